Source: an optimization exercise on an open RTL-to-GDS flow (aim: small area, a short achievable clock period and few clock cycles per item). Production flows keep margins and buffers that such runs may drop.
The RTL was checked by simulation tests, not by an equivalence proof against the original design.
Runs are listed by start time; runs that overlapped did not see each other's results, and the first one shown may already differ from the original design.
The series may have gaps, and a smaller design here may also do less where the tests do not look.

==> flow/design.v <==
module karatsuba_mul_sequencer #(
  parameter int HW    = 64,
  parameter int CNT_W = 7
) (
  input  logic              clk,
  input  logic              rst_n,
  input  logic              in_valid,
  output logic              in_ready,
  input  logic [2*HW-1:0]   a,
  input  logic [2*HW-1:0]   b,
  output logic              out_valid,
  input  logic              out_ready,
  output logic [4*HW-1:0]   product,
  output logic              busy
);
  localparam int K = 32;
  localparam int N = 4;
  logic          run_r, fin_r, ov_r, pend_r, pfirst_r, first_r;
  logic [1:0]    cnt_r;
  logic [127:0]  a_r;
  logic [127:0]  b_r;
  logic [15:0]   one_r, two_r, neg_r;
  logic [128:0]  s_r, c_r;
  logic [K-1:0]  ls_r, lc_r;
  logic          cin_r;
  logic [95:0]  plo_r;
  logic [255:0]  product_r;
  logic last, accept, fin_done;
  assign last     = run_r & (cnt_r == 2'd3);
  assign in_ready = ~fin_r & (~run_r | (last & ~ov_r));
  assign accept   = in_valid & in_ready;
  assign fin_done = fin_r & ~ov_r;
  function automatic logic [47:0] enc(input logic [K-1:0] x, input logic p);
    logic [15:0] one, two, neg;
    logic b0, b1, bm;
    for (int t = 0; t < 16; t++) begin
      b1 = x[2*t+1];
      b0 = x[2*t];
      bm = (t == 0) ? p : x[2*t-1];
      one[t] = b0 ^ bm;
      two[t] = (b1 & ~b0 & ~bm) | (~b1 & b0 & bm);
      neg[t] = b1;
    end
    enc = {neg, two, one};
  endfunction
  logic [47:0] enc_ld, enc_nx;
  assign enc_ld = enc(b[K-1:0], 1'b0);
  assign enc_nx = enc(b_r[2*K-1:K], b_r[K-1]);
  logic [128:0] sg, cg;
  assign sg = {s_r[128] | first_r, s_r[127:0] & {128{~first_r}}};
  assign cg = c_r & {129{~first_r}};
  logic [128:0] aext, a2;
  assign aext = {a_r[127], a_r};
  assign a2   = {a_r, 1'b0};
  logic [128:0] u0;
  assign u0 = (((aext & {129{one_r[0]}}) | (a2 & {129{two_r[0]}})) ^ {129{neg_r[0]}}) ^ {1'b1, 128'd0};
  logic [128:0] u1;
  assign u1 = (((aext & {129{one_r[1]}}) | (a2 & {129{two_r[1]}})) ^ {129{neg_r[1]}}) ^ {1'b1, 128'd0};
  logic [128:0] u2;
  assign u2 = (((aext & {129{one_r[2]}}) | (a2 & {129{two_r[2]}})) ^ {129{neg_r[2]}}) ^ {1'b1, 128'd0};
  logic [128:0] u3;
  assign u3 = (((aext & {129{one_r[3]}}) | (a2 & {129{two_r[3]}})) ^ {129{neg_r[3]}}) ^ {1'b1, 128'd0};
  logic [128:0] u4;
  assign u4 = (((aext & {129{one_r[4]}}) | (a2 & {129{two_r[4]}})) ^ {129{neg_r[4]}}) ^ {1'b1, 128'd0};
  logic [128:0] u5;
  assign u5 = (((aext & {129{one_r[5]}}) | (a2 & {129{two_r[5]}})) ^ {129{neg_r[5]}}) ^ {1'b1, 128'd0};
  logic [128:0] u6;
  assign u6 = (((aext & {129{one_r[6]}}) | (a2 & {129{two_r[6]}})) ^ {129{neg_r[6]}}) ^ {1'b1, 128'd0};
  logic [128:0] u7;
  assign u7 = (((aext & {129{one_r[7]}}) | (a2 & {129{two_r[7]}})) ^ {129{neg_r[7]}}) ^ {1'b1, 128'd0};
  logic [128:0] u8;
  assign u8 = (((aext & {129{one_r[8]}}) | (a2 & {129{two_r[8]}})) ^ {129{neg_r[8]}}) ^ {1'b1, 128'd0};
  logic [128:0] u9;
  assign u9 = (((aext & {129{one_r[9]}}) | (a2 & {129{two_r[9]}})) ^ {129{neg_r[9]}}) ^ {1'b1, 128'd0};
  logic [128:0] u10;
  assign u10 = (((aext & {129{one_r[10]}}) | (a2 & {129{two_r[10]}})) ^ {129{neg_r[10]}}) ^ {1'b1, 128'd0};
  logic [128:0] u11;
  assign u11 = (((aext & {129{one_r[11]}}) | (a2 & {129{two_r[11]}})) ^ {129{neg_r[11]}}) ^ {1'b1, 128'd0};
  logic [128:0] u12;
  assign u12 = (((aext & {129{one_r[12]}}) | (a2 & {129{two_r[12]}})) ^ {129{neg_r[12]}}) ^ {1'b1, 128'd0};
  logic [128:0] u13;
  assign u13 = (((aext & {129{one_r[13]}}) | (a2 & {129{two_r[13]}})) ^ {129{neg_r[13]}}) ^ {1'b1, 128'd0};
  logic [128:0] u14;
  assign u14 = (((aext & {129{one_r[14]}}) | (a2 & {129{two_r[14]}})) ^ {129{neg_r[14]}}) ^ {1'b1, 128'd0};
  logic [128:0] u15;
  assign u15 = (((aext & {129{one_r[15]}}) | (a2 & {129{two_r[15]}})) ^ {129{neg_r[15]}}) ^ {1'b1, 128'd0};
  logic [15:0] nr;
  assign nr = neg_r;
  logic [2048:0] fs, fc;
  assign fs[0] = sg[0] ^ cg[0] ^ nr[0];
  assign fc[0] = (sg[0] & cg[0]) | (sg[0] & nr[0]) | (cg[0] & nr[0]);
  assign fs[1] = sg[1] ^ cg[1] ^ fc[0];
  assign fc[1] = (sg[1] & cg[1]) | (sg[1] & fc[0]) | (cg[1] & fc[0]);
  assign fs[2] = sg[2] ^ cg[2] ^ nr[1];
  assign fc[2] = (sg[2] & cg[2]) | (sg[2] & nr[1]) | (cg[2] & nr[1]);
  assign fs[3] = fs[2] ^ u0[2] ^ u1[0];
  assign fc[3] = (fs[2] & u0[2]) | (fs[2] & u1[0]) | (u0[2] & u1[0]);
  assign fs[4] = sg[3] ^ cg[3] ^ fc[2];
  assign fc[4] = (sg[3] & cg[3]) | (sg[3] & fc[2]) | (cg[3] & fc[2]);
  assign fs[5] = u0[3] ^ u1[1] ^ fs[4];
  assign fc[5] = (u0[3] & u1[1]) | (u0[3] & fs[4]) | (u1[1] & fs[4]);
  assign fs[6] = sg[4] ^ cg[4] ^ nr[2];
  assign fc[6] = (sg[4] & cg[4]) | (sg[4] & nr[2]) | (cg[4] & nr[2]);
  assign fs[7] = fs[6] ^ u0[4] ^ u1[2];
  assign fc[7] = (fs[6] & u0[4]) | (fs[6] & u1[2]) | (u0[4] & u1[2]);
  assign fs[8] = u2[0] ^ fc[4] ^ fs[7];
  assign fc[8] = (u2[0] & fc[4]) | (u2[0] & fs[7]) | (fc[4] & fs[7]);
  assign fs[9] = sg[5] ^ cg[5] ^ fc[6];
  assign fc[9] = (sg[5] & cg[5]) | (sg[5] & fc[6]) | (cg[5] & fc[6]);
  assign fs[10] = u0[5] ^ u1[3] ^ u2[1];
  assign fc[10] = (u0[5] & u1[3]) | (u0[5] & u2[1]) | (u1[3] & u2[1]);
  assign fs[11] = fs[9] ^ fc[7] ^ fs[10];
  assign fc[11] = (fs[9] & fc[7]) | (fs[9] & fs[10]) | (fc[7] & fs[10]);
  assign fs[12] = sg[6] ^ cg[6] ^ nr[3];
  assign fc[12] = (sg[6] & cg[6]) | (sg[6] & nr[3]) | (cg[6] & nr[3]);
  assign fs[13] = fs[12] ^ u0[6] ^ u1[4];
  assign fc[13] = (fs[12] & u0[6]) | (fs[12] & u1[4]) | (u0[6] & u1[4]);
  assign fs[14] = u2[2] ^ u3[0] ^ fc[9];
  assign fc[14] = (u2[2] & u3[0]) | (u2[2] & fc[9]) | (u3[0] & fc[9]);
  assign fs[15] = fc[10] ^ fs[13] ^ fs[14];
  assign fc[15] = (fc[10] & fs[13]) | (fc[10] & fs[14]) | (fs[13] & fs[14]);
  assign fs[16] = sg[7] ^ cg[7] ^ fc[12];
  assign fc[16] = (sg[7] & cg[7]) | (sg[7] & fc[12]) | (cg[7] & fc[12]);
  assign fs[17] = u0[7] ^ u1[5] ^ u2[3];
  assign fc[17] = (u0[7] & u1[5]) | (u0[7] & u2[3]) | (u1[5] & u2[3]);
  assign fs[18] = u3[1] ^ fs[16] ^ fc[13];
  assign fc[18] = (u3[1] & fs[16]) | (u3[1] & fc[13]) | (fs[16] & fc[13]);
  assign fs[19] = fc[14] ^ fs[17] ^ fs[18];
  assign fc[19] = (fc[14] & fs[17]) | (fc[14] & fs[18]) | (fs[17] & fs[18]);
  assign fs[20] = sg[8] ^ cg[8] ^ nr[4];
  assign fc[20] = (sg[8] & cg[8]) | (sg[8] & nr[4]) | (cg[8] & nr[4]);
  assign fs[21] = fs[20] ^ u0[8] ^ u1[6];
  assign fc[21] = (fs[20] & u0[8]) | (fs[20] & u1[6]) | (u0[8] & u1[6]);
  assign fs[22] = u2[4] ^ u3[2] ^ u4[0];
  assign fc[22] = (u2[4] & u3[2]) | (u2[4] & u4[0]) | (u3[2] & u4[0]);
  assign fs[23] = fc[16] ^ fc[17] ^ fs[21];
  assign fc[23] = (fc[16] & fc[17]) | (fc[16] & fs[21]) | (fc[17] & fs[21]);
  assign fs[24] = fs[22] ^ fc[18] ^ fs[23];
  assign fc[24] = (fs[22] & fc[18]) | (fs[22] & fs[23]) | (fc[18] & fs[23]);
  assign fs[25] = sg[9] ^ cg[9] ^ fc[20];
  assign fc[25] = (sg[9] & cg[9]) | (sg[9] & fc[20]) | (cg[9] & fc[20]);
  assign fs[26] = u0[9] ^ u1[7] ^ u2[5];
  assign fc[26] = (u0[9] & u1[7]) | (u0[9] & u2[5]) | (u1[7] & u2[5]);
  assign fs[27] = u3[3] ^ u4[1] ^ fs[25];
  assign fc[27] = (u3[3] & u4[1]) | (u3[3] & fs[25]) | (u4[1] & fs[25]);
  assign fs[28] = fc[21] ^ fc[22] ^ fs[26];
  assign fc[28] = (fc[21] & fc[22]) | (fc[21] & fs[26]) | (fc[22] & fs[26]);
  assign fs[29] = fs[27] ^ fc[23] ^ fs[28];
  assign fc[29] = (fs[27] & fc[23]) | (fs[27] & fs[28]) | (fc[23] & fs[28]);
  assign fs[30] = sg[10] ^ cg[10] ^ nr[5];
  assign fc[30] = (sg[10] & cg[10]) | (sg[10] & nr[5]) | (cg[10] & nr[5]);
  assign fs[31] = fs[30] ^ u0[10] ^ u1[8];
  assign fc[31] = (fs[30] & u0[10]) | (fs[30] & u1[8]) | (u0[10] & u1[8]);
  assign fs[32] = u2[6] ^ u3[4] ^ u4[2];
  assign fc[32] = (u2[6] & u3[4]) | (u2[6] & u4[2]) | (u3[4] & u4[2]);
  assign fs[33] = u5[0] ^ fc[25] ^ fc[26];
  assign fc[33] = (u5[0] & fc[25]) | (u5[0] & fc[26]) | (fc[25] & fc[26]);
  assign fs[34] = fs[31] ^ fs[32] ^ fc[27];
  assign fc[34] = (fs[31] & fs[32]) | (fs[31] & fc[27]) | (fs[32] & fc[27]);
  assign fs[35] = fs[33] ^ fc[28] ^ fs[34];
  assign fc[35] = (fs[33] & fc[28]) | (fs[33] & fs[34]) | (fc[28] & fs[34]);
  assign fs[36] = sg[11] ^ cg[11] ^ fc[30];
  assign fc[36] = (sg[11] & cg[11]) | (sg[11] & fc[30]) | (cg[11] & fc[30]);
  assign fs[37] = u0[11] ^ u1[9] ^ u2[7];
  assign fc[37] = (u0[11] & u1[9]) | (u0[11] & u2[7]) | (u1[9] & u2[7]);
  assign fs[38] = u3[5] ^ u4[3] ^ u5[1];
  assign fc[38] = (u3[5] & u4[3]) | (u3[5] & u5[1]) | (u4[3] & u5[1]);
  assign fs[39] = fs[36] ^ fc[31] ^ fc[32];
  assign fc[39] = (fs[36] & fc[31]) | (fs[36] & fc[32]) | (fc[31] & fc[32]);
  assign fs[40] = fs[37] ^ fs[38] ^ fc[33];
  assign fc[40] = (fs[37] & fs[38]) | (fs[37] & fc[33]) | (fs[38] & fc[33]);
  assign fs[41] = fs[39] ^ fc[34] ^ fs[40];
  assign fc[41] = (fs[39] & fc[34]) | (fs[39] & fs[40]) | (fc[34] & fs[40]);
  assign fs[42] = sg[12] ^ cg[12] ^ nr[6];
  assign fc[42] = (sg[12] & cg[12]) | (sg[12] & nr[6]) | (cg[12] & nr[6]);
  assign fs[43] = fs[42] ^ u0[12] ^ u1[10];
  assign fc[43] = (fs[42] & u0[12]) | (fs[42] & u1[10]) | (u0[12] & u1[10]);
  assign fs[44] = u2[8] ^ u3[6] ^ u4[4];
  assign fc[44] = (u2[8] & u3[6]) | (u2[8] & u4[4]) | (u3[6] & u4[4]);
  assign fs[45] = u5[2] ^ u6[0] ^ fc[36];
  assign fc[45] = (u5[2] & u6[0]) | (u5[2] & fc[36]) | (u6[0] & fc[36]);
  assign fs[46] = fc[37] ^ fc[38] ^ fs[43];
  assign fc[46] = (fc[37] & fc[38]) | (fc[37] & fs[43]) | (fc[38] & fs[43]);
  assign fs[47] = fs[44] ^ fs[45] ^ fc[39];
  assign fc[47] = (fs[44] & fs[45]) | (fs[44] & fc[39]) | (fs[45] & fc[39]);
  assign fs[48] = fs[46] ^ fc[40] ^ fs[47];
  assign fc[48] = (fs[46] & fc[40]) | (fs[46] & fs[47]) | (fc[40] & fs[47]);
  assign fs[49] = sg[13] ^ cg[13] ^ fc[42];
  assign fc[49] = (sg[13] & cg[13]) | (sg[13] & fc[42]) | (cg[13] & fc[42]);
  assign fs[50] = u0[13] ^ u1[11] ^ u2[9];
  assign fc[50] = (u0[13] & u1[11]) | (u0[13] & u2[9]) | (u1[11] & u2[9]);
  assign fs[51] = u3[7] ^ u4[5] ^ u5[3];
  assign fc[51] = (u3[7] & u4[5]) | (u3[7] & u5[3]) | (u4[5] & u5[3]);
  assign fs[52] = u6[1] ^ fs[49] ^ fc[43];
  assign fc[52] = (u6[1] & fs[49]) | (u6[1] & fc[43]) | (fs[49] & fc[43]);
  assign fs[53] = fc[44] ^ fc[45] ^ fs[50];
  assign fc[53] = (fc[44] & fc[45]) | (fc[44] & fs[50]) | (fc[45] & fs[50]);
  assign fs[54] = fs[51] ^ fs[52] ^ fc[46];
  assign fc[54] = (fs[51] & fs[52]) | (fs[51] & fc[46]) | (fs[52] & fc[46]);
  assign fs[55] = fs[53] ^ fc[47] ^ fs[54];
  assign fc[55] = (fs[53] & fc[47]) | (fs[53] & fs[54]) | (fc[47] & fs[54]);
  assign fs[56] = sg[14] ^ cg[14] ^ nr[7];
  assign fc[56] = (sg[14] & cg[14]) | (sg[14] & nr[7]) | (cg[14] & nr[7]);
  assign fs[57] = fs[56] ^ u0[14] ^ u1[12];
  assign fc[57] = (fs[56] & u0[14]) | (fs[56] & u1[12]) | (u0[14] & u1[12]);
  assign fs[58] = u2[10] ^ u3[8] ^ u4[6];
  assign fc[58] = (u2[10] & u3[8]) | (u2[10] & u4[6]) | (u3[8] & u4[6]);
  assign fs[59] = u5[4] ^ u6[2] ^ u7[0];
  assign fc[59] = (u5[4] & u6[2]) | (u5[4] & u7[0]) | (u6[2] & u7[0]);
  assign fs[60] = fc[49] ^ fc[50] ^ fc[51];
  assign fc[60] = (fc[49] & fc[50]) | (fc[49] & fc[51]) | (fc[50] & fc[51]);
  assign fs[61] = fs[57] ^ fs[58] ^ fs[59];
  assign fc[61] = (fs[57] & fs[58]) | (fs[57] & fs[59]) | (fs[58] & fs[59]);
  assign fs[62] = fc[52] ^ fs[60] ^ fc[53];
  assign fc[62] = (fc[52] & fs[60]) | (fc[52] & fc[53]) | (fs[60] & fc[53]);
  assign fs[63] = fs[61] ^ fc[54] ^ fs[62];
  assign fc[63] = (fs[61] & fc[54]) | (fs[61] & fs[62]) | (fc[54] & fs[62]);
  assign fs[64] = sg[15] ^ cg[15] ^ fc[56];
  assign fc[64] = (sg[15] & cg[15]) | (sg[15] & fc[56]) | (cg[15] & fc[56]);
  assign fs[65] = u0[15] ^ u1[13] ^ u2[11];
  assign fc[65] = (u0[15] & u1[13]) | (u0[15] & u2[11]) | (u1[13] & u2[11]);
  assign fs[66] = u3[9] ^ u4[7] ^ u5[5];
  assign fc[66] = (u3[9] & u4[7]) | (u3[9] & u5[5]) | (u4[7] & u5[5]);
  assign fs[67] = u6[3] ^ u7[1] ^ fs[64];
  assign fc[67] = (u6[3] & u7[1]) | (u6[3] & fs[64]) | (u7[1] & fs[64]);
  assign fs[68] = fc[57] ^ fc[58] ^ fc[59];
  assign fc[68] = (fc[57] & fc[58]) | (fc[57] & fc[59]) | (fc[58] & fc[59]);
  assign fs[69] = fs[65] ^ fs[66] ^ fs[67];
  assign fc[69] = (fs[65] & fs[66]) | (fs[65] & fs[67]) | (fs[66] & fs[67]);
  assign fs[70] = fc[60] ^ fs[68] ^ fc[61];
  assign fc[70] = (fc[60] & fs[68]) | (fc[60] & fc[61]) | (fs[68] & fc[61]);
  assign fs[71] = fs[69] ^ fc[62] ^ fs[70];
  assign fc[71] = (fs[69] & fc[62]) | (fs[69] & fs[70]) | (fc[62] & fs[70]);
  assign fs[72] = sg[16] ^ cg[16] ^ nr[8];
  assign fc[72] = (sg[16] & cg[16]) | (sg[16] & nr[8]) | (cg[16] & nr[8]);
  assign fs[73] = fs[72] ^ u0[16] ^ u1[14];
  assign fc[73] = (fs[72] & u0[16]) | (fs[72] & u1[14]) | (u0[16] & u1[14]);
  assign fs[74] = u2[12] ^ u3[10] ^ u4[8];
  assign fc[74] = (u2[12] & u3[10]) | (u2[12] & u4[8]) | (u3[10] & u4[8]);
  assign fs[75] = u5[6] ^ u6[4] ^ u7[2];
  assign fc[75] = (u5[6] & u6[4]) | (u5[6] & u7[2]) | (u6[4] & u7[2]);
  assign fs[76] = u8[0] ^ fc[64] ^ fc[65];
  assign fc[76] = (u8[0] & fc[64]) | (u8[0] & fc[65]) | (fc[64] & fc[65]);
  assign fs[77] = fc[66] ^ fs[73] ^ fs[74];
  assign fc[77] = (fc[66] & fs[73]) | (fc[66] & fs[74]) | (fs[73] & fs[74]);
  assign fs[78] = fs[75] ^ fc[67] ^ fc[68];
  assign fc[78] = (fs[75] & fc[67]) | (fs[75] & fc[68]) | (fc[67] & fc[68]);
  assign fs[79] = fs[76] ^ fs[77] ^ fc[69];
  assign fc[79] = (fs[76] & fs[77]) | (fs[76] & fc[69]) | (fs[77] & fc[69]);
  assign fs[80] = fc[70] ^ fs[78] ^ fs[79];
  assign fc[80] = (fc[70] & fs[78]) | (fc[70] & fs[79]) | (fs[78] & fs[79]);
  assign fs[81] = sg[17] ^ cg[17] ^ fc[72];
  assign fc[81] = (sg[17] & cg[17]) | (sg[17] & fc[72]) | (cg[17] & fc[72]);
  assign fs[82] = u0[17] ^ u1[15] ^ u2[13];
  assign fc[82] = (u0[17] & u1[15]) | (u0[17] & u2[13]) | (u1[15] & u2[13]);
  assign fs[83] = u3[11] ^ u4[9] ^ u5[7];
  assign fc[83] = (u3[11] & u4[9]) | (u3[11] & u5[7]) | (u4[9] & u5[7]);
  assign fs[84] = u6[5] ^ u7[3] ^ u8[1];
  assign fc[84] = (u6[5] & u7[3]) | (u6[5] & u8[1]) | (u7[3] & u8[1]);
  assign fs[85] = fs[81] ^ fc[73] ^ fc[74];
  assign fc[85] = (fs[81] & fc[73]) | (fs[81] & fc[74]) | (fc[73] & fc[74]);
  assign fs[86] = fc[75] ^ fs[82] ^ fs[83];
  assign fc[86] = (fc[75] & fs[82]) | (fc[75] & fs[83]) | (fs[82] & fs[83]);
  assign fs[87] = fs[84] ^ fc[76] ^ fs[85];
  assign fc[87] = (fs[84] & fc[76]) | (fs[84] & fs[85]) | (fc[76] & fs[85]);
  assign fs[88] = fc[77] ^ fs[86] ^ fc[78];
  assign fc[88] = (fc[77] & fs[86]) | (fc[77] & fc[78]) | (fs[86] & fc[78]);
  assign fs[89] = fs[87] ^ fc[79] ^ fs[88];
  assign fc[89] = (fs[87] & fc[79]) | (fs[87] & fs[88]) | (fc[79] & fs[88]);
  assign fs[90] = sg[18] ^ cg[18] ^ nr[9];
  assign fc[90] = (sg[18] & cg[18]) | (sg[18] & nr[9]) | (cg[18] & nr[9]);
  assign fs[91] = fs[90] ^ u0[18] ^ u1[16];
  assign fc[91] = (fs[90] & u0[18]) | (fs[90] & u1[16]) | (u0[18] & u1[16]);
  assign fs[92] = u2[14] ^ u3[12] ^ u4[10];
  assign fc[92] = (u2[14] & u3[12]) | (u2[14] & u4[10]) | (u3[12] & u4[10]);
  assign fs[93] = u5[8] ^ u6[6] ^ u7[4];
  assign fc[93] = (u5[8] & u6[6]) | (u5[8] & u7[4]) | (u6[6] & u7[4]);
  assign fs[94] = u8[2] ^ u9[0] ^ fc[81];
  assign fc[94] = (u8[2] & u9[0]) | (u8[2] & fc[81]) | (u9[0] & fc[81]);
  assign fs[95] = fc[82] ^ fc[83] ^ fc[84];
  assign fc[95] = (fc[82] & fc[83]) | (fc[82] & fc[84]) | (fc[83] & fc[84]);
  assign fs[96] = fs[91] ^ fs[92] ^ fs[93];
  assign fc[96] = (fs[91] & fs[92]) | (fs[91] & fs[93]) | (fs[92] & fs[93]);
  assign fs[97] = fs[94] ^ fc[85] ^ fs[95];
  assign fc[97] = (fs[94] & fc[85]) | (fs[94] & fs[95]) | (fc[85] & fs[95]);
  assign fs[98] = fc[86] ^ fs[96] ^ fc[87];
  assign fc[98] = (fc[86] & fs[96]) | (fc[86] & fc[87]) | (fs[96] & fc[87]);
  assign fs[99] = fs[97] ^ fc[88] ^ fs[98];
  assign fc[99] = (fs[97] & fc[88]) | (fs[97] & fs[98]) | (fc[88] & fs[98]);
  assign fs[100] = sg[19] ^ cg[19] ^ fc[90];
  assign fc[100] = (sg[19] & cg[19]) | (sg[19] & fc[90]) | (cg[19] & fc[90]);
  assign fs[101] = u0[19] ^ u1[17] ^ u2[15];
  assign fc[101] = (u0[19] & u1[17]) | (u0[19] & u2[15]) | (u1[17] & u2[15]);
  assign fs[102] = u3[13] ^ u4[11] ^ u5[9];
  assign fc[102] = (u3[13] & u4[11]) | (u3[13] & u5[9]) | (u4[11] & u5[9]);
  assign fs[103] = u6[7] ^ u7[5] ^ u8[3];
  assign fc[103] = (u6[7] & u7[5]) | (u6[7] & u8[3]) | (u7[5] & u8[3]);
  assign fs[104] = u9[1] ^ fs[100] ^ fc[91];
  assign fc[104] = (u9[1] & fs[100]) | (u9[1] & fc[91]) | (fs[100] & fc[91]);
  assign fs[105] = fc[92] ^ fc[93] ^ fc[94];
  assign fc[105] = (fc[92] & fc[93]) | (fc[92] & fc[94]) | (fc[93] & fc[94]);
  assign fs[106] = fs[101] ^ fs[102] ^ fs[103];
  assign fc[106] = (fs[101] & fs[102]) | (fs[101] & fs[103]) | (fs[102] & fs[103]);
  assign fs[107] = fc[95] ^ fs[104] ^ fc[96];
  assign fc[107] = (fc[95] & fs[104]) | (fc[95] & fc[96]) | (fs[104] & fc[96]);
  assign fs[108] = fs[105] ^ fs[106] ^ fc[97];
  assign fc[108] = (fs[105] & fs[106]) | (fs[105] & fc[97]) | (fs[106] & fc[97]);
  assign fs[109] = fs[107] ^ fc[98] ^ fs[108];
  assign fc[109] = (fs[107] & fc[98]) | (fs[107] & fs[108]) | (fc[98] & fs[108]);
  assign fs[110] = sg[20] ^ cg[20] ^ nr[10];
  assign fc[110] = (sg[20] & cg[20]) | (sg[20] & nr[10]) | (cg[20] & nr[10]);
  assign fs[111] = fs[110] ^ u0[20] ^ u1[18];
  assign fc[111] = (fs[110] & u0[20]) | (fs[110] & u1[18]) | (u0[20] & u1[18]);
  assign fs[112] = u2[16] ^ u3[14] ^ u4[12];
  assign fc[112] = (u2[16] & u3[14]) | (u2[16] & u4[12]) | (u3[14] & u4[12]);
  assign fs[113] = u5[10] ^ u6[8] ^ u7[6];
  assign fc[113] = (u5[10] & u6[8]) | (u5[10] & u7[6]) | (u6[8] & u7[6]);
  assign fs[114] = u8[4] ^ u9[2] ^ u10[0];
  assign fc[114] = (u8[4] & u9[2]) | (u8[4] & u10[0]) | (u9[2] & u10[0]);
  assign fs[115] = fc[100] ^ fc[101] ^ fc[102];
  assign fc[115] = (fc[100] & fc[101]) | (fc[100] & fc[102]) | (fc[101] & fc[102]);
  assign fs[116] = fc[103] ^ fs[111] ^ fs[112];
  assign fc[116] = (fc[103] & fs[111]) | (fc[103] & fs[112]) | (fs[111] & fs[112]);
  assign fs[117] = fs[113] ^ fs[114] ^ fc[104];
  assign fc[117] = (fs[113] & fs[114]) | (fs[113] & fc[104]) | (fs[114] & fc[104]);
  assign fs[118] = fs[115] ^ fc[105] ^ fc[106];
  assign fc[118] = (fs[115] & fc[105]) | (fs[115] & fc[106]) | (fc[105] & fc[106]);
  assign fs[119] = fs[116] ^ fc[107] ^ fs[117];
  assign fc[119] = (fs[116] & fc[107]) | (fs[116] & fs[117]) | (fc[107] & fs[117]);
  assign fs[120] = fs[118] ^ fc[108] ^ fs[119];
  assign fc[120] = (fs[118] & fc[108]) | (fs[118] & fs[119]) | (fc[108] & fs[119]);
  assign fs[121] = sg[21] ^ cg[21] ^ fc[110];
  assign fc[121] = (sg[21] & cg[21]) | (sg[21] & fc[110]) | (cg[21] & fc[110]);
  assign fs[122] = u0[21] ^ u1[19] ^ u2[17];
  assign fc[122] = (u0[21] & u1[19]) | (u0[21] & u2[17]) | (u1[19] & u2[17]);
  assign fs[123] = u3[15] ^ u4[13] ^ u5[11];
  assign fc[123] = (u3[15] & u4[13]) | (u3[15] & u5[11]) | (u4[13] & u5[11]);
  assign fs[124] = u6[9] ^ u7[7] ^ u8[5];
  assign fc[124] = (u6[9] & u7[7]) | (u6[9] & u8[5]) | (u7[7] & u8[5]);
  assign fs[125] = u9[3] ^ u10[1] ^ fs[121];
  assign fc[125] = (u9[3] & u10[1]) | (u9[3] & fs[121]) | (u10[1] & fs[121]);
  assign fs[126] = fc[111] ^ fc[112] ^ fc[113];
  assign fc[126] = (fc[111] & fc[112]) | (fc[111] & fc[113]) | (fc[112] & fc[113]);
  assign fs[127] = fc[114] ^ fs[122] ^ fs[123];
  assign fc[127] = (fc[114] & fs[122]) | (fc[114] & fs[123]) | (fs[122] & fs[123]);
  assign fs[128] = fs[124] ^ fs[125] ^ fc[115];
  assign fc[128] = (fs[124] & fs[125]) | (fs[124] & fc[115]) | (fs[125] & fc[115]);
  assign fs[129] = fs[126] ^ fc[116] ^ fs[127];
  assign fc[129] = (fs[126] & fc[116]) | (fs[126] & fs[127]) | (fc[116] & fs[127]);
  assign fs[130] = fc[117] ^ fc[118] ^ fs[128];
  assign fc[130] = (fc[117] & fc[118]) | (fc[117] & fs[128]) | (fc[118] & fs[128]);
  assign fs[131] = fs[129] ^ fc[119] ^ fs[130];
  assign fc[131] = (fs[129] & fc[119]) | (fs[129] & fs[130]) | (fc[119] & fs[130]);
  assign fs[132] = sg[22] ^ cg[22] ^ nr[11];
  assign fc[132] = (sg[22] & cg[22]) | (sg[22] & nr[11]) | (cg[22] & nr[11]);
  assign fs[133] = fs[132] ^ u0[22] ^ u1[20];
  assign fc[133] = (fs[132] & u0[22]) | (fs[132] & u1[20]) | (u0[22] & u1[20]);
  assign fs[134] = u2[18] ^ u3[16] ^ u4[14];
  assign fc[134] = (u2[18] & u3[16]) | (u2[18] & u4[14]) | (u3[16] & u4[14]);
  assign fs[135] = u5[12] ^ u6[10] ^ u7[8];
  assign fc[135] = (u5[12] & u6[10]) | (u5[12] & u7[8]) | (u6[10] & u7[8]);
  assign fs[136] = u8[6] ^ u9[4] ^ u10[2];
  assign fc[136] = (u8[6] & u9[4]) | (u8[6] & u10[2]) | (u9[4] & u10[2]);
  assign fs[137] = u11[0] ^ fc[121] ^ fc[122];
  assign fc[137] = (u11[0] & fc[121]) | (u11[0] & fc[122]) | (fc[121] & fc[122]);
  assign fs[138] = fc[123] ^ fc[124] ^ fs[133];
  assign fc[138] = (fc[123] & fc[124]) | (fc[123] & fs[133]) | (fc[124] & fs[133]);
  assign fs[139] = fs[134] ^ fs[135] ^ fs[136];
  assign fc[139] = (fs[134] & fs[135]) | (fs[134] & fs[136]) | (fs[135] & fs[136]);
  assign fs[140] = fc[125] ^ fc[126] ^ fs[137];
  assign fc[140] = (fc[125] & fc[126]) | (fc[125] & fs[137]) | (fc[126] & fs[137]);
  assign fs[141] = fc[127] ^ fs[138] ^ fs[139];
  assign fc[141] = (fc[127] & fs[138]) | (fc[127] & fs[139]) | (fs[138] & fs[139]);
  assign fs[142] = fc[128] ^ fs[140] ^ fc[129];
  assign fc[142] = (fc[128] & fs[140]) | (fc[128] & fc[129]) | (fs[140] & fc[129]);
  assign fs[143] = fs[141] ^ fc[130] ^ fs[142];
  assign fc[143] = (fs[141] & fc[130]) | (fs[141] & fs[142]) | (fc[130] & fs[142]);
  assign fs[144] = sg[23] ^ cg[23] ^ fc[132];
  assign fc[144] = (sg[23] & cg[23]) | (sg[23] & fc[132]) | (cg[23] & fc[132]);
  assign fs[145] = u0[23] ^ u1[21] ^ u2[19];
  assign fc[145] = (u0[23] & u1[21]) | (u0[23] & u2[19]) | (u1[21] & u2[19]);
  assign fs[146] = u3[17] ^ u4[15] ^ u5[13];
  assign fc[146] = (u3[17] & u4[15]) | (u3[17] & u5[13]) | (u4[15] & u5[13]);
  assign fs[147] = u6[11] ^ u7[9] ^ u8[7];
  assign fc[147] = (u6[11] & u7[9]) | (u6[11] & u8[7]) | (u7[9] & u8[7]);
  assign fs[148] = u9[5] ^ u10[3] ^ u11[1];
  assign fc[148] = (u9[5] & u10[3]) | (u9[5] & u11[1]) | (u10[3] & u11[1]);
  assign fs[149] = fs[144] ^ fc[133] ^ fc[134];
  assign fc[149] = (fs[144] & fc[133]) | (fs[144] & fc[134]) | (fc[133] & fc[134]);
  assign fs[150] = fc[135] ^ fc[136] ^ fs[145];
  assign fc[150] = (fc[135] & fc[136]) | (fc[135] & fs[145]) | (fc[136] & fs[145]);
  assign fs[151] = fs[146] ^ fs[147] ^ fs[148];
  assign fc[151] = (fs[146] & fs[147]) | (fs[146] & fs[148]) | (fs[147] & fs[148]);
  assign fs[152] = fc[137] ^ fs[149] ^ fc[138];
  assign fc[152] = (fc[137] & fs[149]) | (fc[137] & fc[138]) | (fs[149] & fc[138]);
  assign fs[153] = fc[139] ^ fs[150] ^ fs[151];
  assign fc[153] = (fc[139] & fs[150]) | (fc[139] & fs[151]) | (fs[150] & fs[151]);
  assign fs[154] = fc[140] ^ fc[141] ^ fs[152];
  assign fc[154] = (fc[140] & fc[141]) | (fc[140] & fs[152]) | (fc[141] & fs[152]);
  assign fs[155] = fs[153] ^ fc[142] ^ fs[154];
  assign fc[155] = (fs[153] & fc[142]) | (fs[153] & fs[154]) | (fc[142] & fs[154]);
  assign fs[156] = sg[24] ^ cg[24] ^ nr[12];
  assign fc[156] = (sg[24] & cg[24]) | (sg[24] & nr[12]) | (cg[24] & nr[12]);
  assign fs[157] = fs[156] ^ u0[24] ^ u1[22];
  assign fc[157] = (fs[156] & u0[24]) | (fs[156] & u1[22]) | (u0[24] & u1[22]);
  assign fs[158] = u2[20] ^ u3[18] ^ u4[16];
  assign fc[158] = (u2[20] & u3[18]) | (u2[20] & u4[16]) | (u3[18] & u4[16]);
  assign fs[159] = u5[14] ^ u6[12] ^ u7[10];
  assign fc[159] = (u5[14] & u6[12]) | (u5[14] & u7[10]) | (u6[12] & u7[10]);
  assign fs[160] = u8[8] ^ u9[6] ^ u10[4];
  assign fc[160] = (u8[8] & u9[6]) | (u8[8] & u10[4]) | (u9[6] & u10[4]);
  assign fs[161] = u11[2] ^ u12[0] ^ fc[144];
  assign fc[161] = (u11[2] & u12[0]) | (u11[2] & fc[144]) | (u12[0] & fc[144]);
  assign fs[162] = fc[145] ^ fc[146] ^ fc[147];
  assign fc[162] = (fc[145] & fc[146]) | (fc[145] & fc[147]) | (fc[146] & fc[147]);
  assign fs[163] = fc[148] ^ fs[157] ^ fs[158];
  assign fc[163] = (fc[148] & fs[157]) | (fc[148] & fs[158]) | (fs[157] & fs[158]);
  assign fs[164] = fs[159] ^ fs[160] ^ fs[161];
  assign fc[164] = (fs[159] & fs[160]) | (fs[159] & fs[161]) | (fs[160] & fs[161]);
  assign fs[165] = fc[149] ^ fs[162] ^ fc[150];
  assign fc[165] = (fc[149] & fs[162]) | (fc[149] & fc[150]) | (fs[162] & fc[150]);
  assign fs[166] = fc[151] ^ fs[163] ^ fs[164];
  assign fc[166] = (fc[151] & fs[163]) | (fc[151] & fs[164]) | (fs[163] & fs[164]);
  assign fs[167] = fc[152] ^ fc[153] ^ fs[165];
  assign fc[167] = (fc[152] & fc[153]) | (fc[152] & fs[165]) | (fc[153] & fs[165]);
  assign fs[168] = fs[166] ^ fc[154] ^ fs[167];
  assign fc[168] = (fs[166] & fc[154]) | (fs[166] & fs[167]) | (fc[154] & fs[167]);
  assign fs[169] = sg[25] ^ cg[25] ^ fc[156];
  assign fc[169] = (sg[25] & cg[25]) | (sg[25] & fc[156]) | (cg[25] & fc[156]);
  assign fs[170] = u0[25] ^ u1[23] ^ u2[21];
  assign fc[170] = (u0[25] & u1[23]) | (u0[25] & u2[21]) | (u1[23] & u2[21]);
  assign fs[171] = u3[19] ^ u4[17] ^ u5[15];
  assign fc[171] = (u3[19] & u4[17]) | (u3[19] & u5[15]) | (u4[17] & u5[15]);
  assign fs[172] = u6[13] ^ u7[11] ^ u8[9];
  assign fc[172] = (u6[13] & u7[11]) | (u6[13] & u8[9]) | (u7[11] & u8[9]);
  assign fs[173] = u9[7] ^ u10[5] ^ u11[3];
  assign fc[173] = (u9[7] & u10[5]) | (u9[7] & u11[3]) | (u10[5] & u11[3]);
  assign fs[174] = u12[1] ^ fs[169] ^ fc[157];
  assign fc[174] = (u12[1] & fs[169]) | (u12[1] & fc[157]) | (fs[169] & fc[157]);
  assign fs[175] = fc[158] ^ fc[159] ^ fc[160];
  assign fc[175] = (fc[158] & fc[159]) | (fc[158] & fc[160]) | (fc[159] & fc[160]);
  assign fs[176] = fc[161] ^ fs[170] ^ fs[171];
  assign fc[176] = (fc[161] & fs[170]) | (fc[161] & fs[171]) | (fs[170] & fs[171]);
  assign fs[177] = fs[172] ^ fs[173] ^ fc[162];
  assign fc[177] = (fs[172] & fs[173]) | (fs[172] & fc[162]) | (fs[173] & fc[162]);
  assign fs[178] = fs[174] ^ fs[175] ^ fc[163];
  assign fc[178] = (fs[174] & fs[175]) | (fs[174] & fc[163]) | (fs[175] & fc[163]);
  assign fs[179] = fc[164] ^ fs[176] ^ fc[165];
  assign fc[179] = (fc[164] & fs[176]) | (fc[164] & fc[165]) | (fs[176] & fc[165]);
  assign fs[180] = fs[177] ^ fs[178] ^ fc[166];
  assign fc[180] = (fs[177] & fs[178]) | (fs[177] & fc[166]) | (fs[178] & fc[166]);
  assign fs[181] = fc[167] ^ fs[179] ^ fs[180];
  assign fc[181] = (fc[167] & fs[179]) | (fc[167] & fs[180]) | (fs[179] & fs[180]);
  assign fs[182] = sg[26] ^ cg[26] ^ nr[13];
  assign fc[182] = (sg[26] & cg[26]) | (sg[26] & nr[13]) | (cg[26] & nr[13]);
  assign fs[183] = fs[182] ^ u0[26] ^ u1[24];
  assign fc[183] = (fs[182] & u0[26]) | (fs[182] & u1[24]) | (u0[26] & u1[24]);
  assign fs[184] = u2[22] ^ u3[20] ^ u4[18];
  assign fc[184] = (u2[22] & u3[20]) | (u2[22] & u4[18]) | (u3[20] & u4[18]);
  assign fs[185] = u5[16] ^ u6[14] ^ u7[12];
  assign fc[185] = (u5[16] & u6[14]) | (u5[16] & u7[12]) | (u6[14] & u7[12]);
  assign fs[186] = u8[10] ^ u9[8] ^ u10[6];
  assign fc[186] = (u8[10] & u9[8]) | (u8[10] & u10[6]) | (u9[8] & u10[6]);
  assign fs[187] = u11[4] ^ u12[2] ^ u13[0];
  assign fc[187] = (u11[4] & u12[2]) | (u11[4] & u13[0]) | (u12[2] & u13[0]);
  assign fs[188] = fc[169] ^ fc[170] ^ fc[171];
  assign fc[188] = (fc[169] & fc[170]) | (fc[169] & fc[171]) | (fc[170] & fc[171]);
  assign fs[189] = fc[172] ^ fc[173] ^ fs[183];
  assign fc[189] = (fc[172] & fc[173]) | (fc[172] & fs[183]) | (fc[173] & fs[183]);
  assign fs[190] = fs[184] ^ fs[185] ^ fs[186];
  assign fc[190] = (fs[184] & fs[185]) | (fs[184] & fs[186]) | (fs[185] & fs[186]);
  assign fs[191] = fs[187] ^ fc[174] ^ fc[175];
  assign fc[191] = (fs[187] & fc[174]) | (fs[187] & fc[175]) | (fc[174] & fc[175]);
  assign fs[192] = fs[188] ^ fc[176] ^ fs[189];
  assign fc[192] = (fs[188] & fc[176]) | (fs[188] & fs[189]) | (fc[176] & fs[189]);
  assign fs[193] = fs[190] ^ fc[177] ^ fc[178];
  assign fc[193] = (fs[190] & fc[177]) | (fs[190] & fc[178]) | (fc[177] & fc[178]);
  assign fs[194] = fs[191] ^ fs[192] ^ fc[179];
  assign fc[194] = (fs[191] & fs[192]) | (fs[191] & fc[179]) | (fs[192] & fc[179]);
  assign fs[195] = fs[193] ^ fc[180] ^ fs[194];
  assign fc[195] = (fs[193] & fc[180]) | (fs[193] & fs[194]) | (fc[180] & fs[194]);
  assign fs[196] = sg[27] ^ cg[27] ^ fc[182];
  assign fc[196] = (sg[27] & cg[27]) | (sg[27] & fc[182]) | (cg[27] & fc[182]);
  assign fs[197] = u0[27] ^ u1[25] ^ u2[23];
  assign fc[197] = (u0[27] & u1[25]) | (u0[27] & u2[23]) | (u1[25] & u2[23]);
  assign fs[198] = u3[21] ^ u4[19] ^ u5[17];
  assign fc[198] = (u3[21] & u4[19]) | (u3[21] & u5[17]) | (u4[19] & u5[17]);
  assign fs[199] = u6[15] ^ u7[13] ^ u8[11];
  assign fc[199] = (u6[15] & u7[13]) | (u6[15] & u8[11]) | (u7[13] & u8[11]);
  assign fs[200] = u9[9] ^ u10[7] ^ u11[5];
  assign fc[200] = (u9[9] & u10[7]) | (u9[9] & u11[5]) | (u10[7] & u11[5]);
  assign fs[201] = u12[3] ^ u13[1] ^ fs[196];
  assign fc[201] = (u12[3] & u13[1]) | (u12[3] & fs[196]) | (u13[1] & fs[196]);
  assign fs[202] = fc[183] ^ fc[184] ^ fc[185];
  assign fc[202] = (fc[183] & fc[184]) | (fc[183] & fc[185]) | (fc[184] & fc[185]);
  assign fs[203] = fc[186] ^ fc[187] ^ fs[197];
  assign fc[203] = (fc[186] & fc[187]) | (fc[186] & fs[197]) | (fc[187] & fs[197]);
  assign fs[204] = fs[198] ^ fs[199] ^ fs[200];
  assign fc[204] = (fs[198] & fs[199]) | (fs[198] & fs[200]) | (fs[199] & fs[200]);
  assign fs[205] = fs[201] ^ fc[188] ^ fs[202];
  assign fc[205] = (fs[201] & fc[188]) | (fs[201] & fs[202]) | (fc[188] & fs[202]);
  assign fs[206] = fc[189] ^ fc[190] ^ fs[203];
  assign fc[206] = (fc[189] & fc[190]) | (fc[189] & fs[203]) | (fc[190] & fs[203]);
  assign fs[207] = fs[204] ^ fc[191] ^ fs[205];
  assign fc[207] = (fs[204] & fc[191]) | (fs[204] & fs[205]) | (fc[191] & fs[205]);
  assign fs[208] = fc[192] ^ fs[206] ^ fc[193];
  assign fc[208] = (fc[192] & fs[206]) | (fc[192] & fc[193]) | (fs[206] & fc[193]);
  assign fs[209] = fs[207] ^ fc[194] ^ fs[208];
  assign fc[209] = (fs[207] & fc[194]) | (fs[207] & fs[208]) | (fc[194] & fs[208]);
  assign fs[210] = sg[28] ^ cg[28] ^ nr[14];
  assign fc[210] = (sg[28] & cg[28]) | (sg[28] & nr[14]) | (cg[28] & nr[14]);
  assign fs[211] = fs[210] ^ u0[28] ^ u1[26];
  assign fc[211] = (fs[210] & u0[28]) | (fs[210] & u1[26]) | (u0[28] & u1[26]);
  assign fs[212] = u2[24] ^ u3[22] ^ u4[20];
  assign fc[212] = (u2[24] & u3[22]) | (u2[24] & u4[20]) | (u3[22] & u4[20]);
  assign fs[213] = u5[18] ^ u6[16] ^ u7[14];
  assign fc[213] = (u5[18] & u6[16]) | (u5[18] & u7[14]) | (u6[16] & u7[14]);
  assign fs[214] = u8[12] ^ u9[10] ^ u10[8];
  assign fc[214] = (u8[12] & u9[10]) | (u8[12] & u10[8]) | (u9[10] & u10[8]);
  assign fs[215] = u11[6] ^ u12[4] ^ u13[2];
  assign fc[215] = (u11[6] & u12[4]) | (u11[6] & u13[2]) | (u12[4] & u13[2]);
  assign fs[216] = u14[0] ^ fc[196] ^ fc[197];
  assign fc[216] = (u14[0] & fc[196]) | (u14[0] & fc[197]) | (fc[196] & fc[197]);
  assign fs[217] = fc[198] ^ fc[199] ^ fc[200];
  assign fc[217] = (fc[198] & fc[199]) | (fc[198] & fc[200]) | (fc[199] & fc[200]);
  assign fs[218] = fs[211] ^ fs[212] ^ fs[213];
  assign fc[218] = (fs[211] & fs[212]) | (fs[211] & fs[213]) | (fs[212] & fs[213]);
  assign fs[219] = fs[214] ^ fs[215] ^ fc[201];
  assign fc[219] = (fs[214] & fs[215]) | (fs[214] & fc[201]) | (fs[215] & fc[201]);
  assign fs[220] = fc[202] ^ fs[216] ^ fs[217];
  assign fc[220] = (fc[202] & fs[216]) | (fc[202] & fs[217]) | (fs[216] & fs[217]);
  assign fs[221] = fc[203] ^ fc[204] ^ fs[218];
  assign fc[221] = (fc[203] & fc[204]) | (fc[203] & fs[218]) | (fc[204] & fs[218]);
  assign fs[222] = fs[219] ^ fc[205] ^ fs[220];
  assign fc[222] = (fs[219] & fc[205]) | (fs[219] & fs[220]) | (fc[205] & fs[220]);
  assign fs[223] = fc[206] ^ fs[221] ^ fc[207];
  assign fc[223] = (fc[206] & fs[221]) | (fc[206] & fc[207]) | (fs[221] & fc[207]);
  assign fs[224] = fs[222] ^ fc[208] ^ fs[223];
  assign fc[224] = (fs[222] & fc[208]) | (fs[222] & fs[223]) | (fc[208] & fs[223]);
  assign fs[225] = sg[29] ^ cg[29] ^ fc[210];
  assign fc[225] = (sg[29] & cg[29]) | (sg[29] & fc[210]) | (cg[29] & fc[210]);
  assign fs[226] = u0[29] ^ u1[27] ^ u2[25];
  assign fc[226] = (u0[29] & u1[27]) | (u0[29] & u2[25]) | (u1[27] & u2[25]);
  assign fs[227] = u3[23] ^ u4[21] ^ u5[19];
  assign fc[227] = (u3[23] & u4[21]) | (u3[23] & u5[19]) | (u4[21] & u5[19]);
  assign fs[228] = u6[17] ^ u7[15] ^ u8[13];
  assign fc[228] = (u6[17] & u7[15]) | (u6[17] & u8[13]) | (u7[15] & u8[13]);
  assign fs[229] = u9[11] ^ u10[9] ^ u11[7];
  assign fc[229] = (u9[11] & u10[9]) | (u9[11] & u11[7]) | (u10[9] & u11[7]);
  assign fs[230] = u12[5] ^ u13[3] ^ u14[1];
  assign fc[230] = (u12[5] & u13[3]) | (u12[5] & u14[1]) | (u13[3] & u14[1]);
  assign fs[231] = fs[225] ^ fc[211] ^ fc[212];
  assign fc[231] = (fs[225] & fc[211]) | (fs[225] & fc[212]) | (fc[211] & fc[212]);
  assign fs[232] = fc[213] ^ fc[214] ^ fc[215];
  assign fc[232] = (fc[213] & fc[214]) | (fc[213] & fc[215]) | (fc[214] & fc[215]);
  assign fs[233] = fs[226] ^ fs[227] ^ fs[228];
  assign fc[233] = (fs[226] & fs[227]) | (fs[226] & fs[228]) | (fs[227] & fs[228]);
  assign fs[234] = fs[229] ^ fs[230] ^ fc[216];
  assign fc[234] = (fs[229] & fs[230]) | (fs[229] & fc[216]) | (fs[230] & fc[216]);
  assign fs[235] = fc[217] ^ fs[231] ^ fs[232];
  assign fc[235] = (fc[217] & fs[231]) | (fc[217] & fs[232]) | (fs[231] & fs[232]);
  assign fs[236] = fc[218] ^ fc[219] ^ fs[233];
  assign fc[236] = (fc[218] & fc[219]) | (fc[218] & fs[233]) | (fc[219] & fs[233]);
  assign fs[237] = fc[220] ^ fs[234] ^ fs[235];
  assign fc[237] = (fc[220] & fs[234]) | (fc[220] & fs[235]) | (fs[234] & fs[235]);
  assign fs[238] = fc[221] ^ fs[236] ^ fc[222];
  assign fc[238] = (fc[221] & fs[236]) | (fc[221] & fc[222]) | (fs[236] & fc[222]);
  assign fs[239] = fs[237] ^ fc[223] ^ fs[238];
  assign fc[239] = (fs[237] & fc[223]) | (fs[237] & fs[238]) | (fc[223] & fs[238]);
  assign fs[240] = sg[30] ^ cg[30] ^ nr[15];
  assign fc[240] = (sg[30] & cg[30]) | (sg[30] & nr[15]) | (cg[30] & nr[15]);
  assign fs[241] = fs[240] ^ u0[30] ^ u1[28];
  assign fc[241] = (fs[240] & u0[30]) | (fs[240] & u1[28]) | (u0[30] & u1[28]);
  assign fs[242] = u2[26] ^ u3[24] ^ u4[22];
  assign fc[242] = (u2[26] & u3[24]) | (u2[26] & u4[22]) | (u3[24] & u4[22]);
  assign fs[243] = u5[20] ^ u6[18] ^ u7[16];
  assign fc[243] = (u5[20] & u6[18]) | (u5[20] & u7[16]) | (u6[18] & u7[16]);
  assign fs[244] = u8[14] ^ u9[12] ^ u10[10];
  assign fc[244] = (u8[14] & u9[12]) | (u8[14] & u10[10]) | (u9[12] & u10[10]);
  assign fs[245] = u11[8] ^ u12[6] ^ u13[4];
  assign fc[245] = (u11[8] & u12[6]) | (u11[8] & u13[4]) | (u12[6] & u13[4]);
  assign fs[246] = u14[2] ^ u15[0] ^ fc[225];
  assign fc[246] = (u14[2] & u15[0]) | (u14[2] & fc[225]) | (u15[0] & fc[225]);
  assign fs[247] = fc[226] ^ fc[227] ^ fc[228];
  assign fc[247] = (fc[226] & fc[227]) | (fc[226] & fc[228]) | (fc[227] & fc[228]);
  assign fs[248] = fc[229] ^ fc[230] ^ fs[241];
  assign fc[248] = (fc[229] & fc[230]) | (fc[229] & fs[241]) | (fc[230] & fs[241]);
  assign fs[249] = fs[242] ^ fs[243] ^ fs[244];
  assign fc[249] = (fs[242] & fs[243]) | (fs[242] & fs[244]) | (fs[243] & fs[244]);
  assign fs[250] = fs[245] ^ fs[246] ^ fc[231];
  assign fc[250] = (fs[245] & fs[246]) | (fs[245] & fc[231]) | (fs[246] & fc[231]);
  assign fs[251] = fc[232] ^ fs[247] ^ fc[233];
  assign fc[251] = (fc[232] & fs[247]) | (fc[232] & fc[233]) | (fs[247] & fc[233]);
  assign fs[252] = fs[248] ^ fs[249] ^ fc[234];
  assign fc[252] = (fs[248] & fs[249]) | (fs[248] & fc[234]) | (fs[249] & fc[234]);
  assign fs[253] = fc[235] ^ fs[250] ^ fc[236];
  assign fc[253] = (fc[235] & fs[250]) | (fc[235] & fc[236]) | (fs[250] & fc[236]);
  assign fs[254] = fs[251] ^ fs[252] ^ fc[237];
  assign fc[254] = (fs[251] & fs[252]) | (fs[251] & fc[237]) | (fs[252] & fc[237]);
  assign fs[255] = fs[253] ^ fc[238] ^ fs[254];
  assign fc[255] = (fs[253] & fc[238]) | (fs[253] & fs[254]) | (fc[238] & fs[254]);
  assign fs[256] = sg[31] ^ cg[31] ^ fc[240];
  assign fc[256] = (sg[31] & cg[31]) | (sg[31] & fc[240]) | (cg[31] & fc[240]);
  assign fs[257] = u0[31] ^ u1[29] ^ u2[27];
  assign fc[257] = (u0[31] & u1[29]) | (u0[31] & u2[27]) | (u1[29] & u2[27]);
  assign fs[258] = u3[25] ^ u4[23] ^ u5[21];
  assign fc[258] = (u3[25] & u4[23]) | (u3[25] & u5[21]) | (u4[23] & u5[21]);
  assign fs[259] = u6[19] ^ u7[17] ^ u8[15];
  assign fc[259] = (u6[19] & u7[17]) | (u6[19] & u8[15]) | (u7[17] & u8[15]);
  assign fs[260] = u9[13] ^ u10[11] ^ u11[9];
  assign fc[260] = (u9[13] & u10[11]) | (u9[13] & u11[9]) | (u10[11] & u11[9]);
  assign fs[261] = u12[7] ^ u13[5] ^ u14[3];
  assign fc[261] = (u12[7] & u13[5]) | (u12[7] & u14[3]) | (u13[5] & u14[3]);
  assign fs[262] = u15[1] ^ fs[256] ^ fc[241];
  assign fc[262] = (u15[1] & fs[256]) | (u15[1] & fc[241]) | (fs[256] & fc[241]);
  assign fs[263] = fc[242] ^ fc[243] ^ fc[244];
  assign fc[263] = (fc[242] & fc[243]) | (fc[242] & fc[244]) | (fc[243] & fc[244]);
  assign fs[264] = fc[245] ^ fc[246] ^ fs[257];
  assign fc[264] = (fc[245] & fc[246]) | (fc[245] & fs[257]) | (fc[246] & fs[257]);
  assign fs[265] = fs[258] ^ fs[259] ^ fs[260];
  assign fc[265] = (fs[258] & fs[259]) | (fs[258] & fs[260]) | (fs[259] & fs[260]);
  assign fs[266] = fs[261] ^ fc[247] ^ fs[262];
  assign fc[266] = (fs[261] & fc[247]) | (fs[261] & fs[262]) | (fc[247] & fs[262]);
  assign fs[267] = fs[263] ^ fc[248] ^ fc[249];
  assign fc[267] = (fs[263] & fc[248]) | (fs[263] & fc[249]) | (fc[248] & fc[249]);
  assign fs[268] = fs[264] ^ fs[265] ^ fc[250];
  assign fc[268] = (fs[264] & fs[265]) | (fs[264] & fc[250]) | (fs[265] & fc[250]);
  assign fs[269] = fc[251] ^ fs[266] ^ fs[267];
  assign fc[269] = (fc[251] & fs[266]) | (fc[251] & fs[267]) | (fs[266] & fs[267]);
  assign fs[270] = fc[252] ^ fs[268] ^ fc[253];
  assign fc[270] = (fc[252] & fs[268]) | (fc[252] & fc[253]) | (fs[268] & fc[253]);
  assign fs[271] = fs[269] ^ fc[254] ^ fs[270];
  assign fc[271] = (fs[269] & fc[254]) | (fs[269] & fs[270]) | (fc[254] & fs[270]);
  assign fs[272] = sg[32] ^ cg[32] ^ u0[32];
  assign fc[272] = (sg[32] & cg[32]) | (sg[32] & u0[32]) | (cg[32] & u0[32]);
  assign fs[273] = u1[30] ^ u2[28] ^ u3[26];
  assign fc[273] = (u1[30] & u2[28]) | (u1[30] & u3[26]) | (u2[28] & u3[26]);
  assign fs[274] = u4[24] ^ u5[22] ^ u6[20];
  assign fc[274] = (u4[24] & u5[22]) | (u4[24] & u6[20]) | (u5[22] & u6[20]);
  assign fs[275] = u7[18] ^ u8[16] ^ u9[14];
  assign fc[275] = (u7[18] & u8[16]) | (u7[18] & u9[14]) | (u8[16] & u9[14]);
  assign fs[276] = u10[12] ^ u11[10] ^ u12[8];
  assign fc[276] = (u10[12] & u11[10]) | (u10[12] & u12[8]) | (u11[10] & u12[8]);
  assign fs[277] = u13[6] ^ u14[4] ^ u15[2];
  assign fc[277] = (u13[6] & u14[4]) | (u13[6] & u15[2]) | (u14[4] & u15[2]);
  assign fs[278] = fc[256] ^ fc[257] ^ fc[258];
  assign fc[278] = (fc[256] & fc[257]) | (fc[256] & fc[258]) | (fc[257] & fc[258]);
  assign fs[279] = fc[259] ^ fc[260] ^ fc[261];
  assign fc[279] = (fc[259] & fc[260]) | (fc[259] & fc[261]) | (fc[260] & fc[261]);
  assign fs[280] = fs[272] ^ fs[273] ^ fs[274];
  assign fc[280] = (fs[272] & fs[273]) | (fs[272] & fs[274]) | (fs[273] & fs[274]);
  assign fs[281] = fs[275] ^ fs[276] ^ fs[277];
  assign fc[281] = (fs[275] & fs[276]) | (fs[275] & fs[277]) | (fs[276] & fs[277]);
  assign fs[282] = fc[262] ^ fc[263] ^ fs[278];
  assign fc[282] = (fc[262] & fc[263]) | (fc[262] & fs[278]) | (fc[263] & fs[278]);
  assign fs[283] = fs[279] ^ fc[264] ^ fc[265];
  assign fc[283] = (fs[279] & fc[264]) | (fs[279] & fc[265]) | (fc[264] & fc[265]);
  assign fs[284] = fs[280] ^ fs[281] ^ fc[266];
  assign fc[284] = (fs[280] & fs[281]) | (fs[280] & fc[266]) | (fs[281] & fc[266]);
  assign fs[285] = fc[267] ^ fs[282] ^ fs[283];
  assign fc[285] = (fc[267] & fs[282]) | (fc[267] & fs[283]) | (fs[282] & fs[283]);
  assign fs[286] = fc[268] ^ fs[284] ^ fc[269];
  assign fc[286] = (fc[268] & fs[284]) | (fc[268] & fc[269]) | (fs[284] & fc[269]);
  assign fs[287] = fs[285] ^ fc[270] ^ fs[286];
  assign fc[287] = (fs[285] & fc[270]) | (fs[285] & fs[286]) | (fc[270] & fs[286]);
  assign fs[288] = sg[33] ^ cg[33] ^ u0[33];
  assign fc[288] = (sg[33] & cg[33]) | (sg[33] & u0[33]) | (cg[33] & u0[33]);
  assign fs[289] = u1[31] ^ u2[29] ^ u3[27];
  assign fc[289] = (u1[31] & u2[29]) | (u1[31] & u3[27]) | (u2[29] & u3[27]);
  assign fs[290] = u4[25] ^ u5[23] ^ u6[21];
  assign fc[290] = (u4[25] & u5[23]) | (u4[25] & u6[21]) | (u5[23] & u6[21]);
  assign fs[291] = u7[19] ^ u8[17] ^ u9[15];
  assign fc[291] = (u7[19] & u8[17]) | (u7[19] & u9[15]) | (u8[17] & u9[15]);
  assign fs[292] = u10[13] ^ u11[11] ^ u12[9];
  assign fc[292] = (u10[13] & u11[11]) | (u10[13] & u12[9]) | (u11[11] & u12[9]);
  assign fs[293] = u13[7] ^ u14[5] ^ u15[3];
  assign fc[293] = (u13[7] & u14[5]) | (u13[7] & u15[3]) | (u14[5] & u15[3]);
  assign fs[294] = fc[272] ^ fc[273] ^ fc[274];
  assign fc[294] = (fc[272] & fc[273]) | (fc[272] & fc[274]) | (fc[273] & fc[274]);
  assign fs[295] = fc[275] ^ fc[276] ^ fc[277];
  assign fc[295] = (fc[275] & fc[276]) | (fc[275] & fc[277]) | (fc[276] & fc[277]);
  assign fs[296] = fs[288] ^ fs[289] ^ fs[290];
  assign fc[296] = (fs[288] & fs[289]) | (fs[288] & fs[290]) | (fs[289] & fs[290]);
  assign fs[297] = fs[291] ^ fs[292] ^ fs[293];
  assign fc[297] = (fs[291] & fs[292]) | (fs[291] & fs[293]) | (fs[292] & fs[293]);
  assign fs[298] = fc[278] ^ fc[279] ^ fs[294];
  assign fc[298] = (fc[278] & fc[279]) | (fc[278] & fs[294]) | (fc[279] & fs[294]);
  assign fs[299] = fs[295] ^ fc[280] ^ fc[281];
  assign fc[299] = (fs[295] & fc[280]) | (fs[295] & fc[281]) | (fc[280] & fc[281]);
  assign fs[300] = fs[296] ^ fs[297] ^ fc[282];
  assign fc[300] = (fs[296] & fs[297]) | (fs[296] & fc[282]) | (fs[297] & fc[282]);
  assign fs[301] = fc[283] ^ fs[298] ^ fs[299];
  assign fc[301] = (fc[283] & fs[298]) | (fc[283] & fs[299]) | (fs[298] & fs[299]);
  assign fs[302] = fc[284] ^ fs[300] ^ fc[285];
  assign fc[302] = (fc[284] & fs[300]) | (fc[284] & fc[285]) | (fs[300] & fc[285]);
  assign fs[303] = fs[301] ^ fc[286] ^ fs[302];
  assign fc[303] = (fs[301] & fc[286]) | (fs[301] & fs[302]) | (fc[286] & fs[302]);
  assign fs[304] = sg[34] ^ cg[34] ^ u0[34];
  assign fc[304] = (sg[34] & cg[34]) | (sg[34] & u0[34]) | (cg[34] & u0[34]);
  assign fs[305] = u1[32] ^ u2[30] ^ u3[28];
  assign fc[305] = (u1[32] & u2[30]) | (u1[32] & u3[28]) | (u2[30] & u3[28]);
  assign fs[306] = u4[26] ^ u5[24] ^ u6[22];
  assign fc[306] = (u4[26] & u5[24]) | (u4[26] & u6[22]) | (u5[24] & u6[22]);
  assign fs[307] = u7[20] ^ u8[18] ^ u9[16];
  assign fc[307] = (u7[20] & u8[18]) | (u7[20] & u9[16]) | (u8[18] & u9[16]);
  assign fs[308] = u10[14] ^ u11[12] ^ u12[10];
  assign fc[308] = (u10[14] & u11[12]) | (u10[14] & u12[10]) | (u11[12] & u12[10]);
  assign fs[309] = u13[8] ^ u14[6] ^ u15[4];
  assign fc[309] = (u13[8] & u14[6]) | (u13[8] & u15[4]) | (u14[6] & u15[4]);
  assign fs[310] = fc[288] ^ fc[289] ^ fc[290];
  assign fc[310] = (fc[288] & fc[289]) | (fc[288] & fc[290]) | (fc[289] & fc[290]);
  assign fs[311] = fc[291] ^ fc[292] ^ fc[293];
  assign fc[311] = (fc[291] & fc[292]) | (fc[291] & fc[293]) | (fc[292] & fc[293]);
  assign fs[312] = fs[304] ^ fs[305] ^ fs[306];
  assign fc[312] = (fs[304] & fs[305]) | (fs[304] & fs[306]) | (fs[305] & fs[306]);
  assign fs[313] = fs[307] ^ fs[308] ^ fs[309];
  assign fc[313] = (fs[307] & fs[308]) | (fs[307] & fs[309]) | (fs[308] & fs[309]);
  assign fs[314] = fc[294] ^ fc[295] ^ fs[310];
  assign fc[314] = (fc[294] & fc[295]) | (fc[294] & fs[310]) | (fc[295] & fs[310]);
  assign fs[315] = fs[311] ^ fc[296] ^ fc[297];
  assign fc[315] = (fs[311] & fc[296]) | (fs[311] & fc[297]) | (fc[296] & fc[297]);
  assign fs[316] = fs[312] ^ fs[313] ^ fc[298];
  assign fc[316] = (fs[312] & fs[313]) | (fs[312] & fc[298]) | (fs[313] & fc[298]);
  assign fs[317] = fc[299] ^ fs[314] ^ fs[315];
  assign fc[317] = (fc[299] & fs[314]) | (fc[299] & fs[315]) | (fs[314] & fs[315]);
  assign fs[318] = fc[300] ^ fs[316] ^ fc[301];
  assign fc[318] = (fc[300] & fs[316]) | (fc[300] & fc[301]) | (fs[316] & fc[301]);
  assign fs[319] = fs[317] ^ fc[302] ^ fs[318];
  assign fc[319] = (fs[317] & fc[302]) | (fs[317] & fs[318]) | (fc[302] & fs[318]);
  assign fs[320] = sg[35] ^ cg[35] ^ u0[35];
  assign fc[320] = (sg[35] & cg[35]) | (sg[35] & u0[35]) | (cg[35] & u0[35]);
  assign fs[321] = u1[33] ^ u2[31] ^ u3[29];
  assign fc[321] = (u1[33] & u2[31]) | (u1[33] & u3[29]) | (u2[31] & u3[29]);
  assign fs[322] = u4[27] ^ u5[25] ^ u6[23];
  assign fc[322] = (u4[27] & u5[25]) | (u4[27] & u6[23]) | (u5[25] & u6[23]);
  assign fs[323] = u7[21] ^ u8[19] ^ u9[17];
  assign fc[323] = (u7[21] & u8[19]) | (u7[21] & u9[17]) | (u8[19] & u9[17]);
  assign fs[324] = u10[15] ^ u11[13] ^ u12[11];
  assign fc[324] = (u10[15] & u11[13]) | (u10[15] & u12[11]) | (u11[13] & u12[11]);
  assign fs[325] = u13[9] ^ u14[7] ^ u15[5];
  assign fc[325] = (u13[9] & u14[7]) | (u13[9] & u15[5]) | (u14[7] & u15[5]);
  assign fs[326] = fc[304] ^ fc[305] ^ fc[306];
  assign fc[326] = (fc[304] & fc[305]) | (fc[304] & fc[306]) | (fc[305] & fc[306]);
  assign fs[327] = fc[307] ^ fc[308] ^ fc[309];
  assign fc[327] = (fc[307] & fc[308]) | (fc[307] & fc[309]) | (fc[308] & fc[309]);
  assign fs[328] = fs[320] ^ fs[321] ^ fs[322];
  assign fc[328] = (fs[320] & fs[321]) | (fs[320] & fs[322]) | (fs[321] & fs[322]);
  assign fs[329] = fs[323] ^ fs[324] ^ fs[325];
  assign fc[329] = (fs[323] & fs[324]) | (fs[323] & fs[325]) | (fs[324] & fs[325]);
  assign fs[330] = fc[310] ^ fc[311] ^ fs[326];
  assign fc[330] = (fc[310] & fc[311]) | (fc[310] & fs[326]) | (fc[311] & fs[326]);
  assign fs[331] = fs[327] ^ fc[312] ^ fc[313];
  assign fc[331] = (fs[327] & fc[312]) | (fs[327] & fc[313]) | (fc[312] & fc[313]);
  assign fs[332] = fs[328] ^ fs[329] ^ fc[314];
  assign fc[332] = (fs[328] & fs[329]) | (fs[328] & fc[314]) | (fs[329] & fc[314]);
  assign fs[333] = fc[315] ^ fs[330] ^ fs[331];
  assign fc[333] = (fc[315] & fs[330]) | (fc[315] & fs[331]) | (fs[330] & fs[331]);
  assign fs[334] = fc[316] ^ fs[332] ^ fc[317];
  assign fc[334] = (fc[316] & fs[332]) | (fc[316] & fc[317]) | (fs[332] & fc[317]);
  assign fs[335] = fs[333] ^ fc[318] ^ fs[334];
  assign fc[335] = (fs[333] & fc[318]) | (fs[333] & fs[334]) | (fc[318] & fs[334]);
  assign fs[336] = sg[36] ^ cg[36] ^ u0[36];
  assign fc[336] = (sg[36] & cg[36]) | (sg[36] & u0[36]) | (cg[36] & u0[36]);
  assign fs[337] = u1[34] ^ u2[32] ^ u3[30];
  assign fc[337] = (u1[34] & u2[32]) | (u1[34] & u3[30]) | (u2[32] & u3[30]);
  assign fs[338] = u4[28] ^ u5[26] ^ u6[24];
  assign fc[338] = (u4[28] & u5[26]) | (u4[28] & u6[24]) | (u5[26] & u6[24]);
  assign fs[339] = u7[22] ^ u8[20] ^ u9[18];
  assign fc[339] = (u7[22] & u8[20]) | (u7[22] & u9[18]) | (u8[20] & u9[18]);
  assign fs[340] = u10[16] ^ u11[14] ^ u12[12];
  assign fc[340] = (u10[16] & u11[14]) | (u10[16] & u12[12]) | (u11[14] & u12[12]);
  assign fs[341] = u13[10] ^ u14[8] ^ u15[6];
  assign fc[341] = (u13[10] & u14[8]) | (u13[10] & u15[6]) | (u14[8] & u15[6]);
  assign fs[342] = fc[320] ^ fc[321] ^ fc[322];
  assign fc[342] = (fc[320] & fc[321]) | (fc[320] & fc[322]) | (fc[321] & fc[322]);
  assign fs[343] = fc[323] ^ fc[324] ^ fc[325];
  assign fc[343] = (fc[323] & fc[324]) | (fc[323] & fc[325]) | (fc[324] & fc[325]);
  assign fs[344] = fs[336] ^ fs[337] ^ fs[338];
  assign fc[344] = (fs[336] & fs[337]) | (fs[336] & fs[338]) | (fs[337] & fs[338]);
  assign fs[345] = fs[339] ^ fs[340] ^ fs[341];
  assign fc[345] = (fs[339] & fs[340]) | (fs[339] & fs[341]) | (fs[340] & fs[341]);
  assign fs[346] = fc[326] ^ fc[327] ^ fs[342];
  assign fc[346] = (fc[326] & fc[327]) | (fc[326] & fs[342]) | (fc[327] & fs[342]);
  assign fs[347] = fs[343] ^ fc[328] ^ fc[329];
  assign fc[347] = (fs[343] & fc[328]) | (fs[343] & fc[329]) | (fc[328] & fc[329]);
  assign fs[348] = fs[344] ^ fs[345] ^ fc[330];
  assign fc[348] = (fs[344] & fs[345]) | (fs[344] & fc[330]) | (fs[345] & fc[330]);
  assign fs[349] = fc[331] ^ fs[346] ^ fs[347];
  assign fc[349] = (fc[331] & fs[346]) | (fc[331] & fs[347]) | (fs[346] & fs[347]);
  assign fs[350] = fc[332] ^ fs[348] ^ fc[333];
  assign fc[350] = (fc[332] & fs[348]) | (fc[332] & fc[333]) | (fs[348] & fc[333]);
  assign fs[351] = fs[349] ^ fc[334] ^ fs[350];
  assign fc[351] = (fs[349] & fc[334]) | (fs[349] & fs[350]) | (fc[334] & fs[350]);
  assign fs[352] = sg[37] ^ cg[37] ^ u0[37];
  assign fc[352] = (sg[37] & cg[37]) | (sg[37] & u0[37]) | (cg[37] & u0[37]);
  assign fs[353] = u1[35] ^ u2[33] ^ u3[31];
  assign fc[353] = (u1[35] & u2[33]) | (u1[35] & u3[31]) | (u2[33] & u3[31]);
  assign fs[354] = u4[29] ^ u5[27] ^ u6[25];
  assign fc[354] = (u4[29] & u5[27]) | (u4[29] & u6[25]) | (u5[27] & u6[25]);
  assign fs[355] = u7[23] ^ u8[21] ^ u9[19];
  assign fc[355] = (u7[23] & u8[21]) | (u7[23] & u9[19]) | (u8[21] & u9[19]);
  assign fs[356] = u10[17] ^ u11[15] ^ u12[13];
  assign fc[356] = (u10[17] & u11[15]) | (u10[17] & u12[13]) | (u11[15] & u12[13]);
  assign fs[357] = u13[11] ^ u14[9] ^ u15[7];
  assign fc[357] = (u13[11] & u14[9]) | (u13[11] & u15[7]) | (u14[9] & u15[7]);
  assign fs[358] = fc[336] ^ fc[337] ^ fc[338];
  assign fc[358] = (fc[336] & fc[337]) | (fc[336] & fc[338]) | (fc[337] & fc[338]);
  assign fs[359] = fc[339] ^ fc[340] ^ fc[341];
  assign fc[359] = (fc[339] & fc[340]) | (fc[339] & fc[341]) | (fc[340] & fc[341]);
  assign fs[360] = fs[352] ^ fs[353] ^ fs[354];
  assign fc[360] = (fs[352] & fs[353]) | (fs[352] & fs[354]) | (fs[353] & fs[354]);
  assign fs[361] = fs[355] ^ fs[356] ^ fs[357];
  assign fc[361] = (fs[355] & fs[356]) | (fs[355] & fs[357]) | (fs[356] & fs[357]);
  assign fs[362] = fc[342] ^ fc[343] ^ fs[358];
  assign fc[362] = (fc[342] & fc[343]) | (fc[342] & fs[358]) | (fc[343] & fs[358]);
  assign fs[363] = fs[359] ^ fc[344] ^ fc[345];
  assign fc[363] = (fs[359] & fc[344]) | (fs[359] & fc[345]) | (fc[344] & fc[345]);
  assign fs[364] = fs[360] ^ fs[361] ^ fc[346];
  assign fc[364] = (fs[360] & fs[361]) | (fs[360] & fc[346]) | (fs[361] & fc[346]);
  assign fs[365] = fc[347] ^ fs[362] ^ fs[363];
  assign fc[365] = (fc[347] & fs[362]) | (fc[347] & fs[363]) | (fs[362] & fs[363]);
  assign fs[366] = fc[348] ^ fs[364] ^ fc[349];
  assign fc[366] = (fc[348] & fs[364]) | (fc[348] & fc[349]) | (fs[364] & fc[349]);
  assign fs[367] = fs[365] ^ fc[350] ^ fs[366];
  assign fc[367] = (fs[365] & fc[350]) | (fs[365] & fs[366]) | (fc[350] & fs[366]);
  assign fs[368] = sg[38] ^ cg[38] ^ u0[38];
  assign fc[368] = (sg[38] & cg[38]) | (sg[38] & u0[38]) | (cg[38] & u0[38]);
  assign fs[369] = u1[36] ^ u2[34] ^ u3[32];
  assign fc[369] = (u1[36] & u2[34]) | (u1[36] & u3[32]) | (u2[34] & u3[32]);
  assign fs[370] = u4[30] ^ u5[28] ^ u6[26];
  assign fc[370] = (u4[30] & u5[28]) | (u4[30] & u6[26]) | (u5[28] & u6[26]);
  assign fs[371] = u7[24] ^ u8[22] ^ u9[20];
  assign fc[371] = (u7[24] & u8[22]) | (u7[24] & u9[20]) | (u8[22] & u9[20]);
  assign fs[372] = u10[18] ^ u11[16] ^ u12[14];
  assign fc[372] = (u10[18] & u11[16]) | (u10[18] & u12[14]) | (u11[16] & u12[14]);
  assign fs[373] = u13[12] ^ u14[10] ^ u15[8];
  assign fc[373] = (u13[12] & u14[10]) | (u13[12] & u15[8]) | (u14[10] & u15[8]);
  assign fs[374] = fc[352] ^ fc[353] ^ fc[354];
  assign fc[374] = (fc[352] & fc[353]) | (fc[352] & fc[354]) | (fc[353] & fc[354]);
  assign fs[375] = fc[355] ^ fc[356] ^ fc[357];
  assign fc[375] = (fc[355] & fc[356]) | (fc[355] & fc[357]) | (fc[356] & fc[357]);
  assign fs[376] = fs[368] ^ fs[369] ^ fs[370];
  assign fc[376] = (fs[368] & fs[369]) | (fs[368] & fs[370]) | (fs[369] & fs[370]);
  assign fs[377] = fs[371] ^ fs[372] ^ fs[373];
  assign fc[377] = (fs[371] & fs[372]) | (fs[371] & fs[373]) | (fs[372] & fs[373]);
  assign fs[378] = fc[358] ^ fc[359] ^ fs[374];
  assign fc[378] = (fc[358] & fc[359]) | (fc[358] & fs[374]) | (fc[359] & fs[374]);
  assign fs[379] = fs[375] ^ fc[360] ^ fc[361];
  assign fc[379] = (fs[375] & fc[360]) | (fs[375] & fc[361]) | (fc[360] & fc[361]);
  assign fs[380] = fs[376] ^ fs[377] ^ fc[362];
  assign fc[380] = (fs[376] & fs[377]) | (fs[376] & fc[362]) | (fs[377] & fc[362]);
  assign fs[381] = fc[363] ^ fs[378] ^ fs[379];
  assign fc[381] = (fc[363] & fs[378]) | (fc[363] & fs[379]) | (fs[378] & fs[379]);
  assign fs[382] = fc[364] ^ fs[380] ^ fc[365];
  assign fc[382] = (fc[364] & fs[380]) | (fc[364] & fc[365]) | (fs[380] & fc[365]);
  assign fs[383] = fs[381] ^ fc[366] ^ fs[382];
  assign fc[383] = (fs[381] & fc[366]) | (fs[381] & fs[382]) | (fc[366] & fs[382]);
  assign fs[384] = sg[39] ^ cg[39] ^ u0[39];
  assign fc[384] = (sg[39] & cg[39]) | (sg[39] & u0[39]) | (cg[39] & u0[39]);
  assign fs[385] = u1[37] ^ u2[35] ^ u3[33];
  assign fc[385] = (u1[37] & u2[35]) | (u1[37] & u3[33]) | (u2[35] & u3[33]);
  assign fs[386] = u4[31] ^ u5[29] ^ u6[27];
  assign fc[386] = (u4[31] & u5[29]) | (u4[31] & u6[27]) | (u5[29] & u6[27]);
  assign fs[387] = u7[25] ^ u8[23] ^ u9[21];
  assign fc[387] = (u7[25] & u8[23]) | (u7[25] & u9[21]) | (u8[23] & u9[21]);
  assign fs[388] = u10[19] ^ u11[17] ^ u12[15];
  assign fc[388] = (u10[19] & u11[17]) | (u10[19] & u12[15]) | (u11[17] & u12[15]);
  assign fs[389] = u13[13] ^ u14[11] ^ u15[9];
  assign fc[389] = (u13[13] & u14[11]) | (u13[13] & u15[9]) | (u14[11] & u15[9]);
  assign fs[390] = fc[368] ^ fc[369] ^ fc[370];
  assign fc[390] = (fc[368] & fc[369]) | (fc[368] & fc[370]) | (fc[369] & fc[370]);
  assign fs[391] = fc[371] ^ fc[372] ^ fc[373];
  assign fc[391] = (fc[371] & fc[372]) | (fc[371] & fc[373]) | (fc[372] & fc[373]);
  assign fs[392] = fs[384] ^ fs[385] ^ fs[386];
  assign fc[392] = (fs[384] & fs[385]) | (fs[384] & fs[386]) | (fs[385] & fs[386]);
  assign fs[393] = fs[387] ^ fs[388] ^ fs[389];
  assign fc[393] = (fs[387] & fs[388]) | (fs[387] & fs[389]) | (fs[388] & fs[389]);
  assign fs[394] = fc[374] ^ fc[375] ^ fs[390];
  assign fc[394] = (fc[374] & fc[375]) | (fc[374] & fs[390]) | (fc[375] & fs[390]);
  assign fs[395] = fs[391] ^ fc[376] ^ fc[377];
  assign fc[395] = (fs[391] & fc[376]) | (fs[391] & fc[377]) | (fc[376] & fc[377]);
  assign fs[396] = fs[392] ^ fs[393] ^ fc[378];
  assign fc[396] = (fs[392] & fs[393]) | (fs[392] & fc[378]) | (fs[393] & fc[378]);
  assign fs[397] = fc[379] ^ fs[394] ^ fs[395];
  assign fc[397] = (fc[379] & fs[394]) | (fc[379] & fs[395]) | (fs[394] & fs[395]);
  assign fs[398] = fc[380] ^ fs[396] ^ fc[381];
  assign fc[398] = (fc[380] & fs[396]) | (fc[380] & fc[381]) | (fs[396] & fc[381]);
  assign fs[399] = fs[397] ^ fc[382] ^ fs[398];
  assign fc[399] = (fs[397] & fc[382]) | (fs[397] & fs[398]) | (fc[382] & fs[398]);
  assign fs[400] = sg[40] ^ cg[40] ^ u0[40];
  assign fc[400] = (sg[40] & cg[40]) | (sg[40] & u0[40]) | (cg[40] & u0[40]);
  assign fs[401] = u1[38] ^ u2[36] ^ u3[34];
  assign fc[401] = (u1[38] & u2[36]) | (u1[38] & u3[34]) | (u2[36] & u3[34]);
  assign fs[402] = u4[32] ^ u5[30] ^ u6[28];
  assign fc[402] = (u4[32] & u5[30]) | (u4[32] & u6[28]) | (u5[30] & u6[28]);
  assign fs[403] = u7[26] ^ u8[24] ^ u9[22];
  assign fc[403] = (u7[26] & u8[24]) | (u7[26] & u9[22]) | (u8[24] & u9[22]);
  assign fs[404] = u10[20] ^ u11[18] ^ u12[16];
  assign fc[404] = (u10[20] & u11[18]) | (u10[20] & u12[16]) | (u11[18] & u12[16]);
  assign fs[405] = u13[14] ^ u14[12] ^ u15[10];
  assign fc[405] = (u13[14] & u14[12]) | (u13[14] & u15[10]) | (u14[12] & u15[10]);
  assign fs[406] = fc[384] ^ fc[385] ^ fc[386];
  assign fc[406] = (fc[384] & fc[385]) | (fc[384] & fc[386]) | (fc[385] & fc[386]);
  assign fs[407] = fc[387] ^ fc[388] ^ fc[389];
  assign fc[407] = (fc[387] & fc[388]) | (fc[387] & fc[389]) | (fc[388] & fc[389]);
  assign fs[408] = fs[400] ^ fs[401] ^ fs[402];
  assign fc[408] = (fs[400] & fs[401]) | (fs[400] & fs[402]) | (fs[401] & fs[402]);
  assign fs[409] = fs[403] ^ fs[404] ^ fs[405];
  assign fc[409] = (fs[403] & fs[404]) | (fs[403] & fs[405]) | (fs[404] & fs[405]);
  assign fs[410] = fc[390] ^ fc[391] ^ fs[406];
  assign fc[410] = (fc[390] & fc[391]) | (fc[390] & fs[406]) | (fc[391] & fs[406]);
  assign fs[411] = fs[407] ^ fc[392] ^ fc[393];
  assign fc[411] = (fs[407] & fc[392]) | (fs[407] & fc[393]) | (fc[392] & fc[393]);
  assign fs[412] = fs[408] ^ fs[409] ^ fc[394];
  assign fc[412] = (fs[408] & fs[409]) | (fs[408] & fc[394]) | (fs[409] & fc[394]);
  assign fs[413] = fc[395] ^ fs[410] ^ fs[411];
  assign fc[413] = (fc[395] & fs[410]) | (fc[395] & fs[411]) | (fs[410] & fs[411]);
  assign fs[414] = fc[396] ^ fs[412] ^ fc[397];
  assign fc[414] = (fc[396] & fs[412]) | (fc[396] & fc[397]) | (fs[412] & fc[397]);
  assign fs[415] = fs[413] ^ fc[398] ^ fs[414];
  assign fc[415] = (fs[413] & fc[398]) | (fs[413] & fs[414]) | (fc[398] & fs[414]);
  assign fs[416] = sg[41] ^ cg[41] ^ u0[41];
  assign fc[416] = (sg[41] & cg[41]) | (sg[41] & u0[41]) | (cg[41] & u0[41]);
  assign fs[417] = u1[39] ^ u2[37] ^ u3[35];
  assign fc[417] = (u1[39] & u2[37]) | (u1[39] & u3[35]) | (u2[37] & u3[35]);
  assign fs[418] = u4[33] ^ u5[31] ^ u6[29];
  assign fc[418] = (u4[33] & u5[31]) | (u4[33] & u6[29]) | (u5[31] & u6[29]);
  assign fs[419] = u7[27] ^ u8[25] ^ u9[23];
  assign fc[419] = (u7[27] & u8[25]) | (u7[27] & u9[23]) | (u8[25] & u9[23]);
  assign fs[420] = u10[21] ^ u11[19] ^ u12[17];
  assign fc[420] = (u10[21] & u11[19]) | (u10[21] & u12[17]) | (u11[19] & u12[17]);
  assign fs[421] = u13[15] ^ u14[13] ^ u15[11];
  assign fc[421] = (u13[15] & u14[13]) | (u13[15] & u15[11]) | (u14[13] & u15[11]);
  assign fs[422] = fc[400] ^ fc[401] ^ fc[402];
  assign fc[422] = (fc[400] & fc[401]) | (fc[400] & fc[402]) | (fc[401] & fc[402]);
  assign fs[423] = fc[403] ^ fc[404] ^ fc[405];
  assign fc[423] = (fc[403] & fc[404]) | (fc[403] & fc[405]) | (fc[404] & fc[405]);
  assign fs[424] = fs[416] ^ fs[417] ^ fs[418];
  assign fc[424] = (fs[416] & fs[417]) | (fs[416] & fs[418]) | (fs[417] & fs[418]);
  assign fs[425] = fs[419] ^ fs[420] ^ fs[421];
  assign fc[425] = (fs[419] & fs[420]) | (fs[419] & fs[421]) | (fs[420] & fs[421]);
  assign fs[426] = fc[406] ^ fc[407] ^ fs[422];
  assign fc[426] = (fc[406] & fc[407]) | (fc[406] & fs[422]) | (fc[407] & fs[422]);
  assign fs[427] = fs[423] ^ fc[408] ^ fc[409];
  assign fc[427] = (fs[423] & fc[408]) | (fs[423] & fc[409]) | (fc[408] & fc[409]);
  assign fs[428] = fs[424] ^ fs[425] ^ fc[410];
  assign fc[428] = (fs[424] & fs[425]) | (fs[424] & fc[410]) | (fs[425] & fc[410]);
  assign fs[429] = fc[411] ^ fs[426] ^ fs[427];
  assign fc[429] = (fc[411] & fs[426]) | (fc[411] & fs[427]) | (fs[426] & fs[427]);
  assign fs[430] = fc[412] ^ fs[428] ^ fc[413];
  assign fc[430] = (fc[412] & fs[428]) | (fc[412] & fc[413]) | (fs[428] & fc[413]);
  assign fs[431] = fs[429] ^ fc[414] ^ fs[430];
  assign fc[431] = (fs[429] & fc[414]) | (fs[429] & fs[430]) | (fc[414] & fs[430]);
  assign fs[432] = sg[42] ^ cg[42] ^ u0[42];
  assign fc[432] = (sg[42] & cg[42]) | (sg[42] & u0[42]) | (cg[42] & u0[42]);
  assign fs[433] = u1[40] ^ u2[38] ^ u3[36];
  assign fc[433] = (u1[40] & u2[38]) | (u1[40] & u3[36]) | (u2[38] & u3[36]);
  assign fs[434] = u4[34] ^ u5[32] ^ u6[30];
  assign fc[434] = (u4[34] & u5[32]) | (u4[34] & u6[30]) | (u5[32] & u6[30]);
  assign fs[435] = u7[28] ^ u8[26] ^ u9[24];
  assign fc[435] = (u7[28] & u8[26]) | (u7[28] & u9[24]) | (u8[26] & u9[24]);
  assign fs[436] = u10[22] ^ u11[20] ^ u12[18];
  assign fc[436] = (u10[22] & u11[20]) | (u10[22] & u12[18]) | (u11[20] & u12[18]);
  assign fs[437] = u13[16] ^ u14[14] ^ u15[12];
  assign fc[437] = (u13[16] & u14[14]) | (u13[16] & u15[12]) | (u14[14] & u15[12]);
  assign fs[438] = fc[416] ^ fc[417] ^ fc[418];
  assign fc[438] = (fc[416] & fc[417]) | (fc[416] & fc[418]) | (fc[417] & fc[418]);
  assign fs[439] = fc[419] ^ fc[420] ^ fc[421];
  assign fc[439] = (fc[419] & fc[420]) | (fc[419] & fc[421]) | (fc[420] & fc[421]);
  assign fs[440] = fs[432] ^ fs[433] ^ fs[434];
  assign fc[440] = (fs[432] & fs[433]) | (fs[432] & fs[434]) | (fs[433] & fs[434]);
  assign fs[441] = fs[435] ^ fs[436] ^ fs[437];
  assign fc[441] = (fs[435] & fs[436]) | (fs[435] & fs[437]) | (fs[436] & fs[437]);
  assign fs[442] = fc[422] ^ fc[423] ^ fs[438];
  assign fc[442] = (fc[422] & fc[423]) | (fc[422] & fs[438]) | (fc[423] & fs[438]);
  assign fs[443] = fs[439] ^ fc[424] ^ fc[425];
  assign fc[443] = (fs[439] & fc[424]) | (fs[439] & fc[425]) | (fc[424] & fc[425]);
  assign fs[444] = fs[440] ^ fs[441] ^ fc[426];
  assign fc[444] = (fs[440] & fs[441]) | (fs[440] & fc[426]) | (fs[441] & fc[426]);
  assign fs[445] = fc[427] ^ fs[442] ^ fs[443];
  assign fc[445] = (fc[427] & fs[442]) | (fc[427] & fs[443]) | (fs[442] & fs[443]);
  assign fs[446] = fc[428] ^ fs[444] ^ fc[429];
  assign fc[446] = (fc[428] & fs[444]) | (fc[428] & fc[429]) | (fs[444] & fc[429]);
  assign fs[447] = fs[445] ^ fc[430] ^ fs[446];
  assign fc[447] = (fs[445] & fc[430]) | (fs[445] & fs[446]) | (fc[430] & fs[446]);
  assign fs[448] = sg[43] ^ cg[43] ^ u0[43];
  assign fc[448] = (sg[43] & cg[43]) | (sg[43] & u0[43]) | (cg[43] & u0[43]);
  assign fs[449] = u1[41] ^ u2[39] ^ u3[37];
  assign fc[449] = (u1[41] & u2[39]) | (u1[41] & u3[37]) | (u2[39] & u3[37]);
  assign fs[450] = u4[35] ^ u5[33] ^ u6[31];
  assign fc[450] = (u4[35] & u5[33]) | (u4[35] & u6[31]) | (u5[33] & u6[31]);
  assign fs[451] = u7[29] ^ u8[27] ^ u9[25];
  assign fc[451] = (u7[29] & u8[27]) | (u7[29] & u9[25]) | (u8[27] & u9[25]);
  assign fs[452] = u10[23] ^ u11[21] ^ u12[19];
  assign fc[452] = (u10[23] & u11[21]) | (u10[23] & u12[19]) | (u11[21] & u12[19]);
  assign fs[453] = u13[17] ^ u14[15] ^ u15[13];
  assign fc[453] = (u13[17] & u14[15]) | (u13[17] & u15[13]) | (u14[15] & u15[13]);
  assign fs[454] = fc[432] ^ fc[433] ^ fc[434];
  assign fc[454] = (fc[432] & fc[433]) | (fc[432] & fc[434]) | (fc[433] & fc[434]);
  assign fs[455] = fc[435] ^ fc[436] ^ fc[437];
  assign fc[455] = (fc[435] & fc[436]) | (fc[435] & fc[437]) | (fc[436] & fc[437]);
  assign fs[456] = fs[448] ^ fs[449] ^ fs[450];
  assign fc[456] = (fs[448] & fs[449]) | (fs[448] & fs[450]) | (fs[449] & fs[450]);
  assign fs[457] = fs[451] ^ fs[452] ^ fs[453];
  assign fc[457] = (fs[451] & fs[452]) | (fs[451] & fs[453]) | (fs[452] & fs[453]);
  assign fs[458] = fc[438] ^ fc[439] ^ fs[454];
  assign fc[458] = (fc[438] & fc[439]) | (fc[438] & fs[454]) | (fc[439] & fs[454]);
  assign fs[459] = fs[455] ^ fc[440] ^ fc[441];
  assign fc[459] = (fs[455] & fc[440]) | (fs[455] & fc[441]) | (fc[440] & fc[441]);
  assign fs[460] = fs[456] ^ fs[457] ^ fc[442];
  assign fc[460] = (fs[456] & fs[457]) | (fs[456] & fc[442]) | (fs[457] & fc[442]);
  assign fs[461] = fc[443] ^ fs[458] ^ fs[459];
  assign fc[461] = (fc[443] & fs[458]) | (fc[443] & fs[459]) | (fs[458] & fs[459]);
  assign fs[462] = fc[444] ^ fs[460] ^ fc[445];
  assign fc[462] = (fc[444] & fs[460]) | (fc[444] & fc[445]) | (fs[460] & fc[445]);
  assign fs[463] = fs[461] ^ fc[446] ^ fs[462];
  assign fc[463] = (fs[461] & fc[446]) | (fs[461] & fs[462]) | (fc[446] & fs[462]);
  assign fs[464] = sg[44] ^ cg[44] ^ u0[44];
  assign fc[464] = (sg[44] & cg[44]) | (sg[44] & u0[44]) | (cg[44] & u0[44]);
  assign fs[465] = u1[42] ^ u2[40] ^ u3[38];
  assign fc[465] = (u1[42] & u2[40]) | (u1[42] & u3[38]) | (u2[40] & u3[38]);
  assign fs[466] = u4[36] ^ u5[34] ^ u6[32];
  assign fc[466] = (u4[36] & u5[34]) | (u4[36] & u6[32]) | (u5[34] & u6[32]);
  assign fs[467] = u7[30] ^ u8[28] ^ u9[26];
  assign fc[467] = (u7[30] & u8[28]) | (u7[30] & u9[26]) | (u8[28] & u9[26]);
  assign fs[468] = u10[24] ^ u11[22] ^ u12[20];
  assign fc[468] = (u10[24] & u11[22]) | (u10[24] & u12[20]) | (u11[22] & u12[20]);
  assign fs[469] = u13[18] ^ u14[16] ^ u15[14];
  assign fc[469] = (u13[18] & u14[16]) | (u13[18] & u15[14]) | (u14[16] & u15[14]);
  assign fs[470] = fc[448] ^ fc[449] ^ fc[450];
  assign fc[470] = (fc[448] & fc[449]) | (fc[448] & fc[450]) | (fc[449] & fc[450]);
  assign fs[471] = fc[451] ^ fc[452] ^ fc[453];
  assign fc[471] = (fc[451] & fc[452]) | (fc[451] & fc[453]) | (fc[452] & fc[453]);
  assign fs[472] = fs[464] ^ fs[465] ^ fs[466];
  assign fc[472] = (fs[464] & fs[465]) | (fs[464] & fs[466]) | (fs[465] & fs[466]);
  assign fs[473] = fs[467] ^ fs[468] ^ fs[469];
  assign fc[473] = (fs[467] & fs[468]) | (fs[467] & fs[469]) | (fs[468] & fs[469]);
  assign fs[474] = fc[454] ^ fc[455] ^ fs[470];
  assign fc[474] = (fc[454] & fc[455]) | (fc[454] & fs[470]) | (fc[455] & fs[470]);
  assign fs[475] = fs[471] ^ fc[456] ^ fc[457];
  assign fc[475] = (fs[471] & fc[456]) | (fs[471] & fc[457]) | (fc[456] & fc[457]);
  assign fs[476] = fs[472] ^ fs[473] ^ fc[458];
  assign fc[476] = (fs[472] & fs[473]) | (fs[472] & fc[458]) | (fs[473] & fc[458]);
  assign fs[477] = fc[459] ^ fs[474] ^ fs[475];
  assign fc[477] = (fc[459] & fs[474]) | (fc[459] & fs[475]) | (fs[474] & fs[475]);
  assign fs[478] = fc[460] ^ fs[476] ^ fc[461];
  assign fc[478] = (fc[460] & fs[476]) | (fc[460] & fc[461]) | (fs[476] & fc[461]);
  assign fs[479] = fs[477] ^ fc[462] ^ fs[478];
  assign fc[479] = (fs[477] & fc[462]) | (fs[477] & fs[478]) | (fc[462] & fs[478]);
  assign fs[480] = sg[45] ^ cg[45] ^ u0[45];
  assign fc[480] = (sg[45] & cg[45]) | (sg[45] & u0[45]) | (cg[45] & u0[45]);
  assign fs[481] = u1[43] ^ u2[41] ^ u3[39];
  assign fc[481] = (u1[43] & u2[41]) | (u1[43] & u3[39]) | (u2[41] & u3[39]);
  assign fs[482] = u4[37] ^ u5[35] ^ u6[33];
  assign fc[482] = (u4[37] & u5[35]) | (u4[37] & u6[33]) | (u5[35] & u6[33]);
  assign fs[483] = u7[31] ^ u8[29] ^ u9[27];
  assign fc[483] = (u7[31] & u8[29]) | (u7[31] & u9[27]) | (u8[29] & u9[27]);
  assign fs[484] = u10[25] ^ u11[23] ^ u12[21];
  assign fc[484] = (u10[25] & u11[23]) | (u10[25] & u12[21]) | (u11[23] & u12[21]);
  assign fs[485] = u13[19] ^ u14[17] ^ u15[15];
  assign fc[485] = (u13[19] & u14[17]) | (u13[19] & u15[15]) | (u14[17] & u15[15]);
  assign fs[486] = fc[464] ^ fc[465] ^ fc[466];
  assign fc[486] = (fc[464] & fc[465]) | (fc[464] & fc[466]) | (fc[465] & fc[466]);
  assign fs[487] = fc[467] ^ fc[468] ^ fc[469];
  assign fc[487] = (fc[467] & fc[468]) | (fc[467] & fc[469]) | (fc[468] & fc[469]);
  assign fs[488] = fs[480] ^ fs[481] ^ fs[482];
  assign fc[488] = (fs[480] & fs[481]) | (fs[480] & fs[482]) | (fs[481] & fs[482]);
  assign fs[489] = fs[483] ^ fs[484] ^ fs[485];
  assign fc[489] = (fs[483] & fs[484]) | (fs[483] & fs[485]) | (fs[484] & fs[485]);
  assign fs[490] = fc[470] ^ fc[471] ^ fs[486];
  assign fc[490] = (fc[470] & fc[471]) | (fc[470] & fs[486]) | (fc[471] & fs[486]);
  assign fs[491] = fs[487] ^ fc[472] ^ fc[473];
  assign fc[491] = (fs[487] & fc[472]) | (fs[487] & fc[473]) | (fc[472] & fc[473]);
  assign fs[492] = fs[488] ^ fs[489] ^ fc[474];
  assign fc[492] = (fs[488] & fs[489]) | (fs[488] & fc[474]) | (fs[489] & fc[474]);
  assign fs[493] = fc[475] ^ fs[490] ^ fs[491];
  assign fc[493] = (fc[475] & fs[490]) | (fc[475] & fs[491]) | (fs[490] & fs[491]);
  assign fs[494] = fc[476] ^ fs[492] ^ fc[477];
  assign fc[494] = (fc[476] & fs[492]) | (fc[476] & fc[477]) | (fs[492] & fc[477]);
  assign fs[495] = fs[493] ^ fc[478] ^ fs[494];
  assign fc[495] = (fs[493] & fc[478]) | (fs[493] & fs[494]) | (fc[478] & fs[494]);
  assign fs[496] = sg[46] ^ cg[46] ^ u0[46];
  assign fc[496] = (sg[46] & cg[46]) | (sg[46] & u0[46]) | (cg[46] & u0[46]);
  assign fs[497] = u1[44] ^ u2[42] ^ u3[40];
  assign fc[497] = (u1[44] & u2[42]) | (u1[44] & u3[40]) | (u2[42] & u3[40]);
  assign fs[498] = u4[38] ^ u5[36] ^ u6[34];
  assign fc[498] = (u4[38] & u5[36]) | (u4[38] & u6[34]) | (u5[36] & u6[34]);
  assign fs[499] = u7[32] ^ u8[30] ^ u9[28];
  assign fc[499] = (u7[32] & u8[30]) | (u7[32] & u9[28]) | (u8[30] & u9[28]);
  assign fs[500] = u10[26] ^ u11[24] ^ u12[22];
  assign fc[500] = (u10[26] & u11[24]) | (u10[26] & u12[22]) | (u11[24] & u12[22]);
  assign fs[501] = u13[20] ^ u14[18] ^ u15[16];
  assign fc[501] = (u13[20] & u14[18]) | (u13[20] & u15[16]) | (u14[18] & u15[16]);
  assign fs[502] = fc[480] ^ fc[481] ^ fc[482];
  assign fc[502] = (fc[480] & fc[481]) | (fc[480] & fc[482]) | (fc[481] & fc[482]);
  assign fs[503] = fc[483] ^ fc[484] ^ fc[485];
  assign fc[503] = (fc[483] & fc[484]) | (fc[483] & fc[485]) | (fc[484] & fc[485]);
  assign fs[504] = fs[496] ^ fs[497] ^ fs[498];
  assign fc[504] = (fs[496] & fs[497]) | (fs[496] & fs[498]) | (fs[497] & fs[498]);
  assign fs[505] = fs[499] ^ fs[500] ^ fs[501];
  assign fc[505] = (fs[499] & fs[500]) | (fs[499] & fs[501]) | (fs[500] & fs[501]);
  assign fs[506] = fc[486] ^ fc[487] ^ fs[502];
  assign fc[506] = (fc[486] & fc[487]) | (fc[486] & fs[502]) | (fc[487] & fs[502]);
  assign fs[507] = fs[503] ^ fc[488] ^ fc[489];
  assign fc[507] = (fs[503] & fc[488]) | (fs[503] & fc[489]) | (fc[488] & fc[489]);
  assign fs[508] = fs[504] ^ fs[505] ^ fc[490];
  assign fc[508] = (fs[504] & fs[505]) | (fs[504] & fc[490]) | (fs[505] & fc[490]);
  assign fs[509] = fc[491] ^ fs[506] ^ fs[507];
  assign fc[509] = (fc[491] & fs[506]) | (fc[491] & fs[507]) | (fs[506] & fs[507]);
  assign fs[510] = fc[492] ^ fs[508] ^ fc[493];
  assign fc[510] = (fc[492] & fs[508]) | (fc[492] & fc[493]) | (fs[508] & fc[493]);
  assign fs[511] = fs[509] ^ fc[494] ^ fs[510];
  assign fc[511] = (fs[509] & fc[494]) | (fs[509] & fs[510]) | (fc[494] & fs[510]);
  assign fs[512] = sg[47] ^ cg[47] ^ u0[47];
  assign fc[512] = (sg[47] & cg[47]) | (sg[47] & u0[47]) | (cg[47] & u0[47]);
  assign fs[513] = u1[45] ^ u2[43] ^ u3[41];
  assign fc[513] = (u1[45] & u2[43]) | (u1[45] & u3[41]) | (u2[43] & u3[41]);
  assign fs[514] = u4[39] ^ u5[37] ^ u6[35];
  assign fc[514] = (u4[39] & u5[37]) | (u4[39] & u6[35]) | (u5[37] & u6[35]);
  assign fs[515] = u7[33] ^ u8[31] ^ u9[29];
  assign fc[515] = (u7[33] & u8[31]) | (u7[33] & u9[29]) | (u8[31] & u9[29]);
  assign fs[516] = u10[27] ^ u11[25] ^ u12[23];
  assign fc[516] = (u10[27] & u11[25]) | (u10[27] & u12[23]) | (u11[25] & u12[23]);
  assign fs[517] = u13[21] ^ u14[19] ^ u15[17];
  assign fc[517] = (u13[21] & u14[19]) | (u13[21] & u15[17]) | (u14[19] & u15[17]);
  assign fs[518] = fc[496] ^ fc[497] ^ fc[498];
  assign fc[518] = (fc[496] & fc[497]) | (fc[496] & fc[498]) | (fc[497] & fc[498]);
  assign fs[519] = fc[499] ^ fc[500] ^ fc[501];
  assign fc[519] = (fc[499] & fc[500]) | (fc[499] & fc[501]) | (fc[500] & fc[501]);
  assign fs[520] = fs[512] ^ fs[513] ^ fs[514];
  assign fc[520] = (fs[512] & fs[513]) | (fs[512] & fs[514]) | (fs[513] & fs[514]);
  assign fs[521] = fs[515] ^ fs[516] ^ fs[517];
  assign fc[521] = (fs[515] & fs[516]) | (fs[515] & fs[517]) | (fs[516] & fs[517]);
  assign fs[522] = fc[502] ^ fc[503] ^ fs[518];
  assign fc[522] = (fc[502] & fc[503]) | (fc[502] & fs[518]) | (fc[503] & fs[518]);
  assign fs[523] = fs[519] ^ fc[504] ^ fc[505];
  assign fc[523] = (fs[519] & fc[504]) | (fs[519] & fc[505]) | (fc[504] & fc[505]);
  assign fs[524] = fs[520] ^ fs[521] ^ fc[506];
  assign fc[524] = (fs[520] & fs[521]) | (fs[520] & fc[506]) | (fs[521] & fc[506]);
  assign fs[525] = fc[507] ^ fs[522] ^ fs[523];
  assign fc[525] = (fc[507] & fs[522]) | (fc[507] & fs[523]) | (fs[522] & fs[523]);
  assign fs[526] = fc[508] ^ fs[524] ^ fc[509];
  assign fc[526] = (fc[508] & fs[524]) | (fc[508] & fc[509]) | (fs[524] & fc[509]);
  assign fs[527] = fs[525] ^ fc[510] ^ fs[526];
  assign fc[527] = (fs[525] & fc[510]) | (fs[525] & fs[526]) | (fc[510] & fs[526]);
  assign fs[528] = sg[48] ^ cg[48] ^ u0[48];
  assign fc[528] = (sg[48] & cg[48]) | (sg[48] & u0[48]) | (cg[48] & u0[48]);
  assign fs[529] = u1[46] ^ u2[44] ^ u3[42];
  assign fc[529] = (u1[46] & u2[44]) | (u1[46] & u3[42]) | (u2[44] & u3[42]);
  assign fs[530] = u4[40] ^ u5[38] ^ u6[36];
  assign fc[530] = (u4[40] & u5[38]) | (u4[40] & u6[36]) | (u5[38] & u6[36]);
  assign fs[531] = u7[34] ^ u8[32] ^ u9[30];
  assign fc[531] = (u7[34] & u8[32]) | (u7[34] & u9[30]) | (u8[32] & u9[30]);
  assign fs[532] = u10[28] ^ u11[26] ^ u12[24];
  assign fc[532] = (u10[28] & u11[26]) | (u10[28] & u12[24]) | (u11[26] & u12[24]);
  assign fs[533] = u13[22] ^ u14[20] ^ u15[18];
  assign fc[533] = (u13[22] & u14[20]) | (u13[22] & u15[18]) | (u14[20] & u15[18]);
  assign fs[534] = fc[512] ^ fc[513] ^ fc[514];
  assign fc[534] = (fc[512] & fc[513]) | (fc[512] & fc[514]) | (fc[513] & fc[514]);
  assign fs[535] = fc[515] ^ fc[516] ^ fc[517];
  assign fc[535] = (fc[515] & fc[516]) | (fc[515] & fc[517]) | (fc[516] & fc[517]);
  assign fs[536] = fs[528] ^ fs[529] ^ fs[530];
  assign fc[536] = (fs[528] & fs[529]) | (fs[528] & fs[530]) | (fs[529] & fs[530]);
  assign fs[537] = fs[531] ^ fs[532] ^ fs[533];
  assign fc[537] = (fs[531] & fs[532]) | (fs[531] & fs[533]) | (fs[532] & fs[533]);
  assign fs[538] = fc[518] ^ fc[519] ^ fs[534];
  assign fc[538] = (fc[518] & fc[519]) | (fc[518] & fs[534]) | (fc[519] & fs[534]);
  assign fs[539] = fs[535] ^ fc[520] ^ fc[521];
  assign fc[539] = (fs[535] & fc[520]) | (fs[535] & fc[521]) | (fc[520] & fc[521]);
  assign fs[540] = fs[536] ^ fs[537] ^ fc[522];
  assign fc[540] = (fs[536] & fs[537]) | (fs[536] & fc[522]) | (fs[537] & fc[522]);
  assign fs[541] = fc[523] ^ fs[538] ^ fs[539];
  assign fc[541] = (fc[523] & fs[538]) | (fc[523] & fs[539]) | (fs[538] & fs[539]);
  assign fs[542] = fc[524] ^ fs[540] ^ fc[525];
  assign fc[542] = (fc[524] & fs[540]) | (fc[524] & fc[525]) | (fs[540] & fc[525]);
  assign fs[543] = fs[541] ^ fc[526] ^ fs[542];
  assign fc[543] = (fs[541] & fc[526]) | (fs[541] & fs[542]) | (fc[526] & fs[542]);
  assign fs[544] = sg[49] ^ cg[49] ^ u0[49];
  assign fc[544] = (sg[49] & cg[49]) | (sg[49] & u0[49]) | (cg[49] & u0[49]);
  assign fs[545] = u1[47] ^ u2[45] ^ u3[43];
  assign fc[545] = (u1[47] & u2[45]) | (u1[47] & u3[43]) | (u2[45] & u3[43]);
  assign fs[546] = u4[41] ^ u5[39] ^ u6[37];
  assign fc[546] = (u4[41] & u5[39]) | (u4[41] & u6[37]) | (u5[39] & u6[37]);
  assign fs[547] = u7[35] ^ u8[33] ^ u9[31];
  assign fc[547] = (u7[35] & u8[33]) | (u7[35] & u9[31]) | (u8[33] & u9[31]);
  assign fs[548] = u10[29] ^ u11[27] ^ u12[25];
  assign fc[548] = (u10[29] & u11[27]) | (u10[29] & u12[25]) | (u11[27] & u12[25]);
  assign fs[549] = u13[23] ^ u14[21] ^ u15[19];
  assign fc[549] = (u13[23] & u14[21]) | (u13[23] & u15[19]) | (u14[21] & u15[19]);
  assign fs[550] = fc[528] ^ fc[529] ^ fc[530];
  assign fc[550] = (fc[528] & fc[529]) | (fc[528] & fc[530]) | (fc[529] & fc[530]);
  assign fs[551] = fc[531] ^ fc[532] ^ fc[533];
  assign fc[551] = (fc[531] & fc[532]) | (fc[531] & fc[533]) | (fc[532] & fc[533]);
  assign fs[552] = fs[544] ^ fs[545] ^ fs[546];
  assign fc[552] = (fs[544] & fs[545]) | (fs[544] & fs[546]) | (fs[545] & fs[546]);
  assign fs[553] = fs[547] ^ fs[548] ^ fs[549];
  assign fc[553] = (fs[547] & fs[548]) | (fs[547] & fs[549]) | (fs[548] & fs[549]);
  assign fs[554] = fc[534] ^ fc[535] ^ fs[550];
  assign fc[554] = (fc[534] & fc[535]) | (fc[534] & fs[550]) | (fc[535] & fs[550]);
  assign fs[555] = fs[551] ^ fc[536] ^ fc[537];
  assign fc[555] = (fs[551] & fc[536]) | (fs[551] & fc[537]) | (fc[536] & fc[537]);
  assign fs[556] = fs[552] ^ fs[553] ^ fc[538];
  assign fc[556] = (fs[552] & fs[553]) | (fs[552] & fc[538]) | (fs[553] & fc[538]);
  assign fs[557] = fc[539] ^ fs[554] ^ fs[555];
  assign fc[557] = (fc[539] & fs[554]) | (fc[539] & fs[555]) | (fs[554] & fs[555]);
  assign fs[558] = fc[540] ^ fs[556] ^ fc[541];
  assign fc[558] = (fc[540] & fs[556]) | (fc[540] & fc[541]) | (fs[556] & fc[541]);
  assign fs[559] = fs[557] ^ fc[542] ^ fs[558];
  assign fc[559] = (fs[557] & fc[542]) | (fs[557] & fs[558]) | (fc[542] & fs[558]);
  assign fs[560] = sg[50] ^ cg[50] ^ u0[50];
  assign fc[560] = (sg[50] & cg[50]) | (sg[50] & u0[50]) | (cg[50] & u0[50]);
  assign fs[561] = u1[48] ^ u2[46] ^ u3[44];
  assign fc[561] = (u1[48] & u2[46]) | (u1[48] & u3[44]) | (u2[46] & u3[44]);
  assign fs[562] = u4[42] ^ u5[40] ^ u6[38];
  assign fc[562] = (u4[42] & u5[40]) | (u4[42] & u6[38]) | (u5[40] & u6[38]);
  assign fs[563] = u7[36] ^ u8[34] ^ u9[32];
  assign fc[563] = (u7[36] & u8[34]) | (u7[36] & u9[32]) | (u8[34] & u9[32]);
  assign fs[564] = u10[30] ^ u11[28] ^ u12[26];
  assign fc[564] = (u10[30] & u11[28]) | (u10[30] & u12[26]) | (u11[28] & u12[26]);
  assign fs[565] = u13[24] ^ u14[22] ^ u15[20];
  assign fc[565] = (u13[24] & u14[22]) | (u13[24] & u15[20]) | (u14[22] & u15[20]);
  assign fs[566] = fc[544] ^ fc[545] ^ fc[546];
  assign fc[566] = (fc[544] & fc[545]) | (fc[544] & fc[546]) | (fc[545] & fc[546]);
  assign fs[567] = fc[547] ^ fc[548] ^ fc[549];
  assign fc[567] = (fc[547] & fc[548]) | (fc[547] & fc[549]) | (fc[548] & fc[549]);
  assign fs[568] = fs[560] ^ fs[561] ^ fs[562];
  assign fc[568] = (fs[560] & fs[561]) | (fs[560] & fs[562]) | (fs[561] & fs[562]);
  assign fs[569] = fs[563] ^ fs[564] ^ fs[565];
  assign fc[569] = (fs[563] & fs[564]) | (fs[563] & fs[565]) | (fs[564] & fs[565]);
  assign fs[570] = fc[550] ^ fc[551] ^ fs[566];
  assign fc[570] = (fc[550] & fc[551]) | (fc[550] & fs[566]) | (fc[551] & fs[566]);
  assign fs[571] = fs[567] ^ fc[552] ^ fc[553];
  assign fc[571] = (fs[567] & fc[552]) | (fs[567] & fc[553]) | (fc[552] & fc[553]);
  assign fs[572] = fs[568] ^ fs[569] ^ fc[554];
  assign fc[572] = (fs[568] & fs[569]) | (fs[568] & fc[554]) | (fs[569] & fc[554]);
  assign fs[573] = fc[555] ^ fs[570] ^ fs[571];
  assign fc[573] = (fc[555] & fs[570]) | (fc[555] & fs[571]) | (fs[570] & fs[571]);
  assign fs[574] = fc[556] ^ fs[572] ^ fc[557];
  assign fc[574] = (fc[556] & fs[572]) | (fc[556] & fc[557]) | (fs[572] & fc[557]);
  assign fs[575] = fs[573] ^ fc[558] ^ fs[574];
  assign fc[575] = (fs[573] & fc[558]) | (fs[573] & fs[574]) | (fc[558] & fs[574]);
  assign fs[576] = sg[51] ^ cg[51] ^ u0[51];
  assign fc[576] = (sg[51] & cg[51]) | (sg[51] & u0[51]) | (cg[51] & u0[51]);
  assign fs[577] = u1[49] ^ u2[47] ^ u3[45];
  assign fc[577] = (u1[49] & u2[47]) | (u1[49] & u3[45]) | (u2[47] & u3[45]);
  assign fs[578] = u4[43] ^ u5[41] ^ u6[39];
  assign fc[578] = (u4[43] & u5[41]) | (u4[43] & u6[39]) | (u5[41] & u6[39]);
  assign fs[579] = u7[37] ^ u8[35] ^ u9[33];
  assign fc[579] = (u7[37] & u8[35]) | (u7[37] & u9[33]) | (u8[35] & u9[33]);
  assign fs[580] = u10[31] ^ u11[29] ^ u12[27];
  assign fc[580] = (u10[31] & u11[29]) | (u10[31] & u12[27]) | (u11[29] & u12[27]);
  assign fs[581] = u13[25] ^ u14[23] ^ u15[21];
  assign fc[581] = (u13[25] & u14[23]) | (u13[25] & u15[21]) | (u14[23] & u15[21]);
  assign fs[582] = fc[560] ^ fc[561] ^ fc[562];
  assign fc[582] = (fc[560] & fc[561]) | (fc[560] & fc[562]) | (fc[561] & fc[562]);
  assign fs[583] = fc[563] ^ fc[564] ^ fc[565];
  assign fc[583] = (fc[563] & fc[564]) | (fc[563] & fc[565]) | (fc[564] & fc[565]);
  assign fs[584] = fs[576] ^ fs[577] ^ fs[578];
  assign fc[584] = (fs[576] & fs[577]) | (fs[576] & fs[578]) | (fs[577] & fs[578]);
  assign fs[585] = fs[579] ^ fs[580] ^ fs[581];
  assign fc[585] = (fs[579] & fs[580]) | (fs[579] & fs[581]) | (fs[580] & fs[581]);
  assign fs[586] = fc[566] ^ fc[567] ^ fs[582];
  assign fc[586] = (fc[566] & fc[567]) | (fc[566] & fs[582]) | (fc[567] & fs[582]);
  assign fs[587] = fs[583] ^ fc[568] ^ fc[569];
  assign fc[587] = (fs[583] & fc[568]) | (fs[583] & fc[569]) | (fc[568] & fc[569]);
  assign fs[588] = fs[584] ^ fs[585] ^ fc[570];
  assign fc[588] = (fs[584] & fs[585]) | (fs[584] & fc[570]) | (fs[585] & fc[570]);
  assign fs[589] = fc[571] ^ fs[586] ^ fs[587];
  assign fc[589] = (fc[571] & fs[586]) | (fc[571] & fs[587]) | (fs[586] & fs[587]);
  assign fs[590] = fc[572] ^ fs[588] ^ fc[573];
  assign fc[590] = (fc[572] & fs[588]) | (fc[572] & fc[573]) | (fs[588] & fc[573]);
  assign fs[591] = fs[589] ^ fc[574] ^ fs[590];
  assign fc[591] = (fs[589] & fc[574]) | (fs[589] & fs[590]) | (fc[574] & fs[590]);
  assign fs[592] = sg[52] ^ cg[52] ^ u0[52];
  assign fc[592] = (sg[52] & cg[52]) | (sg[52] & u0[52]) | (cg[52] & u0[52]);
  assign fs[593] = u1[50] ^ u2[48] ^ u3[46];
  assign fc[593] = (u1[50] & u2[48]) | (u1[50] & u3[46]) | (u2[48] & u3[46]);
  assign fs[594] = u4[44] ^ u5[42] ^ u6[40];
  assign fc[594] = (u4[44] & u5[42]) | (u4[44] & u6[40]) | (u5[42] & u6[40]);
  assign fs[595] = u7[38] ^ u8[36] ^ u9[34];
  assign fc[595] = (u7[38] & u8[36]) | (u7[38] & u9[34]) | (u8[36] & u9[34]);
  assign fs[596] = u10[32] ^ u11[30] ^ u12[28];
  assign fc[596] = (u10[32] & u11[30]) | (u10[32] & u12[28]) | (u11[30] & u12[28]);
  assign fs[597] = u13[26] ^ u14[24] ^ u15[22];
  assign fc[597] = (u13[26] & u14[24]) | (u13[26] & u15[22]) | (u14[24] & u15[22]);
  assign fs[598] = fc[576] ^ fc[577] ^ fc[578];
  assign fc[598] = (fc[576] & fc[577]) | (fc[576] & fc[578]) | (fc[577] & fc[578]);
  assign fs[599] = fc[579] ^ fc[580] ^ fc[581];
  assign fc[599] = (fc[579] & fc[580]) | (fc[579] & fc[581]) | (fc[580] & fc[581]);
  assign fs[600] = fs[592] ^ fs[593] ^ fs[594];
  assign fc[600] = (fs[592] & fs[593]) | (fs[592] & fs[594]) | (fs[593] & fs[594]);
  assign fs[601] = fs[595] ^ fs[596] ^ fs[597];
  assign fc[601] = (fs[595] & fs[596]) | (fs[595] & fs[597]) | (fs[596] & fs[597]);
  assign fs[602] = fc[582] ^ fc[583] ^ fs[598];
  assign fc[602] = (fc[582] & fc[583]) | (fc[582] & fs[598]) | (fc[583] & fs[598]);
  assign fs[603] = fs[599] ^ fc[584] ^ fc[585];
  assign fc[603] = (fs[599] & fc[584]) | (fs[599] & fc[585]) | (fc[584] & fc[585]);
  assign fs[604] = fs[600] ^ fs[601] ^ fc[586];
  assign fc[604] = (fs[600] & fs[601]) | (fs[600] & fc[586]) | (fs[601] & fc[586]);
  assign fs[605] = fc[587] ^ fs[602] ^ fs[603];
  assign fc[605] = (fc[587] & fs[602]) | (fc[587] & fs[603]) | (fs[602] & fs[603]);
  assign fs[606] = fc[588] ^ fs[604] ^ fc[589];
  assign fc[606] = (fc[588] & fs[604]) | (fc[588] & fc[589]) | (fs[604] & fc[589]);
  assign fs[607] = fs[605] ^ fc[590] ^ fs[606];
  assign fc[607] = (fs[605] & fc[590]) | (fs[605] & fs[606]) | (fc[590] & fs[606]);
  assign fs[608] = sg[53] ^ cg[53] ^ u0[53];
  assign fc[608] = (sg[53] & cg[53]) | (sg[53] & u0[53]) | (cg[53] & u0[53]);
  assign fs[609] = u1[51] ^ u2[49] ^ u3[47];
  assign fc[609] = (u1[51] & u2[49]) | (u1[51] & u3[47]) | (u2[49] & u3[47]);
  assign fs[610] = u4[45] ^ u5[43] ^ u6[41];
  assign fc[610] = (u4[45] & u5[43]) | (u4[45] & u6[41]) | (u5[43] & u6[41]);
  assign fs[611] = u7[39] ^ u8[37] ^ u9[35];
  assign fc[611] = (u7[39] & u8[37]) | (u7[39] & u9[35]) | (u8[37] & u9[35]);
  assign fs[612] = u10[33] ^ u11[31] ^ u12[29];
  assign fc[612] = (u10[33] & u11[31]) | (u10[33] & u12[29]) | (u11[31] & u12[29]);
  assign fs[613] = u13[27] ^ u14[25] ^ u15[23];
  assign fc[613] = (u13[27] & u14[25]) | (u13[27] & u15[23]) | (u14[25] & u15[23]);
  assign fs[614] = fc[592] ^ fc[593] ^ fc[594];
  assign fc[614] = (fc[592] & fc[593]) | (fc[592] & fc[594]) | (fc[593] & fc[594]);
  assign fs[615] = fc[595] ^ fc[596] ^ fc[597];
  assign fc[615] = (fc[595] & fc[596]) | (fc[595] & fc[597]) | (fc[596] & fc[597]);
  assign fs[616] = fs[608] ^ fs[609] ^ fs[610];
  assign fc[616] = (fs[608] & fs[609]) | (fs[608] & fs[610]) | (fs[609] & fs[610]);
  assign fs[617] = fs[611] ^ fs[612] ^ fs[613];
  assign fc[617] = (fs[611] & fs[612]) | (fs[611] & fs[613]) | (fs[612] & fs[613]);
  assign fs[618] = fc[598] ^ fc[599] ^ fs[614];
  assign fc[618] = (fc[598] & fc[599]) | (fc[598] & fs[614]) | (fc[599] & fs[614]);
  assign fs[619] = fs[615] ^ fc[600] ^ fc[601];
  assign fc[619] = (fs[615] & fc[600]) | (fs[615] & fc[601]) | (fc[600] & fc[601]);
  assign fs[620] = fs[616] ^ fs[617] ^ fc[602];
  assign fc[620] = (fs[616] & fs[617]) | (fs[616] & fc[602]) | (fs[617] & fc[602]);
  assign fs[621] = fc[603] ^ fs[618] ^ fs[619];
  assign fc[621] = (fc[603] & fs[618]) | (fc[603] & fs[619]) | (fs[618] & fs[619]);
  assign fs[622] = fc[604] ^ fs[620] ^ fc[605];
  assign fc[622] = (fc[604] & fs[620]) | (fc[604] & fc[605]) | (fs[620] & fc[605]);
  assign fs[623] = fs[621] ^ fc[606] ^ fs[622];
  assign fc[623] = (fs[621] & fc[606]) | (fs[621] & fs[622]) | (fc[606] & fs[622]);
  assign fs[624] = sg[54] ^ cg[54] ^ u0[54];
  assign fc[624] = (sg[54] & cg[54]) | (sg[54] & u0[54]) | (cg[54] & u0[54]);
  assign fs[625] = u1[52] ^ u2[50] ^ u3[48];
  assign fc[625] = (u1[52] & u2[50]) | (u1[52] & u3[48]) | (u2[50] & u3[48]);
  assign fs[626] = u4[46] ^ u5[44] ^ u6[42];
  assign fc[626] = (u4[46] & u5[44]) | (u4[46] & u6[42]) | (u5[44] & u6[42]);
  assign fs[627] = u7[40] ^ u8[38] ^ u9[36];
  assign fc[627] = (u7[40] & u8[38]) | (u7[40] & u9[36]) | (u8[38] & u9[36]);
  assign fs[628] = u10[34] ^ u11[32] ^ u12[30];
  assign fc[628] = (u10[34] & u11[32]) | (u10[34] & u12[30]) | (u11[32] & u12[30]);
  assign fs[629] = u13[28] ^ u14[26] ^ u15[24];
  assign fc[629] = (u13[28] & u14[26]) | (u13[28] & u15[24]) | (u14[26] & u15[24]);
  assign fs[630] = fc[608] ^ fc[609] ^ fc[610];
  assign fc[630] = (fc[608] & fc[609]) | (fc[608] & fc[610]) | (fc[609] & fc[610]);
  assign fs[631] = fc[611] ^ fc[612] ^ fc[613];
  assign fc[631] = (fc[611] & fc[612]) | (fc[611] & fc[613]) | (fc[612] & fc[613]);
  assign fs[632] = fs[624] ^ fs[625] ^ fs[626];
  assign fc[632] = (fs[624] & fs[625]) | (fs[624] & fs[626]) | (fs[625] & fs[626]);
  assign fs[633] = fs[627] ^ fs[628] ^ fs[629];
  assign fc[633] = (fs[627] & fs[628]) | (fs[627] & fs[629]) | (fs[628] & fs[629]);
  assign fs[634] = fc[614] ^ fc[615] ^ fs[630];
  assign fc[634] = (fc[614] & fc[615]) | (fc[614] & fs[630]) | (fc[615] & fs[630]);
  assign fs[635] = fs[631] ^ fc[616] ^ fc[617];
  assign fc[635] = (fs[631] & fc[616]) | (fs[631] & fc[617]) | (fc[616] & fc[617]);
  assign fs[636] = fs[632] ^ fs[633] ^ fc[618];
  assign fc[636] = (fs[632] & fs[633]) | (fs[632] & fc[618]) | (fs[633] & fc[618]);
  assign fs[637] = fc[619] ^ fs[634] ^ fs[635];
  assign fc[637] = (fc[619] & fs[634]) | (fc[619] & fs[635]) | (fs[634] & fs[635]);
  assign fs[638] = fc[620] ^ fs[636] ^ fc[621];
  assign fc[638] = (fc[620] & fs[636]) | (fc[620] & fc[621]) | (fs[636] & fc[621]);
  assign fs[639] = fs[637] ^ fc[622] ^ fs[638];
  assign fc[639] = (fs[637] & fc[622]) | (fs[637] & fs[638]) | (fc[622] & fs[638]);
  assign fs[640] = sg[55] ^ cg[55] ^ u0[55];
  assign fc[640] = (sg[55] & cg[55]) | (sg[55] & u0[55]) | (cg[55] & u0[55]);
  assign fs[641] = u1[53] ^ u2[51] ^ u3[49];
  assign fc[641] = (u1[53] & u2[51]) | (u1[53] & u3[49]) | (u2[51] & u3[49]);
  assign fs[642] = u4[47] ^ u5[45] ^ u6[43];
  assign fc[642] = (u4[47] & u5[45]) | (u4[47] & u6[43]) | (u5[45] & u6[43]);
  assign fs[643] = u7[41] ^ u8[39] ^ u9[37];
  assign fc[643] = (u7[41] & u8[39]) | (u7[41] & u9[37]) | (u8[39] & u9[37]);
  assign fs[644] = u10[35] ^ u11[33] ^ u12[31];
  assign fc[644] = (u10[35] & u11[33]) | (u10[35] & u12[31]) | (u11[33] & u12[31]);
  assign fs[645] = u13[29] ^ u14[27] ^ u15[25];
  assign fc[645] = (u13[29] & u14[27]) | (u13[29] & u15[25]) | (u14[27] & u15[25]);
  assign fs[646] = fc[624] ^ fc[625] ^ fc[626];
  assign fc[646] = (fc[624] & fc[625]) | (fc[624] & fc[626]) | (fc[625] & fc[626]);
  assign fs[647] = fc[627] ^ fc[628] ^ fc[629];
  assign fc[647] = (fc[627] & fc[628]) | (fc[627] & fc[629]) | (fc[628] & fc[629]);
  assign fs[648] = fs[640] ^ fs[641] ^ fs[642];
  assign fc[648] = (fs[640] & fs[641]) | (fs[640] & fs[642]) | (fs[641] & fs[642]);
  assign fs[649] = fs[643] ^ fs[644] ^ fs[645];
  assign fc[649] = (fs[643] & fs[644]) | (fs[643] & fs[645]) | (fs[644] & fs[645]);
  assign fs[650] = fc[630] ^ fc[631] ^ fs[646];
  assign fc[650] = (fc[630] & fc[631]) | (fc[630] & fs[646]) | (fc[631] & fs[646]);
  assign fs[651] = fs[647] ^ fc[632] ^ fc[633];
  assign fc[651] = (fs[647] & fc[632]) | (fs[647] & fc[633]) | (fc[632] & fc[633]);
  assign fs[652] = fs[648] ^ fs[649] ^ fc[634];
  assign fc[652] = (fs[648] & fs[649]) | (fs[648] & fc[634]) | (fs[649] & fc[634]);
  assign fs[653] = fc[635] ^ fs[650] ^ fs[651];
  assign fc[653] = (fc[635] & fs[650]) | (fc[635] & fs[651]) | (fs[650] & fs[651]);
  assign fs[654] = fc[636] ^ fs[652] ^ fc[637];
  assign fc[654] = (fc[636] & fs[652]) | (fc[636] & fc[637]) | (fs[652] & fc[637]);
  assign fs[655] = fs[653] ^ fc[638] ^ fs[654];
  assign fc[655] = (fs[653] & fc[638]) | (fs[653] & fs[654]) | (fc[638] & fs[654]);
  assign fs[656] = sg[56] ^ cg[56] ^ u0[56];
  assign fc[656] = (sg[56] & cg[56]) | (sg[56] & u0[56]) | (cg[56] & u0[56]);
  assign fs[657] = u1[54] ^ u2[52] ^ u3[50];
  assign fc[657] = (u1[54] & u2[52]) | (u1[54] & u3[50]) | (u2[52] & u3[50]);
  assign fs[658] = u4[48] ^ u5[46] ^ u6[44];
  assign fc[658] = (u4[48] & u5[46]) | (u4[48] & u6[44]) | (u5[46] & u6[44]);
  assign fs[659] = u7[42] ^ u8[40] ^ u9[38];
  assign fc[659] = (u7[42] & u8[40]) | (u7[42] & u9[38]) | (u8[40] & u9[38]);
  assign fs[660] = u10[36] ^ u11[34] ^ u12[32];
  assign fc[660] = (u10[36] & u11[34]) | (u10[36] & u12[32]) | (u11[34] & u12[32]);
  assign fs[661] = u13[30] ^ u14[28] ^ u15[26];
  assign fc[661] = (u13[30] & u14[28]) | (u13[30] & u15[26]) | (u14[28] & u15[26]);
  assign fs[662] = fc[640] ^ fc[641] ^ fc[642];
  assign fc[662] = (fc[640] & fc[641]) | (fc[640] & fc[642]) | (fc[641] & fc[642]);
  assign fs[663] = fc[643] ^ fc[644] ^ fc[645];
  assign fc[663] = (fc[643] & fc[644]) | (fc[643] & fc[645]) | (fc[644] & fc[645]);
  assign fs[664] = fs[656] ^ fs[657] ^ fs[658];
  assign fc[664] = (fs[656] & fs[657]) | (fs[656] & fs[658]) | (fs[657] & fs[658]);
  assign fs[665] = fs[659] ^ fs[660] ^ fs[661];
  assign fc[665] = (fs[659] & fs[660]) | (fs[659] & fs[661]) | (fs[660] & fs[661]);
  assign fs[666] = fc[646] ^ fc[647] ^ fs[662];
  assign fc[666] = (fc[646] & fc[647]) | (fc[646] & fs[662]) | (fc[647] & fs[662]);
  assign fs[667] = fs[663] ^ fc[648] ^ fc[649];
  assign fc[667] = (fs[663] & fc[648]) | (fs[663] & fc[649]) | (fc[648] & fc[649]);
  assign fs[668] = fs[664] ^ fs[665] ^ fc[650];
  assign fc[668] = (fs[664] & fs[665]) | (fs[664] & fc[650]) | (fs[665] & fc[650]);
  assign fs[669] = fc[651] ^ fs[666] ^ fs[667];
  assign fc[669] = (fc[651] & fs[666]) | (fc[651] & fs[667]) | (fs[666] & fs[667]);
  assign fs[670] = fc[652] ^ fs[668] ^ fc[653];
  assign fc[670] = (fc[652] & fs[668]) | (fc[652] & fc[653]) | (fs[668] & fc[653]);
  assign fs[671] = fs[669] ^ fc[654] ^ fs[670];
  assign fc[671] = (fs[669] & fc[654]) | (fs[669] & fs[670]) | (fc[654] & fs[670]);
  assign fs[672] = sg[57] ^ cg[57] ^ u0[57];
  assign fc[672] = (sg[57] & cg[57]) | (sg[57] & u0[57]) | (cg[57] & u0[57]);
  assign fs[673] = u1[55] ^ u2[53] ^ u3[51];
  assign fc[673] = (u1[55] & u2[53]) | (u1[55] & u3[51]) | (u2[53] & u3[51]);
  assign fs[674] = u4[49] ^ u5[47] ^ u6[45];
  assign fc[674] = (u4[49] & u5[47]) | (u4[49] & u6[45]) | (u5[47] & u6[45]);
  assign fs[675] = u7[43] ^ u8[41] ^ u9[39];
  assign fc[675] = (u7[43] & u8[41]) | (u7[43] & u9[39]) | (u8[41] & u9[39]);
  assign fs[676] = u10[37] ^ u11[35] ^ u12[33];
  assign fc[676] = (u10[37] & u11[35]) | (u10[37] & u12[33]) | (u11[35] & u12[33]);
  assign fs[677] = u13[31] ^ u14[29] ^ u15[27];
  assign fc[677] = (u13[31] & u14[29]) | (u13[31] & u15[27]) | (u14[29] & u15[27]);
  assign fs[678] = fc[656] ^ fc[657] ^ fc[658];
  assign fc[678] = (fc[656] & fc[657]) | (fc[656] & fc[658]) | (fc[657] & fc[658]);
  assign fs[679] = fc[659] ^ fc[660] ^ fc[661];
  assign fc[679] = (fc[659] & fc[660]) | (fc[659] & fc[661]) | (fc[660] & fc[661]);
  assign fs[680] = fs[672] ^ fs[673] ^ fs[674];
  assign fc[680] = (fs[672] & fs[673]) | (fs[672] & fs[674]) | (fs[673] & fs[674]);
  assign fs[681] = fs[675] ^ fs[676] ^ fs[677];
  assign fc[681] = (fs[675] & fs[676]) | (fs[675] & fs[677]) | (fs[676] & fs[677]);
  assign fs[682] = fc[662] ^ fc[663] ^ fs[678];
  assign fc[682] = (fc[662] & fc[663]) | (fc[662] & fs[678]) | (fc[663] & fs[678]);
  assign fs[683] = fs[679] ^ fc[664] ^ fc[665];
  assign fc[683] = (fs[679] & fc[664]) | (fs[679] & fc[665]) | (fc[664] & fc[665]);
  assign fs[684] = fs[680] ^ fs[681] ^ fc[666];
  assign fc[684] = (fs[680] & fs[681]) | (fs[680] & fc[666]) | (fs[681] & fc[666]);
  assign fs[685] = fc[667] ^ fs[682] ^ fs[683];
  assign fc[685] = (fc[667] & fs[682]) | (fc[667] & fs[683]) | (fs[682] & fs[683]);
  assign fs[686] = fc[668] ^ fs[684] ^ fc[669];
  assign fc[686] = (fc[668] & fs[684]) | (fc[668] & fc[669]) | (fs[684] & fc[669]);
  assign fs[687] = fs[685] ^ fc[670] ^ fs[686];
  assign fc[687] = (fs[685] & fc[670]) | (fs[685] & fs[686]) | (fc[670] & fs[686]);
  assign fs[688] = sg[58] ^ cg[58] ^ u0[58];
  assign fc[688] = (sg[58] & cg[58]) | (sg[58] & u0[58]) | (cg[58] & u0[58]);
  assign fs[689] = u1[56] ^ u2[54] ^ u3[52];
  assign fc[689] = (u1[56] & u2[54]) | (u1[56] & u3[52]) | (u2[54] & u3[52]);
  assign fs[690] = u4[50] ^ u5[48] ^ u6[46];
  assign fc[690] = (u4[50] & u5[48]) | (u4[50] & u6[46]) | (u5[48] & u6[46]);
  assign fs[691] = u7[44] ^ u8[42] ^ u9[40];
  assign fc[691] = (u7[44] & u8[42]) | (u7[44] & u9[40]) | (u8[42] & u9[40]);
  assign fs[692] = u10[38] ^ u11[36] ^ u12[34];
  assign fc[692] = (u10[38] & u11[36]) | (u10[38] & u12[34]) | (u11[36] & u12[34]);
  assign fs[693] = u13[32] ^ u14[30] ^ u15[28];
  assign fc[693] = (u13[32] & u14[30]) | (u13[32] & u15[28]) | (u14[30] & u15[28]);
  assign fs[694] = fc[672] ^ fc[673] ^ fc[674];
  assign fc[694] = (fc[672] & fc[673]) | (fc[672] & fc[674]) | (fc[673] & fc[674]);
  assign fs[695] = fc[675] ^ fc[676] ^ fc[677];
  assign fc[695] = (fc[675] & fc[676]) | (fc[675] & fc[677]) | (fc[676] & fc[677]);
  assign fs[696] = fs[688] ^ fs[689] ^ fs[690];
  assign fc[696] = (fs[688] & fs[689]) | (fs[688] & fs[690]) | (fs[689] & fs[690]);
  assign fs[697] = fs[691] ^ fs[692] ^ fs[693];
  assign fc[697] = (fs[691] & fs[692]) | (fs[691] & fs[693]) | (fs[692] & fs[693]);
  assign fs[698] = fc[678] ^ fc[679] ^ fs[694];
  assign fc[698] = (fc[678] & fc[679]) | (fc[678] & fs[694]) | (fc[679] & fs[694]);
  assign fs[699] = fs[695] ^ fc[680] ^ fc[681];
  assign fc[699] = (fs[695] & fc[680]) | (fs[695] & fc[681]) | (fc[680] & fc[681]);
  assign fs[700] = fs[696] ^ fs[697] ^ fc[682];
  assign fc[700] = (fs[696] & fs[697]) | (fs[696] & fc[682]) | (fs[697] & fc[682]);
  assign fs[701] = fc[683] ^ fs[698] ^ fs[699];
  assign fc[701] = (fc[683] & fs[698]) | (fc[683] & fs[699]) | (fs[698] & fs[699]);
  assign fs[702] = fc[684] ^ fs[700] ^ fc[685];
  assign fc[702] = (fc[684] & fs[700]) | (fc[684] & fc[685]) | (fs[700] & fc[685]);
  assign fs[703] = fs[701] ^ fc[686] ^ fs[702];
  assign fc[703] = (fs[701] & fc[686]) | (fs[701] & fs[702]) | (fc[686] & fs[702]);
  assign fs[704] = sg[59] ^ cg[59] ^ u0[59];
  assign fc[704] = (sg[59] & cg[59]) | (sg[59] & u0[59]) | (cg[59] & u0[59]);
  assign fs[705] = u1[57] ^ u2[55] ^ u3[53];
  assign fc[705] = (u1[57] & u2[55]) | (u1[57] & u3[53]) | (u2[55] & u3[53]);
  assign fs[706] = u4[51] ^ u5[49] ^ u6[47];
  assign fc[706] = (u4[51] & u5[49]) | (u4[51] & u6[47]) | (u5[49] & u6[47]);
  assign fs[707] = u7[45] ^ u8[43] ^ u9[41];
  assign fc[707] = (u7[45] & u8[43]) | (u7[45] & u9[41]) | (u8[43] & u9[41]);
  assign fs[708] = u10[39] ^ u11[37] ^ u12[35];
  assign fc[708] = (u10[39] & u11[37]) | (u10[39] & u12[35]) | (u11[37] & u12[35]);
  assign fs[709] = u13[33] ^ u14[31] ^ u15[29];
  assign fc[709] = (u13[33] & u14[31]) | (u13[33] & u15[29]) | (u14[31] & u15[29]);
  assign fs[710] = fc[688] ^ fc[689] ^ fc[690];
  assign fc[710] = (fc[688] & fc[689]) | (fc[688] & fc[690]) | (fc[689] & fc[690]);
  assign fs[711] = fc[691] ^ fc[692] ^ fc[693];
  assign fc[711] = (fc[691] & fc[692]) | (fc[691] & fc[693]) | (fc[692] & fc[693]);
  assign fs[712] = fs[704] ^ fs[705] ^ fs[706];
  assign fc[712] = (fs[704] & fs[705]) | (fs[704] & fs[706]) | (fs[705] & fs[706]);
  assign fs[713] = fs[707] ^ fs[708] ^ fs[709];
  assign fc[713] = (fs[707] & fs[708]) | (fs[707] & fs[709]) | (fs[708] & fs[709]);
  assign fs[714] = fc[694] ^ fc[695] ^ fs[710];
  assign fc[714] = (fc[694] & fc[695]) | (fc[694] & fs[710]) | (fc[695] & fs[710]);
  assign fs[715] = fs[711] ^ fc[696] ^ fc[697];
  assign fc[715] = (fs[711] & fc[696]) | (fs[711] & fc[697]) | (fc[696] & fc[697]);
  assign fs[716] = fs[712] ^ fs[713] ^ fc[698];
  assign fc[716] = (fs[712] & fs[713]) | (fs[712] & fc[698]) | (fs[713] & fc[698]);
  assign fs[717] = fc[699] ^ fs[714] ^ fs[715];
  assign fc[717] = (fc[699] & fs[714]) | (fc[699] & fs[715]) | (fs[714] & fs[715]);
  assign fs[718] = fc[700] ^ fs[716] ^ fc[701];
  assign fc[718] = (fc[700] & fs[716]) | (fc[700] & fc[701]) | (fs[716] & fc[701]);
  assign fs[719] = fs[717] ^ fc[702] ^ fs[718];
  assign fc[719] = (fs[717] & fc[702]) | (fs[717] & fs[718]) | (fc[702] & fs[718]);
  assign fs[720] = sg[60] ^ cg[60] ^ u0[60];
  assign fc[720] = (sg[60] & cg[60]) | (sg[60] & u0[60]) | (cg[60] & u0[60]);
  assign fs[721] = u1[58] ^ u2[56] ^ u3[54];
  assign fc[721] = (u1[58] & u2[56]) | (u1[58] & u3[54]) | (u2[56] & u3[54]);
  assign fs[722] = u4[52] ^ u5[50] ^ u6[48];
  assign fc[722] = (u4[52] & u5[50]) | (u4[52] & u6[48]) | (u5[50] & u6[48]);
  assign fs[723] = u7[46] ^ u8[44] ^ u9[42];
  assign fc[723] = (u7[46] & u8[44]) | (u7[46] & u9[42]) | (u8[44] & u9[42]);
  assign fs[724] = u10[40] ^ u11[38] ^ u12[36];
  assign fc[724] = (u10[40] & u11[38]) | (u10[40] & u12[36]) | (u11[38] & u12[36]);
  assign fs[725] = u13[34] ^ u14[32] ^ u15[30];
  assign fc[725] = (u13[34] & u14[32]) | (u13[34] & u15[30]) | (u14[32] & u15[30]);
  assign fs[726] = fc[704] ^ fc[705] ^ fc[706];
  assign fc[726] = (fc[704] & fc[705]) | (fc[704] & fc[706]) | (fc[705] & fc[706]);
  assign fs[727] = fc[707] ^ fc[708] ^ fc[709];
  assign fc[727] = (fc[707] & fc[708]) | (fc[707] & fc[709]) | (fc[708] & fc[709]);
  assign fs[728] = fs[720] ^ fs[721] ^ fs[722];
  assign fc[728] = (fs[720] & fs[721]) | (fs[720] & fs[722]) | (fs[721] & fs[722]);
  assign fs[729] = fs[723] ^ fs[724] ^ fs[725];
  assign fc[729] = (fs[723] & fs[724]) | (fs[723] & fs[725]) | (fs[724] & fs[725]);
  assign fs[730] = fc[710] ^ fc[711] ^ fs[726];
  assign fc[730] = (fc[710] & fc[711]) | (fc[710] & fs[726]) | (fc[711] & fs[726]);
  assign fs[731] = fs[727] ^ fc[712] ^ fc[713];
  assign fc[731] = (fs[727] & fc[712]) | (fs[727] & fc[713]) | (fc[712] & fc[713]);
  assign fs[732] = fs[728] ^ fs[729] ^ fc[714];
  assign fc[732] = (fs[728] & fs[729]) | (fs[728] & fc[714]) | (fs[729] & fc[714]);
  assign fs[733] = fc[715] ^ fs[730] ^ fs[731];
  assign fc[733] = (fc[715] & fs[730]) | (fc[715] & fs[731]) | (fs[730] & fs[731]);
  assign fs[734] = fc[716] ^ fs[732] ^ fc[717];
  assign fc[734] = (fc[716] & fs[732]) | (fc[716] & fc[717]) | (fs[732] & fc[717]);
  assign fs[735] = fs[733] ^ fc[718] ^ fs[734];
  assign fc[735] = (fs[733] & fc[718]) | (fs[733] & fs[734]) | (fc[718] & fs[734]);
  assign fs[736] = sg[61] ^ cg[61] ^ u0[61];
  assign fc[736] = (sg[61] & cg[61]) | (sg[61] & u0[61]) | (cg[61] & u0[61]);
  assign fs[737] = u1[59] ^ u2[57] ^ u3[55];
  assign fc[737] = (u1[59] & u2[57]) | (u1[59] & u3[55]) | (u2[57] & u3[55]);
  assign fs[738] = u4[53] ^ u5[51] ^ u6[49];
  assign fc[738] = (u4[53] & u5[51]) | (u4[53] & u6[49]) | (u5[51] & u6[49]);
  assign fs[739] = u7[47] ^ u8[45] ^ u9[43];
  assign fc[739] = (u7[47] & u8[45]) | (u7[47] & u9[43]) | (u8[45] & u9[43]);
  assign fs[740] = u10[41] ^ u11[39] ^ u12[37];
  assign fc[740] = (u10[41] & u11[39]) | (u10[41] & u12[37]) | (u11[39] & u12[37]);
  assign fs[741] = u13[35] ^ u14[33] ^ u15[31];
  assign fc[741] = (u13[35] & u14[33]) | (u13[35] & u15[31]) | (u14[33] & u15[31]);
  assign fs[742] = fc[720] ^ fc[721] ^ fc[722];
  assign fc[742] = (fc[720] & fc[721]) | (fc[720] & fc[722]) | (fc[721] & fc[722]);
  assign fs[743] = fc[723] ^ fc[724] ^ fc[725];
  assign fc[743] = (fc[723] & fc[724]) | (fc[723] & fc[725]) | (fc[724] & fc[725]);
  assign fs[744] = fs[736] ^ fs[737] ^ fs[738];
  assign fc[744] = (fs[736] & fs[737]) | (fs[736] & fs[738]) | (fs[737] & fs[738]);
  assign fs[745] = fs[739] ^ fs[740] ^ fs[741];
  assign fc[745] = (fs[739] & fs[740]) | (fs[739] & fs[741]) | (fs[740] & fs[741]);
  assign fs[746] = fc[726] ^ fc[727] ^ fs[742];
  assign fc[746] = (fc[726] & fc[727]) | (fc[726] & fs[742]) | (fc[727] & fs[742]);
  assign fs[747] = fs[743] ^ fc[728] ^ fc[729];
  assign fc[747] = (fs[743] & fc[728]) | (fs[743] & fc[729]) | (fc[728] & fc[729]);
  assign fs[748] = fs[744] ^ fs[745] ^ fc[730];
  assign fc[748] = (fs[744] & fs[745]) | (fs[744] & fc[730]) | (fs[745] & fc[730]);
  assign fs[749] = fc[731] ^ fs[746] ^ fs[747];
  assign fc[749] = (fc[731] & fs[746]) | (fc[731] & fs[747]) | (fs[746] & fs[747]);
  assign fs[750] = fc[732] ^ fs[748] ^ fc[733];
  assign fc[750] = (fc[732] & fs[748]) | (fc[732] & fc[733]) | (fs[748] & fc[733]);
  assign fs[751] = fs[749] ^ fc[734] ^ fs[750];
  assign fc[751] = (fs[749] & fc[734]) | (fs[749] & fs[750]) | (fc[734] & fs[750]);
  assign fs[752] = sg[62] ^ cg[62] ^ u0[62];
  assign fc[752] = (sg[62] & cg[62]) | (sg[62] & u0[62]) | (cg[62] & u0[62]);
  assign fs[753] = u1[60] ^ u2[58] ^ u3[56];
  assign fc[753] = (u1[60] & u2[58]) | (u1[60] & u3[56]) | (u2[58] & u3[56]);
  assign fs[754] = u4[54] ^ u5[52] ^ u6[50];
  assign fc[754] = (u4[54] & u5[52]) | (u4[54] & u6[50]) | (u5[52] & u6[50]);
  assign fs[755] = u7[48] ^ u8[46] ^ u9[44];
  assign fc[755] = (u7[48] & u8[46]) | (u7[48] & u9[44]) | (u8[46] & u9[44]);
  assign fs[756] = u10[42] ^ u11[40] ^ u12[38];
  assign fc[756] = (u10[42] & u11[40]) | (u10[42] & u12[38]) | (u11[40] & u12[38]);
  assign fs[757] = u13[36] ^ u14[34] ^ u15[32];
  assign fc[757] = (u13[36] & u14[34]) | (u13[36] & u15[32]) | (u14[34] & u15[32]);
  assign fs[758] = fc[736] ^ fc[737] ^ fc[738];
  assign fc[758] = (fc[736] & fc[737]) | (fc[736] & fc[738]) | (fc[737] & fc[738]);
  assign fs[759] = fc[739] ^ fc[740] ^ fc[741];
  assign fc[759] = (fc[739] & fc[740]) | (fc[739] & fc[741]) | (fc[740] & fc[741]);
  assign fs[760] = fs[752] ^ fs[753] ^ fs[754];
  assign fc[760] = (fs[752] & fs[753]) | (fs[752] & fs[754]) | (fs[753] & fs[754]);
  assign fs[761] = fs[755] ^ fs[756] ^ fs[757];
  assign fc[761] = (fs[755] & fs[756]) | (fs[755] & fs[757]) | (fs[756] & fs[757]);
  assign fs[762] = fc[742] ^ fc[743] ^ fs[758];
  assign fc[762] = (fc[742] & fc[743]) | (fc[742] & fs[758]) | (fc[743] & fs[758]);
  assign fs[763] = fs[759] ^ fc[744] ^ fc[745];
  assign fc[763] = (fs[759] & fc[744]) | (fs[759] & fc[745]) | (fc[744] & fc[745]);
  assign fs[764] = fs[760] ^ fs[761] ^ fc[746];
  assign fc[764] = (fs[760] & fs[761]) | (fs[760] & fc[746]) | (fs[761] & fc[746]);
  assign fs[765] = fc[747] ^ fs[762] ^ fs[763];
  assign fc[765] = (fc[747] & fs[762]) | (fc[747] & fs[763]) | (fs[762] & fs[763]);
  assign fs[766] = fc[748] ^ fs[764] ^ fc[749];
  assign fc[766] = (fc[748] & fs[764]) | (fc[748] & fc[749]) | (fs[764] & fc[749]);
  assign fs[767] = fs[765] ^ fc[750] ^ fs[766];
  assign fc[767] = (fs[765] & fc[750]) | (fs[765] & fs[766]) | (fc[750] & fs[766]);
  assign fs[768] = sg[63] ^ cg[63] ^ u0[63];
  assign fc[768] = (sg[63] & cg[63]) | (sg[63] & u0[63]) | (cg[63] & u0[63]);
  assign fs[769] = u1[61] ^ u2[59] ^ u3[57];
  assign fc[769] = (u1[61] & u2[59]) | (u1[61] & u3[57]) | (u2[59] & u3[57]);
  assign fs[770] = u4[55] ^ u5[53] ^ u6[51];
  assign fc[770] = (u4[55] & u5[53]) | (u4[55] & u6[51]) | (u5[53] & u6[51]);
  assign fs[771] = u7[49] ^ u8[47] ^ u9[45];
  assign fc[771] = (u7[49] & u8[47]) | (u7[49] & u9[45]) | (u8[47] & u9[45]);
  assign fs[772] = u10[43] ^ u11[41] ^ u12[39];
  assign fc[772] = (u10[43] & u11[41]) | (u10[43] & u12[39]) | (u11[41] & u12[39]);
  assign fs[773] = u13[37] ^ u14[35] ^ u15[33];
  assign fc[773] = (u13[37] & u14[35]) | (u13[37] & u15[33]) | (u14[35] & u15[33]);
  assign fs[774] = fc[752] ^ fc[753] ^ fc[754];
  assign fc[774] = (fc[752] & fc[753]) | (fc[752] & fc[754]) | (fc[753] & fc[754]);
  assign fs[775] = fc[755] ^ fc[756] ^ fc[757];
  assign fc[775] = (fc[755] & fc[756]) | (fc[755] & fc[757]) | (fc[756] & fc[757]);
  assign fs[776] = fs[768] ^ fs[769] ^ fs[770];
  assign fc[776] = (fs[768] & fs[769]) | (fs[768] & fs[770]) | (fs[769] & fs[770]);
  assign fs[777] = fs[771] ^ fs[772] ^ fs[773];
  assign fc[777] = (fs[771] & fs[772]) | (fs[771] & fs[773]) | (fs[772] & fs[773]);
  assign fs[778] = fc[758] ^ fc[759] ^ fs[774];
  assign fc[778] = (fc[758] & fc[759]) | (fc[758] & fs[774]) | (fc[759] & fs[774]);
  assign fs[779] = fs[775] ^ fc[760] ^ fc[761];
  assign fc[779] = (fs[775] & fc[760]) | (fs[775] & fc[761]) | (fc[760] & fc[761]);
  assign fs[780] = fs[776] ^ fs[777] ^ fc[762];
  assign fc[780] = (fs[776] & fs[777]) | (fs[776] & fc[762]) | (fs[777] & fc[762]);
  assign fs[781] = fc[763] ^ fs[778] ^ fs[779];
  assign fc[781] = (fc[763] & fs[778]) | (fc[763] & fs[779]) | (fs[778] & fs[779]);
  assign fs[782] = fc[764] ^ fs[780] ^ fc[765];
  assign fc[782] = (fc[764] & fs[780]) | (fc[764] & fc[765]) | (fs[780] & fc[765]);
  assign fs[783] = fs[781] ^ fc[766] ^ fs[782];
  assign fc[783] = (fs[781] & fc[766]) | (fs[781] & fs[782]) | (fc[766] & fs[782]);
  assign fs[784] = sg[64] ^ cg[64] ^ u0[64];
  assign fc[784] = (sg[64] & cg[64]) | (sg[64] & u0[64]) | (cg[64] & u0[64]);
  assign fs[785] = u1[62] ^ u2[60] ^ u3[58];
  assign fc[785] = (u1[62] & u2[60]) | (u1[62] & u3[58]) | (u2[60] & u3[58]);
  assign fs[786] = u4[56] ^ u5[54] ^ u6[52];
  assign fc[786] = (u4[56] & u5[54]) | (u4[56] & u6[52]) | (u5[54] & u6[52]);
  assign fs[787] = u7[50] ^ u8[48] ^ u9[46];
  assign fc[787] = (u7[50] & u8[48]) | (u7[50] & u9[46]) | (u8[48] & u9[46]);
  assign fs[788] = u10[44] ^ u11[42] ^ u12[40];
  assign fc[788] = (u10[44] & u11[42]) | (u10[44] & u12[40]) | (u11[42] & u12[40]);
  assign fs[789] = u13[38] ^ u14[36] ^ u15[34];
  assign fc[789] = (u13[38] & u14[36]) | (u13[38] & u15[34]) | (u14[36] & u15[34]);
  assign fs[790] = fc[768] ^ fc[769] ^ fc[770];
  assign fc[790] = (fc[768] & fc[769]) | (fc[768] & fc[770]) | (fc[769] & fc[770]);
  assign fs[791] = fc[771] ^ fc[772] ^ fc[773];
  assign fc[791] = (fc[771] & fc[772]) | (fc[771] & fc[773]) | (fc[772] & fc[773]);
  assign fs[792] = fs[784] ^ fs[785] ^ fs[786];
  assign fc[792] = (fs[784] & fs[785]) | (fs[784] & fs[786]) | (fs[785] & fs[786]);
  assign fs[793] = fs[787] ^ fs[788] ^ fs[789];
  assign fc[793] = (fs[787] & fs[788]) | (fs[787] & fs[789]) | (fs[788] & fs[789]);
  assign fs[794] = fc[774] ^ fc[775] ^ fs[790];
  assign fc[794] = (fc[774] & fc[775]) | (fc[774] & fs[790]) | (fc[775] & fs[790]);
  assign fs[795] = fs[791] ^ fc[776] ^ fc[777];
  assign fc[795] = (fs[791] & fc[776]) | (fs[791] & fc[777]) | (fc[776] & fc[777]);
  assign fs[796] = fs[792] ^ fs[793] ^ fc[778];
  assign fc[796] = (fs[792] & fs[793]) | (fs[792] & fc[778]) | (fs[793] & fc[778]);
  assign fs[797] = fc[779] ^ fs[794] ^ fs[795];
  assign fc[797] = (fc[779] & fs[794]) | (fc[779] & fs[795]) | (fs[794] & fs[795]);
  assign fs[798] = fc[780] ^ fs[796] ^ fc[781];
  assign fc[798] = (fc[780] & fs[796]) | (fc[780] & fc[781]) | (fs[796] & fc[781]);
  assign fs[799] = fs[797] ^ fc[782] ^ fs[798];
  assign fc[799] = (fs[797] & fc[782]) | (fs[797] & fs[798]) | (fc[782] & fs[798]);
  assign fs[800] = sg[65] ^ cg[65] ^ u0[65];
  assign fc[800] = (sg[65] & cg[65]) | (sg[65] & u0[65]) | (cg[65] & u0[65]);
  assign fs[801] = u1[63] ^ u2[61] ^ u3[59];
  assign fc[801] = (u1[63] & u2[61]) | (u1[63] & u3[59]) | (u2[61] & u3[59]);
  assign fs[802] = u4[57] ^ u5[55] ^ u6[53];
  assign fc[802] = (u4[57] & u5[55]) | (u4[57] & u6[53]) | (u5[55] & u6[53]);
  assign fs[803] = u7[51] ^ u8[49] ^ u9[47];
  assign fc[803] = (u7[51] & u8[49]) | (u7[51] & u9[47]) | (u8[49] & u9[47]);
  assign fs[804] = u10[45] ^ u11[43] ^ u12[41];
  assign fc[804] = (u10[45] & u11[43]) | (u10[45] & u12[41]) | (u11[43] & u12[41]);
  assign fs[805] = u13[39] ^ u14[37] ^ u15[35];
  assign fc[805] = (u13[39] & u14[37]) | (u13[39] & u15[35]) | (u14[37] & u15[35]);
  assign fs[806] = fc[784] ^ fc[785] ^ fc[786];
  assign fc[806] = (fc[784] & fc[785]) | (fc[784] & fc[786]) | (fc[785] & fc[786]);
  assign fs[807] = fc[787] ^ fc[788] ^ fc[789];
  assign fc[807] = (fc[787] & fc[788]) | (fc[787] & fc[789]) | (fc[788] & fc[789]);
  assign fs[808] = fs[800] ^ fs[801] ^ fs[802];
  assign fc[808] = (fs[800] & fs[801]) | (fs[800] & fs[802]) | (fs[801] & fs[802]);
  assign fs[809] = fs[803] ^ fs[804] ^ fs[805];
  assign fc[809] = (fs[803] & fs[804]) | (fs[803] & fs[805]) | (fs[804] & fs[805]);
  assign fs[810] = fc[790] ^ fc[791] ^ fs[806];
  assign fc[810] = (fc[790] & fc[791]) | (fc[790] & fs[806]) | (fc[791] & fs[806]);
  assign fs[811] = fs[807] ^ fc[792] ^ fc[793];
  assign fc[811] = (fs[807] & fc[792]) | (fs[807] & fc[793]) | (fc[792] & fc[793]);
  assign fs[812] = fs[808] ^ fs[809] ^ fc[794];
  assign fc[812] = (fs[808] & fs[809]) | (fs[808] & fc[794]) | (fs[809] & fc[794]);
  assign fs[813] = fc[795] ^ fs[810] ^ fs[811];
  assign fc[813] = (fc[795] & fs[810]) | (fc[795] & fs[811]) | (fs[810] & fs[811]);
  assign fs[814] = fc[796] ^ fs[812] ^ fc[797];
  assign fc[814] = (fc[796] & fs[812]) | (fc[796] & fc[797]) | (fs[812] & fc[797]);
  assign fs[815] = fs[813] ^ fc[798] ^ fs[814];
  assign fc[815] = (fs[813] & fc[798]) | (fs[813] & fs[814]) | (fc[798] & fs[814]);
  assign fs[816] = sg[66] ^ cg[66] ^ u0[66];
  assign fc[816] = (sg[66] & cg[66]) | (sg[66] & u0[66]) | (cg[66] & u0[66]);
  assign fs[817] = u1[64] ^ u2[62] ^ u3[60];
  assign fc[817] = (u1[64] & u2[62]) | (u1[64] & u3[60]) | (u2[62] & u3[60]);
  assign fs[818] = u4[58] ^ u5[56] ^ u6[54];
  assign fc[818] = (u4[58] & u5[56]) | (u4[58] & u6[54]) | (u5[56] & u6[54]);
  assign fs[819] = u7[52] ^ u8[50] ^ u9[48];
  assign fc[819] = (u7[52] & u8[50]) | (u7[52] & u9[48]) | (u8[50] & u9[48]);
  assign fs[820] = u10[46] ^ u11[44] ^ u12[42];
  assign fc[820] = (u10[46] & u11[44]) | (u10[46] & u12[42]) | (u11[44] & u12[42]);
  assign fs[821] = u13[40] ^ u14[38] ^ u15[36];
  assign fc[821] = (u13[40] & u14[38]) | (u13[40] & u15[36]) | (u14[38] & u15[36]);
  assign fs[822] = fc[800] ^ fc[801] ^ fc[802];
  assign fc[822] = (fc[800] & fc[801]) | (fc[800] & fc[802]) | (fc[801] & fc[802]);
  assign fs[823] = fc[803] ^ fc[804] ^ fc[805];
  assign fc[823] = (fc[803] & fc[804]) | (fc[803] & fc[805]) | (fc[804] & fc[805]);
  assign fs[824] = fs[816] ^ fs[817] ^ fs[818];
  assign fc[824] = (fs[816] & fs[817]) | (fs[816] & fs[818]) | (fs[817] & fs[818]);
  assign fs[825] = fs[819] ^ fs[820] ^ fs[821];
  assign fc[825] = (fs[819] & fs[820]) | (fs[819] & fs[821]) | (fs[820] & fs[821]);
  assign fs[826] = fc[806] ^ fc[807] ^ fs[822];
  assign fc[826] = (fc[806] & fc[807]) | (fc[806] & fs[822]) | (fc[807] & fs[822]);
  assign fs[827] = fs[823] ^ fc[808] ^ fc[809];
  assign fc[827] = (fs[823] & fc[808]) | (fs[823] & fc[809]) | (fc[808] & fc[809]);
  assign fs[828] = fs[824] ^ fs[825] ^ fc[810];
  assign fc[828] = (fs[824] & fs[825]) | (fs[824] & fc[810]) | (fs[825] & fc[810]);
  assign fs[829] = fc[811] ^ fs[826] ^ fs[827];
  assign fc[829] = (fc[811] & fs[826]) | (fc[811] & fs[827]) | (fs[826] & fs[827]);
  assign fs[830] = fc[812] ^ fs[828] ^ fc[813];
  assign fc[830] = (fc[812] & fs[828]) | (fc[812] & fc[813]) | (fs[828] & fc[813]);
  assign fs[831] = fs[829] ^ fc[814] ^ fs[830];
  assign fc[831] = (fs[829] & fc[814]) | (fs[829] & fs[830]) | (fc[814] & fs[830]);
  assign fs[832] = sg[67] ^ cg[67] ^ u0[67];
  assign fc[832] = (sg[67] & cg[67]) | (sg[67] & u0[67]) | (cg[67] & u0[67]);
  assign fs[833] = u1[65] ^ u2[63] ^ u3[61];
  assign fc[833] = (u1[65] & u2[63]) | (u1[65] & u3[61]) | (u2[63] & u3[61]);
  assign fs[834] = u4[59] ^ u5[57] ^ u6[55];
  assign fc[834] = (u4[59] & u5[57]) | (u4[59] & u6[55]) | (u5[57] & u6[55]);
  assign fs[835] = u7[53] ^ u8[51] ^ u9[49];
  assign fc[835] = (u7[53] & u8[51]) | (u7[53] & u9[49]) | (u8[51] & u9[49]);
  assign fs[836] = u10[47] ^ u11[45] ^ u12[43];
  assign fc[836] = (u10[47] & u11[45]) | (u10[47] & u12[43]) | (u11[45] & u12[43]);
  assign fs[837] = u13[41] ^ u14[39] ^ u15[37];
  assign fc[837] = (u13[41] & u14[39]) | (u13[41] & u15[37]) | (u14[39] & u15[37]);
  assign fs[838] = fc[816] ^ fc[817] ^ fc[818];
  assign fc[838] = (fc[816] & fc[817]) | (fc[816] & fc[818]) | (fc[817] & fc[818]);
  assign fs[839] = fc[819] ^ fc[820] ^ fc[821];
  assign fc[839] = (fc[819] & fc[820]) | (fc[819] & fc[821]) | (fc[820] & fc[821]);
  assign fs[840] = fs[832] ^ fs[833] ^ fs[834];
  assign fc[840] = (fs[832] & fs[833]) | (fs[832] & fs[834]) | (fs[833] & fs[834]);
  assign fs[841] = fs[835] ^ fs[836] ^ fs[837];
  assign fc[841] = (fs[835] & fs[836]) | (fs[835] & fs[837]) | (fs[836] & fs[837]);
  assign fs[842] = fc[822] ^ fc[823] ^ fs[838];
  assign fc[842] = (fc[822] & fc[823]) | (fc[822] & fs[838]) | (fc[823] & fs[838]);
  assign fs[843] = fs[839] ^ fc[824] ^ fc[825];
  assign fc[843] = (fs[839] & fc[824]) | (fs[839] & fc[825]) | (fc[824] & fc[825]);
  assign fs[844] = fs[840] ^ fs[841] ^ fc[826];
  assign fc[844] = (fs[840] & fs[841]) | (fs[840] & fc[826]) | (fs[841] & fc[826]);
  assign fs[845] = fc[827] ^ fs[842] ^ fs[843];
  assign fc[845] = (fc[827] & fs[842]) | (fc[827] & fs[843]) | (fs[842] & fs[843]);
  assign fs[846] = fc[828] ^ fs[844] ^ fc[829];
  assign fc[846] = (fc[828] & fs[844]) | (fc[828] & fc[829]) | (fs[844] & fc[829]);
  assign fs[847] = fs[845] ^ fc[830] ^ fs[846];
  assign fc[847] = (fs[845] & fc[830]) | (fs[845] & fs[846]) | (fc[830] & fs[846]);
  assign fs[848] = sg[68] ^ cg[68] ^ u0[68];
  assign fc[848] = (sg[68] & cg[68]) | (sg[68] & u0[68]) | (cg[68] & u0[68]);
  assign fs[849] = u1[66] ^ u2[64] ^ u3[62];
  assign fc[849] = (u1[66] & u2[64]) | (u1[66] & u3[62]) | (u2[64] & u3[62]);
  assign fs[850] = u4[60] ^ u5[58] ^ u6[56];
  assign fc[850] = (u4[60] & u5[58]) | (u4[60] & u6[56]) | (u5[58] & u6[56]);
  assign fs[851] = u7[54] ^ u8[52] ^ u9[50];
  assign fc[851] = (u7[54] & u8[52]) | (u7[54] & u9[50]) | (u8[52] & u9[50]);
  assign fs[852] = u10[48] ^ u11[46] ^ u12[44];
  assign fc[852] = (u10[48] & u11[46]) | (u10[48] & u12[44]) | (u11[46] & u12[44]);
  assign fs[853] = u13[42] ^ u14[40] ^ u15[38];
  assign fc[853] = (u13[42] & u14[40]) | (u13[42] & u15[38]) | (u14[40] & u15[38]);
  assign fs[854] = fc[832] ^ fc[833] ^ fc[834];
  assign fc[854] = (fc[832] & fc[833]) | (fc[832] & fc[834]) | (fc[833] & fc[834]);
  assign fs[855] = fc[835] ^ fc[836] ^ fc[837];
  assign fc[855] = (fc[835] & fc[836]) | (fc[835] & fc[837]) | (fc[836] & fc[837]);
  assign fs[856] = fs[848] ^ fs[849] ^ fs[850];
  assign fc[856] = (fs[848] & fs[849]) | (fs[848] & fs[850]) | (fs[849] & fs[850]);
  assign fs[857] = fs[851] ^ fs[852] ^ fs[853];
  assign fc[857] = (fs[851] & fs[852]) | (fs[851] & fs[853]) | (fs[852] & fs[853]);
  assign fs[858] = fc[838] ^ fc[839] ^ fs[854];
  assign fc[858] = (fc[838] & fc[839]) | (fc[838] & fs[854]) | (fc[839] & fs[854]);
  assign fs[859] = fs[855] ^ fc[840] ^ fc[841];
  assign fc[859] = (fs[855] & fc[840]) | (fs[855] & fc[841]) | (fc[840] & fc[841]);
  assign fs[860] = fs[856] ^ fs[857] ^ fc[842];
  assign fc[860] = (fs[856] & fs[857]) | (fs[856] & fc[842]) | (fs[857] & fc[842]);
  assign fs[861] = fc[843] ^ fs[858] ^ fs[859];
  assign fc[861] = (fc[843] & fs[858]) | (fc[843] & fs[859]) | (fs[858] & fs[859]);
  assign fs[862] = fc[844] ^ fs[860] ^ fc[845];
  assign fc[862] = (fc[844] & fs[860]) | (fc[844] & fc[845]) | (fs[860] & fc[845]);
  assign fs[863] = fs[861] ^ fc[846] ^ fs[862];
  assign fc[863] = (fs[861] & fc[846]) | (fs[861] & fs[862]) | (fc[846] & fs[862]);
  assign fs[864] = sg[69] ^ cg[69] ^ u0[69];
  assign fc[864] = (sg[69] & cg[69]) | (sg[69] & u0[69]) | (cg[69] & u0[69]);
  assign fs[865] = u1[67] ^ u2[65] ^ u3[63];
  assign fc[865] = (u1[67] & u2[65]) | (u1[67] & u3[63]) | (u2[65] & u3[63]);
  assign fs[866] = u4[61] ^ u5[59] ^ u6[57];
  assign fc[866] = (u4[61] & u5[59]) | (u4[61] & u6[57]) | (u5[59] & u6[57]);
  assign fs[867] = u7[55] ^ u8[53] ^ u9[51];
  assign fc[867] = (u7[55] & u8[53]) | (u7[55] & u9[51]) | (u8[53] & u9[51]);
  assign fs[868] = u10[49] ^ u11[47] ^ u12[45];
  assign fc[868] = (u10[49] & u11[47]) | (u10[49] & u12[45]) | (u11[47] & u12[45]);
  assign fs[869] = u13[43] ^ u14[41] ^ u15[39];
  assign fc[869] = (u13[43] & u14[41]) | (u13[43] & u15[39]) | (u14[41] & u15[39]);
  assign fs[870] = fc[848] ^ fc[849] ^ fc[850];
  assign fc[870] = (fc[848] & fc[849]) | (fc[848] & fc[850]) | (fc[849] & fc[850]);
  assign fs[871] = fc[851] ^ fc[852] ^ fc[853];
  assign fc[871] = (fc[851] & fc[852]) | (fc[851] & fc[853]) | (fc[852] & fc[853]);
  assign fs[872] = fs[864] ^ fs[865] ^ fs[866];
  assign fc[872] = (fs[864] & fs[865]) | (fs[864] & fs[866]) | (fs[865] & fs[866]);
  assign fs[873] = fs[867] ^ fs[868] ^ fs[869];
  assign fc[873] = (fs[867] & fs[868]) | (fs[867] & fs[869]) | (fs[868] & fs[869]);
  assign fs[874] = fc[854] ^ fc[855] ^ fs[870];
  assign fc[874] = (fc[854] & fc[855]) | (fc[854] & fs[870]) | (fc[855] & fs[870]);
  assign fs[875] = fs[871] ^ fc[856] ^ fc[857];
  assign fc[875] = (fs[871] & fc[856]) | (fs[871] & fc[857]) | (fc[856] & fc[857]);
  assign fs[876] = fs[872] ^ fs[873] ^ fc[858];
  assign fc[876] = (fs[872] & fs[873]) | (fs[872] & fc[858]) | (fs[873] & fc[858]);
  assign fs[877] = fc[859] ^ fs[874] ^ fs[875];
  assign fc[877] = (fc[859] & fs[874]) | (fc[859] & fs[875]) | (fs[874] & fs[875]);
  assign fs[878] = fc[860] ^ fs[876] ^ fc[861];
  assign fc[878] = (fc[860] & fs[876]) | (fc[860] & fc[861]) | (fs[876] & fc[861]);
  assign fs[879] = fs[877] ^ fc[862] ^ fs[878];
  assign fc[879] = (fs[877] & fc[862]) | (fs[877] & fs[878]) | (fc[862] & fs[878]);
  assign fs[880] = sg[70] ^ cg[70] ^ u0[70];
  assign fc[880] = (sg[70] & cg[70]) | (sg[70] & u0[70]) | (cg[70] & u0[70]);
  assign fs[881] = u1[68] ^ u2[66] ^ u3[64];
  assign fc[881] = (u1[68] & u2[66]) | (u1[68] & u3[64]) | (u2[66] & u3[64]);
  assign fs[882] = u4[62] ^ u5[60] ^ u6[58];
  assign fc[882] = (u4[62] & u5[60]) | (u4[62] & u6[58]) | (u5[60] & u6[58]);
  assign fs[883] = u7[56] ^ u8[54] ^ u9[52];
  assign fc[883] = (u7[56] & u8[54]) | (u7[56] & u9[52]) | (u8[54] & u9[52]);
  assign fs[884] = u10[50] ^ u11[48] ^ u12[46];
  assign fc[884] = (u10[50] & u11[48]) | (u10[50] & u12[46]) | (u11[48] & u12[46]);
  assign fs[885] = u13[44] ^ u14[42] ^ u15[40];
  assign fc[885] = (u13[44] & u14[42]) | (u13[44] & u15[40]) | (u14[42] & u15[40]);
  assign fs[886] = fc[864] ^ fc[865] ^ fc[866];
  assign fc[886] = (fc[864] & fc[865]) | (fc[864] & fc[866]) | (fc[865] & fc[866]);
  assign fs[887] = fc[867] ^ fc[868] ^ fc[869];
  assign fc[887] = (fc[867] & fc[868]) | (fc[867] & fc[869]) | (fc[868] & fc[869]);
  assign fs[888] = fs[880] ^ fs[881] ^ fs[882];
  assign fc[888] = (fs[880] & fs[881]) | (fs[880] & fs[882]) | (fs[881] & fs[882]);
  assign fs[889] = fs[883] ^ fs[884] ^ fs[885];
  assign fc[889] = (fs[883] & fs[884]) | (fs[883] & fs[885]) | (fs[884] & fs[885]);
  assign fs[890] = fc[870] ^ fc[871] ^ fs[886];
  assign fc[890] = (fc[870] & fc[871]) | (fc[870] & fs[886]) | (fc[871] & fs[886]);
  assign fs[891] = fs[887] ^ fc[872] ^ fc[873];
  assign fc[891] = (fs[887] & fc[872]) | (fs[887] & fc[873]) | (fc[872] & fc[873]);
  assign fs[892] = fs[888] ^ fs[889] ^ fc[874];
  assign fc[892] = (fs[888] & fs[889]) | (fs[888] & fc[874]) | (fs[889] & fc[874]);
  assign fs[893] = fc[875] ^ fs[890] ^ fs[891];
  assign fc[893] = (fc[875] & fs[890]) | (fc[875] & fs[891]) | (fs[890] & fs[891]);
  assign fs[894] = fc[876] ^ fs[892] ^ fc[877];
  assign fc[894] = (fc[876] & fs[892]) | (fc[876] & fc[877]) | (fs[892] & fc[877]);
  assign fs[895] = fs[893] ^ fc[878] ^ fs[894];
  assign fc[895] = (fs[893] & fc[878]) | (fs[893] & fs[894]) | (fc[878] & fs[894]);
  assign fs[896] = sg[71] ^ cg[71] ^ u0[71];
  assign fc[896] = (sg[71] & cg[71]) | (sg[71] & u0[71]) | (cg[71] & u0[71]);
  assign fs[897] = u1[69] ^ u2[67] ^ u3[65];
  assign fc[897] = (u1[69] & u2[67]) | (u1[69] & u3[65]) | (u2[67] & u3[65]);
  assign fs[898] = u4[63] ^ u5[61] ^ u6[59];
  assign fc[898] = (u4[63] & u5[61]) | (u4[63] & u6[59]) | (u5[61] & u6[59]);
  assign fs[899] = u7[57] ^ u8[55] ^ u9[53];
  assign fc[899] = (u7[57] & u8[55]) | (u7[57] & u9[53]) | (u8[55] & u9[53]);
  assign fs[900] = u10[51] ^ u11[49] ^ u12[47];
  assign fc[900] = (u10[51] & u11[49]) | (u10[51] & u12[47]) | (u11[49] & u12[47]);
  assign fs[901] = u13[45] ^ u14[43] ^ u15[41];
  assign fc[901] = (u13[45] & u14[43]) | (u13[45] & u15[41]) | (u14[43] & u15[41]);
  assign fs[902] = fc[880] ^ fc[881] ^ fc[882];
  assign fc[902] = (fc[880] & fc[881]) | (fc[880] & fc[882]) | (fc[881] & fc[882]);
  assign fs[903] = fc[883] ^ fc[884] ^ fc[885];
  assign fc[903] = (fc[883] & fc[884]) | (fc[883] & fc[885]) | (fc[884] & fc[885]);
  assign fs[904] = fs[896] ^ fs[897] ^ fs[898];
  assign fc[904] = (fs[896] & fs[897]) | (fs[896] & fs[898]) | (fs[897] & fs[898]);
  assign fs[905] = fs[899] ^ fs[900] ^ fs[901];
  assign fc[905] = (fs[899] & fs[900]) | (fs[899] & fs[901]) | (fs[900] & fs[901]);
  assign fs[906] = fc[886] ^ fc[887] ^ fs[902];
  assign fc[906] = (fc[886] & fc[887]) | (fc[886] & fs[902]) | (fc[887] & fs[902]);
  assign fs[907] = fs[903] ^ fc[888] ^ fc[889];
  assign fc[907] = (fs[903] & fc[888]) | (fs[903] & fc[889]) | (fc[888] & fc[889]);
  assign fs[908] = fs[904] ^ fs[905] ^ fc[890];
  assign fc[908] = (fs[904] & fs[905]) | (fs[904] & fc[890]) | (fs[905] & fc[890]);
  assign fs[909] = fc[891] ^ fs[906] ^ fs[907];
  assign fc[909] = (fc[891] & fs[906]) | (fc[891] & fs[907]) | (fs[906] & fs[907]);
  assign fs[910] = fc[892] ^ fs[908] ^ fc[893];
  assign fc[910] = (fc[892] & fs[908]) | (fc[892] & fc[893]) | (fs[908] & fc[893]);
  assign fs[911] = fs[909] ^ fc[894] ^ fs[910];
  assign fc[911] = (fs[909] & fc[894]) | (fs[909] & fs[910]) | (fc[894] & fs[910]);
  assign fs[912] = sg[72] ^ cg[72] ^ u0[72];
  assign fc[912] = (sg[72] & cg[72]) | (sg[72] & u0[72]) | (cg[72] & u0[72]);
  assign fs[913] = u1[70] ^ u2[68] ^ u3[66];
  assign fc[913] = (u1[70] & u2[68]) | (u1[70] & u3[66]) | (u2[68] & u3[66]);
  assign fs[914] = u4[64] ^ u5[62] ^ u6[60];
  assign fc[914] = (u4[64] & u5[62]) | (u4[64] & u6[60]) | (u5[62] & u6[60]);
  assign fs[915] = u7[58] ^ u8[56] ^ u9[54];
  assign fc[915] = (u7[58] & u8[56]) | (u7[58] & u9[54]) | (u8[56] & u9[54]);
  assign fs[916] = u10[52] ^ u11[50] ^ u12[48];
  assign fc[916] = (u10[52] & u11[50]) | (u10[52] & u12[48]) | (u11[50] & u12[48]);
  assign fs[917] = u13[46] ^ u14[44] ^ u15[42];
  assign fc[917] = (u13[46] & u14[44]) | (u13[46] & u15[42]) | (u14[44] & u15[42]);
  assign fs[918] = fc[896] ^ fc[897] ^ fc[898];
  assign fc[918] = (fc[896] & fc[897]) | (fc[896] & fc[898]) | (fc[897] & fc[898]);
  assign fs[919] = fc[899] ^ fc[900] ^ fc[901];
  assign fc[919] = (fc[899] & fc[900]) | (fc[899] & fc[901]) | (fc[900] & fc[901]);
  assign fs[920] = fs[912] ^ fs[913] ^ fs[914];
  assign fc[920] = (fs[912] & fs[913]) | (fs[912] & fs[914]) | (fs[913] & fs[914]);
  assign fs[921] = fs[915] ^ fs[916] ^ fs[917];
  assign fc[921] = (fs[915] & fs[916]) | (fs[915] & fs[917]) | (fs[916] & fs[917]);
  assign fs[922] = fc[902] ^ fc[903] ^ fs[918];
  assign fc[922] = (fc[902] & fc[903]) | (fc[902] & fs[918]) | (fc[903] & fs[918]);
  assign fs[923] = fs[919] ^ fc[904] ^ fc[905];
  assign fc[923] = (fs[919] & fc[904]) | (fs[919] & fc[905]) | (fc[904] & fc[905]);
  assign fs[924] = fs[920] ^ fs[921] ^ fc[906];
  assign fc[924] = (fs[920] & fs[921]) | (fs[920] & fc[906]) | (fs[921] & fc[906]);
  assign fs[925] = fc[907] ^ fs[922] ^ fs[923];
  assign fc[925] = (fc[907] & fs[922]) | (fc[907] & fs[923]) | (fs[922] & fs[923]);
  assign fs[926] = fc[908] ^ fs[924] ^ fc[909];
  assign fc[926] = (fc[908] & fs[924]) | (fc[908] & fc[909]) | (fs[924] & fc[909]);
  assign fs[927] = fs[925] ^ fc[910] ^ fs[926];
  assign fc[927] = (fs[925] & fc[910]) | (fs[925] & fs[926]) | (fc[910] & fs[926]);
  assign fs[928] = sg[73] ^ cg[73] ^ u0[73];
  assign fc[928] = (sg[73] & cg[73]) | (sg[73] & u0[73]) | (cg[73] & u0[73]);
  assign fs[929] = u1[71] ^ u2[69] ^ u3[67];
  assign fc[929] = (u1[71] & u2[69]) | (u1[71] & u3[67]) | (u2[69] & u3[67]);
  assign fs[930] = u4[65] ^ u5[63] ^ u6[61];
  assign fc[930] = (u4[65] & u5[63]) | (u4[65] & u6[61]) | (u5[63] & u6[61]);
  assign fs[931] = u7[59] ^ u8[57] ^ u9[55];
  assign fc[931] = (u7[59] & u8[57]) | (u7[59] & u9[55]) | (u8[57] & u9[55]);
  assign fs[932] = u10[53] ^ u11[51] ^ u12[49];
  assign fc[932] = (u10[53] & u11[51]) | (u10[53] & u12[49]) | (u11[51] & u12[49]);
  assign fs[933] = u13[47] ^ u14[45] ^ u15[43];
  assign fc[933] = (u13[47] & u14[45]) | (u13[47] & u15[43]) | (u14[45] & u15[43]);
  assign fs[934] = fc[912] ^ fc[913] ^ fc[914];
  assign fc[934] = (fc[912] & fc[913]) | (fc[912] & fc[914]) | (fc[913] & fc[914]);
  assign fs[935] = fc[915] ^ fc[916] ^ fc[917];
  assign fc[935] = (fc[915] & fc[916]) | (fc[915] & fc[917]) | (fc[916] & fc[917]);
  assign fs[936] = fs[928] ^ fs[929] ^ fs[930];
  assign fc[936] = (fs[928] & fs[929]) | (fs[928] & fs[930]) | (fs[929] & fs[930]);
  assign fs[937] = fs[931] ^ fs[932] ^ fs[933];
  assign fc[937] = (fs[931] & fs[932]) | (fs[931] & fs[933]) | (fs[932] & fs[933]);
  assign fs[938] = fc[918] ^ fc[919] ^ fs[934];
  assign fc[938] = (fc[918] & fc[919]) | (fc[918] & fs[934]) | (fc[919] & fs[934]);
  assign fs[939] = fs[935] ^ fc[920] ^ fc[921];
  assign fc[939] = (fs[935] & fc[920]) | (fs[935] & fc[921]) | (fc[920] & fc[921]);
  assign fs[940] = fs[936] ^ fs[937] ^ fc[922];
  assign fc[940] = (fs[936] & fs[937]) | (fs[936] & fc[922]) | (fs[937] & fc[922]);
  assign fs[941] = fc[923] ^ fs[938] ^ fs[939];
  assign fc[941] = (fc[923] & fs[938]) | (fc[923] & fs[939]) | (fs[938] & fs[939]);
  assign fs[942] = fc[924] ^ fs[940] ^ fc[925];
  assign fc[942] = (fc[924] & fs[940]) | (fc[924] & fc[925]) | (fs[940] & fc[925]);
  assign fs[943] = fs[941] ^ fc[926] ^ fs[942];
  assign fc[943] = (fs[941] & fc[926]) | (fs[941] & fs[942]) | (fc[926] & fs[942]);
  assign fs[944] = sg[74] ^ cg[74] ^ u0[74];
  assign fc[944] = (sg[74] & cg[74]) | (sg[74] & u0[74]) | (cg[74] & u0[74]);
  assign fs[945] = u1[72] ^ u2[70] ^ u3[68];
  assign fc[945] = (u1[72] & u2[70]) | (u1[72] & u3[68]) | (u2[70] & u3[68]);
  assign fs[946] = u4[66] ^ u5[64] ^ u6[62];
  assign fc[946] = (u4[66] & u5[64]) | (u4[66] & u6[62]) | (u5[64] & u6[62]);
  assign fs[947] = u7[60] ^ u8[58] ^ u9[56];
  assign fc[947] = (u7[60] & u8[58]) | (u7[60] & u9[56]) | (u8[58] & u9[56]);
  assign fs[948] = u10[54] ^ u11[52] ^ u12[50];
  assign fc[948] = (u10[54] & u11[52]) | (u10[54] & u12[50]) | (u11[52] & u12[50]);
  assign fs[949] = u13[48] ^ u14[46] ^ u15[44];
  assign fc[949] = (u13[48] & u14[46]) | (u13[48] & u15[44]) | (u14[46] & u15[44]);
  assign fs[950] = fc[928] ^ fc[929] ^ fc[930];
  assign fc[950] = (fc[928] & fc[929]) | (fc[928] & fc[930]) | (fc[929] & fc[930]);
  assign fs[951] = fc[931] ^ fc[932] ^ fc[933];
  assign fc[951] = (fc[931] & fc[932]) | (fc[931] & fc[933]) | (fc[932] & fc[933]);
  assign fs[952] = fs[944] ^ fs[945] ^ fs[946];
  assign fc[952] = (fs[944] & fs[945]) | (fs[944] & fs[946]) | (fs[945] & fs[946]);
  assign fs[953] = fs[947] ^ fs[948] ^ fs[949];
  assign fc[953] = (fs[947] & fs[948]) | (fs[947] & fs[949]) | (fs[948] & fs[949]);
  assign fs[954] = fc[934] ^ fc[935] ^ fs[950];
  assign fc[954] = (fc[934] & fc[935]) | (fc[934] & fs[950]) | (fc[935] & fs[950]);
  assign fs[955] = fs[951] ^ fc[936] ^ fc[937];
  assign fc[955] = (fs[951] & fc[936]) | (fs[951] & fc[937]) | (fc[936] & fc[937]);
  assign fs[956] = fs[952] ^ fs[953] ^ fc[938];
  assign fc[956] = (fs[952] & fs[953]) | (fs[952] & fc[938]) | (fs[953] & fc[938]);
  assign fs[957] = fc[939] ^ fs[954] ^ fs[955];
  assign fc[957] = (fc[939] & fs[954]) | (fc[939] & fs[955]) | (fs[954] & fs[955]);
  assign fs[958] = fc[940] ^ fs[956] ^ fc[941];
  assign fc[958] = (fc[940] & fs[956]) | (fc[940] & fc[941]) | (fs[956] & fc[941]);
  assign fs[959] = fs[957] ^ fc[942] ^ fs[958];
  assign fc[959] = (fs[957] & fc[942]) | (fs[957] & fs[958]) | (fc[942] & fs[958]);
  assign fs[960] = sg[75] ^ cg[75] ^ u0[75];
  assign fc[960] = (sg[75] & cg[75]) | (sg[75] & u0[75]) | (cg[75] & u0[75]);
  assign fs[961] = u1[73] ^ u2[71] ^ u3[69];
  assign fc[961] = (u1[73] & u2[71]) | (u1[73] & u3[69]) | (u2[71] & u3[69]);
  assign fs[962] = u4[67] ^ u5[65] ^ u6[63];
  assign fc[962] = (u4[67] & u5[65]) | (u4[67] & u6[63]) | (u5[65] & u6[63]);
  assign fs[963] = u7[61] ^ u8[59] ^ u9[57];
  assign fc[963] = (u7[61] & u8[59]) | (u7[61] & u9[57]) | (u8[59] & u9[57]);
  assign fs[964] = u10[55] ^ u11[53] ^ u12[51];
  assign fc[964] = (u10[55] & u11[53]) | (u10[55] & u12[51]) | (u11[53] & u12[51]);
  assign fs[965] = u13[49] ^ u14[47] ^ u15[45];
  assign fc[965] = (u13[49] & u14[47]) | (u13[49] & u15[45]) | (u14[47] & u15[45]);
  assign fs[966] = fc[944] ^ fc[945] ^ fc[946];
  assign fc[966] = (fc[944] & fc[945]) | (fc[944] & fc[946]) | (fc[945] & fc[946]);
  assign fs[967] = fc[947] ^ fc[948] ^ fc[949];
  assign fc[967] = (fc[947] & fc[948]) | (fc[947] & fc[949]) | (fc[948] & fc[949]);
  assign fs[968] = fs[960] ^ fs[961] ^ fs[962];
  assign fc[968] = (fs[960] & fs[961]) | (fs[960] & fs[962]) | (fs[961] & fs[962]);
  assign fs[969] = fs[963] ^ fs[964] ^ fs[965];
  assign fc[969] = (fs[963] & fs[964]) | (fs[963] & fs[965]) | (fs[964] & fs[965]);
  assign fs[970] = fc[950] ^ fc[951] ^ fs[966];
  assign fc[970] = (fc[950] & fc[951]) | (fc[950] & fs[966]) | (fc[951] & fs[966]);
  assign fs[971] = fs[967] ^ fc[952] ^ fc[953];
  assign fc[971] = (fs[967] & fc[952]) | (fs[967] & fc[953]) | (fc[952] & fc[953]);
  assign fs[972] = fs[968] ^ fs[969] ^ fc[954];
  assign fc[972] = (fs[968] & fs[969]) | (fs[968] & fc[954]) | (fs[969] & fc[954]);
  assign fs[973] = fc[955] ^ fs[970] ^ fs[971];
  assign fc[973] = (fc[955] & fs[970]) | (fc[955] & fs[971]) | (fs[970] & fs[971]);
  assign fs[974] = fc[956] ^ fs[972] ^ fc[957];
  assign fc[974] = (fc[956] & fs[972]) | (fc[956] & fc[957]) | (fs[972] & fc[957]);
  assign fs[975] = fs[973] ^ fc[958] ^ fs[974];
  assign fc[975] = (fs[973] & fc[958]) | (fs[973] & fs[974]) | (fc[958] & fs[974]);
  assign fs[976] = sg[76] ^ cg[76] ^ u0[76];
  assign fc[976] = (sg[76] & cg[76]) | (sg[76] & u0[76]) | (cg[76] & u0[76]);
  assign fs[977] = u1[74] ^ u2[72] ^ u3[70];
  assign fc[977] = (u1[74] & u2[72]) | (u1[74] & u3[70]) | (u2[72] & u3[70]);
  assign fs[978] = u4[68] ^ u5[66] ^ u6[64];
  assign fc[978] = (u4[68] & u5[66]) | (u4[68] & u6[64]) | (u5[66] & u6[64]);
  assign fs[979] = u7[62] ^ u8[60] ^ u9[58];
  assign fc[979] = (u7[62] & u8[60]) | (u7[62] & u9[58]) | (u8[60] & u9[58]);
  assign fs[980] = u10[56] ^ u11[54] ^ u12[52];
  assign fc[980] = (u10[56] & u11[54]) | (u10[56] & u12[52]) | (u11[54] & u12[52]);
  assign fs[981] = u13[50] ^ u14[48] ^ u15[46];
  assign fc[981] = (u13[50] & u14[48]) | (u13[50] & u15[46]) | (u14[48] & u15[46]);
  assign fs[982] = fc[960] ^ fc[961] ^ fc[962];
  assign fc[982] = (fc[960] & fc[961]) | (fc[960] & fc[962]) | (fc[961] & fc[962]);
  assign fs[983] = fc[963] ^ fc[964] ^ fc[965];
  assign fc[983] = (fc[963] & fc[964]) | (fc[963] & fc[965]) | (fc[964] & fc[965]);
  assign fs[984] = fs[976] ^ fs[977] ^ fs[978];
  assign fc[984] = (fs[976] & fs[977]) | (fs[976] & fs[978]) | (fs[977] & fs[978]);
  assign fs[985] = fs[979] ^ fs[980] ^ fs[981];
  assign fc[985] = (fs[979] & fs[980]) | (fs[979] & fs[981]) | (fs[980] & fs[981]);
  assign fs[986] = fc[966] ^ fc[967] ^ fs[982];
  assign fc[986] = (fc[966] & fc[967]) | (fc[966] & fs[982]) | (fc[967] & fs[982]);
  assign fs[987] = fs[983] ^ fc[968] ^ fc[969];
  assign fc[987] = (fs[983] & fc[968]) | (fs[983] & fc[969]) | (fc[968] & fc[969]);
  assign fs[988] = fs[984] ^ fs[985] ^ fc[970];
  assign fc[988] = (fs[984] & fs[985]) | (fs[984] & fc[970]) | (fs[985] & fc[970]);
  assign fs[989] = fc[971] ^ fs[986] ^ fs[987];
  assign fc[989] = (fc[971] & fs[986]) | (fc[971] & fs[987]) | (fs[986] & fs[987]);
  assign fs[990] = fc[972] ^ fs[988] ^ fc[973];
  assign fc[990] = (fc[972] & fs[988]) | (fc[972] & fc[973]) | (fs[988] & fc[973]);
  assign fs[991] = fs[989] ^ fc[974] ^ fs[990];
  assign fc[991] = (fs[989] & fc[974]) | (fs[989] & fs[990]) | (fc[974] & fs[990]);
  assign fs[992] = sg[77] ^ cg[77] ^ u0[77];
  assign fc[992] = (sg[77] & cg[77]) | (sg[77] & u0[77]) | (cg[77] & u0[77]);
  assign fs[993] = u1[75] ^ u2[73] ^ u3[71];
  assign fc[993] = (u1[75] & u2[73]) | (u1[75] & u3[71]) | (u2[73] & u3[71]);
  assign fs[994] = u4[69] ^ u5[67] ^ u6[65];
  assign fc[994] = (u4[69] & u5[67]) | (u4[69] & u6[65]) | (u5[67] & u6[65]);
  assign fs[995] = u7[63] ^ u8[61] ^ u9[59];
  assign fc[995] = (u7[63] & u8[61]) | (u7[63] & u9[59]) | (u8[61] & u9[59]);
  assign fs[996] = u10[57] ^ u11[55] ^ u12[53];
  assign fc[996] = (u10[57] & u11[55]) | (u10[57] & u12[53]) | (u11[55] & u12[53]);
  assign fs[997] = u13[51] ^ u14[49] ^ u15[47];
  assign fc[997] = (u13[51] & u14[49]) | (u13[51] & u15[47]) | (u14[49] & u15[47]);
  assign fs[998] = fc[976] ^ fc[977] ^ fc[978];
  assign fc[998] = (fc[976] & fc[977]) | (fc[976] & fc[978]) | (fc[977] & fc[978]);
  assign fs[999] = fc[979] ^ fc[980] ^ fc[981];
  assign fc[999] = (fc[979] & fc[980]) | (fc[979] & fc[981]) | (fc[980] & fc[981]);
  assign fs[1000] = fs[992] ^ fs[993] ^ fs[994];
  assign fc[1000] = (fs[992] & fs[993]) | (fs[992] & fs[994]) | (fs[993] & fs[994]);
  assign fs[1001] = fs[995] ^ fs[996] ^ fs[997];
  assign fc[1001] = (fs[995] & fs[996]) | (fs[995] & fs[997]) | (fs[996] & fs[997]);
  assign fs[1002] = fc[982] ^ fc[983] ^ fs[998];
  assign fc[1002] = (fc[982] & fc[983]) | (fc[982] & fs[998]) | (fc[983] & fs[998]);
  assign fs[1003] = fs[999] ^ fc[984] ^ fc[985];
  assign fc[1003] = (fs[999] & fc[984]) | (fs[999] & fc[985]) | (fc[984] & fc[985]);
  assign fs[1004] = fs[1000] ^ fs[1001] ^ fc[986];
  assign fc[1004] = (fs[1000] & fs[1001]) | (fs[1000] & fc[986]) | (fs[1001] & fc[986]);
  assign fs[1005] = fc[987] ^ fs[1002] ^ fs[1003];
  assign fc[1005] = (fc[987] & fs[1002]) | (fc[987] & fs[1003]) | (fs[1002] & fs[1003]);
  assign fs[1006] = fc[988] ^ fs[1004] ^ fc[989];
  assign fc[1006] = (fc[988] & fs[1004]) | (fc[988] & fc[989]) | (fs[1004] & fc[989]);
  assign fs[1007] = fs[1005] ^ fc[990] ^ fs[1006];
  assign fc[1007] = (fs[1005] & fc[990]) | (fs[1005] & fs[1006]) | (fc[990] & fs[1006]);
  assign fs[1008] = sg[78] ^ cg[78] ^ u0[78];
  assign fc[1008] = (sg[78] & cg[78]) | (sg[78] & u0[78]) | (cg[78] & u0[78]);
  assign fs[1009] = u1[76] ^ u2[74] ^ u3[72];
  assign fc[1009] = (u1[76] & u2[74]) | (u1[76] & u3[72]) | (u2[74] & u3[72]);
  assign fs[1010] = u4[70] ^ u5[68] ^ u6[66];
  assign fc[1010] = (u4[70] & u5[68]) | (u4[70] & u6[66]) | (u5[68] & u6[66]);
  assign fs[1011] = u7[64] ^ u8[62] ^ u9[60];
  assign fc[1011] = (u7[64] & u8[62]) | (u7[64] & u9[60]) | (u8[62] & u9[60]);
  assign fs[1012] = u10[58] ^ u11[56] ^ u12[54];
  assign fc[1012] = (u10[58] & u11[56]) | (u10[58] & u12[54]) | (u11[56] & u12[54]);
  assign fs[1013] = u13[52] ^ u14[50] ^ u15[48];
  assign fc[1013] = (u13[52] & u14[50]) | (u13[52] & u15[48]) | (u14[50] & u15[48]);
  assign fs[1014] = fc[992] ^ fc[993] ^ fc[994];
  assign fc[1014] = (fc[992] & fc[993]) | (fc[992] & fc[994]) | (fc[993] & fc[994]);
  assign fs[1015] = fc[995] ^ fc[996] ^ fc[997];
  assign fc[1015] = (fc[995] & fc[996]) | (fc[995] & fc[997]) | (fc[996] & fc[997]);
  assign fs[1016] = fs[1008] ^ fs[1009] ^ fs[1010];
  assign fc[1016] = (fs[1008] & fs[1009]) | (fs[1008] & fs[1010]) | (fs[1009] & fs[1010]);
  assign fs[1017] = fs[1011] ^ fs[1012] ^ fs[1013];
  assign fc[1017] = (fs[1011] & fs[1012]) | (fs[1011] & fs[1013]) | (fs[1012] & fs[1013]);
  assign fs[1018] = fc[998] ^ fc[999] ^ fs[1014];
  assign fc[1018] = (fc[998] & fc[999]) | (fc[998] & fs[1014]) | (fc[999] & fs[1014]);
  assign fs[1019] = fs[1015] ^ fc[1000] ^ fc[1001];
  assign fc[1019] = (fs[1015] & fc[1000]) | (fs[1015] & fc[1001]) | (fc[1000] & fc[1001]);
  assign fs[1020] = fs[1016] ^ fs[1017] ^ fc[1002];
  assign fc[1020] = (fs[1016] & fs[1017]) | (fs[1016] & fc[1002]) | (fs[1017] & fc[1002]);
  assign fs[1021] = fc[1003] ^ fs[1018] ^ fs[1019];
  assign fc[1021] = (fc[1003] & fs[1018]) | (fc[1003] & fs[1019]) | (fs[1018] & fs[1019]);
  assign fs[1022] = fc[1004] ^ fs[1020] ^ fc[1005];
  assign fc[1022] = (fc[1004] & fs[1020]) | (fc[1004] & fc[1005]) | (fs[1020] & fc[1005]);
  assign fs[1023] = fs[1021] ^ fc[1006] ^ fs[1022];
  assign fc[1023] = (fs[1021] & fc[1006]) | (fs[1021] & fs[1022]) | (fc[1006] & fs[1022]);
  assign fs[1024] = sg[79] ^ cg[79] ^ u0[79];
  assign fc[1024] = (sg[79] & cg[79]) | (sg[79] & u0[79]) | (cg[79] & u0[79]);
  assign fs[1025] = u1[77] ^ u2[75] ^ u3[73];
  assign fc[1025] = (u1[77] & u2[75]) | (u1[77] & u3[73]) | (u2[75] & u3[73]);
  assign fs[1026] = u4[71] ^ u5[69] ^ u6[67];
  assign fc[1026] = (u4[71] & u5[69]) | (u4[71] & u6[67]) | (u5[69] & u6[67]);
  assign fs[1027] = u7[65] ^ u8[63] ^ u9[61];
  assign fc[1027] = (u7[65] & u8[63]) | (u7[65] & u9[61]) | (u8[63] & u9[61]);
  assign fs[1028] = u10[59] ^ u11[57] ^ u12[55];
  assign fc[1028] = (u10[59] & u11[57]) | (u10[59] & u12[55]) | (u11[57] & u12[55]);
  assign fs[1029] = u13[53] ^ u14[51] ^ u15[49];
  assign fc[1029] = (u13[53] & u14[51]) | (u13[53] & u15[49]) | (u14[51] & u15[49]);
  assign fs[1030] = fc[1008] ^ fc[1009] ^ fc[1010];
  assign fc[1030] = (fc[1008] & fc[1009]) | (fc[1008] & fc[1010]) | (fc[1009] & fc[1010]);
  assign fs[1031] = fc[1011] ^ fc[1012] ^ fc[1013];
  assign fc[1031] = (fc[1011] & fc[1012]) | (fc[1011] & fc[1013]) | (fc[1012] & fc[1013]);
  assign fs[1032] = fs[1024] ^ fs[1025] ^ fs[1026];
  assign fc[1032] = (fs[1024] & fs[1025]) | (fs[1024] & fs[1026]) | (fs[1025] & fs[1026]);
  assign fs[1033] = fs[1027] ^ fs[1028] ^ fs[1029];
  assign fc[1033] = (fs[1027] & fs[1028]) | (fs[1027] & fs[1029]) | (fs[1028] & fs[1029]);
  assign fs[1034] = fc[1014] ^ fc[1015] ^ fs[1030];
  assign fc[1034] = (fc[1014] & fc[1015]) | (fc[1014] & fs[1030]) | (fc[1015] & fs[1030]);
  assign fs[1035] = fs[1031] ^ fc[1016] ^ fc[1017];
  assign fc[1035] = (fs[1031] & fc[1016]) | (fs[1031] & fc[1017]) | (fc[1016] & fc[1017]);
  assign fs[1036] = fs[1032] ^ fs[1033] ^ fc[1018];
  assign fc[1036] = (fs[1032] & fs[1033]) | (fs[1032] & fc[1018]) | (fs[1033] & fc[1018]);
  assign fs[1037] = fc[1019] ^ fs[1034] ^ fs[1035];
  assign fc[1037] = (fc[1019] & fs[1034]) | (fc[1019] & fs[1035]) | (fs[1034] & fs[1035]);
  assign fs[1038] = fc[1020] ^ fs[1036] ^ fc[1021];
  assign fc[1038] = (fc[1020] & fs[1036]) | (fc[1020] & fc[1021]) | (fs[1036] & fc[1021]);
  assign fs[1039] = fs[1037] ^ fc[1022] ^ fs[1038];
  assign fc[1039] = (fs[1037] & fc[1022]) | (fs[1037] & fs[1038]) | (fc[1022] & fs[1038]);
  assign fs[1040] = sg[80] ^ cg[80] ^ u0[80];
  assign fc[1040] = (sg[80] & cg[80]) | (sg[80] & u0[80]) | (cg[80] & u0[80]);
  assign fs[1041] = u1[78] ^ u2[76] ^ u3[74];
  assign fc[1041] = (u1[78] & u2[76]) | (u1[78] & u3[74]) | (u2[76] & u3[74]);
  assign fs[1042] = u4[72] ^ u5[70] ^ u6[68];
  assign fc[1042] = (u4[72] & u5[70]) | (u4[72] & u6[68]) | (u5[70] & u6[68]);
  assign fs[1043] = u7[66] ^ u8[64] ^ u9[62];
  assign fc[1043] = (u7[66] & u8[64]) | (u7[66] & u9[62]) | (u8[64] & u9[62]);
  assign fs[1044] = u10[60] ^ u11[58] ^ u12[56];
  assign fc[1044] = (u10[60] & u11[58]) | (u10[60] & u12[56]) | (u11[58] & u12[56]);
  assign fs[1045] = u13[54] ^ u14[52] ^ u15[50];
  assign fc[1045] = (u13[54] & u14[52]) | (u13[54] & u15[50]) | (u14[52] & u15[50]);
  assign fs[1046] = fc[1024] ^ fc[1025] ^ fc[1026];
  assign fc[1046] = (fc[1024] & fc[1025]) | (fc[1024] & fc[1026]) | (fc[1025] & fc[1026]);
  assign fs[1047] = fc[1027] ^ fc[1028] ^ fc[1029];
  assign fc[1047] = (fc[1027] & fc[1028]) | (fc[1027] & fc[1029]) | (fc[1028] & fc[1029]);
  assign fs[1048] = fs[1040] ^ fs[1041] ^ fs[1042];
  assign fc[1048] = (fs[1040] & fs[1041]) | (fs[1040] & fs[1042]) | (fs[1041] & fs[1042]);
  assign fs[1049] = fs[1043] ^ fs[1044] ^ fs[1045];
  assign fc[1049] = (fs[1043] & fs[1044]) | (fs[1043] & fs[1045]) | (fs[1044] & fs[1045]);
  assign fs[1050] = fc[1030] ^ fc[1031] ^ fs[1046];
  assign fc[1050] = (fc[1030] & fc[1031]) | (fc[1030] & fs[1046]) | (fc[1031] & fs[1046]);
  assign fs[1051] = fs[1047] ^ fc[1032] ^ fc[1033];
  assign fc[1051] = (fs[1047] & fc[1032]) | (fs[1047] & fc[1033]) | (fc[1032] & fc[1033]);
  assign fs[1052] = fs[1048] ^ fs[1049] ^ fc[1034];
  assign fc[1052] = (fs[1048] & fs[1049]) | (fs[1048] & fc[1034]) | (fs[1049] & fc[1034]);
  assign fs[1053] = fc[1035] ^ fs[1050] ^ fs[1051];
  assign fc[1053] = (fc[1035] & fs[1050]) | (fc[1035] & fs[1051]) | (fs[1050] & fs[1051]);
  assign fs[1054] = fc[1036] ^ fs[1052] ^ fc[1037];
  assign fc[1054] = (fc[1036] & fs[1052]) | (fc[1036] & fc[1037]) | (fs[1052] & fc[1037]);
  assign fs[1055] = fs[1053] ^ fc[1038] ^ fs[1054];
  assign fc[1055] = (fs[1053] & fc[1038]) | (fs[1053] & fs[1054]) | (fc[1038] & fs[1054]);
  assign fs[1056] = sg[81] ^ cg[81] ^ u0[81];
  assign fc[1056] = (sg[81] & cg[81]) | (sg[81] & u0[81]) | (cg[81] & u0[81]);
  assign fs[1057] = u1[79] ^ u2[77] ^ u3[75];
  assign fc[1057] = (u1[79] & u2[77]) | (u1[79] & u3[75]) | (u2[77] & u3[75]);
  assign fs[1058] = u4[73] ^ u5[71] ^ u6[69];
  assign fc[1058] = (u4[73] & u5[71]) | (u4[73] & u6[69]) | (u5[71] & u6[69]);
  assign fs[1059] = u7[67] ^ u8[65] ^ u9[63];
  assign fc[1059] = (u7[67] & u8[65]) | (u7[67] & u9[63]) | (u8[65] & u9[63]);
  assign fs[1060] = u10[61] ^ u11[59] ^ u12[57];
  assign fc[1060] = (u10[61] & u11[59]) | (u10[61] & u12[57]) | (u11[59] & u12[57]);
  assign fs[1061] = u13[55] ^ u14[53] ^ u15[51];
  assign fc[1061] = (u13[55] & u14[53]) | (u13[55] & u15[51]) | (u14[53] & u15[51]);
  assign fs[1062] = fc[1040] ^ fc[1041] ^ fc[1042];
  assign fc[1062] = (fc[1040] & fc[1041]) | (fc[1040] & fc[1042]) | (fc[1041] & fc[1042]);
  assign fs[1063] = fc[1043] ^ fc[1044] ^ fc[1045];
  assign fc[1063] = (fc[1043] & fc[1044]) | (fc[1043] & fc[1045]) | (fc[1044] & fc[1045]);
  assign fs[1064] = fs[1056] ^ fs[1057] ^ fs[1058];
  assign fc[1064] = (fs[1056] & fs[1057]) | (fs[1056] & fs[1058]) | (fs[1057] & fs[1058]);
  assign fs[1065] = fs[1059] ^ fs[1060] ^ fs[1061];
  assign fc[1065] = (fs[1059] & fs[1060]) | (fs[1059] & fs[1061]) | (fs[1060] & fs[1061]);
  assign fs[1066] = fc[1046] ^ fc[1047] ^ fs[1062];
  assign fc[1066] = (fc[1046] & fc[1047]) | (fc[1046] & fs[1062]) | (fc[1047] & fs[1062]);
  assign fs[1067] = fs[1063] ^ fc[1048] ^ fc[1049];
  assign fc[1067] = (fs[1063] & fc[1048]) | (fs[1063] & fc[1049]) | (fc[1048] & fc[1049]);
  assign fs[1068] = fs[1064] ^ fs[1065] ^ fc[1050];
  assign fc[1068] = (fs[1064] & fs[1065]) | (fs[1064] & fc[1050]) | (fs[1065] & fc[1050]);
  assign fs[1069] = fc[1051] ^ fs[1066] ^ fs[1067];
  assign fc[1069] = (fc[1051] & fs[1066]) | (fc[1051] & fs[1067]) | (fs[1066] & fs[1067]);
  assign fs[1070] = fc[1052] ^ fs[1068] ^ fc[1053];
  assign fc[1070] = (fc[1052] & fs[1068]) | (fc[1052] & fc[1053]) | (fs[1068] & fc[1053]);
  assign fs[1071] = fs[1069] ^ fc[1054] ^ fs[1070];
  assign fc[1071] = (fs[1069] & fc[1054]) | (fs[1069] & fs[1070]) | (fc[1054] & fs[1070]);
  assign fs[1072] = sg[82] ^ cg[82] ^ u0[82];
  assign fc[1072] = (sg[82] & cg[82]) | (sg[82] & u0[82]) | (cg[82] & u0[82]);
  assign fs[1073] = u1[80] ^ u2[78] ^ u3[76];
  assign fc[1073] = (u1[80] & u2[78]) | (u1[80] & u3[76]) | (u2[78] & u3[76]);
  assign fs[1074] = u4[74] ^ u5[72] ^ u6[70];
  assign fc[1074] = (u4[74] & u5[72]) | (u4[74] & u6[70]) | (u5[72] & u6[70]);
  assign fs[1075] = u7[68] ^ u8[66] ^ u9[64];
  assign fc[1075] = (u7[68] & u8[66]) | (u7[68] & u9[64]) | (u8[66] & u9[64]);
  assign fs[1076] = u10[62] ^ u11[60] ^ u12[58];
  assign fc[1076] = (u10[62] & u11[60]) | (u10[62] & u12[58]) | (u11[60] & u12[58]);
  assign fs[1077] = u13[56] ^ u14[54] ^ u15[52];
  assign fc[1077] = (u13[56] & u14[54]) | (u13[56] & u15[52]) | (u14[54] & u15[52]);
  assign fs[1078] = fc[1056] ^ fc[1057] ^ fc[1058];
  assign fc[1078] = (fc[1056] & fc[1057]) | (fc[1056] & fc[1058]) | (fc[1057] & fc[1058]);
  assign fs[1079] = fc[1059] ^ fc[1060] ^ fc[1061];
  assign fc[1079] = (fc[1059] & fc[1060]) | (fc[1059] & fc[1061]) | (fc[1060] & fc[1061]);
  assign fs[1080] = fs[1072] ^ fs[1073] ^ fs[1074];
  assign fc[1080] = (fs[1072] & fs[1073]) | (fs[1072] & fs[1074]) | (fs[1073] & fs[1074]);
  assign fs[1081] = fs[1075] ^ fs[1076] ^ fs[1077];
  assign fc[1081] = (fs[1075] & fs[1076]) | (fs[1075] & fs[1077]) | (fs[1076] & fs[1077]);
  assign fs[1082] = fc[1062] ^ fc[1063] ^ fs[1078];
  assign fc[1082] = (fc[1062] & fc[1063]) | (fc[1062] & fs[1078]) | (fc[1063] & fs[1078]);
  assign fs[1083] = fs[1079] ^ fc[1064] ^ fc[1065];
  assign fc[1083] = (fs[1079] & fc[1064]) | (fs[1079] & fc[1065]) | (fc[1064] & fc[1065]);
  assign fs[1084] = fs[1080] ^ fs[1081] ^ fc[1066];
  assign fc[1084] = (fs[1080] & fs[1081]) | (fs[1080] & fc[1066]) | (fs[1081] & fc[1066]);
  assign fs[1085] = fc[1067] ^ fs[1082] ^ fs[1083];
  assign fc[1085] = (fc[1067] & fs[1082]) | (fc[1067] & fs[1083]) | (fs[1082] & fs[1083]);
  assign fs[1086] = fc[1068] ^ fs[1084] ^ fc[1069];
  assign fc[1086] = (fc[1068] & fs[1084]) | (fc[1068] & fc[1069]) | (fs[1084] & fc[1069]);
  assign fs[1087] = fs[1085] ^ fc[1070] ^ fs[1086];
  assign fc[1087] = (fs[1085] & fc[1070]) | (fs[1085] & fs[1086]) | (fc[1070] & fs[1086]);
  assign fs[1088] = sg[83] ^ cg[83] ^ u0[83];
  assign fc[1088] = (sg[83] & cg[83]) | (sg[83] & u0[83]) | (cg[83] & u0[83]);
  assign fs[1089] = u1[81] ^ u2[79] ^ u3[77];
  assign fc[1089] = (u1[81] & u2[79]) | (u1[81] & u3[77]) | (u2[79] & u3[77]);
  assign fs[1090] = u4[75] ^ u5[73] ^ u6[71];
  assign fc[1090] = (u4[75] & u5[73]) | (u4[75] & u6[71]) | (u5[73] & u6[71]);
  assign fs[1091] = u7[69] ^ u8[67] ^ u9[65];
  assign fc[1091] = (u7[69] & u8[67]) | (u7[69] & u9[65]) | (u8[67] & u9[65]);
  assign fs[1092] = u10[63] ^ u11[61] ^ u12[59];
  assign fc[1092] = (u10[63] & u11[61]) | (u10[63] & u12[59]) | (u11[61] & u12[59]);
  assign fs[1093] = u13[57] ^ u14[55] ^ u15[53];
  assign fc[1093] = (u13[57] & u14[55]) | (u13[57] & u15[53]) | (u14[55] & u15[53]);
  assign fs[1094] = fc[1072] ^ fc[1073] ^ fc[1074];
  assign fc[1094] = (fc[1072] & fc[1073]) | (fc[1072] & fc[1074]) | (fc[1073] & fc[1074]);
  assign fs[1095] = fc[1075] ^ fc[1076] ^ fc[1077];
  assign fc[1095] = (fc[1075] & fc[1076]) | (fc[1075] & fc[1077]) | (fc[1076] & fc[1077]);
  assign fs[1096] = fs[1088] ^ fs[1089] ^ fs[1090];
  assign fc[1096] = (fs[1088] & fs[1089]) | (fs[1088] & fs[1090]) | (fs[1089] & fs[1090]);
  assign fs[1097] = fs[1091] ^ fs[1092] ^ fs[1093];
  assign fc[1097] = (fs[1091] & fs[1092]) | (fs[1091] & fs[1093]) | (fs[1092] & fs[1093]);
  assign fs[1098] = fc[1078] ^ fc[1079] ^ fs[1094];
  assign fc[1098] = (fc[1078] & fc[1079]) | (fc[1078] & fs[1094]) | (fc[1079] & fs[1094]);
  assign fs[1099] = fs[1095] ^ fc[1080] ^ fc[1081];
  assign fc[1099] = (fs[1095] & fc[1080]) | (fs[1095] & fc[1081]) | (fc[1080] & fc[1081]);
  assign fs[1100] = fs[1096] ^ fs[1097] ^ fc[1082];
  assign fc[1100] = (fs[1096] & fs[1097]) | (fs[1096] & fc[1082]) | (fs[1097] & fc[1082]);
  assign fs[1101] = fc[1083] ^ fs[1098] ^ fs[1099];
  assign fc[1101] = (fc[1083] & fs[1098]) | (fc[1083] & fs[1099]) | (fs[1098] & fs[1099]);
  assign fs[1102] = fc[1084] ^ fs[1100] ^ fc[1085];
  assign fc[1102] = (fc[1084] & fs[1100]) | (fc[1084] & fc[1085]) | (fs[1100] & fc[1085]);
  assign fs[1103] = fs[1101] ^ fc[1086] ^ fs[1102];
  assign fc[1103] = (fs[1101] & fc[1086]) | (fs[1101] & fs[1102]) | (fc[1086] & fs[1102]);
  assign fs[1104] = sg[84] ^ cg[84] ^ u0[84];
  assign fc[1104] = (sg[84] & cg[84]) | (sg[84] & u0[84]) | (cg[84] & u0[84]);
  assign fs[1105] = u1[82] ^ u2[80] ^ u3[78];
  assign fc[1105] = (u1[82] & u2[80]) | (u1[82] & u3[78]) | (u2[80] & u3[78]);
  assign fs[1106] = u4[76] ^ u5[74] ^ u6[72];
  assign fc[1106] = (u4[76] & u5[74]) | (u4[76] & u6[72]) | (u5[74] & u6[72]);
  assign fs[1107] = u7[70] ^ u8[68] ^ u9[66];
  assign fc[1107] = (u7[70] & u8[68]) | (u7[70] & u9[66]) | (u8[68] & u9[66]);
  assign fs[1108] = u10[64] ^ u11[62] ^ u12[60];
  assign fc[1108] = (u10[64] & u11[62]) | (u10[64] & u12[60]) | (u11[62] & u12[60]);
  assign fs[1109] = u13[58] ^ u14[56] ^ u15[54];
  assign fc[1109] = (u13[58] & u14[56]) | (u13[58] & u15[54]) | (u14[56] & u15[54]);
  assign fs[1110] = fc[1088] ^ fc[1089] ^ fc[1090];
  assign fc[1110] = (fc[1088] & fc[1089]) | (fc[1088] & fc[1090]) | (fc[1089] & fc[1090]);
  assign fs[1111] = fc[1091] ^ fc[1092] ^ fc[1093];
  assign fc[1111] = (fc[1091] & fc[1092]) | (fc[1091] & fc[1093]) | (fc[1092] & fc[1093]);
  assign fs[1112] = fs[1104] ^ fs[1105] ^ fs[1106];
  assign fc[1112] = (fs[1104] & fs[1105]) | (fs[1104] & fs[1106]) | (fs[1105] & fs[1106]);
  assign fs[1113] = fs[1107] ^ fs[1108] ^ fs[1109];
  assign fc[1113] = (fs[1107] & fs[1108]) | (fs[1107] & fs[1109]) | (fs[1108] & fs[1109]);
  assign fs[1114] = fc[1094] ^ fc[1095] ^ fs[1110];
  assign fc[1114] = (fc[1094] & fc[1095]) | (fc[1094] & fs[1110]) | (fc[1095] & fs[1110]);
  assign fs[1115] = fs[1111] ^ fc[1096] ^ fc[1097];
  assign fc[1115] = (fs[1111] & fc[1096]) | (fs[1111] & fc[1097]) | (fc[1096] & fc[1097]);
  assign fs[1116] = fs[1112] ^ fs[1113] ^ fc[1098];
  assign fc[1116] = (fs[1112] & fs[1113]) | (fs[1112] & fc[1098]) | (fs[1113] & fc[1098]);
  assign fs[1117] = fc[1099] ^ fs[1114] ^ fs[1115];
  assign fc[1117] = (fc[1099] & fs[1114]) | (fc[1099] & fs[1115]) | (fs[1114] & fs[1115]);
  assign fs[1118] = fc[1100] ^ fs[1116] ^ fc[1101];
  assign fc[1118] = (fc[1100] & fs[1116]) | (fc[1100] & fc[1101]) | (fs[1116] & fc[1101]);
  assign fs[1119] = fs[1117] ^ fc[1102] ^ fs[1118];
  assign fc[1119] = (fs[1117] & fc[1102]) | (fs[1117] & fs[1118]) | (fc[1102] & fs[1118]);
  assign fs[1120] = sg[85] ^ cg[85] ^ u0[85];
  assign fc[1120] = (sg[85] & cg[85]) | (sg[85] & u0[85]) | (cg[85] & u0[85]);
  assign fs[1121] = u1[83] ^ u2[81] ^ u3[79];
  assign fc[1121] = (u1[83] & u2[81]) | (u1[83] & u3[79]) | (u2[81] & u3[79]);
  assign fs[1122] = u4[77] ^ u5[75] ^ u6[73];
  assign fc[1122] = (u4[77] & u5[75]) | (u4[77] & u6[73]) | (u5[75] & u6[73]);
  assign fs[1123] = u7[71] ^ u8[69] ^ u9[67];
  assign fc[1123] = (u7[71] & u8[69]) | (u7[71] & u9[67]) | (u8[69] & u9[67]);
  assign fs[1124] = u10[65] ^ u11[63] ^ u12[61];
  assign fc[1124] = (u10[65] & u11[63]) | (u10[65] & u12[61]) | (u11[63] & u12[61]);
  assign fs[1125] = u13[59] ^ u14[57] ^ u15[55];
  assign fc[1125] = (u13[59] & u14[57]) | (u13[59] & u15[55]) | (u14[57] & u15[55]);
  assign fs[1126] = fc[1104] ^ fc[1105] ^ fc[1106];
  assign fc[1126] = (fc[1104] & fc[1105]) | (fc[1104] & fc[1106]) | (fc[1105] & fc[1106]);
  assign fs[1127] = fc[1107] ^ fc[1108] ^ fc[1109];
  assign fc[1127] = (fc[1107] & fc[1108]) | (fc[1107] & fc[1109]) | (fc[1108] & fc[1109]);
  assign fs[1128] = fs[1120] ^ fs[1121] ^ fs[1122];
  assign fc[1128] = (fs[1120] & fs[1121]) | (fs[1120] & fs[1122]) | (fs[1121] & fs[1122]);
  assign fs[1129] = fs[1123] ^ fs[1124] ^ fs[1125];
  assign fc[1129] = (fs[1123] & fs[1124]) | (fs[1123] & fs[1125]) | (fs[1124] & fs[1125]);
  assign fs[1130] = fc[1110] ^ fc[1111] ^ fs[1126];
  assign fc[1130] = (fc[1110] & fc[1111]) | (fc[1110] & fs[1126]) | (fc[1111] & fs[1126]);
  assign fs[1131] = fs[1127] ^ fc[1112] ^ fc[1113];
  assign fc[1131] = (fs[1127] & fc[1112]) | (fs[1127] & fc[1113]) | (fc[1112] & fc[1113]);
  assign fs[1132] = fs[1128] ^ fs[1129] ^ fc[1114];
  assign fc[1132] = (fs[1128] & fs[1129]) | (fs[1128] & fc[1114]) | (fs[1129] & fc[1114]);
  assign fs[1133] = fc[1115] ^ fs[1130] ^ fs[1131];
  assign fc[1133] = (fc[1115] & fs[1130]) | (fc[1115] & fs[1131]) | (fs[1130] & fs[1131]);
  assign fs[1134] = fc[1116] ^ fs[1132] ^ fc[1117];
  assign fc[1134] = (fc[1116] & fs[1132]) | (fc[1116] & fc[1117]) | (fs[1132] & fc[1117]);
  assign fs[1135] = fs[1133] ^ fc[1118] ^ fs[1134];
  assign fc[1135] = (fs[1133] & fc[1118]) | (fs[1133] & fs[1134]) | (fc[1118] & fs[1134]);
  assign fs[1136] = sg[86] ^ cg[86] ^ u0[86];
  assign fc[1136] = (sg[86] & cg[86]) | (sg[86] & u0[86]) | (cg[86] & u0[86]);
  assign fs[1137] = u1[84] ^ u2[82] ^ u3[80];
  assign fc[1137] = (u1[84] & u2[82]) | (u1[84] & u3[80]) | (u2[82] & u3[80]);
  assign fs[1138] = u4[78] ^ u5[76] ^ u6[74];
  assign fc[1138] = (u4[78] & u5[76]) | (u4[78] & u6[74]) | (u5[76] & u6[74]);
  assign fs[1139] = u7[72] ^ u8[70] ^ u9[68];
  assign fc[1139] = (u7[72] & u8[70]) | (u7[72] & u9[68]) | (u8[70] & u9[68]);
  assign fs[1140] = u10[66] ^ u11[64] ^ u12[62];
  assign fc[1140] = (u10[66] & u11[64]) | (u10[66] & u12[62]) | (u11[64] & u12[62]);
  assign fs[1141] = u13[60] ^ u14[58] ^ u15[56];
  assign fc[1141] = (u13[60] & u14[58]) | (u13[60] & u15[56]) | (u14[58] & u15[56]);
  assign fs[1142] = fc[1120] ^ fc[1121] ^ fc[1122];
  assign fc[1142] = (fc[1120] & fc[1121]) | (fc[1120] & fc[1122]) | (fc[1121] & fc[1122]);
  assign fs[1143] = fc[1123] ^ fc[1124] ^ fc[1125];
  assign fc[1143] = (fc[1123] & fc[1124]) | (fc[1123] & fc[1125]) | (fc[1124] & fc[1125]);
  assign fs[1144] = fs[1136] ^ fs[1137] ^ fs[1138];
  assign fc[1144] = (fs[1136] & fs[1137]) | (fs[1136] & fs[1138]) | (fs[1137] & fs[1138]);
  assign fs[1145] = fs[1139] ^ fs[1140] ^ fs[1141];
  assign fc[1145] = (fs[1139] & fs[1140]) | (fs[1139] & fs[1141]) | (fs[1140] & fs[1141]);
  assign fs[1146] = fc[1126] ^ fc[1127] ^ fs[1142];
  assign fc[1146] = (fc[1126] & fc[1127]) | (fc[1126] & fs[1142]) | (fc[1127] & fs[1142]);
  assign fs[1147] = fs[1143] ^ fc[1128] ^ fc[1129];
  assign fc[1147] = (fs[1143] & fc[1128]) | (fs[1143] & fc[1129]) | (fc[1128] & fc[1129]);
  assign fs[1148] = fs[1144] ^ fs[1145] ^ fc[1130];
  assign fc[1148] = (fs[1144] & fs[1145]) | (fs[1144] & fc[1130]) | (fs[1145] & fc[1130]);
  assign fs[1149] = fc[1131] ^ fs[1146] ^ fs[1147];
  assign fc[1149] = (fc[1131] & fs[1146]) | (fc[1131] & fs[1147]) | (fs[1146] & fs[1147]);
  assign fs[1150] = fc[1132] ^ fs[1148] ^ fc[1133];
  assign fc[1150] = (fc[1132] & fs[1148]) | (fc[1132] & fc[1133]) | (fs[1148] & fc[1133]);
  assign fs[1151] = fs[1149] ^ fc[1134] ^ fs[1150];
  assign fc[1151] = (fs[1149] & fc[1134]) | (fs[1149] & fs[1150]) | (fc[1134] & fs[1150]);
  assign fs[1152] = sg[87] ^ cg[87] ^ u0[87];
  assign fc[1152] = (sg[87] & cg[87]) | (sg[87] & u0[87]) | (cg[87] & u0[87]);
  assign fs[1153] = u1[85] ^ u2[83] ^ u3[81];
  assign fc[1153] = (u1[85] & u2[83]) | (u1[85] & u3[81]) | (u2[83] & u3[81]);
  assign fs[1154] = u4[79] ^ u5[77] ^ u6[75];
  assign fc[1154] = (u4[79] & u5[77]) | (u4[79] & u6[75]) | (u5[77] & u6[75]);
  assign fs[1155] = u7[73] ^ u8[71] ^ u9[69];
  assign fc[1155] = (u7[73] & u8[71]) | (u7[73] & u9[69]) | (u8[71] & u9[69]);
  assign fs[1156] = u10[67] ^ u11[65] ^ u12[63];
  assign fc[1156] = (u10[67] & u11[65]) | (u10[67] & u12[63]) | (u11[65] & u12[63]);
  assign fs[1157] = u13[61] ^ u14[59] ^ u15[57];
  assign fc[1157] = (u13[61] & u14[59]) | (u13[61] & u15[57]) | (u14[59] & u15[57]);
  assign fs[1158] = fc[1136] ^ fc[1137] ^ fc[1138];
  assign fc[1158] = (fc[1136] & fc[1137]) | (fc[1136] & fc[1138]) | (fc[1137] & fc[1138]);
  assign fs[1159] = fc[1139] ^ fc[1140] ^ fc[1141];
  assign fc[1159] = (fc[1139] & fc[1140]) | (fc[1139] & fc[1141]) | (fc[1140] & fc[1141]);
  assign fs[1160] = fs[1152] ^ fs[1153] ^ fs[1154];
  assign fc[1160] = (fs[1152] & fs[1153]) | (fs[1152] & fs[1154]) | (fs[1153] & fs[1154]);
  assign fs[1161] = fs[1155] ^ fs[1156] ^ fs[1157];
  assign fc[1161] = (fs[1155] & fs[1156]) | (fs[1155] & fs[1157]) | (fs[1156] & fs[1157]);
  assign fs[1162] = fc[1142] ^ fc[1143] ^ fs[1158];
  assign fc[1162] = (fc[1142] & fc[1143]) | (fc[1142] & fs[1158]) | (fc[1143] & fs[1158]);
  assign fs[1163] = fs[1159] ^ fc[1144] ^ fc[1145];
  assign fc[1163] = (fs[1159] & fc[1144]) | (fs[1159] & fc[1145]) | (fc[1144] & fc[1145]);
  assign fs[1164] = fs[1160] ^ fs[1161] ^ fc[1146];
  assign fc[1164] = (fs[1160] & fs[1161]) | (fs[1160] & fc[1146]) | (fs[1161] & fc[1146]);
  assign fs[1165] = fc[1147] ^ fs[1162] ^ fs[1163];
  assign fc[1165] = (fc[1147] & fs[1162]) | (fc[1147] & fs[1163]) | (fs[1162] & fs[1163]);
  assign fs[1166] = fc[1148] ^ fs[1164] ^ fc[1149];
  assign fc[1166] = (fc[1148] & fs[1164]) | (fc[1148] & fc[1149]) | (fs[1164] & fc[1149]);
  assign fs[1167] = fs[1165] ^ fc[1150] ^ fs[1166];
  assign fc[1167] = (fs[1165] & fc[1150]) | (fs[1165] & fs[1166]) | (fc[1150] & fs[1166]);
  assign fs[1168] = sg[88] ^ cg[88] ^ u0[88];
  assign fc[1168] = (sg[88] & cg[88]) | (sg[88] & u0[88]) | (cg[88] & u0[88]);
  assign fs[1169] = u1[86] ^ u2[84] ^ u3[82];
  assign fc[1169] = (u1[86] & u2[84]) | (u1[86] & u3[82]) | (u2[84] & u3[82]);
  assign fs[1170] = u4[80] ^ u5[78] ^ u6[76];
  assign fc[1170] = (u4[80] & u5[78]) | (u4[80] & u6[76]) | (u5[78] & u6[76]);
  assign fs[1171] = u7[74] ^ u8[72] ^ u9[70];
  assign fc[1171] = (u7[74] & u8[72]) | (u7[74] & u9[70]) | (u8[72] & u9[70]);
  assign fs[1172] = u10[68] ^ u11[66] ^ u12[64];
  assign fc[1172] = (u10[68] & u11[66]) | (u10[68] & u12[64]) | (u11[66] & u12[64]);
  assign fs[1173] = u13[62] ^ u14[60] ^ u15[58];
  assign fc[1173] = (u13[62] & u14[60]) | (u13[62] & u15[58]) | (u14[60] & u15[58]);
  assign fs[1174] = fc[1152] ^ fc[1153] ^ fc[1154];
  assign fc[1174] = (fc[1152] & fc[1153]) | (fc[1152] & fc[1154]) | (fc[1153] & fc[1154]);
  assign fs[1175] = fc[1155] ^ fc[1156] ^ fc[1157];
  assign fc[1175] = (fc[1155] & fc[1156]) | (fc[1155] & fc[1157]) | (fc[1156] & fc[1157]);
  assign fs[1176] = fs[1168] ^ fs[1169] ^ fs[1170];
  assign fc[1176] = (fs[1168] & fs[1169]) | (fs[1168] & fs[1170]) | (fs[1169] & fs[1170]);
  assign fs[1177] = fs[1171] ^ fs[1172] ^ fs[1173];
  assign fc[1177] = (fs[1171] & fs[1172]) | (fs[1171] & fs[1173]) | (fs[1172] & fs[1173]);
  assign fs[1178] = fc[1158] ^ fc[1159] ^ fs[1174];
  assign fc[1178] = (fc[1158] & fc[1159]) | (fc[1158] & fs[1174]) | (fc[1159] & fs[1174]);
  assign fs[1179] = fs[1175] ^ fc[1160] ^ fc[1161];
  assign fc[1179] = (fs[1175] & fc[1160]) | (fs[1175] & fc[1161]) | (fc[1160] & fc[1161]);
  assign fs[1180] = fs[1176] ^ fs[1177] ^ fc[1162];
  assign fc[1180] = (fs[1176] & fs[1177]) | (fs[1176] & fc[1162]) | (fs[1177] & fc[1162]);
  assign fs[1181] = fc[1163] ^ fs[1178] ^ fs[1179];
  assign fc[1181] = (fc[1163] & fs[1178]) | (fc[1163] & fs[1179]) | (fs[1178] & fs[1179]);
  assign fs[1182] = fc[1164] ^ fs[1180] ^ fc[1165];
  assign fc[1182] = (fc[1164] & fs[1180]) | (fc[1164] & fc[1165]) | (fs[1180] & fc[1165]);
  assign fs[1183] = fs[1181] ^ fc[1166] ^ fs[1182];
  assign fc[1183] = (fs[1181] & fc[1166]) | (fs[1181] & fs[1182]) | (fc[1166] & fs[1182]);
  assign fs[1184] = sg[89] ^ cg[89] ^ u0[89];
  assign fc[1184] = (sg[89] & cg[89]) | (sg[89] & u0[89]) | (cg[89] & u0[89]);
  assign fs[1185] = u1[87] ^ u2[85] ^ u3[83];
  assign fc[1185] = (u1[87] & u2[85]) | (u1[87] & u3[83]) | (u2[85] & u3[83]);
  assign fs[1186] = u4[81] ^ u5[79] ^ u6[77];
  assign fc[1186] = (u4[81] & u5[79]) | (u4[81] & u6[77]) | (u5[79] & u6[77]);
  assign fs[1187] = u7[75] ^ u8[73] ^ u9[71];
  assign fc[1187] = (u7[75] & u8[73]) | (u7[75] & u9[71]) | (u8[73] & u9[71]);
  assign fs[1188] = u10[69] ^ u11[67] ^ u12[65];
  assign fc[1188] = (u10[69] & u11[67]) | (u10[69] & u12[65]) | (u11[67] & u12[65]);
  assign fs[1189] = u13[63] ^ u14[61] ^ u15[59];
  assign fc[1189] = (u13[63] & u14[61]) | (u13[63] & u15[59]) | (u14[61] & u15[59]);
  assign fs[1190] = fc[1168] ^ fc[1169] ^ fc[1170];
  assign fc[1190] = (fc[1168] & fc[1169]) | (fc[1168] & fc[1170]) | (fc[1169] & fc[1170]);
  assign fs[1191] = fc[1171] ^ fc[1172] ^ fc[1173];
  assign fc[1191] = (fc[1171] & fc[1172]) | (fc[1171] & fc[1173]) | (fc[1172] & fc[1173]);
  assign fs[1192] = fs[1184] ^ fs[1185] ^ fs[1186];
  assign fc[1192] = (fs[1184] & fs[1185]) | (fs[1184] & fs[1186]) | (fs[1185] & fs[1186]);
  assign fs[1193] = fs[1187] ^ fs[1188] ^ fs[1189];
  assign fc[1193] = (fs[1187] & fs[1188]) | (fs[1187] & fs[1189]) | (fs[1188] & fs[1189]);
  assign fs[1194] = fc[1174] ^ fc[1175] ^ fs[1190];
  assign fc[1194] = (fc[1174] & fc[1175]) | (fc[1174] & fs[1190]) | (fc[1175] & fs[1190]);
  assign fs[1195] = fs[1191] ^ fc[1176] ^ fc[1177];
  assign fc[1195] = (fs[1191] & fc[1176]) | (fs[1191] & fc[1177]) | (fc[1176] & fc[1177]);
  assign fs[1196] = fs[1192] ^ fs[1193] ^ fc[1178];
  assign fc[1196] = (fs[1192] & fs[1193]) | (fs[1192] & fc[1178]) | (fs[1193] & fc[1178]);
  assign fs[1197] = fc[1179] ^ fs[1194] ^ fs[1195];
  assign fc[1197] = (fc[1179] & fs[1194]) | (fc[1179] & fs[1195]) | (fs[1194] & fs[1195]);
  assign fs[1198] = fc[1180] ^ fs[1196] ^ fc[1181];
  assign fc[1198] = (fc[1180] & fs[1196]) | (fc[1180] & fc[1181]) | (fs[1196] & fc[1181]);
  assign fs[1199] = fs[1197] ^ fc[1182] ^ fs[1198];
  assign fc[1199] = (fs[1197] & fc[1182]) | (fs[1197] & fs[1198]) | (fc[1182] & fs[1198]);
  assign fs[1200] = sg[90] ^ cg[90] ^ u0[90];
  assign fc[1200] = (sg[90] & cg[90]) | (sg[90] & u0[90]) | (cg[90] & u0[90]);
  assign fs[1201] = u1[88] ^ u2[86] ^ u3[84];
  assign fc[1201] = (u1[88] & u2[86]) | (u1[88] & u3[84]) | (u2[86] & u3[84]);
  assign fs[1202] = u4[82] ^ u5[80] ^ u6[78];
  assign fc[1202] = (u4[82] & u5[80]) | (u4[82] & u6[78]) | (u5[80] & u6[78]);
  assign fs[1203] = u7[76] ^ u8[74] ^ u9[72];
  assign fc[1203] = (u7[76] & u8[74]) | (u7[76] & u9[72]) | (u8[74] & u9[72]);
  assign fs[1204] = u10[70] ^ u11[68] ^ u12[66];
  assign fc[1204] = (u10[70] & u11[68]) | (u10[70] & u12[66]) | (u11[68] & u12[66]);
  assign fs[1205] = u13[64] ^ u14[62] ^ u15[60];
  assign fc[1205] = (u13[64] & u14[62]) | (u13[64] & u15[60]) | (u14[62] & u15[60]);
  assign fs[1206] = fc[1184] ^ fc[1185] ^ fc[1186];
  assign fc[1206] = (fc[1184] & fc[1185]) | (fc[1184] & fc[1186]) | (fc[1185] & fc[1186]);
  assign fs[1207] = fc[1187] ^ fc[1188] ^ fc[1189];
  assign fc[1207] = (fc[1187] & fc[1188]) | (fc[1187] & fc[1189]) | (fc[1188] & fc[1189]);
  assign fs[1208] = fs[1200] ^ fs[1201] ^ fs[1202];
  assign fc[1208] = (fs[1200] & fs[1201]) | (fs[1200] & fs[1202]) | (fs[1201] & fs[1202]);
  assign fs[1209] = fs[1203] ^ fs[1204] ^ fs[1205];
  assign fc[1209] = (fs[1203] & fs[1204]) | (fs[1203] & fs[1205]) | (fs[1204] & fs[1205]);
  assign fs[1210] = fc[1190] ^ fc[1191] ^ fs[1206];
  assign fc[1210] = (fc[1190] & fc[1191]) | (fc[1190] & fs[1206]) | (fc[1191] & fs[1206]);
  assign fs[1211] = fs[1207] ^ fc[1192] ^ fc[1193];
  assign fc[1211] = (fs[1207] & fc[1192]) | (fs[1207] & fc[1193]) | (fc[1192] & fc[1193]);
  assign fs[1212] = fs[1208] ^ fs[1209] ^ fc[1194];
  assign fc[1212] = (fs[1208] & fs[1209]) | (fs[1208] & fc[1194]) | (fs[1209] & fc[1194]);
  assign fs[1213] = fc[1195] ^ fs[1210] ^ fs[1211];
  assign fc[1213] = (fc[1195] & fs[1210]) | (fc[1195] & fs[1211]) | (fs[1210] & fs[1211]);
  assign fs[1214] = fc[1196] ^ fs[1212] ^ fc[1197];
  assign fc[1214] = (fc[1196] & fs[1212]) | (fc[1196] & fc[1197]) | (fs[1212] & fc[1197]);
  assign fs[1215] = fs[1213] ^ fc[1198] ^ fs[1214];
  assign fc[1215] = (fs[1213] & fc[1198]) | (fs[1213] & fs[1214]) | (fc[1198] & fs[1214]);
  assign fs[1216] = sg[91] ^ cg[91] ^ u0[91];
  assign fc[1216] = (sg[91] & cg[91]) | (sg[91] & u0[91]) | (cg[91] & u0[91]);
  assign fs[1217] = u1[89] ^ u2[87] ^ u3[85];
  assign fc[1217] = (u1[89] & u2[87]) | (u1[89] & u3[85]) | (u2[87] & u3[85]);
  assign fs[1218] = u4[83] ^ u5[81] ^ u6[79];
  assign fc[1218] = (u4[83] & u5[81]) | (u4[83] & u6[79]) | (u5[81] & u6[79]);
  assign fs[1219] = u7[77] ^ u8[75] ^ u9[73];
  assign fc[1219] = (u7[77] & u8[75]) | (u7[77] & u9[73]) | (u8[75] & u9[73]);
  assign fs[1220] = u10[71] ^ u11[69] ^ u12[67];
  assign fc[1220] = (u10[71] & u11[69]) | (u10[71] & u12[67]) | (u11[69] & u12[67]);
  assign fs[1221] = u13[65] ^ u14[63] ^ u15[61];
  assign fc[1221] = (u13[65] & u14[63]) | (u13[65] & u15[61]) | (u14[63] & u15[61]);
  assign fs[1222] = fc[1200] ^ fc[1201] ^ fc[1202];
  assign fc[1222] = (fc[1200] & fc[1201]) | (fc[1200] & fc[1202]) | (fc[1201] & fc[1202]);
  assign fs[1223] = fc[1203] ^ fc[1204] ^ fc[1205];
  assign fc[1223] = (fc[1203] & fc[1204]) | (fc[1203] & fc[1205]) | (fc[1204] & fc[1205]);
  assign fs[1224] = fs[1216] ^ fs[1217] ^ fs[1218];
  assign fc[1224] = (fs[1216] & fs[1217]) | (fs[1216] & fs[1218]) | (fs[1217] & fs[1218]);
  assign fs[1225] = fs[1219] ^ fs[1220] ^ fs[1221];
  assign fc[1225] = (fs[1219] & fs[1220]) | (fs[1219] & fs[1221]) | (fs[1220] & fs[1221]);
  assign fs[1226] = fc[1206] ^ fc[1207] ^ fs[1222];
  assign fc[1226] = (fc[1206] & fc[1207]) | (fc[1206] & fs[1222]) | (fc[1207] & fs[1222]);
  assign fs[1227] = fs[1223] ^ fc[1208] ^ fc[1209];
  assign fc[1227] = (fs[1223] & fc[1208]) | (fs[1223] & fc[1209]) | (fc[1208] & fc[1209]);
  assign fs[1228] = fs[1224] ^ fs[1225] ^ fc[1210];
  assign fc[1228] = (fs[1224] & fs[1225]) | (fs[1224] & fc[1210]) | (fs[1225] & fc[1210]);
  assign fs[1229] = fc[1211] ^ fs[1226] ^ fs[1227];
  assign fc[1229] = (fc[1211] & fs[1226]) | (fc[1211] & fs[1227]) | (fs[1226] & fs[1227]);
  assign fs[1230] = fc[1212] ^ fs[1228] ^ fc[1213];
  assign fc[1230] = (fc[1212] & fs[1228]) | (fc[1212] & fc[1213]) | (fs[1228] & fc[1213]);
  assign fs[1231] = fs[1229] ^ fc[1214] ^ fs[1230];
  assign fc[1231] = (fs[1229] & fc[1214]) | (fs[1229] & fs[1230]) | (fc[1214] & fs[1230]);
  assign fs[1232] = sg[92] ^ cg[92] ^ u0[92];
  assign fc[1232] = (sg[92] & cg[92]) | (sg[92] & u0[92]) | (cg[92] & u0[92]);
  assign fs[1233] = u1[90] ^ u2[88] ^ u3[86];
  assign fc[1233] = (u1[90] & u2[88]) | (u1[90] & u3[86]) | (u2[88] & u3[86]);
  assign fs[1234] = u4[84] ^ u5[82] ^ u6[80];
  assign fc[1234] = (u4[84] & u5[82]) | (u4[84] & u6[80]) | (u5[82] & u6[80]);
  assign fs[1235] = u7[78] ^ u8[76] ^ u9[74];
  assign fc[1235] = (u7[78] & u8[76]) | (u7[78] & u9[74]) | (u8[76] & u9[74]);
  assign fs[1236] = u10[72] ^ u11[70] ^ u12[68];
  assign fc[1236] = (u10[72] & u11[70]) | (u10[72] & u12[68]) | (u11[70] & u12[68]);
  assign fs[1237] = u13[66] ^ u14[64] ^ u15[62];
  assign fc[1237] = (u13[66] & u14[64]) | (u13[66] & u15[62]) | (u14[64] & u15[62]);
  assign fs[1238] = fc[1216] ^ fc[1217] ^ fc[1218];
  assign fc[1238] = (fc[1216] & fc[1217]) | (fc[1216] & fc[1218]) | (fc[1217] & fc[1218]);
  assign fs[1239] = fc[1219] ^ fc[1220] ^ fc[1221];
  assign fc[1239] = (fc[1219] & fc[1220]) | (fc[1219] & fc[1221]) | (fc[1220] & fc[1221]);
  assign fs[1240] = fs[1232] ^ fs[1233] ^ fs[1234];
  assign fc[1240] = (fs[1232] & fs[1233]) | (fs[1232] & fs[1234]) | (fs[1233] & fs[1234]);
  assign fs[1241] = fs[1235] ^ fs[1236] ^ fs[1237];
  assign fc[1241] = (fs[1235] & fs[1236]) | (fs[1235] & fs[1237]) | (fs[1236] & fs[1237]);
  assign fs[1242] = fc[1222] ^ fc[1223] ^ fs[1238];
  assign fc[1242] = (fc[1222] & fc[1223]) | (fc[1222] & fs[1238]) | (fc[1223] & fs[1238]);
  assign fs[1243] = fs[1239] ^ fc[1224] ^ fc[1225];
  assign fc[1243] = (fs[1239] & fc[1224]) | (fs[1239] & fc[1225]) | (fc[1224] & fc[1225]);
  assign fs[1244] = fs[1240] ^ fs[1241] ^ fc[1226];
  assign fc[1244] = (fs[1240] & fs[1241]) | (fs[1240] & fc[1226]) | (fs[1241] & fc[1226]);
  assign fs[1245] = fc[1227] ^ fs[1242] ^ fs[1243];
  assign fc[1245] = (fc[1227] & fs[1242]) | (fc[1227] & fs[1243]) | (fs[1242] & fs[1243]);
  assign fs[1246] = fc[1228] ^ fs[1244] ^ fc[1229];
  assign fc[1246] = (fc[1228] & fs[1244]) | (fc[1228] & fc[1229]) | (fs[1244] & fc[1229]);
  assign fs[1247] = fs[1245] ^ fc[1230] ^ fs[1246];
  assign fc[1247] = (fs[1245] & fc[1230]) | (fs[1245] & fs[1246]) | (fc[1230] & fs[1246]);
  assign fs[1248] = sg[93] ^ cg[93] ^ u0[93];
  assign fc[1248] = (sg[93] & cg[93]) | (sg[93] & u0[93]) | (cg[93] & u0[93]);
  assign fs[1249] = u1[91] ^ u2[89] ^ u3[87];
  assign fc[1249] = (u1[91] & u2[89]) | (u1[91] & u3[87]) | (u2[89] & u3[87]);
  assign fs[1250] = u4[85] ^ u5[83] ^ u6[81];
  assign fc[1250] = (u4[85] & u5[83]) | (u4[85] & u6[81]) | (u5[83] & u6[81]);
  assign fs[1251] = u7[79] ^ u8[77] ^ u9[75];
  assign fc[1251] = (u7[79] & u8[77]) | (u7[79] & u9[75]) | (u8[77] & u9[75]);
  assign fs[1252] = u10[73] ^ u11[71] ^ u12[69];
  assign fc[1252] = (u10[73] & u11[71]) | (u10[73] & u12[69]) | (u11[71] & u12[69]);
  assign fs[1253] = u13[67] ^ u14[65] ^ u15[63];
  assign fc[1253] = (u13[67] & u14[65]) | (u13[67] & u15[63]) | (u14[65] & u15[63]);
  assign fs[1254] = fc[1232] ^ fc[1233] ^ fc[1234];
  assign fc[1254] = (fc[1232] & fc[1233]) | (fc[1232] & fc[1234]) | (fc[1233] & fc[1234]);
  assign fs[1255] = fc[1235] ^ fc[1236] ^ fc[1237];
  assign fc[1255] = (fc[1235] & fc[1236]) | (fc[1235] & fc[1237]) | (fc[1236] & fc[1237]);
  assign fs[1256] = fs[1248] ^ fs[1249] ^ fs[1250];
  assign fc[1256] = (fs[1248] & fs[1249]) | (fs[1248] & fs[1250]) | (fs[1249] & fs[1250]);
  assign fs[1257] = fs[1251] ^ fs[1252] ^ fs[1253];
  assign fc[1257] = (fs[1251] & fs[1252]) | (fs[1251] & fs[1253]) | (fs[1252] & fs[1253]);
  assign fs[1258] = fc[1238] ^ fc[1239] ^ fs[1254];
  assign fc[1258] = (fc[1238] & fc[1239]) | (fc[1238] & fs[1254]) | (fc[1239] & fs[1254]);
  assign fs[1259] = fs[1255] ^ fc[1240] ^ fc[1241];
  assign fc[1259] = (fs[1255] & fc[1240]) | (fs[1255] & fc[1241]) | (fc[1240] & fc[1241]);
  assign fs[1260] = fs[1256] ^ fs[1257] ^ fc[1242];
  assign fc[1260] = (fs[1256] & fs[1257]) | (fs[1256] & fc[1242]) | (fs[1257] & fc[1242]);
  assign fs[1261] = fc[1243] ^ fs[1258] ^ fs[1259];
  assign fc[1261] = (fc[1243] & fs[1258]) | (fc[1243] & fs[1259]) | (fs[1258] & fs[1259]);
  assign fs[1262] = fc[1244] ^ fs[1260] ^ fc[1245];
  assign fc[1262] = (fc[1244] & fs[1260]) | (fc[1244] & fc[1245]) | (fs[1260] & fc[1245]);
  assign fs[1263] = fs[1261] ^ fc[1246] ^ fs[1262];
  assign fc[1263] = (fs[1261] & fc[1246]) | (fs[1261] & fs[1262]) | (fc[1246] & fs[1262]);
  assign fs[1264] = sg[94] ^ cg[94] ^ u0[94];
  assign fc[1264] = (sg[94] & cg[94]) | (sg[94] & u0[94]) | (cg[94] & u0[94]);
  assign fs[1265] = u1[92] ^ u2[90] ^ u3[88];
  assign fc[1265] = (u1[92] & u2[90]) | (u1[92] & u3[88]) | (u2[90] & u3[88]);
  assign fs[1266] = u4[86] ^ u5[84] ^ u6[82];
  assign fc[1266] = (u4[86] & u5[84]) | (u4[86] & u6[82]) | (u5[84] & u6[82]);
  assign fs[1267] = u7[80] ^ u8[78] ^ u9[76];
  assign fc[1267] = (u7[80] & u8[78]) | (u7[80] & u9[76]) | (u8[78] & u9[76]);
  assign fs[1268] = u10[74] ^ u11[72] ^ u12[70];
  assign fc[1268] = (u10[74] & u11[72]) | (u10[74] & u12[70]) | (u11[72] & u12[70]);
  assign fs[1269] = u13[68] ^ u14[66] ^ u15[64];
  assign fc[1269] = (u13[68] & u14[66]) | (u13[68] & u15[64]) | (u14[66] & u15[64]);
  assign fs[1270] = fc[1248] ^ fc[1249] ^ fc[1250];
  assign fc[1270] = (fc[1248] & fc[1249]) | (fc[1248] & fc[1250]) | (fc[1249] & fc[1250]);
  assign fs[1271] = fc[1251] ^ fc[1252] ^ fc[1253];
  assign fc[1271] = (fc[1251] & fc[1252]) | (fc[1251] & fc[1253]) | (fc[1252] & fc[1253]);
  assign fs[1272] = fs[1264] ^ fs[1265] ^ fs[1266];
  assign fc[1272] = (fs[1264] & fs[1265]) | (fs[1264] & fs[1266]) | (fs[1265] & fs[1266]);
  assign fs[1273] = fs[1267] ^ fs[1268] ^ fs[1269];
  assign fc[1273] = (fs[1267] & fs[1268]) | (fs[1267] & fs[1269]) | (fs[1268] & fs[1269]);
  assign fs[1274] = fc[1254] ^ fc[1255] ^ fs[1270];
  assign fc[1274] = (fc[1254] & fc[1255]) | (fc[1254] & fs[1270]) | (fc[1255] & fs[1270]);
  assign fs[1275] = fs[1271] ^ fc[1256] ^ fc[1257];
  assign fc[1275] = (fs[1271] & fc[1256]) | (fs[1271] & fc[1257]) | (fc[1256] & fc[1257]);
  assign fs[1276] = fs[1272] ^ fs[1273] ^ fc[1258];
  assign fc[1276] = (fs[1272] & fs[1273]) | (fs[1272] & fc[1258]) | (fs[1273] & fc[1258]);
  assign fs[1277] = fc[1259] ^ fs[1274] ^ fs[1275];
  assign fc[1277] = (fc[1259] & fs[1274]) | (fc[1259] & fs[1275]) | (fs[1274] & fs[1275]);
  assign fs[1278] = fc[1260] ^ fs[1276] ^ fc[1261];
  assign fc[1278] = (fc[1260] & fs[1276]) | (fc[1260] & fc[1261]) | (fs[1276] & fc[1261]);
  assign fs[1279] = fs[1277] ^ fc[1262] ^ fs[1278];
  assign fc[1279] = (fs[1277] & fc[1262]) | (fs[1277] & fs[1278]) | (fc[1262] & fs[1278]);
  assign fs[1280] = sg[95] ^ cg[95] ^ u0[95];
  assign fc[1280] = (sg[95] & cg[95]) | (sg[95] & u0[95]) | (cg[95] & u0[95]);
  assign fs[1281] = u1[93] ^ u2[91] ^ u3[89];
  assign fc[1281] = (u1[93] & u2[91]) | (u1[93] & u3[89]) | (u2[91] & u3[89]);
  assign fs[1282] = u4[87] ^ u5[85] ^ u6[83];
  assign fc[1282] = (u4[87] & u5[85]) | (u4[87] & u6[83]) | (u5[85] & u6[83]);
  assign fs[1283] = u7[81] ^ u8[79] ^ u9[77];
  assign fc[1283] = (u7[81] & u8[79]) | (u7[81] & u9[77]) | (u8[79] & u9[77]);
  assign fs[1284] = u10[75] ^ u11[73] ^ u12[71];
  assign fc[1284] = (u10[75] & u11[73]) | (u10[75] & u12[71]) | (u11[73] & u12[71]);
  assign fs[1285] = u13[69] ^ u14[67] ^ u15[65];
  assign fc[1285] = (u13[69] & u14[67]) | (u13[69] & u15[65]) | (u14[67] & u15[65]);
  assign fs[1286] = fc[1264] ^ fc[1265] ^ fc[1266];
  assign fc[1286] = (fc[1264] & fc[1265]) | (fc[1264] & fc[1266]) | (fc[1265] & fc[1266]);
  assign fs[1287] = fc[1267] ^ fc[1268] ^ fc[1269];
  assign fc[1287] = (fc[1267] & fc[1268]) | (fc[1267] & fc[1269]) | (fc[1268] & fc[1269]);
  assign fs[1288] = fs[1280] ^ fs[1281] ^ fs[1282];
  assign fc[1288] = (fs[1280] & fs[1281]) | (fs[1280] & fs[1282]) | (fs[1281] & fs[1282]);
  assign fs[1289] = fs[1283] ^ fs[1284] ^ fs[1285];
  assign fc[1289] = (fs[1283] & fs[1284]) | (fs[1283] & fs[1285]) | (fs[1284] & fs[1285]);
  assign fs[1290] = fc[1270] ^ fc[1271] ^ fs[1286];
  assign fc[1290] = (fc[1270] & fc[1271]) | (fc[1270] & fs[1286]) | (fc[1271] & fs[1286]);
  assign fs[1291] = fs[1287] ^ fc[1272] ^ fc[1273];
  assign fc[1291] = (fs[1287] & fc[1272]) | (fs[1287] & fc[1273]) | (fc[1272] & fc[1273]);
  assign fs[1292] = fs[1288] ^ fs[1289] ^ fc[1274];
  assign fc[1292] = (fs[1288] & fs[1289]) | (fs[1288] & fc[1274]) | (fs[1289] & fc[1274]);
  assign fs[1293] = fc[1275] ^ fs[1290] ^ fs[1291];
  assign fc[1293] = (fc[1275] & fs[1290]) | (fc[1275] & fs[1291]) | (fs[1290] & fs[1291]);
  assign fs[1294] = fc[1276] ^ fs[1292] ^ fc[1277];
  assign fc[1294] = (fc[1276] & fs[1292]) | (fc[1276] & fc[1277]) | (fs[1292] & fc[1277]);
  assign fs[1295] = fs[1293] ^ fc[1278] ^ fs[1294];
  assign fc[1295] = (fs[1293] & fc[1278]) | (fs[1293] & fs[1294]) | (fc[1278] & fs[1294]);
  assign fs[1296] = sg[96] ^ cg[96] ^ u0[96];
  assign fc[1296] = (sg[96] & cg[96]) | (sg[96] & u0[96]) | (cg[96] & u0[96]);
  assign fs[1297] = u1[94] ^ u2[92] ^ u3[90];
  assign fc[1297] = (u1[94] & u2[92]) | (u1[94] & u3[90]) | (u2[92] & u3[90]);
  assign fs[1298] = u4[88] ^ u5[86] ^ u6[84];
  assign fc[1298] = (u4[88] & u5[86]) | (u4[88] & u6[84]) | (u5[86] & u6[84]);
  assign fs[1299] = u7[82] ^ u8[80] ^ u9[78];
  assign fc[1299] = (u7[82] & u8[80]) | (u7[82] & u9[78]) | (u8[80] & u9[78]);
  assign fs[1300] = u10[76] ^ u11[74] ^ u12[72];
  assign fc[1300] = (u10[76] & u11[74]) | (u10[76] & u12[72]) | (u11[74] & u12[72]);
  assign fs[1301] = u13[70] ^ u14[68] ^ u15[66];
  assign fc[1301] = (u13[70] & u14[68]) | (u13[70] & u15[66]) | (u14[68] & u15[66]);
  assign fs[1302] = fc[1280] ^ fc[1281] ^ fc[1282];
  assign fc[1302] = (fc[1280] & fc[1281]) | (fc[1280] & fc[1282]) | (fc[1281] & fc[1282]);
  assign fs[1303] = fc[1283] ^ fc[1284] ^ fc[1285];
  assign fc[1303] = (fc[1283] & fc[1284]) | (fc[1283] & fc[1285]) | (fc[1284] & fc[1285]);
  assign fs[1304] = fs[1296] ^ fs[1297] ^ fs[1298];
  assign fc[1304] = (fs[1296] & fs[1297]) | (fs[1296] & fs[1298]) | (fs[1297] & fs[1298]);
  assign fs[1305] = fs[1299] ^ fs[1300] ^ fs[1301];
  assign fc[1305] = (fs[1299] & fs[1300]) | (fs[1299] & fs[1301]) | (fs[1300] & fs[1301]);
  assign fs[1306] = fc[1286] ^ fc[1287] ^ fs[1302];
  assign fc[1306] = (fc[1286] & fc[1287]) | (fc[1286] & fs[1302]) | (fc[1287] & fs[1302]);
  assign fs[1307] = fs[1303] ^ fc[1288] ^ fc[1289];
  assign fc[1307] = (fs[1303] & fc[1288]) | (fs[1303] & fc[1289]) | (fc[1288] & fc[1289]);
  assign fs[1308] = fs[1304] ^ fs[1305] ^ fc[1290];
  assign fc[1308] = (fs[1304] & fs[1305]) | (fs[1304] & fc[1290]) | (fs[1305] & fc[1290]);
  assign fs[1309] = fc[1291] ^ fs[1306] ^ fs[1307];
  assign fc[1309] = (fc[1291] & fs[1306]) | (fc[1291] & fs[1307]) | (fs[1306] & fs[1307]);
  assign fs[1310] = fc[1292] ^ fs[1308] ^ fc[1293];
  assign fc[1310] = (fc[1292] & fs[1308]) | (fc[1292] & fc[1293]) | (fs[1308] & fc[1293]);
  assign fs[1311] = fs[1309] ^ fc[1294] ^ fs[1310];
  assign fc[1311] = (fs[1309] & fc[1294]) | (fs[1309] & fs[1310]) | (fc[1294] & fs[1310]);
  assign fs[1312] = sg[97] ^ cg[97] ^ u0[97];
  assign fc[1312] = (sg[97] & cg[97]) | (sg[97] & u0[97]) | (cg[97] & u0[97]);
  assign fs[1313] = u1[95] ^ u2[93] ^ u3[91];
  assign fc[1313] = (u1[95] & u2[93]) | (u1[95] & u3[91]) | (u2[93] & u3[91]);
  assign fs[1314] = u4[89] ^ u5[87] ^ u6[85];
  assign fc[1314] = (u4[89] & u5[87]) | (u4[89] & u6[85]) | (u5[87] & u6[85]);
  assign fs[1315] = u7[83] ^ u8[81] ^ u9[79];
  assign fc[1315] = (u7[83] & u8[81]) | (u7[83] & u9[79]) | (u8[81] & u9[79]);
  assign fs[1316] = u10[77] ^ u11[75] ^ u12[73];
  assign fc[1316] = (u10[77] & u11[75]) | (u10[77] & u12[73]) | (u11[75] & u12[73]);
  assign fs[1317] = u13[71] ^ u14[69] ^ u15[67];
  assign fc[1317] = (u13[71] & u14[69]) | (u13[71] & u15[67]) | (u14[69] & u15[67]);
  assign fs[1318] = fc[1296] ^ fc[1297] ^ fc[1298];
  assign fc[1318] = (fc[1296] & fc[1297]) | (fc[1296] & fc[1298]) | (fc[1297] & fc[1298]);
  assign fs[1319] = fc[1299] ^ fc[1300] ^ fc[1301];
  assign fc[1319] = (fc[1299] & fc[1300]) | (fc[1299] & fc[1301]) | (fc[1300] & fc[1301]);
  assign fs[1320] = fs[1312] ^ fs[1313] ^ fs[1314];
  assign fc[1320] = (fs[1312] & fs[1313]) | (fs[1312] & fs[1314]) | (fs[1313] & fs[1314]);
  assign fs[1321] = fs[1315] ^ fs[1316] ^ fs[1317];
  assign fc[1321] = (fs[1315] & fs[1316]) | (fs[1315] & fs[1317]) | (fs[1316] & fs[1317]);
  assign fs[1322] = fc[1302] ^ fc[1303] ^ fs[1318];
  assign fc[1322] = (fc[1302] & fc[1303]) | (fc[1302] & fs[1318]) | (fc[1303] & fs[1318]);
  assign fs[1323] = fs[1319] ^ fc[1304] ^ fc[1305];
  assign fc[1323] = (fs[1319] & fc[1304]) | (fs[1319] & fc[1305]) | (fc[1304] & fc[1305]);
  assign fs[1324] = fs[1320] ^ fs[1321] ^ fc[1306];
  assign fc[1324] = (fs[1320] & fs[1321]) | (fs[1320] & fc[1306]) | (fs[1321] & fc[1306]);
  assign fs[1325] = fc[1307] ^ fs[1322] ^ fs[1323];
  assign fc[1325] = (fc[1307] & fs[1322]) | (fc[1307] & fs[1323]) | (fs[1322] & fs[1323]);
  assign fs[1326] = fc[1308] ^ fs[1324] ^ fc[1309];
  assign fc[1326] = (fc[1308] & fs[1324]) | (fc[1308] & fc[1309]) | (fs[1324] & fc[1309]);
  assign fs[1327] = fs[1325] ^ fc[1310] ^ fs[1326];
  assign fc[1327] = (fs[1325] & fc[1310]) | (fs[1325] & fs[1326]) | (fc[1310] & fs[1326]);
  assign fs[1328] = sg[98] ^ cg[98] ^ u0[98];
  assign fc[1328] = (sg[98] & cg[98]) | (sg[98] & u0[98]) | (cg[98] & u0[98]);
  assign fs[1329] = u1[96] ^ u2[94] ^ u3[92];
  assign fc[1329] = (u1[96] & u2[94]) | (u1[96] & u3[92]) | (u2[94] & u3[92]);
  assign fs[1330] = u4[90] ^ u5[88] ^ u6[86];
  assign fc[1330] = (u4[90] & u5[88]) | (u4[90] & u6[86]) | (u5[88] & u6[86]);
  assign fs[1331] = u7[84] ^ u8[82] ^ u9[80];
  assign fc[1331] = (u7[84] & u8[82]) | (u7[84] & u9[80]) | (u8[82] & u9[80]);
  assign fs[1332] = u10[78] ^ u11[76] ^ u12[74];
  assign fc[1332] = (u10[78] & u11[76]) | (u10[78] & u12[74]) | (u11[76] & u12[74]);
  assign fs[1333] = u13[72] ^ u14[70] ^ u15[68];
  assign fc[1333] = (u13[72] & u14[70]) | (u13[72] & u15[68]) | (u14[70] & u15[68]);
  assign fs[1334] = fc[1312] ^ fc[1313] ^ fc[1314];
  assign fc[1334] = (fc[1312] & fc[1313]) | (fc[1312] & fc[1314]) | (fc[1313] & fc[1314]);
  assign fs[1335] = fc[1315] ^ fc[1316] ^ fc[1317];
  assign fc[1335] = (fc[1315] & fc[1316]) | (fc[1315] & fc[1317]) | (fc[1316] & fc[1317]);
  assign fs[1336] = fs[1328] ^ fs[1329] ^ fs[1330];
  assign fc[1336] = (fs[1328] & fs[1329]) | (fs[1328] & fs[1330]) | (fs[1329] & fs[1330]);
  assign fs[1337] = fs[1331] ^ fs[1332] ^ fs[1333];
  assign fc[1337] = (fs[1331] & fs[1332]) | (fs[1331] & fs[1333]) | (fs[1332] & fs[1333]);
  assign fs[1338] = fc[1318] ^ fc[1319] ^ fs[1334];
  assign fc[1338] = (fc[1318] & fc[1319]) | (fc[1318] & fs[1334]) | (fc[1319] & fs[1334]);
  assign fs[1339] = fs[1335] ^ fc[1320] ^ fc[1321];
  assign fc[1339] = (fs[1335] & fc[1320]) | (fs[1335] & fc[1321]) | (fc[1320] & fc[1321]);
  assign fs[1340] = fs[1336] ^ fs[1337] ^ fc[1322];
  assign fc[1340] = (fs[1336] & fs[1337]) | (fs[1336] & fc[1322]) | (fs[1337] & fc[1322]);
  assign fs[1341] = fc[1323] ^ fs[1338] ^ fs[1339];
  assign fc[1341] = (fc[1323] & fs[1338]) | (fc[1323] & fs[1339]) | (fs[1338] & fs[1339]);
  assign fs[1342] = fc[1324] ^ fs[1340] ^ fc[1325];
  assign fc[1342] = (fc[1324] & fs[1340]) | (fc[1324] & fc[1325]) | (fs[1340] & fc[1325]);
  assign fs[1343] = fs[1341] ^ fc[1326] ^ fs[1342];
  assign fc[1343] = (fs[1341] & fc[1326]) | (fs[1341] & fs[1342]) | (fc[1326] & fs[1342]);
  assign fs[1344] = sg[99] ^ cg[99] ^ u0[99];
  assign fc[1344] = (sg[99] & cg[99]) | (sg[99] & u0[99]) | (cg[99] & u0[99]);
  assign fs[1345] = u1[97] ^ u2[95] ^ u3[93];
  assign fc[1345] = (u1[97] & u2[95]) | (u1[97] & u3[93]) | (u2[95] & u3[93]);
  assign fs[1346] = u4[91] ^ u5[89] ^ u6[87];
  assign fc[1346] = (u4[91] & u5[89]) | (u4[91] & u6[87]) | (u5[89] & u6[87]);
  assign fs[1347] = u7[85] ^ u8[83] ^ u9[81];
  assign fc[1347] = (u7[85] & u8[83]) | (u7[85] & u9[81]) | (u8[83] & u9[81]);
  assign fs[1348] = u10[79] ^ u11[77] ^ u12[75];
  assign fc[1348] = (u10[79] & u11[77]) | (u10[79] & u12[75]) | (u11[77] & u12[75]);
  assign fs[1349] = u13[73] ^ u14[71] ^ u15[69];
  assign fc[1349] = (u13[73] & u14[71]) | (u13[73] & u15[69]) | (u14[71] & u15[69]);
  assign fs[1350] = fc[1328] ^ fc[1329] ^ fc[1330];
  assign fc[1350] = (fc[1328] & fc[1329]) | (fc[1328] & fc[1330]) | (fc[1329] & fc[1330]);
  assign fs[1351] = fc[1331] ^ fc[1332] ^ fc[1333];
  assign fc[1351] = (fc[1331] & fc[1332]) | (fc[1331] & fc[1333]) | (fc[1332] & fc[1333]);
  assign fs[1352] = fs[1344] ^ fs[1345] ^ fs[1346];
  assign fc[1352] = (fs[1344] & fs[1345]) | (fs[1344] & fs[1346]) | (fs[1345] & fs[1346]);
  assign fs[1353] = fs[1347] ^ fs[1348] ^ fs[1349];
  assign fc[1353] = (fs[1347] & fs[1348]) | (fs[1347] & fs[1349]) | (fs[1348] & fs[1349]);
  assign fs[1354] = fc[1334] ^ fc[1335] ^ fs[1350];
  assign fc[1354] = (fc[1334] & fc[1335]) | (fc[1334] & fs[1350]) | (fc[1335] & fs[1350]);
  assign fs[1355] = fs[1351] ^ fc[1336] ^ fc[1337];
  assign fc[1355] = (fs[1351] & fc[1336]) | (fs[1351] & fc[1337]) | (fc[1336] & fc[1337]);
  assign fs[1356] = fs[1352] ^ fs[1353] ^ fc[1338];
  assign fc[1356] = (fs[1352] & fs[1353]) | (fs[1352] & fc[1338]) | (fs[1353] & fc[1338]);
  assign fs[1357] = fc[1339] ^ fs[1354] ^ fs[1355];
  assign fc[1357] = (fc[1339] & fs[1354]) | (fc[1339] & fs[1355]) | (fs[1354] & fs[1355]);
  assign fs[1358] = fc[1340] ^ fs[1356] ^ fc[1341];
  assign fc[1358] = (fc[1340] & fs[1356]) | (fc[1340] & fc[1341]) | (fs[1356] & fc[1341]);
  assign fs[1359] = fs[1357] ^ fc[1342] ^ fs[1358];
  assign fc[1359] = (fs[1357] & fc[1342]) | (fs[1357] & fs[1358]) | (fc[1342] & fs[1358]);
  assign fs[1360] = sg[100] ^ cg[100] ^ u0[100];
  assign fc[1360] = (sg[100] & cg[100]) | (sg[100] & u0[100]) | (cg[100] & u0[100]);
  assign fs[1361] = u1[98] ^ u2[96] ^ u3[94];
  assign fc[1361] = (u1[98] & u2[96]) | (u1[98] & u3[94]) | (u2[96] & u3[94]);
  assign fs[1362] = u4[92] ^ u5[90] ^ u6[88];
  assign fc[1362] = (u4[92] & u5[90]) | (u4[92] & u6[88]) | (u5[90] & u6[88]);
  assign fs[1363] = u7[86] ^ u8[84] ^ u9[82];
  assign fc[1363] = (u7[86] & u8[84]) | (u7[86] & u9[82]) | (u8[84] & u9[82]);
  assign fs[1364] = u10[80] ^ u11[78] ^ u12[76];
  assign fc[1364] = (u10[80] & u11[78]) | (u10[80] & u12[76]) | (u11[78] & u12[76]);
  assign fs[1365] = u13[74] ^ u14[72] ^ u15[70];
  assign fc[1365] = (u13[74] & u14[72]) | (u13[74] & u15[70]) | (u14[72] & u15[70]);
  assign fs[1366] = fc[1344] ^ fc[1345] ^ fc[1346];
  assign fc[1366] = (fc[1344] & fc[1345]) | (fc[1344] & fc[1346]) | (fc[1345] & fc[1346]);
  assign fs[1367] = fc[1347] ^ fc[1348] ^ fc[1349];
  assign fc[1367] = (fc[1347] & fc[1348]) | (fc[1347] & fc[1349]) | (fc[1348] & fc[1349]);
  assign fs[1368] = fs[1360] ^ fs[1361] ^ fs[1362];
  assign fc[1368] = (fs[1360] & fs[1361]) | (fs[1360] & fs[1362]) | (fs[1361] & fs[1362]);
  assign fs[1369] = fs[1363] ^ fs[1364] ^ fs[1365];
  assign fc[1369] = (fs[1363] & fs[1364]) | (fs[1363] & fs[1365]) | (fs[1364] & fs[1365]);
  assign fs[1370] = fc[1350] ^ fc[1351] ^ fs[1366];
  assign fc[1370] = (fc[1350] & fc[1351]) | (fc[1350] & fs[1366]) | (fc[1351] & fs[1366]);
  assign fs[1371] = fs[1367] ^ fc[1352] ^ fc[1353];
  assign fc[1371] = (fs[1367] & fc[1352]) | (fs[1367] & fc[1353]) | (fc[1352] & fc[1353]);
  assign fs[1372] = fs[1368] ^ fs[1369] ^ fc[1354];
  assign fc[1372] = (fs[1368] & fs[1369]) | (fs[1368] & fc[1354]) | (fs[1369] & fc[1354]);
  assign fs[1373] = fc[1355] ^ fs[1370] ^ fs[1371];
  assign fc[1373] = (fc[1355] & fs[1370]) | (fc[1355] & fs[1371]) | (fs[1370] & fs[1371]);
  assign fs[1374] = fc[1356] ^ fs[1372] ^ fc[1357];
  assign fc[1374] = (fc[1356] & fs[1372]) | (fc[1356] & fc[1357]) | (fs[1372] & fc[1357]);
  assign fs[1375] = fs[1373] ^ fc[1358] ^ fs[1374];
  assign fc[1375] = (fs[1373] & fc[1358]) | (fs[1373] & fs[1374]) | (fc[1358] & fs[1374]);
  assign fs[1376] = sg[101] ^ cg[101] ^ u0[101];
  assign fc[1376] = (sg[101] & cg[101]) | (sg[101] & u0[101]) | (cg[101] & u0[101]);
  assign fs[1377] = u1[99] ^ u2[97] ^ u3[95];
  assign fc[1377] = (u1[99] & u2[97]) | (u1[99] & u3[95]) | (u2[97] & u3[95]);
  assign fs[1378] = u4[93] ^ u5[91] ^ u6[89];
  assign fc[1378] = (u4[93] & u5[91]) | (u4[93] & u6[89]) | (u5[91] & u6[89]);
  assign fs[1379] = u7[87] ^ u8[85] ^ u9[83];
  assign fc[1379] = (u7[87] & u8[85]) | (u7[87] & u9[83]) | (u8[85] & u9[83]);
  assign fs[1380] = u10[81] ^ u11[79] ^ u12[77];
  assign fc[1380] = (u10[81] & u11[79]) | (u10[81] & u12[77]) | (u11[79] & u12[77]);
  assign fs[1381] = u13[75] ^ u14[73] ^ u15[71];
  assign fc[1381] = (u13[75] & u14[73]) | (u13[75] & u15[71]) | (u14[73] & u15[71]);
  assign fs[1382] = fc[1360] ^ fc[1361] ^ fc[1362];
  assign fc[1382] = (fc[1360] & fc[1361]) | (fc[1360] & fc[1362]) | (fc[1361] & fc[1362]);
  assign fs[1383] = fc[1363] ^ fc[1364] ^ fc[1365];
  assign fc[1383] = (fc[1363] & fc[1364]) | (fc[1363] & fc[1365]) | (fc[1364] & fc[1365]);
  assign fs[1384] = fs[1376] ^ fs[1377] ^ fs[1378];
  assign fc[1384] = (fs[1376] & fs[1377]) | (fs[1376] & fs[1378]) | (fs[1377] & fs[1378]);
  assign fs[1385] = fs[1379] ^ fs[1380] ^ fs[1381];
  assign fc[1385] = (fs[1379] & fs[1380]) | (fs[1379] & fs[1381]) | (fs[1380] & fs[1381]);
  assign fs[1386] = fc[1366] ^ fc[1367] ^ fs[1382];
  assign fc[1386] = (fc[1366] & fc[1367]) | (fc[1366] & fs[1382]) | (fc[1367] & fs[1382]);
  assign fs[1387] = fs[1383] ^ fc[1368] ^ fc[1369];
  assign fc[1387] = (fs[1383] & fc[1368]) | (fs[1383] & fc[1369]) | (fc[1368] & fc[1369]);
  assign fs[1388] = fs[1384] ^ fs[1385] ^ fc[1370];
  assign fc[1388] = (fs[1384] & fs[1385]) | (fs[1384] & fc[1370]) | (fs[1385] & fc[1370]);
  assign fs[1389] = fc[1371] ^ fs[1386] ^ fs[1387];
  assign fc[1389] = (fc[1371] & fs[1386]) | (fc[1371] & fs[1387]) | (fs[1386] & fs[1387]);
  assign fs[1390] = fc[1372] ^ fs[1388] ^ fc[1373];
  assign fc[1390] = (fc[1372] & fs[1388]) | (fc[1372] & fc[1373]) | (fs[1388] & fc[1373]);
  assign fs[1391] = fs[1389] ^ fc[1374] ^ fs[1390];
  assign fc[1391] = (fs[1389] & fc[1374]) | (fs[1389] & fs[1390]) | (fc[1374] & fs[1390]);
  assign fs[1392] = sg[102] ^ cg[102] ^ u0[102];
  assign fc[1392] = (sg[102] & cg[102]) | (sg[102] & u0[102]) | (cg[102] & u0[102]);
  assign fs[1393] = u1[100] ^ u2[98] ^ u3[96];
  assign fc[1393] = (u1[100] & u2[98]) | (u1[100] & u3[96]) | (u2[98] & u3[96]);
  assign fs[1394] = u4[94] ^ u5[92] ^ u6[90];
  assign fc[1394] = (u4[94] & u5[92]) | (u4[94] & u6[90]) | (u5[92] & u6[90]);
  assign fs[1395] = u7[88] ^ u8[86] ^ u9[84];
  assign fc[1395] = (u7[88] & u8[86]) | (u7[88] & u9[84]) | (u8[86] & u9[84]);
  assign fs[1396] = u10[82] ^ u11[80] ^ u12[78];
  assign fc[1396] = (u10[82] & u11[80]) | (u10[82] & u12[78]) | (u11[80] & u12[78]);
  assign fs[1397] = u13[76] ^ u14[74] ^ u15[72];
  assign fc[1397] = (u13[76] & u14[74]) | (u13[76] & u15[72]) | (u14[74] & u15[72]);
  assign fs[1398] = fc[1376] ^ fc[1377] ^ fc[1378];
  assign fc[1398] = (fc[1376] & fc[1377]) | (fc[1376] & fc[1378]) | (fc[1377] & fc[1378]);
  assign fs[1399] = fc[1379] ^ fc[1380] ^ fc[1381];
  assign fc[1399] = (fc[1379] & fc[1380]) | (fc[1379] & fc[1381]) | (fc[1380] & fc[1381]);
  assign fs[1400] = fs[1392] ^ fs[1393] ^ fs[1394];
  assign fc[1400] = (fs[1392] & fs[1393]) | (fs[1392] & fs[1394]) | (fs[1393] & fs[1394]);
  assign fs[1401] = fs[1395] ^ fs[1396] ^ fs[1397];
  assign fc[1401] = (fs[1395] & fs[1396]) | (fs[1395] & fs[1397]) | (fs[1396] & fs[1397]);
  assign fs[1402] = fc[1382] ^ fc[1383] ^ fs[1398];
  assign fc[1402] = (fc[1382] & fc[1383]) | (fc[1382] & fs[1398]) | (fc[1383] & fs[1398]);
  assign fs[1403] = fs[1399] ^ fc[1384] ^ fc[1385];
  assign fc[1403] = (fs[1399] & fc[1384]) | (fs[1399] & fc[1385]) | (fc[1384] & fc[1385]);
  assign fs[1404] = fs[1400] ^ fs[1401] ^ fc[1386];
  assign fc[1404] = (fs[1400] & fs[1401]) | (fs[1400] & fc[1386]) | (fs[1401] & fc[1386]);
  assign fs[1405] = fc[1387] ^ fs[1402] ^ fs[1403];
  assign fc[1405] = (fc[1387] & fs[1402]) | (fc[1387] & fs[1403]) | (fs[1402] & fs[1403]);
  assign fs[1406] = fc[1388] ^ fs[1404] ^ fc[1389];
  assign fc[1406] = (fc[1388] & fs[1404]) | (fc[1388] & fc[1389]) | (fs[1404] & fc[1389]);
  assign fs[1407] = fs[1405] ^ fc[1390] ^ fs[1406];
  assign fc[1407] = (fs[1405] & fc[1390]) | (fs[1405] & fs[1406]) | (fc[1390] & fs[1406]);
  assign fs[1408] = sg[103] ^ cg[103] ^ u0[103];
  assign fc[1408] = (sg[103] & cg[103]) | (sg[103] & u0[103]) | (cg[103] & u0[103]);
  assign fs[1409] = u1[101] ^ u2[99] ^ u3[97];
  assign fc[1409] = (u1[101] & u2[99]) | (u1[101] & u3[97]) | (u2[99] & u3[97]);
  assign fs[1410] = u4[95] ^ u5[93] ^ u6[91];
  assign fc[1410] = (u4[95] & u5[93]) | (u4[95] & u6[91]) | (u5[93] & u6[91]);
  assign fs[1411] = u7[89] ^ u8[87] ^ u9[85];
  assign fc[1411] = (u7[89] & u8[87]) | (u7[89] & u9[85]) | (u8[87] & u9[85]);
  assign fs[1412] = u10[83] ^ u11[81] ^ u12[79];
  assign fc[1412] = (u10[83] & u11[81]) | (u10[83] & u12[79]) | (u11[81] & u12[79]);
  assign fs[1413] = u13[77] ^ u14[75] ^ u15[73];
  assign fc[1413] = (u13[77] & u14[75]) | (u13[77] & u15[73]) | (u14[75] & u15[73]);
  assign fs[1414] = fc[1392] ^ fc[1393] ^ fc[1394];
  assign fc[1414] = (fc[1392] & fc[1393]) | (fc[1392] & fc[1394]) | (fc[1393] & fc[1394]);
  assign fs[1415] = fc[1395] ^ fc[1396] ^ fc[1397];
  assign fc[1415] = (fc[1395] & fc[1396]) | (fc[1395] & fc[1397]) | (fc[1396] & fc[1397]);
  assign fs[1416] = fs[1408] ^ fs[1409] ^ fs[1410];
  assign fc[1416] = (fs[1408] & fs[1409]) | (fs[1408] & fs[1410]) | (fs[1409] & fs[1410]);
  assign fs[1417] = fs[1411] ^ fs[1412] ^ fs[1413];
  assign fc[1417] = (fs[1411] & fs[1412]) | (fs[1411] & fs[1413]) | (fs[1412] & fs[1413]);
  assign fs[1418] = fc[1398] ^ fc[1399] ^ fs[1414];
  assign fc[1418] = (fc[1398] & fc[1399]) | (fc[1398] & fs[1414]) | (fc[1399] & fs[1414]);
  assign fs[1419] = fs[1415] ^ fc[1400] ^ fc[1401];
  assign fc[1419] = (fs[1415] & fc[1400]) | (fs[1415] & fc[1401]) | (fc[1400] & fc[1401]);
  assign fs[1420] = fs[1416] ^ fs[1417] ^ fc[1402];
  assign fc[1420] = (fs[1416] & fs[1417]) | (fs[1416] & fc[1402]) | (fs[1417] & fc[1402]);
  assign fs[1421] = fc[1403] ^ fs[1418] ^ fs[1419];
  assign fc[1421] = (fc[1403] & fs[1418]) | (fc[1403] & fs[1419]) | (fs[1418] & fs[1419]);
  assign fs[1422] = fc[1404] ^ fs[1420] ^ fc[1405];
  assign fc[1422] = (fc[1404] & fs[1420]) | (fc[1404] & fc[1405]) | (fs[1420] & fc[1405]);
  assign fs[1423] = fs[1421] ^ fc[1406] ^ fs[1422];
  assign fc[1423] = (fs[1421] & fc[1406]) | (fs[1421] & fs[1422]) | (fc[1406] & fs[1422]);
  assign fs[1424] = sg[104] ^ cg[104] ^ u0[104];
  assign fc[1424] = (sg[104] & cg[104]) | (sg[104] & u0[104]) | (cg[104] & u0[104]);
  assign fs[1425] = u1[102] ^ u2[100] ^ u3[98];
  assign fc[1425] = (u1[102] & u2[100]) | (u1[102] & u3[98]) | (u2[100] & u3[98]);
  assign fs[1426] = u4[96] ^ u5[94] ^ u6[92];
  assign fc[1426] = (u4[96] & u5[94]) | (u4[96] & u6[92]) | (u5[94] & u6[92]);
  assign fs[1427] = u7[90] ^ u8[88] ^ u9[86];
  assign fc[1427] = (u7[90] & u8[88]) | (u7[90] & u9[86]) | (u8[88] & u9[86]);
  assign fs[1428] = u10[84] ^ u11[82] ^ u12[80];
  assign fc[1428] = (u10[84] & u11[82]) | (u10[84] & u12[80]) | (u11[82] & u12[80]);
  assign fs[1429] = u13[78] ^ u14[76] ^ u15[74];
  assign fc[1429] = (u13[78] & u14[76]) | (u13[78] & u15[74]) | (u14[76] & u15[74]);
  assign fs[1430] = fc[1408] ^ fc[1409] ^ fc[1410];
  assign fc[1430] = (fc[1408] & fc[1409]) | (fc[1408] & fc[1410]) | (fc[1409] & fc[1410]);
  assign fs[1431] = fc[1411] ^ fc[1412] ^ fc[1413];
  assign fc[1431] = (fc[1411] & fc[1412]) | (fc[1411] & fc[1413]) | (fc[1412] & fc[1413]);
  assign fs[1432] = fs[1424] ^ fs[1425] ^ fs[1426];
  assign fc[1432] = (fs[1424] & fs[1425]) | (fs[1424] & fs[1426]) | (fs[1425] & fs[1426]);
  assign fs[1433] = fs[1427] ^ fs[1428] ^ fs[1429];
  assign fc[1433] = (fs[1427] & fs[1428]) | (fs[1427] & fs[1429]) | (fs[1428] & fs[1429]);
  assign fs[1434] = fc[1414] ^ fc[1415] ^ fs[1430];
  assign fc[1434] = (fc[1414] & fc[1415]) | (fc[1414] & fs[1430]) | (fc[1415] & fs[1430]);
  assign fs[1435] = fs[1431] ^ fc[1416] ^ fc[1417];
  assign fc[1435] = (fs[1431] & fc[1416]) | (fs[1431] & fc[1417]) | (fc[1416] & fc[1417]);
  assign fs[1436] = fs[1432] ^ fs[1433] ^ fc[1418];
  assign fc[1436] = (fs[1432] & fs[1433]) | (fs[1432] & fc[1418]) | (fs[1433] & fc[1418]);
  assign fs[1437] = fc[1419] ^ fs[1434] ^ fs[1435];
  assign fc[1437] = (fc[1419] & fs[1434]) | (fc[1419] & fs[1435]) | (fs[1434] & fs[1435]);
  assign fs[1438] = fc[1420] ^ fs[1436] ^ fc[1421];
  assign fc[1438] = (fc[1420] & fs[1436]) | (fc[1420] & fc[1421]) | (fs[1436] & fc[1421]);
  assign fs[1439] = fs[1437] ^ fc[1422] ^ fs[1438];
  assign fc[1439] = (fs[1437] & fc[1422]) | (fs[1437] & fs[1438]) | (fc[1422] & fs[1438]);
  assign fs[1440] = sg[105] ^ cg[105] ^ u0[105];
  assign fc[1440] = (sg[105] & cg[105]) | (sg[105] & u0[105]) | (cg[105] & u0[105]);
  assign fs[1441] = u1[103] ^ u2[101] ^ u3[99];
  assign fc[1441] = (u1[103] & u2[101]) | (u1[103] & u3[99]) | (u2[101] & u3[99]);
  assign fs[1442] = u4[97] ^ u5[95] ^ u6[93];
  assign fc[1442] = (u4[97] & u5[95]) | (u4[97] & u6[93]) | (u5[95] & u6[93]);
  assign fs[1443] = u7[91] ^ u8[89] ^ u9[87];
  assign fc[1443] = (u7[91] & u8[89]) | (u7[91] & u9[87]) | (u8[89] & u9[87]);
  assign fs[1444] = u10[85] ^ u11[83] ^ u12[81];
  assign fc[1444] = (u10[85] & u11[83]) | (u10[85] & u12[81]) | (u11[83] & u12[81]);
  assign fs[1445] = u13[79] ^ u14[77] ^ u15[75];
  assign fc[1445] = (u13[79] & u14[77]) | (u13[79] & u15[75]) | (u14[77] & u15[75]);
  assign fs[1446] = fc[1424] ^ fc[1425] ^ fc[1426];
  assign fc[1446] = (fc[1424] & fc[1425]) | (fc[1424] & fc[1426]) | (fc[1425] & fc[1426]);
  assign fs[1447] = fc[1427] ^ fc[1428] ^ fc[1429];
  assign fc[1447] = (fc[1427] & fc[1428]) | (fc[1427] & fc[1429]) | (fc[1428] & fc[1429]);
  assign fs[1448] = fs[1440] ^ fs[1441] ^ fs[1442];
  assign fc[1448] = (fs[1440] & fs[1441]) | (fs[1440] & fs[1442]) | (fs[1441] & fs[1442]);
  assign fs[1449] = fs[1443] ^ fs[1444] ^ fs[1445];
  assign fc[1449] = (fs[1443] & fs[1444]) | (fs[1443] & fs[1445]) | (fs[1444] & fs[1445]);
  assign fs[1450] = fc[1430] ^ fc[1431] ^ fs[1446];
  assign fc[1450] = (fc[1430] & fc[1431]) | (fc[1430] & fs[1446]) | (fc[1431] & fs[1446]);
  assign fs[1451] = fs[1447] ^ fc[1432] ^ fc[1433];
  assign fc[1451] = (fs[1447] & fc[1432]) | (fs[1447] & fc[1433]) | (fc[1432] & fc[1433]);
  assign fs[1452] = fs[1448] ^ fs[1449] ^ fc[1434];
  assign fc[1452] = (fs[1448] & fs[1449]) | (fs[1448] & fc[1434]) | (fs[1449] & fc[1434]);
  assign fs[1453] = fc[1435] ^ fs[1450] ^ fs[1451];
  assign fc[1453] = (fc[1435] & fs[1450]) | (fc[1435] & fs[1451]) | (fs[1450] & fs[1451]);
  assign fs[1454] = fc[1436] ^ fs[1452] ^ fc[1437];
  assign fc[1454] = (fc[1436] & fs[1452]) | (fc[1436] & fc[1437]) | (fs[1452] & fc[1437]);
  assign fs[1455] = fs[1453] ^ fc[1438] ^ fs[1454];
  assign fc[1455] = (fs[1453] & fc[1438]) | (fs[1453] & fs[1454]) | (fc[1438] & fs[1454]);
  assign fs[1456] = sg[106] ^ cg[106] ^ u0[106];
  assign fc[1456] = (sg[106] & cg[106]) | (sg[106] & u0[106]) | (cg[106] & u0[106]);
  assign fs[1457] = u1[104] ^ u2[102] ^ u3[100];
  assign fc[1457] = (u1[104] & u2[102]) | (u1[104] & u3[100]) | (u2[102] & u3[100]);
  assign fs[1458] = u4[98] ^ u5[96] ^ u6[94];
  assign fc[1458] = (u4[98] & u5[96]) | (u4[98] & u6[94]) | (u5[96] & u6[94]);
  assign fs[1459] = u7[92] ^ u8[90] ^ u9[88];
  assign fc[1459] = (u7[92] & u8[90]) | (u7[92] & u9[88]) | (u8[90] & u9[88]);
  assign fs[1460] = u10[86] ^ u11[84] ^ u12[82];
  assign fc[1460] = (u10[86] & u11[84]) | (u10[86] & u12[82]) | (u11[84] & u12[82]);
  assign fs[1461] = u13[80] ^ u14[78] ^ u15[76];
  assign fc[1461] = (u13[80] & u14[78]) | (u13[80] & u15[76]) | (u14[78] & u15[76]);
  assign fs[1462] = fc[1440] ^ fc[1441] ^ fc[1442];
  assign fc[1462] = (fc[1440] & fc[1441]) | (fc[1440] & fc[1442]) | (fc[1441] & fc[1442]);
  assign fs[1463] = fc[1443] ^ fc[1444] ^ fc[1445];
  assign fc[1463] = (fc[1443] & fc[1444]) | (fc[1443] & fc[1445]) | (fc[1444] & fc[1445]);
  assign fs[1464] = fs[1456] ^ fs[1457] ^ fs[1458];
  assign fc[1464] = (fs[1456] & fs[1457]) | (fs[1456] & fs[1458]) | (fs[1457] & fs[1458]);
  assign fs[1465] = fs[1459] ^ fs[1460] ^ fs[1461];
  assign fc[1465] = (fs[1459] & fs[1460]) | (fs[1459] & fs[1461]) | (fs[1460] & fs[1461]);
  assign fs[1466] = fc[1446] ^ fc[1447] ^ fs[1462];
  assign fc[1466] = (fc[1446] & fc[1447]) | (fc[1446] & fs[1462]) | (fc[1447] & fs[1462]);
  assign fs[1467] = fs[1463] ^ fc[1448] ^ fc[1449];
  assign fc[1467] = (fs[1463] & fc[1448]) | (fs[1463] & fc[1449]) | (fc[1448] & fc[1449]);
  assign fs[1468] = fs[1464] ^ fs[1465] ^ fc[1450];
  assign fc[1468] = (fs[1464] & fs[1465]) | (fs[1464] & fc[1450]) | (fs[1465] & fc[1450]);
  assign fs[1469] = fc[1451] ^ fs[1466] ^ fs[1467];
  assign fc[1469] = (fc[1451] & fs[1466]) | (fc[1451] & fs[1467]) | (fs[1466] & fs[1467]);
  assign fs[1470] = fc[1452] ^ fs[1468] ^ fc[1453];
  assign fc[1470] = (fc[1452] & fs[1468]) | (fc[1452] & fc[1453]) | (fs[1468] & fc[1453]);
  assign fs[1471] = fs[1469] ^ fc[1454] ^ fs[1470];
  assign fc[1471] = (fs[1469] & fc[1454]) | (fs[1469] & fs[1470]) | (fc[1454] & fs[1470]);
  assign fs[1472] = sg[107] ^ cg[107] ^ u0[107];
  assign fc[1472] = (sg[107] & cg[107]) | (sg[107] & u0[107]) | (cg[107] & u0[107]);
  assign fs[1473] = u1[105] ^ u2[103] ^ u3[101];
  assign fc[1473] = (u1[105] & u2[103]) | (u1[105] & u3[101]) | (u2[103] & u3[101]);
  assign fs[1474] = u4[99] ^ u5[97] ^ u6[95];
  assign fc[1474] = (u4[99] & u5[97]) | (u4[99] & u6[95]) | (u5[97] & u6[95]);
  assign fs[1475] = u7[93] ^ u8[91] ^ u9[89];
  assign fc[1475] = (u7[93] & u8[91]) | (u7[93] & u9[89]) | (u8[91] & u9[89]);
  assign fs[1476] = u10[87] ^ u11[85] ^ u12[83];
  assign fc[1476] = (u10[87] & u11[85]) | (u10[87] & u12[83]) | (u11[85] & u12[83]);
  assign fs[1477] = u13[81] ^ u14[79] ^ u15[77];
  assign fc[1477] = (u13[81] & u14[79]) | (u13[81] & u15[77]) | (u14[79] & u15[77]);
  assign fs[1478] = fc[1456] ^ fc[1457] ^ fc[1458];
  assign fc[1478] = (fc[1456] & fc[1457]) | (fc[1456] & fc[1458]) | (fc[1457] & fc[1458]);
  assign fs[1479] = fc[1459] ^ fc[1460] ^ fc[1461];
  assign fc[1479] = (fc[1459] & fc[1460]) | (fc[1459] & fc[1461]) | (fc[1460] & fc[1461]);
  assign fs[1480] = fs[1472] ^ fs[1473] ^ fs[1474];
  assign fc[1480] = (fs[1472] & fs[1473]) | (fs[1472] & fs[1474]) | (fs[1473] & fs[1474]);
  assign fs[1481] = fs[1475] ^ fs[1476] ^ fs[1477];
  assign fc[1481] = (fs[1475] & fs[1476]) | (fs[1475] & fs[1477]) | (fs[1476] & fs[1477]);
  assign fs[1482] = fc[1462] ^ fc[1463] ^ fs[1478];
  assign fc[1482] = (fc[1462] & fc[1463]) | (fc[1462] & fs[1478]) | (fc[1463] & fs[1478]);
  assign fs[1483] = fs[1479] ^ fc[1464] ^ fc[1465];
  assign fc[1483] = (fs[1479] & fc[1464]) | (fs[1479] & fc[1465]) | (fc[1464] & fc[1465]);
  assign fs[1484] = fs[1480] ^ fs[1481] ^ fc[1466];
  assign fc[1484] = (fs[1480] & fs[1481]) | (fs[1480] & fc[1466]) | (fs[1481] & fc[1466]);
  assign fs[1485] = fc[1467] ^ fs[1482] ^ fs[1483];
  assign fc[1485] = (fc[1467] & fs[1482]) | (fc[1467] & fs[1483]) | (fs[1482] & fs[1483]);
  assign fs[1486] = fc[1468] ^ fs[1484] ^ fc[1469];
  assign fc[1486] = (fc[1468] & fs[1484]) | (fc[1468] & fc[1469]) | (fs[1484] & fc[1469]);
  assign fs[1487] = fs[1485] ^ fc[1470] ^ fs[1486];
  assign fc[1487] = (fs[1485] & fc[1470]) | (fs[1485] & fs[1486]) | (fc[1470] & fs[1486]);
  assign fs[1488] = sg[108] ^ cg[108] ^ u0[108];
  assign fc[1488] = (sg[108] & cg[108]) | (sg[108] & u0[108]) | (cg[108] & u0[108]);
  assign fs[1489] = u1[106] ^ u2[104] ^ u3[102];
  assign fc[1489] = (u1[106] & u2[104]) | (u1[106] & u3[102]) | (u2[104] & u3[102]);
  assign fs[1490] = u4[100] ^ u5[98] ^ u6[96];
  assign fc[1490] = (u4[100] & u5[98]) | (u4[100] & u6[96]) | (u5[98] & u6[96]);
  assign fs[1491] = u7[94] ^ u8[92] ^ u9[90];
  assign fc[1491] = (u7[94] & u8[92]) | (u7[94] & u9[90]) | (u8[92] & u9[90]);
  assign fs[1492] = u10[88] ^ u11[86] ^ u12[84];
  assign fc[1492] = (u10[88] & u11[86]) | (u10[88] & u12[84]) | (u11[86] & u12[84]);
  assign fs[1493] = u13[82] ^ u14[80] ^ u15[78];
  assign fc[1493] = (u13[82] & u14[80]) | (u13[82] & u15[78]) | (u14[80] & u15[78]);
  assign fs[1494] = fc[1472] ^ fc[1473] ^ fc[1474];
  assign fc[1494] = (fc[1472] & fc[1473]) | (fc[1472] & fc[1474]) | (fc[1473] & fc[1474]);
  assign fs[1495] = fc[1475] ^ fc[1476] ^ fc[1477];
  assign fc[1495] = (fc[1475] & fc[1476]) | (fc[1475] & fc[1477]) | (fc[1476] & fc[1477]);
  assign fs[1496] = fs[1488] ^ fs[1489] ^ fs[1490];
  assign fc[1496] = (fs[1488] & fs[1489]) | (fs[1488] & fs[1490]) | (fs[1489] & fs[1490]);
  assign fs[1497] = fs[1491] ^ fs[1492] ^ fs[1493];
  assign fc[1497] = (fs[1491] & fs[1492]) | (fs[1491] & fs[1493]) | (fs[1492] & fs[1493]);
  assign fs[1498] = fc[1478] ^ fc[1479] ^ fs[1494];
  assign fc[1498] = (fc[1478] & fc[1479]) | (fc[1478] & fs[1494]) | (fc[1479] & fs[1494]);
  assign fs[1499] = fs[1495] ^ fc[1480] ^ fc[1481];
  assign fc[1499] = (fs[1495] & fc[1480]) | (fs[1495] & fc[1481]) | (fc[1480] & fc[1481]);
  assign fs[1500] = fs[1496] ^ fs[1497] ^ fc[1482];
  assign fc[1500] = (fs[1496] & fs[1497]) | (fs[1496] & fc[1482]) | (fs[1497] & fc[1482]);
  assign fs[1501] = fc[1483] ^ fs[1498] ^ fs[1499];
  assign fc[1501] = (fc[1483] & fs[1498]) | (fc[1483] & fs[1499]) | (fs[1498] & fs[1499]);
  assign fs[1502] = fc[1484] ^ fs[1500] ^ fc[1485];
  assign fc[1502] = (fc[1484] & fs[1500]) | (fc[1484] & fc[1485]) | (fs[1500] & fc[1485]);
  assign fs[1503] = fs[1501] ^ fc[1486] ^ fs[1502];
  assign fc[1503] = (fs[1501] & fc[1486]) | (fs[1501] & fs[1502]) | (fc[1486] & fs[1502]);
  assign fs[1504] = sg[109] ^ cg[109] ^ u0[109];
  assign fc[1504] = (sg[109] & cg[109]) | (sg[109] & u0[109]) | (cg[109] & u0[109]);
  assign fs[1505] = u1[107] ^ u2[105] ^ u3[103];
  assign fc[1505] = (u1[107] & u2[105]) | (u1[107] & u3[103]) | (u2[105] & u3[103]);
  assign fs[1506] = u4[101] ^ u5[99] ^ u6[97];
  assign fc[1506] = (u4[101] & u5[99]) | (u4[101] & u6[97]) | (u5[99] & u6[97]);
  assign fs[1507] = u7[95] ^ u8[93] ^ u9[91];
  assign fc[1507] = (u7[95] & u8[93]) | (u7[95] & u9[91]) | (u8[93] & u9[91]);
  assign fs[1508] = u10[89] ^ u11[87] ^ u12[85];
  assign fc[1508] = (u10[89] & u11[87]) | (u10[89] & u12[85]) | (u11[87] & u12[85]);
  assign fs[1509] = u13[83] ^ u14[81] ^ u15[79];
  assign fc[1509] = (u13[83] & u14[81]) | (u13[83] & u15[79]) | (u14[81] & u15[79]);
  assign fs[1510] = fc[1488] ^ fc[1489] ^ fc[1490];
  assign fc[1510] = (fc[1488] & fc[1489]) | (fc[1488] & fc[1490]) | (fc[1489] & fc[1490]);
  assign fs[1511] = fc[1491] ^ fc[1492] ^ fc[1493];
  assign fc[1511] = (fc[1491] & fc[1492]) | (fc[1491] & fc[1493]) | (fc[1492] & fc[1493]);
  assign fs[1512] = fs[1504] ^ fs[1505] ^ fs[1506];
  assign fc[1512] = (fs[1504] & fs[1505]) | (fs[1504] & fs[1506]) | (fs[1505] & fs[1506]);
  assign fs[1513] = fs[1507] ^ fs[1508] ^ fs[1509];
  assign fc[1513] = (fs[1507] & fs[1508]) | (fs[1507] & fs[1509]) | (fs[1508] & fs[1509]);
  assign fs[1514] = fc[1494] ^ fc[1495] ^ fs[1510];
  assign fc[1514] = (fc[1494] & fc[1495]) | (fc[1494] & fs[1510]) | (fc[1495] & fs[1510]);
  assign fs[1515] = fs[1511] ^ fc[1496] ^ fc[1497];
  assign fc[1515] = (fs[1511] & fc[1496]) | (fs[1511] & fc[1497]) | (fc[1496] & fc[1497]);
  assign fs[1516] = fs[1512] ^ fs[1513] ^ fc[1498];
  assign fc[1516] = (fs[1512] & fs[1513]) | (fs[1512] & fc[1498]) | (fs[1513] & fc[1498]);
  assign fs[1517] = fc[1499] ^ fs[1514] ^ fs[1515];
  assign fc[1517] = (fc[1499] & fs[1514]) | (fc[1499] & fs[1515]) | (fs[1514] & fs[1515]);
  assign fs[1518] = fc[1500] ^ fs[1516] ^ fc[1501];
  assign fc[1518] = (fc[1500] & fs[1516]) | (fc[1500] & fc[1501]) | (fs[1516] & fc[1501]);
  assign fs[1519] = fs[1517] ^ fc[1502] ^ fs[1518];
  assign fc[1519] = (fs[1517] & fc[1502]) | (fs[1517] & fs[1518]) | (fc[1502] & fs[1518]);
  assign fs[1520] = sg[110] ^ cg[110] ^ u0[110];
  assign fc[1520] = (sg[110] & cg[110]) | (sg[110] & u0[110]) | (cg[110] & u0[110]);
  assign fs[1521] = u1[108] ^ u2[106] ^ u3[104];
  assign fc[1521] = (u1[108] & u2[106]) | (u1[108] & u3[104]) | (u2[106] & u3[104]);
  assign fs[1522] = u4[102] ^ u5[100] ^ u6[98];
  assign fc[1522] = (u4[102] & u5[100]) | (u4[102] & u6[98]) | (u5[100] & u6[98]);
  assign fs[1523] = u7[96] ^ u8[94] ^ u9[92];
  assign fc[1523] = (u7[96] & u8[94]) | (u7[96] & u9[92]) | (u8[94] & u9[92]);
  assign fs[1524] = u10[90] ^ u11[88] ^ u12[86];
  assign fc[1524] = (u10[90] & u11[88]) | (u10[90] & u12[86]) | (u11[88] & u12[86]);
  assign fs[1525] = u13[84] ^ u14[82] ^ u15[80];
  assign fc[1525] = (u13[84] & u14[82]) | (u13[84] & u15[80]) | (u14[82] & u15[80]);
  assign fs[1526] = fc[1504] ^ fc[1505] ^ fc[1506];
  assign fc[1526] = (fc[1504] & fc[1505]) | (fc[1504] & fc[1506]) | (fc[1505] & fc[1506]);
  assign fs[1527] = fc[1507] ^ fc[1508] ^ fc[1509];
  assign fc[1527] = (fc[1507] & fc[1508]) | (fc[1507] & fc[1509]) | (fc[1508] & fc[1509]);
  assign fs[1528] = fs[1520] ^ fs[1521] ^ fs[1522];
  assign fc[1528] = (fs[1520] & fs[1521]) | (fs[1520] & fs[1522]) | (fs[1521] & fs[1522]);
  assign fs[1529] = fs[1523] ^ fs[1524] ^ fs[1525];
  assign fc[1529] = (fs[1523] & fs[1524]) | (fs[1523] & fs[1525]) | (fs[1524] & fs[1525]);
  assign fs[1530] = fc[1510] ^ fc[1511] ^ fs[1526];
  assign fc[1530] = (fc[1510] & fc[1511]) | (fc[1510] & fs[1526]) | (fc[1511] & fs[1526]);
  assign fs[1531] = fs[1527] ^ fc[1512] ^ fc[1513];
  assign fc[1531] = (fs[1527] & fc[1512]) | (fs[1527] & fc[1513]) | (fc[1512] & fc[1513]);
  assign fs[1532] = fs[1528] ^ fs[1529] ^ fc[1514];
  assign fc[1532] = (fs[1528] & fs[1529]) | (fs[1528] & fc[1514]) | (fs[1529] & fc[1514]);
  assign fs[1533] = fc[1515] ^ fs[1530] ^ fs[1531];
  assign fc[1533] = (fc[1515] & fs[1530]) | (fc[1515] & fs[1531]) | (fs[1530] & fs[1531]);
  assign fs[1534] = fc[1516] ^ fs[1532] ^ fc[1517];
  assign fc[1534] = (fc[1516] & fs[1532]) | (fc[1516] & fc[1517]) | (fs[1532] & fc[1517]);
  assign fs[1535] = fs[1533] ^ fc[1518] ^ fs[1534];
  assign fc[1535] = (fs[1533] & fc[1518]) | (fs[1533] & fs[1534]) | (fc[1518] & fs[1534]);
  assign fs[1536] = sg[111] ^ cg[111] ^ u0[111];
  assign fc[1536] = (sg[111] & cg[111]) | (sg[111] & u0[111]) | (cg[111] & u0[111]);
  assign fs[1537] = u1[109] ^ u2[107] ^ u3[105];
  assign fc[1537] = (u1[109] & u2[107]) | (u1[109] & u3[105]) | (u2[107] & u3[105]);
  assign fs[1538] = u4[103] ^ u5[101] ^ u6[99];
  assign fc[1538] = (u4[103] & u5[101]) | (u4[103] & u6[99]) | (u5[101] & u6[99]);
  assign fs[1539] = u7[97] ^ u8[95] ^ u9[93];
  assign fc[1539] = (u7[97] & u8[95]) | (u7[97] & u9[93]) | (u8[95] & u9[93]);
  assign fs[1540] = u10[91] ^ u11[89] ^ u12[87];
  assign fc[1540] = (u10[91] & u11[89]) | (u10[91] & u12[87]) | (u11[89] & u12[87]);
  assign fs[1541] = u13[85] ^ u14[83] ^ u15[81];
  assign fc[1541] = (u13[85] & u14[83]) | (u13[85] & u15[81]) | (u14[83] & u15[81]);
  assign fs[1542] = fc[1520] ^ fc[1521] ^ fc[1522];
  assign fc[1542] = (fc[1520] & fc[1521]) | (fc[1520] & fc[1522]) | (fc[1521] & fc[1522]);
  assign fs[1543] = fc[1523] ^ fc[1524] ^ fc[1525];
  assign fc[1543] = (fc[1523] & fc[1524]) | (fc[1523] & fc[1525]) | (fc[1524] & fc[1525]);
  assign fs[1544] = fs[1536] ^ fs[1537] ^ fs[1538];
  assign fc[1544] = (fs[1536] & fs[1537]) | (fs[1536] & fs[1538]) | (fs[1537] & fs[1538]);
  assign fs[1545] = fs[1539] ^ fs[1540] ^ fs[1541];
  assign fc[1545] = (fs[1539] & fs[1540]) | (fs[1539] & fs[1541]) | (fs[1540] & fs[1541]);
  assign fs[1546] = fc[1526] ^ fc[1527] ^ fs[1542];
  assign fc[1546] = (fc[1526] & fc[1527]) | (fc[1526] & fs[1542]) | (fc[1527] & fs[1542]);
  assign fs[1547] = fs[1543] ^ fc[1528] ^ fc[1529];
  assign fc[1547] = (fs[1543] & fc[1528]) | (fs[1543] & fc[1529]) | (fc[1528] & fc[1529]);
  assign fs[1548] = fs[1544] ^ fs[1545] ^ fc[1530];
  assign fc[1548] = (fs[1544] & fs[1545]) | (fs[1544] & fc[1530]) | (fs[1545] & fc[1530]);
  assign fs[1549] = fc[1531] ^ fs[1546] ^ fs[1547];
  assign fc[1549] = (fc[1531] & fs[1546]) | (fc[1531] & fs[1547]) | (fs[1546] & fs[1547]);
  assign fs[1550] = fc[1532] ^ fs[1548] ^ fc[1533];
  assign fc[1550] = (fc[1532] & fs[1548]) | (fc[1532] & fc[1533]) | (fs[1548] & fc[1533]);
  assign fs[1551] = fs[1549] ^ fc[1534] ^ fs[1550];
  assign fc[1551] = (fs[1549] & fc[1534]) | (fs[1549] & fs[1550]) | (fc[1534] & fs[1550]);
  assign fs[1552] = sg[112] ^ cg[112] ^ u0[112];
  assign fc[1552] = (sg[112] & cg[112]) | (sg[112] & u0[112]) | (cg[112] & u0[112]);
  assign fs[1553] = u1[110] ^ u2[108] ^ u3[106];
  assign fc[1553] = (u1[110] & u2[108]) | (u1[110] & u3[106]) | (u2[108] & u3[106]);
  assign fs[1554] = u4[104] ^ u5[102] ^ u6[100];
  assign fc[1554] = (u4[104] & u5[102]) | (u4[104] & u6[100]) | (u5[102] & u6[100]);
  assign fs[1555] = u7[98] ^ u8[96] ^ u9[94];
  assign fc[1555] = (u7[98] & u8[96]) | (u7[98] & u9[94]) | (u8[96] & u9[94]);
  assign fs[1556] = u10[92] ^ u11[90] ^ u12[88];
  assign fc[1556] = (u10[92] & u11[90]) | (u10[92] & u12[88]) | (u11[90] & u12[88]);
  assign fs[1557] = u13[86] ^ u14[84] ^ u15[82];
  assign fc[1557] = (u13[86] & u14[84]) | (u13[86] & u15[82]) | (u14[84] & u15[82]);
  assign fs[1558] = fc[1536] ^ fc[1537] ^ fc[1538];
  assign fc[1558] = (fc[1536] & fc[1537]) | (fc[1536] & fc[1538]) | (fc[1537] & fc[1538]);
  assign fs[1559] = fc[1539] ^ fc[1540] ^ fc[1541];
  assign fc[1559] = (fc[1539] & fc[1540]) | (fc[1539] & fc[1541]) | (fc[1540] & fc[1541]);
  assign fs[1560] = fs[1552] ^ fs[1553] ^ fs[1554];
  assign fc[1560] = (fs[1552] & fs[1553]) | (fs[1552] & fs[1554]) | (fs[1553] & fs[1554]);
  assign fs[1561] = fs[1555] ^ fs[1556] ^ fs[1557];
  assign fc[1561] = (fs[1555] & fs[1556]) | (fs[1555] & fs[1557]) | (fs[1556] & fs[1557]);
  assign fs[1562] = fc[1542] ^ fc[1543] ^ fs[1558];
  assign fc[1562] = (fc[1542] & fc[1543]) | (fc[1542] & fs[1558]) | (fc[1543] & fs[1558]);
  assign fs[1563] = fs[1559] ^ fc[1544] ^ fc[1545];
  assign fc[1563] = (fs[1559] & fc[1544]) | (fs[1559] & fc[1545]) | (fc[1544] & fc[1545]);
  assign fs[1564] = fs[1560] ^ fs[1561] ^ fc[1546];
  assign fc[1564] = (fs[1560] & fs[1561]) | (fs[1560] & fc[1546]) | (fs[1561] & fc[1546]);
  assign fs[1565] = fc[1547] ^ fs[1562] ^ fs[1563];
  assign fc[1565] = (fc[1547] & fs[1562]) | (fc[1547] & fs[1563]) | (fs[1562] & fs[1563]);
  assign fs[1566] = fc[1548] ^ fs[1564] ^ fc[1549];
  assign fc[1566] = (fc[1548] & fs[1564]) | (fc[1548] & fc[1549]) | (fs[1564] & fc[1549]);
  assign fs[1567] = fs[1565] ^ fc[1550] ^ fs[1566];
  assign fc[1567] = (fs[1565] & fc[1550]) | (fs[1565] & fs[1566]) | (fc[1550] & fs[1566]);
  assign fs[1568] = sg[113] ^ cg[113] ^ u0[113];
  assign fc[1568] = (sg[113] & cg[113]) | (sg[113] & u0[113]) | (cg[113] & u0[113]);
  assign fs[1569] = u1[111] ^ u2[109] ^ u3[107];
  assign fc[1569] = (u1[111] & u2[109]) | (u1[111] & u3[107]) | (u2[109] & u3[107]);
  assign fs[1570] = u4[105] ^ u5[103] ^ u6[101];
  assign fc[1570] = (u4[105] & u5[103]) | (u4[105] & u6[101]) | (u5[103] & u6[101]);
  assign fs[1571] = u7[99] ^ u8[97] ^ u9[95];
  assign fc[1571] = (u7[99] & u8[97]) | (u7[99] & u9[95]) | (u8[97] & u9[95]);
  assign fs[1572] = u10[93] ^ u11[91] ^ u12[89];
  assign fc[1572] = (u10[93] & u11[91]) | (u10[93] & u12[89]) | (u11[91] & u12[89]);
  assign fs[1573] = u13[87] ^ u14[85] ^ u15[83];
  assign fc[1573] = (u13[87] & u14[85]) | (u13[87] & u15[83]) | (u14[85] & u15[83]);
  assign fs[1574] = fc[1552] ^ fc[1553] ^ fc[1554];
  assign fc[1574] = (fc[1552] & fc[1553]) | (fc[1552] & fc[1554]) | (fc[1553] & fc[1554]);
  assign fs[1575] = fc[1555] ^ fc[1556] ^ fc[1557];
  assign fc[1575] = (fc[1555] & fc[1556]) | (fc[1555] & fc[1557]) | (fc[1556] & fc[1557]);
  assign fs[1576] = fs[1568] ^ fs[1569] ^ fs[1570];
  assign fc[1576] = (fs[1568] & fs[1569]) | (fs[1568] & fs[1570]) | (fs[1569] & fs[1570]);
  assign fs[1577] = fs[1571] ^ fs[1572] ^ fs[1573];
  assign fc[1577] = (fs[1571] & fs[1572]) | (fs[1571] & fs[1573]) | (fs[1572] & fs[1573]);
  assign fs[1578] = fc[1558] ^ fc[1559] ^ fs[1574];
  assign fc[1578] = (fc[1558] & fc[1559]) | (fc[1558] & fs[1574]) | (fc[1559] & fs[1574]);
  assign fs[1579] = fs[1575] ^ fc[1560] ^ fc[1561];
  assign fc[1579] = (fs[1575] & fc[1560]) | (fs[1575] & fc[1561]) | (fc[1560] & fc[1561]);
  assign fs[1580] = fs[1576] ^ fs[1577] ^ fc[1562];
  assign fc[1580] = (fs[1576] & fs[1577]) | (fs[1576] & fc[1562]) | (fs[1577] & fc[1562]);
  assign fs[1581] = fc[1563] ^ fs[1578] ^ fs[1579];
  assign fc[1581] = (fc[1563] & fs[1578]) | (fc[1563] & fs[1579]) | (fs[1578] & fs[1579]);
  assign fs[1582] = fc[1564] ^ fs[1580] ^ fc[1565];
  assign fc[1582] = (fc[1564] & fs[1580]) | (fc[1564] & fc[1565]) | (fs[1580] & fc[1565]);
  assign fs[1583] = fs[1581] ^ fc[1566] ^ fs[1582];
  assign fc[1583] = (fs[1581] & fc[1566]) | (fs[1581] & fs[1582]) | (fc[1566] & fs[1582]);
  assign fs[1584] = sg[114] ^ cg[114] ^ u0[114];
  assign fc[1584] = (sg[114] & cg[114]) | (sg[114] & u0[114]) | (cg[114] & u0[114]);
  assign fs[1585] = u1[112] ^ u2[110] ^ u3[108];
  assign fc[1585] = (u1[112] & u2[110]) | (u1[112] & u3[108]) | (u2[110] & u3[108]);
  assign fs[1586] = u4[106] ^ u5[104] ^ u6[102];
  assign fc[1586] = (u4[106] & u5[104]) | (u4[106] & u6[102]) | (u5[104] & u6[102]);
  assign fs[1587] = u7[100] ^ u8[98] ^ u9[96];
  assign fc[1587] = (u7[100] & u8[98]) | (u7[100] & u9[96]) | (u8[98] & u9[96]);
  assign fs[1588] = u10[94] ^ u11[92] ^ u12[90];
  assign fc[1588] = (u10[94] & u11[92]) | (u10[94] & u12[90]) | (u11[92] & u12[90]);
  assign fs[1589] = u13[88] ^ u14[86] ^ u15[84];
  assign fc[1589] = (u13[88] & u14[86]) | (u13[88] & u15[84]) | (u14[86] & u15[84]);
  assign fs[1590] = fc[1568] ^ fc[1569] ^ fc[1570];
  assign fc[1590] = (fc[1568] & fc[1569]) | (fc[1568] & fc[1570]) | (fc[1569] & fc[1570]);
  assign fs[1591] = fc[1571] ^ fc[1572] ^ fc[1573];
  assign fc[1591] = (fc[1571] & fc[1572]) | (fc[1571] & fc[1573]) | (fc[1572] & fc[1573]);
  assign fs[1592] = fs[1584] ^ fs[1585] ^ fs[1586];
  assign fc[1592] = (fs[1584] & fs[1585]) | (fs[1584] & fs[1586]) | (fs[1585] & fs[1586]);
  assign fs[1593] = fs[1587] ^ fs[1588] ^ fs[1589];
  assign fc[1593] = (fs[1587] & fs[1588]) | (fs[1587] & fs[1589]) | (fs[1588] & fs[1589]);
  assign fs[1594] = fc[1574] ^ fc[1575] ^ fs[1590];
  assign fc[1594] = (fc[1574] & fc[1575]) | (fc[1574] & fs[1590]) | (fc[1575] & fs[1590]);
  assign fs[1595] = fs[1591] ^ fc[1576] ^ fc[1577];
  assign fc[1595] = (fs[1591] & fc[1576]) | (fs[1591] & fc[1577]) | (fc[1576] & fc[1577]);
  assign fs[1596] = fs[1592] ^ fs[1593] ^ fc[1578];
  assign fc[1596] = (fs[1592] & fs[1593]) | (fs[1592] & fc[1578]) | (fs[1593] & fc[1578]);
  assign fs[1597] = fc[1579] ^ fs[1594] ^ fs[1595];
  assign fc[1597] = (fc[1579] & fs[1594]) | (fc[1579] & fs[1595]) | (fs[1594] & fs[1595]);
  assign fs[1598] = fc[1580] ^ fs[1596] ^ fc[1581];
  assign fc[1598] = (fc[1580] & fs[1596]) | (fc[1580] & fc[1581]) | (fs[1596] & fc[1581]);
  assign fs[1599] = fs[1597] ^ fc[1582] ^ fs[1598];
  assign fc[1599] = (fs[1597] & fc[1582]) | (fs[1597] & fs[1598]) | (fc[1582] & fs[1598]);
  assign fs[1600] = sg[115] ^ cg[115] ^ u0[115];
  assign fc[1600] = (sg[115] & cg[115]) | (sg[115] & u0[115]) | (cg[115] & u0[115]);
  assign fs[1601] = u1[113] ^ u2[111] ^ u3[109];
  assign fc[1601] = (u1[113] & u2[111]) | (u1[113] & u3[109]) | (u2[111] & u3[109]);
  assign fs[1602] = u4[107] ^ u5[105] ^ u6[103];
  assign fc[1602] = (u4[107] & u5[105]) | (u4[107] & u6[103]) | (u5[105] & u6[103]);
  assign fs[1603] = u7[101] ^ u8[99] ^ u9[97];
  assign fc[1603] = (u7[101] & u8[99]) | (u7[101] & u9[97]) | (u8[99] & u9[97]);
  assign fs[1604] = u10[95] ^ u11[93] ^ u12[91];
  assign fc[1604] = (u10[95] & u11[93]) | (u10[95] & u12[91]) | (u11[93] & u12[91]);
  assign fs[1605] = u13[89] ^ u14[87] ^ u15[85];
  assign fc[1605] = (u13[89] & u14[87]) | (u13[89] & u15[85]) | (u14[87] & u15[85]);
  assign fs[1606] = fc[1584] ^ fc[1585] ^ fc[1586];
  assign fc[1606] = (fc[1584] & fc[1585]) | (fc[1584] & fc[1586]) | (fc[1585] & fc[1586]);
  assign fs[1607] = fc[1587] ^ fc[1588] ^ fc[1589];
  assign fc[1607] = (fc[1587] & fc[1588]) | (fc[1587] & fc[1589]) | (fc[1588] & fc[1589]);
  assign fs[1608] = fs[1600] ^ fs[1601] ^ fs[1602];
  assign fc[1608] = (fs[1600] & fs[1601]) | (fs[1600] & fs[1602]) | (fs[1601] & fs[1602]);
  assign fs[1609] = fs[1603] ^ fs[1604] ^ fs[1605];
  assign fc[1609] = (fs[1603] & fs[1604]) | (fs[1603] & fs[1605]) | (fs[1604] & fs[1605]);
  assign fs[1610] = fc[1590] ^ fc[1591] ^ fs[1606];
  assign fc[1610] = (fc[1590] & fc[1591]) | (fc[1590] & fs[1606]) | (fc[1591] & fs[1606]);
  assign fs[1611] = fs[1607] ^ fc[1592] ^ fc[1593];
  assign fc[1611] = (fs[1607] & fc[1592]) | (fs[1607] & fc[1593]) | (fc[1592] & fc[1593]);
  assign fs[1612] = fs[1608] ^ fs[1609] ^ fc[1594];
  assign fc[1612] = (fs[1608] & fs[1609]) | (fs[1608] & fc[1594]) | (fs[1609] & fc[1594]);
  assign fs[1613] = fc[1595] ^ fs[1610] ^ fs[1611];
  assign fc[1613] = (fc[1595] & fs[1610]) | (fc[1595] & fs[1611]) | (fs[1610] & fs[1611]);
  assign fs[1614] = fc[1596] ^ fs[1612] ^ fc[1597];
  assign fc[1614] = (fc[1596] & fs[1612]) | (fc[1596] & fc[1597]) | (fs[1612] & fc[1597]);
  assign fs[1615] = fs[1613] ^ fc[1598] ^ fs[1614];
  assign fc[1615] = (fs[1613] & fc[1598]) | (fs[1613] & fs[1614]) | (fc[1598] & fs[1614]);
  assign fs[1616] = sg[116] ^ cg[116] ^ u0[116];
  assign fc[1616] = (sg[116] & cg[116]) | (sg[116] & u0[116]) | (cg[116] & u0[116]);
  assign fs[1617] = u1[114] ^ u2[112] ^ u3[110];
  assign fc[1617] = (u1[114] & u2[112]) | (u1[114] & u3[110]) | (u2[112] & u3[110]);
  assign fs[1618] = u4[108] ^ u5[106] ^ u6[104];
  assign fc[1618] = (u4[108] & u5[106]) | (u4[108] & u6[104]) | (u5[106] & u6[104]);
  assign fs[1619] = u7[102] ^ u8[100] ^ u9[98];
  assign fc[1619] = (u7[102] & u8[100]) | (u7[102] & u9[98]) | (u8[100] & u9[98]);
  assign fs[1620] = u10[96] ^ u11[94] ^ u12[92];
  assign fc[1620] = (u10[96] & u11[94]) | (u10[96] & u12[92]) | (u11[94] & u12[92]);
  assign fs[1621] = u13[90] ^ u14[88] ^ u15[86];
  assign fc[1621] = (u13[90] & u14[88]) | (u13[90] & u15[86]) | (u14[88] & u15[86]);
  assign fs[1622] = fc[1600] ^ fc[1601] ^ fc[1602];
  assign fc[1622] = (fc[1600] & fc[1601]) | (fc[1600] & fc[1602]) | (fc[1601] & fc[1602]);
  assign fs[1623] = fc[1603] ^ fc[1604] ^ fc[1605];
  assign fc[1623] = (fc[1603] & fc[1604]) | (fc[1603] & fc[1605]) | (fc[1604] & fc[1605]);
  assign fs[1624] = fs[1616] ^ fs[1617] ^ fs[1618];
  assign fc[1624] = (fs[1616] & fs[1617]) | (fs[1616] & fs[1618]) | (fs[1617] & fs[1618]);
  assign fs[1625] = fs[1619] ^ fs[1620] ^ fs[1621];
  assign fc[1625] = (fs[1619] & fs[1620]) | (fs[1619] & fs[1621]) | (fs[1620] & fs[1621]);
  assign fs[1626] = fc[1606] ^ fc[1607] ^ fs[1622];
  assign fc[1626] = (fc[1606] & fc[1607]) | (fc[1606] & fs[1622]) | (fc[1607] & fs[1622]);
  assign fs[1627] = fs[1623] ^ fc[1608] ^ fc[1609];
  assign fc[1627] = (fs[1623] & fc[1608]) | (fs[1623] & fc[1609]) | (fc[1608] & fc[1609]);
  assign fs[1628] = fs[1624] ^ fs[1625] ^ fc[1610];
  assign fc[1628] = (fs[1624] & fs[1625]) | (fs[1624] & fc[1610]) | (fs[1625] & fc[1610]);
  assign fs[1629] = fc[1611] ^ fs[1626] ^ fs[1627];
  assign fc[1629] = (fc[1611] & fs[1626]) | (fc[1611] & fs[1627]) | (fs[1626] & fs[1627]);
  assign fs[1630] = fc[1612] ^ fs[1628] ^ fc[1613];
  assign fc[1630] = (fc[1612] & fs[1628]) | (fc[1612] & fc[1613]) | (fs[1628] & fc[1613]);
  assign fs[1631] = fs[1629] ^ fc[1614] ^ fs[1630];
  assign fc[1631] = (fs[1629] & fc[1614]) | (fs[1629] & fs[1630]) | (fc[1614] & fs[1630]);
  assign fs[1632] = sg[117] ^ cg[117] ^ u0[117];
  assign fc[1632] = (sg[117] & cg[117]) | (sg[117] & u0[117]) | (cg[117] & u0[117]);
  assign fs[1633] = u1[115] ^ u2[113] ^ u3[111];
  assign fc[1633] = (u1[115] & u2[113]) | (u1[115] & u3[111]) | (u2[113] & u3[111]);
  assign fs[1634] = u4[109] ^ u5[107] ^ u6[105];
  assign fc[1634] = (u4[109] & u5[107]) | (u4[109] & u6[105]) | (u5[107] & u6[105]);
  assign fs[1635] = u7[103] ^ u8[101] ^ u9[99];
  assign fc[1635] = (u7[103] & u8[101]) | (u7[103] & u9[99]) | (u8[101] & u9[99]);
  assign fs[1636] = u10[97] ^ u11[95] ^ u12[93];
  assign fc[1636] = (u10[97] & u11[95]) | (u10[97] & u12[93]) | (u11[95] & u12[93]);
  assign fs[1637] = u13[91] ^ u14[89] ^ u15[87];
  assign fc[1637] = (u13[91] & u14[89]) | (u13[91] & u15[87]) | (u14[89] & u15[87]);
  assign fs[1638] = fc[1616] ^ fc[1617] ^ fc[1618];
  assign fc[1638] = (fc[1616] & fc[1617]) | (fc[1616] & fc[1618]) | (fc[1617] & fc[1618]);
  assign fs[1639] = fc[1619] ^ fc[1620] ^ fc[1621];
  assign fc[1639] = (fc[1619] & fc[1620]) | (fc[1619] & fc[1621]) | (fc[1620] & fc[1621]);
  assign fs[1640] = fs[1632] ^ fs[1633] ^ fs[1634];
  assign fc[1640] = (fs[1632] & fs[1633]) | (fs[1632] & fs[1634]) | (fs[1633] & fs[1634]);
  assign fs[1641] = fs[1635] ^ fs[1636] ^ fs[1637];
  assign fc[1641] = (fs[1635] & fs[1636]) | (fs[1635] & fs[1637]) | (fs[1636] & fs[1637]);
  assign fs[1642] = fc[1622] ^ fc[1623] ^ fs[1638];
  assign fc[1642] = (fc[1622] & fc[1623]) | (fc[1622] & fs[1638]) | (fc[1623] & fs[1638]);
  assign fs[1643] = fs[1639] ^ fc[1624] ^ fc[1625];
  assign fc[1643] = (fs[1639] & fc[1624]) | (fs[1639] & fc[1625]) | (fc[1624] & fc[1625]);
  assign fs[1644] = fs[1640] ^ fs[1641] ^ fc[1626];
  assign fc[1644] = (fs[1640] & fs[1641]) | (fs[1640] & fc[1626]) | (fs[1641] & fc[1626]);
  assign fs[1645] = fc[1627] ^ fs[1642] ^ fs[1643];
  assign fc[1645] = (fc[1627] & fs[1642]) | (fc[1627] & fs[1643]) | (fs[1642] & fs[1643]);
  assign fs[1646] = fc[1628] ^ fs[1644] ^ fc[1629];
  assign fc[1646] = (fc[1628] & fs[1644]) | (fc[1628] & fc[1629]) | (fs[1644] & fc[1629]);
  assign fs[1647] = fs[1645] ^ fc[1630] ^ fs[1646];
  assign fc[1647] = (fs[1645] & fc[1630]) | (fs[1645] & fs[1646]) | (fc[1630] & fs[1646]);
  assign fs[1648] = sg[118] ^ cg[118] ^ u0[118];
  assign fc[1648] = (sg[118] & cg[118]) | (sg[118] & u0[118]) | (cg[118] & u0[118]);
  assign fs[1649] = u1[116] ^ u2[114] ^ u3[112];
  assign fc[1649] = (u1[116] & u2[114]) | (u1[116] & u3[112]) | (u2[114] & u3[112]);
  assign fs[1650] = u4[110] ^ u5[108] ^ u6[106];
  assign fc[1650] = (u4[110] & u5[108]) | (u4[110] & u6[106]) | (u5[108] & u6[106]);
  assign fs[1651] = u7[104] ^ u8[102] ^ u9[100];
  assign fc[1651] = (u7[104] & u8[102]) | (u7[104] & u9[100]) | (u8[102] & u9[100]);
  assign fs[1652] = u10[98] ^ u11[96] ^ u12[94];
  assign fc[1652] = (u10[98] & u11[96]) | (u10[98] & u12[94]) | (u11[96] & u12[94]);
  assign fs[1653] = u13[92] ^ u14[90] ^ u15[88];
  assign fc[1653] = (u13[92] & u14[90]) | (u13[92] & u15[88]) | (u14[90] & u15[88]);
  assign fs[1654] = fc[1632] ^ fc[1633] ^ fc[1634];
  assign fc[1654] = (fc[1632] & fc[1633]) | (fc[1632] & fc[1634]) | (fc[1633] & fc[1634]);
  assign fs[1655] = fc[1635] ^ fc[1636] ^ fc[1637];
  assign fc[1655] = (fc[1635] & fc[1636]) | (fc[1635] & fc[1637]) | (fc[1636] & fc[1637]);
  assign fs[1656] = fs[1648] ^ fs[1649] ^ fs[1650];
  assign fc[1656] = (fs[1648] & fs[1649]) | (fs[1648] & fs[1650]) | (fs[1649] & fs[1650]);
  assign fs[1657] = fs[1651] ^ fs[1652] ^ fs[1653];
  assign fc[1657] = (fs[1651] & fs[1652]) | (fs[1651] & fs[1653]) | (fs[1652] & fs[1653]);
  assign fs[1658] = fc[1638] ^ fc[1639] ^ fs[1654];
  assign fc[1658] = (fc[1638] & fc[1639]) | (fc[1638] & fs[1654]) | (fc[1639] & fs[1654]);
  assign fs[1659] = fs[1655] ^ fc[1640] ^ fc[1641];
  assign fc[1659] = (fs[1655] & fc[1640]) | (fs[1655] & fc[1641]) | (fc[1640] & fc[1641]);
  assign fs[1660] = fs[1656] ^ fs[1657] ^ fc[1642];
  assign fc[1660] = (fs[1656] & fs[1657]) | (fs[1656] & fc[1642]) | (fs[1657] & fc[1642]);
  assign fs[1661] = fc[1643] ^ fs[1658] ^ fs[1659];
  assign fc[1661] = (fc[1643] & fs[1658]) | (fc[1643] & fs[1659]) | (fs[1658] & fs[1659]);
  assign fs[1662] = fc[1644] ^ fs[1660] ^ fc[1645];
  assign fc[1662] = (fc[1644] & fs[1660]) | (fc[1644] & fc[1645]) | (fs[1660] & fc[1645]);
  assign fs[1663] = fs[1661] ^ fc[1646] ^ fs[1662];
  assign fc[1663] = (fs[1661] & fc[1646]) | (fs[1661] & fs[1662]) | (fc[1646] & fs[1662]);
  assign fs[1664] = sg[119] ^ cg[119] ^ u0[119];
  assign fc[1664] = (sg[119] & cg[119]) | (sg[119] & u0[119]) | (cg[119] & u0[119]);
  assign fs[1665] = u1[117] ^ u2[115] ^ u3[113];
  assign fc[1665] = (u1[117] & u2[115]) | (u1[117] & u3[113]) | (u2[115] & u3[113]);
  assign fs[1666] = u4[111] ^ u5[109] ^ u6[107];
  assign fc[1666] = (u4[111] & u5[109]) | (u4[111] & u6[107]) | (u5[109] & u6[107]);
  assign fs[1667] = u7[105] ^ u8[103] ^ u9[101];
  assign fc[1667] = (u7[105] & u8[103]) | (u7[105] & u9[101]) | (u8[103] & u9[101]);
  assign fs[1668] = u10[99] ^ u11[97] ^ u12[95];
  assign fc[1668] = (u10[99] & u11[97]) | (u10[99] & u12[95]) | (u11[97] & u12[95]);
  assign fs[1669] = u13[93] ^ u14[91] ^ u15[89];
  assign fc[1669] = (u13[93] & u14[91]) | (u13[93] & u15[89]) | (u14[91] & u15[89]);
  assign fs[1670] = fc[1648] ^ fc[1649] ^ fc[1650];
  assign fc[1670] = (fc[1648] & fc[1649]) | (fc[1648] & fc[1650]) | (fc[1649] & fc[1650]);
  assign fs[1671] = fc[1651] ^ fc[1652] ^ fc[1653];
  assign fc[1671] = (fc[1651] & fc[1652]) | (fc[1651] & fc[1653]) | (fc[1652] & fc[1653]);
  assign fs[1672] = fs[1664] ^ fs[1665] ^ fs[1666];
  assign fc[1672] = (fs[1664] & fs[1665]) | (fs[1664] & fs[1666]) | (fs[1665] & fs[1666]);
  assign fs[1673] = fs[1667] ^ fs[1668] ^ fs[1669];
  assign fc[1673] = (fs[1667] & fs[1668]) | (fs[1667] & fs[1669]) | (fs[1668] & fs[1669]);
  assign fs[1674] = fc[1654] ^ fc[1655] ^ fs[1670];
  assign fc[1674] = (fc[1654] & fc[1655]) | (fc[1654] & fs[1670]) | (fc[1655] & fs[1670]);
  assign fs[1675] = fs[1671] ^ fc[1656] ^ fc[1657];
  assign fc[1675] = (fs[1671] & fc[1656]) | (fs[1671] & fc[1657]) | (fc[1656] & fc[1657]);
  assign fs[1676] = fs[1672] ^ fs[1673] ^ fc[1658];
  assign fc[1676] = (fs[1672] & fs[1673]) | (fs[1672] & fc[1658]) | (fs[1673] & fc[1658]);
  assign fs[1677] = fc[1659] ^ fs[1674] ^ fs[1675];
  assign fc[1677] = (fc[1659] & fs[1674]) | (fc[1659] & fs[1675]) | (fs[1674] & fs[1675]);
  assign fs[1678] = fc[1660] ^ fs[1676] ^ fc[1661];
  assign fc[1678] = (fc[1660] & fs[1676]) | (fc[1660] & fc[1661]) | (fs[1676] & fc[1661]);
  assign fs[1679] = fs[1677] ^ fc[1662] ^ fs[1678];
  assign fc[1679] = (fs[1677] & fc[1662]) | (fs[1677] & fs[1678]) | (fc[1662] & fs[1678]);
  assign fs[1680] = sg[120] ^ cg[120] ^ u0[120];
  assign fc[1680] = (sg[120] & cg[120]) | (sg[120] & u0[120]) | (cg[120] & u0[120]);
  assign fs[1681] = u1[118] ^ u2[116] ^ u3[114];
  assign fc[1681] = (u1[118] & u2[116]) | (u1[118] & u3[114]) | (u2[116] & u3[114]);
  assign fs[1682] = u4[112] ^ u5[110] ^ u6[108];
  assign fc[1682] = (u4[112] & u5[110]) | (u4[112] & u6[108]) | (u5[110] & u6[108]);
  assign fs[1683] = u7[106] ^ u8[104] ^ u9[102];
  assign fc[1683] = (u7[106] & u8[104]) | (u7[106] & u9[102]) | (u8[104] & u9[102]);
  assign fs[1684] = u10[100] ^ u11[98] ^ u12[96];
  assign fc[1684] = (u10[100] & u11[98]) | (u10[100] & u12[96]) | (u11[98] & u12[96]);
  assign fs[1685] = u13[94] ^ u14[92] ^ u15[90];
  assign fc[1685] = (u13[94] & u14[92]) | (u13[94] & u15[90]) | (u14[92] & u15[90]);
  assign fs[1686] = fc[1664] ^ fc[1665] ^ fc[1666];
  assign fc[1686] = (fc[1664] & fc[1665]) | (fc[1664] & fc[1666]) | (fc[1665] & fc[1666]);
  assign fs[1687] = fc[1667] ^ fc[1668] ^ fc[1669];
  assign fc[1687] = (fc[1667] & fc[1668]) | (fc[1667] & fc[1669]) | (fc[1668] & fc[1669]);
  assign fs[1688] = fs[1680] ^ fs[1681] ^ fs[1682];
  assign fc[1688] = (fs[1680] & fs[1681]) | (fs[1680] & fs[1682]) | (fs[1681] & fs[1682]);
  assign fs[1689] = fs[1683] ^ fs[1684] ^ fs[1685];
  assign fc[1689] = (fs[1683] & fs[1684]) | (fs[1683] & fs[1685]) | (fs[1684] & fs[1685]);
  assign fs[1690] = fc[1670] ^ fc[1671] ^ fs[1686];
  assign fc[1690] = (fc[1670] & fc[1671]) | (fc[1670] & fs[1686]) | (fc[1671] & fs[1686]);
  assign fs[1691] = fs[1687] ^ fc[1672] ^ fc[1673];
  assign fc[1691] = (fs[1687] & fc[1672]) | (fs[1687] & fc[1673]) | (fc[1672] & fc[1673]);
  assign fs[1692] = fs[1688] ^ fs[1689] ^ fc[1674];
  assign fc[1692] = (fs[1688] & fs[1689]) | (fs[1688] & fc[1674]) | (fs[1689] & fc[1674]);
  assign fs[1693] = fc[1675] ^ fs[1690] ^ fs[1691];
  assign fc[1693] = (fc[1675] & fs[1690]) | (fc[1675] & fs[1691]) | (fs[1690] & fs[1691]);
  assign fs[1694] = fc[1676] ^ fs[1692] ^ fc[1677];
  assign fc[1694] = (fc[1676] & fs[1692]) | (fc[1676] & fc[1677]) | (fs[1692] & fc[1677]);
  assign fs[1695] = fs[1693] ^ fc[1678] ^ fs[1694];
  assign fc[1695] = (fs[1693] & fc[1678]) | (fs[1693] & fs[1694]) | (fc[1678] & fs[1694]);
  assign fs[1696] = sg[121] ^ cg[121] ^ u0[121];
  assign fc[1696] = (sg[121] & cg[121]) | (sg[121] & u0[121]) | (cg[121] & u0[121]);
  assign fs[1697] = u1[119] ^ u2[117] ^ u3[115];
  assign fc[1697] = (u1[119] & u2[117]) | (u1[119] & u3[115]) | (u2[117] & u3[115]);
  assign fs[1698] = u4[113] ^ u5[111] ^ u6[109];
  assign fc[1698] = (u4[113] & u5[111]) | (u4[113] & u6[109]) | (u5[111] & u6[109]);
  assign fs[1699] = u7[107] ^ u8[105] ^ u9[103];
  assign fc[1699] = (u7[107] & u8[105]) | (u7[107] & u9[103]) | (u8[105] & u9[103]);
  assign fs[1700] = u10[101] ^ u11[99] ^ u12[97];
  assign fc[1700] = (u10[101] & u11[99]) | (u10[101] & u12[97]) | (u11[99] & u12[97]);
  assign fs[1701] = u13[95] ^ u14[93] ^ u15[91];
  assign fc[1701] = (u13[95] & u14[93]) | (u13[95] & u15[91]) | (u14[93] & u15[91]);
  assign fs[1702] = fc[1680] ^ fc[1681] ^ fc[1682];
  assign fc[1702] = (fc[1680] & fc[1681]) | (fc[1680] & fc[1682]) | (fc[1681] & fc[1682]);
  assign fs[1703] = fc[1683] ^ fc[1684] ^ fc[1685];
  assign fc[1703] = (fc[1683] & fc[1684]) | (fc[1683] & fc[1685]) | (fc[1684] & fc[1685]);
  assign fs[1704] = fs[1696] ^ fs[1697] ^ fs[1698];
  assign fc[1704] = (fs[1696] & fs[1697]) | (fs[1696] & fs[1698]) | (fs[1697] & fs[1698]);
  assign fs[1705] = fs[1699] ^ fs[1700] ^ fs[1701];
  assign fc[1705] = (fs[1699] & fs[1700]) | (fs[1699] & fs[1701]) | (fs[1700] & fs[1701]);
  assign fs[1706] = fc[1686] ^ fc[1687] ^ fs[1702];
  assign fc[1706] = (fc[1686] & fc[1687]) | (fc[1686] & fs[1702]) | (fc[1687] & fs[1702]);
  assign fs[1707] = fs[1703] ^ fc[1688] ^ fc[1689];
  assign fc[1707] = (fs[1703] & fc[1688]) | (fs[1703] & fc[1689]) | (fc[1688] & fc[1689]);
  assign fs[1708] = fs[1704] ^ fs[1705] ^ fc[1690];
  assign fc[1708] = (fs[1704] & fs[1705]) | (fs[1704] & fc[1690]) | (fs[1705] & fc[1690]);
  assign fs[1709] = fc[1691] ^ fs[1706] ^ fs[1707];
  assign fc[1709] = (fc[1691] & fs[1706]) | (fc[1691] & fs[1707]) | (fs[1706] & fs[1707]);
  assign fs[1710] = fc[1692] ^ fs[1708] ^ fc[1693];
  assign fc[1710] = (fc[1692] & fs[1708]) | (fc[1692] & fc[1693]) | (fs[1708] & fc[1693]);
  assign fs[1711] = fs[1709] ^ fc[1694] ^ fs[1710];
  assign fc[1711] = (fs[1709] & fc[1694]) | (fs[1709] & fs[1710]) | (fc[1694] & fs[1710]);
  assign fs[1712] = sg[122] ^ cg[122] ^ u0[122];
  assign fc[1712] = (sg[122] & cg[122]) | (sg[122] & u0[122]) | (cg[122] & u0[122]);
  assign fs[1713] = u1[120] ^ u2[118] ^ u3[116];
  assign fc[1713] = (u1[120] & u2[118]) | (u1[120] & u3[116]) | (u2[118] & u3[116]);
  assign fs[1714] = u4[114] ^ u5[112] ^ u6[110];
  assign fc[1714] = (u4[114] & u5[112]) | (u4[114] & u6[110]) | (u5[112] & u6[110]);
  assign fs[1715] = u7[108] ^ u8[106] ^ u9[104];
  assign fc[1715] = (u7[108] & u8[106]) | (u7[108] & u9[104]) | (u8[106] & u9[104]);
  assign fs[1716] = u10[102] ^ u11[100] ^ u12[98];
  assign fc[1716] = (u10[102] & u11[100]) | (u10[102] & u12[98]) | (u11[100] & u12[98]);
  assign fs[1717] = u13[96] ^ u14[94] ^ u15[92];
  assign fc[1717] = (u13[96] & u14[94]) | (u13[96] & u15[92]) | (u14[94] & u15[92]);
  assign fs[1718] = fc[1696] ^ fc[1697] ^ fc[1698];
  assign fc[1718] = (fc[1696] & fc[1697]) | (fc[1696] & fc[1698]) | (fc[1697] & fc[1698]);
  assign fs[1719] = fc[1699] ^ fc[1700] ^ fc[1701];
  assign fc[1719] = (fc[1699] & fc[1700]) | (fc[1699] & fc[1701]) | (fc[1700] & fc[1701]);
  assign fs[1720] = fs[1712] ^ fs[1713] ^ fs[1714];
  assign fc[1720] = (fs[1712] & fs[1713]) | (fs[1712] & fs[1714]) | (fs[1713] & fs[1714]);
  assign fs[1721] = fs[1715] ^ fs[1716] ^ fs[1717];
  assign fc[1721] = (fs[1715] & fs[1716]) | (fs[1715] & fs[1717]) | (fs[1716] & fs[1717]);
  assign fs[1722] = fc[1702] ^ fc[1703] ^ fs[1718];
  assign fc[1722] = (fc[1702] & fc[1703]) | (fc[1702] & fs[1718]) | (fc[1703] & fs[1718]);
  assign fs[1723] = fs[1719] ^ fc[1704] ^ fc[1705];
  assign fc[1723] = (fs[1719] & fc[1704]) | (fs[1719] & fc[1705]) | (fc[1704] & fc[1705]);
  assign fs[1724] = fs[1720] ^ fs[1721] ^ fc[1706];
  assign fc[1724] = (fs[1720] & fs[1721]) | (fs[1720] & fc[1706]) | (fs[1721] & fc[1706]);
  assign fs[1725] = fc[1707] ^ fs[1722] ^ fs[1723];
  assign fc[1725] = (fc[1707] & fs[1722]) | (fc[1707] & fs[1723]) | (fs[1722] & fs[1723]);
  assign fs[1726] = fc[1708] ^ fs[1724] ^ fc[1709];
  assign fc[1726] = (fc[1708] & fs[1724]) | (fc[1708] & fc[1709]) | (fs[1724] & fc[1709]);
  assign fs[1727] = fs[1725] ^ fc[1710] ^ fs[1726];
  assign fc[1727] = (fs[1725] & fc[1710]) | (fs[1725] & fs[1726]) | (fc[1710] & fs[1726]);
  assign fs[1728] = sg[123] ^ cg[123] ^ u0[123];
  assign fc[1728] = (sg[123] & cg[123]) | (sg[123] & u0[123]) | (cg[123] & u0[123]);
  assign fs[1729] = u1[121] ^ u2[119] ^ u3[117];
  assign fc[1729] = (u1[121] & u2[119]) | (u1[121] & u3[117]) | (u2[119] & u3[117]);
  assign fs[1730] = u4[115] ^ u5[113] ^ u6[111];
  assign fc[1730] = (u4[115] & u5[113]) | (u4[115] & u6[111]) | (u5[113] & u6[111]);
  assign fs[1731] = u7[109] ^ u8[107] ^ u9[105];
  assign fc[1731] = (u7[109] & u8[107]) | (u7[109] & u9[105]) | (u8[107] & u9[105]);
  assign fs[1732] = u10[103] ^ u11[101] ^ u12[99];
  assign fc[1732] = (u10[103] & u11[101]) | (u10[103] & u12[99]) | (u11[101] & u12[99]);
  assign fs[1733] = u13[97] ^ u14[95] ^ u15[93];
  assign fc[1733] = (u13[97] & u14[95]) | (u13[97] & u15[93]) | (u14[95] & u15[93]);
  assign fs[1734] = fc[1712] ^ fc[1713] ^ fc[1714];
  assign fc[1734] = (fc[1712] & fc[1713]) | (fc[1712] & fc[1714]) | (fc[1713] & fc[1714]);
  assign fs[1735] = fc[1715] ^ fc[1716] ^ fc[1717];
  assign fc[1735] = (fc[1715] & fc[1716]) | (fc[1715] & fc[1717]) | (fc[1716] & fc[1717]);
  assign fs[1736] = fs[1728] ^ fs[1729] ^ fs[1730];
  assign fc[1736] = (fs[1728] & fs[1729]) | (fs[1728] & fs[1730]) | (fs[1729] & fs[1730]);
  assign fs[1737] = fs[1731] ^ fs[1732] ^ fs[1733];
  assign fc[1737] = (fs[1731] & fs[1732]) | (fs[1731] & fs[1733]) | (fs[1732] & fs[1733]);
  assign fs[1738] = fc[1718] ^ fc[1719] ^ fs[1734];
  assign fc[1738] = (fc[1718] & fc[1719]) | (fc[1718] & fs[1734]) | (fc[1719] & fs[1734]);
  assign fs[1739] = fs[1735] ^ fc[1720] ^ fc[1721];
  assign fc[1739] = (fs[1735] & fc[1720]) | (fs[1735] & fc[1721]) | (fc[1720] & fc[1721]);
  assign fs[1740] = fs[1736] ^ fs[1737] ^ fc[1722];
  assign fc[1740] = (fs[1736] & fs[1737]) | (fs[1736] & fc[1722]) | (fs[1737] & fc[1722]);
  assign fs[1741] = fc[1723] ^ fs[1738] ^ fs[1739];
  assign fc[1741] = (fc[1723] & fs[1738]) | (fc[1723] & fs[1739]) | (fs[1738] & fs[1739]);
  assign fs[1742] = fc[1724] ^ fs[1740] ^ fc[1725];
  assign fc[1742] = (fc[1724] & fs[1740]) | (fc[1724] & fc[1725]) | (fs[1740] & fc[1725]);
  assign fs[1743] = fs[1741] ^ fc[1726] ^ fs[1742];
  assign fc[1743] = (fs[1741] & fc[1726]) | (fs[1741] & fs[1742]) | (fc[1726] & fs[1742]);
  assign fs[1744] = sg[124] ^ cg[124] ^ u0[124];
  assign fc[1744] = (sg[124] & cg[124]) | (sg[124] & u0[124]) | (cg[124] & u0[124]);
  assign fs[1745] = u1[122] ^ u2[120] ^ u3[118];
  assign fc[1745] = (u1[122] & u2[120]) | (u1[122] & u3[118]) | (u2[120] & u3[118]);
  assign fs[1746] = u4[116] ^ u5[114] ^ u6[112];
  assign fc[1746] = (u4[116] & u5[114]) | (u4[116] & u6[112]) | (u5[114] & u6[112]);
  assign fs[1747] = u7[110] ^ u8[108] ^ u9[106];
  assign fc[1747] = (u7[110] & u8[108]) | (u7[110] & u9[106]) | (u8[108] & u9[106]);
  assign fs[1748] = u10[104] ^ u11[102] ^ u12[100];
  assign fc[1748] = (u10[104] & u11[102]) | (u10[104] & u12[100]) | (u11[102] & u12[100]);
  assign fs[1749] = u13[98] ^ u14[96] ^ u15[94];
  assign fc[1749] = (u13[98] & u14[96]) | (u13[98] & u15[94]) | (u14[96] & u15[94]);
  assign fs[1750] = fc[1728] ^ fc[1729] ^ fc[1730];
  assign fc[1750] = (fc[1728] & fc[1729]) | (fc[1728] & fc[1730]) | (fc[1729] & fc[1730]);
  assign fs[1751] = fc[1731] ^ fc[1732] ^ fc[1733];
  assign fc[1751] = (fc[1731] & fc[1732]) | (fc[1731] & fc[1733]) | (fc[1732] & fc[1733]);
  assign fs[1752] = fs[1744] ^ fs[1745] ^ fs[1746];
  assign fc[1752] = (fs[1744] & fs[1745]) | (fs[1744] & fs[1746]) | (fs[1745] & fs[1746]);
  assign fs[1753] = fs[1747] ^ fs[1748] ^ fs[1749];
  assign fc[1753] = (fs[1747] & fs[1748]) | (fs[1747] & fs[1749]) | (fs[1748] & fs[1749]);
  assign fs[1754] = fc[1734] ^ fc[1735] ^ fs[1750];
  assign fc[1754] = (fc[1734] & fc[1735]) | (fc[1734] & fs[1750]) | (fc[1735] & fs[1750]);
  assign fs[1755] = fs[1751] ^ fc[1736] ^ fc[1737];
  assign fc[1755] = (fs[1751] & fc[1736]) | (fs[1751] & fc[1737]) | (fc[1736] & fc[1737]);
  assign fs[1756] = fs[1752] ^ fs[1753] ^ fc[1738];
  assign fc[1756] = (fs[1752] & fs[1753]) | (fs[1752] & fc[1738]) | (fs[1753] & fc[1738]);
  assign fs[1757] = fc[1739] ^ fs[1754] ^ fs[1755];
  assign fc[1757] = (fc[1739] & fs[1754]) | (fc[1739] & fs[1755]) | (fs[1754] & fs[1755]);
  assign fs[1758] = fc[1740] ^ fs[1756] ^ fc[1741];
  assign fc[1758] = (fc[1740] & fs[1756]) | (fc[1740] & fc[1741]) | (fs[1756] & fc[1741]);
  assign fs[1759] = fs[1757] ^ fc[1742] ^ fs[1758];
  assign fc[1759] = (fs[1757] & fc[1742]) | (fs[1757] & fs[1758]) | (fc[1742] & fs[1758]);
  assign fs[1760] = sg[125] ^ cg[125] ^ u0[125];
  assign fc[1760] = (sg[125] & cg[125]) | (sg[125] & u0[125]) | (cg[125] & u0[125]);
  assign fs[1761] = u1[123] ^ u2[121] ^ u3[119];
  assign fc[1761] = (u1[123] & u2[121]) | (u1[123] & u3[119]) | (u2[121] & u3[119]);
  assign fs[1762] = u4[117] ^ u5[115] ^ u6[113];
  assign fc[1762] = (u4[117] & u5[115]) | (u4[117] & u6[113]) | (u5[115] & u6[113]);
  assign fs[1763] = u7[111] ^ u8[109] ^ u9[107];
  assign fc[1763] = (u7[111] & u8[109]) | (u7[111] & u9[107]) | (u8[109] & u9[107]);
  assign fs[1764] = u10[105] ^ u11[103] ^ u12[101];
  assign fc[1764] = (u10[105] & u11[103]) | (u10[105] & u12[101]) | (u11[103] & u12[101]);
  assign fs[1765] = u13[99] ^ u14[97] ^ u15[95];
  assign fc[1765] = (u13[99] & u14[97]) | (u13[99] & u15[95]) | (u14[97] & u15[95]);
  assign fs[1766] = fc[1744] ^ fc[1745] ^ fc[1746];
  assign fc[1766] = (fc[1744] & fc[1745]) | (fc[1744] & fc[1746]) | (fc[1745] & fc[1746]);
  assign fs[1767] = fc[1747] ^ fc[1748] ^ fc[1749];
  assign fc[1767] = (fc[1747] & fc[1748]) | (fc[1747] & fc[1749]) | (fc[1748] & fc[1749]);
  assign fs[1768] = fs[1760] ^ fs[1761] ^ fs[1762];
  assign fc[1768] = (fs[1760] & fs[1761]) | (fs[1760] & fs[1762]) | (fs[1761] & fs[1762]);
  assign fs[1769] = fs[1763] ^ fs[1764] ^ fs[1765];
  assign fc[1769] = (fs[1763] & fs[1764]) | (fs[1763] & fs[1765]) | (fs[1764] & fs[1765]);
  assign fs[1770] = fc[1750] ^ fc[1751] ^ fs[1766];
  assign fc[1770] = (fc[1750] & fc[1751]) | (fc[1750] & fs[1766]) | (fc[1751] & fs[1766]);
  assign fs[1771] = fs[1767] ^ fc[1752] ^ fc[1753];
  assign fc[1771] = (fs[1767] & fc[1752]) | (fs[1767] & fc[1753]) | (fc[1752] & fc[1753]);
  assign fs[1772] = fs[1768] ^ fs[1769] ^ fc[1754];
  assign fc[1772] = (fs[1768] & fs[1769]) | (fs[1768] & fc[1754]) | (fs[1769] & fc[1754]);
  assign fs[1773] = fc[1755] ^ fs[1770] ^ fs[1771];
  assign fc[1773] = (fc[1755] & fs[1770]) | (fc[1755] & fs[1771]) | (fs[1770] & fs[1771]);
  assign fs[1774] = fc[1756] ^ fs[1772] ^ fc[1757];
  assign fc[1774] = (fc[1756] & fs[1772]) | (fc[1756] & fc[1757]) | (fs[1772] & fc[1757]);
  assign fs[1775] = fs[1773] ^ fc[1758] ^ fs[1774];
  assign fc[1775] = (fs[1773] & fc[1758]) | (fs[1773] & fs[1774]) | (fc[1758] & fs[1774]);
  assign fs[1776] = sg[126] ^ cg[126] ^ u0[126];
  assign fc[1776] = (sg[126] & cg[126]) | (sg[126] & u0[126]) | (cg[126] & u0[126]);
  assign fs[1777] = u1[124] ^ u2[122] ^ u3[120];
  assign fc[1777] = (u1[124] & u2[122]) | (u1[124] & u3[120]) | (u2[122] & u3[120]);
  assign fs[1778] = u4[118] ^ u5[116] ^ u6[114];
  assign fc[1778] = (u4[118] & u5[116]) | (u4[118] & u6[114]) | (u5[116] & u6[114]);
  assign fs[1779] = u7[112] ^ u8[110] ^ u9[108];
  assign fc[1779] = (u7[112] & u8[110]) | (u7[112] & u9[108]) | (u8[110] & u9[108]);
  assign fs[1780] = u10[106] ^ u11[104] ^ u12[102];
  assign fc[1780] = (u10[106] & u11[104]) | (u10[106] & u12[102]) | (u11[104] & u12[102]);
  assign fs[1781] = u13[100] ^ u14[98] ^ u15[96];
  assign fc[1781] = (u13[100] & u14[98]) | (u13[100] & u15[96]) | (u14[98] & u15[96]);
  assign fs[1782] = fc[1760] ^ fc[1761] ^ fc[1762];
  assign fc[1782] = (fc[1760] & fc[1761]) | (fc[1760] & fc[1762]) | (fc[1761] & fc[1762]);
  assign fs[1783] = fc[1763] ^ fc[1764] ^ fc[1765];
  assign fc[1783] = (fc[1763] & fc[1764]) | (fc[1763] & fc[1765]) | (fc[1764] & fc[1765]);
  assign fs[1784] = fs[1776] ^ fs[1777] ^ fs[1778];
  assign fc[1784] = (fs[1776] & fs[1777]) | (fs[1776] & fs[1778]) | (fs[1777] & fs[1778]);
  assign fs[1785] = fs[1779] ^ fs[1780] ^ fs[1781];
  assign fc[1785] = (fs[1779] & fs[1780]) | (fs[1779] & fs[1781]) | (fs[1780] & fs[1781]);
  assign fs[1786] = fc[1766] ^ fc[1767] ^ fs[1782];
  assign fc[1786] = (fc[1766] & fc[1767]) | (fc[1766] & fs[1782]) | (fc[1767] & fs[1782]);
  assign fs[1787] = fs[1783] ^ fc[1768] ^ fc[1769];
  assign fc[1787] = (fs[1783] & fc[1768]) | (fs[1783] & fc[1769]) | (fc[1768] & fc[1769]);
  assign fs[1788] = fs[1784] ^ fs[1785] ^ fc[1770];
  assign fc[1788] = (fs[1784] & fs[1785]) | (fs[1784] & fc[1770]) | (fs[1785] & fc[1770]);
  assign fs[1789] = fc[1771] ^ fs[1786] ^ fs[1787];
  assign fc[1789] = (fc[1771] & fs[1786]) | (fc[1771] & fs[1787]) | (fs[1786] & fs[1787]);
  assign fs[1790] = fc[1772] ^ fs[1788] ^ fc[1773];
  assign fc[1790] = (fc[1772] & fs[1788]) | (fc[1772] & fc[1773]) | (fs[1788] & fc[1773]);
  assign fs[1791] = fs[1789] ^ fc[1774] ^ fs[1790];
  assign fc[1791] = (fs[1789] & fc[1774]) | (fs[1789] & fs[1790]) | (fc[1774] & fs[1790]);
  assign fs[1792] = sg[127] ^ cg[127] ^ u0[127];
  assign fc[1792] = (sg[127] & cg[127]) | (sg[127] & u0[127]) | (cg[127] & u0[127]);
  assign fs[1793] = u1[125] ^ u2[123] ^ u3[121];
  assign fc[1793] = (u1[125] & u2[123]) | (u1[125] & u3[121]) | (u2[123] & u3[121]);
  assign fs[1794] = u4[119] ^ u5[117] ^ u6[115];
  assign fc[1794] = (u4[119] & u5[117]) | (u4[119] & u6[115]) | (u5[117] & u6[115]);
  assign fs[1795] = u7[113] ^ u8[111] ^ u9[109];
  assign fc[1795] = (u7[113] & u8[111]) | (u7[113] & u9[109]) | (u8[111] & u9[109]);
  assign fs[1796] = u10[107] ^ u11[105] ^ u12[103];
  assign fc[1796] = (u10[107] & u11[105]) | (u10[107] & u12[103]) | (u11[105] & u12[103]);
  assign fs[1797] = u13[101] ^ u14[99] ^ u15[97];
  assign fc[1797] = (u13[101] & u14[99]) | (u13[101] & u15[97]) | (u14[99] & u15[97]);
  assign fs[1798] = fc[1776] ^ fc[1777] ^ fc[1778];
  assign fc[1798] = (fc[1776] & fc[1777]) | (fc[1776] & fc[1778]) | (fc[1777] & fc[1778]);
  assign fs[1799] = fc[1779] ^ fc[1780] ^ fc[1781];
  assign fc[1799] = (fc[1779] & fc[1780]) | (fc[1779] & fc[1781]) | (fc[1780] & fc[1781]);
  assign fs[1800] = fs[1792] ^ fs[1793] ^ fs[1794];
  assign fc[1800] = (fs[1792] & fs[1793]) | (fs[1792] & fs[1794]) | (fs[1793] & fs[1794]);
  assign fs[1801] = fs[1795] ^ fs[1796] ^ fs[1797];
  assign fc[1801] = (fs[1795] & fs[1796]) | (fs[1795] & fs[1797]) | (fs[1796] & fs[1797]);
  assign fs[1802] = fc[1782] ^ fc[1783] ^ fs[1798];
  assign fc[1802] = (fc[1782] & fc[1783]) | (fc[1782] & fs[1798]) | (fc[1783] & fs[1798]);
  assign fs[1803] = fs[1799] ^ fc[1784] ^ fc[1785];
  assign fc[1803] = (fs[1799] & fc[1784]) | (fs[1799] & fc[1785]) | (fc[1784] & fc[1785]);
  assign fs[1804] = fs[1800] ^ fs[1801] ^ fc[1786];
  assign fc[1804] = (fs[1800] & fs[1801]) | (fs[1800] & fc[1786]) | (fs[1801] & fc[1786]);
  assign fs[1805] = fc[1787] ^ fs[1802] ^ fs[1803];
  assign fc[1805] = (fc[1787] & fs[1802]) | (fc[1787] & fs[1803]) | (fs[1802] & fs[1803]);
  assign fs[1806] = fc[1788] ^ fs[1804] ^ fc[1789];
  assign fc[1806] = (fc[1788] & fs[1804]) | (fc[1788] & fc[1789]) | (fs[1804] & fc[1789]);
  assign fs[1807] = fs[1805] ^ fc[1790] ^ fs[1806];
  assign fc[1807] = (fs[1805] & fc[1790]) | (fs[1805] & fs[1806]) | (fc[1790] & fs[1806]);
  assign fs[1808] = sg[128] ^ cg[128] ^ u0[128];
  assign fc[1808] = (sg[128] & cg[128]) | (sg[128] & u0[128]) | (cg[128] & u0[128]);
  assign fs[1809] = u1[126] ^ u2[124] ^ u3[122];
  assign fc[1809] = (u1[126] & u2[124]) | (u1[126] & u3[122]) | (u2[124] & u3[122]);
  assign fs[1810] = u4[120] ^ u5[118] ^ u6[116];
  assign fc[1810] = (u4[120] & u5[118]) | (u4[120] & u6[116]) | (u5[118] & u6[116]);
  assign fs[1811] = u7[114] ^ u8[112] ^ u9[110];
  assign fc[1811] = (u7[114] & u8[112]) | (u7[114] & u9[110]) | (u8[112] & u9[110]);
  assign fs[1812] = u10[108] ^ u11[106] ^ u12[104];
  assign fc[1812] = (u10[108] & u11[106]) | (u10[108] & u12[104]) | (u11[106] & u12[104]);
  assign fs[1813] = u13[102] ^ u14[100] ^ u15[98];
  assign fc[1813] = (u13[102] & u14[100]) | (u13[102] & u15[98]) | (u14[100] & u15[98]);
  assign fs[1814] = fc[1792] ^ fc[1793] ^ fc[1794];
  assign fc[1814] = (fc[1792] & fc[1793]) | (fc[1792] & fc[1794]) | (fc[1793] & fc[1794]);
  assign fs[1815] = fc[1795] ^ fc[1796] ^ fc[1797];
  assign fc[1815] = (fc[1795] & fc[1796]) | (fc[1795] & fc[1797]) | (fc[1796] & fc[1797]);
  assign fs[1816] = fs[1808] ^ fs[1809] ^ fs[1810];
  assign fc[1816] = (fs[1808] & fs[1809]) | (fs[1808] & fs[1810]) | (fs[1809] & fs[1810]);
  assign fs[1817] = fs[1811] ^ fs[1812] ^ fs[1813];
  assign fc[1817] = (fs[1811] & fs[1812]) | (fs[1811] & fs[1813]) | (fs[1812] & fs[1813]);
  assign fs[1818] = fc[1798] ^ fc[1799] ^ fs[1814];
  assign fc[1818] = (fc[1798] & fc[1799]) | (fc[1798] & fs[1814]) | (fc[1799] & fs[1814]);
  assign fs[1819] = fs[1815] ^ fc[1800] ^ fc[1801];
  assign fc[1819] = (fs[1815] & fc[1800]) | (fs[1815] & fc[1801]) | (fc[1800] & fc[1801]);
  assign fs[1820] = fs[1816] ^ fs[1817] ^ fc[1802];
  assign fc[1820] = (fs[1816] & fs[1817]) | (fs[1816] & fc[1802]) | (fs[1817] & fc[1802]);
  assign fs[1821] = fc[1803] ^ fs[1818] ^ fs[1819];
  assign fc[1821] = (fc[1803] & fs[1818]) | (fc[1803] & fs[1819]) | (fs[1818] & fs[1819]);
  assign fs[1822] = fc[1804] ^ fs[1820] ^ fc[1805];
  assign fc[1822] = (fc[1804] & fs[1820]) | (fc[1804] & fc[1805]) | (fs[1820] & fc[1805]);
  assign fs[1823] = fs[1821] ^ fc[1806] ^ fs[1822];
  assign fc[1823] = (fs[1821] & fc[1806]) | (fs[1821] & fs[1822]) | (fc[1806] & fs[1822]);
  assign fs[1824] = 1'b1 ^ u1[127] ^ u2[125];
  assign fc[1824] = (1'b1 & u1[127]) | (1'b1 & u2[125]) | (u1[127] & u2[125]);
  assign fs[1825] = u3[123] ^ u4[121] ^ u5[119];
  assign fc[1825] = (u3[123] & u4[121]) | (u3[123] & u5[119]) | (u4[121] & u5[119]);
  assign fs[1826] = u6[117] ^ u7[115] ^ u8[113];
  assign fc[1826] = (u6[117] & u7[115]) | (u6[117] & u8[113]) | (u7[115] & u8[113]);
  assign fs[1827] = u9[111] ^ u10[109] ^ u11[107];
  assign fc[1827] = (u9[111] & u10[109]) | (u9[111] & u11[107]) | (u10[109] & u11[107]);
  assign fs[1828] = u12[105] ^ u13[103] ^ u14[101];
  assign fc[1828] = (u12[105] & u13[103]) | (u12[105] & u14[101]) | (u13[103] & u14[101]);
  assign fs[1829] = u15[99] ^ fc[1808] ^ fc[1809];
  assign fc[1829] = (u15[99] & fc[1808]) | (u15[99] & fc[1809]) | (fc[1808] & fc[1809]);
  assign fs[1830] = fc[1810] ^ fc[1811] ^ fc[1812];
  assign fc[1830] = (fc[1810] & fc[1811]) | (fc[1810] & fc[1812]) | (fc[1811] & fc[1812]);
  assign fs[1831] = fc[1813] ^ fs[1824] ^ fs[1825];
  assign fc[1831] = (fc[1813] & fs[1824]) | (fc[1813] & fs[1825]) | (fs[1824] & fs[1825]);
  assign fs[1832] = fs[1826] ^ fs[1827] ^ fs[1828];
  assign fc[1832] = (fs[1826] & fs[1827]) | (fs[1826] & fs[1828]) | (fs[1827] & fs[1828]);
  assign fs[1833] = fc[1814] ^ fc[1815] ^ fs[1829];
  assign fc[1833] = (fc[1814] & fc[1815]) | (fc[1814] & fs[1829]) | (fc[1815] & fs[1829]);
  assign fs[1834] = fs[1830] ^ fc[1816] ^ fc[1817];
  assign fc[1834] = (fs[1830] & fc[1816]) | (fs[1830] & fc[1817]) | (fc[1816] & fc[1817]);
  assign fs[1835] = fs[1831] ^ fs[1832] ^ fc[1818];
  assign fc[1835] = (fs[1831] & fs[1832]) | (fs[1831] & fc[1818]) | (fs[1832] & fc[1818]);
  assign fs[1836] = fc[1819] ^ fs[1833] ^ fs[1834];
  assign fc[1836] = (fc[1819] & fs[1833]) | (fc[1819] & fs[1834]) | (fs[1833] & fs[1834]);
  assign fs[1837] = fc[1820] ^ fs[1835] ^ fc[1821];
  assign fc[1837] = (fc[1820] & fs[1835]) | (fc[1820] & fc[1821]) | (fs[1835] & fc[1821]);
  assign fs[1838] = fs[1836] ^ fc[1822] ^ fs[1837];
  assign fc[1838] = (fs[1836] & fc[1822]) | (fs[1836] & fs[1837]) | (fc[1822] & fs[1837]);
  assign fs[1839] = u1[128] ^ u2[126] ^ u3[124];
  assign fc[1839] = (u1[128] & u2[126]) | (u1[128] & u3[124]) | (u2[126] & u3[124]);
  assign fs[1840] = u4[122] ^ u5[120] ^ u6[118];
  assign fc[1840] = (u4[122] & u5[120]) | (u4[122] & u6[118]) | (u5[120] & u6[118]);
  assign fs[1841] = u7[116] ^ u8[114] ^ u9[112];
  assign fc[1841] = (u7[116] & u8[114]) | (u7[116] & u9[112]) | (u8[114] & u9[112]);
  assign fs[1842] = u10[110] ^ u11[108] ^ u12[106];
  assign fc[1842] = (u10[110] & u11[108]) | (u10[110] & u12[106]) | (u11[108] & u12[106]);
  assign fs[1843] = u13[104] ^ u14[102] ^ u15[100];
  assign fc[1843] = (u13[104] & u14[102]) | (u13[104] & u15[100]) | (u14[102] & u15[100]);
  assign fs[1844] = fc[1824] ^ fc[1825] ^ fc[1826];
  assign fc[1844] = (fc[1824] & fc[1825]) | (fc[1824] & fc[1826]) | (fc[1825] & fc[1826]);
  assign fs[1845] = fc[1827] ^ fc[1828] ^ fs[1839];
  assign fc[1845] = (fc[1827] & fc[1828]) | (fc[1827] & fs[1839]) | (fc[1828] & fs[1839]);
  assign fs[1846] = fs[1840] ^ fs[1841] ^ fs[1842];
  assign fc[1846] = (fs[1840] & fs[1841]) | (fs[1840] & fs[1842]) | (fs[1841] & fs[1842]);
  assign fs[1847] = fs[1843] ^ fc[1829] ^ fc[1830];
  assign fc[1847] = (fs[1843] & fc[1829]) | (fs[1843] & fc[1830]) | (fc[1829] & fc[1830]);
  assign fs[1848] = fs[1844] ^ fc[1831] ^ fc[1832];
  assign fc[1848] = (fs[1844] & fc[1831]) | (fs[1844] & fc[1832]) | (fc[1831] & fc[1832]);
  assign fs[1849] = fs[1845] ^ fs[1846] ^ fc[1833];
  assign fc[1849] = (fs[1845] & fs[1846]) | (fs[1845] & fc[1833]) | (fs[1846] & fc[1833]);
  assign fs[1850] = fc[1834] ^ fs[1847] ^ fs[1848];
  assign fc[1850] = (fc[1834] & fs[1847]) | (fc[1834] & fs[1848]) | (fs[1847] & fs[1848]);
  assign fs[1851] = fc[1835] ^ fs[1849] ^ fc[1836];
  assign fc[1851] = (fc[1835] & fs[1849]) | (fc[1835] & fc[1836]) | (fs[1849] & fc[1836]);
  assign fs[1852] = fs[1850] ^ fc[1837] ^ fs[1851];
  assign fc[1852] = (fs[1850] & fc[1837]) | (fs[1850] & fs[1851]) | (fc[1837] & fs[1851]);
  assign fs[1853] = 1'b1 ^ u2[127] ^ u3[125];
  assign fc[1853] = (1'b1 & u2[127]) | (1'b1 & u3[125]) | (u2[127] & u3[125]);
  assign fs[1854] = u4[123] ^ u5[121] ^ u6[119];
  assign fc[1854] = (u4[123] & u5[121]) | (u4[123] & u6[119]) | (u5[121] & u6[119]);
  assign fs[1855] = u7[117] ^ u8[115] ^ u9[113];
  assign fc[1855] = (u7[117] & u8[115]) | (u7[117] & u9[113]) | (u8[115] & u9[113]);
  assign fs[1856] = u10[111] ^ u11[109] ^ u12[107];
  assign fc[1856] = (u10[111] & u11[109]) | (u10[111] & u12[107]) | (u11[109] & u12[107]);
  assign fs[1857] = u13[105] ^ u14[103] ^ u15[101];
  assign fc[1857] = (u13[105] & u14[103]) | (u13[105] & u15[101]) | (u14[103] & u15[101]);
  assign fs[1858] = fc[1839] ^ fc[1840] ^ fc[1841];
  assign fc[1858] = (fc[1839] & fc[1840]) | (fc[1839] & fc[1841]) | (fc[1840] & fc[1841]);
  assign fs[1859] = fc[1842] ^ fc[1843] ^ fs[1853];
  assign fc[1859] = (fc[1842] & fc[1843]) | (fc[1842] & fs[1853]) | (fc[1843] & fs[1853]);
  assign fs[1860] = fs[1854] ^ fs[1855] ^ fs[1856];
  assign fc[1860] = (fs[1854] & fs[1855]) | (fs[1854] & fs[1856]) | (fs[1855] & fs[1856]);
  assign fs[1861] = fs[1857] ^ fc[1844] ^ fs[1858];
  assign fc[1861] = (fs[1857] & fc[1844]) | (fs[1857] & fs[1858]) | (fc[1844] & fs[1858]);
  assign fs[1862] = fc[1845] ^ fc[1846] ^ fs[1859];
  assign fc[1862] = (fc[1845] & fc[1846]) | (fc[1845] & fs[1859]) | (fc[1846] & fs[1859]);
  assign fs[1863] = fs[1860] ^ fc[1847] ^ fc[1848];
  assign fc[1863] = (fs[1860] & fc[1847]) | (fs[1860] & fc[1848]) | (fc[1847] & fc[1848]);
  assign fs[1864] = fs[1861] ^ fs[1862] ^ fc[1849];
  assign fc[1864] = (fs[1861] & fs[1862]) | (fs[1861] & fc[1849]) | (fs[1862] & fc[1849]);
  assign fs[1865] = fc[1850] ^ fs[1863] ^ fs[1864];
  assign fc[1865] = (fc[1850] & fs[1863]) | (fc[1850] & fs[1864]) | (fs[1863] & fs[1864]);
  assign fs[1866] = fc[1851] ^ fs[1865] ^ fc[1852];
  assign fc[1866] = (fc[1851] & fs[1865]) | (fc[1851] & fc[1852]) | (fs[1865] & fc[1852]);
  assign fs[1867] = u2[128] ^ u3[126] ^ u4[124];
  assign fc[1867] = (u2[128] & u3[126]) | (u2[128] & u4[124]) | (u3[126] & u4[124]);
  assign fs[1868] = u5[122] ^ u6[120] ^ u7[118];
  assign fc[1868] = (u5[122] & u6[120]) | (u5[122] & u7[118]) | (u6[120] & u7[118]);
  assign fs[1869] = u8[116] ^ u9[114] ^ u10[112];
  assign fc[1869] = (u8[116] & u9[114]) | (u8[116] & u10[112]) | (u9[114] & u10[112]);
  assign fs[1870] = u11[110] ^ u12[108] ^ u13[106];
  assign fc[1870] = (u11[110] & u12[108]) | (u11[110] & u13[106]) | (u12[108] & u13[106]);
  assign fs[1871] = u14[104] ^ u15[102] ^ fc[1853];
  assign fc[1871] = (u14[104] & u15[102]) | (u14[104] & fc[1853]) | (u15[102] & fc[1853]);
  assign fs[1872] = fc[1854] ^ fc[1855] ^ fc[1856];
  assign fc[1872] = (fc[1854] & fc[1855]) | (fc[1854] & fc[1856]) | (fc[1855] & fc[1856]);
  assign fs[1873] = fc[1857] ^ fs[1867] ^ fs[1868];
  assign fc[1873] = (fc[1857] & fs[1867]) | (fc[1857] & fs[1868]) | (fs[1867] & fs[1868]);
  assign fs[1874] = fs[1869] ^ fs[1870] ^ fc[1858];
  assign fc[1874] = (fs[1869] & fs[1870]) | (fs[1869] & fc[1858]) | (fs[1870] & fc[1858]);
  assign fs[1875] = fs[1871] ^ fs[1872] ^ fc[1859];
  assign fc[1875] = (fs[1871] & fs[1872]) | (fs[1871] & fc[1859]) | (fs[1872] & fc[1859]);
  assign fs[1876] = fc[1860] ^ fs[1873] ^ fc[1861];
  assign fc[1876] = (fc[1860] & fs[1873]) | (fc[1860] & fc[1861]) | (fs[1873] & fc[1861]);
  assign fs[1877] = fs[1874] ^ fc[1862] ^ fs[1875];
  assign fc[1877] = (fs[1874] & fc[1862]) | (fs[1874] & fs[1875]) | (fc[1862] & fs[1875]);
  assign fs[1878] = fc[1863] ^ fs[1876] ^ fs[1877];
  assign fc[1878] = (fc[1863] & fs[1876]) | (fc[1863] & fs[1877]) | (fs[1876] & fs[1877]);
  assign fs[1879] = fc[1864] ^ fs[1878] ^ fc[1865];
  assign fc[1879] = (fc[1864] & fs[1878]) | (fc[1864] & fc[1865]) | (fs[1878] & fc[1865]);
  assign fs[1880] = 1'b1 ^ u3[127] ^ u4[125];
  assign fc[1880] = (1'b1 & u3[127]) | (1'b1 & u4[125]) | (u3[127] & u4[125]);
  assign fs[1881] = u5[123] ^ u6[121] ^ u7[119];
  assign fc[1881] = (u5[123] & u6[121]) | (u5[123] & u7[119]) | (u6[121] & u7[119]);
  assign fs[1882] = u8[117] ^ u9[115] ^ u10[113];
  assign fc[1882] = (u8[117] & u9[115]) | (u8[117] & u10[113]) | (u9[115] & u10[113]);
  assign fs[1883] = u11[111] ^ u12[109] ^ u13[107];
  assign fc[1883] = (u11[111] & u12[109]) | (u11[111] & u13[107]) | (u12[109] & u13[107]);
  assign fs[1884] = u14[105] ^ u15[103] ^ fc[1867];
  assign fc[1884] = (u14[105] & u15[103]) | (u14[105] & fc[1867]) | (u15[103] & fc[1867]);
  assign fs[1885] = fc[1868] ^ fc[1869] ^ fc[1870];
  assign fc[1885] = (fc[1868] & fc[1869]) | (fc[1868] & fc[1870]) | (fc[1869] & fc[1870]);
  assign fs[1886] = fs[1880] ^ fs[1881] ^ fs[1882];
  assign fc[1886] = (fs[1880] & fs[1881]) | (fs[1880] & fs[1882]) | (fs[1881] & fs[1882]);
  assign fs[1887] = fs[1883] ^ fc[1871] ^ fc[1872];
  assign fc[1887] = (fs[1883] & fc[1871]) | (fs[1883] & fc[1872]) | (fc[1871] & fc[1872]);
  assign fs[1888] = fs[1884] ^ fs[1885] ^ fc[1873];
  assign fc[1888] = (fs[1884] & fs[1885]) | (fs[1884] & fc[1873]) | (fs[1885] & fc[1873]);
  assign fs[1889] = fs[1886] ^ fc[1874] ^ fc[1875];
  assign fc[1889] = (fs[1886] & fc[1874]) | (fs[1886] & fc[1875]) | (fc[1874] & fc[1875]);
  assign fs[1890] = fs[1887] ^ fs[1888] ^ fc[1876];
  assign fc[1890] = (fs[1887] & fs[1888]) | (fs[1887] & fc[1876]) | (fs[1888] & fc[1876]);
  assign fs[1891] = fc[1877] ^ fs[1889] ^ fs[1890];
  assign fc[1891] = (fc[1877] & fs[1889]) | (fc[1877] & fs[1890]) | (fs[1889] & fs[1890]);
  assign fs[1892] = fc[1878] ^ fs[1891] ^ fc[1879];
  assign fc[1892] = (fc[1878] & fs[1891]) | (fc[1878] & fc[1879]) | (fs[1891] & fc[1879]);
  assign fs[1893] = u3[128] ^ u4[126] ^ u5[124];
  assign fc[1893] = (u3[128] & u4[126]) | (u3[128] & u5[124]) | (u4[126] & u5[124]);
  assign fs[1894] = u6[122] ^ u7[120] ^ u8[118];
  assign fc[1894] = (u6[122] & u7[120]) | (u6[122] & u8[118]) | (u7[120] & u8[118]);
  assign fs[1895] = u9[116] ^ u10[114] ^ u11[112];
  assign fc[1895] = (u9[116] & u10[114]) | (u9[116] & u11[112]) | (u10[114] & u11[112]);
  assign fs[1896] = u12[110] ^ u13[108] ^ u14[106];
  assign fc[1896] = (u12[110] & u13[108]) | (u12[110] & u14[106]) | (u13[108] & u14[106]);
  assign fs[1897] = u15[104] ^ fc[1880] ^ fc[1881];
  assign fc[1897] = (u15[104] & fc[1880]) | (u15[104] & fc[1881]) | (fc[1880] & fc[1881]);
  assign fs[1898] = fc[1882] ^ fc[1883] ^ fs[1893];
  assign fc[1898] = (fc[1882] & fc[1883]) | (fc[1882] & fs[1893]) | (fc[1883] & fs[1893]);
  assign fs[1899] = fs[1894] ^ fs[1895] ^ fs[1896];
  assign fc[1899] = (fs[1894] & fs[1895]) | (fs[1894] & fs[1896]) | (fs[1895] & fs[1896]);
  assign fs[1900] = fc[1884] ^ fc[1885] ^ fs[1897];
  assign fc[1900] = (fc[1884] & fc[1885]) | (fc[1884] & fs[1897]) | (fc[1885] & fs[1897]);
  assign fs[1901] = fc[1886] ^ fs[1898] ^ fs[1899];
  assign fc[1901] = (fc[1886] & fs[1898]) | (fc[1886] & fs[1899]) | (fs[1898] & fs[1899]);
  assign fs[1902] = fc[1887] ^ fc[1888] ^ fs[1900];
  assign fc[1902] = (fc[1887] & fc[1888]) | (fc[1887] & fs[1900]) | (fc[1888] & fs[1900]);
  assign fs[1903] = fs[1901] ^ fc[1889] ^ fs[1902];
  assign fc[1903] = (fs[1901] & fc[1889]) | (fs[1901] & fs[1902]) | (fc[1889] & fs[1902]);
  assign fs[1904] = fc[1890] ^ fs[1903] ^ fc[1891];
  assign fc[1904] = (fc[1890] & fs[1903]) | (fc[1890] & fc[1891]) | (fs[1903] & fc[1891]);
  assign fs[1905] = 1'b1 ^ u4[127] ^ u5[125];
  assign fc[1905] = (1'b1 & u4[127]) | (1'b1 & u5[125]) | (u4[127] & u5[125]);
  assign fs[1906] = u6[123] ^ u7[121] ^ u8[119];
  assign fc[1906] = (u6[123] & u7[121]) | (u6[123] & u8[119]) | (u7[121] & u8[119]);
  assign fs[1907] = u9[117] ^ u10[115] ^ u11[113];
  assign fc[1907] = (u9[117] & u10[115]) | (u9[117] & u11[113]) | (u10[115] & u11[113]);
  assign fs[1908] = u12[111] ^ u13[109] ^ u14[107];
  assign fc[1908] = (u12[111] & u13[109]) | (u12[111] & u14[107]) | (u13[109] & u14[107]);
  assign fs[1909] = u15[105] ^ fc[1893] ^ fc[1894];
  assign fc[1909] = (u15[105] & fc[1893]) | (u15[105] & fc[1894]) | (fc[1893] & fc[1894]);
  assign fs[1910] = fc[1895] ^ fc[1896] ^ fs[1905];
  assign fc[1910] = (fc[1895] & fc[1896]) | (fc[1895] & fs[1905]) | (fc[1896] & fs[1905]);
  assign fs[1911] = fs[1906] ^ fs[1907] ^ fs[1908];
  assign fc[1911] = (fs[1906] & fs[1907]) | (fs[1906] & fs[1908]) | (fs[1907] & fs[1908]);
  assign fs[1912] = fc[1897] ^ fs[1909] ^ fc[1898];
  assign fc[1912] = (fc[1897] & fs[1909]) | (fc[1897] & fc[1898]) | (fs[1909] & fc[1898]);
  assign fs[1913] = fc[1899] ^ fs[1910] ^ fs[1911];
  assign fc[1913] = (fc[1899] & fs[1910]) | (fc[1899] & fs[1911]) | (fs[1910] & fs[1911]);
  assign fs[1914] = fc[1900] ^ fc[1901] ^ fs[1912];
  assign fc[1914] = (fc[1900] & fc[1901]) | (fc[1900] & fs[1912]) | (fc[1901] & fs[1912]);
  assign fs[1915] = fs[1913] ^ fc[1902] ^ fs[1914];
  assign fc[1915] = (fs[1913] & fc[1902]) | (fs[1913] & fs[1914]) | (fc[1902] & fs[1914]);
  assign fs[1916] = fc[1903] ^ fs[1915] ^ fc[1904];
  assign fc[1916] = (fc[1903] & fs[1915]) | (fc[1903] & fc[1904]) | (fs[1915] & fc[1904]);
  assign fs[1917] = u4[128] ^ u5[126] ^ u6[124];
  assign fc[1917] = (u4[128] & u5[126]) | (u4[128] & u6[124]) | (u5[126] & u6[124]);
  assign fs[1918] = u7[122] ^ u8[120] ^ u9[118];
  assign fc[1918] = (u7[122] & u8[120]) | (u7[122] & u9[118]) | (u8[120] & u9[118]);
  assign fs[1919] = u10[116] ^ u11[114] ^ u12[112];
  assign fc[1919] = (u10[116] & u11[114]) | (u10[116] & u12[112]) | (u11[114] & u12[112]);
  assign fs[1920] = u13[110] ^ u14[108] ^ u15[106];
  assign fc[1920] = (u13[110] & u14[108]) | (u13[110] & u15[106]) | (u14[108] & u15[106]);
  assign fs[1921] = fc[1905] ^ fc[1906] ^ fc[1907];
  assign fc[1921] = (fc[1905] & fc[1906]) | (fc[1905] & fc[1907]) | (fc[1906] & fc[1907]);
  assign fs[1922] = fc[1908] ^ fs[1917] ^ fs[1918];
  assign fc[1922] = (fc[1908] & fs[1917]) | (fc[1908] & fs[1918]) | (fs[1917] & fs[1918]);
  assign fs[1923] = fs[1919] ^ fs[1920] ^ fc[1909];
  assign fc[1923] = (fs[1919] & fs[1920]) | (fs[1919] & fc[1909]) | (fs[1920] & fc[1909]);
  assign fs[1924] = fs[1921] ^ fc[1910] ^ fc[1911];
  assign fc[1924] = (fs[1921] & fc[1910]) | (fs[1921] & fc[1911]) | (fc[1910] & fc[1911]);
  assign fs[1925] = fs[1922] ^ fc[1912] ^ fs[1923];
  assign fc[1925] = (fs[1922] & fc[1912]) | (fs[1922] & fs[1923]) | (fc[1912] & fs[1923]);
  assign fs[1926] = fc[1913] ^ fs[1924] ^ fc[1914];
  assign fc[1926] = (fc[1913] & fs[1924]) | (fc[1913] & fc[1914]) | (fs[1924] & fc[1914]);
  assign fs[1927] = fs[1925] ^ fc[1915] ^ fs[1926];
  assign fc[1927] = (fs[1925] & fc[1915]) | (fs[1925] & fs[1926]) | (fc[1915] & fs[1926]);
  assign fs[1928] = 1'b1 ^ u5[127] ^ u6[125];
  assign fc[1928] = (1'b1 & u5[127]) | (1'b1 & u6[125]) | (u5[127] & u6[125]);
  assign fs[1929] = u7[123] ^ u8[121] ^ u9[119];
  assign fc[1929] = (u7[123] & u8[121]) | (u7[123] & u9[119]) | (u8[121] & u9[119]);
  assign fs[1930] = u10[117] ^ u11[115] ^ u12[113];
  assign fc[1930] = (u10[117] & u11[115]) | (u10[117] & u12[113]) | (u11[115] & u12[113]);
  assign fs[1931] = u13[111] ^ u14[109] ^ u15[107];
  assign fc[1931] = (u13[111] & u14[109]) | (u13[111] & u15[107]) | (u14[109] & u15[107]);
  assign fs[1932] = fc[1917] ^ fc[1918] ^ fc[1919];
  assign fc[1932] = (fc[1917] & fc[1918]) | (fc[1917] & fc[1919]) | (fc[1918] & fc[1919]);
  assign fs[1933] = fc[1920] ^ fs[1928] ^ fs[1929];
  assign fc[1933] = (fc[1920] & fs[1928]) | (fc[1920] & fs[1929]) | (fs[1928] & fs[1929]);
  assign fs[1934] = fs[1930] ^ fs[1931] ^ fc[1921];
  assign fc[1934] = (fs[1930] & fs[1931]) | (fs[1930] & fc[1921]) | (fs[1931] & fc[1921]);
  assign fs[1935] = fs[1932] ^ fc[1922] ^ fs[1933];
  assign fc[1935] = (fs[1932] & fc[1922]) | (fs[1932] & fs[1933]) | (fc[1922] & fs[1933]);
  assign fs[1936] = fc[1923] ^ fc[1924] ^ fs[1934];
  assign fc[1936] = (fc[1923] & fc[1924]) | (fc[1923] & fs[1934]) | (fc[1924] & fs[1934]);
  assign fs[1937] = fs[1935] ^ fc[1925] ^ fs[1936];
  assign fc[1937] = (fs[1935] & fc[1925]) | (fs[1935] & fs[1936]) | (fc[1925] & fs[1936]);
  assign fs[1938] = fc[1926] ^ fs[1937] ^ fc[1927];
  assign fc[1938] = (fc[1926] & fs[1937]) | (fc[1926] & fc[1927]) | (fs[1937] & fc[1927]);
  assign fs[1939] = u5[128] ^ u6[126] ^ u7[124];
  assign fc[1939] = (u5[128] & u6[126]) | (u5[128] & u7[124]) | (u6[126] & u7[124]);
  assign fs[1940] = u8[122] ^ u9[120] ^ u10[118];
  assign fc[1940] = (u8[122] & u9[120]) | (u8[122] & u10[118]) | (u9[120] & u10[118]);
  assign fs[1941] = u11[116] ^ u12[114] ^ u13[112];
  assign fc[1941] = (u11[116] & u12[114]) | (u11[116] & u13[112]) | (u12[114] & u13[112]);
  assign fs[1942] = u14[110] ^ u15[108] ^ fc[1928];
  assign fc[1942] = (u14[110] & u15[108]) | (u14[110] & fc[1928]) | (u15[108] & fc[1928]);
  assign fs[1943] = fc[1929] ^ fc[1930] ^ fc[1931];
  assign fc[1943] = (fc[1929] & fc[1930]) | (fc[1929] & fc[1931]) | (fc[1930] & fc[1931]);
  assign fs[1944] = fs[1939] ^ fs[1940] ^ fs[1941];
  assign fc[1944] = (fs[1939] & fs[1940]) | (fs[1939] & fs[1941]) | (fs[1940] & fs[1941]);
  assign fs[1945] = fc[1932] ^ fs[1942] ^ fs[1943];
  assign fc[1945] = (fc[1932] & fs[1942]) | (fc[1932] & fs[1943]) | (fs[1942] & fs[1943]);
  assign fs[1946] = fc[1933] ^ fs[1944] ^ fc[1934];
  assign fc[1946] = (fc[1933] & fs[1944]) | (fc[1933] & fc[1934]) | (fs[1944] & fc[1934]);
  assign fs[1947] = fs[1945] ^ fc[1935] ^ fc[1936];
  assign fc[1947] = (fs[1945] & fc[1935]) | (fs[1945] & fc[1936]) | (fc[1935] & fc[1936]);
  assign fs[1948] = fs[1946] ^ fc[1937] ^ fs[1947];
  assign fc[1948] = (fs[1946] & fc[1937]) | (fs[1946] & fs[1947]) | (fc[1937] & fs[1947]);
  assign fs[1949] = 1'b1 ^ u6[127] ^ u7[125];
  assign fc[1949] = (1'b1 & u6[127]) | (1'b1 & u7[125]) | (u6[127] & u7[125]);
  assign fs[1950] = u8[123] ^ u9[121] ^ u10[119];
  assign fc[1950] = (u8[123] & u9[121]) | (u8[123] & u10[119]) | (u9[121] & u10[119]);
  assign fs[1951] = u11[117] ^ u12[115] ^ u13[113];
  assign fc[1951] = (u11[117] & u12[115]) | (u11[117] & u13[113]) | (u12[115] & u13[113]);
  assign fs[1952] = u14[111] ^ u15[109] ^ fc[1939];
  assign fc[1952] = (u14[111] & u15[109]) | (u14[111] & fc[1939]) | (u15[109] & fc[1939]);
  assign fs[1953] = fc[1940] ^ fc[1941] ^ fs[1949];
  assign fc[1953] = (fc[1940] & fc[1941]) | (fc[1940] & fs[1949]) | (fc[1941] & fs[1949]);
  assign fs[1954] = fs[1950] ^ fs[1951] ^ fc[1942];
  assign fc[1954] = (fs[1950] & fs[1951]) | (fs[1950] & fc[1942]) | (fs[1951] & fc[1942]);
  assign fs[1955] = fc[1943] ^ fs[1952] ^ fc[1944];
  assign fc[1955] = (fc[1943] & fs[1952]) | (fc[1943] & fc[1944]) | (fs[1952] & fc[1944]);
  assign fs[1956] = fs[1953] ^ fc[1945] ^ fs[1954];
  assign fc[1956] = (fs[1953] & fc[1945]) | (fs[1953] & fs[1954]) | (fc[1945] & fs[1954]);
  assign fs[1957] = fs[1955] ^ fc[1946] ^ fs[1956];
  assign fc[1957] = (fs[1955] & fc[1946]) | (fs[1955] & fs[1956]) | (fc[1946] & fs[1956]);
  assign fs[1958] = fc[1947] ^ fs[1957] ^ fc[1948];
  assign fc[1958] = (fc[1947] & fs[1957]) | (fc[1947] & fc[1948]) | (fs[1957] & fc[1948]);
  assign fs[1959] = u6[128] ^ u7[126] ^ u8[124];
  assign fc[1959] = (u6[128] & u7[126]) | (u6[128] & u8[124]) | (u7[126] & u8[124]);
  assign fs[1960] = u9[122] ^ u10[120] ^ u11[118];
  assign fc[1960] = (u9[122] & u10[120]) | (u9[122] & u11[118]) | (u10[120] & u11[118]);
  assign fs[1961] = u12[116] ^ u13[114] ^ u14[112];
  assign fc[1961] = (u12[116] & u13[114]) | (u12[116] & u14[112]) | (u13[114] & u14[112]);
  assign fs[1962] = u15[110] ^ fc[1949] ^ fc[1950];
  assign fc[1962] = (u15[110] & fc[1949]) | (u15[110] & fc[1950]) | (fc[1949] & fc[1950]);
  assign fs[1963] = fc[1951] ^ fs[1959] ^ fs[1960];
  assign fc[1963] = (fc[1951] & fs[1959]) | (fc[1951] & fs[1960]) | (fs[1959] & fs[1960]);
  assign fs[1964] = fs[1961] ^ fc[1952] ^ fs[1962];
  assign fc[1964] = (fs[1961] & fc[1952]) | (fs[1961] & fs[1962]) | (fc[1952] & fs[1962]);
  assign fs[1965] = fc[1953] ^ fs[1963] ^ fc[1954];
  assign fc[1965] = (fc[1953] & fs[1963]) | (fc[1953] & fc[1954]) | (fs[1963] & fc[1954]);
  assign fs[1966] = fc[1955] ^ fs[1964] ^ fc[1956];
  assign fc[1966] = (fc[1955] & fs[1964]) | (fc[1955] & fc[1956]) | (fs[1964] & fc[1956]);
  assign fs[1967] = fs[1965] ^ fc[1957] ^ fs[1966];
  assign fc[1967] = (fs[1965] & fc[1957]) | (fs[1965] & fs[1966]) | (fc[1957] & fs[1966]);
  assign fs[1968] = 1'b1 ^ u7[127] ^ u8[125];
  assign fc[1968] = (1'b1 & u7[127]) | (1'b1 & u8[125]) | (u7[127] & u8[125]);
  assign fs[1969] = u9[123] ^ u10[121] ^ u11[119];
  assign fc[1969] = (u9[123] & u10[121]) | (u9[123] & u11[119]) | (u10[121] & u11[119]);
  assign fs[1970] = u12[117] ^ u13[115] ^ u14[113];
  assign fc[1970] = (u12[117] & u13[115]) | (u12[117] & u14[113]) | (u13[115] & u14[113]);
  assign fs[1971] = u15[111] ^ fc[1959] ^ fc[1960];
  assign fc[1971] = (u15[111] & fc[1959]) | (u15[111] & fc[1960]) | (fc[1959] & fc[1960]);
  assign fs[1972] = fc[1961] ^ fs[1968] ^ fs[1969];
  assign fc[1972] = (fc[1961] & fs[1968]) | (fc[1961] & fs[1969]) | (fs[1968] & fs[1969]);
  assign fs[1973] = fs[1970] ^ fc[1962] ^ fs[1971];
  assign fc[1973] = (fs[1970] & fc[1962]) | (fs[1970] & fs[1971]) | (fc[1962] & fs[1971]);
  assign fs[1974] = fc[1963] ^ fs[1972] ^ fc[1964];
  assign fc[1974] = (fc[1963] & fs[1972]) | (fc[1963] & fc[1964]) | (fs[1972] & fc[1964]);
  assign fs[1975] = fs[1973] ^ fc[1965] ^ fs[1974];
  assign fc[1975] = (fs[1973] & fc[1965]) | (fs[1973] & fs[1974]) | (fc[1965] & fs[1974]);
  assign fs[1976] = fc[1966] ^ fs[1975] ^ fc[1967];
  assign fc[1976] = (fc[1966] & fs[1975]) | (fc[1966] & fc[1967]) | (fs[1975] & fc[1967]);
  assign fs[1977] = u7[128] ^ u8[126] ^ u9[124];
  assign fc[1977] = (u7[128] & u8[126]) | (u7[128] & u9[124]) | (u8[126] & u9[124]);
  assign fs[1978] = u10[122] ^ u11[120] ^ u12[118];
  assign fc[1978] = (u10[122] & u11[120]) | (u10[122] & u12[118]) | (u11[120] & u12[118]);
  assign fs[1979] = u13[116] ^ u14[114] ^ u15[112];
  assign fc[1979] = (u13[116] & u14[114]) | (u13[116] & u15[112]) | (u14[114] & u15[112]);
  assign fs[1980] = fc[1968] ^ fc[1969] ^ fc[1970];
  assign fc[1980] = (fc[1968] & fc[1969]) | (fc[1968] & fc[1970]) | (fc[1969] & fc[1970]);
  assign fs[1981] = fs[1977] ^ fs[1978] ^ fs[1979];
  assign fc[1981] = (fs[1977] & fs[1978]) | (fs[1977] & fs[1979]) | (fs[1978] & fs[1979]);
  assign fs[1982] = fc[1971] ^ fs[1980] ^ fc[1972];
  assign fc[1982] = (fc[1971] & fs[1980]) | (fc[1971] & fc[1972]) | (fs[1980] & fc[1972]);
  assign fs[1983] = fs[1981] ^ fc[1973] ^ fs[1982];
  assign fc[1983] = (fs[1981] & fc[1973]) | (fs[1981] & fs[1982]) | (fc[1973] & fs[1982]);
  assign fs[1984] = fc[1974] ^ fs[1983] ^ fc[1975];
  assign fc[1984] = (fc[1974] & fs[1983]) | (fc[1974] & fc[1975]) | (fs[1983] & fc[1975]);
  assign fs[1985] = 1'b1 ^ u8[127] ^ u9[125];
  assign fc[1985] = (1'b1 & u8[127]) | (1'b1 & u9[125]) | (u8[127] & u9[125]);
  assign fs[1986] = u10[123] ^ u11[121] ^ u12[119];
  assign fc[1986] = (u10[123] & u11[121]) | (u10[123] & u12[119]) | (u11[121] & u12[119]);
  assign fs[1987] = u13[117] ^ u14[115] ^ u15[113];
  assign fc[1987] = (u13[117] & u14[115]) | (u13[117] & u15[113]) | (u14[115] & u15[113]);
  assign fs[1988] = fc[1977] ^ fc[1978] ^ fc[1979];
  assign fc[1988] = (fc[1977] & fc[1978]) | (fc[1977] & fc[1979]) | (fc[1978] & fc[1979]);
  assign fs[1989] = fs[1985] ^ fs[1986] ^ fs[1987];
  assign fc[1989] = (fs[1985] & fs[1986]) | (fs[1985] & fs[1987]) | (fs[1986] & fs[1987]);
  assign fs[1990] = fc[1980] ^ fs[1988] ^ fc[1981];
  assign fc[1990] = (fc[1980] & fs[1988]) | (fc[1980] & fc[1981]) | (fs[1988] & fc[1981]);
  assign fs[1991] = fs[1989] ^ fc[1982] ^ fs[1990];
  assign fc[1991] = (fs[1989] & fc[1982]) | (fs[1989] & fs[1990]) | (fc[1982] & fs[1990]);
  assign fs[1992] = fc[1983] ^ fs[1991] ^ fc[1984];
  assign fc[1992] = (fc[1983] & fs[1991]) | (fc[1983] & fc[1984]) | (fs[1991] & fc[1984]);
  assign fs[1993] = u8[128] ^ u9[126] ^ u10[124];
  assign fc[1993] = (u8[128] & u9[126]) | (u8[128] & u10[124]) | (u9[126] & u10[124]);
  assign fs[1994] = u11[122] ^ u12[120] ^ u13[118];
  assign fc[1994] = (u11[122] & u12[120]) | (u11[122] & u13[118]) | (u12[120] & u13[118]);
  assign fs[1995] = u14[116] ^ u15[114] ^ fc[1985];
  assign fc[1995] = (u14[116] & u15[114]) | (u14[116] & fc[1985]) | (u15[114] & fc[1985]);
  assign fs[1996] = fc[1986] ^ fc[1987] ^ fs[1993];
  assign fc[1996] = (fc[1986] & fc[1987]) | (fc[1986] & fs[1993]) | (fc[1987] & fs[1993]);
  assign fs[1997] = fs[1994] ^ fc[1988] ^ fs[1995];
  assign fc[1997] = (fs[1994] & fc[1988]) | (fs[1994] & fs[1995]) | (fc[1988] & fs[1995]);
  assign fs[1998] = fc[1989] ^ fs[1996] ^ fc[1990];
  assign fc[1998] = (fc[1989] & fs[1996]) | (fc[1989] & fc[1990]) | (fs[1996] & fc[1990]);
  assign fs[1999] = fs[1997] ^ fc[1991] ^ fs[1998];
  assign fc[1999] = (fs[1997] & fc[1991]) | (fs[1997] & fs[1998]) | (fc[1991] & fs[1998]);
  assign fs[2000] = 1'b1 ^ u9[127] ^ u10[125];
  assign fc[2000] = (1'b1 & u9[127]) | (1'b1 & u10[125]) | (u9[127] & u10[125]);
  assign fs[2001] = u11[123] ^ u12[121] ^ u13[119];
  assign fc[2001] = (u11[123] & u12[121]) | (u11[123] & u13[119]) | (u12[121] & u13[119]);
  assign fs[2002] = u14[117] ^ u15[115] ^ fc[1993];
  assign fc[2002] = (u14[117] & u15[115]) | (u14[117] & fc[1993]) | (u15[115] & fc[1993]);
  assign fs[2003] = fc[1994] ^ fs[2000] ^ fs[2001];
  assign fc[2003] = (fc[1994] & fs[2000]) | (fc[1994] & fs[2001]) | (fs[2000] & fs[2001]);
  assign fs[2004] = fc[1995] ^ fs[2002] ^ fc[1996];
  assign fc[2004] = (fc[1995] & fs[2002]) | (fc[1995] & fc[1996]) | (fs[2002] & fc[1996]);
  assign fs[2005] = fs[2003] ^ fc[1997] ^ fs[2004];
  assign fc[2005] = (fs[2003] & fc[1997]) | (fs[2003] & fs[2004]) | (fc[1997] & fs[2004]);
  assign fs[2006] = fc[1998] ^ fs[2005] ^ fc[1999];
  assign fc[2006] = (fc[1998] & fs[2005]) | (fc[1998] & fc[1999]) | (fs[2005] & fc[1999]);
  assign fs[2007] = u9[128] ^ u10[126] ^ u11[124];
  assign fc[2007] = (u9[128] & u10[126]) | (u9[128] & u11[124]) | (u10[126] & u11[124]);
  assign fs[2008] = u12[122] ^ u13[120] ^ u14[118];
  assign fc[2008] = (u12[122] & u13[120]) | (u12[122] & u14[118]) | (u13[120] & u14[118]);
  assign fs[2009] = u15[116] ^ fc[2000] ^ fc[2001];
  assign fc[2009] = (u15[116] & fc[2000]) | (u15[116] & fc[2001]) | (fc[2000] & fc[2001]);
  assign fs[2010] = fs[2007] ^ fs[2008] ^ fc[2002];
  assign fc[2010] = (fs[2007] & fs[2008]) | (fs[2007] & fc[2002]) | (fs[2008] & fc[2002]);
  assign fs[2011] = fs[2009] ^ fc[2003] ^ fc[2004];
  assign fc[2011] = (fs[2009] & fc[2003]) | (fs[2009] & fc[2004]) | (fc[2003] & fc[2004]);
  assign fs[2012] = fs[2010] ^ fc[2005] ^ fs[2011];
  assign fc[2012] = (fs[2010] & fc[2005]) | (fs[2010] & fs[2011]) | (fc[2005] & fs[2011]);
  assign fs[2013] = 1'b1 ^ u10[127] ^ u11[125];
  assign fc[2013] = (1'b1 & u10[127]) | (1'b1 & u11[125]) | (u10[127] & u11[125]);
  assign fs[2014] = u12[123] ^ u13[121] ^ u14[119];
  assign fc[2014] = (u12[123] & u13[121]) | (u12[123] & u14[119]) | (u13[121] & u14[119]);
  assign fs[2015] = u15[117] ^ fc[2007] ^ fc[2008];
  assign fc[2015] = (u15[117] & fc[2007]) | (u15[117] & fc[2008]) | (fc[2007] & fc[2008]);
  assign fs[2016] = fs[2013] ^ fs[2014] ^ fc[2009];
  assign fc[2016] = (fs[2013] & fs[2014]) | (fs[2013] & fc[2009]) | (fs[2014] & fc[2009]);
  assign fs[2017] = fs[2015] ^ fc[2010] ^ fs[2016];
  assign fc[2017] = (fs[2015] & fc[2010]) | (fs[2015] & fs[2016]) | (fc[2010] & fs[2016]);
  assign fs[2018] = fc[2011] ^ fs[2017] ^ fc[2012];
  assign fc[2018] = (fc[2011] & fs[2017]) | (fc[2011] & fc[2012]) | (fs[2017] & fc[2012]);
  assign fs[2019] = u10[128] ^ u11[126] ^ u12[124];
  assign fc[2019] = (u10[128] & u11[126]) | (u10[128] & u12[124]) | (u11[126] & u12[124]);
  assign fs[2020] = u13[122] ^ u14[120] ^ u15[118];
  assign fc[2020] = (u13[122] & u14[120]) | (u13[122] & u15[118]) | (u14[120] & u15[118]);
  assign fs[2021] = fc[2013] ^ fc[2014] ^ fs[2019];
  assign fc[2021] = (fc[2013] & fc[2014]) | (fc[2013] & fs[2019]) | (fc[2014] & fs[2019]);
  assign fs[2022] = fs[2020] ^ fc[2015] ^ fs[2021];
  assign fc[2022] = (fs[2020] & fc[2015]) | (fs[2020] & fs[2021]) | (fc[2015] & fs[2021]);
  assign fs[2023] = fc[2016] ^ fs[2022] ^ fc[2017];
  assign fc[2023] = (fc[2016] & fs[2022]) | (fc[2016] & fc[2017]) | (fs[2022] & fc[2017]);
  assign fs[2024] = 1'b1 ^ u11[127] ^ u12[125];
  assign fc[2024] = (1'b1 & u11[127]) | (1'b1 & u12[125]) | (u11[127] & u12[125]);
  assign fs[2025] = u13[123] ^ u14[121] ^ u15[119];
  assign fc[2025] = (u13[123] & u14[121]) | (u13[123] & u15[119]) | (u14[121] & u15[119]);
  assign fs[2026] = fc[2019] ^ fc[2020] ^ fs[2024];
  assign fc[2026] = (fc[2019] & fc[2020]) | (fc[2019] & fs[2024]) | (fc[2020] & fs[2024]);
  assign fs[2027] = fs[2025] ^ fc[2021] ^ fs[2026];
  assign fc[2027] = (fs[2025] & fc[2021]) | (fs[2025] & fs[2026]) | (fc[2021] & fs[2026]);
  assign fs[2028] = fc[2022] ^ fs[2027] ^ fc[2023];
  assign fc[2028] = (fc[2022] & fs[2027]) | (fc[2022] & fc[2023]) | (fs[2027] & fc[2023]);
  assign fs[2029] = u11[128] ^ u12[126] ^ u13[124];
  assign fc[2029] = (u11[128] & u12[126]) | (u11[128] & u13[124]) | (u12[126] & u13[124]);
  assign fs[2030] = u14[122] ^ u15[120] ^ fc[2024];
  assign fc[2030] = (u14[122] & u15[120]) | (u14[122] & fc[2024]) | (u15[120] & fc[2024]);
  assign fs[2031] = fc[2025] ^ fs[2029] ^ fs[2030];
  assign fc[2031] = (fc[2025] & fs[2029]) | (fc[2025] & fs[2030]) | (fs[2029] & fs[2030]);
  assign fs[2032] = fc[2026] ^ fs[2031] ^ fc[2027];
  assign fc[2032] = (fc[2026] & fs[2031]) | (fc[2026] & fc[2027]) | (fs[2031] & fc[2027]);
  assign fs[2033] = 1'b1 ^ u12[127] ^ u13[125];
  assign fc[2033] = (1'b1 & u12[127]) | (1'b1 & u13[125]) | (u12[127] & u13[125]);
  assign fs[2034] = u14[123] ^ u15[121] ^ fc[2029];
  assign fc[2034] = (u14[123] & u15[121]) | (u14[123] & fc[2029]) | (u15[121] & fc[2029]);
  assign fs[2035] = fs[2033] ^ fc[2030] ^ fs[2034];
  assign fc[2035] = (fs[2033] & fc[2030]) | (fs[2033] & fs[2034]) | (fc[2030] & fs[2034]);
  assign fs[2036] = fc[2031] ^ fs[2035] ^ fc[2032];
  assign fc[2036] = (fc[2031] & fs[2035]) | (fc[2031] & fc[2032]) | (fs[2035] & fc[2032]);
  assign fs[2037] = u12[128] ^ u13[126] ^ u14[124];
  assign fc[2037] = (u12[128] & u13[126]) | (u12[128] & u14[124]) | (u13[126] & u14[124]);
  assign fs[2038] = u15[122] ^ fc[2033] ^ fs[2037];
  assign fc[2038] = (u15[122] & fc[2033]) | (u15[122] & fs[2037]) | (fc[2033] & fs[2037]);
  assign fs[2039] = fc[2034] ^ fs[2038] ^ fc[2035];
  assign fc[2039] = (fc[2034] & fs[2038]) | (fc[2034] & fc[2035]) | (fs[2038] & fc[2035]);
  assign fs[2040] = 1'b1 ^ u13[127] ^ u14[125];
  assign fc[2040] = (1'b1 & u13[127]) | (1'b1 & u14[125]) | (u13[127] & u14[125]);
  assign fs[2041] = u15[123] ^ fc[2037] ^ fs[2040];
  assign fc[2041] = (u15[123] & fc[2037]) | (u15[123] & fs[2040]) | (fc[2037] & fs[2040]);
  assign fs[2042] = fc[2038] ^ fs[2041] ^ fc[2039];
  assign fc[2042] = (fc[2038] & fs[2041]) | (fc[2038] & fc[2039]) | (fs[2041] & fc[2039]);
  assign fs[2043] = u13[128] ^ u14[126] ^ u15[124];
  assign fc[2043] = (u13[128] & u14[126]) | (u13[128] & u15[124]) | (u14[126] & u15[124]);
  assign fs[2044] = fc[2040] ^ fs[2043] ^ fc[2041];
  assign fc[2044] = (fc[2040] & fs[2043]) | (fc[2040] & fc[2041]) | (fs[2043] & fc[2041]);
  assign fs[2045] = 1'b1 ^ u14[127] ^ u15[125];
  assign fc[2045] = (1'b1 & u14[127]) | (1'b1 & u15[125]) | (u14[127] & u15[125]);
  assign fs[2046] = fc[2043] ^ fs[2045] ^ fc[2044];
  assign fc[2046] = (fc[2043] & fs[2045]) | (fc[2043] & fc[2044]) | (fs[2045] & fc[2044]);
  assign fs[2047] = u14[128] ^ u15[126] ^ fc[2045];
  assign fc[2047] = (u14[128] & u15[126]) | (u14[128] & fc[2045]) | (u15[126] & fc[2045]);
  assign fs[2048] = 1'b1 ^ u15[127] ^ fc[2047];
  assign fc[2048] = (1'b1 & u15[127]) | (1'b1 & fc[2047]) | (u15[127] & fc[2047]);
  logic [160:0] ts, tc;
  assign ts[0] = u0[0]; assign tc[0] = fs[0];
  assign ts[1] = u0[1]; assign tc[1] = fs[1];
  assign ts[2] = fc[1]; assign tc[2] = fs[3];
  assign ts[3] = fc[3]; assign tc[3] = fs[5];
  assign ts[4] = fc[5]; assign tc[4] = fs[8];
  assign ts[5] = fc[8]; assign tc[5] = fs[11];
  assign ts[6] = fc[11]; assign tc[6] = fs[15];
  assign ts[7] = fc[15]; assign tc[7] = fs[19];
  assign ts[8] = fc[19]; assign tc[8] = fs[24];
  assign ts[9] = fc[24]; assign tc[9] = fs[29];
  assign ts[10] = fc[29]; assign tc[10] = fs[35];
  assign ts[11] = fc[35]; assign tc[11] = fs[41];
  assign ts[12] = fc[41]; assign tc[12] = fs[48];
  assign ts[13] = fc[48]; assign tc[13] = fs[55];
  assign ts[14] = fc[55]; assign tc[14] = fs[63];
  assign ts[15] = fc[63]; assign tc[15] = fs[71];
  assign ts[16] = fc[71]; assign tc[16] = fs[80];
  assign ts[17] = fc[80]; assign tc[17] = fs[89];
  assign ts[18] = fc[89]; assign tc[18] = fs[99];
  assign ts[19] = fc[99]; assign tc[19] = fs[109];
  assign ts[20] = fc[109]; assign tc[20] = fs[120];
  assign ts[21] = fc[120]; assign tc[21] = fs[131];
  assign ts[22] = fc[131]; assign tc[22] = fs[143];
  assign ts[23] = fc[143]; assign tc[23] = fs[155];
  assign ts[24] = fc[155]; assign tc[24] = fs[168];
  assign ts[25] = fc[168]; assign tc[25] = fs[181];
  assign ts[26] = fc[181]; assign tc[26] = fs[195];
  assign ts[27] = fc[195]; assign tc[27] = fs[209];
  assign ts[28] = fc[209]; assign tc[28] = fs[224];
  assign ts[29] = fc[224]; assign tc[29] = fs[239];
  assign ts[30] = fc[239]; assign tc[30] = fs[255];
  assign ts[31] = fc[255]; assign tc[31] = fs[271];
  assign ts[32] = fc[271]; assign tc[32] = fs[287];
  assign ts[33] = fc[287]; assign tc[33] = fs[303];
  assign ts[34] = fc[303]; assign tc[34] = fs[319];
  assign ts[35] = fc[319]; assign tc[35] = fs[335];
  assign ts[36] = fc[335]; assign tc[36] = fs[351];
  assign ts[37] = fc[351]; assign tc[37] = fs[367];
  assign ts[38] = fc[367]; assign tc[38] = fs[383];
  assign ts[39] = fc[383]; assign tc[39] = fs[399];
  assign ts[40] = fc[399]; assign tc[40] = fs[415];
  assign ts[41] = fc[415]; assign tc[41] = fs[431];
  assign ts[42] = fc[431]; assign tc[42] = fs[447];
  assign ts[43] = fc[447]; assign tc[43] = fs[463];
  assign ts[44] = fc[463]; assign tc[44] = fs[479];
  assign ts[45] = fc[479]; assign tc[45] = fs[495];
  assign ts[46] = fc[495]; assign tc[46] = fs[511];
  assign ts[47] = fc[511]; assign tc[47] = fs[527];
  assign ts[48] = fc[527]; assign tc[48] = fs[543];
  assign ts[49] = fc[543]; assign tc[49] = fs[559];
  assign ts[50] = fc[559]; assign tc[50] = fs[575];
  assign ts[51] = fc[575]; assign tc[51] = fs[591];
  assign ts[52] = fc[591]; assign tc[52] = fs[607];
  assign ts[53] = fc[607]; assign tc[53] = fs[623];
  assign ts[54] = fc[623]; assign tc[54] = fs[639];
  assign ts[55] = fc[639]; assign tc[55] = fs[655];
  assign ts[56] = fc[655]; assign tc[56] = fs[671];
  assign ts[57] = fc[671]; assign tc[57] = fs[687];
  assign ts[58] = fc[687]; assign tc[58] = fs[703];
  assign ts[59] = fc[703]; assign tc[59] = fs[719];
  assign ts[60] = fc[719]; assign tc[60] = fs[735];
  assign ts[61] = fc[735]; assign tc[61] = fs[751];
  assign ts[62] = fc[751]; assign tc[62] = fs[767];
  assign ts[63] = fc[767]; assign tc[63] = fs[783];
  assign ts[64] = fc[783]; assign tc[64] = fs[799];
  assign ts[65] = fc[799]; assign tc[65] = fs[815];
  assign ts[66] = fc[815]; assign tc[66] = fs[831];
  assign ts[67] = fc[831]; assign tc[67] = fs[847];
  assign ts[68] = fc[847]; assign tc[68] = fs[863];
  assign ts[69] = fc[863]; assign tc[69] = fs[879];
  assign ts[70] = fc[879]; assign tc[70] = fs[895];
  assign ts[71] = fc[895]; assign tc[71] = fs[911];
  assign ts[72] = fc[911]; assign tc[72] = fs[927];
  assign ts[73] = fc[927]; assign tc[73] = fs[943];
  assign ts[74] = fc[943]; assign tc[74] = fs[959];
  assign ts[75] = fc[959]; assign tc[75] = fs[975];
  assign ts[76] = fc[975]; assign tc[76] = fs[991];
  assign ts[77] = fc[991]; assign tc[77] = fs[1007];
  assign ts[78] = fc[1007]; assign tc[78] = fs[1023];
  assign ts[79] = fc[1023]; assign tc[79] = fs[1039];
  assign ts[80] = fc[1039]; assign tc[80] = fs[1055];
  assign ts[81] = fc[1055]; assign tc[81] = fs[1071];
  assign ts[82] = fc[1071]; assign tc[82] = fs[1087];
  assign ts[83] = fc[1087]; assign tc[83] = fs[1103];
  assign ts[84] = fc[1103]; assign tc[84] = fs[1119];
  assign ts[85] = fc[1119]; assign tc[85] = fs[1135];
  assign ts[86] = fc[1135]; assign tc[86] = fs[1151];
  assign ts[87] = fc[1151]; assign tc[87] = fs[1167];
  assign ts[88] = fc[1167]; assign tc[88] = fs[1183];
  assign ts[89] = fc[1183]; assign tc[89] = fs[1199];
  assign ts[90] = fc[1199]; assign tc[90] = fs[1215];
  assign ts[91] = fc[1215]; assign tc[91] = fs[1231];
  assign ts[92] = fc[1231]; assign tc[92] = fs[1247];
  assign ts[93] = fc[1247]; assign tc[93] = fs[1263];
  assign ts[94] = fc[1263]; assign tc[94] = fs[1279];
  assign ts[95] = fc[1279]; assign tc[95] = fs[1295];
  assign ts[96] = fc[1295]; assign tc[96] = fs[1311];
  assign ts[97] = fc[1311]; assign tc[97] = fs[1327];
  assign ts[98] = fc[1327]; assign tc[98] = fs[1343];
  assign ts[99] = fc[1343]; assign tc[99] = fs[1359];
  assign ts[100] = fc[1359]; assign tc[100] = fs[1375];
  assign ts[101] = fc[1375]; assign tc[101] = fs[1391];
  assign ts[102] = fc[1391]; assign tc[102] = fs[1407];
  assign ts[103] = fc[1407]; assign tc[103] = fs[1423];
  assign ts[104] = fc[1423]; assign tc[104] = fs[1439];
  assign ts[105] = fc[1439]; assign tc[105] = fs[1455];
  assign ts[106] = fc[1455]; assign tc[106] = fs[1471];
  assign ts[107] = fc[1471]; assign tc[107] = fs[1487];
  assign ts[108] = fc[1487]; assign tc[108] = fs[1503];
  assign ts[109] = fc[1503]; assign tc[109] = fs[1519];
  assign ts[110] = fc[1519]; assign tc[110] = fs[1535];
  assign ts[111] = fc[1535]; assign tc[111] = fs[1551];
  assign ts[112] = fc[1551]; assign tc[112] = fs[1567];
  assign ts[113] = fc[1567]; assign tc[113] = fs[1583];
  assign ts[114] = fc[1583]; assign tc[114] = fs[1599];
  assign ts[115] = fc[1599]; assign tc[115] = fs[1615];
  assign ts[116] = fc[1615]; assign tc[116] = fs[1631];
  assign ts[117] = fc[1631]; assign tc[117] = fs[1647];
  assign ts[118] = fc[1647]; assign tc[118] = fs[1663];
  assign ts[119] = fc[1663]; assign tc[119] = fs[1679];
  assign ts[120] = fc[1679]; assign tc[120] = fs[1695];
  assign ts[121] = fc[1695]; assign tc[121] = fs[1711];
  assign ts[122] = fc[1711]; assign tc[122] = fs[1727];
  assign ts[123] = fc[1727]; assign tc[123] = fs[1743];
  assign ts[124] = fc[1743]; assign tc[124] = fs[1759];
  assign ts[125] = fc[1759]; assign tc[125] = fs[1775];
  assign ts[126] = fc[1775]; assign tc[126] = fs[1791];
  assign ts[127] = fc[1791]; assign tc[127] = fs[1807];
  assign ts[128] = fc[1807]; assign tc[128] = fs[1823];
  assign ts[129] = fc[1823]; assign tc[129] = fs[1838];
  assign ts[130] = fc[1838]; assign tc[130] = fs[1852];
  assign ts[131] = fs[1866]; assign tc[131] = 1'b0;
  assign ts[132] = fc[1866]; assign tc[132] = fs[1879];
  assign ts[133] = fs[1892]; assign tc[133] = 1'b0;
  assign ts[134] = fc[1892]; assign tc[134] = fs[1904];
  assign ts[135] = fs[1916]; assign tc[135] = 1'b0;
  assign ts[136] = fc[1916]; assign tc[136] = fs[1927];
  assign ts[137] = fs[1938]; assign tc[137] = 1'b0;
  assign ts[138] = fc[1938]; assign tc[138] = fs[1948];
  assign ts[139] = fs[1958]; assign tc[139] = 1'b0;
  assign ts[140] = fc[1958]; assign tc[140] = fs[1967];
  assign ts[141] = fs[1976]; assign tc[141] = 1'b0;
  assign ts[142] = fc[1976]; assign tc[142] = fs[1984];
  assign ts[143] = fs[1992]; assign tc[143] = 1'b0;
  assign ts[144] = fc[1992]; assign tc[144] = fs[1999];
  assign ts[145] = fs[2006]; assign tc[145] = 1'b0;
  assign ts[146] = fc[2006]; assign tc[146] = fs[2012];
  assign ts[147] = fs[2018]; assign tc[147] = 1'b0;
  assign ts[148] = fc[2018]; assign tc[148] = fs[2023];
  assign ts[149] = fs[2028]; assign tc[149] = 1'b0;
  assign ts[150] = fc[2028]; assign tc[150] = fs[2032];
  assign ts[151] = fs[2036]; assign tc[151] = 1'b0;
  assign ts[152] = fc[2036]; assign tc[152] = fs[2039];
  assign ts[153] = fs[2042]; assign tc[153] = 1'b0;
  assign ts[154] = fc[2042]; assign tc[154] = fs[2044];
  assign ts[155] = fs[2046]; assign tc[155] = 1'b0;
  assign ts[156] = fc[2046]; assign tc[156] = fs[2047];
  assign ts[157] = fs[2048]; assign tc[157] = 1'b0;
  assign ts[158] = u15[128]; assign tc[158] = fc[2048];
  assign ts[159] = 1'b1; assign tc[159] = 1'b0;
  assign ts[160] = 1'b0; assign tc[160] = 1'b0;
  logic [K:0] lsum;
  assign lsum = {1'b0, ls_r} + {1'b0, lc_r} + {{K{1'b0}}, cin_r & ~pfirst_r};
  logic [127+K:0] hsum;
  assign hsum = {s_r[127:0], ls_r} + {c_r[127:0], lc_r} + {{(127+K){1'b0}}, cin_r};
  always_ff @(posedge clk or negedge rst_n) begin
    if (!rst_n) begin
      run_r    <= 1'b0;
      fin_r    <= 1'b0;
      ov_r     <= 1'b0;
      pend_r   <= 1'b0;
      pfirst_r <= 1'b0;
      first_r  <= 1'b0;
      cnt_r    <= '0;
    end else begin
      first_r  <= accept;
      pend_r   <= run_r & ~last;
      pfirst_r <= first_r;
      if (accept) begin
        run_r <= 1'b1;
        cnt_r <= '0;
      end else if (run_r) begin
        if (last) run_r <= 1'b0;
        cnt_r <= cnt_r + 1'b1;
      end
      if (last) fin_r <= 1'b1;
      else if (fin_done) fin_r <= 1'b0;
      if (fin_done) ov_r <= 1'b1;
      else if (out_ready) ov_r <= 1'b0;
    end
  end
  always_ff @(posedge clk) begin
    if (in_ready) begin
      a_r <= a;
      b_r <= b;
      {neg_r, two_r, one_r} <= enc_ld;
    end else begin
      b_r <= b_r >> K;
      {neg_r, two_r, one_r} <= enc_nx;
    end
    if (run_r) begin
      s_r  <= ts[128+K:K];
      c_r  <= tc[128+K:K];
      ls_r <= ts[K-1:0];
      lc_r <= tc[K-1:0];
    end
    if (pend_r) begin
      cin_r <= lsum[K];
      plo_r <= {lsum[K-1:0], plo_r[95:K]};
    end
    if (fin_done) begin
      product_r <= {hsum, plo_r};
    end
  end
  assign out_valid = ov_r;
  assign busy      = run_r | fin_r | ov_r;
  assign product   = product_r;
endmodule
==> flow/run.sh <==
#!/bin/bash
# synth_recipe.tcl (not shown) runs the flow's synth.tcl, then flattens the netlist and writes it again
# the make line also repeats each setting of config.mk as NAME=value (left out here)
make -C /OpenROAD-flow-scripts/flow DESIGN_CONFIG=/design/flow/config.mk WORK_HOME=/design/flow/orfs CLKGATE_MAP_FILE= SYNTH_SCRIPT=/design/flow/synth_recipe.tcl finish
==> flow/config.mk <==
export PLATFORM = sky130hd
export DESIGN_NAME = karatsuba_mul_sequencer
export DESIGN_NICKNAME = karatsuba_mul_sequencer
export VERILOG_FILES = /design/flow/design.v
export SDC_FILE = /design/flow/constraint.sdc
export NUM_CORES = 4
export LEC_CHECK = 0
export CAP_MARGIN = 20
export CORE_MARGIN = 2
export CORE_UTILIZATION = 30
export SLEW_MARGIN = 20
==> flow/constraint.sdc <==
create_clock -name core_clock -period 11.0 [get_ports {clk}]
set_input_delay 2.2000 -clock core_clock [delete_from_list [all_inputs] [get_ports {clk}]]
set_output_delay 2.2000 -clock core_clock [all_outputs]
set_load 0.01 [all_outputs]
==> run notes, run 1 <==
* 0 ps — final total negative setup slack
* 14600 — number of nets in the layout
* 25 — initial antenna violation count
* 4 — maximum root-to-sink buffer count
* 33.6% — Final Util
* 4 — H-tree levels
* 11.5% — area overhead of the layout relative to synthesis
* 0 — Fin. Hold Viols
* 120 — largest net degree at the start of global routing
* 10.2 um^2 — average cell area after synthesis
* 0 — DRC violations left
* 0.965 — RePlAce Congestion
* 26.4% — GRT Util Overall
* sky130_fd_sc_hd__clkbuf_16 — root buf cell
* 97 — Netlist cell types
* 575 mm — detailed-route wire length
* 518 — count of input and output buffers
* 5.77 — via-per-instance ratio
* 0 — Max Slew Vio Count
* 519 — top-level I/O count
* sky130_fd_sc_hd__fa_1 (32%), sky130_fd_sc_hd__edfxtp_1 (19%), sky130_fd_sc_hd__a22oi_1 (12%) — leading post-synthesis cells by cell area
* sky130_fd_sc_hd__a22oi_1 — top-count cell post-synth
* 0.854% — Async S/R FF share, synth
* 0 — number of antenna-violating nets in the routed design
* 427000 um^2 — Die Footprint
* 11610 ps — WP data required
* 0 — count of cells resized by post-cts repair
* 1 — count of synthesis-stage warnings from yosys
* 1370 ps — Worst Max-Slew Pin Slew
* 135 — TritonCTS Buffers
* sky130_fd_sc_hd__fa_1 — cell accounting for the most synthesized area
* 937 — total of flip-flops plus latches after synthesis
* 0 — final count of negative-setup-slack endpoints
* 60 ps — CTS clk-pin slew, worst paths
* 420000 um^2 — area of the core
* 14800 — total nets after synthesis
* 0 — Post-CTS Repair Setup Buffers
* 32.0% — top-area cell type share of the netlist area
* 30.1% — starting density of the core
* 937 — sinks on the clock net
* 5.31% — share of post-route cells with drive strength above 1
* reg -> reg — startpoint-to-endpoint class of the critical path
* 8.44% — relative slew slack
* 960 ps — insertion delay of the later-clocked pin in the worst-skew pair
* reg -> reg — worst hold-check path type
* 154 MHz — fmax
* 21.1% — sequential fraction of the synthesis area
* 785 — number of flops mapped to enable cells by yosys
* sky130_fd_sc_hd__a22oi_1 (2033), sky130_fd_sc_hd__fa_1 (2022), sky130_fd_sc_hd__inv_1 (1862) — leading cell types by count after synthesis
* 125 ps — Clock Skew
* 14600 — drt first-iter violations
* sky130_fd_sc_hd__edfxtp_1 — main flop type after synthesis
* built — CTS tree
* 8 — number of search-and-repair iterations in the first detailed-routing pass
* 102000 — total number of vias
* 106000 — vias in the first global route
* 0 — number of max-capacitance violations reported
* 50 — largest driver fanout on the critical path
* no timing/DRC/antenna violations — status
* 126000 um^2 — post-synth design cell area
* flip-flop — crit end category
* 653 um — vertical die dimension
* 808 mm — first-pass GRT wire length
* 59.2% — crit share post-route
* 6510 ps — post-route minimum period
* 12400 — Post-Syn Instances
* flip-flop — element type at the critical path start
* no — unrepaired setup endpoints after global routing
* 388 mm — half-perimeter wire length of the detailed placement result
* 7130 ps — worst path arrival time
* 0 — quantity of hold-fixing buffers added after cts
* 653 um — die extent in x
* 32.4 um — detail-routed net length per standard cell
* 238 — number of rows in the core area
* 0 — sum of overflow across all layers after global routing
-- cell type report --
cell class,count,area (um^2)
inverter,1872,7060
timing repair buffer,785,7370
multi-input combinational,8365,88100
fill,42500,279000
antenna,19,47.5
sequential,937,26800
tap,5520,6910
clock inverter,75,946
clock buffer,166,3650
-- worst paths after layout --
path | start | end | slack, ps | cells after the start
worst min-delay path | plo_r[5] | product_r[5] | 400 | 0
max in group asynchronous | rst_n | run_r | 9080 | 1
worst max register to register | one_r[10] | c_r[54] | 4490 | 14
worst max-delay path | one_r[10] | c_r[54] | 4490 | 14
min in group asynchronous | rst_n | cnt_r[1] | 1600 | 1
worst min register to register | plo_r[5] | product_r[5] | 400 | 0
-- sequential cells by signal (all words and copies together) (netlist names) --
register,flops
product_r,256
a_r,128
s_r,127
c_r,113
b_r,97
plo_r,96
lc_r,32
ls_r,32
one_r,16
two_r,16
neg_r,15
cnt_r,2
cin_r,1
fin_r,1
first_r,1
ov_r,1
pend_r,1
pfirst_r,1
run_r,1
-- through the flow --
step | hold slack, ps | std cells | worst slack, ps | area, um^2
4_1_cts | 394 | 17700 | 4650 | 141000
2_1_floorplan | 400 | 12400 | 1500 | 126000
6_report | 397 | 17700 | 4490 | 141000
3_3_place_gp | 401 | 17500 | 4790 | 136000
5_1_grt | 409 | 17700 | 4460 | 141000
3_5_place_dp | 405 | 17500 | 4720 | 136000
-- kinds of logic (layout without fill, tap and decap cells) --
logic type,count (synthesis),in the layout,share of synthesized area [%]
xor+xnor,2277,2277,15.8
flops,937,937,21.1
compound gates,2758,2758,15.6
simple gates,1049,1049,3.82
buf+inv,3085,2898,9.24
mux,83,83,0.736
fa+ha+maj,2198,2198,33.8
other cells,0,19,0
-- routing by layer --
layer	up-vias	track usage (%)	part of all wire, %
met2	8410	38.7	42
met5	-	0	0.094
li1	40100	-	-
met4	24	15.8	7.3
met1	51700	32.3	36
met3	2089	10.7	15
-- layout by cell type, fill, tap and decap left out, types with 16 or more instances in the layout --
cell type                         synthesis  routed
sky130_fd_sc_hd__and3_1                  16      16
sky130_fd_sc_hd__buf_4                    1     251
sky130_fd_sc_hd__a211oi_1                25      25
sky130_fd_sc_hd__o21ai_1                 16      16
sky130_fd_sc_hd__o21ai_0                167     166
sky130_fd_sc_hd__mux2_2                  80      80
sky130_fd_sc_hd__nand4_1                 80      80
sky130_fd_sc_hd__clkbuf_1              1023      21
sky130_fd_sc_hd__bufinv_16                0      18
sky130_fd_sc_hd__a22oi_1               2033    2033
sky130_fd_sc_hd__xnor2_1               1704    1704
sky130_fd_sc_hd__clkbuf_16                0     140
sky130_fd_sc_hd__dfxtp_4                  0      42
sky130_fd_sc_hd__clkdlybuf4s50_1          0     518
sky130_fd_sc_hd__diode_2                  0      19
sky130_fd_sc_hd__a21oi_1                261     259
sky130_fd_sc_hd__dfxtp_1                144      99
sky130_fd_sc_hd__nand2_1                454     454
sky130_fd_sc_hd__nand2b_1                17      17
sky130_fd_sc_hd__ha_1                   176     176
sky130_fd_sc_hd__inv_1                 1862    1862
sky130_fd_sc_hd__nand3_1                 34      34
sky130_fd_sc_hd__clkinv_1                 3      21
sky130_fd_sc_hd__nor2_1                 237     237
sky130_fd_sc_hd__a21o_1                  57      57
sky130_fd_sc_hd__a31oi_1                 38      37
sky130_fd_sc_hd__xor2_1                 573     573
sky130_fd_sc_hd__nor2b_1                 53      52
sky130_fd_sc_hd__fa_1                  2022    2022
sky130_fd_sc_hd__o31ai_1                 16      16
sky130_fd_sc_hd__nor3_1                  45      45
sky130_fd_sc_hd__o21bai_1                37      37
sky130_fd_sc_hd__edfxtp_1               785     785
sky130_fd_sc_hd__and2_1                  45      45
-- worst max-delay path, stage by stage, from the launching register on --
cell	delay (ps)
sky130_fd_sc_hd__dfxtp_4	940
sky130_fd_sc_hd__buf_4	910
sky130_fd_sc_hd__buf_4	750
sky130_fd_sc_hd__a22oi_1	240
sky130_fd_sc_hd__xnor2_1	200
sky130_fd_sc_hd__fa_1	530
sky130_fd_sc_hd__inv_1	80
sky130_fd_sc_hd__fa_1	420
sky130_fd_sc_hd__fa_1	540
sky130_fd_sc_hd__inv_1	50
sky130_fd_sc_hd__fa_1	400
sky130_fd_sc_hd__inv_1	80
sky130_fd_sc_hd__fa_1	400
sky130_fd_sc_hd__inv_1	100
sky130_fd_sc_hd__fa_1	400
Testbench counts, summed over its fixed seeds: cycles 792, items 192.
Power of run 1 is left out: the tool's default activity adds up to more than one toggle a clock period on the data nets, which glitch-free logic cannot reach.
## Run 2: large edit since run 1, in outline
flow/design.v: 4406 -> 4689 lines; modules unchanged: 0
  karatsuba_mul_sequencer: edited, 4406 -> 4689 lines, shown in part
==> module karatsuba_mul_sequencer, changes in run 2, first 29 of 8885 lines <==
@@ -22,2 +22,3 @@
   logic [15:0]   one_r, two_r, neg_r;
+  logic [15:0]   onen_r, twon_r, negn_r;   
   logic [128:0]  s_r, c_r;
@@ -29,5 +30,7 @@
   assign last     = run_r & (cnt_r == 2'd3);
-  assign in_ready = ~fin_r & (~run_r | (last & ~ov_r));
+  logic adv;
+  assign adv      = ~(fin_r & ov_r & ~out_ready);
+  assign in_ready = ~fin_r & (~run_r | last);
   assign accept   = in_valid & in_ready;
-  assign fin_done = fin_r & ~ov_r;
+  assign fin_done = fin_r & (~ov_r | out_ready);
   function automatic logic [47:0] enc(input logic [K-1:0] x, input logic p);
@@ -55,4294 +58,4572 @@
   logic [128:0] u0;
-  assign u0 = (((aext & {129{one_r[0]}}) | (a2 & {129{two_r[0]}})) ^ {129{neg_r[0]}}) ^ {1'b1, 128'd0};
+  assign u0[63:0] = ((aext[63:0] & {64{one_r[0]}}) | (a2[63:0] & {64{two_r[0]}})) ^ {64{neg_r[0]}};
+  assign u0[128:64] = (((aext[128:64] & {65{~onen_r[0]}}) | (a2[128:64] & {65{~twon_r[0]}})) ^ {65{~negn_r[0]}}) ^ {1'b1, 64'd0};
   logic [128:0] u1;
-  assign u1 = (((aext & {129{one_r[1]}}) | (a2 & {129{two_r[1]}})) ^ {129{neg_r[1]}}) ^ {1'b1, 128'd0};
+  assign u1[63:0] = ((aext[63:0] & {64{one_r[1]}}) | (a2[63:0] & {64{two_r[1]}})) ^ {64{neg_r[1]}};
+  assign u1[128:64] = (((aext[128:64] & {65{~onen_r[1]}}) | (a2[128:64] & {65{~twon_r[1]}})) ^ {65{~negn_r[1]}}) ^ {1'b1, 64'd0};
   logic [128:0] u2;
-  assign u2 = (((aext & {129{one_r[2]}}) | (a2 & {129{two_r[2]}})) ^ {129{neg_r[2]}}) ^ {1'b1, 128'd0};
+  assign u2[63:0] = ((aext[63:0] & {64{one_r[2]}}) | (a2[63:0] & {64{two_r[2]}})) ^ {64{neg_r[2]}};
+  assign u2[128:64] = (((aext[128:64] & {65{~onen_r[2]}}) | (a2[128:64] & {65{~twon_r[2]}})) ^ {65{~negn_r[2]}}) ^ {1'b1, 64'd0};
   logic [128:0] u3;
-  assign u3 = (((aext & {129{one_r[3]}}) | (a2 & {129{two_r[3]}})) ^ {129{neg_r[3]}}) ^ {1'b1, 128'd0};
--- a/flow/config.mk
+++ b/flow/config.mk
@@ -10,2 +10,3 @@
 export CORE_UTILIZATION = 30
-export SLEW_MARGIN = 20
+export SETUP_SLACK_MARGIN = 5
+export SLEW_MARGIN = 60
==> run notes, run 2 <==
* 5610 ps — post-route minimum period, -908 ps
* sky130_fd_sc_hd__fa_1 — most repeated library cell on the critical path
* reg -> reg — worst hold-check path type
* 0 — final count of negative-setup-slack endpoints, unchanged
* 62.8 ps — Clock Skew, -62.1 ps
* 68 — largest net degree at the start of global routing, -43%
* 25.3% — GRT Util Overall, -1.0 points
* 256 — number of flip-flops in the largest register, unchanged
* 0 — number of antenna-violating nets in the routed design, unchanged
* 6240 ps — worst path arrival time, -890 ps
* 431000 um^2 — area of the core, +2.6%
* sky130_fd_sc_hd__fa_1 — cell accounting for the most synthesized area
* 178 MHz — fmax, +16%
* 15000 — total nets after synthesis, +0.76%
* 18100 — Cell Count, Final, Fillers Out, +1.9%
* reg -> reg — startpoint-to-endpoint class of the critical path
* 565 mm — detailed-route wire length, -1.6%
* 43200 — fillers, +1.7%
* 991 — number of flops mapped to enable cells by yosys, +26%
* flip-flop — crit end category
* 5.74 — via-per-instance ratio, -0.60%
* 661 um — die extent in x, +1.3%
* sky130_fd_sc_hd__edfxtp_1 — main flop type after synthesis
* no timing/DRC/antenna violations — status
* 51.0% — crit share post-route, -8.3 points
* buf_4 > inv_2 > clkbuf_8 > buf_4 > xnor2_1 > fa_1 > fa_1 > fa_1 > fa_1 > fa_1 > inv_1 > fa_1 — list of cells traversed by the critical path
* 999 — sinks on the clock net, +6.6%
* 31.2% — top-area cell type share of the netlist area, -0.86 points
* 1 — count of synthesis-stage warnings from yosys, unchanged
* 34.1% — Final Util, +0.55 points
* sky130_fd_sc_hd__fa_1 (2018), sky130_fd_sc_hd__inv_1 (1608), sky130_fd_sc_hd__xor2_1 (1491) — most frequent cells in the layout
* 0 — number of max-capacitance violations reported, unchanged
* product_r x256, a_r x128 — registers with the highest flip-flop counts
* 91 — Netlist cell types, -6.2%
* 870 ps — Worst path max stage delay, -70 ps
* 6.58% — share of post-route cells with drive strength above 1, +1.3 points
* 0.801% — Async S/R FF share, synth, -0.053 points
* 0 — count of cells resized by post-cts repair, unchanged
* 518 — count of input and output buffers, unchanged
* 0 — sum of overflow across all layers after global routing, unchanged
* sky130_fd_sc_hd__fa_1 — most frequent standard cell in the layout excluding fill and tap cells
* 31.3 um — detail-routed net length per standard cell, -3.5%
* 900 ps — insertion delay of the later-clocked pin in the worst-skew pair, -60 ps
* product_r — largest register by flop count
* sky130_fd_sc_hd__fa_1 — Max stage delay cell, worst path
* built — CTS tree
* 14800 — number of nets in the layout, +1.8%
* 30.1% — starting density of the core, about the same
* 0 — Max Slew Vio Count, unchanged
* 11640 ps — WP data required, +30 ps
* 687 ps — Worst Max-Slew Pin Slew, -687 ps
* 147000 um^2 — Design Area, Final, +4.2%
* sky130_fd_sc_hd__fa_1 (31%), sky130_fd_sc_hd__edfxtp_1 (23%), sky130_fd_sc_hd__xor2_1 (10%) — leading post-synthesis cells by cell area
* 241 — number of rows in the core area, +1.3%
* 0 — Fin. Hold Viols, unchanged
* 437000 um^2 — Die Footprint, +2.5%
* 10 — number of search-and-repair iterations in the first detailed-routing pass, +2
* no — unrepaired setup endpoints after global routing
* 0.961 — RePlAce Congestion, -0.34%
* 50 — initial antenna violation count, +100%
* 0 ps — final total negative setup slack, unchanged
* 12400 — Post-Syn Instances, -0.13%
* sky130_fd_sc_hd__fa_1 (2018), sky130_fd_sc_hd__inv_1 (1672), sky130_fd_sc_hd__xor2_1 (1491) — leading cell types by count after synthesis
* sky130_fd_sc_hd__clkbuf_16 — root buf cell
* sky130_fd_sc_hd__fa_1 — top-count cell post-synth
* 23.1% — sequential fraction of the synthesis area, +2.0 points
* 0 — DRC violations left, unchanged
* 14200 — drt first-iter violations, -2.1%
* 17800 — DP Cell Count, +1.7%
* 798 mm — first-pass GRT wire length, -1.3%
* 387 mm — half-perimeter wire length of the detailed placement result, -0.15%
* 104000 — total number of vias, +1.3%
* 519 — top-level I/O count, unchanged
* 60 ps — CTS clk-pin slew, worst paths, about the same
* 0 — quantity of hold-fixing buffers added after cts, unchanged
* 130000 um^2 — post-synth design cell area, +2.5%
* 142000 um^2 — dpl cell area, +3.9%
* 13.3% — area overhead of the layout relative to synthesis
* 54.2% — relative slew slack, +46 points
* flip-flop — element type at the critical path start
* 4 — maximum root-to-sink buffer count, unchanged
* 10.5 um^2 — average cell area after synthesis, +2.7%
* 107000 — vias in the first global route, +0.66%
* 33 — largest driver fanout on the critical path, -34%
* 4 — H-tree levels, unchanged
* 0 — Post-CTS Repair Setup Buffers, unchanged
* 661 um — vertical die dimension, +1.3%
* 139 — TritonCTS Buffers, +3.0%
* 999 — total of flip-flops plus latches after synthesis, +6.6%
==> run 2: cell types whose count changed after synthesis, sizes merged, moves of 133 or more <==
| cell | previous run | this run |
|---|---|---|
| a22oi | 2033 | 1009 |
| xnor2 | 1704 | 791 |
| o22ai | 3 | 1025 |
| buf | 187 | 343 |
| dfxtp | 144 | 0 |
| nor2b | 53 | 245 |
| inv | 1869 | 1674 |
| ha | 176 | 309 |
| xor2 | 573 | 1491 |
| clkbuf | 1025 | 837 |
| edfxtp | 785 | 991 |
==> run 2: critical path: cells and delay by family (launching register included) <==
kind | cells | cell delay [ps]
xor+xnor | 1 | 190
fa+ha+maj | 6 | 3290
flops | 1 | 370
buf+inv | 5 | 1430
==> run 2: layout make-up <==
class | count | area, um^2 | area share (%)
Multi-Input combinational cell | 8517 | 89100 | 60.6
Timing Repair Buffer | 900 | 9780 | 6.66
Sequential cell | 999 | 30000 | 20.4
Inverter | 1675 | 6370 | 4.34
Antenna cell | 26 | 65.1 | 0.0443
Clock inverter | 80 | 896 | 0.610
Clock buffer | 164 | 3590 | 2.45
Tap cell | 5710 | 7140 | 4.86
==> run 2: final timing paths <==
kind	start	to	slack (ps)	cells past startpoint
worst max-delay path	neg_r[8]	c_r[22]	5390	12
worst min-delay path	plo_r[17]	product_r[17]	410	0
worst min register to register	plo_r[17]	product_r[17]	410	0
worst max register to register	neg_r[8]	c_r[22]	5390	12
min in group asynchronous	rst_n	pfirst_r	1700	2
max in group asynchronous	rst_n	first_r	8930	2
==> run 2: kinds of logic after synthesis <==
logic type / Yosys count / share of synthesized area [%]
buffers and inverters: 2855 / 8.31
AO/OA/AOI/OAI: 2788 / 14.4
adder cells (fa/ha/maj): 2327 / 34.1
XOR/XNOR: 2282 / 15.4
AND/OR/NAND/NOR: 1032 / 3.90
flip-flops: 999 / 23.1
multiplexers: 88 / 0.759
==> run 2: metal layers <==
layer | up-vias | part of all wire (%) | global-route usage [%]
met2 | 8753 | 43 | 38.4
met5 | - | 0.068 | 0.0222
met3 | 2518 | 14 | 9.08
met1 | 51400 | 35 | 29.9
li1 | 41000 | - | -
met4 | 52 | 8.6 | 17.5
==> run 2: through the flow <==
stage,worst slack (ps),hold WS (ps)
6_report,5390,413
3_3_place_gp,5240,401
4_1_cts,5560,406
2_1_floorplan,-2990,400
3_5_place_dp,5520,405
5_1_grt,5390,420
Testbench counts for the RTL of run 2, summed over its fixed seeds: cycles 792, items 192.
Power of run 2 is left out for the same reason.
--- run 3: outline of the changes from run 2 ---
flow/design.v: 4689 -> 5786 lines; modules unchanged: 0
  karatsuba_mul_sequencer: edited, 4689 -> 5786 lines, shown in part
==> module karatsuba_mul_sequencer, changes in run 3, first 45 of 1102 lines <==
@@ -4633,3 +4633,1100 @@
   logic [127+K:0] hsum;
-  assign hsum = {s_r[127:0], ls_r} + {c_r[127:0], lc_r} + {{(127+K){1'b0}}, cin_r};
+  logic [127+K:0] hx, hy;
+  assign hx = {s_r[127:0], ls_r};
+  assign hy = {c_r[127:0], lc_r};
+  logic [159:0] bk0_p, bk0_g;
+  assign bk0_p = hx ^ hy;
+  assign bk0_g = hx & hy;
+  logic bk0_cg0;
+  assign bk0_cg0 = bk0_g[0] | (bk0_p[0] & cin_r);
+  logic bk0_G0, bk0_P0;
+  assign bk0_G0 = bk0_g[1] | (bk0_p[1] & bk0_cg0);
+  assign bk0_P0 = bk0_p[1] & bk0_p[0];
+  logic bk0_G1, bk0_P1;
+  assign bk0_G1 = bk0_g[3] | (bk0_p[3] & bk0_g[2]);
+  assign bk0_P1 = bk0_p[3] & bk0_p[2];
+  logic bk0_G2, bk0_P2;
+  assign bk0_G2 = bk0_g[5] | (bk0_p[5] & bk0_g[4]);
+  assign bk0_P2 = bk0_p[5] & bk0_p[4];
+  logic bk0_G3, bk0_P3;
+  assign bk0_G3 = bk0_g[7] | (bk0_p[7] & bk0_g[6]);
+  assign bk0_P3 = bk0_p[7] & bk0_p[6];
+  logic bk0_G4, bk0_P4;
+  assign bk0_G4 = bk0_g[9] | (bk0_p[9] & bk0_g[8]);
+  assign bk0_P4 = bk0_p[9] & bk0_p[8];
+  logic bk0_G5, bk0_P5;
+  assign bk0_G5 = bk0_g[11] | (bk0_p[11] & bk0_g[10]);
+  assign bk0_P5 = bk0_p[11] & bk0_p[10];
+  logic bk0_G6, bk0_P6;
+  assign bk0_G6 = bk0_g[13] | (bk0_p[13] & bk0_g[12]);
+  assign bk0_P6 = bk0_p[13] & bk0_p[12];
+  logic bk0_G7, bk0_P7;
+  assign bk0_G7 = bk0_g[15] | (bk0_p[15] & bk0_g[14]);
+  assign bk0_P7 = bk0_p[15] & bk0_p[14];
+  logic bk0_G8, bk0_P8;
+  assign bk0_G8 = bk0_g[17] | (bk0_p[17] & bk0_g[16]);
+  assign bk0_P8 = bk0_p[17] & bk0_p[16];
+  logic bk0_G9, bk0_P9;
+  assign bk0_G9 = bk0_g[19] | (bk0_p[19] & bk0_g[18]);
+  assign bk0_P9 = bk0_p[19] & bk0_p[18];
+  logic bk0_G10, bk0_P10;
+  assign bk0_G10 = bk0_g[21] | (bk0_p[21] & bk0_g[20]);
+  assign bk0_P10 = bk0_p[21] & bk0_p[20];
+  logic bk0_G11, bk0_P11;
removed: flow/run.sh
==> flow/flow/run.sh (new file) <==
#!/bin/bash
# Layout flow: the standard layout (standard.sh) with one change in synthesis: Yosys's
# synth runs with -noabc, so extract_fa finds the RTL's full adders before any ABC pass has
# restructured them (fewer polarity inverters between adders). The rest of synthesis
# (synth_recipe.tcl: -nofsm -noshare, flatten, renames) and every later step are unchanged.
set -euo pipefail
cd "$(dirname "$0")/.."
work=$(pwd)
sed 's/yosys synth -nofsm -noshare /yosys synth -nofsm -noshare -noabc /' synth_recipe.tcl > flow_synth.tcl
grep -q -- '-noabc' flow_synth.tcl
sed "s#${work}/synth_recipe.tcl#${work}/flow_synth.tcl#g" standard.sh > flow_standard.sh
grep -q "${work}/flow_synth.tcl" flow_standard.sh
bash flow_standard.sh finish > flow_make.log 2>&1
test -f out/final.def
==> flow/standard.sh (new file) <==
#!/bin/bash
# synth_recipe.tcl (not shown) runs the flow's synth.tcl, then flattens the netlist and writes it again
# the make line also repeats each setting of config.mk as NAME=value (left out here)
make -C /OpenROAD-flow-scripts/flow DESIGN_CONFIG=/design/flow/config.mk WORK_HOME=/design/flow/orfs CLKGATE_MAP_FILE= SYNTH_SCRIPT=/design/flow/synth_recipe.tcl "${@:-finish}"
==> run notes, run 3 <==
* 3 — H-tree levels, -1
* 38.2% — adder-cell area share of the yosys netlist, +4.0 points
* 731 mm — first-pass GRT wire length, -8.4%
* 500 ps — Worst path max stage delay, -370 ps
* 0 — sum of overflow across all layers after global routing, unchanged
* 10200 — Post-Syn Instances, -18%
* 3.43% — simple-gate share of the synthesized area, -0.47 points
* 57.9 ps — Clock Skew, -4.85 ps
* 0 — number of antenna-violating nets in the routed design, unchanged
* 337 mm — half-perimeter wire length of the detailed placement result, -13%
* 11.9 um^2 — average cell area after synthesis, +13%
* 639 um — vertical die dimension, -3.4%
* no timing/DRC/antenna violations — status
* 999 — sinks on the clock net, unchanged
* reg -> reg — worst hold-check path type
* 0 ps — final total negative setup slack, unchanged
* 120 — TritonCTS Buffers, -14%
* built — CTS tree
* product_r — largest register by flop count
* 11580 ps — WP data required, -60 ps
* 6.06 — via-per-instance ratio, +5.6%
* sky130_fd_sc_hd__edfxtp_1 — main flop type after synthesis
* 518 — count of input and output buffers, unchanged
* 0 — quantity of hold-fixing buffers added after cts, unchanged
* 8 — number of search-and-repair iterations in the first detailed-routing pass, -2
* 1 — count of synthesis-stage warnings from yosys, unchanged
* 0 — count of cells resized by post-cts repair, unchanged
* product_r x256, a_r x128 — registers with the highest flip-flop counts
* fa_1 > fa_1 > nand3_1 > a21oi_1 > o2111ai_1 > a31oi_1 > nor2_1 > nand2_1 > o2bb2ai_1 > a21bo_2 > a21oi_1 > o21bai_1 > a21o_1 > fa_1 > xor2_1 — list of cells traversed by the critical path
* sky130_fd_sc_hd__nand2_1 — Max stage delay cell, worst path
* 3 — maximum root-to-sink buffer count, -1
* 13.5% — synthesized-area fraction occupied by ao, oa, aoi and oai cells, -0.87 points
* 0.912 — RePlAce Congestion, -5.1%
* 6.66% — share of post-route cells with drive strength above 1, +0.073 points
* 402000 um^2 — area of the core, -6.6%
* 185 MHz — fmax, +4.0%
* sky130_fd_sc_hd__clkbuf_16 — root buf cell
* 60 ps — CTS clk-pin slew, worst paths, about the same
* 0 — Fin. Hold Viols, unchanged
* 5390 ps — post-route minimum period, -213 ps
* 13100 — drt first-iter violations, -7.9%
* 98500 — vias in the first global route, -7.8%
* sky130_fd_sc_hd__fa_1 — most repeated library cell on the critical path
* flip-flop — element type at the critical path start
* 65 — Netlist cell types, -29%
* 233 — number of rows in the core area, -3.3%
* 34.9% — top-area cell type share of the netlist area, +3.7 points
* sky130_fd_sc_hd__fa_1 — cell accounting for the most synthesized area
* 860 ps — insertion delay of the later-clocked pin in the worst-skew pair, -40 ps
* 639 um — die extent in x, -3.4%
* 0 — final count of negative-setup-slack endpoints, unchanged
* 685 ps — Worst Max-Slew Pin Slew, -1.64 ps
* 408000 um^2 — Die Footprint, -6.7%
* 407 ps — final hold slack, -5.70 ps
* 12900 — total nets after synthesis, -14%
* 93800 — total number of vias, -9.5%
* 13.8% — area overhead of the layout relative to synthesis
* 0 — Max Slew Vio Count, unchanged
* 5970 ps — worst path arrival time, -270 ps
* reg -> reg — startpoint-to-endpoint class of the critical path
* adder cells — combinational family with the most area after synthesis
* 60 — initial antenna violation count, +20%
* sky130_fd_sc_hd__fa_1 — top-count cell post-synth
* 86 — largest net degree at the start of global routing, +26%
* sky130_fd_sc_hd__fa_1 (2107), sky130_fd_sc_hd__xnor2_1 (2028), sky130_fd_sc_hd__o22ai_1 (1027) — leading cell types by count after synthesis
* 25.0% — GRT Util Overall, -0.35 points
* 519 — top-level I/O count, unchanged
* 999 — total of flip-flops plus latches after synthesis, unchanged
* 4 — largest driver fanout on the critical path, -88%
* 0 — number of max-capacitance violations reported, unchanged
* 33.8 um — detail-routed net length per standard cell, +8.1%
* sky130_fd_sc_hd__fa_1 (35%), sky130_fd_sc_hd__edfxtp_1 (25%), sky130_fd_sc_hd__xnor2_1 (15%) — leading post-synthesis cells by cell area
* 0 — Post-CTS Repair Setup Buffers, unchanged
* sky130_fd_sc_hd__fa_1 (2106), sky130_fd_sc_hd__xnor2_1 (2028), sky130_fd_sc_hd__o22ai_1 (1027) — most frequent cells in the layout
* 0.0828% — multiplexer share of the synthesized area, -0.68 points
* 256 — number of flip-flops in the largest register, unchanged
* 991 — number of flops mapped to enable cells by yosys, unchanged
* 15.9% — area share of xor/xnor cells in the synthesized design, +0.46 points
* sky130_fd_sc_hd__fa_1 — most frequent standard cell in the layout excluding fill and tap cells
* 54.3% — relative slew slack, +0.11 points
* flip-flop — crit end category
* 524 mm — detailed-route wire length, -7.3%
* 30.1% — starting density of the core, about the same
* no — unrepaired setup endpoints after global routing
* 121000 um^2 — post-synth design cell area, -6.7%
* 49.0% — crit share post-route, -1.9 points
* 24.8% — sequential fraction of the synthesis area, +1.7 points
* 0 — DRC violations left, unchanged
* 0.801% — Async S/R FF share, synth, unchanged
* 12800 — number of nets in the layout, -14%
[run 3: final timing paths]
path / from / endpoint / slack [ps] / depth (start not counted)
max reg2reg: ls_r[0] / product_r[183] / 5610 / 15
max in group asynchronous: rst_n / pend_r / 9340 / 1
min: plo_r[14] / product_r[14] / 410 / 0
min in group asynchronous: rst_n / run_r / 1270 / 1
max: ls_r[0] / product_r[183] / 5610 / 15
min reg2reg: plo_r[14] / product_r[14] / 410 / 0
[run 3: per-layer routing]
layer	track usage, %	routed length, um
met3	7.79	66600
met1	28.4	174000
met4	18.3	46200
met2	39.6	236000
met5	0.189	225
[run 3: logic make-up after synthesis]
group           count (synthesis)
flops                         999
mux                            10
simple gates                  827
buf+inv                      1343
xor+xnor                     2192
fa+ha+maj                    2426
compound gates               2391
[run 3: final cells by class]
class                           instances  area, um^2
Fill cell                           39500      264000
Timing Repair Buffer                  882        9730
Antenna cell                           31        77.6
Multi-Input combinational cell       7846       86200
Tap cell                             5287        6620
Clock inverter                         88         988
Sequential cell                       999       30000
Inverter                              219         966
Clock buffer                          138        3070
[run 3: critical path, delay by kind of cell, from the launching register on]
kind | cells | cell delay (ps)
XOR/XNOR | 1 | 490
adder cells (fa/ha/maj) | 3 | 1240
AO/OA/AOI/OAI | 8 | 1890
flip-flops | 1 | 440
AND/OR/NAND/NOR | 3 | 1100
[run 3: through the flow]
| step | instances | area (um^2) | utilization, % | worst slack [ps] |
|---|---|---|---|---|
| after floorplan | 10200 | 121000 | - | -2990 |
| after global placement | 15200 | 131000 | 32.5 | 5230 |
| after detailed placement | 15200 | 133000 | 33.0 | 5580 |
| after CTS | 15400 | 137000 | 34.0 | 5700 |
| after global routing | 15500 | 138000 | 34.2 | 5590 |
| final | 15500 | 138000 | 34.2 | 5610 |
Testbench counts for the RTL of run 3, summed over its fixed seeds: cycles 792, items 192.
Power of run 3 is left out for the same reason.
==> inputs of run 4 (changes only) <==
--- a/flow/design.v
+++ b/flow/design.v
@@ -51,2 +51,6 @@
   assign enc_nx = enc(b_r[2*K-1:K], b_r[K-1]);
+  logic [K-1:0] b_nx;
+  logic         bp_nx, bprev_r;
+  assign b_nx  = in_ready ? b[K-1:0] : (adv ? b_r[2*K-1:K] : b_r[K-1:0]);
+  assign bp_nx = in_ready ? 1'b0 : (adv ? b_r[K-1] : bprev_r);
   logic [128:0] sg, cg;
@@ -5761,8 +5765,6 @@
       b_r <= b;
-      {neg_r, two_r, one_r} <= enc_ld;
-      {negn_r, twon_r, onen_r} <= ~enc_ld;
+      bprev_r <= 1'b0;
     end else if (adv) begin
       b_r <= b_r >> K;
-      {neg_r, two_r, one_r} <= enc_nx;
-      {negn_r, twon_r, onen_r} <= ~enc_nx;
+      bprev_r <= b_r[K-1];
     end
@@ -5782,2 +5784,6 @@
   end
+  always_ff @(posedge clk) begin
+    {neg_r, two_r, one_r} <= enc(b_nx, bp_nx);
+    {negn_r, twon_r, onen_r} <= ~enc(b_nx, bp_nx);
+  end
   assign out_valid = ov_r;
==> run notes, run 4 <==
* no timing/DRC/antenna violations — status
* 32.5 um — detail-routed net length per standard cell, -4.0%
* 16 — Levels on crit path, +1
* sky130_fd_sc_hd__edfxtp_1 — main flop type after synthesis
* flip-flop — element type at the critical path start
* 519 — top-level I/O count, unchanged
* 0 — sum of overflow across all layers after global routing, unchanged
* sky130_fd_sc_hd__fa_1 — top-count cell post-synth
* no — unrepaired setup endpoints after global routing
* 1 — count of synthesis-stage warnings from yosys, unchanged
* 11.9 um^2 — average cell area after synthesis, about the same
* 121000 um^2 — post-synth design cell area, about the same
* product_r x256, a_r x128, b_r x128 — registers with the highest flip-flop counts
* 139000 um^2 — Design Area, Final, +0.77%
* 76.4 ps — Clock Skew, +18.5 ps
* 9 — number of search-and-repair iterations in the first detailed-routing pass, +1
* 0 — final count of negative-setup-slack endpoints, unchanged
* 96500 — vias in the first global route, -2.1%
* 518 — count of input and output buffers, unchanged
* 12700 — number of nets in the layout, -0.10%
* 10200 — Post-Syn Instances, -0.029%
* 55.5% — relative slew slack, +1.2 points
* 133000 um^2 — dpl cell area, +0.52%
* 16 — worst reg2reg path depth, +1
* sky130_fd_sc_hd__a221oi_1 — Max stage delay cell, worst path
* 24.0% — GRT Util Overall, -1.0 points
* sky130_fd_sc_hd__fa_1 — cell accounting for the most synthesized area
* 334 mm — half-perimeter wire length of the detailed placement result, -0.91%
* sky130_fd_sc_hd__fa_1 (2107), sky130_fd_sc_hd__xnor2_1 (2024), sky130_fd_sc_hd__o22ai_1 (1028) — most frequent cells in the layout
* 490 ps — Worst path max stage delay, about the same
* 4 — H-tree levels, +1
* 0 — DRC violations left, unchanged
* 5560 ps — setup slack of the worst register-to-register path, -50 ps
* 0 — number of max-capacitance violations reported, unchanged
* 96 — largest net degree at the start of global routing, +12%
* 0 ps — final total negative setup slack, unchanged
* sky130_fd_sc_hd__a21o_1 — most repeated library cell on the critical path
* 49.5% — crit share post-route, +0.47 points
* 0 — Post-CTS Repair Setup Buffers, unchanged
* built — CTS tree
* 408000 um^2 — Die Footprint, about the same
* 256 — number of flip-flops in the largest register, unchanged
* 70 ps — CTS clk-pin slew, worst paths, about the same
* 138 — TritonCTS Buffers, +15%
* c_r[17] — worst r2r src
* product_r — largest register by flop count
* 6020 ps — worst path arrival time, +50 ps
* 406 ps — final hold slack, -0.563 ps
* flip-flop — crit end category
* 402000 um^2 — area of the core, unchanged
* 30.1% — starting density of the core, about the same
* sky130_fd_sc_hd__clkbuf_16 — root buf cell
* 2 — combined buffer and inverter count along the critical path, +2
* reg -> reg — worst hold-check path type
* 0 — count of cells resized by post-cts repair, unchanged
* 927 — number of flops mapped to enable cells by yosys, -6.5%
* 0 — number of antenna-violating nets in the routed design, unchanged
* 639 um — die extent in x, about the same
* 24.8% — sequential fraction of the synthesis area, about the same
* plo_r[25] — hold path startpoint
* 639 um — vertical die dimension, about the same
* 870 ps — insertion delay of the later-clocked pin in the worst-skew pair, about the same
* 0 — Worst Hold Path Cells, unchanged
* 0 — Max Slew Vio Count, unchanged
* 39 — initial antenna violation count, -35%
* 707 mm — first-pass GRT wire length, -3.3%
* product_r[219] — capture point of the critical path
* 7.22% — share of post-route cells with drive strength above 1, +0.57 points
* 0.775% — Async S/R FF share, synth, -0.026 points
* 11580 ps — WP data required, about the same
* 39400 — fillers, -0.091%
* sky130_fd_sc_hd__fa_1 (35%), sky130_fd_sc_hd__edfxtp_1 (23%), sky130_fd_sc_hd__xnor2_1 (15%) — leading post-synthesis cells by cell area
* 12700 — drt first-iter violations, -3.1%
* 12900 — total nets after synthesis, -0.023%
* 0 — quantity of hold-fixing buffers added after cts, unchanged
* 6 — largest driver fanout on the critical path, +2
* 501 mm — detailed-route wire length, -4.3%
* 5.95 — via-per-instance ratio, -1.9%
* 91900 — total number of vias, -2.1%
* 63 — Netlist cell types, -3.1%
* 0 — Fin. Hold Viols, unchanged
* ha_1 > a21oi_1 > o21ai_1 > a221oi_1 > buf_1 > o221ai_1 > a311o_1 > a21oi_4 > o21ai_2 > a21boi_1 > inv_1 > a21o_1 > a21o_1 > a21o_1 > fa_1 > xor2_1 — list of cells traversed by the critical path
* reg -> reg — startpoint-to-endpoint class of the critical path
* 233 — number of rows in the core area, unchanged
* 1032 — sinks on the clock net, +3.3%
* 184 MHz — fmax, -0.95%
* 5440 ps — post-route minimum period, +51.8 ps
* product_r[219] — capturing point of the worst reg2reg path
* sky130_fd_sc_hd__fa_1 — most frequent standard cell in the layout excluding fill and tap cells
* c_r[17] — Setup crit start
* 0.911 — RePlAce Congestion, -0.18%
* 4 — maximum root-to-sink buffer count, +1
* 1032 — total of flip-flops plus latches after synthesis, +3.3%
* 668 ps — Worst Max-Slew Pin Slew, -17.3 ps
* compound AO/OA/AOI/OAI gates — Largest delay share family, worst path
* 14.6% — area overhead of the layout relative to synthesis
* sky130_fd_sc_hd__fa_1 (2107), sky130_fd_sc_hd__xnor2_1 (2024), sky130_fd_sc_hd__o22ai_1 (1028) — leading cell types by count after synthesis
* 34.9% — top-area cell type share of the netlist area, about the same
## run 4: cell types whose count changed after synthesis, moves of 13 or more
cell,before,now
sky130_fd_sc_hd__dfxtp_1,0,97
sky130_fd_sc_hd__edfxtp_1,991,927
sky130_fd_sc_hd__a21o_1,81,142
sky130_fd_sc_hd__o21ai_0,85,36
sky130_fd_sc_hd__nand2_1,370,332
sky130_fd_sc_hd__and2_1,36,64
sky130_fd_sc_hd__a21oi_1,92,70
sky130_fd_sc_hd__a221o_1,1,22
sky130_fd_sc_hd__xor2_1,164,150
sky130_fd_sc_hd__clkbuf_1,857,870
## run 4: final cells by class
type	count	area, um^2	area share [%]
sequential	1032	30300	21.9
inverter	220	946	0.682
timing repair buffer	864	10200	7.39
clock buffer	160	3630	2.62
antenna	11	27.5	0.0199
multi-input combinational	7799	86000	62.1
clock inverter	75	816	0.588
tap	5287	6620	4.77
## run 4: cell families after synthesis
group                      synth area share, %
xor gates and xnor gates                  15.7
and+or+nand+nor                           3.34
DFF                                       24.8
muxes                                    0.100
AOI/OAI and AO/OA                         13.6
buffers and inverters                     4.20
adders and majority gates                 38.2
## run 4: routing by layer
metal	track usage [%]	vias up	wire (um)
met1	28.0	46600	173000
li1	-	35200	-
met5	0.0354	-	147
met3	6.74	2345	58700
met2	38.5	7751	230000
met4	15.8	22	39600
## run 4: worst register-to-register path, stage by stage (launching register included)
cell	delay, ps
sky130_fd_sc_hd__edfxtp_1	410
sky130_fd_sc_hd__ha_1	370
sky130_fd_sc_hd__a21oi_1	160
sky130_fd_sc_hd__o21ai_1	190
sky130_fd_sc_hd__a221oi_1	490
sky130_fd_sc_hd__buf_1	230
sky130_fd_sc_hd__o221ai_1	330
sky130_fd_sc_hd__a311o_1	420
sky130_fd_sc_hd__a21oi_4	360
sky130_fd_sc_hd__o21ai_2	230
sky130_fd_sc_hd__a21boi_1	480
sky130_fd_sc_hd__inv_1	240
sky130_fd_sc_hd__a21o_1	330
sky130_fd_sc_hd__a21o_1	210
sky130_fd_sc_hd__a21o_1	180
sky130_fd_sc_hd__fa_1	380
sky130_fd_sc_hd__xor2_1	150
## run 4: how the worst min path moves through the flow
stage	to
2_1_floorplan	product_r[0]
3_5_place_dp	product_r[13]
4_1_cts	product_r[25]
6_report	product_r[25]
5_1_grt	product_r[20]
3_3_place_gp	product_r[9]
## run 4: through the flow
| stage | utilization, % | cells | setup WS (ps) |
|---|---|---|---|
| after detailed placement | 33.2 | 15200 | 5750 |
| after global routing | 34.5 | 15400 | 5340 |
| final | 34.5 | 15400 | 5560 |
| after CTS | 34.3 | 15400 | 5760 |
| after floorplan | - | 10200 | 702 |
| after global placement | 32.5 | 15100 | 4800 |
Testbench counts for the RTL of run 4, summed over its fixed seeds: cycles 792, items 192.
Power of run 4 is left out for the same reason.
==> inputs of run 5 (changes only) <==
--- a/flow/config.mk
+++ b/flow/config.mk
@@ -7,2 +7,3 @@
 export LEC_CHECK = 0
+export ABC_CLOCK_PERIOD_IN_PS = 4500
 export CAP_MARGIN = 20
==> run notes, run 5 <==
* no timing/DRC/antenna violations — status
* 501 mm — detailed-route wire length, unchanged
* 519 — top-level I/O count, unchanged
* 518 — count of input and output buffers, unchanged
* 121000 um^2 — post-synth design cell area, unchanged
* c_r[17] — worst r2r src
* 0 — sum of overflow across all layers after global routing, unchanged
* 0 — final count of negative-setup-slack endpoints, unchanged
* flip-flop — crit end category
* 0 — quantity of hold-fixing buffers added after cts, unchanged
* 63 — Netlist cell types, unchanged
* 11580 ps — WP data required, about the same
* 173 mm — detailed-route wire length on metal 1, unchanged
* 15.7% — area share of xor/xnor cells in the synthesized design, unchanged
* 55.5% — relative slew slack, unchanged
* sky130_fd_sc_hd__clkbuf_16 — root buf cell
* sky130_fd_sc_hd__fa_1 (35%), sky130_fd_sc_hd__edfxtp_1 (23%), sky130_fd_sc_hd__xnor2_1 (15%) — leading post-synthesis cells by cell area
* c_r[17] — Setup crit start
* 5.95 — via-per-instance ratio, unchanged
* 3.34% — simple-gate share of the synthesized area, unchanged
* 0 — DRC violations left, unchanged
* 870 ps — insertion delay of the later-clocked pin in the worst-skew pair, about the same
* 4 — maximum root-to-sink buffer count, unchanged
* 184 MHz — fmax, unchanged
* 0 — number of max-capacitance violations reported, unchanged
* 233 — number of rows in the core area, unchanged
* 402000 um^2 — area of the core, unchanged
* ha_1 > a21oi_1 > o21ai_1 > a221oi_1 > buf_1 > o221ai_1 > a311o_1 > a21oi_4 > o21ai_2 > a21boi_1 > inv_1 > a21o_1 > a21o_1 > a21o_1 > fa_1 > xor2_1 — list of cells traversed by the critical path
* 11.9 um^2 — average cell area after synthesis, unchanged
* 0 — number of antenna-violating nets in the routed design, unchanged
* 138 — TritonCTS Buffers, unchanged
* 0.911 — RePlAce Congestion, unchanged
* 39400 — fillers, unchanged
* 30300 um^2 — total area of sequential cells, unchanged
* 668 ps — Worst Max-Slew Pin Slew, unchanged
* 91900 — total number of vias, unchanged
* 96 — largest net degree at the start of global routing, unchanged
* 256 — number of flip-flops in the largest register, unchanged
* sky130_fd_sc_hd__a221oi_1 — Max stage delay cell, worst path
* 70 ps — CTS clk-pin slew, worst paths, about the same
* 16 — worst reg2reg path depth, unchanged
* 0 — Post-CTS Repair Setup Buffers, unchanged
* 0 ps — final total negative setup slack, unchanged
* 38.2% — adder-cell area share of the yosys netlist, unchanged
* 4 — H-tree levels, unchanged
* 334 mm — half-perimeter wire length of the detailed placement result, unchanged
* met5 — Max Used Layer
* 927 — number of flops mapped to enable cells by yosys, unchanged
* 13.6% — synthesized-area fraction occupied by ao, oa, aoi and oai cells, unchanged
* 0.775% — Async S/R FF share, synth, unchanged
* 7.22% — share of post-route cells with drive strength above 1, unchanged
* product_r[219] — capturing point of the worst reg2reg path
* 0.100% — multiplexer share of the synthesized area, unchanged
* 707 mm — first-pass GRT wire length, unchanged
* 0 — Fin. Hold Viols, unchanged
* 0 — count of cells resized by post-cts repair, unchanged
* sky130_fd_sc_hd__a21o_1 — most repeated library cell on the critical path
* sky130_fd_sc_hd__fa_1 — top-count cell post-synth
* 6020 ps — worst path arrival time, about the same
* 1 — count of synthesis-stage warnings from yosys, unchanged
* 10200 — Post-Syn Instances, unchanged
* reg -> reg — worst hold-check path type
* 6 — largest driver fanout on the critical path, unchanged
* 5440 ps — post-route minimum period, unchanged
* 230 mm — Met2 Wirelength, unchanged
* 76.4 ps — Clock Skew, unchanged
* 0 — Max Slew Vio Count, unchanged
* built — CTS tree
* 12700 — drt first-iter violations, unchanged
* 1032 — total of flip-flops plus latches after synthesis, unchanged
* 14.6% — area overhead of the layout relative to synthesis, unchanged
* 34.9% — top-area cell type share of the netlist area, unchanged
* flip-flop — element type at the critical path start
* 12700 — number of nets in the layout, unchanged
* 12900 — total nets after synthesis, unchanged
* 5560 ps — setup slack of the worst register-to-register path, about the same
* sky130_fd_sc_hd__fa_1 (2107), sky130_fd_sc_hd__xnor2_1 (2024), sky130_fd_sc_hd__o22ai_1 (1028) — most frequent cells in the layout
* sky130_fd_sc_hd__fa_1 — cell accounting for the most synthesized area
* reg -> reg — startpoint-to-endpoint class of the critical path
* 639 um — vertical die dimension, unchanged
* 639 um — die extent in x, unchanged
* sky130_fd_sc_hd__fa_1 (2107), sky130_fd_sc_hd__xnor2_1 (2024), sky130_fd_sc_hd__o22ai_1 (1028) — leading cell types by count after synthesis
* 86000 um^2 — area taken by multi-input logic gates, unchanged
* no — unrepaired setup endpoints after global routing
* 408000 um^2 — Die Footprint, unchanged
* adder cells — combinational family with the most area after synthesis
* 39 — initial antenna violation count, unchanged
* 96500 — vias in the first global route, unchanged
* 32.5 um — detail-routed net length per standard cell, unchanged
* 24.8% — sequential fraction of the synthesis area, unchanged
* sky130_fd_sc_hd__fa_1 — most frequent standard cell in the layout excluding fill and tap cells
* 24.0% — GRT Util Overall, unchanged
* 49.5% — crit share post-route, unchanged
* 0 — Worst Hold Path Cells, unchanged
* sky130_fd_sc_hd__edfxtp_1 — main flop type after synthesis
* 490 ps — Worst path max stage delay, about the same
* product_r[219] — capture point of the critical path
* 30.1% — starting density of the core, unchanged
* product_r x256, a_r x128, b_r x128 — registers with the highest flip-flop counts
* 9 — number of search-and-repair iterations in the first detailed-routing pass, unchanged
* 1032 — sinks on the clock net, unchanged
* 58.7 mm — met3 layer wire length in the routed design, unchanged
* product_r — largest register by flop count
## run 5: cell counts after synthesis
Identical to the previous run, type by type.
## run 5: metal layers
layer | track usage (%) | up-vias
met5 | 0.0354 | -
met4 | 15.8 | 22
met3 | 6.74 | 2345
met2 | 38.5 | 7751
met1 | 28.0 | 46600
li1 | - | 35200
## run 5: metrics by stage
stage	area [um^2]	worst slack [ps]	instances	hold WS, ps	utilization, %
finish	139000	5560	15400	406	34.5
detailed placement	133000	5750	15200	405	33.2
CTS	138000	5760	15400	414	34.3
global placement	131000	4800	15100	400	32.5
floorplan	121000	702	10200	400	-
global route	139000	5340	15400	424	34.5
## run 5: logic make-up (layout without fill, tap and decap cells)
kind of cell | Yosys count | in the layout
other | 0 | 11
adders and majority gates | 2426 | 2426
muxes | 12 | 12
xor gates and xnor gates | 2174 | 2174
DFF | 1032 | 1032
buffers and inverters | 1354 | 1319
and+or+nand+nor | 800 | 800
AOI/OAI and AO/OA | 2387 | 2387
## run 5: worst max-delay path: cells and delay by family, from the launching register on
family	cells	cell delay, ps
XOR/XNOR	1	150
flip-flops	1	410
adder cells (fa/ha/maj)	2	750
AO/OA/AOI/OAI	11	3370
buffers and inverters	2	470
## run 5: area by class of cell
cell class	count	area share, %
multi-input cells	7799	62.1
clock buffers	160	2.62
inverters	220	0.682
well taps	5287	4.77
flip-flops and latches	1032	21.9
diodes	11	0.0199
repair buffers	864	7.39
clock inverters	75	0.588
## run 5: worst min path at each step
stage	start	slack, ps	to
after floorplan	plo_r[0]	400	product_r[0]
after global placement	plo_r[9]	400	product_r[9]
after detailed placement	plo_r[13]	400	product_r[13]
after CTS	plo_r[25]	410	product_r[25]
after global routing	plo_r[20]	420	product_r[20]
final	plo_r[25]	410	product_r[25]
Power of run 5 is left out for the same reason.
==> run 6: too many edits to list; what changed since run 5 <==
flow/design.v: 5792 -> 4695 lines; modules unchanged: 0
  karatsuba_mul_sequencer: edited, 5792 -> 4695 lines, shown in part
==> module karatsuba_mul_sequencer, changes in run 6, first 47 of 1102 lines <==
@@ -4637,1100 +4637,3 @@
   logic [127+K:0] hsum;
-  logic [127+K:0] hx, hy;
-  assign hx = {s_r[127:0], ls_r};
-  assign hy = {c_r[127:0], lc_r};
-  logic [159:0] bk0_p, bk0_g;
-  assign bk0_p = hx ^ hy;
-  assign bk0_g = hx & hy;
-  logic bk0_cg0;
-  assign bk0_cg0 = bk0_g[0] | (bk0_p[0] & cin_r);
-  logic bk0_G0, bk0_P0;
-  assign bk0_G0 = bk0_g[1] | (bk0_p[1] & bk0_cg0);
-  assign bk0_P0 = bk0_p[1] & bk0_p[0];
-  logic bk0_G1, bk0_P1;
-  assign bk0_G1 = bk0_g[3] | (bk0_p[3] & bk0_g[2]);
-  assign bk0_P1 = bk0_p[3] & bk0_p[2];
-  logic bk0_G2, bk0_P2;
-  assign bk0_G2 = bk0_g[5] | (bk0_p[5] & bk0_g[4]);
-  assign bk0_P2 = bk0_p[5] & bk0_p[4];
-  logic bk0_G3, bk0_P3;
-  assign bk0_G3 = bk0_g[7] | (bk0_p[7] & bk0_g[6]);
-  assign bk0_P3 = bk0_p[7] & bk0_p[6];
-  logic bk0_G4, bk0_P4;
-  assign bk0_G4 = bk0_g[9] | (bk0_p[9] & bk0_g[8]);
-  assign bk0_P4 = bk0_p[9] & bk0_p[8];
-  logic bk0_G5, bk0_P5;
-  assign bk0_G5 = bk0_g[11] | (bk0_p[11] & bk0_g[10]);
-  assign bk0_P5 = bk0_p[11] & bk0_p[10];
-  logic bk0_G6, bk0_P6;
-  assign bk0_G6 = bk0_g[13] | (bk0_p[13] & bk0_g[12]);
-  assign bk0_P6 = bk0_p[13] & bk0_p[12];
-  logic bk0_G7, bk0_P7;
-  assign bk0_G7 = bk0_g[15] | (bk0_p[15] & bk0_g[14]);
-  assign bk0_P7 = bk0_p[15] & bk0_p[14];
-  logic bk0_G8, bk0_P8;
-  assign bk0_G8 = bk0_g[17] | (bk0_p[17] & bk0_g[16]);
-  assign bk0_P8 = bk0_p[17] & bk0_p[16];
-  logic bk0_G9, bk0_P9;
-  assign bk0_G9 = bk0_g[19] | (bk0_p[19] & bk0_g[18]);
-  assign bk0_P9 = bk0_p[19] & bk0_p[18];
-  logic bk0_G10, bk0_P10;
-  assign bk0_G10 = bk0_g[21] | (bk0_p[21] & bk0_g[20]);
-  assign bk0_P10 = bk0_p[21] & bk0_p[20];
-  logic bk0_G11, bk0_P11;
-  assign bk0_G11 = bk0_g[23] | (bk0_p[23] & bk0_g[22]);
-  assign bk0_P11 = bk0_p[23] & bk0_p[22];
-  logic bk0_G12, bk0_P12;
--- a/flow/config.mk
+++ b/flow/config.mk
@@ -7,3 +7,2 @@
 export LEC_CHECK = 0
-export ABC_CLOCK_PERIOD_IN_PS = 4500
 export CAP_MARGIN = 20
==> run notes, run 6 <==
* 1032 — sinks on the clock net, unchanged
* 5230 ps — post-route minimum period, -215 ps
* 11570 ps — WP data required, about the same
* 0.968 — RePlAce Congestion, +6.2%
* 11.3 um^2 — average cell area after synthesis, -5.1%
* sky130_fd_sc_hd__fa_1 — cell accounting for the most synthesized area
* reg -> reg — worst hold-check path type
* 34.3% — Final Util, -0.21 points
* 379 mm — half-perimeter wire length of the detailed placement result, +14%
* 519 — top-level I/O count, unchanged
* 0 — Fin. Hold Viols, unchanged
* 421000 um^2 — Die Footprint, +3.1%
* 60 ps — CTS clk-pin slew, worst paths, about the same
* 119 — TritonCTS Buffers, -14%
* 24.0% — sequential fraction of the synthesis area, -0.75 points
* 6.06 — via-per-instance ratio, +2.0%
* 13400 — number of nets in the layout, +5.4%
* 99500 — total number of vias, +8.3%
* 236 — number of rows in the core area, +1.3%
* 6.90% — share of post-route cells with drive strength above 1, -0.32 points
* 1032 — total of flip-flops plus latches after synthesis, unchanged
* 79 — Netlist cell types, +25%
* 191 MHz — fmax, +4.1%
* no timing/DRC/antenna violations — status
* 783 mm — first-pass GRT wire length, +11%
* 682 ps — Worst Max-Slew Pin Slew, +14.1 ps
* 54.5% — relative slew slack, -0.94 points
* 558 mm — detailed-route wire length, +11%
* reg -> reg — startpoint-to-endpoint class of the critical path
* 649 um — die extent in x, +1.5%
* 0 — final count of negative-setup-slack endpoints, unchanged
* 13700 — total nets after synthesis, +6.2%
* sky130_fd_sc_hd__xnor2_1 (2108), sky130_fd_sc_hd__fa_1 (2028), sky130_fd_sc_hd__o22ai_1 (1025) — leading cell types by count after synthesis
* 16400 — Cell Count, Final, Fillers Out, +6.2%
* 414000 um^2 — area of the core, +2.9%
* 9 — number of search-and-repair iterations in the first detailed-routing pass, unchanged
* 1 — count of synthesis-stage warnings from yosys, unchanged
* 16100 — DP Cell Count, +6.3%
* 47.5% — crit share post-route, -2.0 points
* 256 — number of flip-flops in the largest register, unchanged
* sky130_fd_sc_hd__fa_1 (33%), sky130_fd_sc_hd__edfxtp_1 (22%), sky130_fd_sc_hd__xnor2_1 (15%) — leading post-synthesis cells by cell area
* 103000 — vias in the first global route, +6.7%
* flip-flop — crit end category
* 0 — Post-CTS Repair Setup Buffers, unchanged
* 25.7% — GRT Util Overall, +1.7 points
* 0 — number of max-capacitance violations reported, unchanged
* 34.0 um — detail-routed net length per standard cell, +4.9%
* 29 — largest driver fanout on the critical path, +23
* 518 — count of input and output buffers, unchanged
* 14600 — drt first-iter violations, +15%
* 79.0 ps — Clock Skew, +2.61 ps
* 32.6% — top-area cell type share of the netlist area, -2.3 points
* sky130_fd_sc_hd__edfxtp_1 — main flop type after synthesis
* flip-flop — element type at the critical path start
* no — unrepaired setup endpoints after global routing
* 11100 — Post-Syn Instances, +8.6%
* 30.1% — starting density of the core, +0.066 points
* 927 — number of flops mapped to enable cells by yosys, unchanged
* sky130_fd_sc_hd__xnor2_1 (2104), sky130_fd_sc_hd__fa_1 (2028), sky130_fd_sc_hd__o22ai_1 (1025) — most frequent cells in the layout
* 0.775% — Async S/R FF share, synth, unchanged
* product_r — largest register by flop count
* 0 — Max Slew Vio Count, unchanged
* 0 — quantity of hold-fixing buffers added after cts, unchanged
* 3 — H-tree levels, -1
* 649 um — vertical die dimension, +1.5%
* 880 ps — insertion delay of the later-clocked pin in the worst-skew pair, about the same
* 0 — DRC violations left, unchanged
* 0 — count of cells resized by post-cts repair, unchanged
* 0 — number of antenna-violating nets in the routed design, unchanged
* 13.7% — area overhead of the layout relative to synthesis
* 3 — maximum root-to-sink buffer count, -1
* product_r x256, a_r x128, b_r x128 — registers with the highest flip-flop counts
* built — CTS tree
* 82 — initial antenna violation count, +110%
* sky130_fd_sc_hd__clkbuf_16 — root buf cell
* sky130_fd_sc_hd__xnor2_1 — top-count cell post-synth
* 0 ps — final total negative setup slack, unchanged
* 90 — largest net degree at the start of global routing, -6.3%
* 125000 um^2 — post-synth design cell area, +3.1%
* sky130_fd_sc_hd__xnor2_1 — most frequent standard cell in the layout excluding fill and tap cells
* 5800 ps — worst path arrival time, -220 ps
* 0 — sum of overflow across all layers after global routing, unchanged
[run 6: cell types whose count changed after synthesis, sizes merged, moves of 28 or more]
cell | previous run | this run
a21oi | 71 | 261
buf | 264 | 304
clkbuf | 870 | 916
fa | 2107 | 2028
nand2 | 332 | 440
nand4 | 33 | 76
nor2 | 41 | 170
nor3 | 10 | 38
o21ai | 38 | 152
o21bai | 15 | 45
xnor2 | 2024 | 2108
[run 6: worst max-delay path, stage by stage, from the launching register on]
cell,delay [ps]
sky130_fd_sc_hd__dfxtp_4,550
sky130_fd_sc_hd__buf_6,490
sky130_fd_sc_hd__buf_4,370
sky130_fd_sc_hd__buf_12,250
sky130_fd_sc_hd__xnor2_1,170
sky130_fd_sc_hd__fa_1,470
sky130_fd_sc_hd__fa_1,750
sky130_fd_sc_hd__fa_1,490
sky130_fd_sc_hd__fa_1,390
sky130_fd_sc_hd__fa_1,470
sky130_fd_sc_hd__fa_1,500
[run 6: cells by family after synthesis]
group           synth area share (%)
flops                           24.0
compound gates                  15.1
xor+xnor                        15.8
fa+ha+maj                       35.8
buf+inv                         4.44
mux                            0.153
simple gates                    4.66
[run 6: per-layer routing]
layer	global-route usage (%)	vias to the layer above	wire length, um
met5	0.113	-	172
met4	18.2	22	49300
met3	8.26	2559	69600
met2	40.5	8632	251000
met1	29.5	50100	188000
li1	-	38200	-
[run 6: area by class of cell]
class	count	area, um^2
Inverter	229	967
Clock buffer	139	3120
Tap cell	5474	6850
Timing Repair Buffer	856	9970
Antenna cell	11	27.5
Clock inverter	84	1060
Fill cell	40900	272000
Sequential cell	1032	30300
Multi-Input combinational cell	8583	89500
[run 6: final timing paths]
| kind | depth (start not counted) | startpoint | slack (ps) | end |
|---|---|---|---|---|
| worst max-delay path | 10 | neg_r[5] | 5770 | c_r[0] |
| worst max register to register | 10 | neg_r[5] | 5770 | c_r[0] |
| max in group asynchronous | 1 | rst_n | 9530 | first_r |
| worst min-delay path | 0 | plo_r[5] | 420 | product_r[5] |
| min in group asynchronous | 1 | rst_n | 1240 | ov_r |
| worst min register to register | 0 | plo_r[5] | 420 | product_r[5] |
[run 6: per-stage QoR]
stage / cell area [um^2] / worst slack (ps) / hold slack, ps
5_1_grt: 142000 / 5680 / 421
3_5_place_dp: 137000 / 5640 / 405
4_1_cts: 141000 / 5760 / 418
6_report: 142000 / 5770 / 416
3_3_place_gp: 134000 / 5250 / 401
2_1_floorplan: 125000 / 690 / 400
Testbench counts for the RTL of run 6, summed over its fixed seeds: cycles 792, items 192.
Power of run 6 is left out for the same reason.
## Run 7: large edit since run 6, in outline
flow/design.v: 4695 -> 10192 lines; modules unchanged: 0
  karatsuba_mul_sequencer: edited, 4695 -> 10192 lines, shown in part
==> module karatsuba_mul_sequencer, changes in run 7, first 47 of 14599 lines <==
@@ -15,10 +15,10 @@
 );
-  localparam int K = 32;
-  localparam int N = 4;
+  localparam int K = 64;
+  localparam int N = 2;
   logic          run_r, fin_r, ov_r, pend_r, pfirst_r, first_r;
-  logic [1:0]    cnt_r;
+  logic [0:0]    cnt_r;
   logic [127:0]  a_r;
   logic [127:0]  b_r;
-  logic [15:0]   one_r, two_r, neg_r;
-  logic [15:0]   onen_r, twon_r, negn_r;   
+  logic [31:0]   one_r, two_r, neg_r;
+  logic [31:0]   onen_r, twon_r, negn_r;   
   logic [128:0]  s_r, c_r;
@@ -26,6 +26,6 @@
   logic          cin_r;
-  logic [95:0]  plo_r;
+  logic [63:0]  plo_r;
   logic [255:0]  product_r;
   logic last, accept, fin_done;
-  assign last     = run_r & (cnt_r == 2'd3);
+  assign last     = run_r & (cnt_r == 1'd1);
   logic adv;
@@ -35,6 +35,6 @@
   assign fin_done = fin_r & (~ov_r | out_ready);
-  function automatic logic [47:0] enc(input logic [K-1:0] x, input logic p);
-    logic [15:0] one, two, neg;
+  function automatic logic [95:0] enc(input logic [K-1:0] x, input logic p);
+    logic [31:0] one, two, neg;
     logic b0, b1, bm;
-    for (int t = 0; t < 16; t++) begin
+    for (int t = 0; t < 32; t++) begin
       b1 = x[2*t+1];
@@ -48,3 +48,3 @@
   endfunction
-  logic [47:0] enc_ld, enc_nx;
+  logic [95:0] enc_ld, enc_nx;
   assign enc_ld = enc(b[K-1:0], 1'b0);
@@ -109,4527 +109,8703 @@
   assign u15[128:64] = (((aext[128:64] & {65{~onen_r[15]}}) | (a2[128:64] & {65{~twon_r[15]}})) ^ {65{~negn_r[15]}}) ^ {1'b1, 64'd0};
-  logic [15:0] nr;
+  logic [128:0] u16;
+  assign u16[63:0] = ((aext[63:0] & {64{one_r[16]}}) | (a2[63:0] & {64{two_r[16]}})) ^ {64{neg_r[16]}};
+  assign u16[128:64] = (((aext[128:64] & {65{~onen_r[16]}}) | (a2[128:64] & {65{~twon_r[16]}})) ^ {65{~negn_r[16]}}) ^ {1'b1, 64'd0};
+  logic [128:0] u17;
--- a/flow/config.mk
+++ b/flow/config.mk
@@ -10,2 +10,3 @@
 export CORE_UTILIZATION = 30
+export PLACE_DENSITY = 0.5
 export SETUP_SLACK_MARGIN = 5
==> run notes, run 7 <==
* 1 — count of synthesis-stage warnings from yosys, unchanged
* 42.8% — adder-cell area share of the yosys netlist, +7.0 points
* 518 — count of input and output buffers, unchanged
* 1159 — sinks on the clock net, +12%
* product_r x256, a_r x128, b_r x128 — registers with the highest flip-flop counts
* 11700 ps — WP data required, +130 ps
* 303 — number of rows in the core area, +28%
* 1140 mm — detailed-route wire length, +100%
* reg -> reg — worst hold-check path type
* sky130_fd_sc_hd__fa_1 — cell accounting for the most synthesized area
* 6810 ps — worst path arrival time, +1010 ps
* 40.4% — top-area cell type share of the netlist area, +7.9 points
* 0 — sum of overflow across all layers after global routing, unchanged
* 0 — quantity of hold-fixing buffers added after cts, unchanged
* sky130_fd_sc_hd__fa_1 — top-count cell post-synth
* plo_r[27] — hold path startpoint
* 18100 — Post-Syn Instances, +64%
* 775 mm — half-perimeter wire length of the detailed placement result, +100%
* 22900 — total nets after synthesis, +68%
* 690000 um^2 — Die Footprint, +64%
* 650 ps — Worst path max stage delay, -100 ps
* product_r — largest register by flop count
* 72 — Netlist cell types, -8.9%
* no timing/DRC/antenna violations — status
* 163000 um^2 — area taken by multi-input logic gates, +82%
* 831 um — die extent in x, +28%
* 11.3 um^2 — average cell area after synthesis, +0.37%
* clkbuf_8 > buf_8 > o22ai_1 > xor2_1 > fa_1 > inv_1 > fa_1 > fa_1 > fa_1 > fa_1 > fa_1 > fa_1 > fa_1 — list of cells traversed by the critical path
* 256 — number of flip-flops in the largest register, unchanged
* 15.6% — synthesized-area fraction occupied by ao, oa, aoi and oai cells, +0.50 points
* 831 um — vertical die dimension, +28%
* 1159 — total of flip-flops plus latches after synthesis, +12%
* 33400 um^2 — total area of sequential cells, +10%
* 45.0% — global-route met2 utilization, +4.5 points
* 13.6% — area overhead of the layout relative to synthesis
* 0 — final count of negative-setup-slack endpoints, unchanged
* 18.3% — area share of xor/xnor cells in the synthesized design, +2.5 points
* flip-flop — crit end category
* met2 — layer with the highest usage after global routing
* c_r[73] — capturing point of the worst reg2reg path
* sky130_fd_sc_hd__edfxtp_1 — main flop type after synthesis
* 0.151% — multiplexer share of the synthesized area, -0.0021 points
* 34 — largest driver fanout on the critical path, +17%
* 0 ps — final total negative setup slack, unchanged
* 180000 — vias in the first global route, +75%
* product_r[27] — Endpoint, Worst Hold
* 4 — maximum root-to-sink buffer count, +1
* 205000 um^2 — post-synth design cell area, +64%
* 22200 — number of nets in the layout, +65%
* 0 — Worst Hold Path Cells, unchanged
* 0.604% — Async S/R FF share, synth, -0.17 points
* 0 — number of max-capacitance violations reported, unchanged
* 13 — worst reg2reg path depth, +3
* sky130_fd_sc_hd__fa_1 (40%), sky130_fd_sc_hd__xnor2_1 (17%), sky130_fd_sc_hd__edfxtp_1 (14%) — leading post-synthesis cells by cell area
* 1050 ps — insertion delay of the later-clocked pin in the worst-skew pair, +170 ps
* 6120 ps — post-route minimum period, +887 ps
* flip-flop — element type at the critical path start
* 30.1% — starting density of the core, -0.037 points
* 55.6% — crit share post-route, +8.1 points
* 8.92% — share of post-route cells with drive strength above 1, +2.0 points
* 1540 mm — first-pass GRT wire length, +97%
* yes — unrepaired setup endpoints after global routing
* 0 — DRC violations left, unchanged
* 147 ps — Clock Skew, +67.6 ps
* sky130_fd_sc_hd__fa_1 (4125), sky130_fd_sc_hd__xnor2_1 (4035), sky130_fd_sc_hd__o22ai_1 (2045) — most frequent cells in the layout
* sky130_fd_sc_hd__fa_1 (4141), sky130_fd_sc_hd__xnor2_1 (4039), sky130_fd_sc_hd__o22ai_1 (2049) — leading cell types by count after synthesis
* 1.01 — RePlAce Congestion, +4.2%
* 0 — number of antenna-violating nets in the routed design, unchanged
* reg -> reg — startpoint-to-endpoint class of the critical path
* 681000 um^2 — area of the core, +65%
* onen_r[4] — worst r2r src
* adder cells — combinational family with the most area after synthesis
* 42.8 um — detail-routed net length per standard cell, +26%
* 519 — top-level I/O count, unchanged
* 4880 ps — setup slack of the worst register-to-register path, -890 ps
* 36.7% — global routing usage on met1, +7.2 points
* sky130_fd_sc_hd__fa_1 — most repeated library cell on the critical path
* sky130_fd_sc_hd__clkbuf_16 — root buf cell
* 49.4% — relative slew slack, -5.1 points
* 6.54 — via-per-instance ratio, +7.9%
* 16.0% — sequential fraction of the synthesis area, -8.0 points
* 2.20% — simple-gate share of the synthesized area, -2.5 points
* 758 ps — Worst Max-Slew Pin Slew, +76.3 ps
* 31.9% — GRT Util Overall, +6.2 points
* 0 — Fin. Hold Viols, unchanged
* 959 — number of flops mapped to enable cells by yosys, +3.5%
* 4 — H-tree levels, +1
* 67600 — fillers, +65%
* sky130_fd_sc_hd__fa_1 — Max stage delay cell, worst path
* 170 — TritonCTS Buffers, +43%
* 93 — largest net degree at the start of global routing, +3.3%
* 16.6% — Global Route met3 Usage, +8.3 points
* 28100 — drt first-iter violations, +92%
* 10 — number of search-and-repair iterations in the first detailed-routing pass, +1
* built — CTS tree
* sky130_fd_sc_hd__fa_1 — most frequent standard cell in the layout excluding fill and tap cells
* 107 — initial antenna violation count, +30%
* 60 ps — CTS clk-pin slew, worst paths, about the same
* 174000 — total number of vias, +75%
* 163 MHz — fmax, -15%
* 0 — Max Slew Vio Count, unchanged
[run 7: area by class of cell]
type,count,share of cell area (%)
inverters,355,0.628
clock buffers,203,1.91
well taps,8997,4.83
repair buffers,1386,7.62
flip-flops and latches,1159,14.3
clock inverters,103,0.553
multi-input cells,14300,70.0
diodes,149,0.160
[run 7: logic make-up after synthesis]
group           count (synthesis)
buf+inv                      2651
simple gates                  833
fa+ha+maj                    4530
mux                            31
compound gates               4622
xor+xnor                     4294
flops                        1159
[run 7: how the worst max path moves through the flow]
stage / startpoint / end / slack (ps)
6_report: onen_r[4] / c_r[73] / 4880
5_1_grt: a_r[97] / c_r[35] / 4910
4_1_cts: one_r[11] / lc_r[62] / 4940
3_5_place_dp: one_r[11] / lc_r[62] / 4530
3_3_place_gp: ls_r[61] / product_r[238] / 4300
2_1_floorplan: out_ready / c_r[0] / 1950
[run 7: stage by stage]
stage,hold WS (ps),area [um^2],std cells,util [%],setup WS [ps]
global route,404,233000,26600,34.2,4910
finish,399,233000,26700,34.2,4880
floorplan,400,205000,18100,-,1950
global placement,404,218000,25900,32.0,4300
detailed placement,405,224000,26100,32.9,4530
CTS,399,230000,26400,33.8,4940
[run 7: worst max-delay path: cells and delay by family (launching register included)]
family / cells / cell delay (ps)
buf+inv: 3 / 800
compound gates: 1 / 160
xor+xnor: 1 / 200
fa+ha+maj: 8 / 4080
flops: 1 / 320
[run 7: timing repair]
action                     CTS  global route
pin swaps                    0             1
setup endpoints to repair  185           157
cloned                       0             7
gates resized for setup     68           211
setup buffers                6            12
[run 7: metal layers]
layer	share of wire [%]	wire, um	vias to the layer above
met1	34	387000	89700
met4	9.3	106000	84
li1	-	-	61400
met5	0.26	2940	-
met3	16	182000	5547
met2	41	463000	17800
Testbench counts for the RTL of run 7, summed over its fixed seeds: cycles 408, items 192.
Power of run 7 is left out for the same reason.
==> inputs of run 8 (changes only) <==
==> flow/design.v: back to that of run 4 <==
--- a/flow/config.mk
+++ b/flow/config.mk
@@ -10,4 +10,3 @@
 export CORE_UTILIZATION = 30
-export PLACE_DENSITY = 0.5
 export SETUP_SLACK_MARGIN = 5
-export SLEW_MARGIN = 60
+export SLEW_MARGIN = 30
==> run notes, run 8 <==
* 34.9% — top-area cell type share of the netlist area, -5.6 points
* sky130_fd_sc_hd__fa_1 (2107), sky130_fd_sc_hd__xnor2_1 (2024), sky130_fd_sc_hd__o22ai_1 (1028) — leading cell types by count after synthesis
* 15100 — DP Cell Count, -42%
* 927 — number of flops mapped to enable cells by yosys, -3.3%
* 319 mm — half-perimeter wire length of the detailed placement result, -59%
* 518 — count of input and output buffers, unchanged
* 38.6% — global-route met2 utilization, -6.4 points
* 21.8% — relative slew slack, -28 points
* flip-flop — element type at the critical path start
* 58.6 ps — Clock Skew, -88.0 ps
* 6.08% — share of post-route cells with drive strength above 1, -2.8 points
* 121 — TritonCTS Buffers, -29%
* 47 — initial antenna violation count, -56%
* 0 — sum of overflow across all layers after global routing, unchanged
* no — unrepaired setup endpoints after global routing
* 418 ps — final hold slack, +19.4 ps
* 0 — final count of negative-setup-slack endpoints, unchanged
* 4 — largest driver fanout on the critical path, -88%
* 1032 — sinks on the clock net, -11%
* sky130_fd_sc_hd__fa_1 (35%), sky130_fd_sc_hd__edfxtp_1 (23%), sky130_fd_sc_hd__xnor2_1 (15%) — leading post-synthesis cells by cell area
* sky130_fd_sc_hd__fa_1 — most frequent standard cell in the layout excluding fill and tap cells
* 0 — Max Slew Vio Count, unchanged
* 233 — number of rows in the core area, -23%
* 10200 — Post-Syn Instances, -44%
* 1 — count of synthesis-stage warnings from yosys, unchanged
* sky130_fd_sc_hd__fa_1 — top-count cell post-synth
* 0 ps — final total negative setup slack, unchanged
* 172 MHz — fmax, +5.2%
* 0 — number of antenna-violating nets in the routed design, unchanged
* 256 — number of flip-flops in the largest register, unchanged
* 0 — Fin. Hold Viols, unchanged
* 91600 — total number of vias, -47%
* 639 um — die extent in x, -23%
* 6360 ps — worst path arrival time, -450 ps
* 408000 um^2 — Die Footprint, -41%
* product_r — largest register by flop count
* 121000 um^2 — post-synth design cell area, -41%
* 13 — number of search-and-repair iterations in the first detailed-routing pass, +3
* 5190 ps — setup slack of the worst register-to-register path, +300 ps
* 96700 — vias in the first global route, -46%
* 402000 um^2 — area of the core, -41%
* 0.775% — Async S/R FF share, synth, +0.17 points
* 0.911 — RePlAce Congestion, -9.7%
* 5.98 — via-per-instance ratio, -8.7%
* 11550 ps — WP data required, -150 ps
* 0 — Worst Hold Path Cells, unchanged
* 12600 — number of nets in the layout, -43%
* reg -> reg — worst hold-check path type
* 1170 ps — Worst Max-Slew Pin Slew, +415 ps
* 23.9% — GRT Util Overall, -8.1 points
* 639 um — vertical die dimension, -23%
* 30.1% — starting density of the core, about the same
* 0 — number of max-capacitance violations reported, unchanged
* product_r x256, a_r x128, b_r x128 — registers with the highest flip-flop counts
* 32.5 um — detail-routed net length per standard cell, -24%
* 0 — DRC violations left, unchanged
* product_r[254] — capturing point of the worst reg2reg path
* 39600 — fillers, -41%
* 12700 — drt first-iter violations, -55%
* c_r[17] — worst r2r src
* 60 ps — CTS clk-pin slew, worst paths, about the same
* 52.9% — crit share post-route, -2.8 points
* 705 mm — first-pass GRT wire length, -54%
* 11.9 um^2 — average cell area after synthesis, +4.9%
* 63 — Netlist cell types, -13%
* sky130_fd_sc_hd__fa_1 (2107), sky130_fd_sc_hd__xnor2_1 (2024), sky130_fd_sc_hd__o22ai_1 (1028) — most frequent cells in the layout
* flip-flop — crit end category
* reg -> reg — startpoint-to-endpoint class of the critical path
* 499 mm — detailed-route wire length, -56%
* sky130_fd_sc_hd__edfxtp_1 — main flop type after synthesis
* built — CTS tree
* 14 — worst reg2reg path depth, +1
* sky130_fd_sc_hd__clkbuf_16 — root buf cell
* 3 — H-tree levels, -1
* product_r[254] — capture point of the critical path
* 5810 ps — post-route minimum period, -304 ps
* no timing/DRC/antenna violations — status
* 24.8% — sequential fraction of the synthesis area, +8.8 points
* 146 — largest net degree at the start of global routing, +57%
* sky130_fd_sc_hd__fa_1 — cell accounting for the most synthesized area
* 27.5% — global routing usage on met1, -9.2 points
* 7.02% — Global Route met3 Usage, -9.6 points
* 1032 — total of flip-flops plus latches after synthesis, -11%
* 12900 — total nets after synthesis, -44%
* 15300 — Cell Count, Final, Fillers Out, -43%
* 11.7% — area overhead of the layout relative to synthesis
* 519 — top-level I/O count, unchanged
* c_r[17] — Setup crit start
* 3 — maximum root-to-sink buffer count, -1
* met2 — layer with the highest usage after global routing
* 850 ps — insertion delay of the later-clocked pin in the worst-skew pair, -200 ps
==> run 8: cell types whose count changed after synthesis, sizes merged, moves of 46 or more <==
cell | previous run | this run
buf | 712 | 264
xnor2 | 4039 | 2024
a221o | 68 | 22
a22oi | 2017 | 1016
and2 | 164 | 70
a21oi | 124 | 71
nand2 | 186 | 332
dfxtp | 193 | 97
xor2 | 255 | 150
ha | 389 | 319
clkbuf | 1584 | 870
o22ai | 2049 | 1028
fa | 4141 | 2107
inv | 355 | 220
==> run 8: how the worst min path moves through the flow <==
stage                          to  slack, ps       from
finish               product_r[7]        420   plo_r[7]
global route        product_r[24]        420  plo_r[24]
CTS                 product_r[28]        420  plo_r[28]
detailed placement  product_r[13]        400  plo_r[13]
global placement     product_r[9]        400   plo_r[9]
floorplan            product_r[0]        400   plo_r[0]
==> run 8: cells by family after synthesis <==
kind of cell	after synthesis	synth area share, %
multiplexers	12	0.100
flip-flops	1032	24.8
adder cells (fa/ha/maj)	2426	38.2
AO/OA/AOI/OAI	2387	13.6
buffers and inverters	1354	4.20
XOR/XNOR	2174	15.7
AND/OR/NAND/NOR	800	3.34
==> run 8: worst max-delay path, cell delays in order, from the launching register on <==
cell and delay (ps):
sky130_fd_sc_hd__edfxtp_1 410, sky130_fd_sc_hd__ha_1 380, sky130_fd_sc_hd__a21oi_1 170, sky130_fd_sc_hd__o21ai_0 270, sky130_fd_sc_hd__a221oi_1 680, sky130_fd_sc_hd__o221ai_1 450, sky130_fd_sc_hd__a311o_1 420, sky130_fd_sc_hd__a21oi_4 380
sky130_fd_sc_hd__inv_2 230, sky130_fd_sc_hd__a31oi_4 610, sky130_fd_sc_hd__o41ai_2 240, sky130_fd_sc_hd__o31a_1 310, sky130_fd_sc_hd__a31o_1 260, sky130_fd_sc_hd__a31o_1 240, sky130_fd_sc_hd__fa_1 450
==> run 8: routing by layer <==
metal,up-vias,share of wire (%),routed length (um)
met5,-,0.055,272
met3,2516,12,60400
li1,34900,-,-
met1,46400,34,170000
met2,7799,46,228000
met4,38,8.0,40100
==> run 8: area by class of cell <==
cell class	count	area, um^2	area share [%]
clock buffers	142	3180	2.35
repair buffers	751	7180	5.31
clock inverters	87	1060	0.783
well taps	5287	6620	4.90
multi-input cells	7799	85900	63.6
diodes	10	25.0	0.0185
flip-flops and latches	1032	30300	22.4
inverters	220	850	0.629
==> run 8: what timing repair did <==
action	in CTS	in global routing
hold buffers	0	0
setup endpoints to repair	0	5
setup buffers	0	0
resized for setup	0	1
endpoints found under the hold margin	0	0
==> run 8: through the flow <==
stage                     utilization, %  cell area (um^2)  setup WS [ps]
final                               33.6            135000           5190
after global routing                33.6            135000           5110
after CTS                           33.6            135000           5340
after detailed placement            32.5            131000           4820
after global placement              32.5            131000           4800
after floorplan                        -            121000            702
Testbench counts for the RTL of run 8, summed over its fixed seeds: cycles 792, items 192.
Power of run 8 is left out for the same reason.
==> inputs of run 9 (changes only) <==
--- a/flow/config.mk
+++ b/flow/config.mk
@@ -9,4 +9,4 @@
 export CORE_MARGIN = 2
-export CORE_UTILIZATION = 30
+export CORE_UTILIZATION = 40
 export SETUP_SLACK_MARGIN = 5
-export SLEW_MARGIN = 30
+export SLEW_MARGIN = 60
==> run notes, run 9 <==
* 5640 ps — post-route minimum period, -173 ps
* 504 mm — detailed-route wire length, +1.1%
* no — unrepaired setup endpoints after global routing
* sky130_fd_sc_hd__fa_1 (35%), sky130_fd_sc_hd__edfxtp_1 (23%), sky130_fd_sc_hd__xnor2_1 (15%) — leading post-synthesis cells by cell area
* 63 — Netlist cell types, unchanged
* sky130_fd_sc_hd__fa_1 — most frequent standard cell in the layout excluding fill and tap cells
* 0 — Fin. Hold Viols, unchanged
* 256 — number of flip-flops in the largest register, unchanged
* 0 ps — final total negative setup slack, unchanged
* 201 — number of rows in the core area, -14%
* 530 ps — Worst path max stage delay, -150 ps
* 13.0% — area overhead of the layout relative to synthesis
* 13800 — DP Cell Count, -8.4%
* 93.5 ps — Clock Skew, +34.9 ps
* 4 — maximum root-to-sink buffer count, +1
* sky130_fd_sc_hd__clkbuf_16 — root buf cell
* 0 — number of max-capacitance violations reported, unchanged
* 12700 — number of nets in the layout, +0.90%
* 86100 um^2 — area taken by multi-input logic gates, +0.24%
* 0 — quantity of hold-fixing buffers added after cts, unchanged
* 27200 — fillers, -31%
* product_r x256, a_r x128, b_r x128 — registers with the highest flip-flop counts
* 0 — Post-CTS Repair Setup Buffers, unchanged
* sky130_fd_sc_hd__fa_1 (2107), sky130_fd_sc_hd__xnor2_1 (2024), sky130_fd_sc_hd__o22ai_1 (1028) — leading cell types by count after synthesis
* 51.3% — crit share post-route, -1.6 points
* sky130_fd_sc_hd__fa_1 — top-count cell post-synth
* sky130_fd_sc_hd__fa_1 — most repeated library cell on the critical path
* 0 — sum of overflow across all layers after global routing, unchanged
* no timing/DRC/antenna violations — status
* 40.3% — starting density of the core, +10 points
* 300000 um^2 — area of the core, -25%
* 1 — combined buffer and inverter count along the critical path, unchanged
* 0.775% — Async S/R FF share, synth, unchanged
* 554 um — vertical die dimension, -13%
* 0 — count of cells resized by post-cts repair, unchanged
* 9 — number of search-and-repair iterations in the first detailed-routing pass, -4
* 34.9% — top-area cell type share of the netlist area, unchanged
* 11.9 um^2 — average cell area after synthesis, unchanged
* 140 — TritonCTS Buffers, +16%
* 11 — initial antenna violation count, -77%
* reg -> reg — startpoint-to-endpoint class of the critical path
* sky130_fd_sc_hd__a21boi_1 — Max stage delay cell, worst path
* 10200 — Post-Syn Instances, unchanged
* 14300 — drt first-iter violations, +13%
* 7.12% — share of post-route cells with drive strength above 1, +1.0 points
* sky130_fd_sc_hd__edfxtp_1 — main flop type after synthesis
* product_r — largest register by flop count
* 724 mm — first-pass GRT wire length, +2.6%
* 1032 — total of flip-flops plus latches after synthesis, unchanged
* 4 — H-tree levels, +1
* flip-flop — element type at the critical path start
* 55.3% — relative slew slack, +34 points
* 35.8 um — detail-routed net length per standard cell, +9.9%
* fa_1 > fa_1 > nand3_1 > a21oi_1 > o2111ai_1 > nand3_1 > a41o_1 > a21oi_4 > o21ai_4 > a21boi_0 > inv_1 > a21o_1 > a21boi_1 > o21bai_1 > fa_1 > xor2_1 — list of cells traversed by the critical path
* 880 ps — insertion delay of the later-clocked pin in the worst-skew pair, +30 ps
* sky130_fd_sc_hd__fa_1 (2106), sky130_fd_sc_hd__xnor2_1 (2023), sky130_fd_sc_hd__o22ai_1 (1028) — most frequent cells in the layout
* 0 — DRC violations left, unchanged
* 177 MHz — fmax, +3.1%
* 11580 ps — WP data required, +30 ps
* compound AO/OA/AOI/OAI gates — Largest delay share family, worst path
* 102 — largest net degree at the start of global routing, -30%
* 0 — Max Slew Vio Count, unchanged
* 93800 — total number of vias, +2.4%
* 6.65 — via-per-instance ratio, +11%
* reg -> reg — worst hold-check path type
* 1032 — sinks on the clock net, unchanged
* 32.4% — GRT Util Overall, +8.6 points
* 0.942 — RePlAce Congestion, +3.4%
* 670 ps — Worst Max-Slew Pin Slew, -503 ps
* 1 — count of synthesis-stage warnings from yosys, unchanged
* flip-flop — crit end category
* 100000 — vias in the first global route, +3.6%
* 518 — count of input and output buffers, unchanged
* 0 — number of antenna-violating nets in the routed design, unchanged
* 60 ps — CTS clk-pin slew, worst paths, about the same
* 24.8% — sequential fraction of the synthesis area, unchanged
* 554 um — die extent in x, -13%
* 332 mm — half-perimeter wire length of the detailed placement result, +3.8%
* 0 — final count of negative-setup-slack endpoints, unchanged
* 121000 um^2 — post-synth design cell area, unchanged
* 927 — number of flops mapped to enable cells by yosys, unchanged
* 14100 — Cell Count, Final, Fillers Out, -8.0%
* 6 — largest driver fanout on the critical path, +2
* 12900 — total nets after synthesis, unchanged
* sky130_fd_sc_hd__fa_1 — cell accounting for the most synthesized area
* 307000 um^2 — Die Footprint, -25%
* 519 — top-level I/O count, unchanged
* 6230 ps — worst path arrival time, -130 ps
* 30300 um^2 — total area of sequential cells, about the same
* built — CTS tree
## run 9: path summary, 6_finish.rpt
check	slack [ps]	endpoint	start	depth (start not counted)
max	5360	product_r[223]	ls_r[0]	16
min	410	product_r[9]	plo_r[9]	0
max reg2reg	5360	product_r[223]	ls_r[0]	16
min reg2reg	410	product_r[9]	plo_r[9]	0
max in group asynchronous	9000	first_r	rst_n	1
min in group asynchronous	1650	ov_r	rst_n	1
## run 9: through the flow
step / hold slack (ps) / worst slack [ps] / instance area [um^2] / utilization, %
after global placement: 401 / 5410 / 129000 / 42.9
final: 414 / 5360 / 137000 / 45.5
after detailed placement: 405 / 5200 / 131000 / 43.7
after floorplan: 400 / 702 / 121000 / -
after CTS: 416 / 5430 / 136000 / 45.2
after global routing: 422 / 5250 / 137000 / 45.5
## run 9: per-layer routing
metal | GRT usage (%) | wire [um] | up-vias | share of wire [%]
li1 | - | - | 35100 | -
met1 | 39.6 | 173000 | 47600 | 34
met2 | 49.2 | 221000 | 8757 | 44
met3 | 10.6 | 69200 | 2390 | 14
met4 | 21.1 | 40900 | 8 | 8.1
met5 | 0.0625 | 141 | - | 0.028
## run 9: cell type report
cell class,count,share of cell area (%)
repair buffers,845,7.24
well taps,3958,3.62
inverters,220,0.677
flip-flops and latches,1032,22.2
clock inverters,78,0.592
diodes,8,0.0146
multi-input cells,7799,63.0
clock buffers,165,2.67
## run 9: cells by family after synthesis
kind of cell | after synthesis | synth area share, %
muxes | 12 | 0.100
buffers and inverters | 1354 | 4.20
xor gates and xnor gates | 2174 | 15.7
AOI/OAI and AO/OA | 2387 | 13.6
adders and majority gates | 2426 | 38.2
DFF | 1032 | 24.8
and+or+nand+nor | 800 | 3.34
Power of run 9 is left out for the same reason.
==> inputs of run 10 (changes only) <==
--- a/flow/config.mk
+++ b/flow/config.mk
@@ -9,4 +9,4 @@
 export CORE_MARGIN = 2
-export CORE_UTILIZATION = 40
+export CORE_UTILIZATION = 30
 export SETUP_SLACK_MARGIN = 5
-export SLEW_MARGIN = 60
+export SLEW_MARGIN = 80
==> run notes, run 10 <==
* 30.1% — starting density of the core, -10 points
* built — CTS tree
* 74.8 ps — Clock Skew, -18.7 ps
* 0 — number of max-capacitance violations reported, unchanged
* 725 mm — first-pass GRT wire length, +0.13%
* 0 — Fin. Hold Viols, unchanged
* sky130_fd_sc_hd__fa_1 (35%), sky130_fd_sc_hd__edfxtp_1 (23%), sky130_fd_sc_hd__xnor2_1 (15%) — leading post-synthesis cells by cell area
* 38100 — fillers, +40%
* 0.775% — Async S/R FF share, synth, unchanged
* 0 — DRC violations left, unchanged
* 0 — final count of negative-setup-slack endpoints, unchanged
* 6250 ps — worst path arrival time, +20 ps
* sky130_fd_sc_hd__edfxtp_1 — main flop type after synthesis
* 24.8% — area overhead of the layout relative to synthesis
* 4950 ps — Setup Slack @ Placement, -256 ps
* plo_r[7] — hold path startpoint
* 14.2% — share of post-route cells with drive strength above 1, +7.1 points
* 13300 — number of nets in the layout, +4.8%
* 51.7% — crit share post-route, +0.46 points
* 256 — number of flip-flops in the largest register, unchanged
* 10200 — Post-Syn Instances, unchanged
* 880 ps — insertion delay of the later-clocked pin in the worst-skew pair, about the same
* 60 ps — CTS clk-pin slew, worst paths, about the same
* sky130_fd_sc_hd__fa_1 (2092), sky130_fd_sc_hd__xnor2_1 (1980), sky130_fd_sc_hd__o22ai_1 (1023) — most frequent cells in the layout
* 1 — count of synthesis-stage warnings from yosys, unchanged
* 391 mm — half-perimeter wire length of the detailed placement result, +18%
* 77.6% — relative slew slack, +22 points
* product_r[7] — Endpoint, Worst Hold
* 94900 — total number of vias, +1.1%
* 0 — Max Slew Vio Count, unchanged
* 4 — H-tree levels, unchanged
* 42 — initial antenna violation count, +31
* 450 ps — Worst path max stage delay, -80 ps
* 0 — sum of overflow across all layers after global routing, unchanged
* 15700 — DP Cell Count, +14%
* 519 — top-level I/O count, unchanged
* 5.92 — via-per-instance ratio, -11%
* 24.8% — sequential fraction of the synthesis area, unchanged
* no timing/DRC/antenna violations — status
* flip-flop — crit end category
* 11.9 um^2 — average cell area after synthesis, unchanged
* 176 MHz — fmax, -0.90%
* 927 — number of flops mapped to enable cells by yosys, unchanged
* 1032 — sinks on the clock net, unchanged
* 9 — combined buffer and inverter count along the critical path, +8
* sky130_fd_sc_hd__fa_1 (2107), sky130_fd_sc_hd__xnor2_1 (2024), sky130_fd_sc_hd__o22ai_1 (1028) — leading cell types by count after synthesis
* 24.4% — GRT Util Overall, -8.0 points
* 639 um — die extent in x, +15%
* product_r — largest register by flop count
* 518 — count of input and output buffers, unchanged
* 12900 — total nets after synthesis, unchanged
* 34.9% — top-area cell type share of the netlist area, unchanged
* flip-flop — element type at the critical path start
* compound AO/OA/AOI/OAI gates — Largest delay share family, worst path
* reg -> reg — worst hold-check path type
* 233 — number of rows in the core area, +16%
* 11560 ps — WP data required, -20 ps
* no — unrepaired setup endpoints after global routing
* 9 — number of search-and-repair iterations in the first detailed-routing pass, unchanged
* 408000 um^2 — Die Footprint, +33%
* 5310 ps — Final Worst Setup Slack, -51.1 ps
* 0 — number of antenna-violating nets in the routed design, unchanged
* 4 — largest driver fanout on the critical path, -2
* 100000 — vias in the first global route, -0.083%
* reg -> reg — startpoint-to-endpoint class of the critical path
* 509 mm — detailed-route wire length, +0.94%
* 402000 um^2 — area of the core, +34%
* 0 ps — final total negative setup slack, unchanged
* 0 — Worst Hold Path Cells, unchanged
* 46 — largest net degree at the start of global routing, -55%
* c_r[21] — worst r2r src
* sky130_fd_sc_hd__fa_1 — most frequent standard cell in the layout excluding fill and tap cells
* 121000 um^2 — post-synth design cell area, unchanged
* 5310 ps — setup slack of the worst register-to-register path, -50 ps
* 5690 ps — post-route minimum period, +51.1 ps
* 31.8 um — detail-routed net length per standard cell, -11%
* 1032 — total of flip-flops plus latches after synthesis, unchanged
* 335 ps — Worst Max-Slew Pin Slew, -336 ps
* 13000 — drt first-iter violations, -9.5%
* product_r[254] — capturing point of the worst reg2reg path
* 138 — TritonCTS Buffers, -1.4%
* 0.911 — RePlAce Congestion, -3.3%
* sky130_fd_sc_hd__fa_1 — Max stage delay cell, worst path
* sky130_fd_sc_hd__clkbuf_16 — root buf cell
* 63 — Netlist cell types, unchanged
* 639 um — vertical die dimension, +15%
* sky130_fd_sc_hd__fa_1 — cell accounting for the most synthesized area
* sky130_fd_sc_hd__fa_1 — top-count cell post-synth
* 4 — maximum root-to-sink buffer count, unchanged
* 16000 — Cell Count, Final, Fillers Out, +14%
* 0 — quantity of hold-fixing buffers added after cts, unchanged
* 22 — worst reg2reg path depth, +6
* 417 ps — final hold slack, +3.22 ps
* product_r x256, a_r x128, b_r x128 — registers with the highest flip-flop counts
* ha_1 > a21o_1 > a21o_1 > a221oi_4 > buf_1 > o221ai_4 > a311o_1 > a21oi_4 > clkbuf_4 > clkbuf_4 > inv_4 > a31oi_4 > buf_4 > buf_2 > buf_4 > o41ai_4 > dlymetal6s2s_1 > buf_1 > o31a_1 > a31o_1 > a31o_1 > fa_1 — list of cells traversed by the critical path
[run 10: cell type report]
| type | count | area [um^2] | share of cell area (%) |
|---|---|---|---|
| sequential | 1032 | 30300 | 20.1 |
| clock inverter | 73 | 768 | 0.509 |
| timing repair buffer | 1453 | 21000 | 13.9 |
| antenna | 7 | 17.5 | 0.0116 |
| clock buffer | 161 | 3590 | 2.38 |
| tap | 5287 | 6620 | 4.38 |
| inverter | 220 | 1110 | 0.736 |
| multi-input combinational | 7799 | 87500 | 58.0 |
[run 10: kinds of logic (layout without fill, tap and decap cells)]
family | count (synthesis) | in the layout | share of synthesized area [%]
xor gates and xnor gates | 2174 | 2174 | 15.7
DFF | 1032 | 1032 | 24.8
AOI/OAI and AO/OA | 2387 | 2387 | 13.6
adders and majority gates | 2426 | 2426 | 38.2
and+or+nand+nor | 800 | 800 | 3.34
muxes | 12 | 12 | 0.100
other | 0 | 7 | 0
buffers and inverters | 1354 | 1907 | 4.20
[run 10: per-stage QoR]
step           cell area, um^2  util, %
6_report                151000     37.5
5_1_grt                 151000     37.5
4_1_cts                 150000     37.3
3_5_place_dp            146000     36.2
3_3_place_gp            131000     32.5
2_1_floorplan           121000        -
[run 10: per-layer routing]
metal	up-vias	share of wire, %	GRT usage, %	wire length [um]
li1	36400	-	-	-
met1	47700	34	27.9	172000
met2	8140	46	39.5	234000
met3	2634	12	7.20	59800
met4	28	8.4	16.5	42900
met5	-	0.054	0.177	275
[run 10: how the worst max path moves through the flow]
stage	startpoint	end	cells after the start
floorplan	out_ready	c_r[0]	6
global placement	out_ready	c_r[74]	9
detailed placement	ls_r[0]	product_r[254]	22
CTS	ls_r[0]	product_r[254]	22
global route	c_r[19]	product_r[254]	23
finish	c_r[21]	product_r[254]	22
[run 10: worst reg2reg max path: stages (launching register included)]
cell	delay, ps
sky130_fd_sc_hd__edfxtp_1	440
sky130_fd_sc_hd__ha_1	440
sky130_fd_sc_hd__a21o_1	200
sky130_fd_sc_hd__a21o_1	190
sky130_fd_sc_hd__a221oi_4	270
sky130_fd_sc_hd__buf_1	240
sky130_fd_sc_hd__o221ai_4	180
sky130_fd_sc_hd__a311o_1	390
sky130_fd_sc_hd__a21oi_4	120
sky130_fd_sc_hd__clkbuf_4	210
sky130_fd_sc_hd__clkbuf_4	220
sky130_fd_sc_hd__inv_4	100
sky130_fd_sc_hd__a31oi_4	200
sky130_fd_sc_hd__buf_4	220
sky130_fd_sc_hd__buf_2	180
sky130_fd_sc_hd__buf_4	170
sky130_fd_sc_hd__o41ai_4	90
sky130_fd_sc_hd__dlymetal6s2s_1	150
sky130_fd_sc_hd__buf_1	130
sky130_fd_sc_hd__o31a_1	310
sky130_fd_sc_hd__a31o_1	250
sky130_fd_sc_hd__a31o_1	230
sky130_fd_sc_hd__fa_1	450
[run 10: repair_timing]
| action | CTS | global route |
|---|---|---|
| setup buffers | 1 | 7 |
| setup endpoints to repair | 1 | 5 |
| resized for setup | 2 | 9 |
| pin swaps | 1 | 2 |
Power of run 10 is left out for the same reason.

re-timing with driven ports:
In the flow no input, the clock included, has a driving cell. The finished layouts below were timed again as built, in two steps.
Step 1 sets driving cells, clkbuf_16 on the clock port and buf_2 on the other inputs (assumed; they add their load-dependent delay and slew).
Step 2 adds t to the input delays and takes it off the output delays; t is the mean of the earliest and latest rising clock arrival at the registers after step 1. Input paths then give back, and output paths get back, about the clock's delay inside the block.
Three values: no drivers, after step 1, after step 2; two values: the first two.
run	t, ns	setup slack, ns	worst setup path after step 2	clock arrival spread, ns
run 1	1.008	4.486 / 4.486 / 4.486	register to register	0.125 / 0.125
run 2	0.993	5.394 / 5.394 / 5.394	register to register	0.071 / 0.070
run 3	0.949	5.607 / 5.607 / 5.607	register to register	0.064 / 0.064
run 4	0.959	5.555 / 5.555 / 5.555	register to register	0.081 / 0.081
run 5	0.959	5.555 / 5.555 / 5.555	register to register	0.081 / 0.081
run 6	0.963	5.770 / 5.747 / 5.575	input to register	0.079 / 0.079
run 7	1.123	4.883 / 4.883 / 4.883	register to register	0.157 / 0.157
run 8	0.936	5.186 / 5.186 / 4.804	input to register	0.059 / 0.059
run 9	0.939	5.359 / 5.359 / 5.067	input to register	0.096 / 0.096
run 10	0.963	5.308 / 5.308 / 5.308	register to register	0.074 / 0.074
After both steps setup and hold are still met in every run listed. The setup slack of run 8, which loses most, moves by 0.000 ns with the drivers and by -0.382 ns with both steps.
